This design comes from an exercise in tuning for small area, a short achievable clock period and few clock cycles per item on the open sky130 flow, not from production work. RTL that was checked went through simulation tests only; none was proved equivalent to the original. Order is by start time. A run may have started before the one above it ended, and the first run may already hold edits. The series may have gaps, and a smaller design here may also do less where the tests do not look. No functional check of the RTL was part of runs 3, 5 to 7, 10, 13, 14, 17, 22 and 27. Power and IR drop assume default switching activity.

[design/flow/run.sh]
#!/bin/bash
# synth_recipe.tcl (not shown) runs the flow's synth.tcl, then flattens the netlist and writes it again
# the make line also repeats each setting of config.mk as NAME=value (left out here)
make -C /OpenROAD-flow-scripts/flow DESIGN_CONFIG=/design/flow/config.mk WORK_HOME=/design/flow/orfs CLKGATE_MAP_FILE= SYNTH_SCRIPT=/design/flow/synth_recipe.tcl finish
[design/flow/design.v]
package cmru_pkg;
  localparam int ROW_W      = 8;
  localparam int X_W        = 9;
  localparam int Y_W        = 8;
  localparam int CX_W       = 14;
  localparam int R_W        = 12;
  localparam int COORD_W    = 11;
  localparam int CFG_IDX_W  = 2;
  localparam int CFG_DATA_W = 14;
  localparam int MA_W     = R_W;
  localparam int MB_W     = R_W + 1;
  localparam int PROD_W   = MA_W + MB_W;
  localparam int SQ_IN_W  = 2 * R_W;
  localparam int SQ_RES_W = SQ_IN_W / 2;
  localparam int H_W      = SQ_RES_W + 1;
  localparam int BUF_DEPTH = 4;
  localparam int BUF_IDX_W = $clog2(BUF_DEPTH);
  localparam int BUF_CNT_W = $clog2(BUF_DEPTH + 1);
  localparam logic [CFG_IDX_W-1:0] REG_CENTER_X = CFG_IDX_W'(0);
  localparam logic [CFG_IDX_W-1:0] REG_CENTER_Y = CFG_IDX_W'(1);
  localparam logic [CFG_IDX_W-1:0] REG_RADIUS   = CFG_IDX_W'(2);
  localparam logic signed [CX_W-1:0] CENTER_X_RST = 14'sd2048;
  localparam logic signed [CX_W-1:0] CENTER_Y_RST = 14'sd1920;
  localparam logic [R_W-1:0]         RADIUS_RST   = 12'd2968;
  typedef struct packed {
    logic [X_W-1:0] x_left;
    logic [Y_W-1:0] y_top;
    logic [X_W-1:0] x_right;
    logic [Y_W-1:0] y_bottom;
  } cmru_rect_t;
  typedef struct packed {
    logic       push;
    cmru_rect_t rect;
    logic       drain;
  } cmru_buf_ctl_t;
  typedef enum logic [3:0] {
    S_IDLE,
    S_SETUP,
    S_BAND_T,
    S_BAND_B,
    S_MUL,
    S_SQRT,
    S_EDGE,
    S_FLUSH_L,
    S_FLUSH_R,
    S_END,
    S_DRAIN
  } cmru_state_t;
endpackage
module cmru_ser_mult (
  input  logic                          clk,
  input  logic                          rst_n,
  input  logic                          start,
  input  logic [cmru_pkg::MA_W-1:0]     a,
  input  logic [cmru_pkg::MB_W-1:0]     b,
  output logic                          done,
  output logic [cmru_pkg::PROD_W-1:0]   prod
);
  localparam int MA_W  = cmru_pkg::MA_W;
  localparam int MB_W  = cmru_pkg::MB_W;
  localparam int CNT_W = $clog2(MA_W + 1);
  logic [cmru_pkg::PROD_W-1:0] p_r, p_nxt;
  logic [MB_W-1:0]             b_r;
  logic [CNT_W-1:0]            cnt_r;
  logic                        done_r;
  logic [MB_W:0]               sum;
  assign sum   = {1'b0, p_r[cmru_pkg::PROD_W-1:MA_W]} + (p_r[0] ? {1'b0, b_r} : '0);
  assign p_nxt = {sum, p_r[MA_W-1:1]};
  always_ff @(posedge clk) begin
    if (!rst_n) begin
      cnt_r  <= '0;
      done_r <= 1'b0;
    end else begin
      done_r <= (cnt_r == CNT_W'(1));
      if (start) begin
        cnt_r <= CNT_W'(MA_W);
      end else if (cnt_r != '0) begin
        cnt_r <= cnt_r - CNT_W'(1);
      end
    end
  end
  always_ff @(posedge clk) begin
    if (start) begin
      p_r <= {{MB_W{1'b0}}, a};
      b_r <= b;
    end else if (cnt_r != '0) begin
      p_r <= p_nxt;
    end
  end
  assign done = done_r;
  assign prod = p_r;
endmodule
module cmru_ser_sqrt (
  input  logic                           clk,
  input  logic                           rst_n,
  input  logic                           start,
  input  logic [cmru_pkg::SQ_IN_W-1:0]   v,
  output logic                           done,
  output logic [cmru_pkg::H_W-1:0]       h
);
  localparam int IN_W  = cmru_pkg::SQ_IN_W;
  localparam int RES_W = cmru_pkg::SQ_RES_W;
  localparam int REM_W = RES_W + 1;
  localparam int SH_W  = RES_W + 3;
  localparam int CNT_W = $clog2(RES_W + 1);
  logic [IN_W-1:0]  v_r;
  logic [RES_W-1:0] root_r;
  logic [REM_W-1:0] rem_r;
  logic [CNT_W-1:0] cnt_r;
  logic             done_r;
  logic [SH_W-1:0]  rem_sh, trial;
  logic             ge;
  assign rem_sh = {rem_r, v_r[IN_W-1 -: 2]};
  assign trial  = {1'b0, root_r, 2'b01};
  assign ge     = (rem_sh >= trial);
  always_ff @(posedge clk) begin
    if (!rst_n) begin
      cnt_r  <= '0;
      done_r <= 1'b0;
    end else begin
      done_r <= (cnt_r == CNT_W'(1));
      if (start) begin
        cnt_r <= CNT_W'(RES_W);
      end else if (cnt_r != '0) begin
        cnt_r <= cnt_r - CNT_W'(1);
      end
    end
  end
  always_ff @(posedge clk) begin
    if (start) begin
      v_r    <= v;
      root_r <= '0;
      rem_r  <= '0;
    end else if (cnt_r != '0) begin
      v_r    <= {v_r[IN_W-3:0], 2'b00};
      root_r <= {root_r[RES_W-2:0], ge};
      rem_r  <= ge ? REM_W'(rem_sh - trial) : REM_W'(rem_sh);
    end
  end
  assign h    = {1'b0, root_r} + cmru_pkg::H_W'(rem_r != '0);
  assign done = done_r;
endmodule
module cmru_rect_buf (
  input  logic                    clk,
  input  logic                    rst_n,
  input  cmru_pkg::cmru_buf_ctl_t ctl,
  output logic                    empty,
  output logic                    out_valid,
  input  logic                    out_ready,
  output logic [cmru_pkg::X_W-1:0] out_x_left,
  output logic [cmru_pkg::Y_W-1:0] out_y_top,
  output logic [cmru_pkg::X_W-1:0] out_x_right,
  output logic [cmru_pkg::Y_W-1:0] out_y_bottom,
  output logic                    out_last_of_batch
);
  localparam int IDX_W = cmru_pkg::BUF_IDX_W;
  localparam int CNT_W = cmru_pkg::BUF_CNT_W;
  localparam int X_W    = cmru_pkg::X_W;
  localparam int Y_W    = cmru_pkg::Y_W;
  localparam int RECT_W = 2 * X_W + 2 * Y_W;
  logic [RECT_W-1:0]    ent_r [cmru_pkg::BUF_DEPTH];
  logic [RECT_W-1:0]    rect_r;
  logic [CNT_W-1:0]     cnt_r;
  logic [IDX_W-1:0]     rd_r;
  logic                 valid_r;
  logic                 last_r;
  logic                 load;
  logic                 is_last;
  assign load    = ctl.drain && (cnt_r != '0) && (!valid_r || out_ready);
  assign is_last = ({1'b0, rd_r} == (cnt_r - CNT_W'(1)));
  always_ff @(posedge clk) begin
    if (!rst_n) begin
      cnt_r   <= '0;
      rd_r    <= '0;
      valid_r <= 1'b0;
    end else begin
      if (ctl.push) begin
        cnt_r <= cnt_r + CNT_W'(1);
      end else if (load && is_last) begin
        cnt_r <= '0;
      end
      if (load) begin
        rd_r <= is_last ? '0 : rd_r + IDX_W'(1);
      end
      if (load) begin
        valid_r <= 1'b1;
      end else if (out_ready) begin
        valid_r <= 1'b0;
      end
    end
  end
  always_ff @(posedge clk) begin
    if (ctl.push) begin
      ent_r[cnt_r[IDX_W-1:0]] <= ctl.rect;
    end
    if (load) begin
      rect_r <= ent_r[rd_r];
      last_r <= is_last;
    end
  end
  assign empty                = (cnt_r == '0);
  assign out_valid         = valid_r;
  assign out_x_left        = rect_r[RECT_W-1 -: X_W];
  assign out_y_top         = rect_r[2*Y_W+X_W-1 -: Y_W];
  assign out_x_right       = rect_r[X_W+Y_W-1 -: X_W];
  assign out_y_bottom      = rect_r[Y_W-1:0];
  assign out_last_of_batch = last_r;
endmodule
module circle_mask_rect_generator_unit #(
  parameter int SCREEN_WIDTH   = 256,
  parameter int SCREEN_HEIGHT  = 240,
  parameter int OPEN_RADIUS_Q4 = 2968
) (
  input  logic         clk,
  input  logic         rst_n,
  input  logic         in_valid,
  output logic         in_ready,
  input  logic [7:0]   in_row,
  output logic         out_valid,
  input  logic         out_ready,
  output logic [8:0]   out_x_left,
  output logic [7:0]   out_y_top,
  output logic [8:0]   out_x_right,
  output logic [7:0]   out_y_bottom,
  output logic         out_last_of_batch,
  input  logic         cfg_valid,
  output logic         cfg_ready,
  input  logic [1:0]   cfg_index,
  input  logic [13:0]  cfg_data
);
  localparam int CW   = cmru_pkg::COORD_W;
  localparam int R_W  = cmru_pkg::R_W;
  localparam int CX_W = cmru_pkg::CX_W;
  localparam int H_W  = cmru_pkg::H_W;
  localparam int RECT_W = 2 * cmru_pkg::X_W + 2 * cmru_pkg::Y_W;
  localparam int XW   = cmru_pkg::X_W;
  localparam int YW   = cmru_pkg::Y_W;
  localparam logic [CW-1:0]  SCR_W  = CW'(SCREEN_WIDTH);
  localparam logic [CW-1:0]  SCR_H  = CW'(SCREEN_HEIGHT);
  localparam logic [R_W-1:0] OPEN_R = R_W'(OPEN_RADIUS_Q4);
  function automatic logic [CW-1:0] clamp_c(input logic signed [14:0] v, input logic [CW-1:0] hi);
    logic [CW-1:0] res;
    if (v < 15'sd0) begin
      res = '0;
    end else if (v > $signed(15'(hi))) begin
      res = hi;
    end else begin
      res = v[CW-1:0];
    end
    clamp_c = res;
  endfunction
  function automatic logic [RECT_W-1:0] mk_rect(
      input logic [CW-1:0] xl, input logic [CW-1:0] yt, input logic [CW-1:0] xr, input logic [CW-1:0] yb);
    mk_rect = {xl[XW-1:0], yt[YW-1:0], xr[XW-1:0], yb[YW-1:0]};
  endfunction
  cmru_pkg::cmru_state_t state_r, state_nxt;
  logic signed [CX_W-1:0] cx_r, cy_r;
  logic [R_W-1:0]         rad_r;
  logic [cmru_pkg::ROW_W-1:0] row_r;
  logic [CW-1:0]              top_r, bot_r;
  logic                       inrng_r;
  logic [H_W-1:0]             h_r;
  logic [CW-1:0]              new_l_r, new_r_r;
  logic                       fin_r;
  logic                       run_open_r;
  logic [cmru_pkg::ROW_W-1:0] run_start_r;
  logic [8:0]                 run_rows_r;
  logic [CW-1:0]              run_left_r, run_right_r;
  logic                       row0, rad_open, rad_zero;
  logic signed [14:0]         cx_ext, cy_ext, rad_ext, h_ext;
  logic signed [14:0]         band_lo, band_hi, edge_lo, edge_hi;
  logic [CW-1:0]              top_c, bot_c, lx_c, rx_c, row_c, fbot;
  logic                       inrng_c, match_c, is_last_row;
  logic signed [15:0]         dy_c, dy_abs;
  logic [R_W:0]               d_c;
  logic signed [R_W+1:0]      a_diff;
  logic [cmru_pkg::MA_W-1:0]  ma;
  logic [cmru_pkg::MB_W-1:0]  mb;
  logic [9:0]                 bsum;
  logic                        in_acc;
  logic                        mul_start, mul_done, sq_done;
  logic [cmru_pkg::PROD_W-1:0] mul_p;
  logic [H_W-1:0]              sq_h;
  cmru_pkg::cmru_buf_ctl_t     ctl;
  logic                        buf_empty;
  assign in_acc = in_valid && in_ready;
  assign row0     = (row_r == '0);
  assign rad_open = (rad_r >= OPEN_R);
  assign rad_zero = (rad_r == '0);
  assign row_c    = CW'(row_r);
  assign cx_ext  = $signed({cx_r[CX_W-1], cx_r});
  assign cy_ext  = $signed({cy_r[CX_W-1], cy_r});
  assign rad_ext = $signed({3'b000, rad_r});
  assign h_ext   = $signed({2'b00, h_r});
  assign band_lo = (cy_ext - rad_ext) >>> 4;
  assign band_hi = (cy_ext + rad_ext + 15'sd15) >>> 4;
  assign top_c   = clamp_c(band_lo, SCR_H);
  assign bot_c   = clamp_c(band_hi, SCR_H);
  assign inrng_c = (row_c >= top_c) && (row_c < bot_c);
  assign dy_c   = $signed({4'b0000, row_r, 4'b1000}) - $signed({{2{cy_r[CX_W-1]}}, cy_r});
  assign dy_abs = dy_c[15] ? -dy_c : dy_c;
  assign d_c    = dy_abs[R_W:0];
  assign a_diff = $signed({2'b00, rad_r}) - $signed({1'b0, d_c});
  assign ma     = a_diff[R_W+1] ? '0 : a_diff[R_W-1:0];
  assign mb     = cmru_pkg::MB_W'({1'b0, rad_r} + d_c);
  assign edge_lo = (cx_ext - h_ext) >>> 4;
  assign edge_hi = (cx_ext + h_ext + 15'sd15) >>> 4;
  assign lx_c    = clamp_c(edge_lo, SCR_W);
  assign rx_c    = clamp_c(edge_hi, SCR_W);
  assign match_c = run_open_r && (lx_c == run_left_r) && (rx_c == run_right_r);
  assign bsum        = {2'b00, run_start_r} + {1'b0, run_rows_r};
  assign fbot        = ({1'b0, bsum} > SCR_H) ? SCR_H : CW'(bsum);
  assign is_last_row = (row_c == bot_r - CW'(1));
  cmru_ser_mult u_mult (
    .clk   (clk),
    .rst_n (rst_n),
    .start (mul_start),
    .a     (ma),
    .b     (mb),
    .done  (mul_done),
    .prod  (mul_p)
  );
  cmru_ser_sqrt u_sqrt (
    .clk   (clk),
    .rst_n (rst_n),
    .start (mul_done),
    .v     (mul_p[cmru_pkg::SQ_IN_W-1:0]),
    .done  (sq_done),
    .h     (sq_h)
  );
  cmru_rect_buf u_buf (
    .clk    (clk),
    .rst_n  (rst_n),
    .ctl    (ctl),
    .empty             (buf_empty),
    .out_valid         (out_valid),
    .out_ready         (out_ready),
    .out_x_left        (out_x_left),
    .out_y_top         (out_y_top),
    .out_x_right       (out_x_right),
    .out_y_bottom      (out_y_bottom),
    .out_last_of_batch (out_last_of_batch)
  );
  always_comb begin
    state_nxt = state_r;
    case (state_r)
      cmru_pkg::S_IDLE: begin
        if (in_valid) state_nxt = cmru_pkg::S_SETUP;
      end
      cmru_pkg::S_SETUP: begin
        if (rad_open || rad_zero) state_nxt = cmru_pkg::S_DRAIN;
        else                      state_nxt = cmru_pkg::S_BAND_T;
      end
      cmru_pkg::S_BAND_T: state_nxt = cmru_pkg::S_BAND_B;
      cmru_pkg::S_BAND_B: begin
        state_nxt = inrng_r ? cmru_pkg::S_MUL : cmru_pkg::S_DRAIN;
      end
      cmru_pkg::S_MUL: begin
        if (mul_done) state_nxt = cmru_pkg::S_SQRT;
      end
      cmru_pkg::S_SQRT: begin
        if (sq_done) state_nxt = cmru_pkg::S_EDGE;
      end
      cmru_pkg::S_EDGE: begin
        if (!match_c && run_open_r) state_nxt = cmru_pkg::S_FLUSH_L;
        else                        state_nxt = cmru_pkg::S_END;
      end
      cmru_pkg::S_FLUSH_L: state_nxt = cmru_pkg::S_FLUSH_R;
      cmru_pkg::S_FLUSH_R: begin
        state_nxt = fin_r ? cmru_pkg::S_DRAIN : cmru_pkg::S_END;
      end
      cmru_pkg::S_END: begin
        state_nxt = is_last_row ? cmru_pkg::S_FLUSH_L : cmru_pkg::S_DRAIN;
      end
      cmru_pkg::S_DRAIN: begin
        if (buf_empty) state_nxt = cmru_pkg::S_IDLE;
      end
      default: state_nxt = cmru_pkg::S_IDLE;
    endcase
  end
  always_comb begin
    ctl       = '0;
    mul_start = 1'b0;
    case (state_r)
      cmru_pkg::S_SETUP: begin
        ctl.push = rad_zero && row0;
        ctl.rect = mk_rect('0, '0, SCR_W, SCR_H);
      end
      cmru_pkg::S_BAND_T: begin
        ctl.push = row0 && (top_r != '0);
        ctl.rect = mk_rect('0, '0, SCR_W, top_r);
      end
      cmru_pkg::S_BAND_B: begin
        ctl.push  = row0 && (bot_r < SCR_H);
        ctl.rect  = mk_rect('0, bot_r, SCR_W, SCR_H);
        mul_start = inrng_r;
      end
      cmru_pkg::S_FLUSH_L: begin
        ctl.push = (run_left_r != '0);
        ctl.rect = mk_rect('0, CW'(run_start_r), run_left_r, fbot);
      end
      cmru_pkg::S_FLUSH_R: begin
        ctl.push = (run_right_r < SCR_W);
        ctl.rect = mk_rect(run_right_r, CW'(run_start_r), SCR_W, fbot);
      end
      cmru_pkg::S_DRAIN: begin
        ctl.drain = 1'b1;
      end
      default: begin
        ctl = '0;
      end
    endcase
  end
  assign in_ready  = (state_r == cmru_pkg::S_IDLE);
  assign cfg_ready = 1'b1;
  always_ff @(posedge clk) begin
    if (!rst_n) begin
      state_r    <= cmru_pkg::S_IDLE;
      run_open_r <= 1'b0;
      cx_r       <= cmru_pkg::CENTER_X_RST;
      cy_r       <= cmru_pkg::CENTER_Y_RST;
      rad_r      <= cmru_pkg::RADIUS_RST;
    end else begin
      state_r <= state_nxt;
      if (cfg_valid) begin
        case (cfg_index)
          cmru_pkg::REG_CENTER_X: cx_r  <= $signed(cfg_data[CX_W-1:0]);
          cmru_pkg::REG_CENTER_Y: cy_r  <= $signed(cfg_data[CX_W-1:0]);
          cmru_pkg::REG_RADIUS:   rad_r <= cfg_data[R_W-1:0];
          default: begin
          end
        endcase
      end
      case (state_r)
        cmru_pkg::S_SETUP: begin
          if (row0) run_open_r <= 1'b0;
        end
        cmru_pkg::S_EDGE: begin
          if (!run_open_r) run_open_r <= 1'b1;
        end
        cmru_pkg::S_FLUSH_R: begin
          run_open_r <= !fin_r;
        end
        default: begin
        end
      endcase
    end
  end
  always_ff @(posedge clk) begin
    if (in_acc) row_r <= in_row;
    case (state_r)
      cmru_pkg::S_SETUP: begin
        top_r   <= top_c;
        bot_r   <= bot_c;
        inrng_r <= inrng_c;
        fin_r   <= 1'b0;
      end
      cmru_pkg::S_SQRT: begin
        if (sq_done) h_r <= sq_h;
      end
      cmru_pkg::S_EDGE: begin
        new_l_r <= lx_c;
        new_r_r <= rx_c;
        if (match_c) begin
          if (run_rows_r != 9'h1FF) run_rows_r <= run_rows_r + 9'd1;
        end else if (!run_open_r) begin
          run_start_r <= row_r;
          run_rows_r  <= 9'd1;
          run_left_r  <= lx_c;
          run_right_r <= rx_c;
        end
      end
      cmru_pkg::S_FLUSH_R: begin
        if (!fin_r) begin
          run_start_r <= row_r;
          run_rows_r  <= 9'd1;
          run_left_r  <= new_l_r;
          run_right_r <= new_r_r;
        end
      end
      cmru_pkg::S_END: begin
        if (is_last_row) fin_r <= 1'b1;
      end
      default: begin
      end
    endcase
  end
endmodule
[design/flow/constraint.sdc]
create_clock -name core_clock -period 8.0 [get_ports {clk}]
set_input_delay 1.6000 -clock core_clock [delete_from_list [all_inputs] [get_ports {clk}]]
set_output_delay 1.6000 -clock core_clock [all_outputs]
set_load 0.01 [all_outputs]
[design/flow/config.mk]
export PLATFORM = sky130hd
export DESIGN_NAME = circle_mask_rect_generator_unit
export DESIGN_NICKNAME = circle_mask_rect_generator_unit
export VERILOG_FILES = /design/flow/design.v
export SDC_FILE = /design/flow/constraint.sdc
export NUM_CORES = 4
export LEC_CHECK = 0
export CAP_MARGIN = 20
export CORE_MARGIN = 2
export CORE_UTILIZATION = 40
export SLEW_MARGIN = 20
==> out/results.ini, run 1 <==
[status]
status = timing/DRC/antenna clean

[global_route]
grt-ovfl-total = 0
grt_pass1_vias = 15900
grt_max_degree = 54
grt_first_pass_wirelength_mm = 85.7
gr-usage-all-layers_pct = 17.8
antenna_found_initial = 5

[clocking]
cts_root_buffer = clkbuf_16
cts_tree = built
cts.clk_slew.worst_paths_ns = 0.06
post_cts_buffers = 0
clk_latency_ns = 0.60
ctsResizeCount = 0
cts_buffers = 46
h-tree-depth = 2
clock-sinks = 419
holdBufCountCts = 0
clockBufferDepth = 3

[timing]
grt_setup_unrepaired = false
drv_slew = 0
max_freq_mhz = 162
period_share_pct = 77.0
fin_tns_setup_ns = 0
worst_slew_pin_slew_ns = 1.00
skew_ns = 0.0280
period_needed_ns = 6.16
final_hold_viol_count = 0
relSlewSlack_pct = 33.2
setup_violations = 0

[cells_and_area]
regArea_um2 = 11600
syn2layout_area_growth_pct = 13.1
antenna_cells = 0
multi_input_area_um2 = 11000
fill_cells = 5320
fin_nets = 2441
drive_gt1_share_pct = 8.17

[pwr]
power_density_nw_per_um2 = 311
power_leakage_nw = 9.89
p_clk_share_pct = 26.4
share_comb_of_total_power_pct = 35.0
power_frac_seq_pct = 38.6
switching_share_pct = 35.0
switching_power_w = 0.00287
power_w = 0.00821
internal-power_w = 0.00534
peakVddDrop_mv = 0.254

[worst_setup_path]
crit_type = flip-flop to flip-flop
cp_max_fo = 12
reg2reg_depth = 24
end_kind = flip-flop
cp.arrival_ns = 6.47
crit_required_ns = 8.30
startpoint_type = flip-flop

[routing]
avgViaCountPerCell = 5.35
routed_wl_mm = 53.5
drt_iter0_drc = 991
ant_nets = 0
drc = 0
drt-pass1-iter-count = 5
wl_per_cell_um = 17.6
vias = 16300

[yosys]
syn_area_per_cell_um2 = 10.7
synth_cell_types = 88
synth_edf_count = 320
ys_seq_elements = 419
ys.flop_type = edfxtp_1
ys_warn_count = 4
synth_cells = 2181
async_reset_ff_share_pct = 0
ys_seq_area_share_pct = 49.6
synthesis.area_um2 = 23400

[floorplanning]
start_util_pct = 40.5
fp.coreArea_um2 = 57700
dieArea_um2 = 60300
rows = 88
fp.dieW_um = 246
die_height_um = 246
ios = 67

[worst_hold_path]
holdPathStages = 2
hold_class = flip-flop to flip-flop

[flow_run]
maxCapViolations = 0

[placement]
portBuffers = 65
gp_congestion = 0.877
dp_hpwl_mm = 39.0

per-layer routing:
layer | vias up | global-route usage, % | wire length, µm
met1 | 7810 | 24.1 | 25000
li1 | 8012 | - | -
met2 | 341 | 29.1 | 24400
met4 | 10 | 5.72 | 1520
met3 | 97 | 2.99 | 2540
met5 | - | 0 | 57
area by class of cell:
cell class	instances	share of cell area, %
repair buffers	82	2.95
clock buffers	57	4.74
flip-flops and latches	419	43.9
clock inverters	29	1.14
multi-input cells	1536	41.5
well taps	765	3.62
inverters	153	2.17
cell families after synthesis:
group | Yosys count | share of synthesized area (%)
buf+inv | 231 | 3.76
compound gates | 441 | 12.1
mux | 71 | 5.01
flops | 419 | 49.6
other cells | 2 | 0.0322
fa+ha+maj | 176 | 9.54
simple gates | 709 | 14.8
xor+xnor | 132 | 5.10
state kept, by name, indices dropped and copies added, names as in the netlist, 8 cells and up:
register       cells
run_left_r        10
bot_r             10
u_buf.ent_r      136
cx_r              14
u_mult.b_r        13
h_r               13
u_mult.p_r        25
u_sqrt.v_r        24
run_start_r        8
u_sqrt.root_r     12
u_sqrt.rem_r      13
run_right_r       10
u_buf.rect_r      34
cy_r              14
new_r_r           10
rad_r             12
top_r             10
new_l_r           10
row_r              8
run_rows_r         9
cell usage in the layout, fill, tap and decap left out, types with 9 or more instances in the layout:
cell type and n:
clkdlybuf4s50_1 65, xnor2_1 87, a21o_1 18, a31oi_1 13, a22o_1 11, o21bai_1 23, and3_1 17, nand2b_1 32
nor4_1 26, nand2_1 229, or3_1 13, a21boi_0 9, mux4_2 34, o21a_1 12, o211ai_1 18, edfxtp_1 320
dfxtp_1 97, mux2_2 28, and2_1 44, inv_1 153, nand3_1 44, ha_1 170, mux2i_1 9, o21ai_0 85
clkbuf_16 46, nor3_1 53, clkinv_1 12, xor2_1 42, nor3b_1 11, o31ai_1 22, buf_4 17, a211oi_1 23
nand4_1 11, a21oi_1 148, nor2b_1 19, nor2_1 153
stage by stage:
stage          setup slack (ns)  cell area (µm²)  instances  hold slack (ns)  utilization [%]
2_1_floorplan              2.04            23400       2186            0.446                -
3_3_place_gp               2.10            24900       2955            0.460             43.1
3_5_place_dp               1.95            24900       2955            0.467             43.1
4_1_cts                    1.90            26400       3041            0.476             45.8
5_1_grt                    1.12            26400       3041            0.513             45.8
6_report                   1.84            26400       3041            0.476             45.8
worst paths after layout:
check / start / to / slack [ns]
max: row_r[0] / u_mult.p_r[9] / 1.84
min: u_mult.p_r[19] / u_mult.p_r[19] / 0.48
max reg2reg: row_r[0] / u_mult.p_r[9] / 1.84
min reg2reg: u_mult.p_r[19] / u_mult.p_r[19] / 0.48
power by group through the flow:
stage               combinational [W]  clock, W  sequential, W
floorplan                     0.00226         0        0.00307
global placement              0.00278         0        0.00320
detailed placement            0.00284         0        0.00321
CTS                           0.00287   0.00222        0.00317
global route                  0.00325   0.00230        0.00321
finish                        0.00287   0.00217        0.00317
Yosys cell counts (4+ instances only):
master	number	share of area, %
edfxtp_1	320	41
nand2_1	230	3.7
ha_1	170	9.1
nor2_1	154	2.5
inv_1	153	2.5
a21oi_1	148	3.2
dfxtp_1	99	8.5
xnor2_1	87	3.3
o21ai_0	85	1.8
clkbuf_1	61	0.98
nor3_1	54	1.2
and2_1	44	1.2
nand3_1	44	0.94
xor2_1	42	1.6
mux4_2	34	3.3
nand2b_1	32	0.86
mux2_2	28	1.4
nor4_1	27	0.72
a211oi_1	24	0.77
nor2b_1	23	0.62
o21bai_1	23	0.74
o31ai_1	22	0.71
a21o_1	18	0.58
o211ai_1	18	0.58
and3_1	17	0.46
a31oi_1	13	0.35
or3_1	13	0.35
nor3b_1	12	0.39
o21a_1	12	0.39
a22o_1	11	0.41
buf_1	11	0.18
nand4_1	11	0.29
a21boi_0	9	0.29
mux2i_1	9	0.39
nand3b_1	8	0.26
or2_2	8	0.21
or4_1	8	0.26
o2111ai_1	7	0.26
o22ai_1	7	0.19
a2111oi_0	5	0.19
and3b_1	5	0.19
buf_2	5	0.11
o41ai_1	5	0.19
fa_1	4	0.34
o31a_1	4	0.15
worst max-delay path, cell delays in order (launching register included):
cell and delay (ns):
edfxtp_1 0.53, ha_1 0.42, a21boi_0 0.15, o21ai_0 0.23, a21oi_1 0.15, a31oi_1 0.26
nor2_1 0.08, a211oi_1 0.40, o21ai_0 0.15, buf_4 0.21, nor2_1 0.12, xor2_1 0.32
inv_1 0.14, ha_1 0.20, o21bai_1 0.15, a21oi_1 0.23, o21bai_1 0.11, a21oi_1 0.23
o21bai_1 0.11, a2111oi_0 0.64, o21bai_1 0.12, a21oi_1 0.26, o31ai_1 0.10, o21ai_0 0.36
o21ai_0 0.22
Testbench counts, summed over its fixed seeds: cycles 217,320, rows 11,528.
==> run 2: changes to the inputs <==
==> design/flow/design.v (replaced) <==
package cmru_pkg;
  localparam logic signed [13:0] CENTER_X_RST = 14'sd2048;
  localparam logic signed [13:0] CENTER_Y_RST = 14'sd1920;
  localparam logic [11:0]        RADIUS_RST   = 12'd2968;
endpackage
module cmru_ser_sqrt (
  input  logic               clk,
  input  logic [2:0]         op,
  input  logic signed [24:0] dval,    
  input  logic signed [24:0] hval,    
  input  logic [3:0]         o,
  output logic [7:0]         k,
  output logic               conv
);
  localparam logic [2:0] OP_HOLD = 3'd0;
  localparam logic [2:0] OP_CLR  = 3'd1;
  localparam logic [2:0] OP_HOR  = 3'd2;
  localparam logic [2:0] OP_OFS  = 3'd3;
  localparam logic [2:0] OP_MOVE = 3'd4;
  localparam logic [2:0] OP_STEP = 3'd5;
  logic signed [24:0] e_r, x, y, s1, s2;
  logic [7:0]         k_r;
  logic signed [24:0] m32;
  logic [7:0]         o2;
  assign o2 = {4'd0, o} * {4'd0, o};
  logic               up, dn, a_neg, b_neg;
  assign m32 = $signed({8'd0, k_r, o, 5'd0});
  always_comb begin
    case (op)
      OP_MOVE: x = dval;
      OP_STEP: x = e_r[24] ? (m32 + 25'sd256) : 25'sd0;
      OP_HOR:  x = e_r;
      OP_OFS:  x = $signed({17'd0, o2});
      default: x = 25'sd0;
    endcase
    y = (op == OP_HOR) ? hval : (25'sd256 - m32);
  end
  assign s1    = e_r + x;
  assign s2    = e_r + x + y;
  assign a_neg = s1[24];
  assign b_neg = s2[24];
  assign up    = (op == OP_STEP) && e_r[24];
  assign dn    = !up && !a_neg && (k_r != 8'd0) && !b_neg;
  assign conv  = !up && !a_neg && ((k_r == 8'd0) || b_neg);
  always_ff @(posedge clk) begin
    case (op)
      OP_CLR: begin
        e_r <= '0;
        k_r <= '0;
      end
      OP_HOR: e_r <= s2;
      OP_OFS: e_r <= s1;
      OP_MOVE, OP_STEP: begin
        e_r <= dn ? s2 : s1;
        if (up)      k_r <= k_r + 8'd1;
        else if (dn) k_r <= k_r - 8'd1;
      end
      default: begin
      end
    endcase
  end
  assign k = k_r;
endmodule
module circle_mask_rect_generator_unit (
  input  logic         clk,
  input  logic         rst_n,
  input  logic         in_valid,
  output logic         in_ready,
  input  logic [7:0]   in_row,
  output logic         out_valid,
  input  logic         out_ready,
  output logic [8:0]   out_x_left,
  output logic [7:0]   out_y_top,
  output logic [8:0]   out_x_right,
  output logic [7:0]   out_y_bottom,
  output logic         out_last_of_batch,
  input  logic         cfg_valid,
  output logic         cfg_ready,
  input  logic [1:0]   cfg_index,
  input  logic [13:0]  cfg_data
);
  localparam logic [2:0] OP_HOLD = 3'd0;
  localparam logic [2:0] OP_CLR  = 3'd1;
  localparam logic [2:0] OP_HOR  = 3'd2;
  localparam logic [2:0] OP_OFS  = 3'd3;
  localparam logic [2:0] OP_MOVE = 3'd4;
  localparam logic [2:0] OP_STEP = 3'd5;
  logic signed [13:0] cx_r, cy_r;
  logic [11:0]        rad_r;
  logic       r0_v;
  logic [7:0] y_r;
  logic       is0_r, inb_r, last_r;
  logic       bdone_r, rph_r;
  logic       tv_r;
  logic [7:0] ty_r;
  logic [1:0] tst_r;    
  logic [3:0] hcnt_r;
  logic       run_open_r;
  logic [7:0] run_t_r, run_b_r;
  logic [8:0] run_l_r, run_r_r;
  logic       p_v, p_e1, p_e2, p_band, p_last;
  logic [7:0] p_a, p_b;
  logic [8:0] p_l, p_r;
  logic               open_c, closed_c;
  logic signed [14:0] cy_e, r_e, lo_s, hi_s, lo_f, hi_f;
  logic [7:0]         top_c, bot_c;
  assign open_c   = (rad_r >= 12'd2968);
  assign closed_c = (rad_r == 12'd0);
  assign cy_e     = {cy_r[13], cy_r};
  assign r_e      = {3'b000, rad_r};
  assign lo_s     = cy_e - r_e;
  assign hi_s     = cy_e + r_e + 15'sd15;
  assign lo_f     = lo_s >>> 4;
  assign hi_f     = hi_s >>> 4;
  assign top_c    = lo_f[14] ? 8'd0 : (lo_f > 15'sd240) ? 8'd240 : lo_f[7:0];
  assign bot_c    = hi_f[14] ? 8'd0 : (hi_f > 15'sd240) ? 8'd240 : hi_f[7:0];
  logic in_inb, in_is0, in_last;
  assign in_is0  = (in_row == 8'd0);
  assign in_inb  = !open_c && !closed_c && (in_row >= top_c) && (in_row < bot_c);
  assign in_last = ({1'b0, in_row} + 9'd1 == {1'b0, bot_c});
  logic signed [14:0] dyt;
  logic [12:0]        dabs, rpd;
  logic signed [13:0] rmd;
  logic signed [24:0] d_up, d_dn, dval, hval;
  logic [3:0]         o_l, o_r;
  logic               same, nxt, prv, hbit;
  logic [2:0]         op;
  logic [7:0]         k_l, k_r;
  logic               conv_l, conv_r, tconv;
  assign dyt  = $signed({3'b000, ty_r, 4'b1000}) - cy_e;
  assign dabs = dyt[14] ? 13'(-dyt) : 13'(dyt);
  assign rpd  = {1'b0, rad_r} + dabs;
  assign rmd  = $signed({2'b00, rad_r}) - $signed({1'b0, dabs});
  assign d_up = $signed({{5{dyt[14]}}, dyt, 5'd0}) + 25'sd256;
  assign d_dn = 25'sd256 - $signed({{5{dyt[14]}}, dyt, 5'd0});
  assign same = tv_r && (ty_r == y_r);
  assign nxt  = tv_r && ({1'b0, ty_r} + 9'd1 == {1'b0, y_r});
  assign prv  = tv_r && ({1'b0, y_r} + 9'd1 == {1'b0, ty_r});
  assign dval = nxt ? d_up : d_dn;
  assign hbit = rmd[hcnt_r];
  assign hval = !hbit ? 25'sd0 :
                (hcnt_r == 4'd12) ? $signed({12'd0, rpd}) : -$signed({12'd0, rpd});
  assign o_l = cx_r[3:0];
  assign o_r = 4'(-cx_r[3:0]);
  always_comb begin
    op = OP_HOLD;
    if (r0_v && inb_r) begin
      if (tst_r == 2'd2)       op = OP_HOR;
      else if (tst_r == 2'd3)  op = OP_OFS;
      else if (same)           op = OP_STEP;
      else if (nxt || prv)     op = OP_MOVE;
      else                     op = OP_CLR;
    end
  end
  cmru_ser_sqrt u_trk_l (
    .clk (clk), .op (op), .dval (dval), .hval (hval), .o (o_l), .k (k_l), .conv (conv_l)
  );
  cmru_ser_sqrt u_trk_r (
    .clk (clk), .op (op), .dval (dval), .hval (hval), .o (o_r), .k (k_r), .conv (conv_r)
  );
  assign tconv = (op == OP_STEP || op == OP_MOVE) && conv_l && conv_r;
  always_ff @(posedge clk) begin
    if (!rst_n) begin
      tv_r  <= 1'b0;
      tst_r <= 2'd0;
    end else begin
      if (cfg_valid && cfg_index != 2'd3) tv_r <= 1'b0;
      case (op)
        OP_CLR: begin
          tv_r   <= 1'b0;
          tst_r  <= 2'd2;
        end
        OP_HOR: if (hcnt_r == 4'd0) tst_r <= 2'd3;
        OP_OFS: begin
          tst_r <= 2'd0;
          tv_r  <= 1'b1;
        end
        default: begin
        end
      endcase
    end
  end
  always_ff @(posedge clk) begin
    case (op)
      OP_CLR: begin
        ty_r   <= y_r;
        hcnt_r <= 4'd12;
      end
      OP_HOR:  hcnt_r <= hcnt_r - 4'd1;
      OP_MOVE: ty_r <= y_r;
      default: begin
      end
    endcase
  end
  logic signed [10:0] fl, ce, lxs, rxs;
  logic [8:0]         lx, rx;
  assign fl  = {cx_r[13], cx_r[13:4]};
  assign ce  = fl + {10'd0, (o_l != 4'd0)};
  assign lxs = fl - $signed({3'b000, k_l});
  assign rxs = ce + $signed({3'b000, k_r});
  assign lx  = lxs[10] ? 9'd0 : (lxs > 11'sd256) ? 9'd256 : lxs[8:0];
  assign rx  = rxs[10] ? 9'd0 : (rxs > 11'sd256) ? 9'd256 : rxs[8:0];
  logic       pfree, done, push;
  logic       ev_band, ev_e1, ev_e2, ev_last;
  logic [7:0] ev_a, ev_b;
  logic [8:0] ev_l, ev_r;
  logic       band_ex, fin_ex, ro, match, old_ex;
  logic       run_new, run_ext, run_drop, set_bdone, set_rph;
  assign pfree   = !p_v || (out_ready && !(p_e1 && p_e2));
  assign band_ex = closed_c || (top_c != 8'd0) || (bot_c != 8'd240);
  assign fin_ex  = last_r && ((lx != 9'd0) || (rx != 9'd256));
  assign ro      = run_open_r && !is0_r;
  assign match   = ro && (lx == run_l_r) && (rx == run_r_r);
  assign old_ex  = ro && !match && ((run_l_r != 9'd0) || (run_r_r != 9'd256));
  always_comb begin
    done      = 1'b0;
    push      = 1'b0;
    ev_band   = 1'b0;
    ev_a      = run_t_r;
    ev_b      = run_b_r;
    ev_l      = run_l_r;
    ev_r      = run_r_r;
    ev_e1     = (run_l_r != 9'd0);
    ev_e2     = (run_r_r != 9'd256);
    ev_last   = 1'b1;
    run_new   = 1'b0;
    run_ext   = 1'b0;
    run_drop  = 1'b0;
    set_bdone = 1'b0;
    set_rph   = 1'b0;
    if (r0_v) begin
      if (open_c) begin
        done     = 1'b1;
        run_drop = is0_r;
      end else if (!inb_r) begin
        if (is0_r && band_ex) begin
          ev_band = 1'b1;
          push    = pfree;
          done    = pfree;
        end else begin
          done = 1'b1;
        end
        run_drop = is0_r;
      end else if (tconv) begin
        if (is0_r && band_ex && !bdone_r) begin
          ev_band   = 1'b1;
          ev_last   = !fin_ex;
          push      = pfree;
          set_bdone = pfree;
        end else if (!rph_r) begin
          if (!old_ex || pfree) begin
            push    = old_ex;
            ev_last = !fin_ex;
            run_ext = match;
            run_new = !match;
            if (fin_ex)      set_rph  = 1'b1;
            else begin
              done     = 1'b1;
              run_drop = last_r;
            end
          end
        end else begin
          if (pfree) begin
            push     = 1'b1;
            done     = 1'b1;
            run_drop = 1'b1;
          end
        end
      end
    end
    if (ev_band) begin
      ev_a  = closed_c ? 8'd240 : top_c;
      ev_b  = bot_c;
      ev_l  = 9'd256;
      ev_r  = 9'd0;
      ev_e1 = closed_c || (top_c != 8'd0);
      ev_e2 = !closed_c && (bot_c != 8'd240);
    end
  end
  assign in_ready  = !r0_v || done;
  assign cfg_ready = 1'b1;
  always_ff @(posedge clk) begin
    if (!rst_n) begin
      cx_r       <= 14'sd2048;
      cy_r       <= 14'sd1920;
      rad_r      <= 12'd2968;
      r0_v       <= 1'b0;
      run_open_r <= 1'b0;
      p_v        <= 1'b0;
      bdone_r    <= 1'b0;
      rph_r      <= 1'b0;
    end else begin
      if (cfg_valid) begin
        case (cfg_index)
          2'd0: cx_r  <= $signed(cfg_data);
          2'd1: cy_r  <= $signed(cfg_data);
          2'd2: rad_r <= cfg_data[11:0];
          default: begin
          end
        endcase
      end
      if (in_ready) r0_v <= in_valid;
      if (done) begin
        bdone_r <= 1'b0;
        rph_r   <= 1'b0;
      end else begin
        if (set_bdone) bdone_r <= 1'b1;
        if (set_rph)   rph_r   <= 1'b1;
      end
      if (run_drop)     run_open_r <= 1'b0;
      else if (run_new) run_open_r <= 1'b1;
      if (push) begin
        p_v <= 1'b1;
      end else if (p_v && out_ready && !(p_e1 && p_e2)) begin
        p_v <= 1'b0;
      end
    end
  end
  always_ff @(posedge clk) begin
    if (in_ready && in_valid) begin
      y_r    <= in_row;
      is0_r  <= in_is0;
      inb_r  <= in_inb;
      last_r <= in_last;
    end
    if (run_new) begin
      run_t_r <= y_r;
      run_b_r <= y_r + 8'd1;
      run_l_r <= lx;
      run_r_r <= rx;
    end else if (run_ext) begin
      if (run_b_r != 8'd240) run_b_r <= run_b_r + 8'd1;
    end
    if (push) begin
      p_e1   <= ev_e1;
      p_e2   <= ev_e2;
      p_band <= ev_band;
      p_last <= ev_last;
      p_a    <= ev_a;
      p_b    <= ev_b;
      p_l    <= ev_l;
      p_r    <= ev_r;
    end else if (p_v && out_ready && p_e1 && p_e2) begin
      p_e1 <= 1'b0;
    end
  end
  assign out_valid         = p_v;
  assign out_x_left        = p_e1 ? 9'd0 : p_r;
  assign out_x_right       = p_e1 ? p_l : 9'd256;
  assign out_y_top         = p_band ? (p_e1 ? 8'd0 : p_b) : p_a;
  assign out_y_bottom      = p_band ? (p_e1 ? p_a : 8'd240) : p_b;
  assign out_last_of_batch = p_last && !(p_e1 && p_e2);
endmodule
==> out/results.ini, run 2 <==
[timing]
drv_slew = 0
worst_slew_pin_slew_ns = 0.948
setup_violations = 199
max_freq_mhz = 100
skew_ns = 0.0237
setup_slack_ns = -1.99
period_needed_ns = 9.99
period_share_pct = 125
grt_setup_unrepaired = true
relSlewSlack_pct = 35.2
final_hold_viol_count = 0

[clocking]
h-tree-depth = 1
cts_tree = built
clock-sinks = 209
clockBufferDepth = 3
cts_root_buffer = clkbuf_16
holdBufCountCts = 0
clk_latency_ns = 0.61
cts_buffers = 29
cts.clk_slew.worst_paths_ns = 0.06

[routing]
routed_wl_mm = 85.4
wl_per_cell_um = 19.6
avgViaCountPerCell = 5.66
drt_iter0_drc = 1401
drt-pass1-iter-count = 5
drc = 0
ant_nets = 0
vias = 24600

[yosys]
synth.most_common_cell = nand2_1
async_reset_ff_share_pct = 0
synth_cells = 2867
synth_edf_count = 161
ys_top_cells_by_area = edfxtp_1 20%, ha_1 13%, xnor2_1 7.4%, mux2i_1 4.4%, nand2_1 4.4%
synthesis.area_um2 = 23700
synth_cell_types = 101
synth_common_cells = 278 x nand2_1, 239 x ha_1, 207 x nor2_1
synth_top_area_share_pct = 20.4
syn_area_per_cell_um2 = 8.25
ys_seq_elements = 209
ys.flop_type = edfxtp_1
yosysTopAreaCell = edfxtp_1
ys_warn_count = 2
ys_seq_area_share_pct = 24.5

[cells_and_area]
antenna_cells = 0
drive_gt1_share_pct = 27.7
fin_util_pct = 56.0
syn2layout_area_growth_pct = 39.0
final_common_cell = buf_4
final_cell_mix = 637 x buf_4, 270 x nand2_1, 226 x ha_1, 197 x nor2_1, 193 x xnor2_1
fin_nets = 3836

[placement]
gp_congestion = 0.963
dp_hpwl_mm = 66.9
dpl_worst_slack_ns = -2.22
portBuffers = 65

[floorplanning]
start_util_pct = 40.3
fp.dieW_um = 247
die_height_um = 247
rows = 89
fp.coreArea_um2 = 58700
dieArea_um2 = 61100
ios = 67

[worst_setup_path]
cp_max_fo = 4
crit_buf_inv = 7
cp.arrival_ns = 8.39
crit_required_ns = 6.40
r2r_slack_ns = -1.20
crit_top_cell = buf_6
slowest_delay_ns = 0.53
startpoint_type = flip-flop
cp_slowest_cell = or4_4
crit_type = flip-flop to output pin
path_delay_family = compound AO/OA/AOI/OAI gates
end_kind = output pin

[global_route]
grt_first_pass_wirelength_mm = 133
grt_pass1_vias = 24400
gr-usage-all-layers_pct = 27.4
grt-ovfl-total = 0
antenna_found_initial = 0
grt_max_degree = 60

[pwr]
power_density_nw_per_um2 = 140
power_leakage_nw = 14.3
power_w = 0.00460
peakVddDrop_mv = 0.174

[flow_run]
maxCapViolations = 0

[worst_hold_path]
hold_class = flip-flop to flip-flop

[status]
status = complete, but fails checks
violations = negative setup slack

-- run 2: stage by stage --
stage / instance area (µm²) / hold slack (ns) / setup TNS [ns] / instances
3_5_place_dp: 30000 / 0.460 / -192.46 / 4215
6_report: 32900 / 0.461 / -141.55 / 4351
5_1_grt: 32900 / 0.503 / -203.91 / 4351
3_3_place_gp: 30000 / 0.454 / -153.53 / 4215
2_1_floorplan: 24200 / 0.436 / -69.91 / 2867
4_1_cts: 32200 / 0.467 / -84.54 / 4320
-- run 2: cells by family (layout without fill, tap and decap cells) --
kind of cell	Yosys count	in the layout	synth area share (%)
xor+xnor	277	277	10.3
simple gates	962	963	20.4
flops	209	209	24.5
compound gates	745	745	20.9
mux	120	120	5.17
fa+ha+maj	253	253	13.8
buf+inv	300	1010	4.98
other cells	1	1	0.0159
-- run 2: cell type report --
class	instances	area, µm²
timing repair buffer	764	6330
sequential	209	5800
clock buffer	41	821
inverter	192	736
multi-input combinational	2359	18000
tap	773	967
fill	5224	25800
clock inverter	13	206
-- run 2: worst reg2reg max path: cells and delay by family, from the launching register on --
family,cells,cell delay [ns]
AOI/OAI and AO/OA,13,2.92
xor gates and xnor gates,2,0.27
adders and majority gates,5,1.11
buffers and inverters,6,0.74
DFF,1,0.44
muxes,3,0.72
and+or+nand+nor,15,2.74
-- run 2: where the power goes --
group	switching, W	leakage, nW	total, W	internal [W]
combinational	0.00100	11.9	0.00194	0.000935
sequential	0.0000327	1.88	0.00123	0.00120
clock	0.000553	0.505	0.00143	0.000874
-- run 2: timing repair --
action,4_1_cts,5_1_grt
endpoints found under the setup margin,201,201
setup buffers,51,33
cloned,5,4
resized for setup,156,108
pin swaps,83,82
-- run 2: metal layers --
metal / GRT usage [%] / share of wire [%]
met3: 2.79 / 5.0
met1: 34.8 / 43
met5: 0 / 0
met4: 11.4 / 4.5
met2: 47.0 / 47
-- run 2: final timing paths --
check               start    endpoint  cells past startpoint
hold / removal    cx_r[4]     cx_r[4]                      2
setup reg to reg  ty_r[0]  run_b_r[6]                     44
setup / recovery  ty_r[0]    in_ready                     37
hold reg to reg   cx_r[4]     cx_r[4]                      2
Testbench counts for the RTL of run 2, summed over its fixed seeds: cycles 20,644, rows 11,528.
==> run 3: changes to the inputs <==
==> design/flow/design.v (replaced) <==
package cmru_pkg;
  localparam logic signed [13:0] CENTER_X_RST = 14'sd2048;
  localparam logic signed [13:0] CENTER_Y_RST = 14'sd1920;
  localparam logic [11:0]        RADIUS_RST   = 12'd2968;
endpackage
module cmru_edge_trk (
  input  logic               clk,
  input  logic [2:0]         op,
  input  logic               dm,      
  input  logic signed [24:0] dq,      
  input  logic signed [24:0] hx,      
  input  logic               hc,      
  input  logic [3:0]         o,
  output logic [7:0]         k,
  output logic [7:0]         k_nxt,
  output logic               cv
);
  localparam logic [2:0] OP_HOLD = 3'd0;
  localparam logic [2:0] OP_CLR  = 3'd1;
  localparam logic [2:0] OP_HOR  = 3'd2;
  localparam logic [2:0] OP_OFS  = 3'd3;
  localparam logic [2:0] OP_MOVE = 3'd4;
  localparam logic [2:0] OP_STEP = 3'd5;
  localparam logic [2:0] OP_CONV = 3'd6;
  logic signed [24:0] s_r, xa, xc, s1;
  logic [7:0]         k_r;
  logic [24:0]        m32;
  logic [7:0]         o2;
  logic               kz, stp;
  assign m32 = {8'd0, k_r, o, 5'd0};
  assign o2  = {4'd0, o} * {4'd0, o};
  assign kz  = (k_r == 8'd0);
  assign cv  = dm ? (s_r[24] || kz) : !s_r[24];
  assign stp = (op == OP_STEP) && !cv;
  always_comb begin
    xa = '0;
    xc = '0;
    case (op)
      OP_MOVE: xa = dq;
      OP_STEP: begin
        xa = dm ? $signed(~m32) : $signed(m32);
        xc = dm ? 25'sd769 : 25'sd256;
      end
      OP_CONV: begin
        xa = $signed(~m32);
        xc = 25'sd257;
      end
      OP_HOR: begin
        xa = hx;
        xc = {24'd0, hc};
      end
      OP_OFS: xa = $signed({17'd0, o2});
      default: begin
      end
    endcase
  end
  assign s1 = s_r + xa + xc;
  always_comb begin
    k_nxt = k_r;
    if (op == OP_CLR) k_nxt = 8'd0;
    else if (stp)     k_nxt = dm ? (k_r - 8'd1) : (k_r + 8'd1);
  end
  always_ff @(posedge clk) begin
    case (op)
      OP_CLR:                  s_r <= '0;
      OP_HOR, OP_OFS, OP_MOVE,
      OP_CONV:                 s_r <= s1;
      OP_STEP:                 if (stp) s_r <= s1;
      default: begin
      end
    endcase
    k_r <= k_nxt;
  end
  assign k = k_r;
endmodule
module circle_mask_rect_generator_unit #(
  parameter bit PF_OUT = 1'b1    
) (
  input  logic         clk,
  input  logic         rst_n,
  input  logic         in_valid,
  output logic         in_ready,
  input  logic [7:0]   in_row,
  output logic         out_valid,
  input  logic         out_ready,
  output logic [8:0]   out_x_left,
  output logic [7:0]   out_y_top,
  output logic [8:0]   out_x_right,
  output logic [7:0]   out_y_bottom,
  output logic         out_last_of_batch,
  input  logic         cfg_valid,
  output logic         cfg_ready,
  input  logic [1:0]   cfg_index,
  input  logic [13:0]  cfg_data
);
  localparam logic [2:0] OP_HOLD = 3'd0;
  localparam logic [2:0] OP_CLR  = 3'd1;
  localparam logic [2:0] OP_HOR  = 3'd2;
  localparam logic [2:0] OP_OFS  = 3'd3;
  localparam logic [2:0] OP_MOVE = 3'd4;
  localparam logic [2:0] OP_STEP = 3'd5;
  localparam logic [2:0] OP_CONV = 3'd6;
  logic signed [13:0] cx_r, cy_r;
  logic [11:0]        rad_r;
  logic       r0_v;
  logic [7:0] y_r;
  logic       f_is0, f_inb, f_last, f_band;
  logic       bdone_r, rph_r, have_r;
  logic              tv_r, dm_r;
  logic [7:0]        ty_r;
  logic signed [13:0] q_r;       
  logic [1:0]        tst_r;      
  logic [3:0]        hcnt_r;
  logic [24:0]       hb_r;       
  logic              hbit_r;
  logic       run_open_r;
  logic [7:0] run_t_r, run_b_r;
  logic [8:0] run_l_r, run_r_r;
  logic       match_r;
  logic       p_v, p_e1, p_e2, p_band, p_last;
  logic [7:0] p_a, p_b;
  logic [8:0] p_l, p_r;
  logic cfg_wr;
  assign cfg_wr = cfg_valid && (cfg_index != 2'd3);
  logic               open_c, closed_c, act_c, band_c;
  logic signed [14:0] cy_e, r_e, lo_s, hi_s, lo_f, hi_f;
  logic [7:0]         top_c, bot_c;
  assign open_c   = (rad_r >= 12'd2968);
  assign closed_c = (rad_r == 12'd0);
  assign act_c    = !open_c && !closed_c;
  assign cy_e     = {cy_r[13], cy_r};
  assign r_e      = {3'b000, rad_r};
  assign lo_s     = cy_e - r_e;
  assign hi_s     = cy_e + r_e + 15'sd15;
  assign lo_f     = lo_s >>> 4;
  assign hi_f     = hi_s >>> 4;
  assign top_c    = lo_f[14] ? 8'd0 : (lo_f > 15'sd240) ? 8'd240 : lo_f[7:0];
  assign bot_c    = hi_f[14] ? 8'd0 : (hi_f > 15'sd240) ? 8'd240 : hi_f[7:0];
  assign band_c   = act_c && (top_c < bot_c);
  logic in_is0, in_inb, in_last, in_band;
  assign in_is0  = (in_row == 8'd0);
  assign in_inb  = act_c && (in_row >= top_c) && (in_row < bot_c);
  assign in_last = ({1'b0, in_row} + 9'd1 == {1'b0, bot_c});
  assign in_band = in_is0 && (closed_c || (act_c && ((top_c != 8'd0) || (bot_c != 8'd240))));
  logic [3:0]         o_l, o_r;
  logic [7:0]         k_l, k_r, kn_l, kn_r;
  logic               cv_l, cv_r, cvb;
  logic [2:0]         op;
  logic signed [24:0] dq, hx;
  logic               hc;
  logic               res_now, res_ok, need_conv, mv;
  logic [7:0]         clr_t;
  logic signed [13:0] ap;
  assign o_l = cx_r[3:0];
  assign o_r = 4'(-cx_r[3:0]);
  assign cvb = cv_l && cv_r;
  assign res_now   = tv_r && (tst_r == 2'd0) && (ty_r == y_r) && cvb;
  assign res_ok    = have_r || res_now;
  assign need_conv = !dm_r && !q_r[13];
  assign mv        = need_conv ? 1'b0 : 1'b1;
  always_comb begin
    op    = OP_HOLD;
    clr_t = top_c;
    if (tst_r == 2'd1) begin
      op = OP_HOR;
    end else if (tst_r == 2'd2) begin
      op = OP_OFS;
    end else if (r0_v && f_inb && !have_r) begin
      if (tv_r && ((ty_r == y_r) || ({1'b0, ty_r} + 9'd1 == {1'b0, y_r}))) begin
        if (!cvb)           op = OP_STEP;
        else if (need_conv) op = OP_CONV;
        else                op = OP_MOVE;
      end else begin
        op    = OP_CLR;
        clr_t = y_r;
      end
    end else if (r0_v && f_inb) begin
      if (res_now) op = need_conv ? OP_CONV : OP_MOVE;
    end else if (!tv_r) begin
      if (band_c) op = OP_CLR;
    end else if (!cvb) begin
      op = OP_STEP;
    end
    if (cfg_wr) op = OP_HOLD;
  end
  assign ap = $signed({2'b00, rad_r}) + 14'sd8 - q_r;
  assign dq = $signed({{7{q_r[12]}}, q_r[12:0], 5'd0});
  assign hx = !hbit_r ? 25'sd0 : (hcnt_r == 4'd13) ? $signed(~hb_r) : $signed(hb_r);
  assign hc = hbit_r && (hcnt_r == 4'd13);
  cmru_edge_trk u_trk_l (
    .clk (clk), .op (op), .dm (dm_r), .dq (dq), .hx (hx), .hc (hc), .o (o_l),
    .k (k_l), .k_nxt (kn_l), .cv (cv_l)
  );
  cmru_edge_trk u_trk_r (
    .clk (clk), .op (op), .dm (dm_r), .dq (dq), .hx (hx), .hc (hc), .o (o_r),
    .k (k_r), .k_nxt (kn_r), .cv (cv_r)
  );
  always_ff @(posedge clk) begin
    if (!rst_n) begin
      tv_r  <= 1'b0;
      tst_r <= 2'd0;
    end else if (cfg_wr) begin
      tv_r  <= 1'b0;
      tst_r <= 2'd0;
    end else begin
      case (op)
        OP_CLR: begin
          tv_r  <= 1'b0;
          tst_r <= 2'd1;
        end
        OP_HOR: if (hcnt_r == 4'd13) tst_r <= 2'd2;
        OP_OFS: begin
          tst_r <= 2'd0;
          tv_r  <= 1'b1;
        end
        default: begin
        end
      endcase
    end
  end
  always_ff @(posedge clk) begin
    case (op)
      OP_CLR: begin
        ty_r   <= clr_t;
        q_r    <= $signed({2'b00, clr_t, 4'b0000}) + 14'sd16 - cy_r;
        hb_r   <= 25'($signed(cy_r) - $signed({2'b00, rad_r}) - 14'sd8 - $signed({2'b00, clr_t, 4'b0000}));
        hbit_r <= rad_r[0] ^ cy_r[0];
        hcnt_r <= 4'd0;
        dm_r   <= 1'b0;
      end
      OP_HOR: begin
        hb_r   <= {hb_r[23:0], 1'b0};
        hbit_r <= ap[hcnt_r + 4'd1];
        hcnt_r <= hcnt_r + 4'd1;
      end
      OP_MOVE: begin
        ty_r <= ty_r + 8'd1;
        q_r  <= q_r + 14'sd16;
      end
      OP_CONV: dm_r <= 1'b1;
      default: begin
      end
    endcase
  end
  function automatic logic [17:0] edges(input logic signed [13:0] cx, input logic [7:0] kl,
                                        input logic [7:0] kr);
    logic signed [10:0] fl, ce, ls, rs;
    logic [8:0]         lx, rx;
    fl = {cx[13], cx[13:4]};
    ce = fl + {10'd0, (cx[3:0] != 4'd0)};
    ls = fl - $signed({3'b000, kl});
    rs = ce + $signed({3'b000, kr});
    lx = ls[10] ? 9'd0 : (ls > 11'sd256) ? 9'd256 : ls[8:0];
    rx = rs[10] ? 9'd0 : (rs > 11'sd256) ? 9'd256 : rs[8:0];
    edges = {lx, rx};
  endfunction
  logic [8:0] lx, rx;
  assign {lx, rx} = edges(cx_r, k_l, k_r);
  logic       pfree, done, push;
  logic       ev_band, ev_e1, ev_e2, ev_last;
  logic [7:0] ev_a, ev_b;
  logic [8:0] ev_l, ev_r;
  logic       ro, run_full, old_ex, fin_ex, run_has;
  logic       run_new, run_ext, run_drop, set_bdone, set_rph;
  assign pfree    = PF_OUT ? (!p_v || (out_ready && !(p_e1 && p_e2))) : !p_v;
  assign ro       = run_open_r && !f_is0;
  assign run_full = (run_l_r == 9'd0) && (run_r_r == 9'd256);
  assign old_ex   = ro && !match_r && !run_full;
  assign fin_ex   = f_last && ((lx != 9'd0) || (rx != 9'd256));
  assign run_has  = !run_full;
  always_comb begin
    done      = 1'b0;
    push      = 1'b0;
    ev_band   = 1'b0;
    ev_a      = run_t_r;
    ev_b      = run_b_r;
    ev_l      = run_l_r;
    ev_r      = run_r_r;
    ev_e1     = (run_l_r != 9'd0);
    ev_e2     = (run_r_r != 9'd256);
    ev_last   = 1'b1;
    run_new   = 1'b0;
    run_ext   = 1'b0;
    run_drop  = 1'b0;
    set_bdone = 1'b0;
    set_rph   = 1'b0;
    if (r0_v) begin
      if (!f_inb) begin
        if (f_band) begin
          ev_band = 1'b1;
          push    = pfree;
          done    = pfree;
        end else begin
          done = 1'b1;
        end
        run_drop = f_is0;
      end else if (res_ok) begin
        if (f_band && !bdone_r) begin
          ev_band   = 1'b1;
          ev_last   = !fin_ex;
          push      = pfree;
          set_bdone = pfree;
        end else if (!rph_r) begin
          if (!old_ex || pfree) begin
            push    = old_ex;
            ev_last = !fin_ex;
            run_ext = match_r && ro;
            run_new = !(match_r && ro);
            if (f_last) set_rph = 1'b1;
            else        done    = 1'b1;
          end
        end else begin
          if (!run_has || pfree) begin
            push     = run_has;
            done     = 1'b1;
            run_drop = 1'b1;
          end
        end
      end
    end
    if (ev_band) begin
      ev_a  = closed_c ? 8'd240 : top_c;
      ev_b  = bot_c;
      ev_l  = 9'd256;
      ev_r  = 9'd0;
      ev_e1 = closed_c || (top_c != 8'd0);
      ev_e2 = !closed_c && (bot_c != 8'd240);
    end
  end
  assign in_ready  = !r0_v || done;
  assign cfg_ready = 1'b1;
  logic [8:0]         lxn, rxn, rln, rrn;
  logic signed [13:0] cxn;
  assign cxn = (cfg_valid && cfg_index == 2'd0) ? $signed(cfg_data) : cx_r;
  assign {lxn, rxn} = edges(cxn, kn_l, kn_r);
  assign rln = run_new ? lx : run_l_r;
  assign rrn = run_new ? rx : run_r_r;
  always_ff @(posedge clk) begin
    if (!rst_n) begin
      cx_r       <= 14'sd2048;
      cy_r       <= 14'sd1920;
      rad_r      <= 12'd2968;
      r0_v       <= 1'b0;
      run_open_r <= 1'b0;
      p_v        <= 1'b0;
      bdone_r    <= 1'b0;
      rph_r      <= 1'b0;
      have_r     <= 1'b0;
    end else begin
      if (cfg_valid) begin
        case (cfg_index)
          2'd0: cx_r  <= $signed(cfg_data);
          2'd1: cy_r  <= $signed(cfg_data);
          2'd2: rad_r <= cfg_data[11:0];
          default: begin
          end
        endcase
      end
      if (in_ready) r0_v <= in_valid;
      if (done) begin
        bdone_r <= 1'b0;
        rph_r   <= 1'b0;
        have_r  <= 1'b0;
      end else begin
        if (set_bdone) bdone_r <= 1'b1;
        if (set_rph)   rph_r   <= 1'b1;
        if (r0_v && f_inb && res_ok) have_r <= 1'b1;
      end
      if (run_drop)     run_open_r <= 1'b0;
      else if (run_new) run_open_r <= 1'b1;
      if (push) begin
        p_v <= 1'b1;
      end else if (p_v && out_ready && !(p_e1 && p_e2)) begin
        p_v <= 1'b0;
      end
    end
  end
  always_ff @(posedge clk) begin
    if (in_ready && in_valid) begin
      y_r    <= in_row;
      f_is0  <= in_is0;
      f_inb  <= in_inb;
      f_last <= in_last;
      f_band <= in_band;
    end
    if (run_new) begin
      run_t_r <= y_r;
      run_b_r <= y_r + 8'd1;
      run_l_r <= lx;
      run_r_r <= rx;
    end else if (run_ext) begin
      if (run_b_r != 8'd240) run_b_r <= run_b_r + 8'd1;
    end
    match_r <= (lxn == rln) && (rxn == rrn);
    if (push) begin
      p_e1   <= ev_e1;
      p_e2   <= ev_e2;
      p_band <= ev_band;
      p_last <= ev_last;
      p_a    <= ev_a;
      p_b    <= ev_b;
      p_l    <= ev_l;
      p_r    <= ev_r;
    end else if (p_v && out_ready && p_e1 && p_e2) begin
      p_e1 <= 1'b0;
    end
  end
  assign out_valid         = p_v;
  assign out_x_left        = p_e1 ? 9'd0 : p_r;
  assign out_x_right       = p_e1 ? p_l : 9'd256;
  assign out_y_top         = p_band ? (p_e1 ? 8'd0 : p_b) : p_a;
  assign out_y_bottom      = p_band ? (p_e1 ? p_a : 8'd240) : p_b;
  assign out_last_of_batch = p_last && !(p_e1 && p_e2);
endmodule
==> out/results.ini, run 3 <==
[clocking]
clk_latency_ns = 0.61
clockBufferDepth = 3
clock-sinks = 253
cts_buffers = 31
cts.clk_slew.worst_paths_ns = 0.07
h-tree-depth = 1
cts_tree = built
holdBufCountCts = 0
cts_root_buffer = clkbuf_16

[yosys]
synth_cells = 2492
synth_common_cells = 253 x ha_1, 223 x nand2_1, 203 x nor2_1
ys_seq_elements = 253
synth_top_area_share_pct = 22.9
ys.flop_type = edfxtp_1
ys_warn_count = 2
synth.most_common_cell = ha_1
yosysTopAreaCell = edfxtp_1
synthesis.area_um2 = 22200
syn_area_per_cell_um2 = 8.89
synth_cell_types = 99
ys_seq_area_share_pct = 30.5
synth_edf_count = 169
async_reset_ff_share_pct = 0
ys_top_cells_by_area = edfxtp_1 23%, ha_1 14%, dfxtp_1 7.6%, xnor2_1 4.6%, xor2_1 3.8%

[flow_run]
maxCapViolations = 0

[global_route]
antenna_found_initial = 1
grt_first_pass_wirelength_mm = 101
gr-usage-all-layers_pct = 22.4
grt-ovfl-total = 0
grt_max_degree = 44
grt_pass1_vias = 18300

[cells_and_area]
final_common_cell = ha_1
finalNonFillerCells = 3525
fin_nets = 3062
syn2layout_area_growth_pct = 22.4
final_cell_mix = 230 x ha_1, 228 x buf_4, 220 x nand2_1, 199 x nor2_1, 186 x inv_1
fin_util_pct = 49.3
drive_gt1_share_pct = 16.7
antenna_cells = 0

[routing]
wl_per_cell_um = 18.6
vias = 19100
drt_iter0_drc = 1242
routed_wl_mm = 65.6
avgViaCountPerCell = 5.42
drt-pass1-iter-count = 5
drc = 0
ant_nets = 0

[timing]
relSlewSlack_pct = 30.4
skew_ns = 0.0246
grt_setup_unrepaired = true
max_freq_mhz = 128
period_needed_ns = 7.80
fin_tns_setup_ns = 0
setup_slack_ns = 0.198
period_share_pct = 97.5
final_hold_viol_count = 0
worst_slew_pin_slew_ns = 1.04
drv_slew = 0
hold_ws_ns = 0.476
setup_violations = 0

[worst_setup_path]
slowest_delay_ns = 0.52
cp_slowest_cell = or4_1
cp_max_fo = 7
cp.arrival_ns = 8.26
end_kind = flip-flop
crit_type = flip-flop to flip-flop
startpoint_type = flip-flop
crit_required_ns = 8.46
r2r_slack_ns = 0.20

[placement]
gp_congestion = 0.917
dp_hpwl_mm = 51.7
portBuffers = 65
dpl_worst_slack_ns = -0.655
dp.cells = 3447

[worst_hold_path]
hold_class = flip-flop to flip-flop

[pwr]
peakVddDrop_mv = 0.150
switching_power_w = 0.00165
power_density_nw_per_um2 = 174
power_leakage_nw = 11.4
share_comb_of_total_power_pct = 35.4
power_frac_seq_pct = 35.7
internal-power_w = 0.00306
p_clk_share_pct = 28.8
switching_share_pct = 35.0

[floorplanning]
start_util_pct = 40.3
ios = 67
rows = 86
fp.dieW_um = 239
dieArea_um2 = 57300
fp.coreArea_um2 = 55000
die_height_um = 239

[status]
status = timing/DRC/antenna clean

==> run 3: changes by cell type in the layout (fill, tap and decap cells not counted), moves of 33 or more <==
cell / previous run / this run
buf_4: 637 / 228
mux2i_1: 104 / 28
xnor2_1: 193 / 117
a21oi_1: 187 / 123
nand2_1: 270 / 220
o22ai_1: 55 / 12
dfxtp_1: 45 / 78
==> run 3: final cells by class <==
cell class | count | area [µm²]
Clock inverter | 23 | 140
Timing Repair Buffer | 301 | 2450
Inverter | 200 | 756
Fill cell | 5126 | 27900
Tap cell | 748 | 936
Sequential cell | 253 | 6760
Multi-Input combinational cell | 1965 | 15300
Clock buffer | 35 | 811
==> run 3: repair_timing <==
action | 4_1_cts | 5_1_grt
gates resized for setup | 28 | 133
endpoints found under the setup margin | 23 | 23
setup buffers | 5 | 16
pin swaps | 10 | 58
==> run 3: final timing paths <==
check,start,endpoint,cells after the start
worst max-delay path,rad_r[7],u_trk_l.s_r[24],37
worst min-delay path,cy_r[2],cy_r[2],2
worst max register to register,rad_r[7],u_trk_l.s_r[24],37
worst min register to register,cy_r[2],cy_r[2],2
==> run 3: cell families (layout without fill, tap and decap cells) <==
family	count (synthesis)	in the layout	share of synthesized area, %
other	1	1	0.0169
flip-flops	253	253	30.5
multiplexers	49	49	2.48
AO/OA/AOI/OAI	597	597	18.3
AND/OR/NAND/NOR	819	819	18.3
XOR/XNOR	216	216	8.72
adder cells (fa/ha/maj)	283	283	16.9
buffers and inverters	274	559	4.73
==> run 3: power by group through the flow <==
stage / clock (W) / sequential (W) / combinational [W]
2_1_floorplan: 0 / 0.00167 / 0.00106
3_3_place_gp: 0 / 0.00170 / 0.00152
3_5_place_dp: 0 / 0.00171 / 0.00155
4_1_cts: 0.00139 / 0.00168 / 0.00158
5_1_grt: 0.00143 / 0.00170 / 0.00184
6_report: 0.00136 / 0.00168 / 0.00167
==> run 3: worst max-delay path, delay by kind of cell, from the launching register on <==
| family | cells | cell delay [ns] |
|---|---|---|
| muxes | 1 | 0.32 |
| and+or+nand+nor | 9 | 1.79 |
| buffers and inverters | 8 | 0.97 |
| AOI/OAI and AO/OA | 14 | 2.76 |
| adders and majority gates | 5 | 1.46 |
| DFF | 1 | 0.33 |
==> run 3: layer usage <==
layer,GRT usage (%),wire length (µm),up-vias
li1,-,-,9500
met1,30.3,30100,9108
met2,37.4,30700,391
met3,2.47,2650,106
met4,6.72,2080,2
met5,0,13,-
==> run 3: through the flow <==
stage          total power (W)  area [µm²]
2_1_floorplan          0.00272       22200
3_3_place_gp           0.00323       25100
3_5_place_dp           0.00325       25100
4_1_cts                0.00464       26300
5_1_grt                0.00497       27100
6_report               0.00471       27100
==> run 4: changes to the inputs <==
--- a/design/flow/design.v
+++ b/design/flow/design.v
@@ -17,8 +17,8 @@
 );
   localparam logic [2:0] OP_HOLD = 3'd0;
   localparam logic [2:0] OP_CLR  = 3'd1;
-  localparam logic [2:0] OP_HOR  = 3'd2;
-  localparam logic [2:0] OP_OFS  = 3'd3;
+  localparam logic [2:0] OP_PREP = 3'd2;
+  localparam logic [2:0] OP_HOR  = 3'd3;
   localparam logic [2:0] OP_MOVE = 3'd4;
   localparam logic [2:0] OP_STEP = 3'd5;
   localparam logic [2:0] OP_CONV = 3'd6;
@@ -49,7 +49,6 @@
         xa = hx;
         xc = {24'd0, hc};
       end
-      OP_OFS: xa = $signed({17'd0, o2});
       default: begin
       end
     endcase
@@ -62,10 +61,9 @@
   end
   always_ff @(posedge clk) begin
     case (op)
-      OP_CLR:                  s_r <= '0;
-      OP_HOR, OP_OFS, OP_MOVE,
-      OP_CONV:                 s_r <= s1;
-      OP_STEP:                 if (stp) s_r <= s1;
+      OP_CLR:                   s_r <= $signed({17'd0, o2});
+      OP_HOR, OP_MOVE, OP_CONV: s_r <= s1;
+      OP_STEP:                  if (stp) s_r <= s1;
       default: begin
       end
     endcase
@@ -74,7 +72,7 @@
   assign k = k_r;
 endmodule
 module circle_mask_rect_generator_unit #(
-  parameter bit PF_OUT = 1'b1    
+  parameter bit PF_OUT = 1'b0    
 ) (
   input  logic         clk,
   input  logic         rst_n,
@@ -95,8 +93,8 @@
 );
   localparam logic [2:0] OP_HOLD = 3'd0;
   localparam logic [2:0] OP_CLR  = 3'd1;
-  localparam logic [2:0] OP_HOR  = 3'd2;
-  localparam logic [2:0] OP_OFS  = 3'd3;
+  localparam logic [2:0] OP_PREP = 3'd2;
+  localparam logic [2:0] OP_HOR  = 3'd3;
   localparam logic [2:0] OP_MOVE = 3'd4;
   localparam logic [2:0] OP_STEP = 3'd5;
   localparam logic [2:0] OP_CONV = 3'd6;
@@ -105,18 +103,22 @@
   logic       r0_v;
   logic [7:0] y_r;
   logic       f_is0, f_inb, f_last, f_band;
+  logic       f_same, f_nxt;      
   logic       bdone_r, rph_r, have_r;
-  logic              tv_r, dm_r;
-  logic [7:0]        ty_r;
+  logic               tv_r, dm_r;
+  logic [7:0]         ty_r;
   logic signed [13:0] q_r;       
-  logic [1:0]        tst_r;      
-  logic [3:0]        hcnt_r;
-  logic [24:0]       hb_r;       
-  logic              hbit_r;
+  logic [1:0]         tst_r;     
+  logic [3:0]         hcnt_r;
+  logic [24:0]        hb_r;      
+  logic               hbit_r;
+  logic               band_r;    
+  logic [7:0]         top_r;
+  logic               wr_d;      
   logic       run_open_r;
   logic [7:0] run_t_r, run_b_r;
   logic [8:0] run_l_r, run_r_r;
-  logic       match_r;
+  logic [8:0] lx_r, rx_r;         
   logic       p_v, p_e1, p_e2, p_band, p_last;
   logic [7:0] p_a, p_b;
   logic [8:0] p_l, p_r;
@@ -148,25 +150,24 @@
   logic [2:0]         op;
   logic signed [24:0] dq, hx;
   logic               hc;
-  logic               res_now, res_ok, need_conv, mv;
+  logic               res_now, res_ok, need_conv;
   logic [7:0]         clr_t;
-  logic signed [13:0] ap;
+  logic signed [13:0] ap, bp;
   assign o_l = cx_r[3:0];
   assign o_r = 4'(-cx_r[3:0]);
   assign cvb = cv_l && cv_r;
-  assign res_now   = tv_r && (tst_r == 2'd0) && (ty_r == y_r) && cvb;
+  assign res_now   = tv_r && (tst_r == 2'd0) && f_same && cvb;
   assign res_ok    = have_r || res_now;
   assign need_conv = !dm_r && !q_r[13];
-  assign mv        = need_conv ? 1'b0 : 1'b1;
   always_comb begin
     op    = OP_HOLD;
-    clr_t = top_c;
+    clr_t = top_r;
     if (tst_r == 2'd1) begin
-      op = OP_HOR;
+      op = OP_PREP;
     end else if (tst_r == 2'd2) begin
-      op = OP_OFS;
+      op = OP_HOR;
     end else if (r0_v && f_inb && !have_r) begin
-      if (tv_r && ((ty_r == y_r) || ({1'b0, ty_r} + 9'd1 == {1'b0, y_r}))) begin
+      if (tv_r && (f_same || f_nxt)) begin
         if (!cvb)           op = OP_STEP;
         else if (need_conv) op = OP_CONV;
         else                op = OP_MOVE;
@@ -175,15 +176,15 @@
         clr_t = y_r;
       end
     end else if (r0_v && f_inb) begin
-      if (res_now) op = need_conv ? OP_CONV : OP_MOVE;
+      if (tv_r && f_same && cvb) op = need_conv ? OP_CONV : OP_MOVE;
     end else if (!tv_r) begin
-      if (band_c) op = OP_CLR;
+      if (band_r && !wr_d) op = OP_CLR;
     end else if (!cvb) begin
       op = OP_STEP;
     end
-    if (cfg_wr) op = OP_HOLD;
   end
   assign ap = $signed({2'b00, rad_r}) + 14'sd8 - q_r;
+  assign bp = 14'sd8 - $signed({2'b00, rad_r}) - q_r;
   assign dq = $signed({{7{q_r[12]}}, q_r[12:0], 5'd0});
   assign hx = !hbit_r ? 25'sd0 : (hcnt_r == 4'd13) ? $signed(~hb_r) : $signed(hb_r);
   assign hc = hbit_r && (hcnt_r == 4'd13);
@@ -208,8 +209,8 @@
           tv_r  <= 1'b0;
           tst_r <= 2'd1;
         end
-        OP_HOR: if (hcnt_r == 4'd13) tst_r <= 2'd2;
-        OP_OFS: begin
+        OP_PREP: tst_r <= 2'd2;
+        OP_HOR: if (hcnt_r == 4'd13) begin
           tst_r <= 2'd0;
           tv_r  <= 1'b1;
         end
@@ -223,11 +224,13 @@
       OP_CLR: begin
         ty_r   <= clr_t;
         q_r    <= $signed({2'b00, clr_t, 4'b0000}) + 14'sd16 - cy_r;
-        hb_r   <= 25'($signed(cy_r) - $signed({2'b00, rad_r}) - 14'sd8 - $signed({2'b00, clr_t, 4'b0000}));
-        hbit_r <= rad_r[0] ^ cy_r[0];
-        hcnt_r <= 4'd0;
         dm_r   <= 1'b0;
       end
+      OP_PREP: begin
+        hb_r   <= 25'(bp);
+        hbit_r <= ap[0];
+        hcnt_r <= 4'd0;
+      end
       OP_HOR: begin
         hb_r   <= {hb_r[23:0], 1'b0};
         hbit_r <= ap[hcnt_r + 4'd1];
@@ -242,21 +245,14 @@
       end
     endcase
   end
-  function automatic logic [17:0] edges(input logic signed [13:0] cx, input logic [7:0] kl,
-                                        input logic [7:0] kr);
-    logic signed [10:0] fl, ce, ls, rs;
-    logic [8:0]         lx, rx;
-    fl = {cx[13], cx[13:4]};
-    ce = fl + {10'd0, (cx[3:0] != 4'd0)};
-    ls = fl - $signed({3'b000, kl});
-    rs = ce + $signed({3'b000, kr});
-    lx = ls[10] ? 9'd0 : (ls > 11'sd256) ? 9'd256 : ls[8:0];
-    rx = rs[10] ? 9'd0 : (rs > 11'sd256) ? 9'd256 : rs[8:0];
-    edges = {lx, rx};
-  endfunction
-  logic [8:0] lx, rx;
-  assign {lx, rx} = edges(cx_r, k_l, k_r);
-  logic       pfree, done, push;
+  logic signed [13:0] cxn;
+  logic signed [10:0] fl, ce, ls, rs;
+  assign cxn = (cfg_valid && cfg_index == 2'd0) ? $signed(cfg_data) : cx_r;
+  assign fl  = {cxn[13], cxn[13:4]};
+  assign ce  = fl + {10'd0, (cxn[3:0] != 4'd0)};
+  assign ls  = fl - $signed({3'b000, kn_l});
+  assign rs  = ce + $signed({3'b000, kn_r});
+  logic       pfree, done, push, match;
   logic       ev_band, ev_e1, ev_e2, ev_last;
   logic [7:0] ev_a, ev_b;
   logic [8:0] ev_l, ev_r;
@@ -264,9 +260,10 @@
   logic       run_new, run_ext, run_drop, set_bdone, set_rph;
   assign pfree    = PF_OUT ? (!p_v || (out_ready && !(p_e1 && p_e2))) : !p_v;
   assign ro       = run_open_r && !f_is0;
+  assign match    = (lx_r == run_l_r) && (rx_r == run_r_r);
   assign run_full = (run_l_r == 9'd0) && (run_r_r == 9'd256);
-  assign old_ex   = ro && !match_r && !run_full;
-  assign fin_ex   = f_last && ((lx != 9'd0) || (rx != 9'd256));
+  assign old_ex   = ro && !match && !run_full;
+  assign fin_ex   = f_last && ((lx_r != 9'd0) || (rx_r != 9'd256));
   assign run_has  = !run_full;
   always_comb begin
     done      = 1'b0;
@@ -304,8 +301,8 @@
           if (!old_ex || pfree) begin
             push    = old_ex;
             ev_last = !fin_ex;
-            run_ext = match_r && ro;
-            run_new = !(match_r && ro);
+            run_ext = match && ro;
+            run_new = !(match && ro);
             if (f_last) set_rph = 1'b1;
             else        done    = 1'b1;
           end
@@ -329,12 +326,12 @@
   end
   assign in_ready  = !r0_v || done;
   assign cfg_ready = 1'b1;
-  logic [8:0]         lxn, rxn, rln, rrn;
-  logic signed [13:0] cxn;
-  assign cxn = (cfg_valid && cfg_index == 2'd0) ? $signed(cfg_data) : cx_r;
-  assign {lxn, rxn} = edges(cxn, kn_l, kn_r);
-  assign rln = run_new ? lx : run_l_r;
-  assign rrn = run_new ? rx : run_r_r;
+  logic       acc;
+  logic [7:0] yn, ty1, ty2;
+  assign acc = in_ready && in_valid;
+  assign yn  = acc ? in_row : y_r;
+  assign ty1 = ty_r + 8'd1;
+  assign ty2 = ty_r + 8'd2;
   always_ff @(posedge clk) begin
     if (!rst_n) begin
       cx_r       <= 14'sd2048;
@@ -376,22 +373,28 @@
     end
   end
   always_ff @(posedge clk) begin
-    if (in_ready && in_valid) begin
+    if (acc) begin
       y_r    <= in_row;
       f_is0  <= in_is0;
       f_inb  <= in_inb;
       f_last <= in_last;
       f_band <= in_band;
     end
+    f_same <= (op == OP_MOVE) ? (yn == ty1) : (yn == ty_r);
+    f_nxt  <= (op == OP_MOVE) ? (yn == ty2) : (yn == ty1);
+    band_r <= band_c;
+    wr_d   <= cfg_wr;
+    top_r  <= top_c;
+    lx_r <= ls[10] ? 9'd0 : (ls > 11'sd256) ? 9'd256 : ls[8:0];
+    rx_r <= rs[10] ? 9'd0 : (rs > 11'sd256) ? 9'd256 : rs[8:0];
     if (run_new) begin
       run_t_r <= y_r;
       run_b_r <= y_r + 8'd1;
-      run_l_r <= lx;
-      run_r_r <= rx;
+      run_l_r <= lx_r;
+      run_r_r <= rx_r;
     end else if (run_ext) begin
       if (run_b_r != 8'd240) run_b_r <= run_b_r + 8'd1;
     end
-    match_r <= (lxn == rln) && (rxn == rrn);
     if (push) begin
       p_e1   <= ev_e1;
       p_e2   <= ev_e2;
==> out/results.ini, run 4 <==
[worst_setup_path]
cp_slowest_cell = or3_1
crit_type = flip-flop to flip-flop
crit_buf_inv = 1
startpoint_type = flip-flop
crit_chain = nor4_1 > a211oi_2 > a2111oi_4 > nand2b_1 > a21oi_1 > o31ai_4 > or3_1 > inv_1 > a21oi_1 > o21ai_0 > fa_1 > ha_1 > fa_1 > a21o_1 > a21oi_1 > o21ai_0 > nand2_1 > o2111ai_1 > a41oi_1 > o21ai_0 > a31oi_1 > a21oi_1 > xnor2_1 > nor2_1
crit_required_ns = 8.28
end_kind = flip-flop
slowest_delay_ns = 0.54
crit_top_cell = a21oi_1
cp_max_fo = 16
path_delay_family = compound AO/OA/AOI/OAI gates
cp.arrival_ns = 7.38

[floorplanning]
start_util_pct = 40.5
dieArea_um2 = 56500
ios = 67
die_height_um = 238
fp.dieW_um = 238
fp.coreArea_um2 = 53900
rows = 85

[routing]
drt_iter0_drc = 1197
wl_per_cell_um = 18.1
vias = 17800
avgViaCountPerCell = 5.53
drt-pass1-iter-count = 5
routed_wl_mm = 58.2
drc = 0
ant_nets = 0

[global_route]
met1_usage_pct = 27.9
grt-ovfl-total = 0
grt_max_degree = 51
grt_use_met3_pct = 2.68
antenna_found_initial = 0
grt_pass1_vias = 16900
use_met2_pct = 33.5
grt_first_pass_wirelength_mm = 92.5
top_usage_layer = met2
gr-usage-all-layers_pct = 20.5

[cells_and_area]
final_common_cell = ha_1
antenna_cells = 0
syn2layout_area_growth_pct = 11.5
drive_gt1_share_pct = 5.41
finalNonFillerCells = 3210
final_cell_mix = 229 x ha_1, 220 x nor2_1, 217 x nand2_1, 179 x edfxtp_1, 160 x a21oi_1
fin_util_pct = 45.2
fin_nets = 2761

[yosys]
synth_edf_count = 179
yosysTopAreaCell = edfxtp_1
ys_seq_area_share_pct = 34.0
synth_common_cells = 229 x ha_1, 220 x nor2_1, 217 x nand2_1
async_reset_ff_share_pct = 0
synth_top_area_share_pct = 24.6
ys_top_cells_by_area = edfxtp_1 25%, ha_1 13%, dfxtp_1 9.4%, xnor2_1 6.1%, nor2_1 3.8%
synth.most_common_cell = ha_1
ys_warn_count = 2
ys_seq_elements = 282
synthesis.area_um2 = 21900
synth_cell_types = 100
ys.flop_type = edfxtp_1
syn_area_per_cell_um2 = 8.93
synth_cells = 2446

[clocking]
h-tree-depth = 2
clockBufferDepth = 3
clk_latency_ns = 0.56
cts_tree = built
cts_buffers = 36
holdBufCountCts = 0
cts.clk_slew.worst_paths_ns = 0.06
cts_root_buffer = clkbuf_16
clock-sinks = 282

[timing]
drv_slew = 0
setup_violations = 0
hold_ws_ns = 0.482
max_freq_mhz = 141
skew_ns = 0.0204
final_hold_viol_count = 0
period_needed_ns = 7.10
period_share_pct = 88.7
grt_setup_unrepaired = false
fin_tns_setup_ns = 0
worst_slew_pin_slew_ns = 1.02
relSlewSlack_pct = 30.2

[pwr]
power_leakage_nw = 9.97
power_density_nw_per_um2 = 201
peakVddDrop_mv = 0.161
power_w = 0.00490

[status]
status = timing/DRC/antenna clean

[placement]
portBuffers = 65
gp_congestion = 0.921
dp_hpwl_mm = 44.9
dp.cells = 3144

[worst_hold_path]
hold_class = flip-flop to flip-flop

[flow_run]
maxCapViolations = 0

## run 4: changes by cell type after synthesis, sizes merged, moves of 19 or more
cell	previous run	this run
a21oi	134	161
and2	44	66
dfxtp	84	103
ha	253	229
inv	198	160
o21ai	132	158
xnor2	117	151
xor2	96	64
## run 4: kinds of logic after synthesis
family	after synthesis	share of synthesized area, %
buf+inv	244	4.36
flops	282	34.0
simple gates	821	18.5
other cells	1	0.0172
mux	59	2.83
compound gates	577	17.0
fa+ha+maj	247	14.7
xor+xnor	215	8.62
## run 4: cell type report
class                      count  area [µm²]
inverter                     163         613
clock buffer                  50        1010
fill                        5204       29600
timing repair buffer          84         797
clock inverter                15         128
multi-input combinational   1920       13500
tap                          696         871
sequential                   282        7440
## run 4: routing by layer
layer,wire [µm],part of all wire (%)
met5,0,0
met4,1630,2.8
met3,2780,4.8
met2,26900,46
met1,26900,46
## run 4: path summary, 6_finish.rpt
path         depth (start not counted)         endpoint  slack [ns]      startpoint
max                                 24  u_trk_l.s_r[23]        0.90  u_trk_l.k_r[0]
min                                  0       run_l_r[2]        0.48         lx_r[2]
max reg2reg                         24  u_trk_l.s_r[23]        0.90  u_trk_l.k_r[0]
min reg2reg                          0       run_l_r[2]        0.48         lx_r[2]
## run 4: report_power, final
| part | switching (W) | internal (W) |
|---|---|---|
| Clock | 0.000660 | 0.000926 |
| Combinational | 0.000837 | 0.000575 |
| Sequential | 0.000142 | 0.00176 |
## run 4: per-stage QoR
stage	cell area, µm²	setup WS (ns)
2_1_floorplan	21900	1.70
3_5_place_dp	23200	0.669
5_1_grt	24400	0.282
6_report	24400	0.902
3_3_place_gp	23200	0.926
4_1_cts	24300	0.629
## run 4: what timing repair did
item,4_1_cts,5_1_grt
endpoints found under the setup margin,0,1
setup buffers,0,1
resized for setup,0,0
Testbench counts for the RTL of run 4, summed over its fixed seeds: cycles 19,080, rows 11,528.
==> run 5: changes to the inputs <==
--- a/design/flow/design.v
+++ b/design/flow/design.v
@@ -5,71 +5,61 @@
 endpackage
 module cmru_edge_trk (
   input  logic               clk,
-  input  logic [2:0]         op,
-  input  logic               dm,      
-  input  logic signed [24:0] dq,      
-  input  logic signed [24:0] hx,      
-  input  logic               hc,      
+  input  logic               sel_clr,    
+  input  logic               sel_prep,   
+  input  logic               sel_hor,    
+  input  logic               sel_move,   
+  input  logic               sel_step,   
+  input  logic               sel_conv,   
+  input  logic               dm,         
+  input  logic               dm_nxt,
+  input  logic signed [24:0] dq,
+  input  logic signed [24:0] hx,
+  input  logic               hc,
   input  logic [3:0]         o,
   output logic [7:0]         k,
   output logic [7:0]         k_nxt,
   output logic               cv
 );
-  localparam logic [2:0] OP_HOLD = 3'd0;
-  localparam logic [2:0] OP_CLR  = 3'd1;
-  localparam logic [2:0] OP_PREP = 3'd2;
-  localparam logic [2:0] OP_HOR  = 3'd3;
-  localparam logic [2:0] OP_MOVE = 3'd4;
-  localparam logic [2:0] OP_STEP = 3'd5;
-  localparam logic [2:0] OP_CONV = 3'd6;
-  logic signed [24:0] s_r, xa, xc, s1;
+  logic signed [24:0] s_r, xa, s1, s_nxt;
   logic [7:0]         k_r;
+  logic               cv_r;
   logic [24:0]        m32;
   logic [7:0]         o2;
-  logic               kz, stp;
+  logic               stp, k0, k1, kz_nxt, sn;
   assign m32 = {8'd0, k_r, o, 5'd0};
   assign o2  = {4'd0, o} * {4'd0, o};
-  assign kz  = (k_r == 8'd0);
-  assign cv  = dm ? (s_r[24] || kz) : !s_r[24];
-  assign stp = (op == OP_STEP) && !cv;
+  assign stp = sel_step && !cv_r;
   always_comb begin
     xa = '0;
-    xc = '0;
-    case (op)
-      OP_MOVE: xa = dq;
-      OP_STEP: begin
-        xa = dm ? $signed(~m32) : $signed(m32);
-        xc = dm ? 25'sd769 : 25'sd256;
-      end
-      OP_CONV: begin
-        xa = $signed(~m32);
-        xc = 25'sd257;
-      end
-      OP_HOR: begin
-        xa = hx;
-        xc = {24'd0, hc};
-      end
-      default: begin
-      end
-    endcase
+    if (sel_move)       xa = dq;
+    if (stp && !dm)     xa = $signed(m32 + 25'd256);
+    if (stp && dm)      xa = $signed(25'd768 - m32);
+    if (sel_conv)       xa = $signed(25'd256 - m32);
+    if (sel_hor)        xa = hx;
+  end
+  assign s1 = s_r + xa;
+  always_comb begin
+    s_nxt = s_r;
+    if (sel_prep)                                   s_nxt = $signed({17'd0, o2}) + $signed({24'd0, hc});
+    else if (sel_hor || sel_move || stp || sel_conv) s_nxt = s1;
   end
-  assign s1 = s_r + xa + xc;
   always_comb begin
     k_nxt = k_r;
-    if (op == OP_CLR) k_nxt = 8'd0;
-    else if (stp)     k_nxt = dm ? (k_r - 8'd1) : (k_r + 8'd1);
+    if (sel_clr)  k_nxt = 8'd0;
+    else if (stp) k_nxt = dm ? (k_r - 8'd1) : (k_r + 8'd1);
   end
+  assign k0     = (k_r == 8'd0);
+  assign k1     = (k_r == 8'd1);
+  assign kz_nxt = sel_clr || (stp ? (dm && k1) : k0);
+  assign sn     = s_nxt[24];
   always_ff @(posedge clk) begin
-    case (op)
-      OP_CLR:                   s_r <= $signed({17'd0, o2});
-      OP_HOR, OP_MOVE, OP_CONV: s_r <= s1;
-      OP_STEP:                  if (stp) s_r <= s1;
-      default: begin
-      end
-    endcase
-    k_r <= k_nxt;
+    s_r  <= s_nxt;
+    k_r  <= k_nxt;
+    cv_r <= dm_nxt ? (sn || kz_nxt) : !sn;
   end
-  assign k = k_r;
+  assign k  = k_r;
+  assign cv = cv_r;
 endmodule
 module circle_mask_rect_generator_unit #(
   parameter bit PF_OUT = 1'b0    
@@ -159,6 +149,10 @@
   assign res_now   = tv_r && (tst_r == 2'd0) && f_same && cvb;
   assign res_ok    = have_r || res_now;
   assign need_conv = !dm_r && !q_r[13];
+  logic sel_clr, sel_prep, sel_hor, sel_move, sel_step, sel_conv, dm_nxt;
+  logic need, rel;
+  assign need = r0_v && f_inb;
+  assign rel  = tv_r && (f_same || f_nxt);
   always_comb begin
     op    = OP_HOLD;
     clr_t = top_r;
@@ -166,8 +160,8 @@
       op = OP_PREP;
     end else if (tst_r == 2'd2) begin
       op = OP_HOR;
-    end else if (r0_v && f_inb && !have_r) begin
-      if (tv_r && (f_same || f_nxt)) begin
+    end else if (need && !have_r) begin
+      if (rel) begin
         if (!cvb)           op = OP_STEP;
         else if (need_conv) op = OP_CONV;
         else                op = OP_MOVE;
@@ -175,7 +169,7 @@
         op    = OP_CLR;
         clr_t = y_r;
       end
-    end else if (r0_v && f_inb) begin
+    end else if (need) begin
       if (tv_r && f_same && cvb) op = need_conv ? OP_CONV : OP_MOVE;
     end else if (!tv_r) begin
       if (band_r && !wr_d) op = OP_CLR;
@@ -183,17 +177,28 @@
       op = OP_STEP;
     end
   end
+  assign sel_clr  = (op == OP_CLR);
+  assign sel_prep = (op == OP_PREP);
+  assign sel_hor  = (op == OP_HOR);
+  assign sel_move = (op == OP_MOVE);
+  assign sel_step = (op == OP_STEP);
+  assign sel_conv = (op == OP_CONV);
+  assign dm_nxt   = sel_conv ? 1'b1 : sel_clr ? 1'b0 : dm_r;
   assign ap = $signed({2'b00, rad_r}) + 14'sd8 - q_r;
   assign bp = 14'sd8 - $signed({2'b00, rad_r}) - q_r;
   assign dq = $signed({{7{q_r[12]}}, q_r[12:0], 5'd0});
   assign hx = !hbit_r ? 25'sd0 : (hcnt_r == 4'd13) ? $signed(~hb_r) : $signed(hb_r);
-  assign hc = hbit_r && (hcnt_r == 4'd13);
+  assign hc = ap[13];
   cmru_edge_trk u_trk_l (
-    .clk (clk), .op (op), .dm (dm_r), .dq (dq), .hx (hx), .hc (hc), .o (o_l),
+    .clk (clk), .sel_clr (sel_clr), .sel_prep (sel_prep), .sel_hor (sel_hor),
+    .sel_move (sel_move), .sel_step (sel_step), .sel_conv (sel_conv),
+    .dm (dm_r), .dm_nxt (dm_nxt), .dq (dq), .hx (hx), .hc (hc), .o (o_l),
     .k (k_l), .k_nxt (kn_l), .cv (cv_l)
   );
   cmru_edge_trk u_trk_r (
-    .clk (clk), .op (op), .dm (dm_r), .dq (dq), .hx (hx), .hc (hc), .o (o_r),
+    .clk (clk), .sel_clr (sel_clr), .sel_prep (sel_prep), .sel_hor (sel_hor),
+    .sel_move (sel_move), .sel_step (sel_step), .sel_conv (sel_conv),
+    .dm (dm_r), .dm_nxt (dm_nxt), .dq (dq), .hx (hx), .hc (hc), .o (o_r),
     .k (k_r), .k_nxt (kn_r), .cv (cv_r)
   );
   always_ff @(posedge clk) begin
@@ -224,7 +229,6 @@
       OP_CLR: begin
         ty_r   <= clr_t;
         q_r    <= $signed({2'b00, clr_t, 4'b0000}) + 14'sd16 - cy_r;
-        dm_r   <= 1'b0;
       end
       OP_PREP: begin
         hb_r   <= 25'(bp);
@@ -240,14 +244,14 @@
         ty_r <= ty_r + 8'd1;
         q_r  <= q_r + 14'sd16;
       end
-      OP_CONV: dm_r <= 1'b1;
       default: begin
       end
     endcase
+    dm_r <= dm_nxt;
   end
   logic signed [13:0] cxn;
   logic signed [10:0] fl, ce, ls, rs;
-  assign cxn = (cfg_valid && cfg_index == 2'd0) ? $signed(cfg_data) : cx_r;
+  assign cxn = cx_r;
   assign fl  = {cxn[13], cxn[13:4]};
   assign ce  = fl + {10'd0, (cxn[3:0] != 4'd0)};
   assign ls  = fl - $signed({3'b000, kn_l});
==> out/results.ini, run 5 <==
[placement]
gp_congestion = 0.912
place_area_um2 = 23600
dpl_worst_slack_ns = 1.42
dp_hpwl_mm = 49.8
portBuffers = 65

[worst_setup_path]
crit_required_ns = 8.48
cp_max_fo = 32
cp.arrival_ns = 7.14
crit_type = flip-flop to flip-flop
end_kind = flip-flop
startpoint_type = flip-flop

[floorplanning]
start_util_pct = 40.4
ios = 67
dieArea_um2 = 57600
die_height_um = 240
rows = 86
fp.coreArea_um2 = 55100
fp.dieW_um = 240

[cells_and_area]
fin_nets = 2852
final_cell_mix = 254 x nand2_1, 213 x nor2_1, 195 x ha_1, 193 x a21oi_1, 176 x edfxtp_1
design_area_um2 = 24900
syn2layout_area_growth_pct = 11.6
antenna_cells = 0
drive_gt1_share_pct = 4.99
fin_util_pct = 45.1
final_common_cell = nand2_1

[pwr]
switching_power_w = 0.00162
power_frac_seq_pct = 37.3
internal-power_w = 0.00335
share_comb_of_total_power_pct = 27.3
switching_share_pct = 32.6
peakVddDrop_mv = 0.137
p_clk_share_pct = 35.4
power_density_nw_per_um2 = 200
power_leakage_nw = 9.91

[yosys]
syn_area_per_cell_um2 = 8.53
ys_seq_elements = 284
synth_cells = 2612
synth_cell_types = 90
synth_edf_count = 176
async_reset_ff_share_pct = 0
synth_top_area_share_pct = 23.7
ys_top_cells_by_area = edfxtp_1 24%, ha_1 11%, dfxtp_1 9.7%, xnor2_1 6.0%, a21oi_1 4.3%
ys.flop_type = edfxtp_1
synthesis.area_um2 = 22300
ys_warn_count = 2
synth_common_cells = 256 x nand2_1, 214 x nor2_1, 195 x ha_1
synth.most_common_cell = nand2_1
ys_seq_area_share_pct = 33.4
yosysTopAreaCell = edfxtp_1

[timing]
drv_slew = 0
grt_setup_unrepaired = false
fin_tns_setup_ns = 0
max_freq_mhz = 150
setup_slack_ns = 1.34
worst_slew_pin_slew_ns = 1.01
period_needed_ns = 6.66
hold_ws_ns = 0.481
final_hold_viol_count = 0
setup_violations = 0
skew_ns = 0.0177
relSlewSlack_pct = 30.7
period_share_pct = 83.3

[routing]
vias = 19000
ant_nets = 0
drt_iter0_drc = 1283
drc = 0
routed_wl_mm = 65.3
wl_per_cell_um = 19.2
drt-pass1-iter-count = 5
avgViaCountPerCell = 5.61

[global_route]
grt_first_pass_wirelength_mm = 102
grt-ovfl-total = 0
gr-usage-all-layers_pct = 22.4
antenna_found_initial = 0
grt_pass1_vias = 18300
grt_max_degree = 54

[clocking]
cts_tree = built
cts_buffers = 37
clk_latency_ns = 0.56
post_cts_buffers = 0
clockBufferDepth = 3
cts.clk_slew.worst_paths_ns = 0.06
ctsResizeCount = 0
holdBufCountCts = 0
cts_root_buffer = clkbuf_16
h-tree-depth = 2
clock-sinks = 284

[status]
status = timing/DRC/antenna clean

[worst_hold_path]
hold_class = flip-flop to flip-flop

[flow_run]
maxCapViolations = 0

-- run 5: cell count changes after synthesis, sizes merged, moves of 10 or more --
cell / before / now
nand3: 46 / 80
mux2: 13 / 3
ha: 229 / 195
o21bai: 20 / 9
o22ai: 9 / 20
a22oi: 16 / 4
clkbuf: 65 / 94
nand2: 217 / 257
xor2: 64 / 97
o21ai: 158 / 170
a21oi: 161 / 195
a21boi: 7 / 48
nor3: 50 / 65
and2: 66 / 47
-- run 5: area by class of cell --
type | instances | area, µm²
Fill cell | 5457 | 30200
Clock buffer | 48 | 1010
Sequential cell | 284 | 7450
Inverter | 153 | 574
Tap cell | 748 | 936
Timing Repair Buffer | 82 | 778
Clock inverter | 18 | 258
Multi-Input combinational cell | 2062 | 13900
-- run 5: power by group through the flow --
stage / combinational [W] / sequential (W) / clock [W]
2_1_floorplan: 0.00103 / 0.00181 / 0
3_3_place_gp: 0.00131 / 0.00188 / 0
3_5_place_dp: 0.00134 / 0.00188 / 0
4_1_cts: 0.00135 / 0.00185 / 0.00180
5_1_grt: 0.00151 / 0.00187 / 0.00185
6_report: 0.00136 / 0.00186 / 0.00176
-- run 5: cell families (layout without fill, tap and decap cells) --
| group | Yosys count | after routing | synth area share [%] |
|---|---|---|---|
| buffers and inverters | 266 | 301 | 4.53 |
| adder cells (fa/ha/maj) | 203 | 203 | 11.7 |
| AND/OR/NAND/NOR | 903 | 903 | 19.7 |
| multiplexers | 40 | 40 | 1.87 |
| XOR/XNOR | 250 | 250 | 9.83 |
| AO/OA/AOI/OAI | 665 | 665 | 18.9 |
| flip-flops | 284 | 284 | 33.4 |
| other | 1 | 1 | 0.0168 |
-- run 5: final timing paths --
path | start | end | slack [ns] | depth (start not counted)
min | rx_r[8] | run_r_r[8] | 0.48 | 0
max reg2reg | tst_r[1] | u_trk_l.cv_r | 1.34 | 19
min reg2reg | rx_r[8] | run_r_r[8] | 0.48 | 0
max | tst_r[1] | u_trk_l.cv_r | 1.34 | 19
-- run 5: per-layer routing --
| metal | up-vias | GRT usage [%] | share of wire [%] |
|---|---|---|---|
| met5 | - | 0 | 0 |
| met4 | 0 | 7.32 | 3.1 |
| met3 | 100 | 2.71 | 4.5 |
| met2 | 482 | 38.1 | 47 |
| met1 | 9105 | 29.6 | 45 |
| li1 | 9349 | - | - |
-- run 5: stage by stage --
step           std cells  total power [W]
2_1_floorplan       2612          0.00284
3_3_place_gp        3329          0.00319
3_5_place_dp        3329          0.00322
4_1_cts             3395          0.00500
5_1_grt             3395          0.00523
6_report            3395          0.00497
-- run 5: worst max-delay path: stages, from the launching register on --
cell and delay [ns]:
dfxtp_1 0.45, nand2b_1 0.51, nand2_2 0.59, a211oi_1 0.77
nand3_1 0.24, nor2_1 0.72, a21oi_1 0.18, nor2_1 0.13
o32ai_1 0.11, ha_1 0.35, o21a_1 0.14, o21ai_0 0.16
o31a_1 0.36, o21ai_0 0.53, a21oi_1 0.17, o31a_1 0.33
xnor2_1 0.14, or3_1 0.34, a21oi_2 0.18, mux2i_1 0.18
==> run 6: changes to the inputs <==
--- a/design/flow/design.v
+++ b/design/flow/design.v
@@ -21,12 +21,12 @@
   output logic [7:0]         k_nxt,
   output logic               cv
 );
-  logic signed [24:0] s_r, xa, s1, s_nxt;
+  logic signed [24:0] s_r, xa, xb, s1, s2, s_nxt;
   logic [7:0]         k_r;
   logic               cv_r;
   logic [24:0]        m32;
   logic [7:0]         o2;
-  logic               stp, k0, k1, kz_nxt, sn;
+  logic               stp, k0, k1, kz_nxt, sn, two;
   assign m32 = {8'd0, k_r, o, 5'd0};
   assign o2  = {4'd0, o} * {4'd0, o};
   assign stp = sel_step && !cv_r;
@@ -39,19 +39,26 @@
     if (sel_hor)        xa = hx;
   end
   assign s1 = s_r + xa;
+  assign xb  = dm ? $signed(25'd2048 - {m32[23:0], 1'b0}) : $signed({m32[23:0], 1'b0} + 25'd1024);
+  assign s2  = s_r + xb;
+  assign two = stp && (dm ? (!s1[24] && !k0 && !k1) : s1[24]);
   always_comb begin
     s_nxt = s_r;
     if (sel_prep)                                   s_nxt = $signed({17'd0, o2}) + $signed({24'd0, hc});
+    else if (two)                                   s_nxt = s2;
     else if (sel_hor || sel_move || stp || sel_conv) s_nxt = s1;
   end
   always_comb begin
     k_nxt = k_r;
     if (sel_clr)  k_nxt = 8'd0;
+    else if (two) k_nxt = dm ? (k_r - 8'd2) : (k_r + 8'd2);
     else if (stp) k_nxt = dm ? (k_r - 8'd1) : (k_r + 8'd1);
   end
   assign k0     = (k_r == 8'd0);
   assign k1     = (k_r == 8'd1);
-  assign kz_nxt = sel_clr || (stp ? (dm && k1) : k0);
+  logic k2;
+  assign k2     = (k_r == 8'd2);
+  assign kz_nxt = sel_clr || (two ? (dm && k2) : stp ? (dm && k1) : k0);
   assign sn     = s_nxt[24];
   always_ff @(posedge clk) begin
     s_r  <= s_nxt;
--- a/design/flow/config.mk
+++ b/design/flow/config.mk
@@ -8,4 +8,5 @@
 export CAP_MARGIN = 20
 export CORE_MARGIN = 2
 export CORE_UTILIZATION = 40
+export SETUP_SLACK_MARGIN = 3
 export SLEW_MARGIN = 20
==> out/results.ini, run 6 <==
[status]
status = timing/DRC/antenna clean

[clocking]
cts_root_buffer = clkbuf_16
clock-sinks = 284
h-tree-depth = 2
cts_buffers = 37
clk_latency_ns = 0.57
cts.clk_slew.worst_paths_ns = 0.06
clockBufferDepth = 3
cts_tree = built

[flow_run]
maxCapViolations = 0

[routing]
wl_per_cell_um = 21.1
drt-pass1-iter-count = 5
drc = 0
avgViaCountPerCell = 5.82
ant_nets = 0
drt_iter0_drc = 1734
vias = 23600
routed_wl_mm = 85.3

[timing]
max_freq_mhz = 153
fin_tns_setup_ns = 0
drv_slew = 0
relSlewSlack_pct = 27.3
period_needed_ns = 6.53
grt_setup_unrepaired = true
setup_violations = 0
skew_ns = 0.0208
final_hold_viol_count = 0
period_share_pct = 81.7
worst_slew_pin_slew_ns = 1.09

[yosys]
synth_cell_types = 92
yosysTopAreaCell = edfxtp_1
synth.most_common_cell = nand2_1
ys.flop_type = edfxtp_1
ys_top_cells_by_area = edfxtp_1 21%, ha_1 12%, dfxtp_1 8.6%, xnor2_1 7.0%, a21oi_1 4.7%
synth_common_cells = 288 x nand2_1, 238 x ha_1, 236 x a21oi_1
synth_cells = 3017
ys_seq_area_share_pct = 29.5
async_reset_ff_share_pct = 0
syn_area_per_cell_um2 = 8.37
synth_edf_count = 176
synth_top_area_share_pct = 20.9
synthesis.area_um2 = 25300
ys_seq_elements = 284
ys_warn_count = 2

[global_route]
grt_first_pass_wirelength_mm = 131
grt_pass1_vias = 22700
grt-ovfl-total = 0
antenna_found_initial = 4
gr-usage-all-layers_pct = 25.2
grt_max_degree = 76

[pwr]
power_leakage_nw = 12.3
peakVddDrop_mv = 0.151
power_w = 0.00606
power_density_nw_per_um2 = 199

[worst_setup_path]
path_delay_family = compound AO/OA/AOI/OAI gates
crit_start = u_trk_r.cv_r
cp.arrival_ns = 7.04
cp_max_fo = 9
reg2reg_from = u_trk_r.cv_r
startpoint_type = flip-flop
cp_slowest_cell = a211o_4
crit_buf_inv = 1
crit_type = flip-flop to flip-flop
end_kind = flip-flop
slowest_delay_ns = 0.46
crit_top_cell = a21oi_2
crit_required_ns = 8.51

[placement]
portBuffers = 65
gp_congestion = 0.976
dp_hpwl_mm = 65.0

[floorplanning]
die_height_um = 255
dieArea_um2 = 65200
start_util_pct = 40.3
fp.coreArea_um2 = 62700
ios = 67
fp.dieW_um = 255
rows = 92

[worst_hold_path]
hp-start = bdone_r
hold_class = flip-flop to flip-flop

[cells_and_area]
syn2layout_area_growth_pct = 20.5
fin_nets = 3446
drive_gt1_share_pct = 14.7
final_cell_mix = 280 x nand2_1, 216 x ha_1, 202 x a21oi_1, 197 x xnor2_1, 178 x nor2_1
final_common_cell = nand2_1

## run 6: layout make-up
type / count / area, µm²
clock buffers: 53 / 1070
flip-flops and latches: 284 / 7520
fillers: 6018 / 32300
diodes: 1 / 2.50
inverters: 178 / 704
well taps: 846 / 1060
clock inverters: 15 / 129
multi-input cells: 2442 / 18000
repair inverters: 1 / 6.26
repair buffers: 225 / 1970
## run 6: worst paths after layout
| kind | end | slack (ns) | cells past startpoint |
|---|---|---|---|
| max reg2reg | rx_r[2] | 1.47 | 31 |
| max | rx_r[2] | 1.47 | 31 |
| min reg2reg | bdone_r | 0.48 | 2 |
| min | bdone_r | 0.48 | 2 |
## run 6: where the power goes
group          switching, W  internal, W  total [W]
combinational       0.00139      0.00103    0.00242
sequential         0.000204      0.00177    0.00198
clock              0.000683     0.000975    0.00166
## run 6: worst reg2reg max path: cells and delay by family (launching register included)
kind	cells	cell delay [ns]
xor+xnor	2	0.30
simple gates	8	1.15
compound gates	16	3.10
flops	1	0.37
mux	1	0.37
fa+ha+maj	3	1.04
buf+inv	1	0.14
## run 6: timing repair
| action | CTS | global route |
|---|---|---|
| hold buffers | 0 | 0 |
| setup buffers | 88 | 30 |
| pin swaps | 84 | 65 |
| gates cloned | 2 | 1 |
| resized for setup | 201 | 95 |
| endpoints found under the setup margin | 102 | 75 |
## run 6: kinds of logic (layout without fill, tap and decap cells)
family          after synthesis  count (layout)  synth area share, %
fa+ha+maj                   249             249                 12.6
flops                       284             284                 29.5
compound gates              848             848                 21.3
xor+xnor                    313             314                 10.9
simple gates                971             971                 18.8
mux                          59              59                 2.47
other cells                   1               2               0.0148
buf+inv                     292             472                 4.37
## run 6: through the flow
stage	setup slack, ns	utilization, %	instances	hold WS [ns]	instance area (µm²)
CTS	1.52	47.4	4013	0.481	29700
global route	1.13	48.5	4044	0.492	30400
global placement	0.661	43.2	3855	0.468	27100
detailed placement	0.489	43.2	3855	0.469	27100
floorplan	1.70	-	3017	0.442	25500
finish	1.47	48.5	4045	0.484	30400
## run 6: metal layers
metal,share of wire [%],GRT usage [%],up-vias
li1,-,-,11200
met1,45,34.0,11400
met2,47,41.6,764
met3,5.5,3.13,159
met4,3.2,8.69,2
met5,0.012,0,-
==> run 7: changes to the inputs <==
--- a/design/flow/config.mk
+++ b/design/flow/config.mk
@@ -5,6 +5,7 @@
 export SDC_FILE = /design/flow/constraint.sdc
 export NUM_CORES = 4
 export LEC_CHECK = 0
+export ABC_CLOCK_PERIOD_IN_PS = 4000
 export CAP_MARGIN = 20
 export CORE_MARGIN = 2
 export CORE_UTILIZATION = 40
==> out/results.ini, run 7 <==
[status]
status = timing/DRC/antenna clean

[timing]
period_needed_ns = 6.53
fin_tns_setup_ns = 0
period_share_pct = 81.7
final_hold_viol_count = 0
max_freq_mhz = 153
setup_violations = 0
skew_ns = 0.0208
setup_slack_ns = 1.47
worst_slew_pin_slew_ns = 1.09
hold_ws_ns = 0.484
drv_slew = 0
relSlewSlack_pct = 27.3
grt_setup_unrepaired = true

[yosys]
synth_cells = 3017
syn_area_per_cell_um2 = 8.37
ys.flop_type = edfxtp_1
ys_top_cells_by_area = edfxtp_1 21%, ha_1 12%, dfxtp_1 8.6%, xnor2_1 7.0%, a21oi_1 4.7%
synth_top_area_share_pct = 20.9
ys_seq_area_share_pct = 29.5
ys_warn_count = 2
async_reset_ff_share_pct = 0
synth_common_cells = 288 x nand2_1, 238 x ha_1, 236 x a21oi_1
yosysTopAreaCell = edfxtp_1
synthesis.area_um2 = 25300
ys_seq_elements = 284
synth_cell_types = 92
synth_edf_count = 176
synth.most_common_cell = nand2_1

[worst_setup_path]
crit_top_cell = a21oi_2
cp_max_fo = 9
cp_slowest_cell = a211o_4
end_kind = flip-flop
crit_required_ns = 8.51
slowest_delay_ns = 0.46
crit_buf_inv = 1
cp.arrival_ns = 7.04
crit_type = flip-flop to flip-flop
path_delay_family = compound AO/OA/AOI/OAI gates
startpoint_type = flip-flop

[routing]
wl_per_cell_um = 21.1
routed_wl_mm = 85.3
ant_nets = 0
avgViaCountPerCell = 5.82
drt-pass1-iter-count = 5
drc = 0
drt_iter0_drc = 1734
vias = 23600

[floorplanning]
fp.dieW_um = 255
ios = 67
rows = 92
start_util_pct = 40.3
dieArea_um2 = 65200
die_height_um = 255
fp.coreArea_um2 = 62700

[clocking]
clockBufferDepth = 3
cts_buffers = 37
cts_tree = built
h-tree-depth = 2
cts.clk_slew.worst_paths_ns = 0.06
clock-sinks = 284
clk_latency_ns = 0.57
cts_root_buffer = clkbuf_16

[global_route]
grt_first_pass_wirelength_mm = 131
antenna_found_initial = 4
grt_max_degree = 76
grt-ovfl-total = 0
grt_pass1_vias = 22700
gr-usage-all-layers_pct = 25.2

[pwr]
power_w = 0.00606
power_leakage_nw = 12.3
power_density_nw_per_um2 = 199
peakVddDrop_mv = 0.151

[cells_and_area]
syn2layout_area_growth_pct = 20.5
drive_gt1_share_pct = 14.7
fin_util_pct = 48.5
fin_nets = 3446
final_cell_mix = 280 x nand2_1, 216 x ha_1, 202 x a21oi_1, 197 x xnor2_1, 178 x nor2_1
final_common_cell = nand2_1

[placement]
gp_congestion = 0.976
dpl_worst_slack_ns = 0.489
portBuffers = 65
dp_hpwl_mm = 65.0

[flow_run]
maxCapViolations = 0

[worst_hold_path]
hold_class = flip-flop to flip-flop

run 7: cell counts after synthesis:
No cell type changed its count.
run 7: per-stage QoR:
| step | cell area (µm²) | std cells |
|---|---|---|
| after detailed placement | 27100 | 3855 |
| final | 30400 | 4045 |
| after CTS | 29700 | 4013 |
| after global placement | 27100 | 3855 |
| after floorplan | 25500 | 3017 |
| after global routing | 30400 | 4044 |
run 7: cell type report:
cell class	instances	area, µm²
timing repair buffer	225	1970
clock buffer	53	1070
timing repair inverter	1	6.26
antenna	1	2.50
fill	6018	32300
tap	846	1060
inverter	178	704
multi-input combinational	2442	18000
sequential	284	7520
clock inverter	15	129
run 7: final timing paths:
path / endpoint / from / cells after the start / slack (ns)
min reg2reg: bdone_r / bdone_r / 2 / 0.48
max reg2reg: rx_r[2] / u_trk_r.cv_r / 31 / 1.47
max: rx_r[2] / u_trk_r.cv_r / 31 / 1.47
min: bdone_r / bdone_r / 2 / 0.48
run 7: metal layers:
layer	up-vias	part of all wire, %	global-route usage [%]
met2	764	47	41.6
met4	2	3.2	8.69
li1	11200	-	-
met3	159	5.5	3.13
met1	11400	45	34.0
met5	-	0.012	0
run 7: power by group:
part,switching [W],internal (W)
clock,0.000683,0.000975
sequential,0.000204,0.00177
combinational,0.00139,0.00103
run 7: worst reg2reg max path: cells and delay by family, from the launching register on:
family | cells | cell delay, ns
compound gates | 16 | 3.10
simple gates | 8 | 1.15
fa+ha+maj | 3 | 1.04
flops | 1 | 0.37
mux | 1 | 0.37
xor+xnor | 2 | 0.30
buf+inv | 1 | 0.14
run 7: logic make-up (layout without fill, tap and decap cells):
kind of cell    count (synthesis)  after routing  share of synthesized area [%]
compound gates                848            848                           21.3
fa+ha+maj                     249            249                           12.6
xor+xnor                      313            314                           10.9
flops                         284            284                           29.5
simple gates                  971            971                           18.8
mux                            59             59                           2.47
other cells                     1              2                         0.0148
buf+inv                       292            472                           4.37
run 7: timing repair:
| action | 4_1_cts | 5_1_grt |
|---|---|---|
| hold buffers | 0 | 0 |
| setup buffers | 88 | 30 |
| endpoints found under the setup margin | 102 | 75 |
| gates resized for setup | 201 | 95 |
| pin swaps | 84 | 65 |
| cloned | 2 | 1 |
==> run 8: changes to the inputs <==
==> design/flow/design.v (replaced) <==
package cmru_pkg;
  localparam logic signed [13:0] CENTER_X_RST = 14'sd2048;
  localparam logic signed [13:0] CENTER_Y_RST = 14'sd1920;
  localparam logic [11:0]        RADIUS_RST   = 12'd2968;
endpackage
module cmru_edge_trk #(
  parameter bit NEG = 1'b0     
) (
  input  logic               clk,
  input  logic               sel_clr,    
  input  logic               sel_prep,   
  input  logic               sel_hor,    
  input  logic               sel_move,   
  input  logic               sel_step,   
  input  logic               sel_conv,   
  input  logic               dm,         
  input  logic               dm_nxt,
  input  logic signed [24:0] dq,
  input  logic signed [24:0] hx,
  input  logic               hc,
  input  logic [3:0]         o,
  input  logic signed [10:0] base,
  output logic signed [10:0] e,
  output logic               cv,
  output logic               cv_nxt
);
  logic signed [24:0] s_r, xa, s1, s_nxt;
  logic [7:0]         k_r, k_nxt;
  logic signed [10:0] e_r, e_nxt;
  logic               cv_r;
  logic [24:0]        m32;
  logic [7:0]         o2;
  logic               stp, k0, k1, kz_nxt, sn;
  assign m32 = {8'd0, k_r, o, 5'd0};
  assign o2  = {4'd0, o} * {4'd0, o};
  assign stp = sel_step && !cv_r;
  always_comb begin
    xa = '0;
    if (sel_move)       xa = dq;
    if (stp && !dm)     xa = $signed(m32 + 25'd256);
    if (stp && dm)      xa = $signed(25'd768 - m32);
    if (sel_conv)       xa = $signed(25'd256 - m32);
    if (sel_hor)        xa = hx;
  end
  assign s1 = s_r + xa;
  always_comb begin
    s_nxt = s_r;
    if (sel_prep)                                   s_nxt = $signed({17'd0, o2}) + $signed({24'd0, hc});
    else if (sel_hor || sel_move || stp || sel_conv) s_nxt = s1;
  end
  always_comb begin
    k_nxt = k_r;
    e_nxt = e_r;
    if (sel_clr) begin
      k_nxt = 8'd0;
      e_nxt = base;
    end else if (stp) begin
      k_nxt = dm ? (k_r - 8'd1) : (k_r + 8'd1);
      e_nxt = (dm ^ NEG) ? (e_r - 11'sd1) : (e_r + 11'sd1);
    end
  end
  assign k0     = (k_r == 8'd0);
  assign k1     = (k_r == 8'd1);
  assign kz_nxt = sel_clr || (stp ? (dm && k1) : k0);
  assign sn     = s_nxt[24];
  assign cv_nxt = dm_nxt ? (sn || kz_nxt) : !sn;
  always_ff @(posedge clk) begin
    s_r  <= s_nxt;
    k_r  <= k_nxt;
    e_r  <= e_nxt;
    cv_r <= cv_nxt;
  end
  assign e  = e_r;
  assign cv = cv_r;
endmodule
module circle_mask_rect_generator_unit (
  input  logic         clk,
  input  logic         rst_n,
  input  logic         in_valid,
  output logic         in_ready,
  input  logic [7:0]   in_row,
  output logic         out_valid,
  input  logic         out_ready,
  output logic [8:0]   out_x_left,
  output logic [7:0]   out_y_top,
  output logic [8:0]   out_x_right,
  output logic [7:0]   out_y_bottom,
  output logic         out_last_of_batch,
  input  logic         cfg_valid,
  output logic         cfg_ready,
  input  logic [1:0]   cfg_index,
  input  logic [13:0]  cfg_data
);
  logic signed [13:0] cx_r, cy_r;
  logic [11:0]        rad_r;
  logic [7:0] top_r, bot_r;
  logic       act_r, closed_r, open_r, band_r, wr_d;
  logic       r0_v;
  logic [7:0] y_r;
  logic       f_is0, f_inb, f_last, f_band, f_stale;
  logic       f_same, f_nxt;      
  logic       bdone_r, rph_r, have_r;
  logic               tv_r, dm_r;
  logic [7:0]         ty_r;
  logic signed [13:0] q_r;       
  logic               t_prep, t_hor;
  logic [3:0]         hcnt_r;
  logic [24:0]        hb_r;      
  logic               hbit_r;
  logic sel_clr, sel_clry, sel_prep, sel_hor, sel_move, sel_step, sel_conv;
  logic       run_open_r;
  logic [7:0] run_t_r, run_b_r;
  logic [8:0] run_l_r, run_r_r;
  logic       p_v, p_e1, p_e2, p_band, p_last;
  logic [7:0] p_a, p_b;
  logic [8:0] p_l, p_r;
  logic cfg_wr;
  assign cfg_wr = cfg_valid && (cfg_index != 2'd3);
  logic               open_c, closed_c, act_c;
  logic signed [14:0] cy_e, r_e, lo_s, hi_s, lo_f, hi_f;
  logic [7:0]         top_c, bot_c;
  assign open_c   = (rad_r >= 12'd2968);
  assign closed_c = (rad_r == 12'd0);
  assign act_c    = !open_c && !closed_c;
  assign cy_e     = {cy_r[13], cy_r};
  assign r_e      = {3'b000, rad_r};
  assign lo_s     = cy_e - r_e;
  assign hi_s     = cy_e + r_e + 15'sd15;
  assign lo_f     = lo_s >>> 4;
  assign hi_f     = hi_s >>> 4;
  assign top_c    = lo_f[14] ? 8'd0 : (lo_f > 15'sd240) ? 8'd240 : lo_f[7:0];
  assign bot_c    = hi_f[14] ? 8'd0 : (hi_f > 15'sd240) ? 8'd240 : hi_f[7:0];
  logic [8:0] lx, rx;
  logic       cvb, res_now, res_ok, proc;
  logic       pfree, done, push, match;
  logic       ev_band, ev_e1, ev_e2, ev_last;
  logic [7:0] ev_a, ev_b;
  logic [8:0] ev_l, ev_r;
  logic       ro, run_full, old_ex, fin_ex, run_has;
  logic       run_new, run_ext, run_drop, set_bdone, set_rph;
  logic       cv_l, cv_r;
  assign cvb     = cv_l && cv_r;
  assign res_now = tv_r && !t_prep && !t_hor && f_same && cvb;
  assign res_ok  = have_r || res_now;
  assign proc    = r0_v && !f_stale;
  assign pfree    = !p_v || (out_ready && !(p_e1 && p_e2));
  assign ro       = run_open_r && !f_is0;
  assign match    = (lx == run_l_r) && (rx == run_r_r);
  assign run_full = (run_l_r == 9'd0) && (run_r_r == 9'd256);
  assign old_ex   = ro && !match && !run_full;
  assign fin_ex   = f_last && ((lx != 9'd0) || (rx != 9'd256));
  assign run_has  = !run_full;
  always_comb begin
    done      = 1'b0;
    push      = 1'b0;
    ev_band   = 1'b0;
    ev_a      = run_t_r;
    ev_b      = run_b_r;
    ev_l      = run_l_r;
    ev_r      = run_r_r;
    ev_e1     = (run_l_r != 9'd0);
    ev_e2     = (run_r_r != 9'd256);
    ev_last   = 1'b1;
    run_new   = 1'b0;
    run_ext   = 1'b0;
    run_drop  = 1'b0;
    set_bdone = 1'b0;
    set_rph   = 1'b0;
    if (proc) begin
      if (!f_inb) begin
        if (f_band) begin
          ev_band = 1'b1;
          push    = pfree;
          done    = pfree;
        end else begin
          done = 1'b1;
        end
        run_drop = f_is0;
      end else if (res_ok) begin
        if (f_band && !bdone_r) begin
          ev_band   = 1'b1;
          ev_last   = !fin_ex;
          push      = pfree;
          set_bdone = pfree;
        end else if (!rph_r) begin
          if (!old_ex || pfree) begin
            push    = old_ex;
            ev_last = !fin_ex;
            run_ext = match && ro;
            run_new = !(match && ro);
            if (f_last) set_rph = 1'b1;
            else        done    = 1'b1;
          end
        end else begin
          if (!run_has || pfree) begin
            push     = run_has;
            done     = 1'b1;
            run_drop = 1'b1;
          end
        end
      end
    end
    if (ev_band) begin
      ev_a  = closed_r ? 8'd240 : top_r;
      ev_b  = bot_r;
      ev_l  = 9'd256;
      ev_r  = 9'd0;
      ev_e1 = closed_r || (top_r != 8'd0);
      ev_e2 = !closed_r && (bot_r != 8'd240);
    end
  end
  assign in_ready  = !r0_v || done;
  assign cfg_ready = 1'b1;
  logic       acc;
  logic [7:0] yn;
  assign acc = in_ready && in_valid;
  assign yn  = acc ? in_row : y_r;
  logic [3:0]         o_l, o_r;
  logic signed [10:0] fl, ce, e_l, e_r;
  logic               cvn_l, cvn_r;
  logic signed [24:0] dq, hx;
  logic               hc, dm_n;
  logic signed [13:0] ap, bp;
  logic [7:0]         clr_t;
  assign o_l = cx_r[3:0];
  assign o_r = 4'(-cx_r[3:0]);
  assign fl  = {cx_r[13], cx_r[13:4]};
  assign ce  = fl + {10'd0, (o_l != 4'd0)};
  assign ap = $signed({2'b00, rad_r}) + 14'sd8 - q_r;
  assign bp = 14'sd8 - $signed({2'b00, rad_r}) - q_r;
  assign dq = $signed({{7{q_r[12]}}, q_r[12:0], 5'd0});
  assign hx = !hbit_r ? 25'sd0 : (hcnt_r == 4'd13) ? $signed(~hb_r) : $signed(hb_r);
  assign hc = ap[13];
  assign dm_n = sel_conv ? 1'b1 : sel_clr ? 1'b0 : dm_r;
  cmru_edge_trk #(.NEG(1'b1)) u_trk_l (
    .clk (clk), .sel_clr (sel_clr), .sel_prep (sel_prep), .sel_hor (sel_hor),
    .sel_move (sel_move), .sel_step (sel_step), .sel_conv (sel_conv),
    .dm (dm_r), .dm_nxt (dm_n), .dq (dq), .hx (hx), .hc (hc), .o (o_l), .base (fl),
    .e (e_l), .cv (cv_l), .cv_nxt (cvn_l)
  );
  cmru_edge_trk #(.NEG(1'b0)) u_trk_r (
    .clk (clk), .sel_clr (sel_clr), .sel_prep (sel_prep), .sel_hor (sel_hor),
    .sel_move (sel_move), .sel_step (sel_step), .sel_conv (sel_conv),
    .dm (dm_r), .dm_nxt (dm_n), .dq (dq), .hx (hx), .hc (hc), .o (o_r), .base (ce),
    .e (e_r), .cv (cv_r), .cv_nxt (cvn_r)
  );
  assign lx = e_l[10] ? 9'd0 : (e_l > 11'sd256) ? 9'd256 : e_l[8:0];
  assign rx = e_r[10] ? 9'd0 : (e_r > 11'sd256) ? 9'd256 : e_r[8:0];
  logic               tv_n, prep_n, hor_n, have_n, r0v_n, stale_n;
  logic               inb_n, last_n, band_n, is0_n, same_n, nxt_n;
  logic [7:0]         ty_n, ty1, ty2;
  logic signed [13:0] q_n;
  assign clr_t = sel_clry ? y_r : top_r;
  assign ty1   = ty_r + 8'd1;
  assign ty2   = ty_r + 8'd2;
  always_comb begin
    tv_n   = tv_r;
    prep_n = 1'b0;
    hor_n  = t_hor;
    if (sel_clr) begin
      tv_n   = 1'b0;
      prep_n = 1'b1;
    end
    if (sel_prep) hor_n = 1'b1;
    if (sel_hor && hcnt_r == 4'd13) begin
      hor_n = 1'b0;
      tv_n  = 1'b1;
    end
    if (cfg_wr) begin
      tv_n   = 1'b0;
      prep_n = 1'b0;
      hor_n  = 1'b0;
    end
    if (!rst_n) begin
      tv_n   = 1'b0;
      prep_n = 1'b0;
      hor_n  = 1'b0;
    end
  end
  assign ty_n = sel_clr ? clr_t : sel_move ? ty1 : ty_r;
  assign q_n  = sel_clr  ? ($signed({2'b00, clr_t, 4'b0000}) + 14'sd16 - cy_r) :
                sel_move ? (q_r + 14'sd16) : q_r;
  assign r0v_n   = rst_n && (in_ready ? in_valid : r0_v);
  assign have_n  = rst_n && !done && (have_r || (proc && f_inb && res_ok));
  assign stale_n = wr_d;
  assign is0_n   = (yn == 8'd0);
  assign inb_n   = act_r && (yn >= top_r) && (yn < bot_r);
  assign last_n  = ({1'b0, yn} + 9'd1 == {1'b0, bot_r});
  assign band_n  = is0_n && (closed_r || (act_r && ((top_r != 8'd0) || (bot_r != 8'd240))));
  assign same_n  = sel_move ? (yn == ty1) : (yn == ty_r);
  assign nxt_n   = sel_move ? (yn == ty2) : (yn == ty1);
  function automatic logic [6:0] decode(
      input logic prep, input logic hor, input logic need, input logic have,
      input logic tv, input logic same, input logic nxt, input logic cvb_i, input logic nc,
      input logic bg);
    logic clr, clry, mv, stp, cnv, rel;
    rel  = tv && (same || nxt);
    clr  = 1'b0;
    clry = 1'b0;
    mv   = 1'b0;
    stp  = 1'b0;
    cnv  = 1'b0;
    if (prep || hor) begin
    end else if (need && !have) begin
      if (rel) begin
        stp = !cvb_i;
        cnv = cvb_i && nc;
        mv  = cvb_i && !nc;
      end else begin
        clr  = 1'b1;
        clry = 1'b1;
      end
    end else if (need) begin
      cnv = tv && same && cvb_i && nc;
      mv  = tv && same && cvb_i && !nc;
    end else if (!tv) begin
      clr = bg;
    end else begin
      stp = !cvb_i;
    end
    decode = {clr, clry, prep, hor, mv, stp, cnv};
  endfunction
  logic       need_n, nc_n, bg_n;
  logic [6:0] dec0, dec1, dec_n;
  assign need_n = r0v_n && inb_n && !stale_n;
  assign nc_n   = !dm_n && !q_n[13];
  assign bg_n   = band_r && !cfg_wr && !wr_d;
  assign dec0   = decode(prep_n, hor_n, need_n, have_n, tv_n, same_n, nxt_n, 1'b0, nc_n, bg_n);
  assign dec1   = decode(prep_n, hor_n, need_n, have_n, tv_n, same_n, nxt_n, 1'b1, nc_n, bg_n);
  assign dec_n  = (cvn_l && cvn_r) ? dec1 : dec0;
  always_ff @(posedge clk) begin
    if (!rst_n) begin
      cx_r       <= 14'sd2048;
      cy_r       <= 14'sd1920;
      rad_r      <= 12'd2968;
      run_open_r <= 1'b0;
      p_v        <= 1'b0;
      bdone_r    <= 1'b0;
      rph_r      <= 1'b0;
      {sel_clr, sel_clry, sel_prep, sel_hor, sel_move, sel_step, sel_conv} <= '0;
    end else begin
      if (cfg_valid) begin
        case (cfg_index)
          2'd0: cx_r  <= $signed(cfg_data);
          2'd1: cy_r  <= $signed(cfg_data);
          2'd2: rad_r <= cfg_data[11:0];
          default: begin
          end
        endcase
      end
      if (done) begin
        bdone_r <= 1'b0;
        rph_r   <= 1'b0;
      end else begin
        if (set_bdone) bdone_r <= 1'b1;
        if (set_rph)   rph_r   <= 1'b1;
      end
      if (run_drop)     run_open_r <= 1'b0;
      else if (run_new) run_open_r <= 1'b1;
      if (push) begin
        p_v <= 1'b1;
      end else if (p_v && out_ready && !(p_e1 && p_e2)) begin
        p_v <= 1'b0;
      end
      {sel_clr, sel_clry, sel_prep, sel_hor, sel_move, sel_step, sel_conv} <= dec_n;
    end
  end
  always_ff @(posedge clk) begin
    r0_v    <= r0v_n;
    have_r  <= have_n;
    tv_r    <= tv_n;
    t_prep  <= prep_n;
    t_hor   <= hor_n;
    ty_r    <= ty_n;
    q_r     <= q_n;
    dm_r    <= dm_n;
    top_r    <= top_c;
    bot_r    <= bot_c;
    act_r    <= act_c;
    closed_r <= closed_c;
    open_r   <= open_c;
    band_r   <= act_c && (top_c < bot_c);
    wr_d     <= cfg_wr;
    if (acc) y_r <= in_row;
    f_stale <= stale_n;
    f_is0   <= is0_n;
    f_inb   <= inb_n;
    f_last  <= last_n;
    f_band  <= band_n;
    f_same  <= same_n;
    f_nxt   <= nxt_n;
    if (sel_prep) begin
      hb_r   <= 25'(bp);
      hbit_r <= ap[0];
      hcnt_r <= 4'd0;
    end else if (sel_hor) begin
      hb_r   <= {hb_r[23:0], 1'b0};
      hbit_r <= ap[hcnt_r + 4'd1];
      hcnt_r <= hcnt_r + 4'd1;
    end
    if (run_new) begin
      run_t_r <= y_r;
      run_b_r <= y_r + 8'd1;
      run_l_r <= lx;
      run_r_r <= rx;
    end else if (run_ext) begin
      if (run_b_r != 8'd240) run_b_r <= run_b_r + 8'd1;
    end
    if (push) begin
      p_e1   <= ev_e1;
      p_e2   <= ev_e2;
      p_band <= ev_band;
      p_last <= ev_last;
      p_a    <= ev_a;
      p_b    <= ev_b;
      p_l    <= ev_l;
      p_r    <= ev_r;
    end else if (p_v && out_ready && p_e1 && p_e2) begin
      p_e1 <= 1'b0;
    end
  end
  assign out_valid         = p_v;
  assign out_x_left        = p_e1 ? 9'd0 : p_r;
  assign out_x_right       = p_e1 ? p_l : 9'd256;
  assign out_y_top         = p_band ? (p_e1 ? 8'd0 : p_b) : p_a;
  assign out_y_bottom      = p_band ? (p_e1 ? p_a : 8'd240) : p_b;
  assign out_last_of_batch = p_last && !(p_e1 && p_e2);
endmodule
--- a/design/flow/config.mk
+++ b/design/flow/config.mk
@@ -5,9 +5,7 @@
 export SDC_FILE = /design/flow/constraint.sdc
 export NUM_CORES = 4
 export LEC_CHECK = 0
-export ABC_CLOCK_PERIOD_IN_PS = 4000
 export CAP_MARGIN = 20
 export CORE_MARGIN = 2
 export CORE_UTILIZATION = 40
-export SETUP_SLACK_MARGIN = 3
 export SLEW_MARGIN = 20
==> out/results.ini, run 8 <==
[status]
status = timing/DRC/antenna clean

[routing]
routed_wl_mm = 67.6
drc = 0
avgViaCountPerCell = 5.67
vias = 19800
ant_nets = 0
drt-pass1-iter-count = 6
drt_iter0_drc = 1528
wl_per_cell_um = 19.3

[pwr]
switching_share_pct = 29.8
share_comb_of_total_power_pct = 18.5
power_density_nw_per_um2 = 174
switching_power_w = 0.00135
power_frac_seq_pct = 41.2
p_clk_share_pct = 40.4
power_leakage_nw = 10.2
internal-power_w = 0.00318
peakVddDrop_mv = 0.131

[yosys]
synthesis.area_um2 = 23400
ys.flop_type = edfxtp_1
ys_seq_area_share_pct = 34.2
synth.most_common_cell = nand2_1
synth_top_area_share_pct = 24.2
ys_seq_elements = 305
ys_top_cells_by_area = edfxtp_1 24%, ha_1 11%, dfxtp_1 9.9%, xnor2_1 5.8%, nand2_1 4.2%
synth_edf_count = 189
yosysTopAreaCell = edfxtp_1
synth_common_cells = 261 x nand2_1, 226 x nor2_1, 197 x ha_1
syn_area_per_cell_um2 = 8.69
ys_warn_count = 3
synth_cells = 2695
async_reset_ff_share_pct = 0
synth_cell_types = 112

[worst_setup_path]
crit_required_ns = 8.49
cp.arrival_ns = 6.75
cp_slowest_cell = nor4bb_1
path_delay_family = compound AO/OA/AOI/OAI gates
crit_chain = clkdlybuf4s50_1 > a21boi_1 > a21boi_2 > a2111o_1 > nor3_2 > a21bo_1 > a21boi_0 > a21o_1 > ha_1 > nor2b_1 > o21a_1 > o21a_1 > o21ai_0 > nand2b_1 > a21oi_1 > nor2b_1 > o21ai_0 > nor4bb_1 > nand3b_1 > a211o_1 > a21oi_1
crit_type = input port to flip-flop
startpoint_type = input port
cp_max_fo = 21
crit_buf_inv = 1
end_kind = flip-flop
slowest_delay_ns = 0.58

[global_route]
grt_first_pass_wirelength_mm = 106
gr-usage-all-layers_pct = 22.0
antenna_found_initial = 0
grt-ovfl-total = 0
grt_max_degree = 78
grt_pass1_vias = 19000

[timing]
relSlewSlack_pct = 25.5
setup_violations = 0
period_needed_ns = 6.26
worst_slew_pin_slew_ns = 1.11
skew_ns = 0.0338
period_share_pct = 78.3
fin_tns_setup_ns = 0
drv_slew = 0
grt_setup_unrepaired = false
max_freq_mhz = 160
final_hold_viol_count = 0

[cells_and_area]
fin_util_pct = 45.0
drive_gt1_share_pct = 5.82
syn2layout_area_growth_pct = 11.0
final_cell_mix = 260 x nand2_1, 226 x nor2_1, 197 x ha_1, 189 x edfxtp_1, 175 x a21oi_1
fin_nets = 2933
antenna_cells = 0
final_common_cell = nand2_1

[clocking]
clockBufferDepth = 3
cts_root_buffer = clkbuf_16
cts_buffers = 39
cts.clk_slew.worst_paths_ns = 0.06
clk_latency_ns = 0.57
holdBufCountCts = 0
ctsResizeCount = 0
clock-sinks = 305
h-tree-depth = 2
cts_tree = built
post_cts_buffers = 0

[flow_run]
maxCapViolations = 0

[floorplanning]
start_util_pct = 40.5
fp.coreArea_um2 = 57800
ios = 67
rows = 88
dieArea_um2 = 60500
fp.dieW_um = 246
die_height_um = 246

[worst_hold_path]
hold_class = flip-flop to flip-flop

[placement]
dp_hpwl_mm = 51.2
portBuffers = 65
gp_congestion = 0.915

run 8: layout make-up:
cell class	count	area, µm²
timing repair buffer	85	801
fill	5638	31800
clock buffer	51	1070
sequential	305	8000
multi-input combinational	2103	14300
inverter	166	623
clock inverter	20	231
tap	765	957
run 8: power groups by stage:
stage	combinational (W)	sequential, W	clock (W)
6_report	0.000836	0.00187	0.00183
4_1_cts	0.000833	0.00186	0.00187
3_3_place_gp	0.000815	0.00189	0
2_1_floorplan	0.000638	0.00183	0
3_5_place_dp	0.000827	0.00190	0
5_1_grt	0.000931	0.00187	0.00193
run 8: cells by family (layout without fill, tap and decap cells):
group / count (synthesis) / count (layout) / synth area share, %
muxes: 38 / 38 / 1.80
buffers and inverters: 287 / 322 / 4.78
DFF: 305 / 305 / 34.2
xor gates and xnor gates: 240 / 240 / 8.98
AOI/OAI and AO/OA: 726 / 726 / 20.2
and+or+nand+nor: 894 / 894 / 18.9
other: 1 / 1 / 0.0160
adders and majority gates: 204 / 204 / 11.1
run 8: layer usage:
layer / global-route usage, % / vias to the layer above / share of wire, %
met5: 0 / - / 0
met4: 6.51 / 0 / 2.8
met3: 2.84 / 108 / 5.5
met2: 35.1 / 611 / 45
met1: 31.1 / 9449 / 47
li1: - / 9661 / -
run 8: worst paths after layout:
kind / startpoint / endpoint / slack, ns / cells past startpoint
setup / recovery: out_ready / sel_clr / 1.74 / 21
hold / removal: wr_d / f_stale / 0.40 / 0
setup reg to reg: cx_r[0] / sel_move / 1.84 / 25
hold reg to reg: wr_d / f_stale / 0.40 / 0
run 8: per-stage QoR:
step	hold WS [ns]	setup WS (ns)	power (W)	instances	cell area, µm²
finish	0.402	1.74	0.00453	3495	26000
global route	0.430	1.37	0.00474	3495	26000
CTS	0.401	1.76	0.00457	3495	26000
detailed placement	0.405	1.18	0.00272	3424	24700
global placement	0.407	1.26	0.00271	3424	24700
floorplan	0.344	2.43	0.00247	2695	23400
Testbench counts for the RTL of run 8, summed over its fixed seeds: cycles 18,297, rows 11,528.
==> run 9: changes to the inputs <==
--- a/design/flow/config.mk
+++ b/design/flow/config.mk
@@ -8,4 +8,5 @@
 export CAP_MARGIN = 20
 export CORE_MARGIN = 2
 export CORE_UTILIZATION = 40
+export SETUP_SLACK_MARGIN = 2.5
 export SLEW_MARGIN = 20
==> out/results.ini, run 9 <==
[floorplanning]
start_util_pct = 40.5
rows = 88
ios = 67
dieArea_um2 = 60500
die_height_um = 246
fp.coreArea_um2 = 57800
fp.dieW_um = 246

[global_route]
gr-usage-all-layers_pct = 22.1
grt_pass1_vias = 19200
antenna_found_initial = 0
grt-ovfl-total = 0
grt_max_degree = 78
grt_first_pass_wirelength_mm = 106

[worst_setup_path]
crit_chain = nand2_1 > nor2_1 > ha_1 > fa_1 > a21oi_1 > o21bai_1 > a2111oi_0 > or3_1 > a311oi_4 > a211oi_2 > a21oi_2 > mux2i_2 > mux2i_1 > nor3_2 > o211ai_1 > and4b_1 > and2b_1
crit_required_ns = 8.51
reg2reg_from = hbit_r
crit_type = flip-flop to flip-flop
reg2reg_to = sel_move
cp_slowest_cell = nand2_1
startpoint_type = flip-flop
reg2reg_depth = 17
crit_buf_inv = 0
r2r_slack_ns = 2.73
cp.arrival_ns = 5.78
slowest_delay_ns = 0.62
cp_max_fo = 16
end_kind = flip-flop
path_delay_family = simple AND/OR/NAND/NOR gates

[timing]
drv_slew = 0
final_hold_viol_count = 0
relSlewSlack_pct = 31.5
setup_violations = 0
grt_setup_unrepaired = true
period_share_pct = 65.9
period_needed_ns = 5.27
fin_tns_setup_ns = 0
skew_ns = 0.0333
worst_slew_pin_slew_ns = 1.02
max_freq_mhz = 190

[yosys]
synth.most_common_cell = nand2_1
yosysTopAreaCell = edfxtp_1
synth_edf_count = 189
async_reset_ff_share_pct = 0
ys_warn_count = 3
synth_top_area_share_pct = 24.2
syn_area_per_cell_um2 = 8.69
ys_top_cells_by_area = edfxtp_1 24%, ha_1 11%, dfxtp_1 9.9%, xnor2_1 5.8%, nand2_1 4.2%
synthesis.area_um2 = 23400
synth_common_cells = 261 x nand2_1, 226 x nor2_1, 197 x ha_1
ys_seq_elements = 305
synth_cells = 2695
ys_seq_area_share_pct = 34.2
ys.flop_type = edfxtp_1
synth_cell_types = 112

[clocking]
cts_root_buffer = clkbuf_16
cts_tree = built
holdBufCountCts = 0
clockBufferDepth = 3
cts_buffers = 39
clk_latency_ns = 0.58
clock-sinks = 305
cts.clk_slew.worst_paths_ns = 0.06
h-tree-depth = 2

[routing]
drt_iter0_drc = 1561
drt-pass1-iter-count = 6
ant_nets = 0
avgViaCountPerCell = 5.68
vias = 20000
drc = 0
wl_per_cell_um = 19.3
routed_wl_mm = 67.8

[cells_and_area]
syn2layout_area_growth_pct = 12.6
fill_cells = 5611
antenna_cells = 0
drive_gt1_share_pct = 7.67
fin_nets = 2955
finalNonFillerCells = 3517
final_cell_mix = 259 x nand2_1, 225 x nor2_1, 196 x ha_1, 189 x edfxtp_1, 170 x a21oi_1
final_common_cell = nand2_1

[worst_hold_path]
min_to = f_stale
holdPathStages = 0
hp-start = wr_d
hold_class = flip-flop to flip-flop

[pwr]
share_comb_of_total_power_pct = 19.0
p_clk_share_pct = 39.8
power_density_nw_per_um2 = 172
peakVddDrop_mv = 0.123
power_frac_seq_pct = 41.1
internal-power_w = 0.00319
power_leakage_nw = 10.4
switching_power_w = 0.00134
switching_share_pct = 29.5

[placement]
dp_hpwl_mm = 51.1
portBuffers = 65
gp_congestion = 0.908
dp.cells = 3425

[flow_run]
maxCapViolations = 0

[status]
status = timing/DRC/antenna clean

==> run 9: cell counts after synthesis <==
Identical to the previous run, type by type.
==> run 9: kinds of logic (layout without fill, tap and decap cells) <==
logic type / Yosys count / in the layout / share of synthesized area [%]
flops: 305 / 305 / 34.2
simple gates: 894 / 894 / 18.9
compound gates: 726 / 726 / 20.2
fa+ha+maj: 204 / 204 / 11.1
buf+inv: 287 / 344 / 4.78
other cells: 1 / 1 / 0.0160
xor+xnor: 240 / 240 / 8.98
mux: 38 / 38 / 1.80
==> run 9: worst max-delay path by stage <==
stage	from	endpoint	slack, ns	cells after the start
6_report	hbit_r	sel_move	2.73	17
4_1_cts	out_ready	sel_clr	2.49	22
2_1_floorplan	out_ready	sel_move	2.51	21
3_3_place_gp	out_ready	sel_clr	1.27	21
5_1_grt	cx_r[0]	sel_move	2.47	26
3_5_place_dp	out_ready	sel_move	1.18	22
==> run 9: repair_timing <==
item                                    in CTS  in global routing
setup buffers                                4                 17
endpoints found under the setup margin      11                 12
resized for setup                           32                 21
pin swaps                                    4                  8
==> run 9: layout make-up <==
cell class	count	area (µm²)	share of cell area, %
clock buffer	58	1130	4.28
multi-input combinational	2103	14500	55.0
inverter	166	627	2.38
sequential	305	8010	30.4
timing repair buffer	107	972	3.69
tap	765	957	3.63
clock inverter	13	166	0.631
==> run 9: stage by stage <==
step	setup WS (ns)	total power, W	instance area (µm²)	hold WS (ns)	util, %
floorplan	2.51	0.00247	23400	0.344	-
finish	2.73	0.00453	26400	0.394	45.6
CTS	2.49	0.00456	26200	0.390	45.2
global placement	1.27	0.00271	24700	0.400	42.7
global route	2.47	0.00475	26400	0.409	45.6
detailed placement	1.18	0.00272	24700	0.396	42.7
==> run 9: layer usage <==
metal	global-route usage, %	vias to the layer above	part of all wire, %
li1	-	9730	-
met1	31.3	9524	47
met2	35.0	602	45
met3	2.51	118	5.2
met4	6.86	0	2.9
met5	0	-	0
==> run 9: power by group through the flow <==
stage | Clock (W) | Combinational (W) | Sequential, W
detailed placement | 0 | 0.000828 | 0.00189
floorplan | 0 | 0.000638 | 0.00183
finish | 0.00181 | 0.000863 | 0.00186
CTS | 0.00185 | 0.000847 | 0.00186
global route | 0.00191 | 0.000958 | 0.00187
global placement | 0 | 0.000815 | 0.00189
==> run 10: changes to the inputs <==
--- a/design/flow/design.v
+++ b/design/flow/design.v
@@ -280,15 +280,35 @@
   assign ty_n = sel_clr ? clr_t : sel_move ? ty1 : ty_r;
   assign q_n  = sel_clr  ? ($signed({2'b00, clr_t, 4'b0000}) + 14'sd16 - cy_r) :
                 sel_move ? (q_r + 14'sd16) : q_r;
+  logic is0_a, inb_a, last_a, band_a, same_a, nxt_a;
+  logic is0_c, inb_c, last_c, band_c2, same_c, nxt_c;
+  logic have_c;
+  function automatic logic [5:0] classify(input logic [7:0] y, input logic [7:0] top,
+      input logic [7:0] bot, input logic act, input logic closed, input logic mv,
+      input logic [7:0] t0, input logic [7:0] t1, input logic [7:0] t2);
+    logic z, ib, la, bd, sm, nx;
+    z  = (y == 8'd0);
+    ib = act && (y >= top) && (y < bot);
+    la = ({1'b0, y} + 9'd1 == {1'b0, bot});
+    bd = z && (closed || (act && ((top != 8'd0) || (bot != 8'd240))));
+    sm = mv ? (y == t1) : (y == t0);
+    nx = mv ? (y == t2) : (y == t1);
+    classify = {z, ib, la, bd, sm, nx};
+  endfunction
+  assign {is0_a, inb_a, last_a, band_a, same_a, nxt_a} =
+      classify(in_row, top_r, bot_r, act_r, closed_r, sel_move, ty_r, ty1, ty2);
+  assign {is0_c, inb_c, last_c, band_c2, same_c, nxt_c} =
+      classify(y_r, top_r, bot_r, act_r, closed_r, sel_move, ty_r, ty1, ty2);
+  assign have_c = have_r || (proc && f_inb && res_ok);
   assign r0v_n   = rst_n && (in_ready ? in_valid : r0_v);
-  assign have_n  = rst_n && !done && (have_r || (proc && f_inb && res_ok));
+  assign have_n  = rst_n && !done && have_c;
   assign stale_n = wr_d;
-  assign is0_n   = (yn == 8'd0);
-  assign inb_n   = act_r && (yn >= top_r) && (yn < bot_r);
-  assign last_n  = ({1'b0, yn} + 9'd1 == {1'b0, bot_r});
-  assign band_n  = is0_n && (closed_r || (act_r && ((top_r != 8'd0) || (bot_r != 8'd240))));
-  assign same_n  = sel_move ? (yn == ty1) : (yn == ty_r);
-  assign nxt_n   = sel_move ? (yn == ty2) : (yn == ty1);
+  assign is0_n   = acc ? is0_a  : is0_c;
+  assign inb_n   = acc ? inb_a  : inb_c;
+  assign last_n  = acc ? last_a : last_c;
+  assign band_n  = acc ? band_a : band_c2;
+  assign same_n  = acc ? same_a : same_c;
+  assign nxt_n   = acc ? nxt_a  : nxt_c;
   function automatic logic [6:0] decode(
       input logic prep, input logic hor, input logic need, input logic have,
       input logic tv, input logic same, input logic nxt, input logic cvb_i, input logic nc,
@@ -320,14 +340,24 @@
     end
     decode = {clr, clry, prep, hor, mv, stp, cnv};
   endfunction
-  logic       need_n, nc_n, bg_n;
-  logic [6:0] dec0, dec1, dec_n;
-  assign need_n = r0v_n && inb_n && !stale_n;
+  logic       nc_n, bg_n, need_a, need_c;
+  logic [6:0] da0, da1, db0, db1, dc0, dc1, dec_n;
   assign nc_n   = !dm_n && !q_n[13];
   assign bg_n   = band_r && !cfg_wr && !wr_d;
-  assign dec0   = decode(prep_n, hor_n, need_n, have_n, tv_n, same_n, nxt_n, 1'b0, nc_n, bg_n);
-  assign dec1   = decode(prep_n, hor_n, need_n, have_n, tv_n, same_n, nxt_n, 1'b1, nc_n, bg_n);
-  assign dec_n  = (cvn_l && cvn_r) ? dec1 : dec0;
+  assign need_a = inb_a && !stale_n;
+  assign need_c = r0_v && inb_c && !stale_n;
+  assign da0 = decode(prep_n, hor_n, need_a, 1'b0, tv_n, same_a, nxt_a, 1'b0, nc_n, bg_n);
+  assign da1 = decode(prep_n, hor_n, need_a, 1'b0, tv_n, same_a, nxt_a, 1'b1, nc_n, bg_n);
+  assign db0 = decode(prep_n, hor_n, 1'b0,   1'b0, tv_n, 1'b0,   1'b0,  1'b0, nc_n, bg_n);
+  assign db1 = decode(prep_n, hor_n, 1'b0,   1'b0, tv_n, 1'b0,   1'b0,  1'b1, nc_n, bg_n);
+  assign dc0 = decode(prep_n, hor_n, need_c, have_c, tv_n, same_c, nxt_c, 1'b0, nc_n, bg_n);
+  assign dc1 = decode(prep_n, hor_n, need_c, have_c, tv_n, same_c, nxt_c, 1'b1, nc_n, bg_n);
+  always_comb begin
+    if (!rst_n)             dec_n = '0;
+    else if (acc)           dec_n = (cvn_l && cvn_r) ? da1 : da0;
+    else if (in_ready)      dec_n = (cvn_l && cvn_r) ? db1 : db0;
+    else                    dec_n = (cvn_l && cvn_r) ? dc1 : dc0;
+  end
   always_ff @(posedge clk) begin
     if (!rst_n) begin
       cx_r       <= 14'sd2048;
--- a/design/flow/config.mk
+++ b/design/flow/config.mk
@@ -8,5 +8,4 @@
 export CAP_MARGIN = 20
 export CORE_MARGIN = 2
 export CORE_UTILIZATION = 40
-export SETUP_SLACK_MARGIN = 2.5
 export SLEW_MARGIN = 20
==> out/results.ini, run 10 <==
[cells_and_area]
drive_gt1_share_pct = 4.69
fin_nets = 2970
antenna_cells = 0
fill_cells = 5648
syn2layout_area_growth_pct = 10.8
multi_input_area_um2 = 14300
final_cell_mix = 254 x nand2_1, 223 x nor2_1, 211 x ha_1, 197 x edfxtp_1, 191 x xnor2_1
regArea_um2 = 8080
design_area_um2 = 26100
final_common_cell = nand2_1

[yosys]
synth_cells = 2723
synth_top_area_share_pct = 25.1
ys_top_cells_by_area = edfxtp_1 25%, ha_1 11%, dfxtp_1 9.2%, xnor2_1 7.1%, nand2_1 4.0%
ys_seq_elements = 305
ys.flop_type = edfxtp_1
synth.most_common_cell = nand2_1
synth_cell_types = 85
syn_area_per_cell_um2 = 8.65
synth_edf_count = 197
synthesis.area_um2 = 23600
ys_warn_count = 3
yosysTopAreaCell = edfxtp_1
async_reset_ff_share_pct = 0
synth_common_cells = 254 x nand2_1, 223 x nor2_1, 211 x ha_1
ys_seq_area_share_pct = 34.3

[worst_setup_path]
crit_start = cx_r[0]
crit_required_ns = 8.52
reg2reg_from = cx_r[0]
end_kind = flip-flop
cp_max_fo = 14
critPathCapture = sel_move
reg2reg_depth = 24
crit_type = flip-flop to flip-flop
r2r_slack_ns = 1.77
cp.arrival_ns = 6.75
reg2reg_to = sel_move
startpoint_type = flip-flop

[routing]
avgViaCountPerCell = 5.63
drt_iter0_drc = 1694
drc = 0
wl_per_cell_um = 18.7
routed_wl_mm = 65.8
ant_nets = 0
drt-pass1-iter-count = 6
vias = 19800

[placement]
gp_congestion = 0.901
dp_hpwl_mm = 49.4
portBuffers = 65
place_area_um2 = 24800
dpl_worst_slack_ns = 1.88

[worst_hold_path]
hold_class = flip-flop to flip-flop

[clocking]
holdBufCountCts = 0
cts_root_buffer = clkbuf_16
h-tree-depth = 2
ctsResizeCount = 0
post_cts_buffers = 0
clk_latency_ns = 0.57
clock-sinks = 305
cts_tree = built
cts.clk_slew.worst_paths_ns = 0.06
cts_buffers = 38
clockBufferDepth = 3

[timing]
period_needed_ns = 6.23
worst_slew_pin_slew_ns = 1.09
setup_slack_ns = 1.77
final_hold_viol_count = 0
grt_setup_unrepaired = false
drv_slew = 0
fin_tns_setup_ns = 0
setup_violations = 0
max_freq_mhz = 160
skew_ns = 0.0344
period_share_pct = 77.9
relSlewSlack_pct = 27.2

[global_route]
grt_max_degree = 71
antenna_found_initial = 0
grt_first_pass_wirelength_mm = 104
grt-ovfl-total = 0
gr-usage-all-layers_pct = 21.5
grt_pass1_vias = 18800

[floorplanning]
fp.dieW_um = 247
rows = 88
ios = 67
fp.coreArea_um2 = 57900
start_util_pct = 40.7
dieArea_um2 = 60900
die_height_um = 247

[pwr]
peakVddDrop_mv = 0.117
power_w = 0.00449
power_leakage_nw = 10.3
power_density_nw_per_um2 = 172

[flow_run]
maxCapViolations = 0

[status]
status = timing/DRC/antenna clean

-- run 10: changes by cell type after synthesis, sizes merged, moves of 14 or more --
cell and change:
a21oi -20, ha +14, inv +16, nor3 +33, o21ai +25, o21bai -14, xnor2 +37
-- run 10: routing by layer --
metal / routed length [µm] / up-vias / share of wire (%) / track usage, %
li1: - / 9678 / - / -
met1: 31600 / 9477 / 48 / 31.2
met2: 29100 / 558 / 44 / 33.1
met3: 3690 / 103 / 5.6 / 3.13
met4: 1460 / 0 / 2.2 / 5.74
met5: 0 / - / 0 / 0
-- run 10: cells by family (layout without fill, tap and decap cells) --
family	Yosys count	count (layout)	share of synthesized area [%]
xor gates and xnor gates	279	279	10.4
AOI/OAI and AO/OA	671	671	18.2
buffers and inverters	305	335	4.90
other	1	1	0.0159
DFF	305	305	34.3
adders and majority gates	218	218	11.8
muxes	46	46	2.07
and+or+nand+nor	898	898	18.4
-- run 10: cell type report --
type | count | area share, %
Sequential cell | 305 | 30.9
Tap cell | 765 | 3.67
Multi-Input combinational cell | 2113 | 54.9
Clock inverter | 18 | 0.752
Inverter | 180 | 2.59
Clock buffer | 52 | 4.11
Timing Repair Buffer | 85 | 3.05
-- run 10: worst min path at each step --
stage | cells after the start | startpoint | end | slack, ns
after CTS | 0 | wr_d | f_stale | 0.43
after global routing | 0 | wr_d | f_stale | 0.45
after global placement | 0 | wr_d | f_stale | 0.42
after detailed placement | 0 | wr_d | f_stale | 0.43
after floorplan | 0 | wr_d | f_stale | 0.37
final | 0 | wr_d | f_stale | 0.43
-- run 10: power by group --
| group | internal [W] | total [W] | switching (W) |
|---|---|---|---|
| registers | 0.00176 | 0.00187 | 0.000108 |
| clock network | 0.00105 | 0.00178 | 0.000733 |
| logic | 0.000351 | 0.000846 | 0.000495 |
| total | 0.00316 | 0.00449 | 0.00134 |
-- run 10: stage by stage --
stage | util [%] | instances | hold WS [ns]
detailed placement | 42.9 | 3448 | 0.425
CTS | 45.1 | 3518 | 0.429
global route | 45.1 | 3518 | 0.445
floorplan | - | 2723 | 0.372
global placement | 42.9 | 3448 | 0.416
finish | 45.1 | 3518 | 0.427
-- run 10: worst max-delay path, stage by stage (launching register included) --
cell      delay (ns)
dfxtp_1         0.64
inv_1           0.18
ha_1            0.27
xnor2_1         0.50
nor3_1          0.20
a21boi_0        0.26
or3_1           0.19
o21ai_0         0.08
o21ai_0         0.14
nor3_1          0.07
a311oi_1        0.27
a21oi_1         0.07
o31ai_1         0.26
ha_1            0.32
a21o_1          0.17
a21oi_1         0.21
nor2b_1         0.09
a31o_2          0.24
a311o_1         0.39
o21ai_1         0.24
mux2_2          0.43
xor2_1          0.16
nor2b_1         0.17
nor3b_1         0.37
o221a_2         0.25
==> run 11: changes to the inputs <==
==> design/flow/design.v: back to that of run 8 <==
--- a/design/flow/config.mk
+++ b/design/flow/config.mk
@@ -8,4 +8,5 @@
 export CAP_MARGIN = 20
 export CORE_MARGIN = 2
 export CORE_UTILIZATION = 40
+export SETUP_SLACK_MARGIN = 4.5
 export SLEW_MARGIN = 20
==> out/results.ini, run 11 <==
[worst_setup_path]
cp_max_fo = 6
end_kind = flip-flop
r2r_slack_ns = 3.16
crit_type = flip-flop to flip-flop
reg2reg_from = u_trk_r.k_r[0]
crit_required_ns = 8.46
worst-path-stages = 24
cp.arrival_ns = 5.30
crit_top_cell = nand2_2
critPathCapture = sel_move
crit_start = u_trk_r.k_r[0]
crit_buf_inv = 1
reg2reg_to = sel_move
cp_slowest_cell = dfxtp_2
crit_chain = clkinvlp_4 > ha_1 > a31oi_2 > nand2b_4 > a22oi_2 > xnor2_1 > nor2_1 > a311oi_1 > a21oi_1 > nor2_1 > a21oi_1 > ha_1 > and2_4 > nand2_2 > nand2_2 > nand2_2 > a31o_4 > o21ai_4 > mux2i_4 > nor4_2 > or3b_4 > o211ai_1 > and4b_1 > and2b_1
reg2reg_depth = 24
path_delay_family = simple AND/OR/NAND/NOR gates
startpoint_type = flip-flop
slowest_delay_ns = 0.44

[timing]
worst_slew_pin_slew_ns = 1.01
setup_slack_ns = 3.16
period_needed_ns = 4.84
relSlewSlack_pct = 32.3
drv_slew = 0
grt_setup_unrepaired = true
max_freq_mhz = 207
skew_ns = 0.0182
final_hold_viol_count = 0
setup_violations = 0
period_share_pct = 60.5
fin_tns_setup_ns = 0

[routing]
ant_nets = 0
vias = 20900
avgViaCountPerCell = 5.67
drt_iter0_drc = 1340
routed_wl_mm = 72.8
wl_per_cell_um = 19.8
drt-pass1-iter-count = 6
drc = 0

[placement]
dp_hpwl_mm = 50.6
dpl_worst_slack_ns = 1.38
dp.cells = 3419
gp_congestion = 0.919
portBuffers = 65

[yosys]
synth.most_common_cell = nand2_1
syn_area_per_cell_um2 = 8.69
async_reset_ff_share_pct = 0
synthesis.area_um2 = 23400
synth_cell_types = 112
synth_top_area_share_pct = 24.2
yosysTopAreaCell = edfxtp_1
synth_cells = 2695
ys_warn_count = 3
ys_seq_area_share_pct = 34.2
ys.flop_type = edfxtp_1
ys_top_cells_by_area = edfxtp_1 24%, ha_1 11%, dfxtp_1 9.9%, xnor2_1 5.8%, nand2_1 4.2%
synth_common_cells = 261 x nand2_1, 226 x nor2_1, 197 x ha_1
synth_edf_count = 189
ys_seq_elements = 305

[clocking]
cts_buffers = 39
clockBufferDepth = 3
clk_latency_ns = 0.56
cts_root_buffer = clkbuf_16
h-tree-depth = 2
holdBufCountCts = 0
cts_tree = built
clock-sinks = 305
cts.clk_slew.worst_paths_ns = 0.06

[floorplanning]
ios = 67
fp.dieW_um = 246
rows = 88
start_util_pct = 40.5
die_height_um = 246
dieArea_um2 = 60500
fp.coreArea_um2 = 57800

[flow_run]
maxCapViolations = 0

[pwr]
power_w = 0.00469
p_clk_share_pct = 37.2
peakVddDrop_mv = 0.165
power_frac_seq_pct = 39.7
share_comb_of_total_power_pct = 23.1
power_leakage_nw = 11.7
switching_share_pct = 31.0
power_density_nw_per_um2 = 159
internal-power_w = 0.00324
switching_power_w = 0.00145

[cells_and_area]
fill_cells = 5305
fin_nets = 3116
antenna_cells = 0
syn2layout_area_growth_pct = 25.6
final_common_cell = nand2_1
final_cell_mix = 245 x nand2_1, 210 x nor2_1, 189 x edfxtp_1, 174 x ha_1, 156 x buf_4
fin_util_pct = 50.9
drive_gt1_share_pct = 22.7
finalNonFillerCells = 3679

[global_route]
grt_max_degree = 78
grt-ovfl-total = 0
gr-usage-all-layers_pct = 23.5
antenna_found_initial = 0
grt_first_pass_wirelength_mm = 113
grt_pass1_vias = 20100

[status]
status = timing/DRC/antenna clean

[worst_hold_path]
hold_class = flip-flop to flip-flop

run 11: cell types whose count changed after synthesis, sizes merged, moves of 9 or more:
| cell | previous run | this run |
|---|---|---|
| o21bai | 23 | 37 |
| nor2b | 41 | 52 |
| inv | 179 | 163 |
| nor3 | 83 | 50 |
| mux2i | 33 | 24 |
| o21ai | 198 | 173 |
| a211o | 6 | 19 |
| o31ai | 16 | 27 |
| xnor2 | 191 | 154 |
| ha | 211 | 197 |
| a21oi | 155 | 175 |
| o22ai | 19 | 29 |
run 11: worst min-delay path by stage:
stage | from | to | slack, ns | cells after the start
after floorplan | wr_d | f_stale | 0.34 | 0
after global placement | wr_d | f_stale | 0.39 | 0
after detailed placement | wr_d | f_stale | 0.39 | 0
after CTS | wr_d | f_stale | 0.40 | 0
after global routing | wr_d | f_stale | 0.42 | 0
final | wr_d | f_stale | 0.41 | 0
run 11: final cells by class:
class | count | area, µm² | area share [%]
clock buffer | 46 | 1030 | 3.51
tap | 765 | 957 | 3.25
timing repair inverter | 1 | 7.51 | 0.0255
clock inverter | 26 | 213 | 0.723
multi-input combinational | 2105 | 16200 | 54.9
sequential | 305 | 8070 | 27.4
timing repair buffer | 265 | 2310 | 7.86
inverter | 166 | 658 | 2.24
run 11: power groups by stage:
| stage | registers (W) | clock network, W | logic (W) |
|---|---|---|---|
| final | 0.00186 | 0.00174 | 0.00108 |
| after detailed placement | 0.00190 | 0 | 0.000873 |
| after global placement | 0.00190 | 0 | 0.000860 |
| after CTS | 0.00185 | 0.00177 | 0.00101 |
| after floorplan | 0.00183 | 0 | 0.000678 |
| after global routing | 0.00187 | 0.00184 | 0.00119 |
run 11: worst register-to-register path, delay by kind of cell (launching register included):
| kind | cells | cell delay (ns) |
|---|---|---|
| adder cells (fa/ha/maj) | 2 | 0.60 |
| flip-flops | 1 | 0.44 |
| AND/OR/NAND/NOR | 11 | 1.71 |
| AO/OA/AOI/OAI | 8 | 1.29 |
| multiplexers | 1 | 0.32 |
| XOR/XNOR | 1 | 0.19 |
| buffers and inverters | 1 | 0.18 |
run 11: layer usage:
metal	vias up	share of wire (%)	global-route usage (%)	routed length (µm)
li1	10100	-	-	-
met1	10100	46	32.4	33500
met2	596	46	38.4	33600
met3	99	5.0	2.44	3630
met4	0	2.7	7.45	1980
met5	-	0	0	0
run 11: kinds of logic (layout without fill, tap and decap cells):
group,after synthesis,in the layout,synth area share (%)
compound gates,726,727,20.2
xor+xnor,240,240,8.98
fa+ha+maj,204,204,11.1
buf+inv,287,504,4.78
flops,305,305,34.2
mux,38,38,1.80
other cells,1,1,0.0160
simple gates,894,895,18.9
run 11: timing repair:
item	CTS	global route
gates cloned	5	0
resized for setup	273	185
setup buffers	132	51
pin swaps	119	113
endpoints found under the setup margin	201	141
run 11: metrics by stage:
step | area, µm² | hold slack, ns
global placement | 25200 | 0.386
floorplan | 24100 | 0.344
global route | 29400 | 0.416
CTS | 28400 | 0.397
finish | 29400 | 0.410
detailed placement | 25200 | 0.391
Testbench counts for the RTL of run 11, summed over its fixed seeds: cycles 18,297, rows 11,528.
==> run 12: changes to the inputs <==
--- a/design/flow/config.mk
+++ b/design/flow/config.mk
@@ -8,5 +8,5 @@
 export CAP_MARGIN = 20
 export CORE_MARGIN = 2
 export CORE_UTILIZATION = 40
-export SETUP_SLACK_MARGIN = 4.5
+export SETUP_SLACK_MARGIN = 3.5
 export SLEW_MARGIN = 20
==> out/results.ini, run 12 <==
[status]
status = timing/DRC/antenna clean

[floorplanning]
rows = 88
fp.coreArea_um2 = 57800
fp.dieW_um = 246
dieArea_um2 = 60500
ios = 67
start_util_pct = 40.5
die_height_um = 246

[clocking]
h-tree-depth = 2
cts_tree = built
clk_latency_ns = 0.58
clock-sinks = 305
holdBufCountCts = 0
clockBufferDepth = 3
cts_root_buffer = clkbuf_16
cts_buffers = 39
cts.clk_slew.worst_paths_ns = 0.06

[yosys]
yosysTopAreaCell = edfxtp_1
ys.flop_type = edfxtp_1
ys_seq_area_share_pct = 34.2
synth_comb_area_leader = compound AO/OA/AOI/OAI gates
async_reset_ff_share_pct = 0
ys_warn_count = 3
ys_seq_elements = 305
synth-simple-area-share_pct = 18.9
synthAdderAreaFrac_pct = 11.1
synth-compound-area-share_pct = 20.2
synth-xor-area-share_pct = 8.98
synthesis.area_um2 = 23400
synth_cells = 2695
synth_mux_area_share_pct = 1.80
synth_common_cells = 261 x nand2_1, 226 x nor2_1, 197 x ha_1
synth.most_common_cell = nand2_1
synth_cell_types = 112
syn_area_per_cell_um2 = 8.69
synth_top_area_share_pct = 24.2
synth_edf_count = 189
ys_top_cells_by_area = edfxtp_1 24%, ha_1 11%, dfxtp_1 9.9%, xnor2_1 5.8%, nand2_1 4.2%

[global_route]
gr-usage-all-layers_pct = 22.8
grt_use_met3_pct = 3.09
top_usage_layer = met2
grt_max_degree = 78
use_met2_pct = 35.8
grt_pass1_vias = 19800
grt_first_pass_wirelength_mm = 110
met1_usage_pct = 32.2
grt-ovfl-total = 0
antenna_found_initial = 0

[worst_setup_path]
end_kind = flip-flop
crit_type = input port to flip-flop
crit_chain = buf_8 > a21boi_4 > a21boi_4 > a2111o_1 > nor3_4 > a21boi_4 > buf_6 > o21ai_2 > a21boi_4 > ha_1 > nand2b_1 > a21o_1 > a21o_1 > a21o_1 > a21o_1 > a21o_1 > a21o_1 > a21oi_2 > nor4bb_4 > nand3b_1 > nor2_1 > and4b_1 > and2b_1
crit_required_ns = 8.48
reg2reg_from = cx_r[1]
crit_top_cell = a21o_1
cp_max_fo = 4
crit_buf_inv = 2
slowest_delay_ns = 0.42
reg2reg_depth = 25
startpoint_type = input port
path_delay_family = compound AO/OA/AOI/OAI gates
r2r_slack_ns = 3.19
cp.arrival_ns = 5.31
reg2reg_to = sel_move
cp_slowest_cell = a2111o_1

[pwr]
peakVddDrop_mv = 0.135
power_density_nw_per_um2 = 169
switching_power_w = 0.00138
internal-power_w = 0.00326
switching_share_pct = 29.8
power_frac_seq_pct = 40.0
p_clk_share_pct = 39.3
power_leakage_nw = 10.8
share_comb_of_total_power_pct = 20.6

[cells_and_area]
final_common_cell = nand2_1
syn2layout_area_growth_pct = 17.3
final_cell_mix = 255 x nand2_1, 221 x nor2_1, 191 x ha_1, 189 x edfxtp_1, 158 x a21oi_1
drive_gt1_share_pct = 13.2
antenna_cells = 0
fin_nets = 3017

[timing]
setup_violations = 0
drv_slew = 0
max_freq_mhz = 207
hold_ws_ns = 0.408
skew_ns = 0.0328
period_needed_ns = 4.84
grt_setup_unrepaired = true
final_hold_viol_count = 0
period_share_pct = 60.5
relSlewSlack_pct = 32.4
worst_slew_pin_slew_ns = 1.00
fin_tns_setup_ns = 0

[routing]
drc = 0
avgViaCountPerCell = 5.68
routed_wl_mm = 70.8
vias = 20300
drt-pass1-iter-count = 5
drt_iter0_drc = 1648
wl_per_cell_um = 19.8
ant_nets = 0

[worst_hold_path]
min_to = f_stale
holdPathStages = 0
hold_class = flip-flop to flip-flop
hp-start = wr_d

[placement]
gp_congestion = 0.927
dp_hpwl_mm = 51.6
portBuffers = 65

[flow_run]
maxCapViolations = 0

[run 12: cell families after synthesis]
group / after synthesis
compound gates: 726
xor+xnor: 240
fa+ha+maj: 204
buf+inv: 287
flops: 305
mux: 38
other cells: 1
simple gates: 894
[run 12: stage by stage]
stage | util, % | instance area [µm²] | instances | setup WS [ns] | power, W
finish | 47.5 | 27500 | 3579 | 3.16 | 0.00464
global route | 47.5 | 27500 | 3579 | 2.95 | 0.00485
CTS | 46.5 | 26900 | 3545 | 3.18 | 0.00461
detailed placement | 42.9 | 24800 | 3426 | 1.50 | 0.00273
global placement | 42.9 | 24800 | 3426 | 1.59 | 0.00271
floorplan | - | 23500 | 2695 | 2.99 | 0.00247
[run 12: worst max-delay path by stage]
stage,startpoint,to,slack (ns),cells after the start
after floorplan,out_ready,sel_move,2.99,21
after global placement,out_ready,sel_move,1.59,22
after detailed placement,out_ready,sel_move,1.50,22
after CTS,hcnt_r[1],sel_move,3.18,21
after global routing,cx_r[1],sel_move,2.95,24
final,out_ready,sel_move,3.16,23
[run 12: power by group through the flow]
stage / sequential [W] / clock [W] / combinational (W)
floorplan: 0.00183 / 0 / 0.000645
finish: 0.00186 / 0.00183 / 0.000958
detailed placement: 0.00189 / 0 / 0.000835
global placement: 0.00189 / 0 / 0.000821
global route: 0.00186 / 0.00193 / 0.00105
CTS: 0.00186 / 0.00187 / 0.000888
[run 12: final cells by class]
| type | instances | area, µm² |
|---|---|---|
| clock inverters | 25 | 287 |
| inverters | 166 | 641 |
| fillers | 5553 | 30300 |
| repair buffers | 168 | 1480 |
| clock buffers | 46 | 1000 |
| multi-input cells | 2104 | 15100 |
| flip-flops and latches | 305 | 8040 |
| well taps | 765 | 957 |
[run 12: metal layers]
layer / up-vias / wire length (µm)
met1: 9713 / 33000
met5: - / 0
met2: 656 / 31400
met3: 119 / 4190
li1: 9836 / -
met4: 0 / 2160
[run 12: repair_timing]
| action | in CTS | in global routing |
|---|---|---|
| gates cloned | 1 | 1 |
| gates resized for setup | 123 | 86 |
| endpoints found under the setup margin | 38 | 22 |
| setup buffers | 47 | 33 |
| pin swaps | 33 | 52 |
==> run 13: changes to the inputs <==
--- a/design/flow/design.v
+++ b/design/flow/design.v
@@ -17,56 +17,57 @@
   input  logic               dm_nxt,
   input  logic signed [24:0] dq,
   input  logic signed [24:0] hx,
-  input  logic               hc,
+  input  logic               hsub,
   input  logic [3:0]         o,
   input  logic signed [10:0] base,
   output logic signed [10:0] e,
   output logic               cv,
   output logic               cv_nxt
 );
-  logic signed [24:0] s_r, xa, s1, s_nxt;
-  logic [7:0]         k_r, k_nxt;
+  logic signed [24:0] s_r, xv, s1, s_nxt;
+  logic [12:0]        m8_r, m8_nxt, m8_d32, m8_d16;
   logic signed [10:0] e_r, e_nxt;
   logic               cv_r;
-  logic [24:0]        m32;
   logic [7:0]         o2;
-  logic               stp, k0, k1, kz_nxt, sn;
-  assign m32 = {8'd0, k_r, o, 5'd0};
-  assign o2  = {4'd0, o} * {4'd0, o};
-  assign stp = sel_step && !cv_r;
+  logic               stp, sub, k0, k1, kz_nxt, sn;
+  assign o2     = {4'd0, o} * {4'd0, o};
+  assign stp    = sel_step && !cv_r;
+  assign m8_d32 = {m8_r[12:5] - 8'd1, m8_r[4:0]};
+  assign m8_d16 = {m8_r[12:4] - 9'd1, m8_r[3:0]};
+  assign k0 = (m8_r[12:4] == {8'd0, o[3]});
+  assign k1 = (m8_r[12:4] == {8'd0, o[3]} + 9'd1);
   always_comb begin
-    xa = '0;
-    if (sel_move)       xa = dq;
-    if (stp && !dm)     xa = $signed(m32 + 25'd256);
-    if (stp && dm)      xa = $signed(25'd768 - m32);
-    if (sel_conv)       xa = $signed(25'd256 - m32);
-    if (sel_hor)        xa = hx;
+    xv = '0;
+    if (sel_move)   xv = dq;
+    if (stp && !dm) xv = $signed({7'd0, m8_r, 5'd0});
+    if (stp && dm)  xv = $signed({7'd0, m8_d32, 5'd0});
+    if (sel_conv)   xv = $signed({7'd0, m8_d16, 5'd0});
+    if (sel_hor)    xv = hx;
   end
-  assign s1 = s_r + xa;
+  assign sub = (stp && dm) || sel_conv || (sel_hor && hsub);
+  assign s1 = s_r + (xv ^ {25{sub}}) + $signed({24'd0, sub});
   always_comb begin
     s_nxt = s_r;
-    if (sel_prep)                                   s_nxt = $signed({17'd0, o2}) + $signed({24'd0, hc});
+    if (sel_prep)                                   s_nxt = $signed({17'd0, o2});
     else if (sel_hor || sel_move || stp || sel_conv) s_nxt = s1;
   end
   always_comb begin
-    k_nxt = k_r;
-    e_nxt = e_r;
+    m8_nxt = m8_r;
+    e_nxt  = e_r;
     if (sel_clr) begin
-      k_nxt = 8'd0;
-      e_nxt = base;
+      m8_nxt = {9'd0, o} + 13'd8;
+      e_nxt  = base;
     end else if (stp) begin
-      k_nxt = dm ? (k_r - 8'd1) : (k_r + 8'd1);
-      e_nxt = (dm ^ NEG) ? (e_r - 11'sd1) : (e_r + 11'sd1);
+      m8_nxt = dm ? (m8_r - 13'd16) : (m8_r + 13'd16);
+      e_nxt  = (dm ^ NEG) ? (e_r - 11'sd1) : (e_r + 11'sd1);
     end
   end
-  assign k0     = (k_r == 8'd0);
-  assign k1     = (k_r == 8'd1);
   assign kz_nxt = sel_clr || (stp ? (dm && k1) : k0);
   assign sn     = s_nxt[24];
   assign cv_nxt = dm_nxt ? (sn || kz_nxt) : !sn;
   always_ff @(posedge clk) begin
     s_r  <= s_nxt;
-    k_r  <= k_nxt;
+    m8_r <= m8_nxt;
     e_r  <= e_nxt;
     cv_r <= cv_nxt;
   end
@@ -229,19 +230,19 @@
   assign ap = $signed({2'b00, rad_r}) + 14'sd8 - q_r;
   assign bp = 14'sd8 - $signed({2'b00, rad_r}) - q_r;
   assign dq = $signed({{7{q_r[12]}}, q_r[12:0], 5'd0});
-  assign hx = !hbit_r ? 25'sd0 : (hcnt_r == 4'd13) ? $signed(~hb_r) : $signed(hb_r);
-  assign hc = ap[13];
+  assign hx = !hbit_r ? 25'sd0 : $signed(hb_r);
+  assign hc = hbit_r && (hcnt_r == 4'd13);
   assign dm_n = sel_conv ? 1'b1 : sel_clr ? 1'b0 : dm_r;
   cmru_edge_trk #(.NEG(1'b1)) u_trk_l (
     .clk (clk), .sel_clr (sel_clr), .sel_prep (sel_prep), .sel_hor (sel_hor),
     .sel_move (sel_move), .sel_step (sel_step), .sel_conv (sel_conv),
-    .dm (dm_r), .dm_nxt (dm_n), .dq (dq), .hx (hx), .hc (hc), .o (o_l), .base (fl),
+    .dm (dm_r), .dm_nxt (dm_n), .dq (dq), .hx (hx), .hsub (hc), .o (o_l), .base (fl),
     .e (e_l), .cv (cv_l), .cv_nxt (cvn_l)
   );
   cmru_edge_trk #(.NEG(1'b0)) u_trk_r (
     .clk (clk), .sel_clr (sel_clr), .sel_prep (sel_prep), .sel_hor (sel_hor),
     .sel_move (sel_move), .sel_step (sel_step), .sel_conv (sel_conv),
-    .dm (dm_r), .dm_nxt (dm_n), .dq (dq), .hx (hx), .hc (hc), .o (o_r), .base (ce),
+    .dm (dm_r), .dm_nxt (dm_n), .dq (dq), .hx (hx), .hsub (hc), .o (o_r), .base (ce),
     .e (e_r), .cv (cv_r), .cv_nxt (cvn_r)
   );
   assign lx = e_l[10] ? 9'd0 : (e_l > 11'sd256) ? 9'd256 : e_l[8:0];
==> out/results.ini, run 13 <==
[routing]
routedLengthMet1_mm = 31.9
wl_met3_mm = 3.76
ant_nets = 0
drc = 0
vias = 20300
top_layer = met4
avgViaCountPerCell = 5.58
drt_iter0_drc = 1510
wl_per_cell_um = 18.8
drt-pass1-iter-count = 5
routed_wl_mm = 68.4
dr_wl_met2_mm = 30.9

[placement]
gp_congestion = 0.887
dp_hpwl_mm = 50.1
dp.cells = 3488
place_area_um2 = 25000
portBuffers = 65

[worst_setup_path]
crit_required_ns = 8.45
cp_max_fo = 6
startpoint_type = flip-flop
crit_type = flip-flop to flip-flop
end_kind = flip-flop
cp.arrival_ns = 5.84

[flow_run]
maxCapViolations = 0

[pwr]
power_leakage_nw = 10.9
power_density_nw_per_um2 = 190
peakVddDrop_mv = 0.138

[global_route]
grt_max_degree = 86
grt_first_pass_wirelength_mm = 107
grt-ovfl-total = 0
grt_pass1_vias = 19600
antenna_found_initial = 0
gr-usage-all-layers_pct = 22.2

[floorplanning]
dieArea_um2 = 61100
fp.coreArea_um2 = 58700
fp.dieW_um = 247
rows = 89
start_util_pct = 40.3
ios = 67
die_height_um = 247

[yosys]
ys_warn_count = 3
ys_seq_elements = 315
synth.most_common_cell = nand2_1
synthesis.area_um2 = 23600
ys_top_cells_by_area = edfxtp_1 23%, dfxtp_1 11%, ha_1 10%, xnor2_1 6.2%, nand2_1 4.9%
synth_top_area_share_pct = 23.2
synth_edf_count = 183
syn_area_per_cell_um2 = 8.58
synth_common_cells = 306 x nand2_1, 212 x nor2_1, 190 x ha_1
synth_cells = 2756
async_reset_ff_share_pct = 0
synth_cell_types = 82
ys_seq_area_share_pct = 34.4
yosysTopAreaCell = edfxtp_1
ys.flop_type = edfxtp_1

[clocking]
clock-sinks = 315
cts_root_buffer = clkbuf_16
clockBufferDepth = 3
cts.clk_slew.worst_paths_ns = 0.06
cts_tree = built
clk_latency_ns = 0.58
h-tree-depth = 2
cts_buffers = 39

[cells_and_area]
antenna_cells = 0
syn2layout_area_growth_pct = 16.2
finalNonFillerCells = 3633
final_common_cell = nand2_1
multi_input_area_um2 = 15000
drive_gt1_share_pct = 10.2
fill_cells = 5524
final_cell_mix = 303 x nand2_1, 211 x nor2_1, 187 x ha_1, 183 x edfxtp_1, 170 x a21oi_1
design_area_um2 = 27500
fin_nets = 3055
regArea_um2 = 8150

[timing]
max_freq_mhz = 185
period_share_pct = 67.4
drv_slew = 0
period_needed_ns = 5.39
worst_slew_pin_slew_ns = 1.01
relSlewSlack_pct = 32.1
skew_ns = 0.0314
grt_setup_unrepaired = true
final_hold_viol_count = 0
fin_tns_setup_ns = 0
setup_violations = 0

[worst_hold_path]
hold_class = flip-flop to flip-flop

[status]
status = timing/DRC/antenna clean

## run 13: report_power, final
part	internal, W	switching [W]	total (W)
logic	0.000580	0.000780	0.00136
registers	0.00189	0.000188	0.00208
clock network	0.00104	0.000745	0.00179
## run 13: path summary, 6_finish.rpt
check / start / end / slack [ns] / cells after the start
max: u_trk_r.e_r[6] / sel_clr / 2.61 / 23
min: wr_d / f_stale / 0.38 / 0
max reg2reg: u_trk_r.e_r[6] / sel_clr / 2.61 / 23
min reg2reg: wr_d / f_stale / 0.38 / 0
## run 13: final cells by class
cell class | instances | share of cell area [%]
multi-input cells | 2141 | 54.5
flip-flops and latches | 315 | 29.7
repair buffers | 160 | 5.33
clock buffers | 53 | 4.04
well taps | 773 | 3.52
inverters | 172 | 2.35
clock inverters | 19 | 0.601
## run 13: routing by layer
metal,GRT usage (%),up-vias
li1,-,9932
met1,30.8,9712
met2,35.3,527
met3,3.21,117
met4,7.34,0
met5,0,-
## run 13: cell families (layout without fill, tap and decap cells)
family | after synthesis | count (layout) | synth area share (%)
AO/OA/AOI/OAI | 702 | 702 | 19.1
XOR/XNOR | 280 | 280 | 10.4
adder cells (fa/ha/maj) | 197 | 197 | 10.6
buffers and inverters | 300 | 404 | 4.82
flip-flops | 315 | 315 | 34.4
multiplexers | 47 | 47 | 2.21
other | 1 | 1 | 0.0159
AND/OR/NAND/NOR | 914 | 914 | 18.3
## run 13: metrics by stage
step	util [%]	hold WS (ns)	total power, W	setup slack [ns]
2_1_floorplan	-	0.335	0.00299	2.81
3_3_place_gp	42.6	0.374	0.00331	1.58
3_5_place_dp	42.6	0.375	0.00334	1.41
4_1_cts	45.8	0.384	0.00520	2.59
5_1_grt	46.8	0.400	0.00549	2.40
6_report	46.8	0.382	0.00523	2.61
## run 13: timing repair
action | 4_1_cts | 5_1_grt
pin swaps | 22 | 29
hold buffers | 0 | 0
resized for setup | 68 | 74
setup buffers | 30 | 40
cloned | 2 | 1
endpoints found under the setup margin | 34 | 37
## run 13: worst max-delay path, cell delays in order (launching register included)
cell	delay [ns]
edfxtp_1	0.47
nor2b_1	0.17
o41a_1	0.38
a2111o_1	0.28
or4b_4	0.56
or3_4	0.41
a211oi_4	0.27
buf_6	0.17
buf_6	0.12
mux2i_4	0.28
ha_1	0.27
nand2b_4	0.14
a21o_1	0.15
a21o_1	0.17
a21o_1	0.17
a21o_1	0.15
a21o_1	0.16
a21o_1	0.16
a21oi_2	0.18
a2111oi_4	0.07
and3b_2	0.26
buf_4	0.14
nand2_2	0.06
o21ai_1	0.06
==> run 14: changes to the inputs <==
==> design/flow/design.v: back to that of run 10 <==
==> out/results.ini, run 14 <==
[timing]
relSlewSlack_pct = 32.9
setup_slack_ns = 2.98
final_hold_viol_count = 0
fin_tns_setup_ns = 0
period_share_pct = 62.7
worst_slew_pin_slew_ns = 1.00
drv_slew = 0
skew_ns = 0.0283
grt_setup_unrepaired = true
max_freq_mhz = 199
period_needed_ns = 5.02
setup_violations = 0

[routing]
avgViaCountPerCell = 5.64
wl_per_cell_um = 18.9
top_layer = met4
wl_met3_mm = 3.81
ant_nets = 0
routed_wl_mm = 67.5
dr_wl_met2_mm = 30.4
drc = 0
routedLengthMet1_mm = 31.7
vias = 20100
drt_iter0_drc = 1492
drt-pass1-iter-count = 5

[cells_and_area]
regArea_um2 = 8110
finalNonFillerCells = 3569
fin_util_pct = 46.8
multi_input_area_um2 = 14900
final_common_cell = nand2_1
fin_nets = 3023
antenna_cells = 0
fill_cells = 5622
final_cell_mix = 253 x nand2_1, 218 x nor2_1, 205 x ha_1, 197 x edfxtp_1, 187 x xnor2_1
syn2layout_area_growth_pct = 15.0
drive_gt1_share_pct = 10.2

[clocking]
cts.clk_slew.worst_paths_ns = 0.06
clock-sinks = 305
h-tree-depth = 2
cts_tree = built
clockBufferDepth = 3
cts_buffers = 38
clk_latency_ns = 0.56
cts_root_buffer = clkbuf_16
holdBufCountCts = 0

[global_route]
grt_first_pass_wirelength_mm = 106
antenna_found_initial = 0
gr-usage-all-layers_pct = 21.9
grt_max_degree = 71
grt-ovfl-total = 0
grt_pass1_vias = 19100

[worst_setup_path]
cp.arrival_ns = 5.47
path_delay_family = compound AO/OA/AOI/OAI gates
crit_chain = nor3_4 > xnor2_4 > buf_4 > buf_4 > and3_1 > nor2_1 > o21ai_0 > o21ai_0 > nor2_1 > a21oi_2 > o32ai_2 > ha_1 > a21o_1 > a21o_1 > a21oi_2 > nor2b_1 > a31o_2 > a311o_1 > o21ai_2 > mux2_4 > xor2_2 > a21boi_2 > o21a_1 > o221a_2
end_kind = flip-flop
crit_type = flip-flop to flip-flop
startpoint_type = flip-flop
crit_required_ns = 8.45
crit_buf_inv = 2
cp_max_fo = 8
slowest_delay_ns = 0.38
cp_slowest_cell = dfxtp_4

[yosys]
synthesis.area_um2 = 23600
ys_top_cells_by_area = edfxtp_1 25%, ha_1 11%, dfxtp_1 9.2%, xnor2_1 7.1%, nand2_1 4.0%
yosysTopAreaCell = edfxtp_1
synth_cell_types = 85
ys_seq_elements = 305
synth_edf_count = 197
synth.most_common_cell = nand2_1
synth_common_cells = 254 x nand2_1, 223 x nor2_1, 211 x ha_1
async_reset_ff_share_pct = 0
syn_area_per_cell_um2 = 8.65
ys_warn_count = 3
synth_top_area_share_pct = 25.1
ys.flop_type = edfxtp_1
synth_cells = 2723
ys_seq_area_share_pct = 34.3

[flow_run]
maxCapViolations = 0

[pwr]
peakVddDrop_mv = 0.112
power_w = 0.00453
power_leakage_nw = 10.7
power_density_nw_per_um2 = 167

[placement]
dpl_worst_slack_ns = 2.35
portBuffers = 65
dp.cells = 3445
gp_congestion = 0.922
dp_hpwl_mm = 49.6

[floorplanning]
start_util_pct = 40.7
dieArea_um2 = 60900
ios = 67
fp.coreArea_um2 = 57900
die_height_um = 247
rows = 88
fp.dieW_um = 247

[status]
status = timing/DRC/antenna clean

[worst_hold_path]
hold_class = flip-flop to flip-flop

-- run 14: per-stage QoR --
step	cell area [µm²]	hold WS [ns]
after floorplan	23700	0.372
after detailed placement	24900	0.413
after global placement	24900	0.414
after global routing	27100	0.443
final	27100	0.431
after CTS	26700	0.413
-- run 14: worst paths after layout --
path,cells past startpoint,slack [ns],end,startpoint
hold reg to reg,0,0.43,f_stale,wr_d
setup / recovery,24,2.98,sel_move,cx_r[1]
hold / removal,0,0.43,f_stale,wr_d
setup reg to reg,24,2.98,sel_move,cx_r[1]
-- run 14: timing repair --
action | in CTS | in global routing
pin swaps | 34 | 39
endpoints found under the setup margin | 26 | 19
gates resized for setup | 62 | 63
setup buffers | 37 | 19
-- run 14: area by class of cell --
type / count / share of cell area, %
multi-input combinational: 2113 / 54.9
sequential: 305 / 29.9
timing repair buffer: 138 / 4.51
clock buffer: 43 / 3.66
tap: 765 / 3.53
inverter: 180 / 2.51
clock inverter: 25 / 0.937
-- run 14: power breakdown --
part / total (W) / internal [W] / leakage, nW / switching, W
clock network: 0.00174 / 0.00103 / 0.612 / 0.000714
registers: 0.00186 / 0.00176 / 2.70 / 0.000104
logic: 0.000922 / 0.000390 / 7.41 / 0.000532
-- run 14: logic make-up (layout without fill, tap and decap cells) --
kind of cell             count (synthesis)  after routing  share of synthesized area [%]
other                                    1              1                         0.0159
adder cells (fa/ha/maj)                218            218                           11.8
XOR/XNOR                               279            279                           10.4
multiplexers                            46             46                           2.07
buffers and inverters                  305            386                           4.90
flip-flops                             305            305                           34.3
AO/OA/AOI/OAI                          671            671                           18.2
AND/OR/NAND/NOR                        898            898                           18.4
-- run 14: layer usage --
metal	global-route usage, %	up-vias
li1	-	9785
met1	30.9	9666
met2	34.6	587
met3	3.27	96
met4	6.18	0
met5	0	-
-- run 14: worst register-to-register path: stages, from the launching register on --
cell and delay, ns:
dfxtp_4 0.38, nor3_4 0.29, xnor2_4 0.20, buf_4 0.16, buf_4 0.11, and3_1 0.17, nor2_1 0.05, o21ai_0 0.19
o21ai_0 0.11, nor2_1 0.14, a21oi_2 0.05, o32ai_2 0.28, ha_1 0.30, a21o_1 0.19, a21o_1 0.18, a21oi_2 0.15
nor2b_1 0.07, a31o_2 0.23, a311o_1 0.38, o21ai_2 0.23, mux2_4 0.34, xor2_2 0.15, a21boi_2 0.15, o21a_1 0.19
o221a_2 0.22
==> run 15: changes to the inputs <==
==> design/flow/design.v: back to that of run 8 <==
--- a/design/flow/config.mk
+++ b/design/flow/config.mk
@@ -7,6 +7,6 @@
 export LEC_CHECK = 0
 export CAP_MARGIN = 20
 export CORE_MARGIN = 2
-export CORE_UTILIZATION = 40
+export CORE_UTILIZATION = 55
 export SETUP_SLACK_MARGIN = 3.5
 export SLEW_MARGIN = 20
==> out/results.ini, run 15 <==
[status]
status = timing/DRC/antenna clean

[yosys]
ys_seq_area_share_pct = 34.2
synth_cells = 2695
synth_edf_count = 189
syn_area_per_cell_um2 = 8.69
yosysTopAreaCell = edfxtp_1
synth.most_common_cell = nand2_1
synth_top_area_share_pct = 24.2
synthesis.area_um2 = 23400
ys_top_cells_by_area = edfxtp_1 24%, ha_1 11%, dfxtp_1 9.9%, xnor2_1 5.8%, nand2_1 4.2%
ys_warn_count = 3
ys.flop_type = edfxtp_1
synth_cell_types = 112
async_reset_ff_share_pct = 0
ys_seq_elements = 305
synth_common_cells = 261 x nand2_1, 226 x nor2_1, 197 x ha_1

[clocking]
clk_latency_ns = 0.56
clock-sinks = 305
cts_tree = built
clockBufferDepth = 3
cts_root_buffer = clkbuf_16
cts.clk_slew.worst_paths_ns = 0.06
h-tree-depth = 2
cts_buffers = 37
holdBufCountCts = 0

[worst_hold_path]
hold_class = flip-flop to flip-flop
holdPathStages = 0

[floorplanning]
dieArea_um2 = 44200
ios = 67
fp.coreArea_um2 = 41900
rows = 75
fp.dieW_um = 210
die_height_um = 210
start_util_pct = 55.8

[worst_setup_path]
reg2reg_depth = 23
slowest_delay_ns = 0.43
cp_max_fo = 6
crit_type = input port to flip-flop
crit_top_cell = a21o_1
end_kind = flip-flop
cp.arrival_ns = 5.45
path_delay_family = compound AO/OA/AOI/OAI gates
crit_buf_inv = 2
reg2reg_to = sel_move
reg2reg_from = run_l_r[0]
crit_start = out_ready
worst-path-stages = 23
cp_slowest_cell = a2111o_1
r2r_slack_ns = 3.04
critPathCapture = sel_move
crit_required_ns = 8.45
crit_chain = buf_8 > a21boi_4 > a21boi_4 > a2111o_1 > nor3_4 > a21boi_4 > buf_6 > o21ai_4 > a21boi_4 > ha_1 > nand2b_4 > a21o_1 > a21o_1 > a21o_1 > a21o_1 > a21o_1 > a21o_1 > a21oi_2 > nor4bb_4 > nand3b_1 > nor2_1 > and4b_1 > and2b_1
startpoint_type = input port

[timing]
relSlewSlack_pct = 32.8
period_needed_ns = 5.01
setup_violations = 0
final_hold_viol_count = 0
fin_tns_setup_ns = 0
max_freq_mhz = 200
worst_slew_pin_slew_ns = 0.999
setup_slack_ns = 2.99
skew_ns = 0.0146
grt_setup_unrepaired = true
hold_ws_ns = 0.369
drv_slew = 0
period_share_pct = 62.6

[global_route]
grt_max_degree = 78
gr-usage-all-layers_pct = 31.3
grt_first_pass_wirelength_mm = 109
grt_pass1_vias = 19500
antenna_found_initial = 0
grt-ovfl-total = 0

[pwr]
peakVddDrop_mv = 0.186
power_leakage_nw = 11.0
power_density_nw_per_um2 = 167

[placement]
gp_congestion = 0.934
dpl_worst_slack_ns = 1.60
portBuffers = 65
place_area_um2 = 24500
dp_hpwl_mm = 52.2

[routing]
wl_per_cell_um = 21.0
drt_iter0_drc = 1688
vias = 20600
routed_wl_mm = 71.1
drt-pass1-iter-count = 6
drc = 0
avgViaCountPerCell = 6.11
ant_nets = 0

[cells_and_area]
final_cell_mix = 253 x nand2_1, 220 x nor2_1, 190 x ha_1, 189 x edfxtp_1, 155 x a21oi_1
antenna_cells = 0
fill_cells = 3529
drive_gt1_share_pct = 14.4
syn2layout_area_growth_pct = 17.4
design_area_um2 = 27500
fin_nets = 3042
final_common_cell = nand2_1

[flow_run]
maxCapViolations = 0

## run 15: through the flow
| stage | util (%) | total power [W] | instances |
|---|---|---|---|
| final | 65.5 | 0.00460 | 3377 |
| after global routing | 65.5 | 0.00479 | 3377 |
| after global placement | 58.3 | 0.00272 | 3198 |
| after detailed placement | 58.4 | 0.00273 | 3198 |
| after CTS | 63.3 | 0.00455 | 3316 |
| after floorplan | - | 0.00247 | 2695 |
## run 15: layout make-up
| class | instances | area [µm²] | area share, % |
|---|---|---|---|
| Clock buffer | 51 | 1120 | 4.09 |
| Clock inverter | 17 | 170 | 0.619 |
| Inverter | 166 | 637 | 2.32 |
| Multi-Input combinational cell | 2104 | 15200 | 55.2 |
| Sequential cell | 305 | 8040 | 29.2 |
| Tap cell | 539 | 674 | 2.45 |
| Timing Repair Buffer | 195 | 1670 | 6.09 |
## run 15: repair_timing
action / in CTS / in global routing
gates resized for setup: 107 / 106
gates cloned: 1 / 1
setup endpoints to repair: 35 / 26
setup buffers: 49 / 60
pin swaps: 34 / 61
## run 15: where the power goes
| part | switching [W] | internal, W |
|---|---|---|
| Sequential | 0.000105 | 0.00175 |
| Clock | 0.000692 | 0.00109 |
| Combinational | 0.000550 | 0.000417 |
| Total | 0.00135 | 0.00325 |
## run 15: layer usage
layer | track usage, % | share of wire [%]
met1 | 42.6 | 44
met2 | 52.2 | 47
met3 | 4.77 | 5.6
met4 | 8.36 | 2.6
met5 | 0 | 0
## run 15: worst reg2reg max path, delay by kind of cell (launching register included)
kind	cells	cell delay [ns]
simple gates	9	1.73
compound gates	12	2.15
fa+ha+maj	1	0.28
buf+inv	1	0.15
flops	1	0.52
## run 15: worst min path at each step
stage,slack (ns),start,end
floorplan,0.34,wr_d,f_stale
global placement,0.36,wr_d,f_stale
detailed placement,0.36,wr_d,f_stale
CTS,0.37,wr_d,f_stale
global route,0.38,wr_d,f_stale
finish,0.37,wr_d,f_stale
## run 15: kinds of logic after synthesis
kind of cell / share of synthesized area, %
flip-flops: 34.2
AND/OR/NAND/NOR: 18.9
buffers and inverters: 4.78
adder cells (fa/ha/maj): 11.1
multiplexers: 1.80
other: 0.0160
XOR/XNOR: 8.98
AO/OA/AOI/OAI: 20.2
Testbench counts for the RTL of run 15, summed over its fixed seeds: cycles 18,297, rows 11,528.
==> run 16: changes to the inputs <==
--- a/design/flow/config.mk
+++ b/design/flow/config.mk
@@ -7,6 +7,8 @@
 export LEC_CHECK = 0
 export CAP_MARGIN = 20
 export CORE_MARGIN = 2
-export CORE_UTILIZATION = 55
+export CORE_UTILIZATION = 40
+export CTS_BUF_LIST = sky130_fd_sc_hd__clkbuf_4 sky130_fd_sc_hd__clkbuf_8
+export CTS_CLUSTER_SIZE = 30
 export SETUP_SLACK_MARGIN = 3.5
 export SLEW_MARGIN = 20
==> out/results.ini, run 16 <==
[worst_setup_path]
startpoint_type = flip-flop
slowest_delay_ns = 0.40
worst-path-stages = 25
cp.arrival_ns = 5.40
reg2reg_depth = 25
path_delay_family = simple AND/OR/NAND/NOR gates
cp_slowest_cell = or3b_4
end_kind = flip-flop
crit_type = flip-flop to flip-flop
crit_top_cell = nand2_1
cp_max_fo = 5
crit_buf_inv = 4
crit_required_ns = 8.55
r2r_slack_ns = 3.15

[pwr]
power_frac_seq_pct = 40.7
power_leakage_nw = 11.0
p_clk_share_pct = 38.1
share_comb_of_total_power_pct = 21.2
power_density_nw_per_um2 = 165
internal-power_w = 0.00319
switching_power_w = 0.00137
peakVddDrop_mv = 0.148
switching_share_pct = 30.0

[floorplanning]
ios = 67
fp.dieW_um = 246
dieArea_um2 = 60500
die_height_um = 246
fp.coreArea_um2 = 57800
rows = 88
start_util_pct = 40.5

[cells_and_area]
drive_gt1_share_pct = 15.3
final_cell_mix = 255 x nand2_1, 221 x nor2_1, 190 x ha_1, 189 x edfxtp_1, 157 x a21oi_1
fin_nets = 3058
fill_cells = 5556
syn2layout_area_growth_pct = 18.4
final_common_cell = nand2_1

[global_route]
grt_first_pass_wirelength_mm = 110
gr-usage-all-layers_pct = 22.9
grt_max_degree = 78
antenna_found_initial = 1
grt-ovfl-total = 0
grt_pass1_vias = 20000

[routing]
drt_iter0_drc = 1588
drc = 0
vias = 20600
avgViaCountPerCell = 5.65
drt-pass1-iter-count = 5
routed_wl_mm = 71.2
ant_nets = 0
wl_per_cell_um = 19.6

[yosys]
async_reset_ff_share_pct = 0
syn_area_per_cell_um2 = 8.69
synth_cells = 2695
synth_edf_count = 189
ys_warn_count = 3
synth.most_common_cell = nand2_1
ys_seq_area_share_pct = 34.2
synth_cell_types = 112
ys_top_cells_by_area = edfxtp_1 24%, ha_1 11%, dfxtp_1 9.9%, xnor2_1 5.8%, nand2_1 4.2%
ys_seq_elements = 305
ys.flop_type = edfxtp_1
synth_top_area_share_pct = 24.2
synthesis.area_um2 = 23400
synth_common_cells = 261 x nand2_1, 226 x nor2_1, 197 x ha_1
yosysTopAreaCell = edfxtp_1

[clocking]
clk_latency_ns = 0.67
cts_buffers = 57
holdBufCountCts = 0
cts_tree = built
clock-sinks = 305
cts_root_buffer = clkbuf_8
h-tree-depth = 2
clockBufferDepth = 3
cts.clk_slew.worst_paths_ns = 0.06

[timing]
skew_ns = 0.0582
final_hold_viol_count = 0
worst_slew_pin_slew_ns = 0.955
drv_slew = 0
setup_violations = 0
relSlewSlack_pct = 35.7
fin_tns_setup_ns = 0
period_needed_ns = 4.85
period_share_pct = 60.6
grt_setup_unrepaired = true
max_freq_mhz = 206
hold_ws_ns = 0.422

[placement]
portBuffers = 65
gp_congestion = 0.927
dp_hpwl_mm = 51.6

[status]
status = timing/DRC/antenna clean

[worst_hold_path]
holdPathStages = 0
hold_class = flip-flop to flip-flop

[flow_run]
maxCapViolations = 0

-- run 16: changes by cell type in the layout (fill, tap and decap cells not counted), sizes merged --
cell,delta
clkbuf,+38
clkinvlp,-2
diode,+1
buf,-5
dlymetal6s2s,+1
bufinv,+2
dlygate4sd2,-1
clkinv,+1
-- run 16: kinds of logic after synthesis --
logic type / count (synthesis) / synth area share [%]
other: 1 / 0.0160
flip-flops: 305 / 34.2
buffers and inverters: 287 / 4.78
adder cells (fa/ha/maj): 204 / 11.1
AO/OA/AOI/OAI: 726 / 20.2
AND/OR/NAND/NOR: 894 / 18.9
XOR/XNOR: 240 / 8.98
multiplexers: 38 / 1.80
-- run 16: repair_timing --
action / CTS / global route
cloned: 2 / 0
gates resized for setup: 136 / 78
setup buffers: 64 / 39
pin swaps: 44 / 65
endpoints found under the setup margin: 37 / 19
-- run 16: path summary, 6_finish.rpt --
path	start	end
min	wr_d	f_stale
max	cx_r[1]	sel_move
min reg2reg	wr_d	f_stale
max reg2reg	cx_r[1]	sel_move
-- run 16: final cells by class --
type / count / area [µm²] / share of cell area, %
Timing Repair Buffer: 191 / 1650 / 5.95
Clock inverter: 18 / 213 / 0.768
Sequential cell: 305 / 8040 / 29.0
Multi-Input combinational cell: 2104 / 15100 / 54.6
Tap cell: 765 / 957 / 3.45
Antenna cell: 1 / 2.50 / 0.00903
Clock buffer: 88 / 1090 / 3.92
Inverter: 166 / 638 / 2.30
-- run 16: stage by stage --
stage / util [%] / instance area (µm²) / instances / worst slack, ns / power [W]
6_report: 47.9 / 27700 / 3638 / 3.15 / 0.00456
5_1_grt: 47.9 / 27700 / 3638 / 2.95 / 0.00478
4_1_cts: 46.9 / 27100 / 3598 / 3.21 / 0.00454
3_5_place_dp: 42.9 / 24800 / 3426 / 1.50 / 0.00273
3_3_place_gp: 42.9 / 24800 / 3426 / 1.59 / 0.00271
2_1_floorplan: - / 23500 / 2695 / 2.99 / 0.00247
-- run 16: layer usage --
metal | routed length [µm] | up-vias | share of wire, % | global-route usage [%]
met1 | 33400 | 9897 | 47 | 32.1
met5 | 0 | - | 0 | 0
met4 | 1900 | 0 | 2.7 | 6.99
met3 | 3970 | 126 | 5.6 | 3.38
li1 | - | 9910 | - | -
met2 | 32000 | 636 | 45 | 36.3
-- run 16: worst register-to-register path: stages (launching register included) --
cell and delay [ns]:
dfxtp_4 0.37, buf_6 0.11, inv_4 0.04, ha_4 0.18, xnor2_4 0.16, nor3_4 0.26
buf_4 0.18, a21oi_2 0.07, nand2b_4 0.16, a221oi_1 0.30, nor2_1 0.09, o31ai_1 0.34
ha_1 0.35, and2_4 0.20, nand2_1 0.06, nand2_1 0.07, nand2_1 0.11, a31o_2 0.17
o21ai_2 0.07, mux2i_2 0.18, o211a_1 0.24, or3b_4 0.40, o211ai_1 0.09, buf_4 0.18
and4b_1 0.20, and2b_1 0.15
-- run 16: power by group through the flow --
stage / logic (W) / registers [W] / clock network, W
floorplan: 0.000645 / 0.00183 / 0
global placement: 0.000821 / 0.00189 / 0
detailed placement: 0.000835 / 0.00189 / 0
CTS: 0.000899 / 0.00186 / 0.00178
global route: 0.00106 / 0.00186 / 0.00186
finish: 0.000966 / 0.00186 / 0.00174
==> run 17: changes to the inputs <==
--- a/design/flow/design.v
+++ b/design/flow/design.v
@@ -13,6 +13,7 @@
   input  logic               sel_move,   
   input  logic               sel_step,   
   input  logic               sel_conv,   
+  input  logic               sel_cfix,   
   input  logic               dm,         
   input  logic               dm_nxt,
   input  logic signed [24:0] dq,
@@ -25,48 +26,51 @@
   output logic               cv_nxt
 );
   logic signed [24:0] s_r, xa, s1, s_nxt;
-  logic [7:0]         k_r, k_nxt;
+  logic [12:0]        m8_r, m8_nxt;
+  logic signed [13:0] nm_r, nm_nxt;
   logic signed [10:0] e_r, e_nxt;
   logic               cv_r;
-  logic [24:0]        m32;
   logic [7:0]         o2;
   logic               stp, k0, k1, kz_nxt, sn;
-  assign m32 = {8'd0, k_r, o, 5'd0};
   assign o2  = {4'd0, o} * {4'd0, o};
   assign stp = sel_step && !cv_r;
+  assign k0 = (m8_r[12:4] == {8'd0, o[3]});
+  assign k1 = (m8_r[12:4] == {8'd0, o[3]} + 9'd1);
   always_comb begin
     xa = '0;
-    if (sel_move)       xa = dq;
-    if (stp && !dm)     xa = $signed(m32 + 25'd256);
-    if (stp && dm)      xa = $signed(25'd768 - m32);
-    if (sel_conv)       xa = $signed(25'd256 - m32);
-    if (sel_hor)        xa = hx;
+    if (sel_move)                   xa = dq;
+    if (stp && !dm)                 xa = $signed({7'd0, m8_r, 5'd0});
+    if ((stp && dm) || sel_conv)    xa = $signed({{6{nm_r[13]}}, nm_r, 5'd0});
+    if (sel_cfix)                   xa = -25'sd512;
+    if (sel_hor)                    xa = hx;
   end
   assign s1 = s_r + xa;
   always_comb begin
     s_nxt = s_r;
-    if (sel_prep)                                   s_nxt = $signed({17'd0, o2}) + $signed({24'd0, hc});
-    else if (sel_hor || sel_move || stp || sel_conv) s_nxt = s1;
+    if (sel_prep)                                               s_nxt = $signed({17'd0, o2}) + $signed({24'd0, hc});
+    else if (sel_hor || sel_move || stp || sel_conv || sel_cfix) s_nxt = s1;
   end
   always_comb begin
-    k_nxt = k_r;
-    e_nxt = e_r;
+    m8_nxt = m8_r;
+    nm_nxt = nm_r;
+    e_nxt  = e_r;
     if (sel_clr) begin
-      k_nxt = 8'd0;
-      e_nxt = base;
+      m8_nxt = {9'd0, o} + 13'd8;
+      nm_nxt = 14'sd24 - $signed({10'd0, o});
+      e_nxt  = base;
     end else if (stp) begin
-      k_nxt = dm ? (k_r - 8'd1) : (k_r + 8'd1);
-      e_nxt = (dm ^ NEG) ? (e_r - 11'sd1) : (e_r + 11'sd1);
+      m8_nxt = dm ? (m8_r - 13'd16) : (m8_r + 13'd16);
+      nm_nxt = dm ? (nm_r + 14'sd16) : (nm_r - 14'sd16);
+      e_nxt  = (dm ^ NEG) ? (e_r - 11'sd1) : (e_r + 11'sd1);
     end
   end
-  assign k0     = (k_r == 8'd0);
-  assign k1     = (k_r == 8'd1);
   assign kz_nxt = sel_clr || (stp ? (dm && k1) : k0);
   assign sn     = s_nxt[24];
   assign cv_nxt = dm_nxt ? (sn || kz_nxt) : !sn;
   always_ff @(posedge clk) begin
     s_r  <= s_nxt;
-    k_r  <= k_nxt;
+    m8_r <= m8_nxt;
+    nm_r <= nm_nxt;
     e_r  <= e_nxt;
     cv_r <= cv_nxt;
   end
@@ -107,7 +111,8 @@
   logic [3:0]         hcnt_r;
   logic [24:0]        hb_r;      
   logic               hbit_r;
-  logic sel_clr, sel_clry, sel_prep, sel_hor, sel_move, sel_step, sel_conv;
+  logic sel_clr, sel_clry, sel_prep, sel_hor, sel_move, sel_step, sel_conv, sel_cfix;
+  logic [3:0] o_rr;    
   logic       run_open_r;
   logic [7:0] run_t_r, run_b_r;
   logic [8:0] run_l_r, run_r_r;
@@ -140,7 +145,7 @@
   logic       run_new, run_ext, run_drop, set_bdone, set_rph;
   logic       cv_l, cv_r;
   assign cvb     = cv_l && cv_r;
-  assign res_now = tv_r && !t_prep && !t_hor && f_same && cvb;
+  assign res_now = tv_r && !t_prep && !t_hor && !sel_cfix && f_same && cvb;
   assign res_ok  = have_r || res_now;
   assign proc    = r0_v && !f_stale;
   assign pfree    = !p_v || (out_ready && !(p_e1 && p_e2));
@@ -223,7 +228,7 @@
   logic signed [13:0] ap, bp;
   logic [7:0]         clr_t;
   assign o_l = cx_r[3:0];
-  assign o_r = 4'(-cx_r[3:0]);
+  assign o_r = o_rr;
   assign fl  = {cx_r[13], cx_r[13:4]};
   assign ce  = fl + {10'd0, (o_l != 4'd0)};
   assign ap = $signed({2'b00, rad_r}) + 14'sd8 - q_r;
@@ -234,13 +239,13 @@
   assign dm_n = sel_conv ? 1'b1 : sel_clr ? 1'b0 : dm_r;
   cmru_edge_trk #(.NEG(1'b1)) u_trk_l (
     .clk (clk), .sel_clr (sel_clr), .sel_prep (sel_prep), .sel_hor (sel_hor),
-    .sel_move (sel_move), .sel_step (sel_step), .sel_conv (sel_conv),
+    .sel_move (sel_move), .sel_step (sel_step), .sel_conv (sel_conv), .sel_cfix (sel_cfix),
     .dm (dm_r), .dm_nxt (dm_n), .dq (dq), .hx (hx), .hc (hc), .o (o_l), .base (fl),
     .e (e_l), .cv (cv_l), .cv_nxt (cvn_l)
   );
   cmru_edge_trk #(.NEG(1'b0)) u_trk_r (
     .clk (clk), .sel_clr (sel_clr), .sel_prep (sel_prep), .sel_hor (sel_hor),
-    .sel_move (sel_move), .sel_step (sel_step), .sel_conv (sel_conv),
+    .sel_move (sel_move), .sel_step (sel_step), .sel_conv (sel_conv), .sel_cfix (sel_cfix),
     .dm (dm_r), .dm_nxt (dm_n), .dq (dq), .hx (hx), .hc (hc), .o (o_r), .base (ce),
     .e (e_r), .cv (cv_r), .cv_nxt (cvn_r)
   );
@@ -290,7 +295,7 @@
   assign same_n  = sel_move ? (yn == ty1) : (yn == ty_r);
   assign nxt_n   = sel_move ? (yn == ty2) : (yn == ty1);
   function automatic logic [6:0] decode(
-      input logic prep, input logic hor, input logic need, input logic have,
+      input logic prep, input logic hor, input logic fix, input logic need, input logic have,
       input logic tv, input logic same, input logic nxt, input logic cvb_i, input logic nc,
       input logic bg);
     logic clr, clry, mv, stp, cnv, rel;
@@ -300,7 +305,7 @@
     mv   = 1'b0;
     stp  = 1'b0;
     cnv  = 1'b0;
-    if (prep || hor) begin
+    if (prep || hor || fix) begin
     end else if (need && !have) begin
       if (rel) begin
         stp = !cvb_i;
@@ -325,8 +330,8 @@
   assign need_n = r0v_n && inb_n && !stale_n;
   assign nc_n   = !dm_n && !q_n[13];
   assign bg_n   = band_r && !cfg_wr && !wr_d;
-  assign dec0   = decode(prep_n, hor_n, need_n, have_n, tv_n, same_n, nxt_n, 1'b0, nc_n, bg_n);
-  assign dec1   = decode(prep_n, hor_n, need_n, have_n, tv_n, same_n, nxt_n, 1'b1, nc_n, bg_n);
+  assign dec0   = decode(prep_n, hor_n, sel_conv, need_n, have_n, tv_n, same_n, nxt_n, 1'b0, nc_n, bg_n);
+  assign dec1   = decode(prep_n, hor_n, sel_conv, need_n, have_n, tv_n, same_n, nxt_n, 1'b1, nc_n, bg_n);
   assign dec_n  = (cvn_l && cvn_r) ? dec1 : dec0;
   always_ff @(posedge clk) begin
     if (!rst_n) begin
@@ -338,6 +343,7 @@
       bdone_r    <= 1'b0;
       rph_r      <= 1'b0;
       {sel_clr, sel_clry, sel_prep, sel_hor, sel_move, sel_step, sel_conv} <= '0;
+      sel_cfix <= 1'b0;
     end else begin
       if (cfg_valid) begin
         case (cfg_index)
@@ -363,6 +369,7 @@
         p_v <= 1'b0;
       end
       {sel_clr, sel_clry, sel_prep, sel_hor, sel_move, sel_step, sel_conv} <= dec_n;
+      sel_cfix <= sel_conv;
     end
   end
   always_ff @(posedge clk) begin
@@ -375,6 +382,7 @@
     q_r     <= q_n;
     dm_r    <= dm_n;
     top_r    <= top_c;
+    o_rr     <= 4'(-cx_r[3:0]);
     bot_r    <= bot_c;
     act_r    <= act_c;
     closed_r <= closed_c;
--- a/design/flow/config.mk
+++ b/design/flow/config.mk
@@ -8,7 +8,5 @@
 export CAP_MARGIN = 20
 export CORE_MARGIN = 2
 export CORE_UTILIZATION = 40
-export CTS_BUF_LIST = sky130_fd_sc_hd__clkbuf_4 sky130_fd_sc_hd__clkbuf_8
-export CTS_CLUSTER_SIZE = 30
 export SETUP_SLACK_MARGIN = 3.5
 export SLEW_MARGIN = 20
==> out/results.ini, run 17 <==
[status]
status = timing/DRC/antenna clean

[yosys]
yosysTopAreaCell = edfxtp_1
ys_seq_elements = 346
ys_warn_count = 3
synth_cells = 2755
async_reset_ff_share_pct = 0
synth_cell_types = 86
ys_top_cells_by_area = edfxtp_1 29%, ha_1 11%, dfxtp_1 8.5%, xnor2_1 5.7%, nand2_1 3.9%
synth_common_cells = 256 x nand2_1, 241 x edfxtp_1, 219 x nor2_1
synth.most_common_cell = nand2_1
ys.flop_type = edfxtp_1
synth_edf_count = 241
synth_top_area_share_pct = 29.1
synthesis.area_um2 = 24800
ys_seq_area_share_pct = 37.6
syn_area_per_cell_um2 = 9.01

[timing]
drv_slew = 0
fin_tns_setup_ns = 0
final_hold_viol_count = 0
period_share_pct = 66.0
grt_setup_unrepaired = true
period_needed_ns = 5.28
setup_violations = 0
skew_ns = 0.0315
worst_slew_pin_slew_ns = 0.968
relSlewSlack_pct = 34.9
setup_slack_ns = 2.72
max_freq_mhz = 189

[routing]
vias = 21000
ant_nets = 0
drt_iter0_drc = 1610
drc = 0
drt-pass1-iter-count = 5
wl_per_cell_um = 20.1
routed_wl_mm = 74.4
avgViaCountPerCell = 5.68

[floorplanning]
ios = 67
fp.dieW_um = 253
start_util_pct = 40.4
die_height_um = 253
fp.coreArea_um2 = 61500
dieArea_um2 = 64100
rows = 91

[cells_and_area]
antenna_cells = 0
drive_gt1_share_pct = 11.8
finalNonFillerCells = 3694
design_area_um2 = 29100
final_common_cell = nand2_1
fin_nets = 3125
fill_cells = 5780
syn2layout_area_growth_pct = 17.1
fin_util_pct = 47.3
final_cell_mix = 250 x nand2_1, 241 x edfxtp_1, 210 x nor2_1, 206 x ha_1, 175 x inv_1

[global_route]
grt_max_degree = 63
gr-usage-all-layers_pct = 23.0
grt-ovfl-total = 0
grt_pass1_vias = 20500
grt_first_pass_wirelength_mm = 116
antenna_found_initial = 0

[clocking]
cts.clk_slew.worst_paths_ns = 0.07
clock-sinks = 346
cts_root_buffer = clkbuf_16
clockBufferDepth = 3
cts_tree = built
h-tree-depth = 2
clk_latency_ns = 0.59
cts_buffers = 42

[worst_setup_path]
slowest_delay_ns = 0.61
r2r_slack_ns = 2.72
crit_chain = nor3b_2 > mux2_4 > a2111oi_4 > nand4_1 > or4_4 > o2111a_2 > buf_4 > nor3_1 > a21o_1 > ha_1 > o21ai_1 > nand2b_1 > a2111oi_4 > nand3b_1 > buf_4 > mux2_4 > a41o_1
crit_required_ns = 8.46
cp_max_fo = 13
end_kind = flip-flop
cp.arrival_ns = 5.74
reg2reg_from = u_trk_l.e_r[9]
path_delay_family = simple AND/OR/NAND/NOR gates
crit_buf_inv = 2
cp_slowest_cell = or4_4
reg2reg_depth = 17
crit_type = flip-flop to flip-flop
reg2reg_to = sel_clr
startpoint_type = flip-flop

[worst_hold_path]
hp-start = wr_d
hold_class = flip-flop to flip-flop
min_to = f_stale
holdPathStages = 0

[placement]
gp_congestion = 0.915
place_area_um2 = 26300
dp.cells = 3521
dpl_worst_slack_ns = 1.56
dp_hpwl_mm = 54.7
portBuffers = 65

[pwr]
power_leakage_nw = 11.5
power_density_nw_per_um2 = 185
peakVddDrop_mv = 0.160

[flow_run]
maxCapViolations = 0

## run 17: changes by cell type after synthesis, sizes merged, moves of 9 or more
cell    previous run  this run
ha               197       216
edfxtp           189       241
inv              163       186
clkbuf           102        85
nor2             228       219
o21ai            173       164
o22ai             29        19
nor2b             52        40
a211o             19         4
nand3             72        90
xnor2            154       163
a21oi            175       185
dfxtp            116       105
nor3              50        65
## run 17: repair_timing
action                                  CTS  global route
endpoints found under the setup margin   37            26
gates cloned                              3             1
pin swaps                                31            47
resized for setup                        94            88
hold buffers                              0             0
setup buffers                            40            49
hold endpoints to repair                  0             0
## run 17: worst max path at each step
| stage | slack [ns] | start | endpoint | depth (start not counted) |
|---|---|---|---|---|
| after floorplan | 2.99 | out_ready | sel_move | 21 |
| after global placement | 1.56 | out_ready | sel_move | 18 |
| after detailed placement | 1.56 | out_ready | sel_move | 18 |
| after CTS | 2.82 | u_trk_r.e_r[9] | sel_clr | 22 |
| after global routing | 2.52 | u_trk_l.e_r[9] | sel_clr | 23 |
| final | 2.72 | u_trk_l.e_r[9] | sel_clr | 17 |
## run 17: per-stage QoR
step | hold WS (ns) | total power [W]
after floorplan | 0.335 | 0.00302
after global placement | 0.361 | 0.00333
after detailed placement | 0.367 | 0.00335
after CTS | 0.375 | 0.00531
after global routing | 0.379 | 0.00562
final | 0.374 | 0.00537
## run 17: kinds of logic after synthesis
logic type                 synth area share [%]
AOI/OAI and AO/OA                          18.3
xor gates and xnor gates                   8.96
adders and majority gates                  11.7
buffers and inverters                      4.50
DFF                                        37.6
muxes                                      1.52
other                                    0.0151
and+or+nand+nor                            17.3
## run 17: worst register-to-register path, cell delays in order (launching register included)
cell and delay (ns):
edfxtp_1 0.48, nor3b_2 0.26, mux2_4 0.33, a2111oi_4 0.31, nand4_1 0.12, or4_4 0.62, o2111a_2 0.36, buf_4 0.21
nor3_1 0.42, a21o_1 0.30, ha_1 0.28, o21ai_1 0.08, nand2b_1 0.11, a2111oi_4 0.39, nand3b_1 0.19, buf_4 0.21
mux2_4 0.28, a41o_1 0.20
## run 17: power by group
group	switching, W	internal (W)	leakage [nW]
registers	0.000169	0.00207	3.05
logic	0.000701	0.000519	7.79
clock network	0.000830	0.00107	0.677
total	0.00170	0.00367	11.5
## run 17: layer usage
metal | up-vias | wire, µm | global-route usage (%)
met5 | - | 0 | 0
met3 | 146 | 3570 | 2.37
met1 | 10100 | 33200 | 30.5
met4 | 0 | 2740 | 8.10
li1 | 10100 | - | -
met2 | 603 | 34900 | 38.9
## run 17: final cells by class
cell class	instances	area (µm²)	share of cell area (%)
tap	790	988	3.40
timing repair inverter	2	12.5	0.0430
inverter	188	723	2.49
timing repair buffer	174	1520	5.22
multi-input combinational	2116	15100	52.0
sequential	346	9360	32.2
clock inverter	26	198	0.680
clock buffer	52	1160	3.99
==> run 18: changes to the inputs <==
==> design/flow/design.v: back to that of run 8 <==
--- a/design/flow/config.mk
+++ b/design/flow/config.mk
@@ -10,3 +10,4 @@
 export CORE_UTILIZATION = 40
 export SETUP_SLACK_MARGIN = 3.5
 export SLEW_MARGIN = 20
+export TNS_END_PERCENT = 20
==> out/results.ini, run 18 <==
[status]
status = timing/DRC/antenna clean

[floorplanning]
fp.dieW_um = 246
rows = 88
fp.coreArea_um2 = 57800
ios = 67
start_util_pct = 40.5
die_height_um = 246
dieArea_um2 = 60500

[timing]
skew_ns = 0.0339
fin_tns_setup_ns = 0
period_needed_ns = 4.91
final_hold_viol_count = 0
drv_slew = 0
grt_setup_unrepaired = true
relSlewSlack_pct = 28.7
setup_violations = 0
period_share_pct = 61.4
max_freq_mhz = 204
worst_slew_pin_slew_ns = 1.06
hold_ws_ns = 0.396

[worst_setup_path]
crit_required_ns = 8.51
r2r_slack_ns = 3.12
end_kind = flip-flop
reg2reg_from = u_trk_l.e_r[4]
cp.arrival_ns = 5.42
startpoint_type = input port
cp_max_fo = 5
reg2reg_depth = 24
crit_type = input port to flip-flop
reg2reg_to = sel_move

[routing]
drt_iter0_drc = 1523
vias = 20300
avgViaCountPerCell = 5.66
wl_per_cell_um = 19.5
routed_wl_mm = 69.5
ant_nets = 0
drc = 0
drt-pass1-iter-count = 5

[yosys]
yosysTopAreaCell = edfxtp_1
async_reset_ff_share_pct = 0
ys_seq_area_share_pct = 34.2
synth-simple-area-share_pct = 18.9
synth_cell_types = 112
synth_cells = 2695
synth_common_cells = 261 x nand2_1, 226 x nor2_1, 197 x ha_1
ys_top_cells_by_area = edfxtp_1 24%, ha_1 11%, dfxtp_1 9.9%, xnor2_1 5.8%, nand2_1 4.2%
ys.flop_type = edfxtp_1
ys_warn_count = 3
synthesis.area_um2 = 23400
synth.most_common_cell = nand2_1
synth-xor-area-share_pct = 8.98
synth_top_area_share_pct = 24.2
ys_seq_elements = 305
synth_mux_area_share_pct = 1.80
synthAdderAreaFrac_pct = 11.1
syn_area_per_cell_um2 = 8.69
synth_edf_count = 189
synth-compound-area-share_pct = 20.2
synth_comb_area_leader = compound AO/OA/AOI/OAI gates

[clocking]
h-tree-depth = 2
clockBufferDepth = 3
cts_tree = built
clock-sinks = 305
cts_buffers = 39
cts_root_buffer = clkbuf_16
clk_latency_ns = 0.58
cts.clk_slew.worst_paths_ns = 0.06

[global_route]
grt_pass1_vias = 19600
grt_first_pass_wirelength_mm = 108
grt_max_degree = 78
gr-usage-all-layers_pct = 22.6
grt-ovfl-total = 0
antenna_found_initial = 0

[pwr]
power_leakage_nw = 10.8
peakVddDrop_mv = 0.123
power_density_nw_per_um2 = 168

[cells_and_area]
syn2layout_area_growth_pct = 17.0
drive_gt1_share_pct = 12.2
antenna_cells = 0
final_cell_mix = 254 x nand2_1, 224 x nor2_1, 193 x ha_1, 189 x edfxtp_1, 159 x a21oi_1
finalNonFillerCells = 3575
fin_nets = 3013
final_common_cell = nand2_1

[placement]
dp_hpwl_mm = 51.1
portBuffers = 65
dp.cells = 3425
gp_congestion = 0.908

[worst_hold_path]
hold_class = flip-flop to flip-flop
min_to = f_stale
hp-start = wr_d
holdPathStages = 0

[flow_run]
maxCapViolations = 0

## run 18: cell types whose count changed after synthesis, sizes merged, moves of 9 or more
cell | previous run | this run
edfxtp | 241 | 189
o22ai | 19 | 29
clkbuf | 85 | 102
nor2 | 219 | 228
ha | 216 | 197
o21ai | 164 | 173
nor3 | 65 | 50
nor2b | 40 | 52
dfxtp | 105 | 116
a21oi | 185 | 175
a211o | 4 | 19
inv | 186 | 163
nand3 | 90 | 72
xnor2 | 163 | 154
## run 18: layout make-up
class | instances | area (µm²)
Fill cell | 5538 | 30400
Multi-Input combinational cell | 2103 | 15000
Sequential cell | 305 | 8030
Timing Repair Buffer | 165 | 1480
Clock buffer | 58 | 1130
Tap cell | 765 | 957
Inverter | 166 | 626
Clock inverter | 13 | 166
## run 18: how the worst max path moves through the flow
stage               cells past startpoint      startpoint       end
detailed placement                     22       out_ready  sel_move
global placement                       21       out_ready   sel_clr
floorplan                              21       out_ready  sel_move
global route                           25  u_trk_r.e_r[3]  sel_move
CTS                                    23       out_ready  sel_move
finish                                 21        in_valid  sel_move
## run 18: kinds of logic (layout without fill, tap and decap cells)
family	Yosys count	in the layout
multiplexers	38	38
XOR/XNOR	240	240
adder cells (fa/ha/maj)	204	204
AND/OR/NAND/NOR	894	894
flip-flops	305	305
other	1	1
buffers and inverters	287	402
AO/OA/AOI/OAI	726	726
## run 18: worst max-delay path, stage by stage
cell and delay [ns]:
clkdlybuf4s50_1 0.54, inv_1 0.09, nor3_2 0.21, a21bo_2 0.27
buf_8 0.14, a21boi_4 0.12, a21o_1 0.19, ha_1 0.27
nor2b_4 0.13, o21a_1 0.16, o21a_1 0.18, o21ai_1 0.14
nand2b_1 0.08, a21oi_2 0.13, nor2b_1 0.06, o21ai_1 0.14
nor4bb_4 0.29, nand3b_1 0.20, nor2_1 0.12, and4b_1 0.22
and2b_1 0.12
## run 18: timing repair
item / 4_1_cts / 5_1_grt
setup endpoints to repair: 37 / 26
hold buffers: 0 / 0
gates resized for setup: 121 / 72
gates cloned: 2 / 0
setup buffers: 49 / 28
pin swaps: 38 / 29
## run 18: where the power goes
group	switching, W	total (W)	internal [W]	leakage, nW
logic	0.000528	0.000934	0.000405	7.48
clock network	0.000726	0.00180	0.00108	0.631
registers	0.000112	0.00186	0.00175	2.70
total	0.00137	0.00460	0.00324	10.8
## run 18: routing by layer
layer,share of wire (%),global-route usage (%),vias to the layer above
met5,0,0,-
met4,3.2,7.43,0
met3,5.7,2.72,126
met2,45,35.8,638
met1,46,31.8,9654
li1,-,-,9833
## run 18: metrics by stage
stage          setup slack [ns]  total power (W)  util (%)  area, µm²
3_5_place_dp               1.18          0.00272      42.7      24700
2_1_floorplan              2.51          0.00247         -      23400
3_3_place_gp               1.27          0.00271      42.7      24700
4_1_cts                    3.11          0.00459      46.5      26900
6_report                   3.09          0.00460      47.4      27400
5_1_grt                    2.82          0.00482      47.4      27400
Testbench counts for the RTL of run 18, summed over its fixed seeds: cycles 18,297, rows 11,528.
==> run 19: changes to the inputs <==
--- a/design/flow/config.mk
+++ b/design/flow/config.mk
@@ -8,6 +8,5 @@
 export CAP_MARGIN = 20
 export CORE_MARGIN = 2
 export CORE_UTILIZATION = 40
-export SETUP_SLACK_MARGIN = 3.5
+export SETUP_SLACK_MARGIN = 3.0
 export SLEW_MARGIN = 20
-export TNS_END_PERCENT = 20
==> out/results.ini, run 19 <==
[yosys]
ys_warn_count = 3
synth_edf_count = 189
ys_seq_elements = 305
syn_area_per_cell_um2 = 8.69
synth_cell_types = 112
ys.flop_type = edfxtp_1
yosysTopAreaCell = edfxtp_1
ys_seq_area_share_pct = 34.2
synth_common_cells = 261 x nand2_1, 226 x nor2_1, 197 x ha_1
synthesis.area_um2 = 23400
synth.most_common_cell = nand2_1
async_reset_ff_share_pct = 0
ys_top_cells_by_area = edfxtp_1 24%, ha_1 11%, dfxtp_1 9.9%, xnor2_1 5.8%, nand2_1 4.2%
synth_cells = 2695
synth_top_area_share_pct = 24.2

[clocking]
clk_latency_ns = 0.57
clock-sinks = 305
cts.clk_slew.worst_paths_ns = 0.06
cts_tree = built
h-tree-depth = 2
holdBufCountCts = 0
cts_root_buffer = clkbuf_16
cts_buffers = 38
clockBufferDepth = 3

[floorplanning]
start_util_pct = 40.5
ios = 67
rows = 88
dieArea_um2 = 60500
fp.coreArea_um2 = 57800
fp.dieW_um = 246
die_height_um = 246

[routing]
wl_per_cell_um = 19.4
drc = 0
vias = 20200
avgViaCountPerCell = 5.67
ant_nets = 0
drt_iter0_drc = 1558
drt-pass1-iter-count = 5
routed_wl_mm = 69.2

[global_route]
grt-ovfl-total = 0
grt_pass1_vias = 19100
grt_first_pass_wirelength_mm = 107
gr-usage-all-layers_pct = 22.2
antenna_found_initial = 1
grt_max_degree = 78

[timing]
max_freq_mhz = 203
fin_tns_setup_ns = 0
drv_slew = 0
relSlewSlack_pct = 27.9
grt_setup_unrepaired = true
period_needed_ns = 4.91
worst_slew_pin_slew_ns = 1.07
setup_violations = 0
final_hold_viol_count = 0
skew_ns = 0.0359
period_share_pct = 61.4

[worst_setup_path]
cp.arrival_ns = 5.42
end_kind = flip-flop
crit_type = input port to flip-flop
cp_max_fo = 5
startpoint_type = input port
crit_required_ns = 8.50

[cells_and_area]
syn2layout_area_growth_pct = 15.6
final_cell_mix = 256 x nand2_1, 224 x nor2_1, 194 x ha_1, 189 x edfxtp_1, 162 x a21oi_1
fill_cells = 5588
final_common_cell = nand2_1
antenna_cells = 0
drive_gt1_share_pct = 10.9
fin_nets = 2996
design_area_um2 = 27100

[status]
status = timing/DRC/antenna clean

[pwr]
power_leakage_nw = 10.7
power_density_nw_per_um2 = 169
peakVddDrop_mv = 0.164

[worst_hold_path]
hold_class = flip-flop to flip-flop

[flow_run]
maxCapViolations = 0

[placement]
gp_congestion = 0.920
portBuffers = 65
place_area_um2 = 24800
dp_hpwl_mm = 50.9

==> run 19: cell counts after synthesis <==
Identical to the previous run, type by type.
==> run 19: worst paths after layout <==
| check | slack (ns) | cells past startpoint | end | startpoint |
|---|---|---|---|---|
| max | 3.09 | 21 | sel_clr | out_ready |
| min reg2reg | 0.42 | 0 | f_stale | wr_d |
| min | 0.42 | 0 | f_stale | wr_d |
| max reg2reg | 3.12 | 25 | sel_move | cx_r[0] |
==> run 19: final cells by class <==
cell class              count  area [µm²]  share of cell area [%]
multi-input cells        2104       14800                    54.9
clock buffers              47        1020                    3.76
well taps                 765         957                    3.54
repair buffers            148        1320                    4.89
clock inverters            23         263                   0.971
inverters                 166         633                    2.34
flip-flops and latches    305        8020                    29.6
==> run 19: per-layer routing <==
layer | track usage, % | vias to the layer above | part of all wire (%)
met5 | 0 | - | 0
met4 | 6.45 | 0 | 2.6
met3 | 2.16 | 100 | 4.9
met2 | 35.9 | 586 | 45
met1 | 31.3 | 9705 | 47
li1 | - | 9795 | -
==> run 19: power by group <==
| group | switching, W | internal (W) |
|---|---|---|
| Combinational | 0.000518 | 0.000386 |
| Sequential | 0.000116 | 0.00175 |
| Clock | 0.000730 | 0.00107 |
==> run 19: critical path, cell delays in order <==
cell	delay, ns
buf_8	0.08
a21boi_4	0.06
a21boi_4	0.15
a2111o_1	0.43
nor3_4	0.23
a21boi_4	0.30
nor2_4	0.09
a21o_1	0.23
ha_1	0.29
nor2b_1	0.13
o21a_1	0.17
o21a_1	0.18
o21ai_1	0.11
nand2b_1	0.10
a21oi_2	0.14
nor2b_1	0.05
o21ai_1	0.14
nor4bb_4	0.28
nand3b_1	0.18
a211o_1	0.33
a21oi_2	0.13
==> run 19: repair_timing <==
item	4_1_cts	5_1_grt
cloned	2	0
resized for setup	64	67
pin swaps	17	40
setup buffers	23	39
endpoints found under the hold margin	0	0
endpoints found under the setup margin	23	14
==> run 19: per-stage QoR <==
stage	hold WS, ns	utilization [%]	std cells	total power, W	setup WS, ns
floorplan	0.344	-	2695	0.00247	2.99
global placement	0.402	42.8	3424	0.00272	1.59
detailed placement	0.399	42.8	3424	0.00273	1.54
CTS	0.405	45.8	3519	0.00457	2.99
global route	0.411	46.8	3558	0.00476	2.86
finish	0.421	46.8	3558	0.00457	3.09
==> run 19: cell families (layout without fill, tap and decap cells) <==
| logic type | Yosys count | in the layout | synth area share, % |
|---|---|---|---|
| AO/OA/AOI/OAI | 726 | 727 | 20.2 |
| XOR/XNOR | 240 | 240 | 8.98 |
| adder cells (fa/ha/maj) | 204 | 204 | 11.1 |
| buffers and inverters | 287 | 384 | 4.78 |
| flip-flops | 305 | 305 | 34.2 |
| multiplexers | 38 | 38 | 1.80 |
| other | 1 | 1 | 0.0160 |
| AND/OR/NAND/NOR | 894 | 894 | 18.9 |
==> run 20: changes to the inputs <==
--- a/design/flow/design.v
+++ b/design/flow/design.v
@@ -108,6 +108,7 @@
   logic [24:0]        hb_r;      
   logic               hbit_r;
   logic sel_clr, sel_clry, sel_prep, sel_hor, sel_move, sel_step, sel_conv;
+  logic [3:0] o_rr;    
   logic       run_open_r;
   logic [7:0] run_t_r, run_b_r;
   logic [8:0] run_l_r, run_r_r;
@@ -223,7 +224,7 @@
   logic signed [13:0] ap, bp;
   logic [7:0]         clr_t;
   assign o_l = cx_r[3:0];
-  assign o_r = 4'(-cx_r[3:0]);
+  assign o_r = o_rr;
   assign fl  = {cx_r[13], cx_r[13:4]};
   assign ce  = fl + {10'd0, (o_l != 4'd0)};
   assign ap = $signed({2'b00, rad_r}) + 14'sd8 - q_r;
@@ -375,6 +376,7 @@
     q_r     <= q_n;
     dm_r    <= dm_n;
     top_r    <= top_c;
+    o_rr     <= 4'(-cx_r[3:0]);
     bot_r    <= bot_c;
     act_r    <= act_c;
     closed_r <= closed_c;
--- a/design/flow/config.mk
+++ b/design/flow/config.mk
@@ -8,5 +8,5 @@
 export CAP_MARGIN = 20
 export CORE_MARGIN = 2
 export CORE_UTILIZATION = 40
-export SETUP_SLACK_MARGIN = 3.0
+export SETUP_SLACK_MARGIN = 3.5
 export SLEW_MARGIN = 20
==> out/results.ini, run 20 <==
[cells_and_area]
fin_util_pct = 47.5
final_common_cell = nand2_1
antenna_cells = 0
syn2layout_area_growth_pct = 17.4
drive_gt1_share_pct = 12.9
final_cell_mix = 276 x nand2_1, 231 x nor2_1, 191 x xnor2_1, 189 x edfxtp_1, 187 x ha_1
fin_nets = 3026
finalNonFillerCells = 3584

[placement]
portBuffers = 65
dpl_worst_slack_ns = 1.49
dp_hpwl_mm = 50.2
gp_congestion = 0.916
dp.cells = 3442

[worst_setup_path]
crit_type = input port to flip-flop
cp.arrival_ns = 5.41
reg2reg_depth = 24
r2r_slack_ns = 3.12
crit_required_ns = 8.50
cp_max_fo = 4
end_kind = flip-flop
startpoint_type = input port

[global_route]
gr-usage-all-layers_pct = 21.8
grt_first_pass_wirelength_mm = 105
antenna_found_initial = 0
grt_pass1_vias = 19200
grt-ovfl-total = 0
grt_max_degree = 76

[timing]
relSlewSlack_pct = 39.4
skew_ns = 0.0279
grt_setup_unrepaired = true
max_freq_mhz = 204
setup_violations = 0
fin_tns_setup_ns = 0
worst_slew_pin_slew_ns = 0.909
period_share_pct = 61.3
final_hold_viol_count = 0
drv_slew = 0
setup_slack_ns = 3.10
period_needed_ns = 4.90

[clocking]
cts_buffers = 39
cts_root_buffer = clkbuf_16
clockBufferDepth = 3
cts_tree = built
clk_latency_ns = 0.58
clock-sinks = 309
cts.clk_slew.worst_paths_ns = 0.06
holdBufCountCts = 0
h-tree-depth = 2

[yosys]
ys.flop_type = edfxtp_1
synth_cells = 2710
ys_seq_elements = 309
synthesis.area_um2 = 23300
ys_seq_area_share_pct = 34.6
synth_top_area_share_pct = 24.3
synth_edf_count = 189
yosysTopAreaCell = edfxtp_1
synth.most_common_cell = nand2_1
synth_cell_types = 88
ys_warn_count = 3
synth_common_cells = 282 x nand2_1, 236 x nor2_1, 204 x a21oi_1
async_reset_ff_share_pct = 0
syn_area_per_cell_um2 = 8.61
ys_top_cells_by_area = edfxtp_1 24%, ha_1 11%, dfxtp_1 10%, xnor2_1 7.2%, nand2_1 4.5%

[pwr]
power_density_nw_per_um2 = 166
peakVddDrop_mv = 0.165
power_leakage_nw = 10.7
power_w = 0.00456

[routing]
drt-pass1-iter-count = 6
wl_per_cell_um = 18.9
drc = 0
avgViaCountPerCell = 5.62
vias = 20100
drt_iter0_drc = 1588
routed_wl_mm = 67.7
ant_nets = 0

[floorplanning]
fp.dieW_um = 246
rows = 88
fp.coreArea_um2 = 57700
dieArea_um2 = 60300
ios = 67
start_util_pct = 40.5
die_height_um = 246

[worst_hold_path]
hold_class = flip-flop to flip-flop
holdPathStages = 0

[status]
status = timing/DRC/antenna clean

[flow_run]
maxCapViolations = 0

## run 20: cells by family after synthesis
logic type | synth area share [%]
DFF | 34.6
muxes | 2.30
adders and majority gates | 11.3
xor gates and xnor gates | 9.94
buffers and inverters | 4.94
AOI/OAI and AO/OA | 18.9
and+or+nand+nor | 18.0
other | 0.0161
## run 20: power breakdown
group	internal [W]	switching [W]
logic	0.000425	0.000550
registers	0.00177	0.000123
clock network	0.000958	0.000735
## run 20: final cells by class
type / instances / area [µm²]
timing repair inverter: 1 / 5.00
clock buffer: 50 / 1040
fill: 5486 / 30300
multi-input combinational: 2100 / 15000
sequential: 309 / 8140
tap: 765 / 957
inverter: 182 / 693
timing repair buffer: 157 / 1430
clock inverter: 20 / 158
## run 20: per-layer routing
| layer | share of wire (%) | vias up | GRT usage [%] |
|---|---|---|---|
| met1 | 46 | 9580 | 30.8 |
| li1 | - | 9799 | - |
| met4 | 2.9 | 0 | 6.65 |
| met3 | 6.0 | 121 | 3.27 |
| met2 | 45 | 629 | 34.3 |
| met5 | 0 | - | 0 |
## run 20: final timing paths
| kind | from | endpoint |
|---|---|---|
| setup / recovery | out_ready | sel_clr |
| setup reg to reg | u_trk_l.e_r[8] | sel_clr |
| hold / removal | wr_d | f_stale |
| hold reg to reg | wr_d | f_stale |
## run 20: timing repair
| item | in CTS | in global routing |
|---|---|---|
| setup endpoints to repair | 43 | 28 |
| resized for setup | 97 | 145 |
| cloned | 0 | 1 |
| setup buffers | 37 | 34 |
| pin swaps | 23 | 54 |
## run 20: critical path: stages
cell       delay (ns)
buf_8            0.08
a21bo_4          0.13
a21oi_4          0.05
a2111oi_4        0.30
nand4_2          0.18
a211oi_4         0.36
buf_6            0.19
mux2i_4          0.25
inv_2            0.07
buf_4            0.14
buf_4            0.15
ha_4             0.25
a21o_1           0.12
a21oi_2          0.06
nor2b_1          0.10
o21ai_1          0.08
nand2b_1         0.11
a21oi_2          0.06
o21ai_1          0.10
and4b_1          0.23
nand3b_1         0.13
buf_4            0.18
buf_4            0.13
a211o_1          0.23
a21oi_1          0.12
## run 20: through the flow
stage,hold slack [ns],cell area (µm²)
2_1_floorplan,0.344,23400
3_3_place_gp,0.361,24700
3_5_place_dp,0.376,24700
4_1_cts,0.383,26600
5_1_grt,0.392,27400
6_report,0.389,27400
Testbench counts for the RTL of run 20, summed over its fixed seeds: cycles 18,297, rows 11,528.
==> run 21: changes to the inputs <==
--- a/design/flow/design.v
+++ b/design/flow/design.v
@@ -108,7 +108,6 @@
   logic [24:0]        hb_r;      
   logic               hbit_r;
   logic sel_clr, sel_clry, sel_prep, sel_hor, sel_move, sel_step, sel_conv;
-  logic [3:0] o_rr;    
   logic       run_open_r;
   logic [7:0] run_t_r, run_b_r;
   logic [8:0] run_l_r, run_r_r;
@@ -224,7 +223,7 @@
   logic signed [13:0] ap, bp;
   logic [7:0]         clr_t;
   assign o_l = cx_r[3:0];
-  assign o_r = o_rr;
+  assign o_r = 4'(-cx_r[3:0]);
   assign fl  = {cx_r[13], cx_r[13:4]};
   assign ce  = fl + {10'd0, (o_l != 4'd0)};
   assign ap = $signed({2'b00, rad_r}) + 14'sd8 - q_r;
@@ -376,7 +375,6 @@
     q_r     <= q_n;
     dm_r    <= dm_n;
     top_r    <= top_c;
-    o_rr     <= 4'(-cx_r[3:0]);
     bot_r    <= bot_c;
     act_r    <= act_c;
     closed_r <= closed_c;
--- a/design/flow/config.mk
+++ b/design/flow/config.mk
@@ -8,5 +8,5 @@
 export CAP_MARGIN = 20
 export CORE_MARGIN = 2
 export CORE_UTILIZATION = 40
-export SETUP_SLACK_MARGIN = 3.5
+export SETUP_SLACK_MARGIN = 4.0
 export SLEW_MARGIN = 20
==> out/results.ini, run 21 <==
[status]
status = timing/DRC/antenna clean

[floorplanning]
fp.dieW_um = 246
start_util_pct = 40.5
ios = 67
fp.coreArea_um2 = 57800
dieArea_um2 = 60500
rows = 88
die_height_um = 246

[timing]
period_share_pct = 61.4
max_freq_mhz = 204
fin_tns_setup_ns = 0
skew_ns = 0.0138
final_hold_viol_count = 0
relSlewSlack_pct = 24.3
grt_setup_unrepaired = true
period_needed_ns = 4.91
drv_slew = 0
setup_violations = 0
worst_slew_pin_slew_ns = 1.13

[placement]
portBuffers = 65
dp.cells = 3424
dp_hpwl_mm = 50.8
gp_congestion = 0.930
place_area_um2 = 25000

[worst_setup_path]
cp.arrival_ns = 5.36
crit_required_ns = 8.45
cp_max_fo = 4
crit_type = input port to flip-flop
reg2reg_from = cx_r[0]
startpoint_type = input port
reg2reg_depth = 26
crit_start = out_ready
end_kind = flip-flop

[routing]
drc = 0
routed_wl_mm = 71.1
drt_iter0_drc = 1356
vias = 20600
avgViaCountPerCell = 5.67
ant_nets = 0
drt-pass1-iter-count = 6
wl_per_cell_um = 19.5

[yosys]
synth_cells = 2695
ys_seq_elements = 305
synth_edf_count = 189
synthesis.area_um2 = 23400
synth_top_area_share_pct = 24.2
ys.flop_type = edfxtp_1
synth_common_cells = 261 x nand2_1, 226 x nor2_1, 197 x ha_1
ys_top_cells_by_area = edfxtp_1 24%, ha_1 11%, dfxtp_1 9.9%, xnor2_1 5.8%, nand2_1 4.2%
ys_seq_area_share_pct = 34.2
async_reset_ff_share_pct = 0
ys_warn_count = 3
synth.most_common_cell = nand2_1
yosysTopAreaCell = edfxtp_1
syn_area_per_cell_um2 = 8.69
synth_cell_types = 112

[cells_and_area]
fin_nets = 3080
syn2layout_area_growth_pct = 22.1
drive_gt1_share_pct = 18.9
antenna_cells = 0
design_area_um2 = 28600
finalNonFillerCells = 3639
final_cell_mix = 250 x nand2_1, 215 x nor2_1, 189 x edfxtp_1, 175 x ha_1, 146 x inv_1
final_common_cell = nand2_1

[worst_hold_path]
hp-start = wr_d
holdPathStages = 0
hold_class = flip-flop to flip-flop

[global_route]
grt-ovfl-total = 0
grt_max_degree = 78
grt_first_pass_wirelength_mm = 110
gr-usage-all-layers_pct = 22.8
grt_pass1_vias = 19700
antenna_found_initial = 0

[flow_run]
maxCapViolations = 0

[clocking]
cts_buffers = 37
cts_tree = built
h-tree-depth = 2
cts.clk_slew.worst_paths_ns = 0.06
cts_root_buffer = clkbuf_16
holdBufCountCts = 0
clk_latency_ns = 0.56
clockBufferDepth = 3
clock-sinks = 305

[pwr]
power_leakage_nw = 11.2
power_density_nw_per_um2 = 159
peakVddDrop_mv = 0.172

## run 21: cell types whose count changed after synthesis, sizes merged, moves of 9 or more
cell | before | now
xor2 | 74 | 86
o21ai | 163 | 173
a21oi | 204 | 175
inv | 181 | 163
xnor2 | 191 | 154
nand3 | 53 | 72
nor2b | 43 | 52
nand2 | 282 | 261
nor3 | 63 | 50
a21boi | 21 | 53
## run 21: logic make-up (layout without fill, tap and decap cells)
group	after synthesis	after routing	synth area share, %
and+or+nand+nor	894	895	18.9
AOI/OAI and AO/OA	726	727	20.2
DFF	305	305	34.2
buffers and inverters	287	464	4.78
xor gates and xnor gates	240	240	8.98
adders and majority gates	204	204	11.1
muxes	38	38	1.80
other	1	1	0.0160
## run 21: path summary, 6_finish.rpt
path	end	slack, ns
hold / removal	f_stale	0.40
setup / recovery	sel_move	3.09
setup reg to reg	sel_move	3.14
hold reg to reg	f_stale	0.40
## run 21: cell type report
| class | count | area [µm²] |
|---|---|---|
| flip-flops and latches | 305 | 8060 |
| repair buffers | 232 | 2030 |
| multi-input cells | 2105 | 15800 |
| well taps | 765 | 957 |
| clock buffers | 56 | 1100 |
| fillers | 5370 | 29200 |
| inverters | 166 | 641 |
| clock inverters | 10 | 50.0 |
## run 21: through the flow
step           power (W)  utilization, %  worst slack (ns)  hold slack, ns
3_3_place_gp     0.00274            43.1              1.61           0.393
3_5_place_dp     0.00275            43.2              1.45           0.392
2_1_floorplan    0.00249               -              2.99           0.344
4_1_cts          0.00449            47.5              3.15           0.404
5_1_grt          0.00474            49.5              2.92           0.414
6_report         0.00454            49.5              3.09           0.399
## run 21: what timing repair did
action	4_1_cts	5_1_grt
setup endpoints to repair	59	67
gates resized for setup	185	159
setup buffers	85	62
pin swaps	94	102
cloned	2	0
## run 21: where the power goes
group | internal, W | switching [W] | leakage [nW]
Clock | 0.000948 | 0.000686 | 0.560
Sequential | 0.00175 | 0.000105 | 2.70
Combinational | 0.000463 | 0.000581 | 7.97
Total | 0.00316 | 0.00137 | 11.2
## run 21: routing by layer
metal | up-vias | wire, µm | global-route usage [%]
met5 | - | 0 | 0
met4 | 0 | 2120 | 7.52
met3 | 110 | 3600 | 2.52
met2 | 608 | 32300 | 36.2
met1 | 9935 | 33100 | 32.3
li1 | 9976 | - | -
## run 21: critical path, stage by stage
cell and delay, ns:
buf_8 0.08, a21boi_4 0.06, a21boi_4 0.15, a2111o_1 0.43, nor3_4 0.23, a21boi_4 0.28
nor2_4 0.09, buf_12 0.14, a21boi_4 0.17, ha_4 0.22, nand2b_4 0.12, a21o_1 0.15
a21o_1 0.15, a21o_1 0.15, a21o_1 0.15, a21o_1 0.15, a21o_1 0.20, a21oi_2 0.18
nor4bb_4 0.08, nand3b_1 0.16, nor2_1 0.06, and4b_1 0.21, and2b_1 0.15
Testbench counts for the RTL of run 21, summed over its fixed seeds: cycles 18,297, rows 11,528.
==> run 22: changes to the inputs <==
--- a/design/flow/design.v
+++ b/design/flow/design.v
@@ -108,6 +108,8 @@
   logic [24:0]        hb_r;      
   logic               hbit_r;
   logic sel_clr, sel_clry, sel_prep, sel_hor, sel_move, sel_step, sel_conv;
+  logic [3:0] o_rr;    
+  logic [7:0] bm1_r;   
   logic       run_open_r;
   logic [7:0] run_t_r, run_b_r;
   logic [8:0] run_l_r, run_r_r;
@@ -223,7 +225,7 @@
   logic signed [13:0] ap, bp;
   logic [7:0]         clr_t;
   assign o_l = cx_r[3:0];
-  assign o_r = 4'(-cx_r[3:0]);
+  assign o_r = o_rr;
   assign fl  = {cx_r[13], cx_r[13:4]};
   assign ce  = fl + {10'd0, (o_l != 4'd0)};
   assign ap = $signed({2'b00, rad_r}) + 14'sd8 - q_r;
@@ -280,15 +282,35 @@
   assign ty_n = sel_clr ? clr_t : sel_move ? ty1 : ty_r;
   assign q_n  = sel_clr  ? ($signed({2'b00, clr_t, 4'b0000}) + 14'sd16 - cy_r) :
                 sel_move ? (q_r + 14'sd16) : q_r;
+  logic is0_a, inb_a, last_a, band_a, same_a, nxt_a;
+  logic is0_c, inb_c, last_c, band_c2, same_c, nxt_c;
+  logic have_c;
+  function automatic logic [5:0] classify(input logic [7:0] y, input logic [7:0] top,
+      input logic [7:0] bot, input logic [7:0] bm1, input logic act, input logic closed, input logic mv,
+      input logic [7:0] t0, input logic [7:0] t1, input logic [7:0] t2);
+    logic z, ib, la, bd, sm, nx;
+    z  = (y == 8'd0);
+    ib = act && (y >= top) && (y < bot);
+    la = (y == bm1) && (bot != 8'd0);
+    bd = z && (closed || (act && ((top != 8'd0) || (bot != 8'd240))));
+    sm = mv ? (y == t1) : (y == t0);
+    nx = mv ? (y == t2) : (y == t1);
+    classify = {z, ib, la, bd, sm, nx};
+  endfunction
+  assign {is0_a, inb_a, last_a, band_a, same_a, nxt_a} =
+      classify(in_row, top_r, bot_r, bm1_r, act_r, closed_r, sel_move, ty_r, ty1, ty2);
+  assign {is0_c, inb_c, last_c, band_c2, same_c, nxt_c} =
+      classify(y_r, top_r, bot_r, bm1_r, act_r, closed_r, sel_move, ty_r, ty1, ty2);
+  assign have_c = have_r || (proc && f_inb && res_ok);
   assign r0v_n   = rst_n && (in_ready ? in_valid : r0_v);
-  assign have_n  = rst_n && !done && (have_r || (proc && f_inb && res_ok));
+  assign have_n  = rst_n && !done && have_c;
   assign stale_n = wr_d;
-  assign is0_n   = (yn == 8'd0);
-  assign inb_n   = act_r && (yn >= top_r) && (yn < bot_r);
-  assign last_n  = ({1'b0, yn} + 9'd1 == {1'b0, bot_r});
-  assign band_n  = is0_n && (closed_r || (act_r && ((top_r != 8'd0) || (bot_r != 8'd240))));
-  assign same_n  = sel_move ? (yn == ty1) : (yn == ty_r);
-  assign nxt_n   = sel_move ? (yn == ty2) : (yn == ty1);
+  assign is0_n   = acc ? is0_a  : is0_c;
+  assign inb_n   = acc ? inb_a  : inb_c;
+  assign last_n  = acc ? last_a : last_c;
+  assign band_n  = acc ? band_a : band_c2;
+  assign same_n  = acc ? same_a : same_c;
+  assign nxt_n   = acc ? nxt_a  : nxt_c;
   function automatic logic [6:0] decode(
       input logic prep, input logic hor, input logic need, input logic have,
       input logic tv, input logic same, input logic nxt, input logic cvb_i, input logic nc,
@@ -320,14 +342,24 @@
     end
     decode = {clr, clry, prep, hor, mv, stp, cnv};
   endfunction
-  logic       need_n, nc_n, bg_n;
-  logic [6:0] dec0, dec1, dec_n;
-  assign need_n = r0v_n && inb_n && !stale_n;
+  logic       nc_n, bg_n, need_a, need_c;
+  logic [6:0] da0, da1, db0, db1, dc0, dc1, dec_n;
   assign nc_n   = !dm_n && !q_n[13];
   assign bg_n   = band_r && !cfg_wr && !wr_d;
-  assign dec0   = decode(prep_n, hor_n, need_n, have_n, tv_n, same_n, nxt_n, 1'b0, nc_n, bg_n);
-  assign dec1   = decode(prep_n, hor_n, need_n, have_n, tv_n, same_n, nxt_n, 1'b1, nc_n, bg_n);
-  assign dec_n  = (cvn_l && cvn_r) ? dec1 : dec0;
+  assign need_a = inb_a && !stale_n;
+  assign need_c = r0_v && inb_c && !stale_n;
+  assign da0 = decode(prep_n, hor_n, need_a, 1'b0, tv_n, same_a, nxt_a, 1'b0, nc_n, bg_n);
+  assign da1 = decode(prep_n, hor_n, need_a, 1'b0, tv_n, same_a, nxt_a, 1'b1, nc_n, bg_n);
+  assign db0 = decode(prep_n, hor_n, 1'b0,   1'b0, tv_n, 1'b0,   1'b0,  1'b0, nc_n, bg_n);
+  assign db1 = decode(prep_n, hor_n, 1'b0,   1'b0, tv_n, 1'b0,   1'b0,  1'b1, nc_n, bg_n);
+  assign dc0 = decode(prep_n, hor_n, need_c, have_c, tv_n, same_c, nxt_c, 1'b0, nc_n, bg_n);
+  assign dc1 = decode(prep_n, hor_n, need_c, have_c, tv_n, same_c, nxt_c, 1'b1, nc_n, bg_n);
+  always_comb begin
+    if (!rst_n)             dec_n = '0;
+    else if (acc)           dec_n = (cvn_l && cvn_r) ? da1 : da0;
+    else if (in_ready)      dec_n = (cvn_l && cvn_r) ? db1 : db0;
+    else                    dec_n = (cvn_l && cvn_r) ? dc1 : dc0;
+  end
   always_ff @(posedge clk) begin
     if (!rst_n) begin
       cx_r       <= 14'sd2048;
@@ -375,6 +407,8 @@
     q_r     <= q_n;
     dm_r    <= dm_n;
     top_r    <= top_c;
+    o_rr     <= 4'(-cx_r[3:0]);
+    bm1_r    <= bot_c - 8'd1;
     bot_r    <= bot_c;
     act_r    <= act_c;
     closed_r <= closed_c;
--- a/design/flow/config.mk
+++ b/design/flow/config.mk
@@ -8,5 +8,5 @@
 export CAP_MARGIN = 20
 export CORE_MARGIN = 2
 export CORE_UTILIZATION = 40
-export SETUP_SLACK_MARGIN = 4.0
+export SETUP_SLACK_MARGIN = 3.5
 export SLEW_MARGIN = 20
==> out/results.ini, run 22 <==
[pwr]
internal-power_w = 0.00335
power_w = 0.00485
share_comb_of_total_power_pct = 21.1
p_clk_share_pct = 38.0
peakVddDrop_mv = 0.165
switching_share_pct = 30.9
switching_power_w = 0.00150
power_density_nw_per_um2 = 171
power_leakage_nw = 11.2
power_frac_seq_pct = 40.9

[cells_and_area]
final_common_cell = nand2_1
drive_gt1_share_pct = 10.5
fill_cells = 5762
antenna_cells = 0
fin_nets = 3165
fin_util_pct = 46.7
multi_input_area_um2 = 15600
regArea_um2 = 8390
final_cell_mix = 305 x nand2_1, 209 x nor2_1, 204 x ha_1, 197 x edfxtp_1, 176 x inv_1
finalNonFillerCells = 3729
syn2layout_area_growth_pct = 15.1

[clocking]
h-tree-depth = 2
cts_tree = built
cts.clk_slew.worst_paths_ns = 0.06
clk_latency_ns = 0.58
cts_buffers = 41
holdBufCountCts = 0
cts_root_buffer = clkbuf_16
clock-sinks = 317
clockBufferDepth = 3

[yosys]
yosysTopAreaCell = edfxtp_1
ys_seq_elements = 317
synth_common_cells = 311 x nand2_1, 215 x ha_1, 214 x nor2_1
synth_top_area_share_pct = 24.1
ys_seq_area_share_pct = 33.9
synth_cells = 2856
syn_area_per_cell_um2 = 8.60
ys.flop_type = edfxtp_1
synthesis.area_um2 = 24600
synth.most_common_cell = nand2_1
synth_cell_types = 91
synth_edf_count = 197
ys_warn_count = 3
async_reset_ff_share_pct = 0
ys_top_cells_by_area = edfxtp_1 24%, ha_1 11%, dfxtp_1 9.8%, xnor2_1 5.9%, nand2_1 4.8%

[routing]
routed_wl_mm = 71.4
wl_per_cell_um = 19.1
drt-pass1-iter-count = 5
drc = 0
ant_nets = 0
drt_iter0_drc = 1585
avgViaCountPerCell = 5.68
vias = 21200

[timing]
skew_ns = 0.0274
drv_slew = 0
final_hold_viol_count = 0
grt_setup_unrepaired = true
fin_tns_setup_ns = 0
relSlewSlack_pct = 25.4
max_freq_mhz = 207
period_share_pct = 60.3
worst_slew_pin_slew_ns = 1.11
period_needed_ns = 4.83
setup_violations = 0

[global_route]
antenna_found_initial = 0
top_usage_layer = met2
gr-usage-all-layers_pct = 22.0
grt_use_met3_pct = 2.60
grt_pass1_vias = 20200
grt-ovfl-total = 0
grt_max_degree = 76
grt_first_pass_wirelength_mm = 112
met1_usage_pct = 30.3
use_met2_pct = 36.5

[floorplanning]
ios = 67
dieArea_um2 = 63400
fp.coreArea_um2 = 60500
start_util_pct = 40.6
fp.dieW_um = 252
rows = 90
die_height_um = 252

[worst_setup_path]
r2r_slack_ns = 3.17
reg2reg_depth = 17
crit_type = flip-flop to flip-flop
cp_slowest_cell = or4_1
cp_max_fo = 12
startpoint_type = flip-flop
crit_start = u_trk_l.k_r[4]
end_kind = flip-flop
cp.arrival_ns = 5.31
crit_chain = or4_1 > o21ai_0 > o31a_1 > o311ai_1 > a221o_1 > nand2_2 > ha_4 > nand4_1 > nor4b_2 > nand3_1 > and2_4 > o41ai_4 > mux2i_2 > xor2_1 > mux2i_1 > a21oi_2 > nor4_1
crit_required_ns = 8.49
slowest_delay_ns = 0.63
reg2reg_from = u_trk_l.k_r[4]

[placement]
portBuffers = 65
dp_hpwl_mm = 52.4
dp.cells = 3592
gp_congestion = 0.930

[worst_hold_path]
hp-start = wr_d
holdPathStages = 0
hold_class = flip-flop to flip-flop

[flow_run]
maxCapViolations = 0

[status]
status = timing/DRC/antenna clean

run 22: cell count changes in the layout (fill, tap and decap cells not counted), moves of 29 or more:
cell / previous run / this run
buf_4: 145 / 74
inv_1: 146 / 176
nand2_1: 250 / 305
a21oi_1: 141 / 174
ha_1: 175 / 204
o21ai_0: 127 / 158
run 22: path summary, 6_finish.rpt:
check | to
setup / recovery | sel_conv
hold / removal | f_stale
setup reg to reg | sel_conv
hold reg to reg | f_stale
run 22: cell families after synthesis:
family | synth area share (%)
buf+inv | 4.82
simple gates | 19.0
mux | 1.97
other cells | 0.0153
fa+ha+maj | 11.5
flops | 33.9
xor+xnor | 10.0
compound gates | 18.8
run 22: final cells by class:
cell class	count	area share, %
timing repair buffer	143	4.48
clock inverter	19	0.585
inverter	185	2.50
multi-input combinational	2226	55.2
sequential	317	29.7
clock buffer	57	4.06
tap	782	3.46
run 22: per-layer routing:
| layer | routed length (µm) | share of wire [%] |
|---|---|---|
| met3 | 3370 | 4.7 |
| met2 | 33100 | 46 |
| met5 | 0 | 0 |
| met4 | 1720 | 2.4 |
| met1 | 33200 | 47 |
run 22: power groups by stage:
stage	Clock, W	Combinational (W)	Sequential [W]
after floorplan	0	0.000737	0.00193
after global placement	0	0.000922	0.00201
after detailed placement	0	0.000945	0.00201
after CTS	0.00187	0.000980	0.00198
after global routing	0.00194	0.00113	0.00199
final	0.00184	0.00102	0.00198
run 22: critical path, delay by kind of cell, from the launching register on:
kind                       cells  cell delay [ns]
adders and majority gates      1             0.15
AOI/OAI and AO/OA              6             1.44
DFF                            1             0.48
muxes                          2             0.61
xor gates and xnor gates       1             0.26
and+or+nand+nor                7             1.82
run 22: through the flow:
step	setup slack (ns)	area (µm²)	hold slack [ns]
finish	3.17	28300	0.427
global route	2.97	28300	0.448
CTS	3.29	27700	0.426
detailed placement	2.10	25800	0.428
global placement	2.15	25800	0.428
floorplan	3.61	24600	0.384
run 22: what timing repair did:
action / 4_1_cts / 5_1_grt
setup buffers: 29 / 31
cloned: 0 / 1
hold endpoints to repair: 0 / 0
pin swaps: 29 / 43
setup endpoints to repair: 19 / 20
resized for setup: 101 / 80
==> run 23: changes to the inputs <==
==> design/flow/design.v: back to that of run 8 <==
--- a/design/flow/config.mk
+++ b/design/flow/config.mk
@@ -8,5 +8,6 @@
 export CAP_MARGIN = 20
 export CORE_MARGIN = 2
 export CORE_UTILIZATION = 40
+export PLACE_DENSITY = 0.8
 export SETUP_SLACK_MARGIN = 3.5
 export SLEW_MARGIN = 20
==> out/results.ini, run 23 <==
[yosys]
synth.most_common_cell = nand2_1
synth_common_cells = 261 x nand2_1, 226 x nor2_1, 197 x ha_1
synth_cells = 2695
synth_top_area_share_pct = 24.2
synth_edf_count = 189
ys_seq_area_share_pct = 34.2
ys_warn_count = 3
ys_seq_elements = 305
syn_area_per_cell_um2 = 8.69
ys.flop_type = edfxtp_1
synth_cell_types = 112
ys_top_cells_by_area = edfxtp_1 24%, ha_1 11%, dfxtp_1 9.9%, xnor2_1 5.8%, nand2_1 4.2%
async_reset_ff_share_pct = 0
yosysTopAreaCell = edfxtp_1
synthesis.area_um2 = 23400

[routing]
wl_per_cell_um = 18.6
drt-pass1-iter-count = 6
dr_wl_met2_mm = 30.5
ant_nets = 0
vias = 20700
drc = 0
wl_met3_mm = 5.88
routedLengthMet1_mm = 27.7
avgViaCountPerCell = 5.81
drt_iter0_drc = 2031
top_layer = met4
routed_wl_mm = 66.2

[floorplanning]
fp.dieW_um = 246
rows = 88
dieArea_um2 = 60500
ios = 67
start_util_pct = 40.5
die_height_um = 246
fp.coreArea_um2 = 57800

[global_route]
grt_first_pass_wirelength_mm = 103
grt-ovfl-total = 0
grt_pass1_vias = 19400
grt_max_degree = 78
antenna_found_initial = 0
gr-usage-all-layers_pct = 20.9

[worst_setup_path]
path_delay_family = simple AND/OR/NAND/NOR gates
end_kind = flip-flop
crit_start = cx_r[2]
crit_required_ns = 8.45
cp_max_fo = 6
crit_chain = nor3_4 > xnor2_4 > buf_6 > inv_2 > ha_1 > a21oi_2 > nand2b_4 > nor3_1 > a221oi_1 > a31oi_1 > o31ai_2 > ha_1 > o2111ai_2 > a31o_4 > o21ai_4 > mux2i_4 > nor4_4 > or3b_4 > o211ai_1 > and4b_1 > and2b_1
cp.arrival_ns = 5.29
crit_type = flip-flop to flip-flop
crit_top_cell = ha_1
reg2reg_from = cx_r[2]
startpoint_type = flip-flop
slowest_delay_ns = 0.42
cp_slowest_cell = or3b_4
crit_buf_inv = 2

[clocking]
cts_tree = built
cts_root_buffer = clkbuf_16
h-tree-depth = 2
holdBufCountCts = 0
clock-sinks = 305
cts_buffers = 36
cts.clk_slew.worst_paths_ns = 0.06
clockBufferDepth = 3
clk_latency_ns = 0.56

[timing]
period_share_pct = 60.4
period_needed_ns = 4.83
worst_slew_pin_slew_ns = 0.940
max_freq_mhz = 207
hold_ws_ns = 0.372
drv_slew = 0
skew_ns = 0.0222
fin_tns_setup_ns = 0
setup_violations = 0
relSlewSlack_pct = 36.7
final_hold_viol_count = 0
grt_setup_unrepaired = true

[cells_and_area]
drive_gt1_share_pct = 13.6
final_cell_mix = 253 x nand2_1, 221 x nor2_1, 190 x ha_1, 189 x edfxtp_1, 155 x a21oi_1
finalNonFillerCells = 3571
final_common_cell = nand2_1
antenna_cells = 0
syn2layout_area_growth_pct = 17.4
fill_cells = 5286
multi_input_area_um2 = 15200
regArea_um2 = 8040
fin_nets = 3012

[flow_run]
maxCapViolations = 0

[pwr]
power_w = 0.00447
peakVddDrop_mv = 0.187
power_density_nw_per_um2 = 163
power_leakage_nw = 10.8

[placement]
dp.cells = 3420
dp_hpwl_mm = 46.7
portBuffers = 65
gp_congestion = 0.969

[worst_hold_path]
hp-start = wr_d
hold_class = flip-flop to flip-flop

[status]
status = timing/DRC/antenna clean

==> run 23: cells by family (layout without fill, tap and decap cells) <==
kind of cell | Yosys count | in the layout | synth area share, %
DFF | 305 | 305 | 34.2
other | 1 | 1 | 0.0160
buffers and inverters | 287 | 397 | 4.78
AOI/OAI and AO/OA | 726 | 727 | 20.2
and+or+nand+nor | 894 | 894 | 18.9
xor gates and xnor gates | 240 | 240 | 8.98
adders and majority gates | 204 | 204 | 11.1
muxes | 38 | 38 | 1.80
==> run 23: per-layer routing <==
metal  track usage [%]  vias to the layer above
met5                 0                        -
met4              6.72                        0
met3              3.92                      171
met2              33.9                      954
met1              28.0                     9777
li1                  -                     9839
==> run 23: worst register-to-register path: stages (launching register included) <==
cell and delay [ns]:
dfxtp_4 0.36, nor3_4 0.30, xnor2_4 0.14, buf_6 0.13
inv_2 0.11, ha_1 0.22, a21oi_2 0.06, nand2b_4 0.16
nor3_1 0.29, a221oi_1 0.15, a31oi_1 0.31, o31ai_2 0.12
ha_1 0.39, o2111ai_2 0.16, a31o_4 0.27, o21ai_4 0.20
mux2i_4 0.34, nor4_4 0.09, or3b_4 0.42, o211ai_1 0.13
and4b_1 0.23, and2b_1 0.15
==> run 23: path summary, 6_finish.rpt <==
| check | endpoint | slack (ns) | cells after the start |
|---|---|---|---|
| setup / recovery | sel_move | 3.17 | 21 |
| setup reg to reg | sel_move | 3.17 | 21 |
| hold / removal | f_stale | 0.37 | 0 |
| hold reg to reg | f_stale | 0.37 | 0 |
==> run 23: timing repair <==
action	in CTS	in global routing
resized for setup	123	101
setup endpoints to repair	34	25
setup buffers	44	39
pin swaps	36	67
cloned	2	0
==> run 23: report_power, final <==
part	internal (W)	switching, W	leakage, nW
registers	0.00175	0.000100	2.70
clock network	0.000963	0.000702	0.581
logic	0.000411	0.000540	7.53
==> run 23: stage by stage <==
stage	setup WS [ns]	instance area (µm²)	util, %
3_3_place_gp	1.65	24700	42.8
5_1_grt	2.96	27500	47.5
2_1_floorplan	2.99	23500	-
4_1_cts	3.23	26800	46.3
3_5_place_dp	1.59	24700	42.8
6_report	3.17	27500	47.5
==> run 23: area by class of cell <==
| type | instances | area share, % |
|---|---|---|
| flip-flops and latches | 305 | 29.2 |
| multi-input cells | 2104 | 55.3 |
| well taps | 765 | 3.48 |
| clock inverters | 13 | 0.574 |
| clock buffers | 52 | 3.72 |
| inverters | 166 | 2.30 |
| repair buffers | 166 | 5.42 |
Testbench counts for the RTL of run 23, summed over its fixed seeds: cycles 18,297, rows 11,528.
==> run 24: changes to the inputs <==
--- a/design/flow/config.mk
+++ b/design/flow/config.mk
@@ -8,6 +8,7 @@
 export CAP_MARGIN = 20
 export CORE_MARGIN = 2
 export CORE_UTILIZATION = 40
-export PLACE_DENSITY = 0.8
+export CTS_CLUSTER_DIAMETER = 100
+export CTS_CLUSTER_SIZE = 40
 export SETUP_SLACK_MARGIN = 3.5
 export SLEW_MARGIN = 20
==> out/results.ini, run 24 <==
[status]
status = timing/DRC/antenna clean

[clocking]
clockBufferDepth = 3
h-tree-depth = 1
cts_root_buffer = clkbuf_16
holdBufCountCts = 0
clock-sinks = 305
cts_buffers = 18
cts.clk_slew.worst_paths_ns = 0.12
clk_latency_ns = 0.57
cts_tree = built

[floorplanning]
ios = 67
dieArea_um2 = 60500
die_height_um = 246
fp.coreArea_um2 = 57800
start_util_pct = 40.5
rows = 88
fp.dieW_um = 246

[worst_setup_path]
end_kind = flip-flop
r2r_slack_ns = 3.13
cp_max_fo = 6
cp.arrival_ns = 5.33
crit_chain = buf_12 > inv_1 > nand2_1 > and2_1 > xnor2_1 > a21oi_1 > o21ai_1 > a21oi_1 > o22ai_1 > ha_1 > a21oi_2 > nor2b_1 > a22oi_2 > o2111ai_2 > a31o_2 > o21ai_2 > mux2i_2 > nor4_2 > or3b_4 > o211ai_1 > buf_4 > and4b_1 > and2b_1
crit_type = flip-flop to flip-flop
crit_buf_inv = 3
cp_slowest_cell = ha_1
reg2reg_depth = 23
startpoint_type = flip-flop
reg2reg_to = sel_move
slowest_delay_ns = 0.43
path_delay_family = compound AO/OA/AOI/OAI gates
crit_required_ns = 8.47
crit_top_cell = a21oi_1
reg2reg_from = cx_r[3]

[placement]
dp_hpwl_mm = 51.6
dpl_worst_slack_ns = 1.50
dp.cells = 3426
gp_congestion = 0.927
portBuffers = 65

[global_route]
grt_pass1_vias = 19500
grt_max_degree = 78
antenna_found_initial = 0
grt-ovfl-total = 0
gr-usage-all-layers_pct = 22.4
grt_first_pass_wirelength_mm = 108

[pwr]
internal-power_w = 0.00267
power_density_nw_per_um2 = 147
power_w = 0.00396
share_comb_of_total_power_pct = 24.3
switching_share_pct = 32.8
switching_power_w = 0.00130
power_frac_seq_pct = 46.7
power_leakage_nw = 10.6
peakVddDrop_mv = 0.133
p_clk_share_pct = 29.1

[cells_and_area]
fin_nets = 3013
drive_gt1_share_pct = 12.8
finalNonFillerCells = 3557
fill_cells = 5611
antenna_cells = 0
multi_input_area_um2 = 15100
final_common_cell = nand2_1
final_cell_mix = 256 x nand2_1, 222 x nor2_1, 194 x ha_1, 189 x edfxtp_1, 159 x a21oi_1
syn2layout_area_growth_pct = 15.3
regArea_um2 = 8040

[yosys]
ys_seq_elements = 305
synthesis.area_um2 = 23400
ys_top_cells_by_area = edfxtp_1 24%, ha_1 11%, dfxtp_1 9.9%, xnor2_1 5.8%, nand2_1 4.2%
syn_area_per_cell_um2 = 8.69
synth_common_cells = 261 x nand2_1, 226 x nor2_1, 197 x ha_1
ys_seq_area_share_pct = 34.2
synth_cells = 2695
synth_top_area_share_pct = 24.2
synth.most_common_cell = nand2_1
async_reset_ff_share_pct = 0
ys.flop_type = edfxtp_1
yosysTopAreaCell = edfxtp_1
synth_edf_count = 189
synth_cell_types = 112
ys_warn_count = 3

[timing]
setup_slack_ns = 3.13
grt_setup_unrepaired = true
max_freq_mhz = 205
skew_ns = 0.0322
fin_tns_setup_ns = 0
relSlewSlack_pct = 34.8
drv_slew = 0
period_needed_ns = 4.87
period_share_pct = 60.8
setup_violations = 0
worst_slew_pin_slew_ns = 0.969
final_hold_viol_count = 0

[worst_hold_path]
hp-start = wr_d
holdPathStages = 0
min_to = f_stale
hold_class = flip-flop to flip-flop

[flow_run]
maxCapViolations = 0

[routing]
drc = 0
drt-pass1-iter-count = 6
ant_nets = 0
wl_per_cell_um = 19.7
avgViaCountPerCell = 5.69
vias = 20200
drt_iter0_drc = 1740
routed_wl_mm = 69.9

[run 24: per-stage QoR]
stage	hold slack, ns	area, µm²	utilization [%]
floorplan	0.344	23500	-
global placement	0.401	24800	42.9
detailed placement	0.403	24800	42.9
CTS	0.427	26300	45.6
global route	0.439	27000	46.7
finish	0.436	27000	46.7
[run 24: power groups by stage]
stage	Combinational, W	Clock (W)	Sequential [W]
2_1_floorplan	0.000645	0	0.00183
3_3_place_gp	0.000821	0	0.00189
3_5_place_dp	0.000835	0	0.00189
4_1_cts	0.000902	0.00118	0.00185
5_1_grt	0.00106	0.00124	0.00186
6_report	0.000961	0.00115	0.00185
[run 24: worst max-delay path by stage]
stage,endpoint,startpoint,depth (start not counted),slack [ns]
after CTS,sel_move,cx_r[1],27,3.20
after global routing,sel_move,cx_r[3],23,2.96
final,sel_move,cx_r[3],23,3.13
after detailed placement,sel_move,out_ready,22,1.50
after global placement,sel_move,out_ready,22,1.59
after floorplan,sel_move,out_ready,21,2.99
[run 24: repair_timing]
item / 4_1_cts / 5_1_grt
pin swaps: 40 / 48
cloned: 2 / 0
setup buffers: 50 / 47
gates resized for setup: 127 / 73
setup endpoints to repair: 39 / 19
[run 24: area by class of cell]
type | count | area share [%]
repair buffers | 185 | 6.01
clock buffers | 21 | 1.87
inverters | 166 | 2.36
flip-flops and latches | 305 | 29.8
clock inverters | 11 | 0.602
well taps | 765 | 3.55
multi-input cells | 2104 | 55.8
[run 24: per-layer routing]
| metal | up-vias | part of all wire, % | track usage, % |
|---|---|---|---|
| met5 | - | 0 | 0 |
| met4 | 0 | 2.7 | 6.06 |
| met3 | 101 | 4.9 | 1.95 |
| met2 | 603 | 45 | 35.7 |
| met1 | 9729 | 47 | 32.3 |
| li1 | 9800 | - | - |
[run 24: cell families (layout without fill, tap and decap cells)]
group	count (synthesis)	after routing	synth area share, %
multiplexers	38	38	1.80
AND/OR/NAND/NOR	894	894	18.9
other	1	1	0.0160
buffers and inverters	287	383	4.78
flip-flops	305	305	34.2
XOR/XNOR	240	240	8.98
AO/OA/AOI/OAI	726	727	20.2
adder cells (fa/ha/maj)	204	204	11.1
==> run 25: changes to the inputs <==
--- a/design/flow/config.mk
+++ b/design/flow/config.mk
@@ -5,10 +5,9 @@
 export SDC_FILE = /design/flow/constraint.sdc
 export NUM_CORES = 4
 export LEC_CHECK = 0
+export ABC_AREA = 1
 export CAP_MARGIN = 20
 export CORE_MARGIN = 2
 export CORE_UTILIZATION = 40
-export CTS_CLUSTER_DIAMETER = 100
-export CTS_CLUSTER_SIZE = 40
-export SETUP_SLACK_MARGIN = 3.5
+export SETUP_SLACK_MARGIN = 4.0
 export SLEW_MARGIN = 20
==> out/results.ini, run 25 <==
[status]
status = timing/DRC/antenna clean

[cells_and_area]
final_cell_mix = 521 x nand2_1, 483 x inv_1, 323 x nor2_1, 248 x o21ai_0, 198 x a21oi_1
fin_util_pct = 49.8
multi_input_area_um2 = 14000
final_common_cell = nand2_1
regArea_um2 = 8040
antenna_cells = 0
drive_gt1_share_pct = 16.5
fin_nets = 3593
syn2layout_area_growth_pct = 23.7
fill_cells = 5657

[floorplanning]
fp.coreArea_um2 = 57500
ios = 67
die_height_um = 244
start_util_pct = 40.2
fp.dieW_um = 244
dieArea_um2 = 59800
rows = 88

[global_route]
grt_max_degree = 62
gr-usage-all-layers_pct = 22.5
grt-ovfl-total = 0
grt_pass1_vias = 20100
antenna_found_initial = 1
grt_first_pass_wirelength_mm = 108

[routing]
drt_iter0_drc = 1708
drt-pass1-iter-count = 6
ant_nets = 0
routed_wl_mm = 69.5
vias = 21800
avgViaCountPerCell = 5.24
drc = 0
wl_per_cell_um = 16.7

[yosys]
ys_warn_count = 3
synth.most_common_cell = nand2_1
synth_cell_types = 65
ys_top_cells_by_area = edfxtp_1 25%, ha_1 11%, dfxtp_1 10%, nand2_1 9.0%, inv_1 8.2%
synth_common_cells = 557 x nand2_1, 508 x inv_1, 351 x nor2_1
ys_seq_area_share_pct = 34.6
async_reset_ff_share_pct = 0
yosysTopAreaCell = edfxtp_1
synthesis.area_um2 = 23100
ys_seq_elements = 305
syn_area_per_cell_um2 = 7.34
synth_top_area_share_pct = 24.5
synth_cells = 3152
synth_edf_count = 189
ys.flop_type = edfxtp_1

[timing]
drv_slew = 0
period_share_pct = 57.9
final_hold_viol_count = 0
hold_ws_ns = 0.392
setup_slack_ns = 3.37
fin_tns_setup_ns = 0
skew_ns = 0.0215
worst_slew_pin_slew_ns = 0.987
max_freq_mhz = 216
setup_violations = 0
period_needed_ns = 4.63
grt_setup_unrepaired = true
relSlewSlack_pct = 33.6

[clocking]
h-tree-depth = 2
clockBufferDepth = 3
cts.clk_slew.worst_paths_ns = 0.06
holdBufCountCts = 0
clock-sinks = 305
clk_latency_ns = 0.58
cts_tree = built
cts_buffers = 39
cts_root_buffer = clkbuf_16

[placement]
gp_congestion = 0.911
portBuffers = 65
dpl_worst_slack_ns = 2.25
dp_hpwl_mm = 50.3

[worst_hold_path]
hold_class = flip-flop to flip-flop

[worst_setup_path]
cp.arrival_ns = 5.15
cp_slowest_cell = edfxtp_1
crit_required_ns = 8.52
startpoint_type = flip-flop
crit_type = flip-flop to flip-flop
cp_max_fo = 7
end_kind = flip-flop
slowest_delay_ns = 0.40

[pwr]
power_density_nw_per_um2 = 181
power_leakage_nw = 13.1
peakVddDrop_mv = 0.129

[flow_run]
maxCapViolations = 0

==> run 25: cell families after synthesis <==
logic type | Yosys count | synth area share (%)
simple gates | 1193 | 21.8
other cells | 1 | 0.0162
compound gates | 720 | 17.7
flops | 305 | 34.6
xor+xnor | 114 | 4.40
buf+inv | 615 | 10.2
fa+ha+maj | 204 | 11.3
==> run 25: area by class of cell <==
type	count	area share (%)
multi-input cells	2234	49.0
flip-flops and latches	305	28.1
repair buffers	247	7.72
inverters	531	7.22
clock buffers	50	3.66
well taps	765	3.35
clock inverters	22	0.971
repair inverters	2	0.0350
==> run 25: layer usage <==
metal | part of all wire, % | track usage (%) | vias to the layer above
li1 | - | - | 10900
met1 | 46 | 32.1 | 10100
met2 | 45 | 35.6 | 603
met3 | 6.6 | 2.97 | 99
met4 | 2.2 | 6.51 | 0
met5 | 0 | 0 | -
==> run 25: where the power goes <==
| group | internal, W | switching (W) | total, W |
|---|---|---|---|
| registers | 0.00179 | 0.000117 | 0.00190 |
| logic | 0.000537 | 0.000865 | 0.00140 |
| clock network | 0.00110 | 0.000762 | 0.00186 |
==> run 25: worst paths after layout <==
| kind | start | endpoint | slack (ns) | cells after the start |
|---|---|---|---|---|
| setup / recovery | u_trk_r.e_r[0] | sel_move | 3.37 | 33 |
| hold / removal | wr_d | f_stale | 0.39 | 0 |
| setup reg to reg | u_trk_r.e_r[0] | sel_move | 3.37 | 33 |
| hold reg to reg | wr_d | f_stale | 0.39 | 0 |
==> run 25: stage by stage <==
step                total power (W)  cells  area [µm²]
floorplan                   0.00277   3152       23300
global placement            0.00309   3915       24600
detailed placement          0.00309   3915       24600
CTS                         0.00508   4078       27100
global route                0.00545   4156       28600
finish                      0.00517   4156       28600
==> run 25: timing repair <==
| item | CTS | global route |
|---|---|---|
| setup buffers | 87 | 74 |
| gates cloned | 4 | 4 |
| endpoints found under the setup margin | 63 | 95 |
| hold endpoints to repair | 0 | 0 |
| resized for setup | 140 | 232 |
| pin swaps | 60 | 89 |
==> run 25: critical path: cells and delay by family (launching register included) <==
family,cells,cell delay (ns)
AND/OR/NAND/NOR,23,2.52
adder cells (fa/ha/maj),1,0.26
flip-flops,1,0.40
AO/OA/AOI/OAI,9,1.38
==> run 26: changes to the inputs <==
--- a/design/flow/config.mk
+++ b/design/flow/config.mk
@@ -9,5 +9,5 @@
 export CAP_MARGIN = 20
 export CORE_MARGIN = 2
 export CORE_UTILIZATION = 40
-export SETUP_SLACK_MARGIN = 4.0
+export SETUP_SLACK_MARGIN = 3.0
 export SLEW_MARGIN = 20
==> out/results.ini, run 26 <==
[cells_and_area]
drive_gt1_share_pct = 7.28
antenna_cells = 0
final_common_cell = nand2_1
fill_cells = 5837
syn2layout_area_growth_pct = 14.4
finalNonFillerCells = 4035
fin_nets = 3471
final_cell_mix = 552 x nand2_1, 506 x inv_1, 341 x nor2_1, 282 x o21ai_0, 222 x a21oi_1
fin_util_pct = 46.0
design_area_um2 = 26500
multi_input_area_um2 = 13000
regArea_um2 = 8010

[timing]
relSlewSlack_pct = 21.9
max_freq_mhz = 207
fin_tns_setup_ns = 0
worst_slew_pin_slew_ns = 1.16
setup_violations = 0
drv_slew = 0
skew_ns = 0.0502
period_share_pct = 60.5
period_needed_ns = 4.84
grt_setup_unrepaired = true
final_hold_viol_count = 0

[routing]
avgViaCountPerCell = 5.18
vias = 20900
drt-pass1-iter-count = 6
wl_per_cell_um = 16.4
wl_met3_mm = 3.47
routed_wl_mm = 66.2
drc = 0
ant_nets = 0
drt_iter0_drc = 1456
top_layer = met4
dr_wl_met2_mm = 29.3
routedLengthMet1_mm = 32.4

[yosys]
ys_seq_elements = 305
ys_top_cells_by_area = edfxtp_1 25%, ha_1 11%, dfxtp_1 10%, nand2_1 9.0%, inv_1 8.2%
synth_top_area_share_pct = 24.5
ys.flop_type = edfxtp_1
synth_cells = 3152
ys_warn_count = 3
synth_common_cells = 557 x nand2_1, 508 x inv_1, 351 x nor2_1
syn_area_per_cell_um2 = 7.34
ys_seq_area_share_pct = 34.6
yosysTopAreaCell = edfxtp_1
async_reset_ff_share_pct = 0
synth_cell_types = 65
synth.most_common_cell = nand2_1
synthesis.area_um2 = 23100
synth_edf_count = 189

[pwr]
switching_share_pct = 33.3
power_density_nw_per_um2 = 187
share_comb_of_total_power_pct = 24.8
power_w = 0.00495
internal-power_w = 0.00330
p_clk_share_pct = 36.8
switching_power_w = 0.00165
peakVddDrop_mv = 0.166
power_frac_seq_pct = 38.4
power_leakage_nw = 12.3

[floorplanning]
start_util_pct = 40.2
fp.coreArea_um2 = 57500
dieArea_um2 = 59800
rows = 88
die_height_um = 244
ios = 67
fp.dieW_um = 244

[clocking]
holdBufCountCts = 0
cts_buffers = 40
cts.clk_slew.worst_paths_ns = 0.06
h-tree-depth = 2
cts_tree = built
clock-sinks = 305
clk_latency_ns = 0.60
cts_root_buffer = clkbuf_16
clockBufferDepth = 3

[worst_setup_path]
cp_slowest_cell = clkdlybuf4s50_1
reg2reg_from = u_trk_r.e_r[2]
slowest_delay_ns = 0.43
end_kind = output pin
cp.arrival_ns = 3.24
crit_type = input port to output pin
cp_max_fo = 8
crit_top_cell = nand2_1
crit_start = out_ready
startpoint_type = input port
crit_chain = clkdlybuf4s50_1 > inv_1 > o21ai_4 > nor2_1 > nand2_1 > nand2_1 > nand2_2 > nand2_4 > nand2_8 > buf_4 > clkdlybuf4s15_1
crit_required_ns = 6.40

[placement]
dp.cells = 3914
gp_congestion = 0.924
dp_hpwl_mm = 50.4
portBuffers = 65
place_area_um2 = 24500

[global_route]
grt-ovfl-total = 0
grt_pass1_vias = 19300
grt_max_degree = 63
grt_first_pass_wirelength_mm = 106
antenna_found_initial = 0
gr-usage-all-layers_pct = 22.0

[status]
status = timing/DRC/antenna clean

[worst_hold_path]
hold_class = flip-flop to flip-flop
hp-start = wr_d

[flow_run]
maxCapViolations = 0

[run 26: cell counts after synthesis]
No cell type changed its count.
[run 26: power by group through the flow]
| stage | registers [W] | clock network [W] | logic, W |
|---|---|---|---|
| after floorplan | 0.00187 | 0 | 0.000880 |
| after global placement | 0.00193 | 0 | 0.00115 |
| after detailed placement | 0.00193 | 0 | 0.00115 |
| after CTS | 0.00190 | 0.00186 | 0.00117 |
| after global routing | 0.00191 | 0.00192 | 0.00140 |
| final | 0.00190 | 0.00182 | 0.00123 |
[run 26: metal layers]
metal  up-vias  global-route usage, %
li1      10700                      -
met4         0                   5.08
met3        63                   3.15
met2       485                   34.5
met5         -                      0
met1      9677                   32.1
[run 26: area by class of cell]
cell class | instances | share of cell area [%]
multi-input cells | 2234 | 49.2
flip-flops and latches | 305 | 30.3
inverters | 531 | 7.59
clock buffers | 59 | 4.36
repair buffers | 124 | 4.23
well taps | 765 | 3.62
clock inverters | 15 | 0.676
repair inverters | 2 | 0.0473
[run 26: kinds of logic (layout without fill, tap and decap cells)]
family          after synthesis  after routing  synth area share, %
simple gates               1193           1195                 21.8
compound gates              720            720                 17.7
buf+inv                     615            731                 10.2
flops                       305            305                 34.6
fa+ha+maj                   204            204                 11.3
xor+xnor                    114            114                 4.40
other cells                   1              1               0.0162
[run 26: repair_timing]
item | in CTS | in global routing
gates cloned | 1 | 3
pin swaps | 4 | 18
endpoints found under the setup margin | 13 | 19
resized for setup | 15 | 62
setup buffers | 6 | 37
[run 26: final timing paths]
path	cells after the start	slack, ns	to
max	11	3.16	in_ready
min reg2reg	0	0.36	f_stale
max reg2reg	35	3.23	sel_step
min	0	0.36	f_stale
[run 26: worst max-delay path, delay by kind of cell]
family | cells | cell delay [ns]
AOI/OAI and AO/OA | 1 | 0.08
and+or+nand+nor | 6 | 0.63
buffers and inverters | 4 | 0.93
[run 26: through the flow]
step | worst slack (ns) | hold slack, ns
floorplan | 3.26 | 0.344
global placement | 1.85 | 0.379
detailed placement | 1.78 | 0.373
CTS | 3.01 | 0.354
global route | 2.91 | 0.365
finish | 3.16 | 0.359
==> run 27: changes to the inputs <==
--- a/design/flow/design.v
+++ b/design/flow/design.v
@@ -13,6 +13,7 @@
   input  logic               sel_move,   
   input  logic               sel_step,   
   input  logic               sel_conv,   
+  input  logic               fuse_ok,    
   input  logic               dm,         
   input  logic               dm_nxt,
   input  logic signed [24:0] dq,
@@ -24,13 +25,13 @@
   output logic               cv,
   output logic               cv_nxt
 );
-  logic signed [24:0] s_r, xa, s1, s_nxt;
+  logic signed [24:0] s_r, xa, xs, s1, s2, s_nxt;
   logic [7:0]         k_r, k_nxt;
   logic signed [10:0] e_r, e_nxt;
   logic               cv_r;
   logic [24:0]        m32;
   logic [7:0]         o2;
-  logic               stp, k0, k1, kz_nxt, sn;
+  logic               stp, fwd, adv, k0, k1, kz_nxt, sn;
   assign m32 = {8'd0, k_r, o, 5'd0};
   assign o2  = {4'd0, o} * {4'd0, o};
   assign stp = sel_step && !cv_r;
@@ -43,9 +44,14 @@
     if (sel_hor)        xa = hx;
   end
   assign s1 = s_r + xa;
+  assign xs  = dm ? $signed(25'd768 - m32) : $signed(m32 + 25'd256);
+  assign s2  = s_r + dq + xs;
+  assign fwd = sel_move && fuse_ok && (dm ? (!s1[24] && !k0) : s1[24]);
+  assign adv = stp || fwd;
   always_comb begin
     s_nxt = s_r;
     if (sel_prep)                                   s_nxt = $signed({17'd0, o2}) + $signed({24'd0, hc});
+    else if (fwd)                                   s_nxt = s2;
     else if (sel_hor || sel_move || stp || sel_conv) s_nxt = s1;
   end
   always_comb begin
@@ -54,14 +60,14 @@
     if (sel_clr) begin
       k_nxt = 8'd0;
       e_nxt = base;
-    end else if (stp) begin
+    end else if (adv) begin
       k_nxt = dm ? (k_r - 8'd1) : (k_r + 8'd1);
       e_nxt = (dm ^ NEG) ? (e_r - 11'sd1) : (e_r + 11'sd1);
     end
   end
   assign k0     = (k_r == 8'd0);
   assign k1     = (k_r == 8'd1);
-  assign kz_nxt = sel_clr || (stp ? (dm && k1) : k0);
+  assign kz_nxt = sel_clr || (adv ? (dm && k1) : k0);
   assign sn     = s_nxt[24];
   assign cv_nxt = dm_nxt ? (sn || kz_nxt) : !sn;
   always_ff @(posedge clk) begin
@@ -232,15 +238,17 @@
   assign hx = !hbit_r ? 25'sd0 : (hcnt_r == 4'd13) ? $signed(~hb_r) : $signed(hb_r);
   assign hc = ap[13];
   assign dm_n = sel_conv ? 1'b1 : sel_clr ? 1'b0 : dm_r;
+  logic fuse_ok;
+  assign fuse_ok = !(proc && f_inb && res_ok && !done);
   cmru_edge_trk #(.NEG(1'b1)) u_trk_l (
     .clk (clk), .sel_clr (sel_clr), .sel_prep (sel_prep), .sel_hor (sel_hor),
-    .sel_move (sel_move), .sel_step (sel_step), .sel_conv (sel_conv),
+    .sel_move (sel_move), .sel_step (sel_step), .sel_conv (sel_conv), .fuse_ok (fuse_ok),
     .dm (dm_r), .dm_nxt (dm_n), .dq (dq), .hx (hx), .hc (hc), .o (o_l), .base (fl),
     .e (e_l), .cv (cv_l), .cv_nxt (cvn_l)
   );
   cmru_edge_trk #(.NEG(1'b0)) u_trk_r (
     .clk (clk), .sel_clr (sel_clr), .sel_prep (sel_prep), .sel_hor (sel_hor),
-    .sel_move (sel_move), .sel_step (sel_step), .sel_conv (sel_conv),
+    .sel_move (sel_move), .sel_step (sel_step), .sel_conv (sel_conv), .fuse_ok (fuse_ok),
     .dm (dm_r), .dm_nxt (dm_n), .dq (dq), .hx (hx), .hc (hc), .o (o_r), .base (ce),
     .e (e_r), .cv (cv_r), .cv_nxt (cvn_r)
   );
--- a/design/flow/config.mk
+++ b/design/flow/config.mk
@@ -9,5 +9,5 @@
 export CAP_MARGIN = 20
 export CORE_MARGIN = 2
 export CORE_UTILIZATION = 40
-export SETUP_SLACK_MARGIN = 3.0
+export SETUP_SLACK_MARGIN = 3.5
 export SLEW_MARGIN = 20
==> out/results.ini, run 27 <==
[routing]
avgViaCountPerCell = 5.29
ant_nets = 0
drt_iter0_drc = 1953
drt-pass1-iter-count = 6
wl_per_cell_um = 18.5
routed_wl_mm = 87.4
drc = 0
vias = 25000

[timing]
period_share_pct = 57.7
relSlewSlack_pct = 31.4
fin_tns_setup_ns = 0
worst_slew_pin_slew_ns = 1.02
drv_slew = 0
grt_setup_unrepaired = true
period_needed_ns = 4.61
setup_violations = 0
skew_ns = 0.0269
final_hold_viol_count = 0
max_freq_mhz = 217

[yosys]
synthesis.area_um2 = 26200
synth-xor-area-share_pct = 5.81
synth_common_cells = 707 x nand2_1, 602 x inv_1, 315 x nor2_1
async_reset_ff_share_pct = 0
ys_warn_count = 3
synthAdderAreaFrac_pct = 14.7
ys.flop_type = edfxtp_1
syn_area_per_cell_um2 = 7.28
ys_seq_elements = 305
synth_comb_area_leader = simple AND/OR/NAND/NOR gates
synth-simple-area-share_pct = 21.5
synth_mux_area_share_pct = 0
synth.most_common_cell = nand2_1
synth_edf_count = 189
synth_top_area_share_pct = 21.6
synth_cell_types = 67
ys_top_cells_by_area = edfxtp_1 22%, ha_1 11%, nand2_1 10%, dfxtp_1 8.9%, inv_1 8.6%
synth_cells = 3603
yosysTopAreaCell = edfxtp_1
synth-compound-area-share_pct = 17.2
ys_seq_area_share_pct = 30.5

[cells_and_area]
final_cell_mix = 661 x nand2_1, 571 x inv_1, 288 x nor2_1, 258 x o21ai_0, 247 x a21oi_1
fin_nets = 4144
drive_gt1_share_pct = 16.0
design_area_um2 = 32400
syn2layout_area_growth_pct = 23.7
antenna_cells = 0
final_common_cell = nand2_1

[flow_run]
maxCapViolations = 0

[worst_setup_path]
crit_required_ns = 8.52
cp_slowest_cell = edfxtp_1
crit_start = u_trk_l.e_r[6]
slowest_delay_ns = 0.44
cp.arrival_ns = 5.14
end_kind = flip-flop
reg2reg_from = u_trk_l.e_r[6]
crit_type = flip-flop to flip-flop
crit_top_cell = nand2_1
cp_max_fo = 6
startpoint_type = flip-flop

[pwr]
peakVddDrop_mv = 0.150
power_frac_seq_pct = 34.0
p_clk_share_pct = 36.4
switching_power_w = 0.00190
power_leakage_nw = 15.3
switching_share_pct = 34.5
power_density_nw_per_um2 = 170
share_comb_of_total_power_pct = 29.6
internal-power_w = 0.00361

[clocking]
clock-sinks = 305
h-tree-depth = 2
clk_latency_ns = 0.59
cts_tree = built
cts.clk_slew.worst_paths_ns = 0.06
cts_buffers = 40
holdBufCountCts = 0
cts_root_buffer = clkbuf_16
clockBufferDepth = 3

[floorplanning]
rows = 93
start_util_pct = 40.6
dieArea_um2 = 67600
die_height_um = 260
ios = 67
fp.coreArea_um2 = 64600
fp.dieW_um = 260

[placement]
place_area_um2 = 27800
portBuffers = 65
dp_hpwl_mm = 64.0
gp_congestion = 0.975

[global_route]
grt-ovfl-total = 0
grt_max_degree = 65
gr-usage-all-layers_pct = 25.2
grt_pass1_vias = 23400
grt_first_pass_wirelength_mm = 133
antenna_found_initial = 0

[status]
status = timing/DRC/antenna clean

[worst_hold_path]
hp-start = wr_d
hold_class = flip-flop to flip-flop

run 27: changes by cell type in the layout (fill, tap and decap cells not counted), sizes merged, moves of 9 or more:
cell    before  now
o21ai      296  321
buf         59  211
nor2       357  322
a21oi      232  281
fa           7   46
ha         197  235
inv        522  609
xnor2       27   43
clkbuf      59   50
nand3      152  173
xor2        87  131
nand2      579  734
run 27: layout make-up:
| class | count | area (µm²) |
|---|---|---|
| Fill cell | 6213 | 32100 |
| Multi-Input combinational cell | 2594 | 17000 |
| Sequential cell | 305 | 8050 |
| Timing Repair Buffer | 276 | 2470 |
| Inverter | 616 | 2400 |
| Clock buffer | 50 | 1150 |
| Tap cell | 855 | 1070 |
| Clock inverter | 24 | 312 |
| Timing Repair inverter | 1 | 7.51 |
run 27: power by group through the flow:
stage | clock network [W] | logic (W) | registers [W]
3_5_place_dp | 0 | 0.00132 | 0.00191
2_1_floorplan | 0 | 0.000990 | 0.00186
6_report | 0.00200 | 0.00163 | 0.00187
5_1_grt | 0.00209 | 0.00182 | 0.00188
3_3_place_gp | 0 | 0.00132 | 0.00191
4_1_cts | 0.00204 | 0.00149 | 0.00187
run 27: per-layer routing:
| metal | routed length (µm) | GRT usage, % | up-vias | part of all wire (%) |
|---|---|---|---|---|
| li1 | - | - | 12400 | - |
| met1 | 39000 | 34.1 | 11600 | 45 |
| met2 | 39600 | 41.1 | 812 | 45 |
| met3 | 4950 | 2.55 | 194 | 5.7 |
| met4 | 3790 | 10.1 | 0 | 4.3 |
| met5 | 0 | 0 | - | 0 |
run 27: timing repair:
action	CTS	global route
pin swaps	71	121
resized for setup	225	232
setup endpoints to repair	108	118
cloned	7	1
setup buffers	118	72
run 27: cells by family (layout without fill, tap and decap cells):
logic type	Yosys count	count (layout)
simple gates	1339	1341
compound gates	795	797
xor+xnor	174	174
flops	305	305
fa+ha+maj	281	281
buf+inv	708	967
other cells	1	1
run 27: through the flow:
step           hold slack, ns  cells  worst slack [ns]  total power [W]  utilization (%)
2_1_floorplan           0.344   3603              3.50          0.00285                -
3_3_place_gp            0.368   4449              2.10          0.00323             43.0
3_5_place_dp            0.373   4449              1.98          0.00323             43.0
4_1_cts                 0.372   4648              3.43          0.00540             48.1
5_1_grt                 0.388   4721              3.06          0.00579             50.2
6_report                0.381   4721              3.39          0.00551             50.2
run 27: worst paths after layout:
path | to | slack [ns] | cells past startpoint
setup reg to reg | sel_move | 3.39 | 35
hold reg to reg | f_stale | 0.38 | 0
hold / removal | f_stale | 0.38 | 0
setup / recovery | sel_move | 3.39 | 35
run 27: critical path: cells and delay by family, from the launching register on:
family,cells,cell delay (ns)
buffers and inverters,2,0.36
adders and majority gates,1,0.26
DFF,1,0.44
and+or+nand+nor,23,2.21
AOI/OAI and AO/OA,9,1.26
==> run 28: changes to the inputs <==
==> design/flow/design.v: back to that of run 8 <==
==> out/results.ini, run 28 <==
[cells_and_area]
antenna_cells = 0
final_cell_mix = 542 x nand2_1, 499 x inv_1, 334 x nor2_1, 264 x o21ai_0, 212 x a21oi_1
drive_gt1_share_pct = 10.4
fin_util_pct = 47.2
design_area_um2 = 27100
syn2layout_area_growth_pct = 17.3
fin_nets = 3512
final_common_cell = nand2_1

[timing]
worst_slew_pin_slew_ns = 1.07
period_share_pct = 57.8
drv_slew = 0
period_needed_ns = 4.62
setup_slack_ns = 3.38
relSlewSlack_pct = 28.1
setup_violations = 0
final_hold_viol_count = 0
skew_ns = 0.0160
max_freq_mhz = 216
fin_tns_setup_ns = 0
grt_setup_unrepaired = true

[global_route]
grt_pass1_vias = 19500
grt_first_pass_wirelength_mm = 105
met1_usage_pct = 31.3
top_usage_layer = met2
grt_use_met3_pct = 2.83
use_met2_pct = 34.6
grt_max_degree = 63
antenna_found_initial = 0
grt-ovfl-total = 0
gr-usage-all-layers_pct = 21.8

[yosys]
synth_mux_area_share_pct = 0
ys_top_cells_by_area = edfxtp_1 25%, ha_1 11%, dfxtp_1 10%, nand2_1 9.0%, inv_1 8.2%
synth-compound-area-share_pct = 17.7
syn_area_per_cell_um2 = 7.34
synth-xor-area-share_pct = 4.40
synth_common_cells = 557 x nand2_1, 508 x inv_1, 351 x nor2_1
synth_top_area_share_pct = 24.5
synth_edf_count = 189
synth.most_common_cell = nand2_1
ys_warn_count = 3
ys_seq_elements = 305
ys_seq_area_share_pct = 34.6
async_reset_ff_share_pct = 0
synth_comb_area_leader = simple AND/OR/NAND/NOR gates
synth_cells = 3152
synth_cell_types = 65
synthAdderAreaFrac_pct = 11.3
synthesis.area_um2 = 23100
ys.flop_type = edfxtp_1
yosysTopAreaCell = edfxtp_1
synth-simple-area-share_pct = 21.8

[placement]
dpl_worst_slack_ns = 2.28
place_area_um2 = 24600
portBuffers = 65
gp_congestion = 0.932
dp_hpwl_mm = 50.1

[status]
status = timing/DRC/antenna clean

[worst_setup_path]
cp_max_fo = 16
crit_required_ns = 8.47
crit_type = input port to flip-flop
reg2reg_to = sel_move
critPathCapture = sel_move
startpoint_type = input port
reg2reg_from = u_trk_l.e_r[6]
crit_start = in_valid
end_kind = flip-flop
cp.arrival_ns = 5.09
reg2reg_depth = 37
r2r_slack_ns = 3.39

[clocking]
cts_buffers = 38
cts_tree = built
clk_latency_ns = 0.58
h-tree-depth = 2
cts_root_buffer = clkbuf_16
clockBufferDepth = 3
clock-sinks = 305
cts.clk_slew.worst_paths_ns = 0.06
holdBufCountCts = 0

[floorplanning]
fp.dieW_um = 244
rows = 88
ios = 67
die_height_um = 244
start_util_pct = 40.2
dieArea_um2 = 59800
fp.coreArea_um2 = 57500

[routing]
vias = 21200
wl_per_cell_um = 16.3
drt-pass1-iter-count = 6
drc = 0
routed_wl_mm = 66.4
drt_iter0_drc = 1563
avgViaCountPerCell = 5.20
ant_nets = 0

[pwr]
power_density_nw_per_um2 = 181
power_leakage_nw = 12.6
peakVddDrop_mv = 0.164

[flow_run]
maxCapViolations = 0

[worst_hold_path]
hold_class = flip-flop to flip-flop

[run 28: changes by cell type in the layout (fill, tap and decap cells not counted), moves of 16 or more]
cell | before | now
a21oi_1 | 247 | 212
buf_4 | 167 | 93
buf_6 | 38 | 6
fa_1 | 44 | 7
ha_1 | 214 | 188
inv_1 | 571 | 499
nand2_1 | 661 | 542
nand2_2 | 48 | 21
nand3_1 | 157 | 141
nor2_1 | 288 | 334
o21ai_2 | 28 | 12
xor2_1 | 124 | 85
[run 28: power breakdown]
group	internal, W	switching (W)
Sequential	0.00179	0.000116
Combinational	0.000470	0.000800
Clock	0.00100	0.000747
[run 28: cells by family after synthesis]
| kind of cell | Yosys count |
|---|---|
| and+or+nand+nor | 1193 |
| buffers and inverters | 615 |
| DFF | 305 |
| other | 1 |
| AOI/OAI and AO/OA | 720 |
| xor gates and xnor gates | 114 |
| adders and majority gates | 204 |
[run 28: layout make-up]
cell class              instances  area (µm²)
repair buffers                166        1480
flip-flops and latches        305        8020
clock buffers                  51        1090
inverters                     531        2050
clock inverters                18         159
repair inverters                3        17.5
well taps                     765         957
multi-input cells            2234       13400
fillers                      5830       30300
[run 28: how the worst min path moves through the flow]
stage | from | end | slack (ns) | depth (start not counted)
2_1_floorplan | wr_d | f_stale | 0.34 | 0
3_3_place_gp | wr_d | f_stale | 0.37 | 0
3_5_place_dp | wr_d | f_stale | 0.36 | 0
4_1_cts | wr_d | f_stale | 0.37 | 0
5_1_grt | wr_d | f_stale | 0.39 | 0
6_report | wr_d | f_stale | 0.38 | 0
[run 28: timing repair]
action / in CTS / in global routing
setup buffers: 38 / 45
gates cloned: 4 / 2
gates resized for setup: 69 / 113
endpoints found under the setup margin: 25 / 36
pin swaps: 27 / 44
[run 28: routing by layer]
metal / up-vias / part of all wire (%)
met3: 90 / 5.5
met2: 553 / 45
met5: - / 0
met1: 9739 / 48
met4: 0 / 2.1
li1: 10800 / -
[run 28: through the flow]
| stage | cells | hold WS [ns] | total power, W |
|---|---|---|---|
| 2_1_floorplan | 3152 | 0.344 | 0.00276 |
| 3_3_place_gp | 3914 | 0.370 | 0.00308 |
| 3_5_place_dp | 3915 | 0.362 | 0.00308 |
| 4_1_cts | 4026 | 0.371 | 0.00489 |
| 5_1_grt | 4073 | 0.385 | 0.00520 |
| 6_report | 4073 | 0.378 | 0.00492 |
[run 28: worst max-delay path, cell delays in order]
cell	delay, ns
clkdlybuf4s50_1	1.00
nand3_1	0.36
nand2_4	0.18
ha_4	0.20
o21a_1	0.10
o21a_1	0.18
o21a_1	0.17
o21a_1	0.17
o21a_1	0.17
o21a_1	0.18
o21ai_2	0.16
a2111oi_4	0.10
nand3b_1	0.15
buf_4	0.14
nor2_1	0.03
nand2_1	0.07
nand2_2	0.05
nand2_1	0.05
nor2_1	0.04
Testbench counts for the RTL of run 28, summed over its fixed seeds: cycles 18,297, rows 11,528.
==> run 29: changes to the inputs <==
--- a/design/flow/config.mk
+++ b/design/flow/config.mk
@@ -6,8 +6,8 @@
 export NUM_CORES = 4
 export LEC_CHECK = 0
 export ABC_AREA = 1
-export CAP_MARGIN = 20
+export CAP_MARGIN = 5
 export CORE_MARGIN = 2
 export CORE_UTILIZATION = 40
 export SETUP_SLACK_MARGIN = 3.5
-export SLEW_MARGIN = 20
+export SLEW_MARGIN = 5
==> out/results.ini, run 29 <==
[routing]
drt_iter0_drc = 1545
drc = 0
drt-pass1-iter-count = 5
vias = 21300
avgViaCountPerCell = 5.22
wl_per_cell_um = 16.5
routed_wl_mm = 67.4
ant_nets = 0

[timing]
skew_ns = 0.0279
worst_slew_pin_slew_ns = 1.15
fin_tns_setup_ns = 0
setup_slack_ns = 3.26
max_freq_mhz = 211
grt_setup_unrepaired = true
setup_violations = 0
period_share_pct = 59.3
final_hold_viol_count = 0
period_needed_ns = 4.74
relSlewSlack_pct = 22.9
drv_slew = 0

[cells_and_area]
fill_cells = 5823
final_common_cell = nand2_1
fin_nets = 3520
antenna_cells = 0
syn2layout_area_growth_pct = 18.2
drive_gt1_share_pct = 10.5
final_cell_mix = 544 x nand2_1, 502 x inv_1, 335 x nor2_1, 270 x o21ai_0, 214 x a21oi_1

[worst_hold_path]
min_to = f_stale
hold_class = flip-flop to flip-flop
holdPathStages = 0
hp-start = wr_d

[yosys]
syn_area_per_cell_um2 = 7.34
synth_common_cells = 557 x nand2_1, 508 x inv_1, 351 x nor2_1
ys_warn_count = 3
synthesis.area_um2 = 23100
async_reset_ff_share_pct = 0
ys_seq_area_share_pct = 34.6
synth_cells = 3152
ys_seq_elements = 305
yosysTopAreaCell = edfxtp_1
synth_cell_types = 65
ys.flop_type = edfxtp_1
ys_top_cells_by_area = edfxtp_1 25%, ha_1 11%, dfxtp_1 10%, nand2_1 9.0%, inv_1 8.2%
synth.most_common_cell = nand2_1
synth_top_area_share_pct = 24.5
synth_edf_count = 189

[global_route]
grt-ovfl-total = 0
grt_first_pass_wirelength_mm = 105
antenna_found_initial = 0
grt_max_degree = 63
grt_pass1_vias = 19600
gr-usage-all-layers_pct = 21.9

[floorplanning]
dieArea_um2 = 59800
fp.dieW_um = 244
fp.coreArea_um2 = 57500
die_height_um = 244
ios = 67
start_util_pct = 40.2
rows = 88

[worst_setup_path]
reg2reg_to = sel_move
startpoint_type = flip-flop
cp.arrival_ns = 5.25
cp_slowest_cell = edfxtp_1
reg2reg_from = u_trk_l.e_r[2]
crit_required_ns = 8.51
crit_type = flip-flop to flip-flop
path_delay_family = simple AND/OR/NAND/NOR gates
r2r_slack_ns = 3.26
slowest_delay_ns = 0.47
crit_buf_inv = 1
reg2reg_depth = 36
end_kind = flip-flop
cp_max_fo = 6

[pwr]
peakVddDrop_mv = 0.192
power_leakage_nw = 12.7
power_w = 0.00500
power_density_nw_per_um2 = 183

[clocking]
cts_buffers = 39
holdBufCountCts = 0
cts_root_buffer = clkbuf_16
clockBufferDepth = 3
clk_latency_ns = 0.59
h-tree-depth = 2
cts_tree = built
clock-sinks = 305
cts.clk_slew.worst_paths_ns = 0.06

[placement]
portBuffers = 65
gp_congestion = 0.932
dpl_worst_slack_ns = 2.28
dp_hpwl_mm = 50.1

[status]
status = timing/DRC/antenna clean

[flow_run]
maxCapViolations = 0

## run 29: cell counts after synthesis
Identical to the previous run, type by type.
## run 29: routing by layer
layer / wire (µm) / part of all wire (%) / GRT usage, %
met5: 0 / 0 / 0
met4: 1250 / 1.9 / 4.75
met3: 3730 / 5.5 / 2.75
met2: 30500 / 45 / 35.0
met1: 31900 / 47 / 31.5
## run 29: worst max path at each step
stage                               from       end  slack, ns  depth (start not counted)
final                     u_trk_l.e_r[2]  sel_move       3.26                         36
after detailed placement       out_ready  sel_conv       2.28                         27
after global placement         out_ready  sel_conv       2.26                         27
after global routing      u_trk_l.e_r[2]  sel_move       2.94                         36
after CTS                 u_trk_l.e_r[9]  in_ready       3.40                         20
after floorplan                out_ready  sel_conv       3.47                         27
## run 29: logic make-up (layout without fill, tap and decap cells)
group           after synthesis  after routing  synth area share, %
other cells                   1              1               0.0162
fa+ha+maj                   204            204                 11.3
xor+xnor                    114            114                 4.40
compound gates              720            722                 17.7
flops                       305            305                 34.6
buf+inv                     615            779                 10.2
simple gates               1193           1193                 21.8
## run 29: worst register-to-register path: cells and delay by family, from the launching register on
| kind | cells | cell delay (ns) |
|---|---|---|
| AND/OR/NAND/NOR | 25 | 2.37 |
| AO/OA/AOI/OAI | 9 | 1.44 |
| flip-flops | 1 | 0.47 |
| adder cells (fa/ha/maj) | 1 | 0.26 |
| buffers and inverters | 1 | 0.15 |
## run 29: power by group
part           leakage (nW)  internal [W]  switching, W
clock network         0.676       0.00107      0.000773
registers              2.68       0.00179      0.000117
logic                  9.35      0.000463      0.000795
total                  12.7       0.00332       0.00168
## run 29: layout make-up
cell class                 instances  area, µm²  area share [%]
clock inverter                    21        199           0.728
sequential                       305       8020            29.4
timing repair buffer             173       1610            5.87
tap                              765        957            3.50
timing repair inverter             3       17.5          0.0641
clock buffer                      51       1150            4.21
inverter                         531       2040            7.47
multi-input combinational       2234      13300            48.8
## run 29: per-stage QoR
stage	hold slack [ns]	cells	area, µm²	util [%]
global route	0.371	4083	27300	47.5
detailed placement	0.365	3914	24600	42.7
CTS	0.361	4036	26500	46.2
global placement	0.370	3914	24600	42.7
finish	0.367	4083	27300	47.5
floorplan	0.344	3152	23200	-
## run 29: timing repair
action / in CTS / in global routing
cloned: 4 / 6
setup buffers: 46 / 41
setup endpoints to repair: 25 / 61
pin swaps: 34 / 41
gates resized for setup: 73 / 105
==> run 30: changes to the inputs <==
--- a/design/flow/config.mk
+++ b/design/flow/config.mk
@@ -6,8 +6,8 @@
 export NUM_CORES = 4
 export LEC_CHECK = 0
 export ABC_AREA = 1
-export CAP_MARGIN = 5
+export CAP_MARGIN = 20
 export CORE_MARGIN = 2
 export CORE_UTILIZATION = 40
-export SETUP_SLACK_MARGIN = 3.5
-export SLEW_MARGIN = 5
+export SETUP_SLACK_MARGIN = 3.25
+export SLEW_MARGIN = 20
==> out/results.ini, run 30 <==
[pwr]
power_density_nw_per_um2 = 186
power_leakage_nw = 12.3
switching_share_pct = 33.4
power_frac_seq_pct = 38.3
peakVddDrop_mv = 0.165
internal-power_w = 0.00331
share_comb_of_total_power_pct = 25.0
switching_power_w = 0.00166
p_clk_share_pct = 36.7

[placement]
portBuffers = 65
dpl_worst_slack_ns = 1.78
gp_congestion = 0.924
dp_hpwl_mm = 50.4

[floorplanning]
dieArea_um2 = 59800
rows = 88
die_height_um = 244
ios = 67
fp.coreArea_um2 = 57500
start_util_pct = 40.2
fp.dieW_um = 244

[routing]
drt_iter0_drc = 1527
wl_per_cell_um = 16.5
vias = 21000
drt-pass1-iter-count = 5
drc = 0
avgViaCountPerCell = 5.21
routed_wl_mm = 66.5
ant_nets = 0

[global_route]
gr-usage-all-layers_pct = 22.2
grt_use_met3_pct = 3.34
grt_pass1_vias = 19400
grt_max_degree = 63
met1_usage_pct = 32.0
use_met2_pct = 34.8
grt_first_pass_wirelength_mm = 106
antenna_found_initial = 0
grt-ovfl-total = 0
top_usage_layer = met2

[worst_setup_path]
reg2reg_from = u_trk_r.e_r[2]
cp_max_fo = 5
r2r_slack_ns = 3.37
startpoint_type = input port
crit_required_ns = 6.40
crit_start = out_ready
reg2reg_depth = 37
crit_type = input port to output pin
reg2reg_to = sel_move
end_kind = output pin
cp.arrival_ns = 3.15
critPathCapture = in_ready

[yosys]
synth.most_common_cell = nand2_1
synth_common_cells = 557 x nand2_1, 508 x inv_1, 351 x nor2_1
ys_warn_count = 3
syn_area_per_cell_um2 = 7.34
synthesis.area_um2 = 23100
ys_seq_elements = 305
async_reset_ff_share_pct = 0
ys_seq_area_share_pct = 34.6
yosysTopAreaCell = edfxtp_1
ys_top_cells_by_area = edfxtp_1 25%, ha_1 11%, dfxtp_1 10%, nand2_1 9.0%, inv_1 8.2%
synth_top_area_share_pct = 24.5
ys.flop_type = edfxtp_1
synth_cell_types = 65
synth_edf_count = 189
synth_cells = 3152

[timing]
period_needed_ns = 4.75
period_share_pct = 59.3
skew_ns = 0.0513
setup_violations = 0
drv_slew = 0
grt_setup_unrepaired = true
worst_slew_pin_slew_ns = 1.20
max_freq_mhz = 211
setup_slack_ns = 3.25
relSlewSlack_pct = 19.2
final_hold_viol_count = 0
fin_tns_setup_ns = 0

[clocking]
cts_tree = built
clk_latency_ns = 0.60
cts_buffers = 40
h-tree-depth = 2
cts.clk_slew.worst_paths_ns = 0.06
clockBufferDepth = 3
cts_root_buffer = clkbuf_16
clock-sinks = 305

[cells_and_area]
antenna_cells = 0
fin_nets = 3471
drive_gt1_share_pct = 8.23
syn2layout_area_growth_pct = 15.1
final_common_cell = nand2_1
final_cell_mix = 546 x nand2_1, 506 x inv_1, 334 x nor2_1, 278 x o21ai_0, 217 x a21oi_1

[flow_run]
maxCapViolations = 0

[status]
status = timing/DRC/antenna clean

[worst_hold_path]
hold_class = flip-flop to flip-flop

==> run 30: how the worst min path moves through the flow <==
stage / start / depth (start not counted) / endpoint
after global placement: wr_d / 0 / f_stale
after detailed placement: wr_d / 0 / f_stale
after CTS: wr_d / 0 / f_stale
after floorplan: wr_d / 0 / f_stale
after global routing: wr_d / 0 / f_stale
final: wr_d / 0 / f_stale
==> run 30: logic make-up (layout without fill, tap and decap cells) <==
family / Yosys count / in the layout / share of synthesized area (%)
AND/OR/NAND/NOR: 1193 / 1194 / 21.8
AO/OA/AOI/OAI: 720 / 720 / 17.7
buffers and inverters: 615 / 732 / 10.2
flip-flops: 305 / 305 / 34.6
adder cells (fa/ha/maj): 204 / 204 / 11.3
XOR/XNOR: 114 / 114 / 4.40
other: 1 / 1 / 0.0162
==> run 30: final cells by class <==
class / instances / area [µm²]
Sequential cell: 305 / 8010
Timing Repair Buffer: 125 / 1140
Clock inverter: 15 / 179
Fill cell: 5803 / 30800
Clock buffer: 59 / 1150
Tap cell: 765 / 957
Timing Repair inverter: 2 / 12.5
Multi-Input combinational cell: 2233 / 13200
Inverter: 531 / 2010
==> run 30: through the flow <==
step	cell area (µm²)	utilization (%)	power, W	hold WS [ns]	std cells
finish	26600	46.3	0.00496	0.362	4035
global route	26600	46.3	0.00524	0.365	4035
CTS	26100	45.4	0.00494	0.354	4008
detailed placement	24500	42.7	0.00308	0.373	3914
global placement	24500	42.6	0.00308	0.379	3913
floorplan	23100	-	0.00275	0.344	3152
==> run 30: layer usage <==
| metal | vias up | part of all wire, % |
|---|---|---|
| met3 | 85 | 5.5 |
| met4 | 0 | 2.0 |
| li1 | 10700 | - |
| met5 | - | 0 |
| met1 | 9722 | 48 |
| met2 | 515 | 44 |
==> run 30: timing repair <==
action                                  4_1_cts  5_1_grt
endpoints found under the setup margin       19       19
cloned                                        3        0
hold buffers                                  0        0
pin swaps                                     7       28
setup buffers                                17       27
gates resized for setup                      38       84
==> run 30: worst max-delay path, cell delays in order <==
cell,delay (ns)
clkdlybuf4s50_1,0.43
inv_1,0.11
o21ai_4,0.08
nor2_2,0.16
nand2_1,0.07
nand2_1,0.07
nand2_2,0.06
nand2_4,0.09
nand2_8,0.08
buf_4,0.16
buf_6,0.11
buf_6,0.11
==> run 30: power groups by stage <==
| stage | Sequential [W] | Combinational [W] | Clock (W) |
|---|---|---|---|
| after floorplan | 0.00187 | 0.000880 | 0 |
| after global placement | 0.00193 | 0.00115 | 0 |
| after detailed placement | 0.00193 | 0.00115 | 0 |
| after CTS | 0.00190 | 0.00119 | 0.00186 |
| after global routing | 0.00192 | 0.00141 | 0.00192 |
| final | 0.00190 | 0.00124 | 0.00182 |
==> run 31: changes to the inputs <==
--- a/design/flow/design.v
+++ b/design/flow/design.v
@@ -108,6 +108,7 @@
   logic [24:0]        hb_r;      
   logic               hbit_r;
   logic sel_clr, sel_clry, sel_prep, sel_hor, sel_move, sel_step, sel_conv;
+  logic [3:0] o_rr;    
   logic       run_open_r;
   logic [7:0] run_t_r, run_b_r;
   logic [8:0] run_l_r, run_r_r;
@@ -223,7 +224,7 @@
   logic signed [13:0] ap, bp;
   logic [7:0]         clr_t;
   assign o_l = cx_r[3:0];
-  assign o_r = 4'(-cx_r[3:0]);
+  assign o_r = o_rr;
   assign fl  = {cx_r[13], cx_r[13:4]};
   assign ce  = fl + {10'd0, (o_l != 4'd0)};
   assign ap = $signed({2'b00, rad_r}) + 14'sd8 - q_r;
@@ -375,6 +376,7 @@
     q_r     <= q_n;
     dm_r    <= dm_n;
     top_r    <= top_c;
+    o_rr     <= 4'(-cx_r[3:0]);
     bot_r    <= bot_c;
     act_r    <= act_c;
     closed_r <= closed_c;
--- a/design/flow/config.mk
+++ b/design/flow/config.mk
@@ -9,5 +9,5 @@
 export CAP_MARGIN = 20
 export CORE_MARGIN = 2
 export CORE_UTILIZATION = 40
-export SETUP_SLACK_MARGIN = 3.25
+export SETUP_SLACK_MARGIN = 3.5
 export SLEW_MARGIN = 20
==> out/results.ini, run 31 <==
[routing]
vias = 21000
drt-pass1-iter-count = 5
wl_per_cell_um = 16.4
drt_iter0_drc = 1522
ant_nets = 0
routed_wl_mm = 66.2
avgViaCountPerCell = 5.21
drc = 0

[yosys]
synth_cell_types = 63
synth_top_area_share_pct = 24.5
syn_area_per_cell_um2 = 7.40
synth.most_common_cell = nand2_1
ys_warn_count = 3
synthAdderAreaFrac_pct = 11.4
yosysTopAreaCell = edfxtp_1
ys_seq_elements = 309
ys_top_cells_by_area = edfxtp_1 24%, ha_1 11%, dfxtp_1 10%, nand2_1 9.3%, inv_1 8.3%
async_reset_ff_share_pct = 0
synth_mux_area_share_pct = 0
synth-xor-area-share_pct = 5.18
synth-simple-area-share_pct = 22.2
ys.flop_type = edfxtp_1
synth_edf_count = 189
synth_comb_area_leader = simple AND/OR/NAND/NOR gates
synth_common_cells = 573 x nand2_1, 514 x inv_1, 347 x nor2_1
synth_cells = 3131
synth-compound-area-share_pct = 16.2
synthesis.area_um2 = 23200
ys_seq_area_share_pct = 34.9

[cells_and_area]
fill_cells = 5869
fin_util_pct = 46.7
fin_nets = 3471
antenna_cells = 0
drive_gt1_share_pct = 8.78
syn2layout_area_growth_pct = 15.9
final_common_cell = nand2_1
final_cell_mix = 563 x nand2_1, 505 x inv_1, 336 x nor2_1, 234 x o21ai_0, 199 x a21oi_1
design_area_um2 = 26800

[global_route]
use_met2_pct = 33.4
grt-ovfl-total = 0
grt_use_met3_pct = 3.37
met1_usage_pct = 31.8
grt_first_pass_wirelength_mm = 105
gr-usage-all-layers_pct = 21.9
antenna_found_initial = 0
grt_max_degree = 65
top_usage_layer = met2
grt_pass1_vias = 19400

[clocking]
cts_tree = built
cts.clk_slew.worst_paths_ns = 0.06
h-tree-depth = 2
cts_root_buffer = clkbuf_16
holdBufCountCts = 0
clockBufferDepth = 3
clock-sinks = 309
cts_buffers = 40
clk_latency_ns = 0.58

[worst_setup_path]
end_kind = flip-flop
startpoint_type = flip-flop
reg2reg_to = sel_conv
cp.arrival_ns = 5.06
crit_required_ns = 8.47
crit_top_cell = nand2_1
crit_type = flip-flop to flip-flop
crit_buf_inv = 2
slowest_delay_ns = 0.42
cp_slowest_cell = edfxtp_1
path_delay_family = simple AND/OR/NAND/NOR gates
cp_max_fo = 6
reg2reg_from = u_trk_r.e_r[1]
r2r_slack_ns = 3.41
reg2reg_depth = 36

[timing]
hold_ws_ns = 0.381
skew_ns = 0.0230
period_share_pct = 57.4
drv_slew = 0
setup_violations = 0
period_needed_ns = 4.59
max_freq_mhz = 218
relSlewSlack_pct = 28.6
grt_setup_unrepaired = true
fin_tns_setup_ns = 0
final_hold_viol_count = 0
worst_slew_pin_slew_ns = 1.07

[pwr]
power_density_nw_per_um2 = 182
power_leakage_nw = 12.5
power_w = 0.00490
peakVddDrop_mv = 0.144

[worst_hold_path]
holdPathStages = 0
hp-start = wr_d
hold_class = flip-flop to flip-flop
min_to = f_stale

[flow_run]
maxCapViolations = 0

[floorplanning]
die_height_um = 245
fp.dieW_um = 245
ios = 67
dieArea_um2 = 59900
fp.coreArea_um2 = 57500
start_util_pct = 40.3
rows = 88

[placement]
dp_hpwl_mm = 49.8
place_area_um2 = 24600
gp_congestion = 0.939
portBuffers = 65

[status]
status = timing/DRC/antenna clean

[run 31: power by group]
part / switching [W] / internal (W) / leakage [nW] / total [W]
clock network: 0.000739 / 0.00101 / 0.620 / 0.00175
registers: 0.000122 / 0.00180 / 2.71 / 0.00192
logic: 0.000782 / 0.000446 / 9.20 / 0.00123
[run 31: final cells by class]
type                       instances  area [µm²]  area share [%]
inverter                         523        1990            7.42
sequential                       309        8100            30.2
timing repair buffer             145        1280            4.79
tap                              765         957            3.57
multi-input combinational       2215       13200            49.3
clock buffer                      61        1160            4.32
timing repair inverter             1        5.00          0.0186
clock inverter                    13         108           0.401
[run 31: kinds of logic after synthesis]
group,count (synthesis)
and+or+nand+nor,1211
adders and majority gates,207
other,1
AOI/OAI and AO/OA,657
DFF,309
xor gates and xnor gates,137
buffers and inverters,609
[run 31: metrics by stage]
stage          worst slack [ns]  instances
2_1_floorplan              3.50       3131
3_3_place_gp               2.20       3892
3_5_place_dp               2.16       3893
4_1_cts                    3.42       4011
5_1_grt                    3.09       4032
6_report                   3.41       4032
[run 31: metal layers]
layer,wire [µm],part of all wire (%)
met4,1590,2.4
met2,28800,44
met3,4000,6.0
met5,0,0
met1,31700,48
[run 31: worst reg2reg max path: cells and delay by family, from the launching register on]
| family | cells | cell delay [ns] |
|---|---|---|
| fa+ha+maj | 1 | 0.20 |
| flops | 1 | 0.42 |
| simple gates | 24 | 2.11 |
| compound gates | 9 | 1.46 |
| buf+inv | 2 | 0.31 |
[run 31: worst max path at each step]
stage                   start  slack, ns  depth (start not counted)  endpoint
3_5_place_dp        out_ready       2.16                         27  sel_conv
2_1_floorplan       out_ready       3.50                         26  sel_conv
3_3_place_gp        out_ready       2.20                         27  sel_conv
4_1_cts        u_trk_l.e_r[2]       3.42                         37  sel_conv
6_report       u_trk_r.e_r[1]       3.41                         36  sel_conv
5_1_grt        u_trk_r.e_r[1]       3.09                         36  sel_move
[run 31: repair_timing]
item / CTS / global route
endpoints found under the setup margin: 26 / 19
setup buffers: 41 / 20
pin swaps: 32 / 26
cloned: 3 / 0
resized for setup: 79 / 70
Testbench counts for the RTL of run 31, summed over its fixed seeds: cycles 18,297, rows 11,528.

==> separate check: timing with driven ports <==
Ports are ideal in the flow. The routed layouts listed here were re-timed in OpenROAD. Step 1 (the two cells are an assumption about what drives the block):
set clk [get_ports {clk}]
set_driving_cell -lib_cell sky130_fd_sc_hd__clkbuf_16 $clk
set_driving_cell -lib_cell sky130_fd_sc_hd__buf_2 [delete_from_list [all_inputs] $clk]
Step 2 also shifts input and output timing later by t, the mid clock arrival at the registers, as if the neighbouring blocks saw the same clock. Three values: ideal, step 1, step 2; two values: the first two.
run	shift t [ns]	setup slack, ns	worst setup path after step 2	worst register clock-pin slew, ns	cell pins on the clock port's net
run 1	0.641	1.837 / 1.837 / 1.837	register to register	0.06 / 0.06	1
run 2	0.661	-1.991 / -2.052 / -1.391	register to output	0.06 / 0.06	1
run 3	0.655	0.198 / 0.198 / 0.198	register to register	0.07 / 0.07	1
run 4	0.599	0.902 / 0.902 / 0.902	register to register	0.06 / 0.06	1
run 5	0.609	1.338 / 1.338 / 1.338	register to register	0.07 / 0.07	1
run 6	0.616	1.468 / 1.468 / 1.468	register to register	0.06 / 0.06	1
run 7	0.616	1.468 / 1.468 / 1.468	register to register	0.06 / 0.06	1
run 8	0.611	1.736 / 1.769 / 1.157	input to register	0.06 / 0.06	1
run 9	0.615	2.729 / 2.714 / 2.166	input to register	0.06 / 0.06	1
run 10	0.617	1.765 / 1.765 / 1.765	register to register	0.07 / 0.07	1
run 11	0.619	3.158 / 3.158 / 2.545	input to register	0.06 / 0.06	1
run 12	0.627	3.162 / 3.167 / 2.541	input to register	0.06 / 0.06	1
run 13	0.619	2.606 / 2.606 / 2.021	input to register	0.06 / 0.06	1
run 14	0.600	2.981 / 2.981 / 2.981	register to register	0.07 / 0.07	1
run 15	0.611	2.994 / 3.000 / 2.389	input to register	0.06 / 0.06	1
run 16	0.700	3.154 / 3.154 / 2.624	input to register	0.07 / 0.07	1
run 17	0.631	2.719 / 2.719 / 2.155	input to register	0.07 / 0.07	1
run 18	0.617	3.092 / 3.077 / 2.460	input to register	0.06 / 0.06	1
run 19	0.612	3.086 / 3.065 / 2.480	input to register	0.07 / 0.07	1
run 20	0.628	3.097 / 3.098 / 2.470	input to register	0.07 / 0.07	1
run 21	0.615	3.088 / 3.092 / 2.478	input to register	0.06 / 0.06	1
run 22	0.631	3.174 / 3.174 / 3.174	register to register	0.07 / 0.07	1
run 23	0.603	3.166 / 3.162 / 2.558	input to register	0.06 / 0.06	1
run 24	0.608	3.133 / 3.133 / 2.600	input to register	0.12 / 0.12	1
run 25	0.637	3.367 / 3.317 / 2.768	input to register	0.06 / 0.06	1
run 26	0.635	3.159 / 3.122 / 2.564	input to register	0.06 / 0.06	1
run 27	0.643	3.388 / 3.335 / 2.831	input to register	0.06 / 0.06	1
run 28	0.637	3.376 / 3.377 / 2.780	input to register	0.06 / 0.06	1
run 29	0.641	3.256 / 3.256 / 2.754	input to register	0.06 / 0.06	1
run 30	0.635	3.255 / 3.221 / 2.686	input to register	0.06 / 0.06	1
run 31	0.629	3.412 / 3.389 / 2.983	input to register	0.07 / 0.07	1
For run 18, which loses most, drivers alone change the setup slack by -0.015 ns; drivers and shift together by -0.632 ns.
